What follows belongs to an exercise in optimizing a design on an open flow for small area and a short achievable clock period; a production flow would make more cautious choices.
Where RTL was checked, it was by simulation tests only, not by an equivalence proof against the original.
Runs are listed by start time; runs that overlapped did not see each other's results, and the first one shown may already differ from the original design.
Not every run is shown, and edits may drop behaviour that the tests do not exercise.
No functional check of the RTL was part of runs 1 to 3, 6, 8, 10, 12, 13, 17, 19 to 21, 23, 32, 35 and 36.
The clock port is modelled as an ideal driver; clocking choices that lean on that would not hold on a real chip.
Power figures rest on the tool's default switching activity, not on a simulated workload.

==> flow/run.sh <==
#!/bin/bash
# synth_recipe.tcl (not shown) runs the flow's synth.tcl, then flattens the netlist and writes it again
# the make line also repeats each setting of config.mk as NAME=value (left out here)
make -C /OpenROAD-flow-scripts/flow DESIGN_CONFIG=/design/flow/config.mk WORK_HOME=/design/flow/orfs CLKGATE_MAP_FILE= SYNTH_SCRIPT=/design/flow/synth_recipe.tcl finish
==> flow/config.mk <==
export PLATFORM = sky130hd
export DESIGN_NAME = mem_responder_top
export DESIGN_NICKNAME = mem_responder_top
export VERILOG_FILES = /design/flow/design.v
export SDC_FILE = /design/flow/constraint.sdc
export NUM_CORES = 4
export LEC_CHECK = 0
export CAP_MARGIN = 20
export CORE_MARGIN = 2
export CORE_UTILIZATION = 40
export SLEW_MARGIN = 20
==> flow/constraint.sdc <==
create_clock -name core_clock -period 4.5 [get_ports {clk}]
set_input_delay 0.9000 -clock core_clock [delete_from_list [all_inputs] [get_ports {clk}]]
set_output_delay 0.9000 -clock core_clock [all_outputs]
set_load 0.01 [all_outputs]
==> flow/design.v <==
module mem_responder_top (
    input  logic       clk,
    input  logic       rst,
    input  logic       req,
    input  logic       we,
    input  logic [7:0] addr,
    input  logic [7:0] wdata,
    output logic [7:0] rdata,
    output logic       ack,
    output logic       err,
    output logic       busy
);
    mem_responder #(.DW(8), .AW(8), .DEPTH(200), .WAIT(2)) u_resp (
        .clk(clk), .rst(rst), .req(req), .we(we), .addr(addr), .wdata(wdata),
        .rdata(rdata), .ack(ack), .err(err), .busy(busy));
endmodule

module mem_responder #(
    parameter int DW    = 8,
    parameter int AW    = 8,
    parameter int DEPTH = 256,
    parameter int WAIT  = 2
) (
    input  logic          clk,
    input  logic          rst,
    input  logic          req,
    input  logic          we,
    input  logic [AW-1:0] addr,
    input  logic [DW-1:0] wdata,
    output logic [DW-1:0] rdata,
    output logic          ack,
    output logic          err,
    output logic          busy
);
    localparam int RL   = 3;                        
    localparam int NR   = (DEPTH + RL - 1) / RL;    
    localparam int RW   = $clog2(NR + 1);           
    localparam int RTAP = 1;                        
    localparam int WTAP = RL - 1;                   
    logic       busy_q, ack_q, err_q;
    logic [1:0] st_q;            
    logic          we_q;
    logic          inr_q;
    logic [RW-1:0] ring_q;
    logic [1:0]    word_q;
    logic [DW-1:0] wdata_q;
    logic [DW-1:0] rdata_q;
    logic [1:0] ph_q;
    logic       wp1_q, wp2_q;
    logic [DW-1:0] s0 [NR];
    logic [DW-1:0] s1 [NR];
    logic [DW-1:0] s2 [NR];
    logic       accessing, commit, on_rtap, on_wtap, wr_go;
    logic [2:0] pos;
    logic [DW-1:0] rd;
    assign accessing = busy_q && !ack_q && (st_q == 2'd3);
    assign commit    = accessing && !rst && we_q && inr_q;
    assign pos       = 3'(word_q) + 3'(ph_q);
    assign on_rtap   = (pos == 3'(RTAP)) || (pos == 3'(RTAP + RL));
    assign on_wtap   = (pos == 3'(WTAP)) || (pos == 3'(WTAP + RL));
    assign wr_go     = (commit || wp1_q || wp2_q) && on_wtap;
    always_ff @(posedge clk) begin
        ph_q  <= (ph_q >= 2'(RL - 1)) ? 2'd0 : ph_q + 2'd1;
        wp1_q <= commit;
        wp2_q <= wp1_q;
    end
    always_ff @(posedge clk) begin
        if (rst) begin
            busy_q <= 1'b0;
            ack_q  <= 1'b0;
            err_q  <= 1'b0;
            st_q   <= 2'd0;
        end else if (!busy_q) begin
            if (req) begin
                busy_q <= 1'b1;
                st_q   <= 2'd1;
            end
        end else if (!ack_q) begin
            if (st_q == 2'd3) begin
                ack_q <= 1'b1;
                err_q <= !inr_q;
                st_q  <= 2'd0;
            end else begin
                st_q <= st_q + 2'd1;
            end
        end else if (!req) begin
            busy_q <= 1'b0;
            ack_q  <= 1'b0;
            err_q  <= 1'b0;
        end
    end
    always_ff @(posedge clk) begin
        if (!busy_q) begin
            we_q    <= we;
            inr_q   <= ({1'b0, addr} < (AW+1)'(DEPTH));
            ring_q  <= RW'(addr / AW'(RL));
            word_q  <= 2'(addr % AW'(RL));
            wdata_q <= wdata;
        end
    end
    always_comb begin
        rd = '0;
        for (int r = 0; r < NR; r++)
            if (inr_q && ring_q == RW'(r)) rd = rd | s1[r];
    end
    always_ff @(posedge clk) begin
        if (!ack_q && on_rtap) rdata_q <= rd;
    end
    for (genvar r = 0; r < NR; r++) begin : g_ring
        always_ff @(posedge clk) begin
            s0[r] <= (wr_go && ring_q == RW'(r)) ? wdata_q : s2[r];
            s1[r] <= s0[r];
            s2[r] <= s1[r];
        end
    end
    assign rdata = rdata_q;
    assign ack   = ack_q;
    assign err   = err_q;
    assign busy  = busy_q;
endmodule
==> run summary, run 1 <==
CORE AREA ~0.11 mm^2; Crit path depth 13; drt total wl 134000 um; vias in the first global route roughly 25000; Final ANT Viol Nets 0; clk buf depth 3; Req. time, crit path 5.00 ns; number of gates resized after cts 0; VDD IR max 0.356 mV; RSZ-0062 raised after global routing no; WHS Path Cells 0; Area Overhead vs Synth 17.6%; Synth async-reset ratio 0; initial core utilization 0.404; fin util 0.475; fin cells roughly 5000; num rows roughly 120; worst reg2reg startpoint u_resp.word_q[0]; Placed Area slightly below 0.05 mm^2; Post CTS Setup Buffer Count 0; dpl ws -0.0331 ns; Final nets between 3000 and 4000; fraction of layout cells with a size suffix above 1 0.297; final hold vios 0; delay-heaviest family, CP simple AND/OR/NAND/NOR gates; Post-Place Cells ~4700; area of the multi-input gates approximately 0.012 mm^2; worst setup slack after layout roughly 0.70 ns; Net Switching roughly 6.7 mW; top_reg_cell synth dfxtp_1; Die Y 341 um; # DRC 0; Sequential Area 0.0332 mm^2; DIE AREA around 0.12 mm^2; CP Data Arrival Time approximately 4.3 ns; Relative slew margins 0.210; Achievable Freq around 260 MHz; type of the most critical hold path flop to flop; pwr dens ~540 mW/mm^2; Layout Skew around 0.04 ns; post-route cell area ~0.054 mm^2; first-pass GRT wire length 190000 um; Final Wtd Congestion roughly 0.93; Combinational Power Share 0.054; Pleak between 20 and 25 nW; Syn Nets 3178; Final period util 0.844; internal power around 22 mW; CP Capture Type flop; Reg2Reg Depth 8; Crit path largest cell delay between 0.6 and 0.7 ns; H-tree depth 4; IO Count 31; CP Cell Sequence clkdlybuf4s50_1, and4_1, o21ai_0, o21ai_0, a211o_1, ha_1, nor4_1, xor2_1, nor2_1, ha_1, nor4_1, a22oi_1, mux2_2; DRT Pass-1 Iters 6; nature of the critical path startpoint primary input; Reg-to-Reg End u_resp.s0[61][7]; DR vias/cell roughly 5.2; CTS root buf clkbuf_16; worst skew pair latency slightly below 0.8 ns; initial antenna violation count 5; Die X ~340 um; Mean Syn Cell Area about 14 um^2; CTS clk-pin slew, worst paths ~0.06 ns; GRT Util Overall 0.228; # clock sinks roughly 1600; post-synthesis cell count about 3200; vias 26087; CTS buffer count 153; Fillers about 10000; crit-path max FO 14; synthesized cell area roughly 0.046 mm^2; HPWL Detailed around 88000 um; hold path start u_resp.s0[29][4]; Critical Path Source addr[7]; setup violators final 0; WP buf/inv 1; YS warnings 4; Slew Limit Fails 0; post-cts hold buffer count 0; Flop pwr share 0.504; 1st-iter DRT viols 2767; register bit total from synthesis around 1600; gr ovfl total 0; FF-to-FF setup slack around 0.77 ns; Clock Power Share 0.442; crit path max-delay cell type clkdlybuf4s50_1; pin count of the biggest net entering global routing 68; Worst Hold Path EP u_resp.s1[29][4]; Port Buffer Count 30; max_cap viols 0; Switching Fraction 0.230; Min Clock Period, post-route 3.80 ns; status finished clean; Worst Max-Slew Pin Slew ~1.2 ns; Distinct cells, synth between 70 and 80; Seq/Total Area, Yosys 0.729; kind of critical path primary input to flop; Avg WL per Cell approximately 27 um; Post-synth EDFFs 27; CTS tree done
## kinds of logic after synthesis
kind of cell	share of synthesized area
AO/OA/AOI/OAI	0.0610
XOR/XNOR	0.00135
adder cells (fa/ha/maj)	0.00181
buffers and inverters	0.0152
flip-flops	0.729
multiplexers	0.152
AND/OR/NAND/NOR	0.0404
## routing by layer
| layer | up-vias | global-route usage | share of wire | wire length, um |
|---|---|---|---|---|
| met5 | - | 0 | 0.000097 | 13 |
| met4 | 2 | 0.0865 | 0.035 | 4680 |
| met3 | 257 | 0.0488 | 0.079 | 10700 |
| met2 | 1123 | 0.338 | 0.43 | 58100 |
| met1 | 13155 | 0.325 | 0.45 | 60900 |
| li1 | 11550 | - | - | - |
## power by group through the flow
stage / clock network (mW) / registers (mW) / logic [mW]
6_report: 12.9 / 14.7 / 1.57
5_1_grt: 13.6 / 14.7 / 1.57
4_1_cts: 13.0 / 14.7 / 1.53
3_5_place_dp: 0 / 15.0 / 1.52
3_3_place_gp: 0 / 15.0 / 1.52
2_1_floorplan: 0 / 15.0 / 0.601
## area by class of cell
type                            count  area share
Timing Repair Buffer              198      0.0314
Multi-Input combinational cell   1353       0.219
Tap cell                         1500      0.0350
Clock inverter                     49     0.00953
Inverter                           11    0.000771
Antenna cell                        1   0.0000467
Clock buffer                      226      0.0844
Sequential cell                  1644       0.619
## worst max path at each step
| stage | endpoint | slack, ns |
|---|---|---|
| after CTS | u_resp.word_q[1] | 0.77 |
| final | u_resp.word_q[1] | 0.70 |
| after global placement | u_resp.word_q[0] | -0.0003 |
| after global routing | u_resp.word_q[0] | 0.36 |
| after detailed placement | u_resp.word_q[1] | -0.03 |
| after floorplan | u_resp.word_q[1] | 0.74 |
## metrics by stage
stage	hold WS [ns]	total power, mW	TNS, ns
floorplan	0.310	15.6	0
global placement	0.310	16.5	-0.000292
detailed placement	0.312	16.5	-0.0648
CTS	0.307	29.3	0
global route	0.315	29.9	0
finish	0.306	29.2	0
## cells in the final DEF (no fill, tap or decap), types with 12 or more instances in the layout
master / n
a32o_1: 16
nand3_1: 31
a221oi_1: 18
clkinv_2: 23
o21ai_0: 33
clkbuf_1: 36
clkbuf_16: 157
nor2b_1: 13
clkdlybuf4s50_1: 30
nand2b_1: 12
clkbuf_8: 33
edfxtp_1: 27
nor3_1: 25
nor2_2: 27
mux2i_1: 35
nand2_1: 85
a31oi_1: 12
a22o_1: 47
a21oi_1: 47
a222oi_1: 19
o22ai_1: 25
a22oi_1: 80
nor2_1: 89
mux2_2: 566
buf_4: 158
a32oi_1: 16
dfxtp_1: 1617
## state kept, by name, indices dropped and copies added, names as in the netlist
register,cells
u_resp.wdata_q,8
u_resp.ack_q,1
u_resp.ring_q,7
u_resp.st_q,2
u_resp.wp2_q,1
u_resp.ph_q,2
u_resp.busy_q,1
u_resp.rdata_q,8
u_resp.wp1_q,1
u_resp.err_q,1
u_resp.inr_q,1
u_resp.s0,536
u_resp.s2,536
u_resp.s1,536
u_resp.word_q,2
u_resp.we_q,1
## Yosys cell counts, types with 8 or more instances
master,instances,area [um^2]
nor2_4,10,113
mux2_2,566,6370
nand2b_1,12,75.1
mux2i_1,35,350
edfxtp_1,27,811
buf_1,11,41.3
nor2_2,20,125
o22ai_1,25,156
nor2b_1,17,106
nor4_1,10,62.6
a31oi_1,12,75.1
a32oi_1,16,140
nor3_1,28,140
clkbuf_1,86,323
dfxtp_1,1617,32400
a221oi_1,18,158
and2_1,8,50.1
a21oi_1,47,235
nor2_1,96,360
o21ai_0,33,165
nand2_1,85,319
nand3_1,31,155
a222oi_1,19,190
buf_2,35,175
a22o_1,47,412
a22oi_1,80,601
a32o_1,16,160
inv_1,10,37.5
==> inputs of run 2 (changes only) <==
==> flow/design.v (replaced) <==
module mem_responder_top (
    input  logic       clk,
    input  logic       rst,
    input  logic       req,
    input  logic       we,
    input  logic [7:0] addr,
    input  logic [7:0] wdata,
    output logic [7:0] rdata,
    output logic       ack,
    output logic       err,
    output logic       busy
);
    mem_responder #(.DW(8), .AW(8), .DEPTH(200), .WAIT(2)) u_resp (
        .clk(clk), .rst(rst), .req(req), .we(we), .addr(addr), .wdata(wdata),
        .rdata(rdata), .ack(ack), .err(err), .busy(busy));
endmodule

module mem_responder #(
    parameter int DW    = 8,
    parameter int AW    = 8,
    parameter int DEPTH = 256,
    parameter int WAIT  = 2
) (
    input  logic          clk,
    input  logic          rst,
    input  logic          req,
    input  logic          we,
    input  logic [AW-1:0] addr,
    input  logic [DW-1:0] wdata,
    output logic [DW-1:0] rdata,
    output logic          ack,
    output logic          err,
    output logic          busy
);
    localparam int NR = 67;
    logic       busy_q, ack_q, err_q;
    logic [1:0] st_q;            
    logic          we_q;
    logic [AW-1:0] addr_q;
    logic [DW-1:0] wdata_q;
    logic [DW-1:0] rdata_q;
    logic [1:0] ph_q;
    logic       wp1_q, pre_q;
    logic [DW-1:0] s0 [NR];      
    logic [DW-1:0] s1 [NR];
    logic [DW-1:0] s2 [NR];
    logic          hi, inr, stage2, accessing, commit, at_s2, preset;
    logic [1:0]    word;
    logic [2:0]    pos;
    logic [NR-1:0] rsel;
    logic [DW-1:0] rd, setd;
    assign hi   = (addr_q[7:6] == 2'b11);
    assign inr  = !hi || (addr_q[5:3] == 3'd0);
    always_comb begin
        if (!hi) word = addr_q[7:6];
        else case (addr_q[2:0])
            3'd0, 3'd3, 3'd6: word = 2'd0;
            3'd1, 3'd4, 3'd7: word = 2'd1;
            default:          word = 2'd2;
        endcase
    end
    for (genvar r = 0; r < 64; r++) begin : g_sel
        assign rsel[r] = !hi && (addr_q[5:0] == 6'(r));
    end
    assign rsel[64] = hi && (addr_q[5:3] == 3'd0) && (addr_q[2:0] <= 3'd2);
    assign rsel[65] = hi && (addr_q[5:3] == 3'd0) && (addr_q[2:0] >= 3'd3) && (addr_q[2:0] <= 3'd5);
    assign rsel[66] = hi && (addr_q[5:3] == 3'd0) && (addr_q[2:0] >= 3'd6);
    assign stage2    = busy_q && !ack_q && (st_q == 2'd2);
    assign accessing = busy_q && !ack_q && (st_q == 2'd3);
    assign commit    = accessing && !rst && we_q && inr;
    assign pos       = 3'(word) + 3'(ph_q);
    assign at_s2     = (pos == 3'd2) || (pos == 3'd5);
    assign preset    = we_q && inr && at_s2 && (((stage2 || accessing) && !rst) || wp1_q);
    assign setd      = (accessing && rst) ? rdata_q : wdata_q;
    always_ff @(posedge clk) begin
        ph_q  <= (ph_q >= 2'd2) ? 2'd0 : ph_q + 2'd1;
        wp1_q <= commit;
        pre_q <= preset;
    end
    always_ff @(posedge clk) begin
        if (rst) begin
            busy_q <= 1'b0;
            ack_q  <= 1'b0;
            err_q  <= 1'b0;
            st_q   <= 2'd0;
        end else if (!busy_q) begin
            if (req) begin
                busy_q <= 1'b1;
                st_q   <= 2'd1;
            end
        end else if (!ack_q) begin
            if (st_q == 2'd3) begin
                ack_q <= 1'b1;
                err_q <= !inr;
                st_q  <= 2'd0;
            end else begin
                st_q <= st_q + 2'd1;
            end
        end else if (!req) begin
            busy_q <= 1'b0;
            ack_q  <= 1'b0;
            err_q  <= 1'b0;
        end
    end
    always_ff @(posedge clk) begin
        if (!busy_q) begin
            we_q    <= we;
            addr_q  <= addr;
            wdata_q <= wdata;
        end
    end
    always_comb begin
        rd = '0;
        for (int r = 0; r < NR; r++)
            if (rsel[r]) rd = rd | s2[r];
    end
    always_ff @(posedge clk) begin
        if (!ack_q && at_s2) rdata_q <= rd;
    end
    for (genvar r = 0; r < NR; r++) begin : g_ring
        always_ff @(posedge clk) begin
            s0[r] <= ~(s2[r] | {DW{preset && rsel[r]}});
            s1[r] <= ~(s0[r] | ({DW{pre_q && rsel[r]}} & ~setd));
            s2[r] <= s1[r];
        end
    end
    assign rdata = rdata_q;
    assign ack   = ack_q;
    assign err   = err_q;
    assign busy  = busy_q;
endmodule
==> run 2 against run 1 <==
Compared with the run above: area after synthesis decreased by 4.4%; first-iteration DRC count increased by 11%; via count increased by 9.3%; cell area shrank 3.7%; clock power increased by 4%; fmax shrank 3.4%; sequential cell count is 2 lower; total power rose by 0.36%; hold slack lost 0.0027 ns; register-to-register slack lost 0.20 ns; combinational power down 37%; cell count grew 5.4%.
==> run summary, run 2 <==
DRT Pass-1 Iters 6 (unchanged); Hold WS 0.303 ns (-0.00272 ns); post-synthesis cell count 3603 (+14%); Req. time, crit path 4.96 ns (-0.04 ns); status finished clean; Min Clock Period, post-route 3.93 ns (+0.135 ns); top_reg_cell synth dfxtp_1; WP buf/inv 2 (+1); Pleak 21.6 nW (+0.77%); post-cts hold buffer count 0 (unchanged); met1 WL 59800 um (-1.8%); Yosys top cell by area dfxtp_1; vias in the first global route 27119 (+7.0%); synth cell count leaders 1617 x dfxtp_1, 599 x nor2_1, 564 x a21oi_1; GRT Util Overall 0.244 (+0.0158); CP Cell Sequence buf_4, or4b_1, nor3_1, buf_4, a22o_1, a221oi_1, nand3_1, or4_1; CTS buffer count 153 (unchanged); IO Count 31 (unchanged); initial antenna violation count 4 (-1); type of the most critical hold path flop to flop; H-tree depth 4 (unchanged); # clock sinks 1642 (-0.12%); synthesized cell area 0.0435 mm^2 (-4.4%); Post-Place Cells 4974 (+5.7%); Synth area leaders dfxtp_1 74%, a21oi_1 6.5%, nor2_1 5.2%, a22oi_1 2.0%, edfxtp_1 1.7%; pin count of the biggest net entering global routing 68 (unchanged); Worst Max-Slew Pin Slew 1.13 ns (-0.0539 ns); delay-heaviest family, CP simple AND/OR/NAND/NOR gates; CTS tree done; clk buf depth 3 (unchanged); vias 28525 (+9.3%); Post-synth EDFFs 25 (-7.4%); max_cap viols 0 (unchanged); Final ANT Viol Nets 0 (unchanged); CP Capture Type flop; ant diodes 0 (-1); DIE AREA 0.111 mm^2 (-4.4%); final setup TNS 0 ns (unchanged); kind of critical path flop to flop; number of gates resized after cts 0 (unchanged); Crit path largest cell delay 0.68 ns (+0.03 ns); Final period util 0.874 (+0.0300); VDD IR max 0.344 mV (-3.4%); first-pass GRT wire length 197000 um (+3.6%); Compound-Gate Fraction of Synth Area 0.120 (+0.0588); Relative slew margins 0.243 (+0.0331); num rows 121 (-1.6%); max layer used met4; most common cell in the netlist dfxtp_1; Placed Area 0.0463 mm^2 (-4.7%); crit-path max FO 16 (+2); Final nets 3740 (+10%); RSZ-0062 raised after global routing no; main combinational cell family by area after synthesis compound AO/OA/AOI/OAI gates; Adder-Cell Fraction of Synth Area 0.00161 (-0.000204); area fraction of the dominant cell type after synthesis 0.744 (+0.0327); crit path max-delay cell type or4_1; Die X 334 um (-2.2%); Crit path depth 8 (-5); nature of the critical path startpoint flop; Achievable Freq 254 MHz (-3.4%); simple-gate share of the synthesized area 0.0962 (+0.0558); CTS clk-pin slew, worst paths 0.07 ns (about the same); Reg2Reg Depth 8 (unchanged); Syn Nets 3628 (+14%); initial core utilization 0.402 (-0.00263); post-route cell area 0.0516 mm^2 (-3.7%); fraction of layout cells with a size suffix above 1 0.122 (-0.175); WHS Path Cells 0 (unchanged); detailed-routed wire length on met3 12300 um (+15%); CORE AREA 0.108 mm^2 (-3.8%); setup violators final 0 (unchanged); 1st-iter DRT viols 3083 (+11%); Mean Syn Cell Area 12.1 um^2 (-16%); # DRC 0 (unchanged); register bit total from synthesis 1642 (-0.12%); Post CTS Setup Buffer Count 0 (unchanged); worst skew pair latency 0.78 ns (about the same); Area Overhead vs Synth 18.4%; Seq/Total Area, Yosys 0.761 (+0.0322); Distinct cells, synth 61 (-20%); Final Wtd Congestion 0.956 (+2.5%); Regs by FF count u_resp.s0 x536, u_resp.s1 x536, u_resp.s2 x536; drt total wl 138000 um (+2.8%); final hold vios 0 (unchanged); commonest non-fill, non-tap cell in the layout dfxtp_1; HPWL Detailed 90700 um (+2.8%); XOR/XNOR Fraction of Synth Area 0 (-0.00135); fin cells 5253 (+5.4%); CTS root buf clkbuf_16; pwr dens 567 mW/mm^2 (+4.3%); CP Data Arrival Time 4.40 ns (+0.10 ns); multiplexer share of the synthesized area 0.00233 (-0.149); commonest non-fill, non-tap cells in the layout 1617 x dfxtp_1, 597 x nor2_1, 564 x a21oi_1; YS warnings 4 (unchanged); gr ovfl total 0 (unchanged); DR vias/cell 5.43 (+3.7%); Avg WL per Cell 26.3 um (-2.5%); met2 routed WL 58900 um (+1.5%); Layout Skew 0.0284 ns (-0.0111 ns); Port Buffer Count 30 (unchanged); Die Y 334 um (-2.2%); Slew Limit Fails 0 (unchanged); most common cell type on the critical path buf_4; Synth async-reset ratio 0 (unchanged)
[run 2: cell types whose count changed in the layout (fill, tap and decap cells not counted), moves of 34 or more]
cell,change
a22oi_1,+36
mux2i_1,-34
nor2_1,+508
nand2_1,-56
buf_4,-52
nor3_2,+59
mux2_2,-565
a21oi_1,+517
[run 2: final timing paths]
path,start,endpoint,slack (ns)
worst max-delay path,u_resp.addr_q[0],u_resp.rdata_q[6],0.57
worst min-delay path,u_resp.s1[11][0],u_resp.s2[11][0],0.30
worst max register to register,u_resp.addr_q[0],u_resp.rdata_q[6],0.57
worst min register to register,u_resp.s1[11][0],u_resp.s2[11][0],0.30
[run 2: stage by stage]
stage,power (mW),utilization,worst slack [ns]
floorplan,15.6,-,0.979
global placement,16.2,0.427,0.683
detailed placement,16.2,0.427,0.712
CTS,29.3,0.476,0.649
global route,30.0,0.476,0.423
finish,29.3,0.476,0.569
[run 2: area by class of cell]
cell class / instances / area (um^2)
Tap cell: 1414 / 1770
Inverter: 10 / 37.5
Sequential cell: 1642 / 33100
Timing Repair Buffer: 156 / 1490
Clock buffer: 220 / 4430
Clock inverter: 59 / 861
Multi-Input combinational cell: 1752 / 9850
Fill cell: 9633 / 56800
[run 2: report_power, final]
part	switching [mW]	leakage [nW]	total, mW	internal, mW
sequential	0.0836	13.7	14.9	14.8
combinational	0.712	5.27	0.987	0.276
clock	5.65	2.60	13.4	7.70
[run 2: logic make-up (layout without fill, tap and decap cells)]
logic type                 count (synthesis)  count (layout)
muxes                                     10              10
DFF                                     1642            1642
and+or+nand+nor                          875             875
AOI/OAI and AO/OA                        862             862
adders and majority gates                  5               5
buffers and inverters                    209             445
[run 2: routing by layer]
layer  GRT usage  up-vias
met4       0.120        0
met5           0        -
met1       0.333    14262
met2       0.361     1306
li1            -    12663
met3      0.0587      294
==> inputs of run 3 (changes only) <==
--- a/flow/config.mk
+++ b/flow/config.mk
@@ -5,7 +5,9 @@
 export SDC_FILE = /design/flow/constraint.sdc
 export NUM_CORES = 4
 export LEC_CHECK = 0
+export ABC_CLOCK_PERIOD_IN_PS = 2200
 export CAP_MARGIN = 20
 export CORE_MARGIN = 2
-export CORE_UTILIZATION = 40
+export CORE_UTILIZATION = 60
+export SETUP_SLACK_MARGIN = 2.3
 export SLEW_MARGIN = 20
==> run 3 against run 2 <==
Compared with the run above: still clean; core utilization up 33 points; sequential cell count unchanged; area after synthesis unchanged; clock skew down 0.0060 ns; clock power down 4%; sequential power about the same; routed wire length up 14%; hold slack better by 0.012 ns; via count up 11%; critical path depth up 2; sequential share of layout area down 6.9 points; critical endpoint is now u_resp.rdata_q[4]; highest routed layer is now met5.
==> run summary, run 3 <==
CP Capture Type flop; VDD IR max 0.435 mV (+27%); CTS buffer count 151 (-1.3%); DRT Pass-1 Iters 8 (+2); Req. time, crit path 4.93 ns (-0.03 ns); CP Cell Sequence buf_6, buf_12, buf_12, buf_12, nor4bb_4, buf_12, a32o_2, a221oi_1, nand3_1, nand4b_1; GRT Util Overall 0.407 (+0.163); Distinct cells, synth 61 (unchanged); gr ovfl total 0 (unchanged); commonest non-fill, non-tap cell in the layout dfxtp_1; Layout Skew 0.0224 ns (-0.00604 ns); top_reg_cell synth dfxtp_1; register bit total from synthesis 1642 (unchanged); initial antenna violation count 4 (unchanged); type of the most critical hold path flop to flop; clk buf depth 3 (unchanged); most common cell type on the critical path buf_12; Synth async-reset ratio 0 (unchanged); Final ANT Viol Nets 0 (unchanged); Area Overhead vs Synth 32.7%; Worst Max-Slew Pin Slew 1.01 ns (-0.117 ns); Pleak 24.5 nW (+14%); Post-Place Cells 4517 (-9.2%); Regs by FF count u_resp.s0 x536, u_resp.s1 x536, u_resp.s2 x536; DR vias/cell 6.21 (+14%); CTS tree done; Slew Limit Fails 0 (unchanged); Relative slew margins 0.324 (+0.0811); vias in the first global route 30563 (+13%); Syn Nets 3628 (unchanged); Seq/Total Area, Yosys 0.761 (unchanged); DIE AREA 0.0747 mm^2 (-33%); synthesized cell area 0.0435 mm^2 (unchanged); HPWL Detailed 91600 um (+1.0%); fin cells 5101 (-2.9%); Synth area leaders dfxtp_1 74%, a21oi_1 6.5%, nor2_1 5.2%, a22oi_1 2.0%, edfxtp_1 1.7%; # clock sinks 1642 (unchanged); fraction of layout cells with a size suffix above 1 0.319 (+0.196); Yosys top cell by area dfxtp_1; H-tree depth 4 (unchanged); CTS root buf clkbuf_16; nature of the critical path startpoint flop; Die X 273 um (-18%); post-synthesis cell count 3603 (unchanged); Final Wtd Congestion 0.962 (+0.60%); most common cell in the netlist dfxtp_1; Port Buffer Count 30 (unchanged); Final period util 0.788 (-0.0859); area fraction of the dominant cell type after synthesis 0.744 (unchanged); CTS clk-pin slew, worst paths 0.06 ns (about the same); crit-path max FO 22 (+6); first-pass GRT wire length 216000 um (+9.9%); 1st-iter DRT viols 4051 (+31%); CORE AREA 0.0716 mm^2 (-34%); pin count of the biggest net entering global routing 50 (-26%); Mean Syn Cell Area 12.1 um^2 (unchanged); Min Clock Period, post-route 3.54 ns (-0.386 ns); initial core utilization 0.608 (+0.206); final setup TNS 0 ns (unchanged); FF-to-FF setup slack 0.96 ns (+0.39 ns); YS warnings 4 (unchanged); post-cts hold buffer count 0 (unchanged); CP Data Arrival Time 3.98 ns (-0.42 ns); Crit path largest cell delay 0.80 ns (+0.12 ns); Die Y 273 um (-18%); final hold vios 0 (unchanged); Achievable Freq 282 MHz (+11%); max_cap viols 0 (unchanged); status finished clean; setup violators final 0 (unchanged); Avg WL per Cell 30.9 um (+17%); RSZ-0062 raised after global routing yes; drt total wl 158000 um (+14%); pwr dens 506 mW/mm^2 (-11%); IO Count 31 (unchanged); Post-synth EDFFs 25 (unchanged); Final nets 4062 (+8.6%); kind of critical path flop to flop; synth cell count leaders 1617 x dfxtp_1, 599 x nor2_1, 564 x a21oi_1; fin util 0.807 (+0.331); crit path max-delay cell type a221oi_1; worst skew pair latency 0.76 ns (-0.02 ns); vias 31668 (+11%); Fillers 4094 (-58%); # DRC 0 (unchanged); num rows 98 (-19%); commonest non-fill, non-tap cells in the layout 1614 x dfxtp_1, 477 x a21oi_1, 292 x nor2_1
-- run 3: final timing paths --
check,from,to,cells after the start
worst max-delay path,u_resp.addr_q[1],u_resp.rdata_q[4],10
worst min-delay path,u_resp.s1[56][7],u_resp.s2[56][7],0
worst max register to register,u_resp.addr_q[1],u_resp.rdata_q[4],10
worst min register to register,u_resp.s1[56][7],u_resp.s2[56][7],0
-- run 3: per-stage QoR --
step | worst slack, ns | cell area (um^2) | hold WS, ns | power [mW]
final | 0.956 | 57800 | 0.315 | 29.2
after floorplan | 1.15 | 43900 | 0.310 | 15.6
after global routing | 0.901 | 57800 | 0.319 | 29.8
after CTS | 1.14 | 55300 | 0.309 | 29.0
after global placement | 0.568 | 45900 | 0.310 | 16.2
after detailed placement | 0.464 | 45900 | 0.312 | 16.2
-- run 3: layer usage --
layer,vias up,share of wire,track usage
met3,534,0.12,0.126
li1,13323,-,-
met1,15673,0.39,0.547
met5,-,0.00036,0
met2,2134,0.42,0.592
met4,4,0.065,0.218
-- run 3: layout make-up --
class,count,area (um^2),area share
sequential,1642,33100,0.574
clock buffer,219,4420,0.0765
antenna,3,7.51,0.000130
clock inverter,45,552,0.00955
inverter,10,63.8,0.00110
multi-input combinational,1754,12800,0.222
tap,950,1190,0.0206
timing repair buffer,478,5600,0.0969
-- run 3: cells by family (layout without fill, tap and decap cells) --
| logic type | count (synthesis) | in the layout | share of synthesized area |
|---|---|---|---|
| buffers and inverters | 209 | 752 | 0.0193 |
| multiplexers | 10 | 10 | 0.00233 |
| flip-flops | 1642 | 1642 | 0.761 |
| AND/OR/NAND/NOR | 875 | 877 | 0.0962 |
| adder cells (fa/ha/maj) | 5 | 5 | 0.00161 |
| other | 0 | 3 | 0 |
| AO/OA/AOI/OAI | 862 | 862 | 0.120 |
-- run 3: worst max-delay path: cells and delay by family, from the launching register on --
family | cells | cell delay (ns)
AO/OA/AOI/OAI | 2 | 1.16
buffers and inverters | 5 | 0.78
flip-flops | 1 | 0.50
AND/OR/NAND/NOR | 3 | 0.74
-- run 3: timing repair --
item	in CTS	in global routing
hold endpoints to repair	0	0
gates cloned	17	3
resized for setup	578	440
endpoints found under the setup margin	1100	1043
setup buffers	209	88
pin swaps	138	133
-- run 3: where the power goes --
part           internal [mW]  switching, mW
clock                   7.26           5.51
sequential              14.8         0.0800
combinational          0.548          0.994
total                   22.6           6.59
==> inputs of run 4 (changes only) <==
==> flow/design.v (replaced) <==
module mem_responder_top (
    input  logic       clk,
    input  logic       rst,
    input  logic       req,
    input  logic       we,
    input  logic [7:0] addr,
    input  logic [7:0] wdata,
    output logic [7:0] rdata,
    output logic       ack,
    output logic       err,
    output logic       busy
);
    mem_responder #(.DW(8), .AW(8), .DEPTH(200), .WAIT(2)) u_resp (
        .clk(clk), .rst(rst), .req(req), .we(we), .addr(addr), .wdata(wdata),
        .rdata(rdata), .ack(ack), .err(err), .busy(busy));
endmodule

module mem_responder #(
    parameter int DW    = 8,
    parameter int AW    = 8,
    parameter int DEPTH = 256,
    parameter int WAIT  = 2
) (
    input  logic          clk,
    input  logic          rst,
    input  logic          req,
    input  logic          we,
    input  logic [AW-1:0] addr,
    input  logic [DW-1:0] wdata,
    output logic [DW-1:0] rdata,
    output logic          ack,
    output logic          err,
    output logic          busy
);
    localparam int NR = 66;      
    logic       busy_q, ack_q, err_q;
    logic [1:0] st_q;            
    logic          wr_q, inr_q;
    logic [2:0]    tp_q;         
    logic          w1_q;         
    logic [7:0]    lo_q, gr_q;
    logic [2:0]    xr_q;
    logic [DW-1:0] wdata_q;
    logic [DW-1:0] rdata_q;
    logic [2:0] ph_q;            
    logic       ph2_q;
    logic       wp1_q, pre_q;
    logic [DW-1:0] s0 [NR];      
    logic [DW-1:0] s1 [NR];
    logic [DW-1:0] s2 [NR];
    logic [DW-1:0] t0;           
    logic [DW-1:0] t1;
    logic       a_hi, a_inr;
    logic [1:0] a_word;
    logic [2:0] a_tp;
    logic [7:0] a_lo, a_gr;
    logic [2:0] a_xr;
    assign a_hi  = (addr[7:6] == 2'b11);
    assign a_inr = !a_hi || (addr[5:3] == 3'd0);
    always_comb begin
        a_lo = '0;
        a_lo[addr[2:0]] = 1'b1;
        a_gr = '0;
        if (!a_hi) a_gr[addr[5:3]] = 1'b1;
        a_xr[0] = a_hi && (addr[5:3] == 3'd0) && (addr[2:0] <= 3'd2);
        a_xr[1] = a_hi && (addr[5:3] == 3'd0) && (addr[2:0] >= 3'd3) && (addr[2:0] <= 3'd5);
        a_xr[2] = a_hi && (addr[5:3] == 3'd0) && (addr[2:0] >= 3'd6);
        if (!a_hi) a_word = addr[7:6];
        else case (addr[2:0])
            3'd0, 3'd3, 3'd6: a_word = 2'd0;
            3'd1, 3'd4, 3'd7: a_word = 2'd1;
            default:          a_word = 2'd2;
        endcase
        case (a_word)
            2'd0:    a_tp = 3'b100;
            2'd1:    a_tp = 3'b010;
            default: a_tp = 3'b001;
        endcase
    end
    logic          stage2, accessing, commit, at3, at2, at_tap, win, preset;
    logic [NR:0]   rsel;
    logic [DW-1:0] rd, setd;
    for (genvar r = 0; r < 64; r++) begin : g_sel
        assign rsel[r] = gr_q[r / 8] && lo_q[r % 8];
    end
    assign rsel[64] = xr_q[0];
    assign rsel[65] = xr_q[1];
    assign rsel[66] = xr_q[2];
    assign stage2    = busy_q && !ack_q && (st_q == 2'd2);
    assign accessing = busy_q && !ack_q && (st_q == 2'd3);
    assign commit    = accessing && !rst && wr_q;
    assign at3       = |(tp_q & ph_q);
    assign at2       = w1_q ^ ph2_q;
    assign at_tap    = xr_q[2] ? at2 : at3;
    assign win       = ((stage2 || accessing) && !rst) || wp1_q;
    assign preset    = wr_q && at_tap && win;
    assign setd      = (accessing && rst) ? rdata_q : wdata_q;
    always_ff @(posedge clk) begin
        ph_q  <= {ph_q[1], ph_q[0], !(ph_q[1] || ph_q[0])};
        ph2_q <= !ph2_q;
        wp1_q <= commit;
        pre_q <= preset;
    end
    always_ff @(posedge clk) begin
        if (rst) begin
            busy_q <= 1'b0;
            ack_q  <= 1'b0;
            err_q  <= 1'b0;
            st_q   <= 2'd0;
        end else if (!busy_q) begin
            if (req) begin
                busy_q <= 1'b1;
                st_q   <= 2'd1;
            end
        end else if (!ack_q) begin
            if (st_q == 2'd3) begin
                ack_q <= 1'b1;
                err_q <= !inr_q;
                st_q  <= 2'd0;
            end else begin
                st_q <= st_q + 2'd1;
            end
        end else if (!req) begin
            busy_q <= 1'b0;
            ack_q  <= 1'b0;
            err_q  <= 1'b0;
        end
    end
    always_ff @(posedge clk) begin
        if (!busy_q) begin
            wr_q    <= we && a_inr;
            inr_q   <= a_inr;
            tp_q    <= a_tp;
            w1_q    <= a_word[0];
            lo_q    <= a_lo;
            gr_q    <= a_gr;
            xr_q    <= a_xr;
            wdata_q <= wdata;
        end
    end
    always_comb begin
        rd = '0;
        for (int r = 0; r < NR; r++)
            if (rsel[r]) rd = rd | s2[r];
        if (rsel[NR]) rd = rd | t1;
    end
    always_ff @(posedge clk) begin
        if (!ack_q && at_tap) rdata_q <= rd;
    end
    for (genvar r = 0; r < NR; r++) begin : g_ring
        always_ff @(posedge clk) begin
            s0[r] <= ~(s2[r] | {DW{preset && rsel[r]}});
            s1[r] <= ~(s0[r] | ({DW{pre_q && rsel[r]}} & ~setd));
            s2[r] <= s1[r];
        end
    end
    always_ff @(posedge clk) begin
        t0 <= ~(t1 | {DW{preset && rsel[NR]}});
        t1 <= ~(t0 | ({DW{pre_q && rsel[NR]}} & ~setd));
    end
    assign rdata = rdata_q;
    assign ack   = ack_q;
    assign err   = err_q;
    assign busy  = busy_q;
endmodule
--- a/flow/config.mk
+++ b/flow/config.mk
@@ -8,6 +8,7 @@
 export ABC_CLOCK_PERIOD_IN_PS = 2200
 export CAP_MARGIN = 20
 export CORE_MARGIN = 2
-export CORE_UTILIZATION = 60
+export CORE_UTILIZATION = 50
 export SETUP_SLACK_MARGIN = 2.3
 export SLEW_MARGIN = 20
+export TNS_END_PERCENT = 0
==> run 4 against run 3 <==
Compared with the run above: combinational power down 4%; hold slack about the same; worst setup slack better by 0.60 ns; area after synthesis up 2.3%; total power rose by 0.66%; critical path depth down 3; first-iteration DRC count fell by 21%; non-clock buffer count down 314; clock skew rose by 0.0017 ns; clock power is 3% higher; critical endpoint is now u_resp.rdata_q[1].
==> run summary, run 4 <==
status finished clean; worst skew pair latency 0.76 ns (about the same); Critical Path Source u_resp.lo_q[4]; VDD IR max 0.524 mV (+20%); nature of the critical path startpoint flop; CP Data Arrival Time 3.29 ns (-0.69 ns); FF-to-FF setup slack 1.56 ns (+0.60 ns); initial core utilization 0.504 (-0.104); WP buf/inv 2 (-3); commonest non-fill, non-tap cell in the layout dfxtp_1; Final period util 0.653 (-0.134); pwr dens 569 mW/mm^2 (+12%); Slew Limit Fails 0 (unchanged); CP Cell Sequence buf_6, buf_8, a22o_1, a222oi_1, o2111ai_1, nor4_2, nand4_1; IO Count 31 (unchanged); Relative slew margins 0.302 (-0.0225); Fillers 7243 (+77%); Worst Max-Slew Pin Slew 1.03 ns (+0.0162 ns); CTS buffer count 154 (+2.0%); Crit path depth 7 (-3); Mean Syn Cell Area 11.9 um^2 (-1.6%); first-pass GRT wire length 195000 um (-9.6%); DR vias/cell 5.79 (-6.7%); Final nets 3768 (-7.2%); # DRC 0 (unchanged); pin count of the biggest net entering global routing 87 (+74%); final setup TNS 0 ns (unchanged); Die X 302 um (+11%); Layout Skew 0.0241 ns (+0.00171 ns); num rows 109 (+11%); Pleak 22.5 nW (-8.3%); vias 29137 (-8.0%); Reg-to-Reg End u_resp.rdata_q[1]; post-route cell area 0.0517 mm^2 (-11%); CTS clk-pin slew, worst paths 0.07 ns (about the same); YS warnings 4 (unchanged); Min Clock Period, post-route 2.94 ns (-0.604 ns); Req. time, crit path 4.85 ns (-0.08 ns); kind of critical path flop to flop; Area Overhead vs Synth 16.1%; setup violators final 0 (unchanged); crit path max-delay cell type a222oi_1; commonest non-fill, non-tap cells in the layout 1609 x dfxtp_1, 599 x a21oi_1, 422 x nor2_1; most common cell in the netlist dfxtp_1; Port Buffer Count 30 (unchanged); post-synthesis cell count 3745 (+3.9%); synth cell count leaders 1611 x dfxtp_1, 599 x a21oi_1, 423 x nor2_1; CP Capture Type flop; clk buf depth 3 (unchanged); Yosys top cell by area dfxtp_1; fin cells 5028 (-1.4%); GRT Util Overall 0.297 (-0.110); CTS tree done; gr ovfl total 0 (unchanged); 1st-iter DRT viols 3192 (-21%); Post-Place Cells 4704 (+4.1%); Regs by FF count u_resp.s0 x528, u_resp.s1 x528, u_resp.s2 x528; # clock sinks 1652 (+0.61%); Achievable Freq 340 MHz (+21%); register bit total from synthesis 1652 (+0.61%); area fraction of the dominant cell type after synthesis 0.724 (-0.0192); DIE AREA 0.0915 mm^2 (+22%); Reg2Reg Depth 7 (-3); HPWL Detailed 88100 um (-3.8%); Final ANT Viol Nets 0 (unchanged); synthesized cell area 0.0445 mm^2 (+2.3%); Seq/Total Area, Yosys 0.752 (-0.00884); DRT Pass-1 Iters 7 (-1); H-tree depth 4 (unchanged); type of the most critical hold path flop to flop; top_reg_cell synth dfxtp_1; delay-heaviest family, CP compound AO/OA/AOI/OAI gates; Post-synth EDFFs 41 (+64%); Synth area leaders dfxtp_1 72%, a21oi_1 6.7%, nor2_1 3.6%, edfxtp_1 2.8%, a22oi_1 2.1%; drt total wl 137000 um (-13%); Placed Area 0.0460 mm^2 (+0.11%); Final Wtd Congestion 0.977 (+1.6%); final hold vios 0 (unchanged); worst reg2reg startpoint u_resp.lo_q[4]; vias in the first global route 27074 (-11%); fraction of layout cells with a size suffix above 1 0.109 (-0.209); crit-path max FO 4 (-82%); Synth async-reset ratio 0 (unchanged); Setup crit end u_resp.rdata_q[1]; CORE AREA 0.0884 mm^2 (+23%); Distinct cells, synth 54 (-11%); initial antenna violation count 2 (-2); Syn Nets 3777 (+4.1%); RSZ-0062 raised after global routing yes; Avg WL per Cell 27.2 um (-12%); total power 29.4 mW (+0.66%); max_cap viols 0 (unchanged); CTS root buf clkbuf_16; Die Y 302 um (+11%); Crit path largest cell delay 0.63 ns (-0.17 ns)
==> run 4: cell types whose count changed after synthesis, sizes merged, moves of 18 or more <==
| cell | delta |
|---|---|
| nor2 | -176 |
| buf | +126 |
| and3 | +101 |
| a31oi | +89 |
| nor3 | -81 |
| nand3 | +56 |
| a21oi | +35 |
| a222oi | +20 |
| a32oi | -18 |
| inv | +18 |
==> run 4: worst min-delay path by stage <==
stage	cells after the start	endpoint	startpoint	slack [ns]
3_5_place_dp	0	u_resp.s2[34][1]	u_resp.s1[34][1]	0.31
4_1_cts	0	u_resp.s2[60][4]	u_resp.s1[60][4]	0.31
6_report	0	u_resp.s2[60][4]	u_resp.s1[60][4]	0.32
5_1_grt	0	u_resp.s2[17][6]	u_resp.s1[17][6]	0.32
2_1_floorplan	0	u_resp.s2[0][0]	u_resp.s1[0][0]	0.31
3_3_place_gp	0	u_resp.s2[57][4]	u_resp.s1[57][4]	0.31
==> run 4: final cells by class <==
class	instances	area, um^2	share of cell area
Clock inverter	63	727	0.0141
Clock buffer	219	4470	0.0865
Antenna cell	1	2.50	0.0000484
Multi-Input combinational cell	1735	9740	0.188
Tap cell	1165	1460	0.0282
Sequential cell	1652	33500	0.648
Inverter	29	109	0.00211
Timing Repair Buffer	164	1700	0.0329
==> run 4: routing by layer <==
metal  vias up  global-route usage  routed length (um)
li1      12942                   -                   -
met1     14586               0.416               59100
met2      1316               0.428               57900
met3       291              0.0778               12600
met4         2               0.148                7290
met5         -                   0                  11
==> run 4: cell families (layout without fill, tap and decap cells) <==
kind of cell,after synthesis,count (layout),synth area share
fa+ha+maj,12,12,0.00337
buf+inv,358,475,0.0340
other cells,0,1,0
flops,1652,1652,0.752
mux,9,9,0.00205
compound gates,986,986,0.133
simple gates,726,726,0.0749
xor+xnor,2,2,0.000393
==> run 4: where the power goes <==
| part | switching (mW) | total (mW) | internal [mW] |
|---|---|---|---|
| Sequential | 0.0447 | 14.8 | 14.7 |
| Clock | 5.56 | 13.2 | 7.61 |
| Combinational | 1.05 | 1.48 | 0.428 |
| Total | 6.65 | 29.4 | 22.8 |
==> run 4: stage by stage <==
stage          setup slack (ns)   util  hold slack (ns)
5_1_grt                    1.69  0.585            0.316
2_1_floorplan              2.27      -            0.310
6_report                   1.56  0.585            0.315
4_1_cts                    1.65  0.583            0.315
3_5_place_dp               1.02  0.520            0.312
3_3_place_gp               1.03  0.520            0.309
==> run 4: repair_timing <==
action,CTS,global route
pin swaps,11,14
resized for setup,13,23
hold buffers,0,0
cloned,1,0
setup buffers,26,14
setup endpoints to repair,980,924
==> inputs of run 5 (changes only) <==
==> flow/config.mk (replaced) <==
export PLATFORM = sky130hd
export DESIGN_NAME = mem_responder_top
export DESIGN_NICKNAME = mem_responder_top
export VERILOG_FILES = /design/flow/design.v
export SDC_FILE = /design/flow/constraint.sdc
export NUM_CORES = 4
export LEC_CHECK = 0
export CAP_MARGIN = 20
export CORE_MARGIN = 2
export CORE_UTILIZATION = 40
export SLEW_MARGIN = 20
==> run 5 against run 4 <==
Compared with the run above: via count is 0.35% lower; cell area decreased by 0.31%; global-route usage decreased by 6.2 points; routed wire length shrank 1.1%; critical endpoint is now u_resp.rdata_q[7]; clock-buffer cell count fell by 8; synthesized cell count unchanged; fmax shrank 14%; sequential power barely moved; largest power group unchanged; total power shrank 0.51%.
==> run summary, run 5 <==
register bit total from synthesis 1652 (unchanged); synth cell count leaders 1611 x dfxtp_1, 599 x a21oi_1, 423 x nor2_1; Die Y 338 um (+12%); gr ovfl total 0 (unchanged); Post-synth EDFFs 41 (unchanged); Relative slew margins 0.288 (-0.0138); number of gates resized after cts 0 (-13); Final nets 3725 (-1.1%); max_cap viols 0 (unchanged); Avg WL per Cell 25.5 um (-6.2%); Final Wtd Congestion 0.952 (-2.6%); top_reg_cell synth dfxtp_1; commonest non-fill, non-tap cell in the layout dfxtp_1; GRT Util Overall 0.235 (-0.0622); crit-path max FO 24 (+20); worst skew pair latency 0.77 ns (about the same); Final ANT Viol Nets 0 (unchanged); initial core utilization 0.403 (-0.101); Distinct cells, synth 54 (unchanged); final setup TNS 0 ns (unchanged); final hold vios 0 (unchanged); Layout Skew 0.0262 ns (+0.00209 ns); pin count of the biggest net entering global routing 71 (-18%); GR peak layer met2; Crit path largest cell delay 0.75 ns (+0.12 ns); CORE AREA 0.111 mm^2 (+25%); pwr dens 568 mW/mm^2 (-0.20%); nature of the critical path startpoint flop; type of the most critical hold path flop to flop; DRT Pass-1 Iters 6 (-1); drt total wl 135000 um (-1.1%); status finished clean; Critical Path Source u_resp.gr_q[1]; ant diodes 0 (-1); CTS root buf clkbuf_16; Pleak 22.2 nW (-1.3%); clk buf depth 3 (unchanged); IO Count 31 (unchanged); CTS buffer count 154 (unchanged); Reg2Reg Depth 7 (unchanged); CP Cell Sequence buf_12, and2_1, a32oi_1, nand3_1, a2111oi_0, buf_4, nand4_1; GR met1 Demand/Resource 0.326 (-0.0901); CTS tree done; Reg-to-Reg End u_resp.rdata_q[7]; Worst Max-Slew Pin Slew 1.06 ns (+0.0328 ns); Area Overhead vs Synth 15.7%; YS warnings 4 (unchanged); CP Data Arrival Time 3.82 ns (+0.53 ns); first-pass GRT wire length 194000 um (-0.83%); grt met3 use 0.0541 (-0.0237); Yosys top cell by area dfxtp_1; post-cts hold buffer count 0 (unchanged); H-tree depth 4 (unchanged); Final period util 0.759 (+0.105); Mean Syn Cell Area 11.9 um^2 (unchanged); Post CTS Setup Buffer Count 0 (-100%); DIE AREA 0.114 mm^2 (+25%); kind of critical path flop to flop; Achievable Freq 293 MHz (-14%); vias 29034 (-0.35%); Req. time, crit path 4.91 ns (+0.06 ns); Port Buffer Count 30 (unchanged); Die X 338 um (+12%); Synth area leaders dfxtp_1 72%, a21oi_1 6.7%, nor2_1 3.6%, edfxtp_1 2.8%, a22oi_1 2.1%; RSZ-0062 raised after global routing no; CTS clk-pin slew, worst paths 0.07 ns (about the same); Fillers 9964 (+38%); fraction of layout cells with a size suffix above 1 0.0944 (-0.0148); DR vias/cell 5.48 (-5.5%); # DRC 0 (unchanged); Slew Limit Fails 0 (unchanged); 1st-iter DRT viols 3268 (+2.4%); synthesized cell area 0.0445 mm^2 (unchanged); crit path max-delay cell type edfxtp_1; Min Clock Period, post-route 3.41 ns (+0.474 ns); # clock sinks 1652 (unchanged); area fraction of the dominant cell type after synthesis 0.724 (unchanged); VDD IR max 0.335 mV (-36%); fin cells 5300 (+5.4%); setup violators final 0 (unchanged); worst reg2reg startpoint u_resp.gr_q[1]; post-synthesis cell count 3745 (unchanged); vias in the first global route 27097 (+0.085%); Synth async-reset ratio 0 (unchanged); commonest non-fill, non-tap cells in the layout 1610 x dfxtp_1, 599 x a21oi_1, 423 x nor2_1; Setup crit end u_resp.rdata_q[7]; GR Util met2 0.347 (-0.0803); initial antenna violation count 3 (+1); most common cell in the netlist dfxtp_1; Seq/Total Area, Yosys 0.752 (unchanged); hold path start u_resp.s1[62][4]; num rows 122 (+12%); FF-to-FF setup slack 1.09 ns (-0.47 ns); Post-Place Cells 5025 (+6.8%); HPWL Detailed 86800 um (-1.5%); Syn Nets 3777 (unchanged); CP Capture Type flop; Regs by FF count u_resp.s0 x528, u_resp.s1 x528, u_resp.s2 x528
[run 5: cell counts after synthesis]
No cell type changed its count.
[run 5: report_power, final]
group / internal, mW / total (mW) / switching, mW / leakage (nW)
clock: 7.52 / 13.1 / 5.59 / 2.56
combinational: 0.370 / 1.33 / 0.961 / 5.78
sequential: 14.7 / 14.8 / 0.0975 / 13.8
[run 5: kinds of logic (layout without fill, tap and decap cells)]
logic type                 count (synthesis)  count (layout)  share of synthesized area
muxes                                      9               9                    0.00205
buffers and inverters                    358             425                     0.0340
adders and majority gates                 12              12                    0.00337
and+or+nand+nor                          726             726                     0.0749
AOI/OAI and AO/OA                        986             986                      0.133
DFF                                     1652            1652                      0.752
xor gates and xnor gates                   2               2                   0.000393
[run 5: how the worst min path moves through the flow]
stage / endpoint / depth (start not counted)
2_1_floorplan: u_resp.s2[0][0] / 0
3_3_place_gp: u_resp.s2[64][3] / 0
3_5_place_dp: u_resp.s2[0][1] / 0
4_1_cts: u_resp.s2[61][4] / 0
5_1_grt: u_resp.s2[27][1] / 0
6_report: u_resp.s2[62][4] / 0
[run 5: critical path, delay by kind of cell, from the launching register on]
kind | cells | cell delay, ns
and+or+nand+nor | 3 | 0.76
AOI/OAI and AO/OA | 2 | 0.97
buffers and inverters | 2 | 0.55
DFF | 1 | 0.75
[run 5: stage by stage]
step | power [mW] | area, um^2 | worst slack [ns] | util | hold slack [ns]
3_3_place_gp | 16.4 | 46400 | 1.02 | 0.420 | 0.310
2_1_floorplan | 15.7 | 44500 | 2.23 | - | 0.310
6_report | 29.3 | 51500 | 1.09 | 0.466 | 0.313
5_1_grt | 30.0 | 51500 | 1.14 | 0.466 | 0.321
3_5_place_dp | 16.4 | 46400 | 0.979 | 0.420 | 0.312
4_1_cts | 29.4 | 51500 | 1.24 | 0.466 | 0.319
[run 5: layout make-up]
class | count | area [um^2] | area share
clock buffers | 211 | 4430 | 0.0860
clock inverters | 64 | 714 | 0.0139
inverters | 29 | 109 | 0.00211
multi-input cells | 1735 | 9640 | 0.187
flip-flops and latches | 1652 | 33500 | 0.650
well taps | 1488 | 1860 | 0.0361
repair buffers | 121 | 1300 | 0.0252
[run 5: metal layers]
metal  part of all wire  up-vias
li1                   -    12873
met1               0.44    14520
met2               0.43     1320
met3              0.088      317
met4              0.049        4
met5            0.00015        -
==> inputs of run 6 (changes only) <==
--- a/flow/design.v
+++ b/flow/design.v
@@ -33,12 +33,14 @@
     output logic          busy
 );
     localparam int NR = 66;      
+    localparam int NG = 5;       
     logic       busy_q, ack_q, err_q;
     logic [1:0] st_q;            
     logic          wr_q, inr_q;
     logic [2:0]    tp_q;         
     logic          w1_q;         
-    logic [7:0]    lo_q, gr_q;
+    logic [15:0]   lo_q;
+    logic [NG-1:0] gr_q;
     logic [2:0]    xr_q;
     logic [DW-1:0] wdata_q;
     logic [DW-1:0] rdata_q;
@@ -50,21 +52,24 @@
     logic [DW-1:0] s2 [NR];
     logic [DW-1:0] t0;           
     logic [DW-1:0] t1;
-    logic       a_hi, a_inr;
-    logic [1:0] a_word;
-    logic [2:0] a_tp;
-    logic [7:0] a_lo, a_gr;
-    logic [2:0] a_xr;
+    logic [DW-1:0] grp_q [NG];
+    logic          a_hi, a_inr;
+    logic [1:0]    a_word;
+    logic [2:0]    a_tp;
+    logic [15:0]   a_lo;
+    logic [NG-1:0] a_gr;
+    logic [2:0]    a_xr;
     assign a_hi  = (addr[7:6] == 2'b11);
     assign a_inr = !a_hi || (addr[5:3] == 3'd0);
     always_comb begin
         a_lo = '0;
-        a_lo[addr[2:0]] = 1'b1;
+        a_lo[addr[3:0]] = 1'b1;
         a_gr = '0;
-        if (!a_hi) a_gr[addr[5:3]] = 1'b1;
-        a_xr[0] = a_hi && (addr[5:3] == 3'd0) && (addr[2:0] <= 3'd2);
-        a_xr[1] = a_hi && (addr[5:3] == 3'd0) && (addr[2:0] >= 3'd3) && (addr[2:0] <= 3'd5);
-        a_xr[2] = a_hi && (addr[5:3] == 3'd0) && (addr[2:0] >= 3'd6);
+        if (!a_hi) a_gr[addr[5:4]] = 1'b1;
+        a_gr[4] = a_hi && (addr[5:3] == 3'd0);
+        a_xr[0] = (addr[2:0] <= 3'd2);
+        a_xr[1] = (addr[2:0] >= 3'd3) && (addr[2:0] <= 3'd5);
+        a_xr[2] = (addr[2:0] >= 3'd6);
         if (!a_hi) a_word = addr[7:6];
         else case (addr[2:0])
             3'd0, 3'd3, 3'd6: a_word = 2'd0;
@@ -77,29 +82,50 @@
             default: a_tp = 3'b001;
         endcase
     end
-    logic          stage2, accessing, commit, at3, at2, at_tap, win, preset;
+    logic          stage2, accessing, commit, at_tap, at_next, win, preset;
+    logic [15:0]   lo_sel;
+    logic [2:0]    xr_sel;
     logic [NR:0]   rsel;
     logic [DW-1:0] rd, setd;
     for (genvar r = 0; r < 64; r++) begin : g_sel
-        assign rsel[r] = gr_q[r / 8] && lo_q[r % 8];
+        assign rsel[r] = gr_q[r / 16] && lo_q[r % 16];
     end
-    assign rsel[64] = xr_q[0];
-    assign rsel[65] = xr_q[1];
-    assign rsel[66] = xr_q[2];
+    assign rsel[64] = gr_q[4] && xr_q[0];
+    assign rsel[65] = gr_q[4] && xr_q[1];
+    assign rsel[66] = gr_q[4] && xr_q[2];
     assign stage2    = busy_q && !ack_q && (st_q == 2'd2);
     assign accessing = busy_q && !ack_q && (st_q == 2'd3);
     assign commit    = accessing && !rst && wr_q;
-    assign at3       = |(tp_q & ph_q);
-    assign at2       = w1_q ^ ph2_q;
-    assign at_tap    = xr_q[2] ? at2 : at3;
+    assign at_tap    = gr_q[4] && xr_q[2] ? (w1_q ^ ph2_q) : |(tp_q & ph_q);
+    assign at_next   = gr_q[4] && xr_q[2] ? !(w1_q ^ ph2_q) : |({tp_q[1:0], tp_q[2]} & ph_q);
     assign win       = ((stage2 || accessing) && !rst) || wp1_q;
     assign preset    = wr_q && at_tap && win;
-    assign setd      = (accessing && rst) ? rdata_q : wdata_q;
+    assign lo_sel = busy_q ? lo_q : a_lo;
+    assign xr_sel = busy_q ? xr_q : a_xr;
+    logic [DW-1:0] grp_d [NG];
+    always_comb begin
+        for (int g = 0; g < 4; g++) begin
+            grp_d[g] = '0;
+            for (int i = 0; i < 16; i++)
+                if (lo_sel[i]) grp_d[g] = grp_d[g] | s2[16 * g + i];
+        end
+        grp_d[4] = '0;
+        for (int i = 0; i < 2; i++)
+            if (xr_sel[i]) grp_d[4] = grp_d[4] | s2[64 + i];
+        if (xr_sel[2]) grp_d[4] = grp_d[4] | t1;
+    end
+    always_comb begin
+        rd = '0;
+        for (int g = 0; g < NG; g++)
+            if (gr_q[g]) rd = rd | grp_q[g];
+    end
+    assign setd = (accessing && rst) ? rd : wdata_q;
     always_ff @(posedge clk) begin
         ph_q  <= {ph_q[1], ph_q[0], !(ph_q[1] || ph_q[0])};
         ph2_q <= !ph2_q;
         wp1_q <= commit;
         pre_q <= preset;
+        for (int g = 0; g < NG; g++) grp_q[g] <= grp_d[g];
     end
     always_ff @(posedge clk) begin
         if (rst) begin
@@ -138,14 +164,8 @@
             wdata_q <= wdata;
         end
     end
-    always_comb begin
-        rd = '0;
-        for (int r = 0; r < NR; r++)
-            if (rsel[r]) rd = rd | s2[r];
-        if (rsel[NR]) rd = rd | t1;
-    end
     always_ff @(posedge clk) begin
-        if (!ack_q && at_tap) rdata_q <= rd;
+        if (!ack_q && at_next) rdata_q <= rd;
     end
     for (genvar r = 0; r < NR; r++) begin : g_ring
         always_ff @(posedge clk) begin
==> run 6 against run 5 <==
Compared with the run above: critical endpoint is now u_resp.grp_q[2][2]; non-clock buffer count increased by 6; synthesized cell count increased by 8.7%; cell count rose by 7.0%; register-to-register slack better by 0.31 ns; still clean on timing, DRC and antenna.
==> run summary, run 6 <==
Flop pwr share 0.502 (-0.005); DR vias/cell 5.62 (+2.7%); Achievable Freq 294 MHz (+0.49%); VDD IR max 0.330 mV (-1.5%); fin util 0.467 (+0.000891); Yosys top cell by area dfxtp_1; crit-path max FO 17 (-29%); Slew Limit Fails 0 (unchanged); RSZ-0062 raised after global routing no; Clock Power Share 0.456 (+0.008); Synth area leaders dfxtp_1 71%, a21oi_1 6.4%, nor2_1 4.5%, a22oi_1 2.2%, and3_1 1.9%; initial antenna violation count 2 (-1); area fraction of the dominant cell type after synthesis 0.710 (-0.0143); pin count of the biggest net entering global routing 68 (-4.2%); drt total wl 148000 um (+9.0%); Crit path largest cell delay 0.60 ns (-0.15 ns); Min Clock Period, post-route 3.40 ns (-0.0165 ns); gr ovfl total 0 (unchanged); Final Wtd Congestion 0.960 (+0.86%); Final period util 0.755 (-0.00367); Avg WL per Cell 26.0 um (+1.9%); Seq/Total Area, Yosys 0.727 (-0.0248); Distinct cells, synth 66 (+22%); kind of critical path primary input to flop; GRT Util Overall 0.241 (+0.00563); Switching Fraction 0.221 (-0.00573); CTS buffer count 158 (+2.6%); Die X 347 um (+2.8%); IO Count 31 (unchanged); # DRC 0 (unchanged); CTS clk-pin slew, worst paths 0.07 ns (about the same); # clock sinks 1697 (+2.7%); Synth async-reset ratio 0 (unchanged); worst skew pair latency 0.77 ns (about the same); CORE AREA 0.117 mm^2 (+5.4%); post-cts hold buffer count 0 (unchanged); number of gates resized after cts 0 (unchanged); met2 routed WL 60800 um (+4.9%); nature of the critical path startpoint primary input; vias in the first global route 30253 (+12%); internal power 23.6 mW (+4.2%); first-pass GRT wire length 213000 um (+9.9%); delay-heaviest family, CP buffers and inverters; most common cell in the netlist dfxtp_1; Layout Skew 0.0350 ns (+0.00885 ns); status finished clean; num rows 125 (+2.5%); WP buf/inv 4 (+2); max_cap viols 0 (unchanged); Die Y 347 um (+2.8%); met1 WL 66000 um (+12%); top_reg_cell synth dfxtp_1; Pleak 23.3 nW (+5.2%); Regs by FF count u_resp.s0 x528, u_resp.s1 x528, u_resp.s2 x528; Worst Hold Path EP u_resp.s2[13][5]; Final nets 4039 (+8.4%); DIE AREA 0.120 mm^2 (+5.7%); area of the multi-input gates 0.0115 mm^2 (+19%); WHS Path Cells 0 (unchanged); setup violators final 0 (unchanged); final setup TNS 0 ns (unchanged); Req. time, crit path 5.13 ns (+0.22 ns); FF-to-FF setup slack 1.40 ns (+0.31 ns); HPWL Detailed 97200 um (+12%); Relative slew margins 0.144 (-0.144); DRT Pass-1 Iters 6 (unchanged); Worst Max-Slew Pin Slew 1.28 ns (+0.225 ns); Combinational Power Share 0.042 (-0.003); hold path start u_resp.s1[13][5]; max layer used met4; CTS tree done; Post CTS Setup Buffer Count 0 (unchanged); type of the most critical hold path flop to flop; H-tree depth 4 (unchanged); final hold vios 0 (unchanged); CP Capture Type flop; commonest non-fill, non-tap cells in the layout 1660 x dfxtp_1, 602 x a21oi_1, 558 x nor2_1; Final ANT Viol Nets 0 (unchanged); Fillers 10473 (+5.1%); crit path max-delay cell type clkdlybuf4s50_1; synth cell count leaders 1670 x dfxtp_1, 603 x a21oi_1, 560 x nor2_1; Post-synth EDFFs 27 (-34%); Reg2Reg Depth 6 (-1); Mean Syn Cell Area 11.6 um^2 (-2.7%); detailed-routed wire length on met3 14200 um (+20%); CP Cell Sequence clkdlybuf4s50_1, inv_1, ha_1, ha_1, buf_4, nor2b_1, a32o_2, buf_4, a222oi_1, a21boi_1, nand4_1; synthesized cell area 0.0471 mm^2 (+5.8%); commonest non-fill, non-tap cell in the layout dfxtp_1; CTS root buf clkbuf_16; vias 31892 (+9.8%); Sequential Area 0.0343 mm^2 (+2.3%); post-synthesis cell count 4069 (+8.7%); Reg-to-Reg End u_resp.s1[27][1]; worst reg2reg startpoint u_resp.gr_q[0]; Syn Nets 4096 (+8.4%); YS warnings 6 (+2); Port Buffer Count 30 (unchanged); register bit total from synthesis 1697 (+2.7%); 1st-iter DRT viols 3974 (+22%); pwr dens 556 mW/mm^2 (-2.1%); fraction of layout cells with a size suffix above 1 0.0984 (+0.00399); Net Switching 6.70 mW (+0.79%); clk buf depth 3 (unchanged); Area Overhead vs Synth 15.6%; initial core utilization 0.404 (+0.00125); CP Data Arrival Time 4.02 ns (+0.20 ns)
==> run 6: final cells by class <==
class / count / share of cell area
antenna: 1 / 0.0000460
sequential: 1697 / 0.629
multi-input combinational: 2011 / 0.211
inverter: 17 / 0.00117
clock buffer: 218 / 0.0832
timing repair buffer: 127 / 0.0217
clock inverter: 75 / 0.0181
tap: 1524 / 0.0350
==> run 6: worst max-delay path by stage <==
stage / slack, ns / from / end / cells past startpoint
floorplan: 1.27 / addr[1] / u_resp.grp_q[1][5] / 11
detailed placement: 0.39 / addr[1] / u_resp.grp_q[0][6] / 10
global placement: 0.49 / addr[1] / u_resp.grp_q[0][6] / 11
finish: 1.10 / addr[1] / u_resp.grp_q[2][2] / 11
CTS: 1.17 / addr[1] / u_resp.grp_q[0][6] / 10
global route: 0.91 / addr[1] / u_resp.grp_q[2][2] / 11
==> run 6: cells by family (layout without fill, tap and decap cells) <==
| family | Yosys count | in the layout | share of synthesized area |
|---|---|---|---|
| and+or+nand+nor | 900 | 900 | 0.0851 |
| adders and majority gates | 7 | 7 | 0.00186 |
| DFF | 1697 | 1697 | 0.727 |
| other | 0 | 1 | 0 |
| xor gates and xnor gates | 1 | 1 | 0.000186 |
| AOI/OAI and AO/OA | 1091 | 1091 | 0.151 |
| buffers and inverters | 361 | 437 | 0.0323 |
| muxes | 12 | 12 | 0.00260 |
==> run 6: through the flow <==
step                cell area (um^2)  power, mW  cells  hold WS, ns  worst slack [ns]
CTS                            54400       30.4   5669        0.292              1.17
finish                         54400       30.3   5670        0.296              1.10
floorplan                      47100       16.2   4069        0.310              1.27
detailed placement             48900       16.8   5376        0.312             0.390
global placement               48900       16.8   5376        0.310             0.494
global route                   54400       31.1   5669        0.296             0.911
==> run 6: routing by layer <==
metal | global-route usage | vias up
met5 | 0 | -
met4 | 0.106 | 0
met3 | 0.0558 | 384
met2 | 0.345 | 1677
met1 | 0.345 | 15758
li1 | - | 14073
==> run 6: worst register-to-register path, stage by stage (launching register included) <==
cell      delay (ns)
edfxtp_1        0.46
buf_4           0.33
a222oi_1        0.96
nand2_1         0.32
mux2i_4         0.27
buf_4           0.44
a21oi_1         0.19
==> run 6: power by group through the flow <==
stage                     registers [mW]  logic (mW)  clock network (mW)
final                               15.2        1.29                13.8
after global routing                15.2        1.34                14.6
after CTS                           15.2        1.25                14.0
after detailed placement            15.5        1.24                   0
after global placement              15.5        1.23                   0
after floorplan                     15.5       0.761                   0
==> inputs of run 7 (changes only) <==
==> flow/design.v: back to that of run 4 <==
--- a/flow/config.mk
+++ b/flow/config.mk
@@ -5,7 +5,13 @@
 export SDC_FILE = /design/flow/constraint.sdc
 export NUM_CORES = 4
 export LEC_CHECK = 0
+export ABC_CLOCK_PERIOD_IN_PS = 2200
 export CAP_MARGIN = 20
 export CORE_MARGIN = 2
-export CORE_UTILIZATION = 40
+export CORE_UTILIZATION = 50
+export CTS_BUF_LIST = sky130_fd_sc_hd__clkbuf_8
+export CTS_CLUSTER_DIAMETER = 50
+export CTS_CLUSTER_SIZE = 10
+export SETUP_SLACK_MARGIN = 2.3
 export SLEW_MARGIN = 20
+export TNS_END_PERCENT = 0
==> run 7 against run 6 <==
Compared with the run above: still clean; core utilization increased by 9.1 points; sequential cell count decreased by 45; non-clock buffer count is 44 higher; sequential power decreased by 3%; worst setup slack better by 0.47 ns; largest cell class unchanged; highest routed layer unchanged.
==> run summary, run 7 <==
Final Wtd Congestion 0.977 (+1.8%); Flop pwr share 0.594 (+0.092); worst setup slack after layout 1.57 ns (+0.472 ns); commonest non-fill, non-tap cells in the layout 1608 x dfxtp_1, 599 x a21oi_1, 422 x nor2_1; Synth area leaders dfxtp_1 72%, a21oi_1 6.7%, nor2_1 3.6%, edfxtp_1 2.8%, a22oi_1 2.1%; Syn Nets 3777 (-7.8%); gr ovfl total 0 (unchanged); DRT Pass-1 Iters 9 (+3); final setup TNS 0 ns (unchanged); fraction of layout cells with a size suffix above 1 0.100 (+0.00194); pin count of the biggest net entering global routing 87 (+28%); Combinational Power Share 0.060 (+0.018); GRT Util Overall 0.296 (+0.0547); CTS clk-pin slew, worst paths 0.08 ns (about the same); status finished clean; dpl ws 1.02 ns (+0.627 ns); total power 24.9 mW (-18%); Mean Syn Cell Area 11.9 um^2 (+2.7%); final hold vios 0 (unchanged); 1st-iter DRT viols 3443 (-13%); top_reg_cell synth dfxtp_1; drt total wl 137000 um (-7.1%); Yosys top cell by area dfxtp_1; Regs by FF count u_resp.s0 x528, u_resp.s1 x528, u_resp.s2 x528; Fillers 7559 (-28%); crit-path max FO 4 (-13); num rows 109 (-13%); Reg2Reg Depth 7 (+1); Pleak 21.4 nW (-8.2%); Die X 302 um (-13%); type of the most critical hold path flop to flop; DIE AREA 0.0915 mm^2 (-24%); Layout Skew 0.0387 ns (+0.00370 ns); CTS buffer count 185 (+17%); YS warnings 4 (-2); commonest non-fill, non-tap cell in the layout dfxtp_1; synth cell count leaders 1611 x dfxtp_1, 599 x a21oi_1, 423 x nor2_1; fin util 0.558 (+0.0913); Relative slew margins 0.275 (+0.130); Final period util 0.650 (-0.105); Seq/Total Area, Yosys 0.752 (+0.0248); HPWL Detailed 88100 um (-9.4%); Synth async-reset ratio 0 (unchanged); kind of critical path flop to flop; area fraction of the dominant cell type after synthesis 0.724 (+0.0143); Final nets 3806 (-5.8%); Req. time, crit path 4.96 ns (-0.17 ns); vias in the first global route 27093 (-10%); CTS tree done; post-synthesis cell count 3745 (-8.0%); Die Y 302 um (-13%); max_cap viols 0 (unchanged); H-tree depth 4 (unchanged); post-route cell area 0.0494 mm^2 (-9.3%); fin cells 4973 (-12%); Avg WL per Cell 27.6 um (+6.0%); Final ANT Viol Nets 0 (unchanged); Slew Limit Fails 0 (unchanged); initial antenna violation count 1 (-1); synthesized cell area 0.0445 mm^2 (-5.4%); WHS Path Cells 0 (unchanged); IO Count 31 (unchanged); CTS root buf clkbuf_8; VDD IR max 0.326 mV (-0.97%); Clock Power Share 0.347 (-0.109); Post-synth EDFFs 41 (+52%); first-pass GRT wire length 194000 um (-8.9%); Switching Fraction 0.238 (+0.0162); CP Data Arrival Time 3.39 ns (-0.63 ns); Post-Place Cells 4704 (-13%); register bit total from synthesis 1652 (-2.7%); initial core utilization 0.504 (+0.0997); Area Overhead vs Synth 10.8%; DR vias/cell 5.84 (+3.8%); pwr dens 504 mW/mm^2 (-9.3%); worst skew pair latency 0.85 ns (+0.08 ns); Hold WS 0.305 ns (+0.00860 ns); Port Buffer Count 30 (unchanged); Min Clock Period, post-route 2.93 ns (-0.472 ns); setup violators final 0 (unchanged); Distinct cells, synth 54 (-18%); Worst Max-Slew Pin Slew 1.07 ns (-0.218 ns); RSZ-0062 raised after global routing yes; nature of the critical path startpoint flop; # clock sinks 1652 (-2.7%); CP Capture Type flop; Placed Area 0.0460 mm^2 (-5.9%); clk buf depth 3 (unchanged); # DRC 0 (unchanged); Net Switching 5.91 mW (-12%); internal power 19.0 mW (-19%); most common cell in the netlist dfxtp_1; vias 29047 (-8.9%); CORE AREA 0.0884 mm^2 (-24%); Achievable Freq 342 MHz (+16%)
run 7: cell count changes in the layout (fill, tap and decap cells not counted), sizes merged, moves of 17 or more:
cell    delta
inv       +23
nand2     -82
dfxtp     -59
nand3     +64
clkbuf    -27
a31oi     +93
o22ai     +17
a22o      -54
nor2     -138
buf       +41
clkinv    -40
a221oi    -63
run 7: cells by family (layout without fill, tap and decap cells):
| family | Yosys count | in the layout | synth area share |
|---|---|---|---|
| and+or+nand+nor | 726 | 726 | 0.0749 |
| AOI/OAI and AO/OA | 986 | 986 | 0.133 |
| buffers and inverters | 358 | 419 | 0.0340 |
| adders and majority gates | 12 | 12 | 0.00337 |
| other | 0 | 2 | 0 |
| xor gates and xnor gates | 2 | 2 | 0.000393 |
| muxes | 9 | 9 | 0.00205 |
| DFF | 1652 | 1652 | 0.752 |
run 7: power groups by stage:
stage / Sequential (mW) / Clock (mW) / Combinational (mW)
4_1_cts: 14.8 / 8.76 / 1.37
6_report: 14.8 / 8.63 / 1.49
3_5_place_dp: 15.1 / 0 / 1.30
3_3_place_gp: 15.1 / 0 / 1.30
5_1_grt: 14.8 / 9.35 / 1.50
2_1_floorplan: 15.1 / 0 / 0.631
run 7: worst max-delay path: stages, from the launching register on:
cell	delay, ns
edfxtp_1	0.39
buf_6	0.16
buf_8	0.13
a22o_1	0.24
a222oi_1	0.66
o2111ai_1	0.24
nor4_2	0.33
nand4_1	0.38
run 7: final timing paths:
| kind | start | end | slack (ns) |
|---|---|---|---|
| min | u_resp.s1[61][2] | u_resp.s2[61][2] | 0.30 |
| max reg2reg | u_resp.lo_q[4] | u_resp.rdata_q[1] | 1.57 |
| max | u_resp.lo_q[4] | u_resp.rdata_q[1] | 1.57 |
| min reg2reg | u_resp.s1[61][2] | u_resp.s2[61][2] | 0.30 |
run 7: layout make-up:
class	count	area, um^2	area share
repair buffers	171	1780	0.0360
diodes	2	5.00	0.000101
well taps	1165	1460	0.0295
multi-input cells	1735	9740	0.197
clock inverters	31	194	0.00393
flip-flops and latches	1652	33500	0.678
clock buffers	188	2590	0.0524
inverters	29	109	0.00221
run 7: routing by layer:
| metal | routed length [um] | global-route usage |
|---|---|---|
| met5 | 0 | 0 |
| met4 | 6970 | 0.142 |
| met3 | 13000 | 0.0738 |
| met2 | 58200 | 0.427 |
| met1 | 59000 | 0.416 |
run 7: timing repair:
item / 4_1_cts / 5_1_grt
setup buffers: 28 / 17
hold buffers: 0 / 0
resized for setup: 19 / 20
pin swaps: 9 / 18
gates cloned: 0 / 3
endpoints found under the setup margin: 929 / 716
==> inputs of run 8 (changes only) <==
==> flow/design.v: back to that of run 6 <==
--- a/flow/config.mk
+++ b/flow/config.mk
@@ -9,9 +9,6 @@
 export CAP_MARGIN = 20
 export CORE_MARGIN = 2
 export CORE_UTILIZATION = 50
-export CTS_BUF_LIST = sky130_fd_sc_hd__clkbuf_8
-export CTS_CLUSTER_DIAMETER = 50
-export CTS_CLUSTER_SIZE = 10
 export SETUP_SLACK_MARGIN = 2.3
 export SLEW_MARGIN = 20
 export TNS_END_PERCENT = 0
==> run 8 against run 7 <==
Compared with the run above: still clean; synthesized cell count up 8.7%; sequential cell count rose by 45; die area grew 5.7%; non-clock buffer count up 22; cell count grew 9.9%; hold slack improved by 0.0090 ns; cell area up 12%; clock skew is 0.0082 ns lower; core utilization rose by 3.3 points; area after synthesis rose by 5.8%; routed wire length grew 13%; largest power group unchanged.
==> run summary, run 8 <==
GRT Util Overall 0.310 (+0.0141); DR vias/cell 5.98 (+2.3%); Seq/Total Area, Yosys 0.727 (-0.0248); Die X 311 um (+2.8%); Req. time, crit path 5.14 ns (+0.18 ns); Final ANT Viol Nets 0 (unchanged); vias in the first global route 30319 (+12%); WHS Path Cells 0 (unchanged); kind of critical path flop to flop; YS warnings 6 (+2); max_cap viols 0 (unchanged); drt total wl 156000 um (+13%); commonest non-fill, non-tap cells in the layout 1658 x dfxtp_1, 601 x a21oi_1, 557 x nor2_1; Synth async-reset ratio 0 (unchanged); FF-to-FF setup slack 1.65 ns (+0.08 ns); final hold vios 0 (unchanged); worst skew pair latency 0.78 ns (-0.07 ns); worst reg2reg startpoint u_resp.gr_q[0]; DRT Pass-1 Iters 13 (+4); hold path start u_resp.s1[2][3]; H-tree depth 4 (unchanged); pin count of the biggest net entering global routing 49 (-44%); area fraction of the dominant cell type after synthesis 0.710 (-0.0143); IO Count 31 (unchanged); Post-synth EDFFs 27 (-34%); Slew Limit Fails 0 (unchanged); Reg-to-Reg End u_resp.s1[53][2]; Layout Skew 0.0305 ns (-0.00818 ns); setup violators final 0 (unchanged); Min Clock Period, post-route 2.85 ns (-0.0755 ns); synthesized cell area 0.0471 mm^2 (+5.8%); fraction of layout cells with a size suffix above 1 0.117 (+0.0165); VDD IR max 0.400 mV (+22%); Yosys top cell by area dfxtp_1; CTS buffer count 159 (-14%); Synth area leaders dfxtp_1 71%, a21oi_1 6.4%, nor2_1 4.5%, a22oi_1 2.2%, and3_1 1.9%; most common cell in the netlist dfxtp_1; Worst Max-Slew Pin Slew 1.29 ns (+0.223 ns); fin util 0.591 (+0.0327); gr ovfl total 0 (unchanged); CP Data Arrival Time 3.49 ns (+0.10 ns); type of the most critical hold path flop to flop; first-pass GRT wire length 218000 um (+12%); initial antenna violation count 5 (+4); CTS clk-pin slew, worst paths 0.06 ns (-0.02 ns); Die Y 311 um (+2.8%); vias 32669 (+12%); Distinct cells, synth 66 (+22%); CTS root buf clkbuf_16; commonest non-fill, non-tap cell in the layout dfxtp_1; Regs by FF count u_resp.s0 x528, u_resp.s1 x528, u_resp.s2 x528; CTS tree done; Pleak 23.8 nW (+11%); Area Overhead vs Synth 17.2%; RSZ-0062 raised after global routing yes; # clock sinks 1697 (+2.7%); pwr dens 549 mW/mm^2 (+8.8%); CP Capture Type flop; Syn Nets 4096 (+8.4%); DIE AREA 0.0967 mm^2 (+5.7%); Worst Hold Path EP u_resp.s2[2][3]; register bit total from synthesis 1697 (+2.7%); crit-path max FO 8 (+4); initial core utilization 0.505 (+0.000721); CORE AREA 0.0933 mm^2 (+5.6%); Final period util 0.633 (-0.0168); clk buf depth 3 (unchanged); Final Wtd Congestion 0.967 (-1.1%); final setup TNS 0 ns (unchanged); Reg2Reg Depth 8 (+1); post-synthesis cell count 4069 (+8.7%); Mean Syn Cell Area 11.6 um^2 (-2.7%); Avg WL per Cell 28.5 um (+3.2%); Final nets 4107 (+7.9%); # DRC 0 (unchanged); top_reg_cell synth dfxtp_1; 1st-iter DRT viols 4956 (+44%); nature of the critical path startpoint flop; Achievable Freq 351 MHz (+2.6%); synth cell count leaders 1670 x dfxtp_1, 603 x a21oi_1, 560 x nor2_1; post-cts hold buffer count 0 (unchanged); num rows 112 (+2.8%); status finished clean; HPWL Detailed 97000 um (+10%); Relative slew margins 0.141 (-0.133); Port Buffer Count 30 (unchanged)
## run 8: cell count changes in the layout (fill, tap and decap cells not counted), sizes merged, moves of 54 or more
cell    change
nand2      +82
nand3      -64
a22o       +54
nor2      +138
a31oi      -93
a221oi     +63
dfxtp      +59
## run 8: through the flow
step,hold slack (ns),power (mW),instances,cell area [um^2],setup WS (ns)
after global placement,0.309,16.8,5100,48700,0.362
after floorplan,0.310,16.2,4069,47300,1.67
final,0.314,30.3,5467,55200,1.65
after detailed placement,0.312,16.8,5100,48700,0.313
after CTS,0.314,30.3,5453,54900,1.86
after global routing,0.315,31.1,5463,55200,1.78
## run 8: worst max-delay path by stage
stage                              start  slack, ns                 end  cells after the start
final                     u_resp.gr_q[0]       1.65    u_resp.s1[53][2]                      8
after global routing      u_resp.gr_q[0]       1.78    u_resp.s1[36][2]                      8
after global placement           addr[1]       0.36  u_resp.grp_q[2][1]                     11
after CTS                 u_resp.gr_q[0]       1.86    u_resp.s1[37][0]                      9
after floorplan                  addr[1]       1.67  u_resp.grp_q[2][5]                     11
after detailed placement         addr[1]       0.31  u_resp.grp_q[2][3]                     11
## run 8: per-layer routing
layer / GRT usage / part of all wire / vias up / wire length (um)
li1: - / - / 14238 / -
met1: 0.432 / 0.43 / 15865 / 66400
met2: 0.442 / 0.41 / 1988 / 63100
met4: 0.151 / 0.058 / 6 / 9070
met3: 0.0857 / 0.11 / 572 / 17000
met5: 0 / 0.00022 / - / 35
## run 8: logic make-up (layout without fill, tap and decap cells)
family	count (synthesis)	after routing	synth area share
DFF	1697	1697	0.727
adders and majority gates	7	7	0.00186
buffers and inverters	361	500	0.0323
other	0	4	0
AOI/OAI and AO/OA	1091	1091	0.151
and+or+nand+nor	900	901	0.0851
muxes	12	12	0.00260
xor gates and xnor gates	1	1	0.000186
## run 8: critical path: stages (launching register included)
cell       delay, ns
edfxtp_1        0.51
buf_12          0.19
a222oi_1        0.88
nand2_1         0.17
buf_4           0.22
mux2i_4         0.22
buf_8           0.21
clkbuf_16       0.23
a21oi_1         0.08
## run 8: area by class of cell
| type | count | area, um^2 |
|---|---|---|
| fillers | 7655 | 38200 |
| flip-flops and latches | 1697 | 34300 |
| multi-input cells | 2012 | 11700 |
| clock buffers | 235 | 4640 |
| repair buffers | 193 | 2220 |
| well taps | 1254 | 1570 |
| clock inverters | 55 | 731 |
| inverters | 17 | 71.3 |
| diodes | 4 | 10.0 |
## run 8: what timing repair did
item / in CTS / in global routing
setup endpoints to repair: 1149 / 1137
cloned: 10 / 8
setup buffers: 53 / 2
pin swaps: 19 / 5
resized for setup: 52 / 18
## run 8: report_power, final
group	switching, mW	leakage [nW]	total, mW	internal, mW
logic	0.913	7.02	1.50	0.592
registers	0.106	14.2	15.2	15.1
clock network	5.82	2.63	13.6	7.75
total	6.84	23.8	30.3	23.5
==> inputs of run 9 (changes only) <==
==> flow/design.v: back to that of run 4 <==
--- a/flow/config.mk
+++ b/flow/config.mk
@@ -9,6 +9,9 @@
 export CAP_MARGIN = 20
 export CORE_MARGIN = 2
 export CORE_UTILIZATION = 50
+export CTS_BUF_LIST = sky130_fd_sc_hd__clkbuf_16
+export CTS_CLUSTER_DIAMETER = 60
+export CTS_CLUSTER_SIZE = 24
 export SETUP_SLACK_MARGIN = 2.3
 export SLEW_MARGIN = 20
 export TNS_END_PERCENT = 0
==> run 9 against run 8 <==
Compared with the run above: register-to-register slack got worse by 0.22 ns; sequential cell count fell by 45; routed wire length fell by 13%; clock-buffer cell count decreased by 134; clock power shrank 29%; cell count down 10%; critical path type unchanged; critical endpoint is now u_resp.rdata_q[1].
==> run summary, run 9 <==
status finished clean; drt total wl 136000 um (-13%); vias 28677 (-12%); CTS buffer count 96 (-40%); first-pass GRT wire length 192000 um (-12%); WHS Path Cells 0 (unchanged); pin count of the biggest net entering global routing 87 (+78%); Worst Max-Slew Pin Slew 1.05 ns (-0.236 ns); main combinational cell family by area after synthesis compound AO/OA/AOI/OAI gates; Pleak 21.5 nW (-9.9%); 1st-iter DRT viols 3276 (-34%); final setup TNS 0 ns (unchanged); type of the most critical hold path flop to flop; Synth area leaders dfxtp_1 72%, a21oi_1 6.7%, nor2_1 3.6%, edfxtp_1 2.8%, a22oi_1 2.1%; pwr dens 521 mW/mm^2 (-5.1%); CP Data Arrival Time 3.38 ns (-0.11 ns); delay-heaviest family, CP compound AO/OA/AOI/OAI gates; Combinational Power Share 0.056 (+0.006); WP buf/inv 1 (-3); Relative slew margins 0.284 (+0.142); final hold vios 0 (unchanged); Flop pwr share 0.570 (+0.068); fin cells 4914 (-10%); Die X 302 um (-2.7%); Yosys top cell by area dfxtp_1; crit-path max FO 4 (-4); Achievable Freq 326 MHz (-7.1%); Reg2Reg Depth 6 (-2); Crit path largest cell delay 0.76 ns (-0.12 ns); Sequential Area 0.0335 mm^2 (-2.3%); Clock Power Share 0.374 (-0.074); area of the multi-input gates 0.00970 mm^2 (-17%); Die Y 302 um (-2.7%); vias in the first global route 26098 (-14%); Avg WL per Cell 27.6 um (-2.9%); Final nets 3708 (-9.7%); Hold WS 0.318 ns (+0.00359 ns); initial core utilization 0.504 (-0.000721); Req. time, crit path 4.81 ns (-0.33 ns); FF-to-FF setup slack 1.43 ns (-0.22 ns); Final Wtd Congestion 0.977 (+1.1%); Adder-Cell Fraction of Synth Area 0.00337 (+0.00151); Seq/Total Area, Yosys 0.752 (+0.0248); fraction of layout cells with a size suffix above 1 0.0846 (-0.0323); Synth async-reset ratio 0 (unchanged); VDD IR max 0.434 mV (+8.6%); DIE AREA 0.0915 mm^2 (-5.4%); Post-synth EDFFs 41 (+52%); Post-Place Cells 4704 (-7.8%); gr ovfl total 0 (unchanged); commonest non-fill, non-tap cells in the layout 1610 x dfxtp_1, 599 x a21oi_1, 422 x nor2_1; GRT Util Overall 0.292 (-0.0178); synth cell count leaders 1611 x dfxtp_1, 599 x a21oi_1, 423 x nor2_1; CORE AREA 0.0884 mm^2 (-5.3%); simple-gate share of the synthesized area 0.0749 (-0.0102); synthesized cell area 0.0445 mm^2 (-5.4%); Layout Skew 0.0284 ns (-0.00219 ns); clk buf depth 3 (unchanged); area fraction of the dominant cell type after synthesis 0.724 (+0.0143); CTS tree done; Regs by FF count u_resp.s0 x528, u_resp.s1 x528, u_resp.s2 x528; Distinct cells, synth 54 (-18%); # clock sinks 1652 (-2.7%); kind of critical path flop to flop; IO Count 31 (unchanged); worst skew pair latency 0.71 ns (-0.07 ns); YS warnings 4 (-2); worst reg2reg startpoint u_resp.lo_q[5]; initial antenna violation count 2 (-3); Switching Fraction 0.243 (+0.0173); RSZ-0062 raised after global routing yes; Compound-Gate Fraction of Synth Area 0.133 (-0.0174); Port Buffer Count 30 (unchanged); dpl ws 1.02 ns (+0.705 ns); Worst Hold Path EP u_resp.s2[1][7]; Reg-to-Reg End u_resp.rdata_q[1]; register bit total from synthesis 1652 (-2.7%); CP Cell Sequence buf_6, a22o_1, a222oi_1, o2111ai_1, nor4_2, nand4_1; worst setup slack after layout 1.43 ns (-0.217 ns); nature of the critical path startpoint flop; DR vias/cell 5.84 (-2.3%); Mean Syn Cell Area 11.9 um^2 (+2.7%); crit path max-delay cell type a222oi_1; CP Capture Type flop; post-cts hold buffer count 0 (unchanged); Fillers 7426 (-3.0%); Final period util 0.682 (+0.0482); CTS root buf clkbuf_16; XOR/XNOR Fraction of Synth Area 0.000393 (+0.000207); # DRC 0 (unchanged); Syn Nets 3777 (-7.8%); internal power 19.6 mW (-16%); hold path start u_resp.s1[1][7]; most common cell in the netlist dfxtp_1; num rows 109 (-2.7%); Min Clock Period, post-route 3.07 ns (+0.217 ns); Slew Limit Fails 0 (unchanged); CTS clk-pin slew, worst paths 0.09 ns (+0.03 ns); H-tree depth 3 (-1); Net Switching 6.30 mW (-7.8%); Final ANT Viol Nets 0 (unchanged); commonest non-fill, non-tap cell in the layout dfxtp_1; HPWL Detailed 88100 um (-9.2%); multiplexer share of the synthesized area 0.00205 (-0.000553); DRT Pass-1 Iters 6 (-7); Area Overhead vs Synth 11.7%; max_cap viols 0 (unchanged); top_reg_cell synth dfxtp_1; Critical Path Source u_resp.lo_q[5]; post-synthesis cell count 3745 (-8.0%); setup violators final 0 (unchanged)
-- run 9: cell types whose count changed after synthesis, sizes merged, moves of 16 or more --
cell | before | now
nand3 | 28 | 92
dfxtp | 1670 | 1611
buf | 173 | 191
a41o | 16 | 0
a221oi | 72 | 9
clkbuf | 171 | 138
nor2 | 561 | 423
nand2 | 104 | 22
o22ai | 6 | 23
a22o | 95 | 41
a31oi | 12 | 105
-- run 9: layout make-up --
type,instances,share of cell area
multi-input cells,1735,0.195
repair buffers,162,0.0347
inverters,29,0.00219
well taps,1165,0.0293
clock inverters,69,0.0147
clock buffers,101,0.0508
diodes,1,0.0000503
flip-flops and latches,1652,0.673
-- run 9: metrics by stage --
step	utilization	total power, mW	area, um^2
floorplan	-	15.7	44600
global placement	0.520	16.4	46000
detailed placement	0.520	16.4	46000
CTS	0.560	25.9	49500
global route	0.563	26.6	49700
finish	0.563	25.9	49700
-- run 9: cells by family after synthesis --
family | count (synthesis)
mux | 9
xor+xnor | 2
buf+inv | 358
simple gates | 726
flops | 1652
fa+ha+maj | 12
compound gates | 986
-- run 9: routing by layer --
metal | vias up | GRT usage | share of wire
li1 | 12784 | - | -
met1 | 14272 | 0.419 | 0.43
met2 | 1374 | 0.424 | 0.43
met3 | 243 | 0.0592 | 0.092
met4 | 4 | 0.136 | 0.049
met5 | - | 0 | 0.00017
-- run 9: what timing repair did --
action                     in CTS  in global routing
cloned                          0                  4
setup endpoints to repair    1042                976
setup buffers                  23                 12
resized for setup              14                  9
pin swaps                      11                 11
-- run 9: worst max-delay path by stage --
| stage | end | slack [ns] | cells after the start |
|---|---|---|---|
| 4_1_cts | u_resp.rdata_q[1] | 1.64 | 6 |
| 5_1_grt | u_resp.rdata_q[1] | 1.55 | 6 |
| 2_1_floorplan | u_resp.s0[58][0] | 2.27 | 8 |
| 3_5_place_dp | u_resp.s1[51][7] | 1.02 | 5 |
| 6_report | u_resp.rdata_q[1] | 1.43 | 6 |
| 3_3_place_gp | u_resp.s1[20][7] | 1.03 | 5 |
-- run 9: power by group through the flow --
stage	Combinational (mW)	Sequential [mW]	Clock (mW)
2_1_floorplan	0.631	15.1	0
3_3_place_gp	1.30	15.1	0
4_1_cts	1.37	14.8	9.80
5_1_grt	1.48	14.8	10.3
3_5_place_dp	1.30	15.1	0
6_report	1.46	14.8	9.68
-- run 9: worst register-to-register path, stage by stage, from the launching register on --
cell and delay [ns]:
edfxtp_1 0.55, buf_6 0.21, a22o_1 0.17, a222oi_1 0.76
o2111ai_1 0.25, nor4_2 0.34, nand4_1 0.40
==> inputs of run 10 (changes only) <==
==> flow/design.v: back to that of run 6 <==
==> flow/flow/run.sh (new file) <==
#!/bin/bash
# Standard ORFS layout (standard.sh), with the port buffers made of buf_4 cells
# instead of whatever buffer_ports picks by default (it has been picking delay cells).
set -euo pipefail
bash standard.sh finish 'BUFFER_PORTS_ARGS=-buffer_cell sky130_fd_sc_hd__buf_4' > make_finish.log 2>&1
==> flow/standard.sh (new file) <==
#!/bin/bash
# synth_recipe.tcl (not shown) runs the flow's synth.tcl, then flattens the netlist and writes it again
# the make line also repeats each setting of config.mk as NAME=value (left out here)
make -C /OpenROAD-flow-scripts/flow DESIGN_CONFIG=/design/flow/config.mk WORK_HOME=/design/flow/orfs CLKGATE_MAP_FILE= SYNTH_SCRIPT=/design/flow/synth_recipe.tcl "${@:-finish}"
--- a/flow/config.mk
+++ b/flow/config.mk
@@ -9,9 +9,9 @@
 export CAP_MARGIN = 20
 export CORE_MARGIN = 2
 export CORE_UTILIZATION = 50
-export CTS_BUF_LIST = sky130_fd_sc_hd__clkbuf_16
-export CTS_CLUSTER_DIAMETER = 60
-export CTS_CLUSTER_SIZE = 24
+export CTS_BUF_LIST = sky130_fd_sc_hd__clkbuf_8
+export CTS_CLUSTER_DIAMETER = 50
+export CTS_CLUSTER_SIZE = 10
 export SETUP_SLACK_MARGIN = 2.3
 export SLEW_MARGIN = 20
 export TNS_END_PERCENT = 0
removed: flow/run.sh
==> run 10 against run 9 <==
Compared with the run above: still clean on timing, DRC and antenna; area after synthesis increased by 5.8%; non-clock buffer count shrank 10; clock power down 3.7%; cell count rose by 9.4%; die area increased by 5.7%; worst setup slack gained 0.31 ns; global-route usage increased by 1.1 points; fmax up 11%; critical path type unchanged; critical endpoint is now u_resp.s1[8][0].
==> run summary, run 10 <==
CTS tree done; Post-synth EDFFs 27 (-34%); CTS root buf clkbuf_8; Pleak 22.5 nW (+5.1%); Reg-to-Reg End u_resp.s1[8][0]; # DRC 0 (unchanged); setup violators final 0 (unchanged); Avg WL per Cell 27.9 um (+0.78%); dpl ws 0.685 ns (-0.332 ns); 1st-iter DRT viols 4620 (+41%); Final period util 0.612 (-0.0692); simple-gate share of the synthesized area 0.0851 (+0.0102); most common cell in the netlist dfxtp_1; gr ovfl total 0 (unchanged); Distinct cells, synth 66 (+22%); post-cts hold buffer count 0 (unchanged); Regs by FF count u_resp.s0 x528, u_resp.s1 x528, u_resp.s2 x528; pin count of the biggest net entering global routing 68 (-22%); # clock sinks 1697 (+2.7%); crit-path max FO 21 (+17); DRT Pass-1 Iters 9 (+3); DIE AREA 0.0967 mm^2 (+5.7%); initial core utilization 0.505 (+0.000721); Placed Area 0.0485 mm^2 (+5.5%); Slew Limit Fails 0 (unchanged); Synth area leaders dfxtp_1 71%, a21oi_1 6.4%, nor2_1 4.5%, a22oi_1 2.2%, and3_1 1.9%; Fillers 8026 (+8.1%); initial antenna violation count 1 (-1); Adder-Cell Fraction of Synth Area 0.00186 (-0.00151); Port Buffer Count 30 (unchanged); CP Capture Type flop; H-tree depth 4 (+1); Setup crit end u_resp.s1[8][0]; final hold vios 0 (unchanged); Relative slew margins 0.164 (-0.120); drt total wl 150000 um (+10%); area fraction of the dominant cell type after synthesis 0.710 (-0.0143); type of the most critical hold path primary input to flop; Compound-Gate Fraction of Synth Area 0.151 (+0.0174); GRT Util Overall 0.303 (+0.0112); vias 32243 (+12%); max_cap viols 0 (unchanged); commonest non-fill, non-tap cells in the layout 1659 x dfxtp_1, 601 x a21oi_1, 557 x nor2_1; VDD IR max 0.391 mV (-9.9%); main combinational cell family by area after synthesis compound AO/OA/AOI/OAI gates; final setup TNS 0 ns (unchanged); Critical Path Source u_resp.gr_q[0]; Synth async-reset ratio 0 (unchanged); worst skew pair latency 0.89 ns (+0.18 ns); Post-Place Cells 5083 (+8.1%); CORE AREA 0.0933 mm^2 (+5.6%); YS warnings 6 (+2); multiplexer share of the synthesized area 0.00260 (+0.000553); Final Wtd Congestion 0.951 (-2.7%); num rows 112 (+2.8%); synthesized cell area 0.0471 mm^2 (+5.8%); CTS clk-pin slew, worst paths 0.07 ns (-0.02 ns); FF-to-FF setup slack 1.74 ns (+0.31 ns); fin util 0.560 (-0.00288); Yosys top cell by area dfxtp_1; Reg2Reg Depth 8 (+2); Die X 311 um (+2.8%); Die Y 311 um (+2.8%); first-pass GRT wire length 214000 um (+12%); Syn Nets 4096 (+8.4%); top_reg_cell synth dfxtp_1; DR vias/cell 6.00 (+2.8%); Final ANT Viol Nets 0 (unchanged); status finished clean; Achievable Freq 363 MHz (+11%); RSZ-0062 raised after global routing yes; clk buf depth 3 (unchanged); Min Clock Period, post-route 2.76 ns (-0.311 ns); fraction of layout cells with a size suffix above 1 0.113 (+0.0280); kind of critical path flop to flop; nature of the critical path startpoint flop; commonest non-fill, non-tap cell in the layout dfxtp_1; synth cell count leaders 1670 x dfxtp_1, 603 x a21oi_1, 560 x nor2_1; pwr dens 496 mW/mm^2 (-4.8%); vias in the first global route 30186 (+16%); Area Overhead vs Synth 11.0%; CTS buffer count 194 (+100%); post-synthesis cell count 4069 (+8.7%); Seq/Total Area, Yosys 0.727 (-0.0248); Req. time, crit path 5.23 ns (+0.42 ns); Layout Skew 0.0528 ns (+0.0244 ns); Mean Syn Cell Area 11.6 um^2 (-2.7%); IO Count 31 (unchanged); worst setup slack after layout 1.74 ns (+0.311 ns); Worst Max-Slew Pin Slew 1.25 ns (+0.195 ns); CP Data Arrival Time 3.48 ns (+0.10 ns); HPWL Detailed 96200 um (+9.2%); XOR/XNOR Fraction of Synth Area 0.000186 (-0.000207); register bit total from synthesis 1697 (+2.7%); Final nets 4102 (+11%); post-route cell area 0.0523 mm^2 (+5.1%); fin cells 5377 (+9.4%); worst reg2reg startpoint u_resp.gr_q[0]
run 10: worst min-delay path by stage:
stage	cells past startpoint	slack, ns	start	endpoint
after floorplan	0	0.31	u_resp.s1[0][0]	u_resp.s2[0][0]
after global placement	0	0.31	u_resp.s1[17][0]	u_resp.s2[17][0]
after detailed placement	0	0.31	u_resp.s1[14][1]	u_resp.s2[14][1]
after CTS	1	0.13	wdata[7]	u_resp.wdata_q[7]
after global routing	1	0.16	wdata[4]	u_resp.wdata_q[4]
final	1	0.20	wdata[3]	u_resp.wdata_q[3]
run 10: metrics by stage:
| step | hold slack, ns | power, mW |
|---|---|---|
| after global placement | 0.309 | 16.8 |
| after floorplan | 0.310 | 16.2 |
| after global routing | 0.156 | 26.7 |
| after CTS | 0.134 | 26.0 |
| final | 0.196 | 25.9 |
| after detailed placement | 0.312 | 16.8 |
run 10: kinds of logic (layout without fill, tap and decap cells):
group                      after synthesis  after routing
DFF                                   1697           1697
AOI/OAI and AO/OA                     1091           1092
and+or+nand+nor                        900            901
buffers and inverters                  361            410
muxes                                   12             12
adders and majority gates                7              7
xor gates and xnor gates                 1              1
other                                    0              3
run 10: where the power goes:
part / switching (mW) / total, mW / internal [mW]
clock network: 5.07 / 9.32 / 4.25
registers: 0.103 / 15.2 / 15.1
logic: 0.871 / 1.39 / 0.521
total: 6.04 / 25.9 / 19.9
run 10: area by class of cell:
| cell class | instances | area, um^2 | area share |
|---|---|---|---|
| Multi-Input combinational cell | 2013 | 11700 | 0.224 |
| Antenna cell | 3 | 7.51 | 0.000144 |
| Clock inverter | 38 | 337 | 0.00644 |
| Inverter | 17 | 71.3 | 0.00136 |
| Clock buffer | 203 | 2790 | 0.0535 |
| Sequential cell | 1697 | 34300 | 0.656 |
| Timing Repair Buffer | 152 | 1540 | 0.0294 |
| Tap cell | 1254 | 1570 | 0.0300 |
run 10: timing repair:
item	CTS	global route
setup endpoints to repair	1149	1142
resized for setup	24	13
setup buffers	34	13
gates cloned	3	0
pin swaps	15	6
run 10: layer usage:
metal	global-route usage	share of wire
met1	0.433	0.44
met2	0.433	0.41
met3	0.0749	0.10
met4	0.137	0.048
met5	0	0
run 10: critical path: stages, from the launching register on:
cell and delay, ns:
edfxtp_1 0.57, buf_6 0.23, a222oi_1 0.74, nand2_1 0.16, buf_4 0.19, mux2i_4 0.17, buf_12 0.21, buf_16 0.21
a21oi_1 0.08
==> inputs of run 11 (changes only) <==
==> flow/design.v: back to that of run 4 <==
==> run 11 against run 10 <==
Compared with the run above: sequential share of layout area grew 2.4 points; total power shrank 3.6%; synthesized cell count shrank 8.0%; worst setup slack gained 0.018 ns; clock-buffer cell count shrank 14; first-iteration DRC count shrank 19%; largest cell class unchanged.
==> run summary, run 11 <==
vias 29337 (-9.0%); clk buf depth 3 (unchanged); Slew Limit Fails 0 (unchanged); DR vias/cell 5.90 (-1.5%); num rows 109 (-2.7%); post-cts hold buffer count 0 (unchanged); post-route cell area 0.0492 mm^2 (-5.8%); area fraction of the dominant cell type after synthesis 0.724 (+0.0143); # DRC 0 (unchanged); Achievable Freq 365 MHz (+0.65%); Final Wtd Congestion 0.970 (+2.0%); Placed Area 0.0456 mm^2 (-6.0%); Avg WL per Cell 28.6 um (+2.8%); worst skew pair latency 0.88 ns (about the same); YS warnings 4 (-2); CP Cell Sequence buf_4, a22o_1, a22oi_1, nand4_1, or4_1; fraction of layout cells with a size suffix above 1 0.105 (-0.00741); Distinct cells, synth 54 (-18%); initial core utilization 0.504 (-0.000721); Req. time, crit path 5.12 ns (-0.11 ns); HPWL Detailed 90100 um (-6.3%); gr ovfl total 0 (unchanged); main combinational cell family by area after synthesis compound AO/OA/AOI/OAI gates; CTS buffer count 186 (-4.1%); Seq/Total Area, Yosys 0.752 (+0.0248); CP Data Arrival Time 3.36 ns (-0.12 ns); CP Capture Type flop; pwr dens 507 mW/mm^2 (+2.3%); type of the most critical hold path primary input to flop; vias in the first global route 27582 (-8.6%); simple-gate share of the synthesized area 0.0749 (-0.0102); area of the multi-input gates 0.00977 mm^2 (-16%); WP buf/inv 1 (-3); initial antenna violation count 4 (+3); post-synthesis cell count 3745 (-8.0%); Syn Nets 3777 (-7.8%); setup violators final 0 (unchanged); first-pass GRT wire length 202000 um (-5.4%); DIE AREA 0.0915 mm^2 (-5.4%); CTS clk-pin slew, worst paths 0.08 ns (about the same); Adder-Cell Fraction of Synth Area 0.00337 (+0.00151); Min Clock Period, post-route 2.74 ns (-0.0178 ns); Compound-Gate Fraction of Synth Area 0.133 (-0.0174); crit path max-delay cell type or4_1; kind of critical path flop to flop; 1st-iter DRT viols 3751 (-19%); Layout Skew 0.0418 ns (-0.0110 ns); commonest non-fill, non-tap cell in the layout dfxtp_1; crit-path max FO 49 (+130%); Synth async-reset ratio 0 (unchanged); H-tree depth 4 (unchanged); status finished clean; most common cell in the netlist dfxtp_1; Synth area leaders dfxtp_1 72%, a21oi_1 6.7%, nor2_1 3.6%, edfxtp_1 2.8%, a22oi_1 2.1%; Post-synth EDFFs 41 (+52%); final setup TNS 0 ns (unchanged); synth cell count leaders 1611 x dfxtp_1, 599 x a21oi_1, 423 x nor2_1; Mean Syn Cell Area 11.9 um^2 (+2.7%); VDD IR max 0.360 mV (-8.1%); # clock sinks 1652 (-2.7%); Die Y 302 um (-2.7%); pin count of the biggest net entering global routing 68 (unchanged); Final ANT Viol Nets 0 (unchanged); Final nets 3792 (-7.6%); XOR/XNOR Fraction of Synth Area 0.000393 (+0.000207); drt total wl 142000 um (-5.0%); GRT Util Overall 0.311 (+0.00771); commonest non-fill, non-tap cells in the layout 1610 x dfxtp_1, 599 x a21oi_1, 423 x nor2_1; synthesized cell area 0.0445 mm^2 (-5.4%); multiplexer share of the synthesized area 0.00205 (-0.000553); Sequential Area 0.0335 mm^2 (-2.3%); final hold vios 0 (unchanged); Pleak 21.4 nW (-4.9%); max_cap viols 0 (unchanged); Die X 302 um (-2.7%); top_reg_cell synth dfxtp_1; RSZ-0062 raised after global routing yes; delay-heaviest family, CP simple AND/OR/NAND/NOR gates; Worst Max-Slew Pin Slew 1.12 ns (-0.127 ns); Yosys top cell by area dfxtp_1; nature of the critical path startpoint flop; Relative slew margins 0.254 (+0.0899); Crit path largest cell delay 0.58 ns (-0.16 ns); Regs by FF count u_resp.s0 x528, u_resp.s1 x528, u_resp.s2 x528; Final period util 0.608 (-0.00395); CTS root buf clkbuf_8; CORE AREA 0.0884 mm^2 (-5.3%); CTS tree done; Area Overhead vs Synth 10.6%; Port Buffer Count 30 (unchanged); register bit total from synthesis 1652 (-2.7%); Fillers 7464 (-7.0%); DRT Pass-1 Iters 9 (unchanged); IO Count 31 (unchanged)
run 11: cell type report:
type | instances | area share
clock buffers | 189 | 0.0528
diodes | 2 | 0.000102
clock inverters | 41 | 0.00488
flip-flops and latches | 1652 | 0.680
inverters | 29 | 0.00229
multi-input cells | 1735 | 0.198
well taps | 1165 | 0.0296
repair buffers | 156 | 0.0319
run 11: what timing repair did:
action	4_1_cts	5_1_grt
setup buffers	51	0
setup endpoints to repair	905	943
gates cloned	4	0
resized for setup	34	7
pin swaps	14	5
run 11: cells by family after synthesis:
group,after synthesis
xor+xnor,2
fa+ha+maj,12
simple gates,726
compound gates,986
flops,1652
buf+inv,358
mux,9
run 11: report_power, final:
| group | switching, mW | total, mW | internal, mW |
|---|---|---|---|
| Combinational | 1.05 | 1.48 | 0.421 |
| Sequential | 0.0429 | 14.8 | 14.7 |
| Clock | 4.92 | 8.73 | 3.81 |
run 11: routing by layer:
layer  part of all wire  GRT usage  wire [um]  vias to the layer above
met4              0.053      0.155       7480                        4
met5            0.00022          0         31                        -
met1               0.43      0.434      60900                    14599
met2               0.42      0.442      59400                     1492
met3               0.10     0.0879      14600                      354
li1                   -          -          -                    12888
run 11: worst paths after layout:
path | to | slack [ns] | start | depth (start not counted)
setup / recovery | u_resp.rdata_q[5] | 1.76 | u_resp.lo_q[4] | 5
hold / removal | u_resp.wdata_q[1] | 0.20 | wdata[1] | 1
setup reg to reg | u_resp.rdata_q[5] | 1.76 | u_resp.lo_q[4] | 5
hold reg to reg | u_resp.s2[63][6] | 0.30 | u_resp.s1[63][6] | 0
run 11: stage by stage:
step / util / hold WS, ns / setup WS [ns] / instances / power, mW
final: 0.557 / 0.197 / 1.76 / 4969 / 25.0
after global placement: 0.516 / 0.310 / 0.950 / 4682 / 16.4
after detailed placement: 0.516 / 0.312 / 1.06 / 4682 / 16.4
after CTS: 0.557 / 0.139 / 1.92 / 4967 / 25.0
after floorplan: - / 0.310 / 2.27 / 3745 / 15.7
after global routing: 0.557 / 0.165 / 1.83 / 4969 / 25.7
==> inputs of run 12 (changes only) <==
==> flow/design.v (replaced) <==
module mem_responder_top (
    input  logic       clk,
    input  logic       rst,
    input  logic       req,
    input  logic       we,
    input  logic [7:0] addr,
    input  logic [7:0] wdata,
    output logic [7:0] rdata,
    output logic       ack,
    output logic       err,
    output logic       busy
);
    mem_responder #(.DW(8), .AW(8), .DEPTH(200), .WAIT(2)) u_resp (
        .clk(clk), .rst(rst), .req(req), .we(we), .addr(addr), .wdata(wdata),
        .rdata(rdata), .ack(ack), .err(err), .busy(busy));
endmodule

module mem_responder #(
    parameter int DW    = 8,
    parameter int AW    = 8,
    parameter int DEPTH = 256,
    parameter int WAIT  = 2
) (
    input  logic          clk,
    input  logic          rst,
    input  logic          req,
    input  logic          we,
    input  logic [AW-1:0] addr,
    input  logic [DW-1:0] wdata,
    output logic [DW-1:0] rdata,
    output logic          ack,
    output logic          err,
    output logic          busy
);
    localparam int NR = 66;      
    localparam int NG = 5;       
    logic       busy_q, ack_q, err_q;
    logic       idle_q, sw1_q, sw2_q, sw3_q, ak_q;
    logic          wr_q, inr_q;
    logic [2:0]    tp_q;         
    logic          w1_q;         
    logic [15:0]   lo_q;
    logic [NG-1:0] gr_q;
    logic [2:0]    xr_q;
    logic [DW-1:0] wdata_q;
    logic [DW-1:0] rdata_q;
    logic [2:0] ph_q;            
    logic       ph2_q;
    logic          wp1_q;
    logic [NG-1:0] preg_q;       
    logic [DW-1:0] s0 [NR];      
    logic [DW-1:0] s1 [NR];
    logic [DW-1:0] s2 [NR];
    logic [DW-1:0] t0;           
    logic [DW-1:0] t1;
    logic [DW-1:0] grp_q [NG];
    logic          a_hi, a_inr;
    logic [1:0]    a_word;
    logic [2:0]    a_tp;
    logic [15:0]   a_lo;
    logic [NG-1:0] a_gr;
    logic [2:0]    a_xr;
    assign a_hi  = (addr[7:6] == 2'b11);
    assign a_inr = !a_hi || (addr[5:3] == 3'd0);
    always_comb begin
        a_lo = '0;
        a_lo[addr[3:0]] = 1'b1;
        a_gr = '0;
        if (!a_hi) a_gr[addr[5:4]] = 1'b1;
        a_gr[4] = a_hi && (addr[5:3] == 3'd0);
        a_xr[0] = (addr[2:0] <= 3'd2);
        a_xr[1] = (addr[2:0] >= 3'd3) && (addr[2:0] <= 3'd5);
        a_xr[2] = (addr[2:0] >= 3'd6);
        if (!a_hi) a_word = addr[7:6];
        else case (addr[2:0])
            3'd0, 3'd3, 3'd6: a_word = 2'd0;
            3'd1, 3'd4, 3'd7: a_word = 2'd1;
            default:          a_word = 2'd2;
        endcase
        case (a_word)
            2'd0:    a_tp = 3'b100;
            2'd1:    a_tp = 3'b010;
            default: a_tp = 3'b001;
        endcase
    end
    logic          stage2, accessing, commit, at_tap, at_next, win, preset;
    logic [15:0]   lo_sel;
    logic [2:0]    xr_sel;
    logic [NR:0]   rsel;
    logic [DW-1:0] rd;
    logic [NR:0]   sset;
    for (genvar r = 0; r < 64; r++) begin : g_sel
        assign rsel[r] = gr_q[r / 16] && lo_q[r % 16];
        assign sset[r] = preg_q[r / 16] && lo_q[r % 16];
    end
    for (genvar r = 64; r <= NR; r++) begin : g_selx
        assign rsel[r] = gr_q[4] && xr_q[r - 64];
        assign sset[r] = preg_q[4] && xr_q[r - 64];
    end
    assign stage2    = sw2_q;
    assign accessing = sw3_q;
    assign commit    = accessing && !rst && wr_q;
    assign at_tap    = gr_q[4] && xr_q[2] ? (w1_q ^ ph2_q) : |(tp_q & ph_q);
    assign at_next   = gr_q[4] && xr_q[2] ? !(w1_q ^ ph2_q) : |({tp_q[1:0], tp_q[2]} & ph_q);
    assign win       = ((stage2 || accessing) && !rst) || wp1_q;
    assign preset    = wr_q && at_tap && win;
    assign lo_sel = idle_q ? a_lo : lo_q;
    assign xr_sel = idle_q ? a_xr : xr_q;
    logic [DW-1:0] grp_d [NG];
    always_comb begin
        for (int g = 0; g < 4; g++) begin
            grp_d[g] = '0;
            for (int i = 0; i < 16; i++)
                if (lo_sel[i]) grp_d[g] = grp_d[g] | s2[16 * g + i];
        end
        grp_d[4] = '0;
        for (int i = 0; i < 2; i++)
            if (xr_sel[i]) grp_d[4] = grp_d[4] | s2[64 + i];
        if (xr_sel[2]) grp_d[4] = grp_d[4] | t1;
    end
    always_comb begin
        rd = '0;
        for (int g = 0; g < NG; g++)
            if (gr_q[g]) rd = rd | grp_q[g];
    end
    logic restore;
    logic [DW-1:0] setd [NG];
    assign restore = accessing && rst;
    always_comb
        for (int g = 0; g < NG; g++) setd[g] = restore ? grp_q[g] : wdata_q;
    always_ff @(posedge clk) begin
        ph_q  <= {ph_q[1], ph_q[0], !(ph_q[1] || ph_q[0])};
        ph2_q <= !ph2_q;
        wp1_q <= commit;
        preg_q <= {NG{preset}} & gr_q;
        for (int g = 0; g < NG; g++) grp_q[g] <= grp_d[g];
    end
    always_ff @(posedge clk) begin
        idle_q <= rst || (idle_q && !req) || (ak_q && !req);
        sw1_q  <= !rst && idle_q && req;
        sw2_q  <= !rst && sw1_q;
        sw3_q  <= !rst && sw2_q;
        ak_q   <= !rst && (sw3_q || (ak_q && req));
        busy_q <= !rst && ((idle_q && req) || sw1_q || sw2_q || sw3_q || (ak_q && req));
        ack_q  <= !rst && (sw3_q || (ak_q && req));
        err_q  <= !rst && !inr_q && (sw3_q || (ak_q && req));
    end
    always_ff @(posedge clk) begin
        if (idle_q) begin
            wr_q    <= we && a_inr;
            inr_q   <= a_inr;
            tp_q    <= a_tp;
            w1_q    <= a_word[0];
            lo_q    <= a_lo;
            gr_q    <= a_gr;
            xr_q    <= a_xr;
            wdata_q <= wdata;
        end
    end
    always_ff @(posedge clk) begin
        if (!ak_q && at_next) rdata_q <= rd;
    end
    for (genvar r = 0; r < NR; r++) begin : g_ring
        always_ff @(posedge clk) begin
            s0[r] <= ~(s2[r] | {DW{preset && rsel[r]}});
            s1[r] <= ~(s0[r] | ({DW{sset[r]}} & ~setd[r < 64 ? r / 16 : 4]));
            s2[r] <= s1[r];
        end
    end
    always_ff @(posedge clk) begin
        t0 <= ~(t1 | {DW{preset && rsel[NR]}});
        t1 <= ~(t0 | ({DW{sset[NR]}} & ~setd[4]));
    end
    assign rdata = rdata_q;
    assign ack   = ack_q;
    assign err   = err_q;
    assign busy  = busy_q;
endmodule
==> run 12 against run 11 <==
Compared with the run above: cell area increased by 8.4%; register-to-register slack improved by 0.35 ns; total power increased by 3.6%; area after synthesis increased by 9.0%; hold slack improved by 0.0068 ns; clock-buffer cell count increased by 6; critical endpoint is now u_resp.grp_q[0][1]; highest routed layer unchanged.
==> run summary, run 12 <==
Post-synth EDFFs 27 (-34%); max_cap viols 0 (unchanged); Layout Skew 0.0430 ns (+0.00115 ns); H-tree depth 4 (unchanged); Placed Area 0.0500 mm^2 (+9.7%); kind of critical path primary input to flop; VDD IR max 0.307 mV (-15%); Hold WS 0.203 ns (+0.00676 ns); Slew Limit Fails 0 (unchanged); worst skew pair latency 0.89 ns (about the same); num rows 114 (+4.6%); Syn Nets 4209 (+11%); Die X 316 um (+4.4%); Final nets 4186 (+10%); vias 34615 (+18%); dpl ws 0.772 ns (-0.286 ns); pin count of the biggest net entering global routing 130 (+91%); initial core utilization 0.503 (about the same); Min Clock Period, post-route 2.44 ns (-0.301 ns); pwr dens 485 mW/mm^2 (-4.5%); top_reg_cell synth dfxtp_1; DIE AREA 0.0996 mm^2 (+8.9%); GRT Util Overall 0.303 (-0.00720); Final Wtd Congestion 0.831 (-14%); post-cts hold buffer count 0 (unchanged); Seq/Total Area, Yosys 0.708 (-0.0440); CP Data Arrival Time 3.26 ns (-0.10 ns); CTS clk-pin slew, worst paths 0.07 ns (about the same); clk buf depth 3 (unchanged); gr ovfl total 0 (unchanged); CTS root buf clkbuf_8; synthesized cell area 0.0485 mm^2 (+9.0%); Die Y 316 um (+4.4%); synth cell count leaders 1676 x dfxtp_1, 1171 x a21oi_1, 232 x clkbuf_1; Yosys top cell by area dfxtp_1; # clock sinks 1703 (+3.1%); fraction of layout cells with a size suffix above 1 0.111 (+0.00580); Mean Syn Cell Area 11.6 um^2 (-2.4%); CP Capture Type flop; crit-path max FO 46 (-6.1%); Synth async-reset ratio 0 (unchanged); drt total wl 158000 um (+11%); DRT Pass-1 Iters 6 (-3); post-route cell area 0.0534 mm^2 (+8.4%); register bit total from synthesis 1703 (+3.1%); HPWL Detailed 87300 um (-3.1%); Avg WL per Cell 28.9 um (+1.0%); worst setup slack after layout 2.06 ns (+0.301 ns); CTS tree done; Pleak 22.1 nW (+3.2%); Synth area leaders dfxtp_1 69%, a21oi_1 12%, a22oi_1 2.3%, clkbuf_1 1.8%, edfxtp_1 1.7%; YS warnings 7 (+3); area fraction of the dominant cell type after synthesis 0.691 (-0.0331); Final period util 0.542 (-0.0668); CTS buffer count 190 (+2.2%); CORE AREA 0.0964 mm^2 (+9.1%); IO Count 31 (unchanged); type of the most critical hold path primary input to flop; commonest non-fill, non-tap cells in the layout 1659 x dfxtp_1, 1167 x a21oi_1, 195 x clkbuf_8; Achievable Freq 410 MHz (+12%); Regs by FF count u_resp.s0 x528, u_resp.s1 x528, u_resp.s2 x528; Req. time, crit path 5.32 ns (+0.20 ns); setup violators final 0 (unchanged); vias in the first global route 32663 (+18%); # DRC 0 (unchanged); post-synthesis cell count 4184 (+12%); initial antenna violation count 4 (unchanged); nature of the critical path startpoint primary input; most common cell in the netlist dfxtp_1; first-pass GRT wire length 221000 um (+9.5%); Port Buffer Count 30 (unchanged); status finished clean; 1st-iter DRT viols 4610 (+23%); commonest non-fill, non-tap cell in the layout dfxtp_1; RSZ-0062 raised after global routing yes; final setup TNS 0 ns (unchanged); Worst Max-Slew Pin Slew 1.14 ns (+0.0162 ns); Relative slew margins 0.243 (-0.0108); Area Overhead vs Synth 9.98%; DR vias/cell 6.32 (+7.0%); Distinct cells, synth 61 (+13%); Final ANT Viol Nets 0 (unchanged); final hold vios 0 (unchanged)
==> run 12: timing repair <==
action / 4_1_cts / 5_1_grt
pin swaps: 2 / 4
hold endpoints to repair: 0 / 0
endpoints found under the setup margin: 755 / 581
gates resized for setup: 10 / 20
setup buffers: 9 / 13
cloned: 1 / 5
==> run 12: final timing paths <==
path | startpoint | endpoint | slack (ns) | cells after the start
min | wdata[3] | u_resp.wdata_q[3] | 0.20 | 1
min reg2reg | u_resp.s1[27][4] | u_resp.s2[27][4] | 0.31 | 0
max reg2reg | u_resp.gr_q[4] | u_resp.rdata_q[1] | 2.11 | 3
max | addr[0] | u_resp.grp_q[0][1] | 2.06 | 6
==> run 12: power by group <==
part | total, mW | switching (mW) | internal, mW | leakage (nW)
sequential | 15.4 | 0.187 | 15.2 | 14.2
combinational | 1.46 | 0.927 | 0.538 | 6.34
clock | 9.03 | 5.07 | 3.96 | 1.56
==> run 12: final cells by class <==
cell class | count | area [um^2]
inverters | 10 | 45.0
repair buffers | 154 | 1410
well taps | 1276 | 1600
multi-input cells | 2102 | 13000
fillers | 8325 | 43000
diodes | 4 | 10.0
clock buffers | 195 | 2680
flip-flops and latches | 1703 | 34400
clock inverters | 34 | 223
==> run 12: per-stage QoR <==
step	cells	utilization	power (mW)
after floorplan	4184	-	16.5
after global placement	5216	0.519	17.1
after detailed placement	5216	0.519	17.1
after CTS	5455	0.550	25.9
after global routing	5475	0.554	26.6
final	5478	0.554	25.9
==> run 12: cell families (layout without fill, tap and decap cells) <==
logic type	Yosys count	after routing	synth area share
muxes	33	33	0.00711
AOI/OAI and AO/OA	1702	1702	0.212
other	0	4	0
xor gates and xnor gates	1	1	0.000180
adders and majority gates	5	5	0.00129
buffers and inverters	385	393	0.0318
DFF	1703	1703	0.708
and+or+nand+nor	355	361	0.0398
==> run 12: layer usage <==
layer	GRT usage	up-vias	wire, um
li1	-	14979	-
met1	0.419	17213	66700
met2	0.456	1961	69100
met3	0.0591	460	14400
met4	0.151	2	8160
met5	0	-	8
==> run 12: worst max-delay path, stage by stage <==
cell      delay [ns]
buf_4           0.21
ha_4            0.72
inv_1           0.38
nor2_4          0.68
a221oi_1        0.18
nand3_1         0.15
==> inputs of run 13 (changes only) <==
--- a/flow/design.v
+++ b/flow/design.v
@@ -46,12 +46,8 @@
     logic [DW-1:0] rdata_q;
     logic [2:0] ph_q;            
     logic       ph2_q;
-    logic          wp1_q;
-    logic [NG-1:0] preg_q;       
-    logic [DW-1:0] s0 [NR];      
-    logic [DW-1:0] s1 [NR];
-    logic [DW-1:0] s2 [NR];
-    logic [DW-1:0] t0;           
+    logic       wp1_q, pre_q;
+    logic [DW-1:0] s2 [NR];      
     logic [DW-1:0] t1;
     logic [DW-1:0] grp_q [NG];
     logic          a_hi, a_inr;
@@ -88,15 +84,12 @@
     logic [2:0]    xr_sel;
     logic [NR:0]   rsel;
     logic [DW-1:0] rd;
-    logic [NR:0]   sset;
     for (genvar r = 0; r < 64; r++) begin : g_sel
         assign rsel[r] = gr_q[r / 16] && lo_q[r % 16];
-        assign sset[r] = preg_q[r / 16] && lo_q[r % 16];
-    end
-    for (genvar r = 64; r <= NR; r++) begin : g_selx
-        assign rsel[r] = gr_q[4] && xr_q[r - 64];
-        assign sset[r] = preg_q[4] && xr_q[r - 64];
-    end
+    end
+    assign rsel[64] = gr_q[4] && xr_q[0];
+    assign rsel[65] = gr_q[4] && xr_q[1];
+    assign rsel[66] = gr_q[4] && xr_q[2];
     assign stage2    = sw2_q;
     assign accessing = sw3_q;
     assign commit    = accessing && !rst && wr_q;
@@ -132,7 +125,7 @@
         ph_q  <= {ph_q[1], ph_q[0], !(ph_q[1] || ph_q[0])};
         ph2_q <= !ph2_q;
         wp1_q <= commit;
-        preg_q <= {NG{preset}} & gr_q;
+        pre_q <= preset;
         for (int g = 0; g < NG; g++) grp_q[g] <= grp_d[g];
     end
     always_ff @(posedge clk) begin
@@ -161,18 +154,47 @@
         if (!ak_q && at_next) rdata_q <= rd;
     end
     for (genvar r = 0; r < NR; r++) begin : g_ring
-        always_ff @(posedge clk) begin
-            s0[r] <= ~(s2[r] | {DW{preset && rsel[r]}});
-            s1[r] <= ~(s0[r] | ({DW{sset[r]}} & ~setd[r < 64 ? r / 16 : 4]));
-            s2[r] <= s1[r];
-        end
-    end
-    always_ff @(posedge clk) begin
-        t0 <= ~(t1 | {DW{preset && rsel[NR]}});
-        t1 <= ~(t0 | ({DW{sset[NR]}} & ~setd[4]));
-    end
+        mem_responder_ring3 #(.DW(DW)) u_ring (
+            .clk(clk), .pre(preset && rsel[r]), .set(pre_q && rsel[r]),
+            .nd(~setd[r < 64 ? r / 16 : 4]), .tap(s2[r]));
+    end
+    mem_responder_ring2 #(.DW(DW)) u_ring2 (
+        .clk(clk), .pre(preset && rsel[NR]), .set(pre_q && rsel[NR]), .nd(~setd[4]), .tap(t1));
     assign rdata = rdata_q;
     assign ack   = ack_q;
     assign err   = err_q;
     assign busy  = busy_q;
 endmodule
+module mem_responder_ring3 #(
+    parameter int DW = 8
+) (
+    input  logic          clk,
+    input  logic          pre,
+    input  logic          set,
+    input  logic [DW-1:0] nd,
+    output logic [DW-1:0] tap
+);
+    logic [DW-1:0] q0, q1, q2;
+    always_ff @(posedge clk) begin
+        q0 <= ~(q2 | {DW{pre}});
+        q1 <= ~(q0 | ({DW{set}} & nd));
+        q2 <= q1;
+    end
+    assign tap = q2;
+endmodule
+module mem_responder_ring2 #(
+    parameter int DW = 8
+) (
+    input  logic          clk,
+    input  logic          pre,
+    input  logic          set,
+    input  logic [DW-1:0] nd,
+    output logic [DW-1:0] tap
+);
+    logic [DW-1:0] q0, q1;
+    always_ff @(posedge clk) begin
+        q0 <= ~(q1 | {DW{pre}});
+        q1 <= ~(q0 | ({DW{set}} & nd));
+    end
+    assign tap = q1;
+endmodule
--- a/flow/config.mk
+++ b/flow/config.mk
@@ -14,4 +14,5 @@
 export CTS_CLUSTER_SIZE = 10
 export SETUP_SLACK_MARGIN = 2.3
 export SLEW_MARGIN = 20
+export SYNTH_HIERARCHICAL = 1
 export TNS_END_PERCENT = 0
==> run 13 against run 12 <==
Compared with the run above: via count decreased by 4.5%; register-to-register slack worse by 0.03 ns; global-route usage fell by 0.38 points; total power decreased by 0.38%; combinational power shrank 3%; clock skew rose by 0.011 ns; area after synthesis grew 1.1%; cell area about the same; sequential cell count down 4; fmax down 0.67%; non-clock buffer count decreased by 6; clock power grew 1%.
==> run summary, run 13 <==
status finished clean; pin count of the biggest net entering global routing 57 (-56%); # clock sinks 1699 (-0.23%); vias in the first global route 31130 (-4.7%); Worst Hold Path EP u_resp.wdata_q[3]; RSZ-0062 raised after global routing yes; commonest non-fill, non-tap cells in the layout 1657 x dfxtp_1, 550 x nor2_1, 482 x a21oi_1; DIE AREA 0.101 mm^2 (+1.1%); worst setup slack after layout 2.05 ns (-0.0165 ns); top_reg_cell synth dfxtp_1; register bit total from synthesis 1699 (-0.23%); internal power 19.8 mW (+0.74%); Critical Path Source addr[0]; post-synthesis cell count 4103 (-1.9%); setup violators final 0 (unchanged); CORE AREA 0.0970 mm^2 (+0.59%); Final period util 0.545 (+0.00366); pwr dens 483 mW/mm^2 (-0.43%); VDD IR max 0.314 mV (+2.3%); kind of critical path primary input to flop; Seq/Total Area, Yosys 0.698 (-0.00964); DR vias/cell 6.05 (-4.3%); Reg-to-Reg End u_resp.g_ring[26].u_ring.q0[0]; Die Y 317 um (+0.56%); 1st-iter DRT viols 4500 (-2.4%); CTS root buf clkbuf_8; most common cell in the netlist dfxtp_1; YS warnings 16 (+9); # DRC 0 (unchanged); Relative slew margins 0.320 (+0.0773); area fraction of the dominant cell type after synthesis 0.682 (-0.00945); type of the most critical hold path primary input to flop; IO Count 31 (unchanged); GR peak layer met2; Flop pwr share 0.590 (-0.004); clk buf depth 3 (unchanged); Synth area leaders dfxtp_1 68%, a21oi_1 5.3%, nor2_1 4.2%, buf_6 3.1%, a22o_1 2.4%; grt met3 use 0.0732 (+0.0141); gr ovfl total 0 (unchanged); Min Clock Period, post-route 2.45 ns (+0.0165 ns); Slew Limit Fails 0 (unchanged); GRT Util Overall 0.300 (-0.00377); synthesized cell area 0.0491 mm^2 (+1.1%); Distinct cells, synth 61 (unchanged); Worst Max-Slew Pin Slew 1.02 ns (-0.116 ns); hold path start wdata[3]; GR met1 Demand/Resource 0.423 (+0.00368); initial antenna violation count 9 (+5); fraction of layout cells with a size suffix above 1 0.144 (+0.0332); Combinational Power Share 0.055 (-0.002); Syn Nets 4129 (-1.9%); Area Overhead vs Synth 8.79%; initial core utilization 0.506 (+0.00277); max_cap viols 0 (unchanged); Die X 317 um (+0.56%); dpl ws 0.407 ns (-0.365 ns); crit-path max FO 14 (-70%); Net Switching 5.94 mW (-3.9%); HPWL Detailed 98000 um (+12%); CTS tree done; Achievable Freq 408 MHz (-0.67%); Mean Syn Cell Area 12.0 um^2 (+3.1%); DRT Pass-1 Iters 8 (+2); num rows 114 (unchanged); Final Wtd Congestion 0.928 (+12%); Reg2Reg Depth 6 (+3); Final nets 4168 (-0.43%); Final ANT Viol Nets 0 (unchanged); GR Util met2 0.438 (-0.0179); Post-synth EDFFs 27 (unchanged); Req. time, crit path 5.28 ns (-0.04 ns); WHS Path Cells 1 (unchanged); Hold WS 0.232 ns (+0.0285 ns); worst reg2reg startpoint u_resp.w1_q; CTS clk-pin slew, worst paths 0.07 ns (about the same); nature of the critical path startpoint primary input; CP Capture Type flop; Switching Fraction 0.231 (-0.00854); commonest non-fill, non-tap cell in the layout dfxtp_1; Clock Power Share 0.355 (+0.006); drt total wl 153000 um (-3.4%); worst skew pair latency 0.87 ns (-0.02 ns); H-tree depth 4 (unchanged); vias 33061 (-4.5%); first-pass GRT wire length 219000 um (-0.96%); FF-to-FF setup slack 2.08 ns (-0.03 ns); Synth async-reset ratio 0 (unchanged); Regs by FF count u_resp.g_ring.u_ring.q0 x528, u_resp.g_ring.u_ring.q1 x528, u_resp.g_ring.u_ring.q2 x528; Layout Skew 0.0535 ns (+0.0105 ns); synth cell count leaders 1672 x dfxtp_1, 552 x nor2_1, 516 x a21oi_1; final hold vios 0 (unchanged); Yosys top cell by area dfxtp_1; Avg WL per Cell 28.0 um (-3.2%); Pleak 23.3 nW (+5.2%); final setup TNS 0 ns (unchanged); Port Buffer Count 30 (unchanged); CP Data Arrival Time 3.24 ns (-0.02 ns); CTS buffer count 193 (+1.6%)
-- run 13: area by class of cell --
type                            count  area (um^2)
Clock buffer                      200         2750
Antenna cell                        9         22.5
Timing Repair Buffer              148         1260
Tap cell                         1276         1600
Inverter                           14         56.3
Multi-Input combinational cell   2086        13100
Fill cell                        8399        43600
Clock inverter                     34          278
Sequential cell                  1699        34300
-- run 13: cell families after synthesis --
family | share of synthesized area
AO/OA/AOI/OAI | 0.157
XOR/XNOR | 0.000178
multiplexers | 0.0137
buffers and inverters | 0.0466
adder cells (fa/ha/maj) | 0.00153
flip-flops | 0.698
AND/OR/NAND/NOR | 0.0829
-- run 13: worst max-delay path by stage --
stage | slack [ns] | depth (start not counted) | endpoint
floorplan | 1.82 | 11 | u_resp.grp_q[0][5]
global placement | 0.27 | 9 | u_resp.grp_q[1][7]
detailed placement | 0.41 | 10 | u_resp.grp_q[3][5]
global route | 2.08 | 11 | u_resp.grp_q[2][4]
CTS | 2.14 | 1 | rdata[1]
finish | 2.05 | 10 | u_resp.grp_q[3][0]
-- run 13: what timing repair did --
item                                    in CTS  in global routing
gates resized for setup                     38                 30
cloned                                       8                  1
pin swaps                                    8                  9
setup buffers                               15                 19
endpoints found under the setup margin     665                501
hold buffers                                 0                  0
-- run 13: power by group through the flow --
stage | registers, mW | logic, mW | clock network [mW]
after floorplan | 15.5 | 0.762 | 0
after global placement | 15.6 | 1.24 | 0
after detailed placement | 15.6 | 1.24 | 0
after global routing | 15.2 | 1.46 | 9.93
final | 15.2 | 1.41 | 9.16
after CTS | 15.2 | 1.31 | 9.35
-- run 13: critical path, stage by stage --
cell	delay [ns]
buf_6	0.20
inv_2	0.11
ha_4	0.19
ha_4	0.30
buf_4	0.16
nor2b_4	0.28
and3_4	0.31
and3_4	0.44
a222oi_1	0.18
nand3_1	0.13
-- run 13: per-stage QoR --
step | instances | cell area [um^2] | util | total power [mW]
2_1_floorplan | 4103 | 49300 | - | 16.3
3_3_place_gp | 5179 | 49700 | 0.512 | 16.8
3_5_place_dp | 5180 | 49700 | 0.512 | 16.8
4_1_cts | 5437 | 53100 | 0.547 | 25.9
5_1_grt | 5462 | 53400 | 0.551 | 26.6
6_report | 5466 | 53400 | 0.551 | 25.8
-- run 13: routing by layer --
layer,wire length (um),part of all wire
met5,15,0.000098
met4,6580,0.043
met3,15400,0.10
met2,64800,0.42
met1,66300,0.43
==> inputs of run 14 (changes only) <==
--- a/flow/design.v
+++ b/flow/design.v
@@ -35,7 +35,7 @@
     localparam int NR = 66;      
     localparam int NG = 5;       
     logic       busy_q, ack_q, err_q;
-    logic       idle_q, sw1_q, sw2_q, sw3_q, ak_q;
+    logic [1:0] st_q;            
     logic          wr_q, inr_q;
     logic [2:0]    tp_q;         
     logic          w1_q;         
@@ -47,7 +47,10 @@
     logic [2:0] ph_q;            
     logic       ph2_q;
     logic       wp1_q, pre_q;
-    logic [DW-1:0] s2 [NR];      
+    logic [DW-1:0] s0 [NR];      
+    logic [DW-1:0] s1 [NR];
+    logic [DW-1:0] s2 [NR];
+    logic [DW-1:0] t0;           
     logic [DW-1:0] t1;
     logic [DW-1:0] grp_q [NG];
     logic          a_hi, a_inr;
@@ -90,15 +93,15 @@
     assign rsel[64] = gr_q[4] && xr_q[0];
     assign rsel[65] = gr_q[4] && xr_q[1];
     assign rsel[66] = gr_q[4] && xr_q[2];
-    assign stage2    = sw2_q;
-    assign accessing = sw3_q;
+    assign stage2    = busy_q && !ack_q && (st_q == 2'd2);
+    assign accessing = busy_q && !ack_q && (st_q == 2'd3);
     assign commit    = accessing && !rst && wr_q;
     assign at_tap    = gr_q[4] && xr_q[2] ? (w1_q ^ ph2_q) : |(tp_q & ph_q);
     assign at_next   = gr_q[4] && xr_q[2] ? !(w1_q ^ ph2_q) : |({tp_q[1:0], tp_q[2]} & ph_q);
     assign win       = ((stage2 || accessing) && !rst) || wp1_q;
     assign preset    = wr_q && at_tap && win;
-    assign lo_sel = idle_q ? a_lo : lo_q;
-    assign xr_sel = idle_q ? a_xr : xr_q;
+    assign lo_sel = busy_q ? lo_q : a_lo;
+    assign xr_sel = busy_q ? xr_q : a_xr;
     logic [DW-1:0] grp_d [NG];
     always_comb begin
         for (int g = 0; g < 4; g++) begin
@@ -129,17 +132,32 @@
         for (int g = 0; g < NG; g++) grp_q[g] <= grp_d[g];
     end
     always_ff @(posedge clk) begin
-        idle_q <= rst || (idle_q && !req) || (ak_q && !req);
-        sw1_q  <= !rst && idle_q && req;
-        sw2_q  <= !rst && sw1_q;
-        sw3_q  <= !rst && sw2_q;
-        ak_q   <= !rst && (sw3_q || (ak_q && req));
-        busy_q <= !rst && ((idle_q && req) || sw1_q || sw2_q || sw3_q || (ak_q && req));
-        ack_q  <= !rst && (sw3_q || (ak_q && req));
-        err_q  <= !rst && !inr_q && (sw3_q || (ak_q && req));
+        if (rst) begin
+            busy_q <= 1'b0;
+            ack_q  <= 1'b0;
+            err_q  <= 1'b0;
+            st_q   <= 2'd0;
+        end else if (!busy_q) begin
+            if (req) begin
+                busy_q <= 1'b1;
+                st_q   <= 2'd1;
+            end
+        end else if (!ack_q) begin
+            if (st_q == 2'd3) begin
+                ack_q <= 1'b1;
+                err_q <= !inr_q;
+                st_q  <= 2'd0;
+            end else begin
+                st_q <= st_q + 2'd1;
+            end
+        end else if (!req) begin
+            busy_q <= 1'b0;
+            ack_q  <= 1'b0;
+            err_q  <= 1'b0;
+        end
     end
     always_ff @(posedge clk) begin
-        if (idle_q) begin
+        if (!busy_q) begin
             wr_q    <= we && a_inr;
             inr_q   <= a_inr;
             tp_q    <= a_tp;
@@ -151,50 +169,21 @@
         end
     end
     always_ff @(posedge clk) begin
-        if (!ak_q && at_next) rdata_q <= rd;
+        if (!ack_q && at_next) rdata_q <= rd;
     end
     for (genvar r = 0; r < NR; r++) begin : g_ring
-        mem_responder_ring3 #(.DW(DW)) u_ring (
-            .clk(clk), .pre(preset && rsel[r]), .set(pre_q && rsel[r]),
-            .nd(~setd[r < 64 ? r / 16 : 4]), .tap(s2[r]));
+        always_ff @(posedge clk) begin
+            s0[r] <= ~(s2[r] | {DW{preset && rsel[r]}});
+            s1[r] <= ~(s0[r] | ({DW{pre_q && rsel[r]}} & ~setd[r < 64 ? r / 16 : 4]));
+            s2[r] <= s1[r];
+        end
     end
-    mem_responder_ring2 #(.DW(DW)) u_ring2 (
-        .clk(clk), .pre(preset && rsel[NR]), .set(pre_q && rsel[NR]), .nd(~setd[4]), .tap(t1));
+    always_ff @(posedge clk) begin
+        t0 <= ~(t1 | {DW{preset && rsel[NR]}});
+        t1 <= ~(t0 | ({DW{pre_q && rsel[NR]}} & ~setd[4]));
+    end
     assign rdata = rdata_q;
     assign ack   = ack_q;
     assign err   = err_q;
     assign busy  = busy_q;
 endmodule
-module mem_responder_ring3 #(
-    parameter int DW = 8
-) (
-    input  logic          clk,
-    input  logic          pre,
-    input  logic          set,
-    input  logic [DW-1:0] nd,
-    output logic [DW-1:0] tap
-);
-    logic [DW-1:0] q0, q1, q2;
-    always_ff @(posedge clk) begin
-        q0 <= ~(q2 | {DW{pre}});
-        q1 <= ~(q0 | ({DW{set}} & nd));
-        q2 <= q1;
-    end
-    assign tap = q2;
-endmodule
-module mem_responder_ring2 #(
-    parameter int DW = 8
-) (
-    input  logic          clk,
-    input  logic          pre,
-    input  logic          set,
-    input  logic [DW-1:0] nd,
-    output logic [DW-1:0] tap
-);
-    logic [DW-1:0] q0, q1;
-    always_ff @(posedge clk) begin
-        q0 <= ~(q1 | {DW{pre}});
-        q1 <= ~(q0 | ({DW{set}} & nd));
-    end
-    assign tap = q1;
-endmodule
--- a/flow/config.mk
+++ b/flow/config.mk
@@ -14,5 +14,4 @@
 export CTS_CLUSTER_SIZE = 10
 export SETUP_SLACK_MARGIN = 2.3
 export SLEW_MARGIN = 20
-export SYNTH_HIERARCHICAL = 1
 export TNS_END_PERCENT = 0
==> run 14 against run 13 <==
Compared with the run above: routed wire length fell by 6.2%; largest cell class unchanged; die area shrank 4.6%; critical endpoint is now u_resp.grp_q[3][1]; first-iteration DRC count decreased by 7.4%; still clean.
==> run summary, run 14 <==
area of the multi-input gates 0.0119 mm^2 (-9.3%); nature of the critical path startpoint primary input; CTS clk-pin slew, worst paths 0.07 ns (about the same); top_reg_cell synth dfxtp_1; Req. time, crit path 5.31 ns (+0.03 ns); Area Overhead vs Synth 11.3%; Combinational Power Share 0.051 (-0.004); vias in the first global route 30012 (-3.6%); CP Capture Type flop; Port Buffer Count 30 (unchanged); Achievable Freq 414 MHz (+1.5%); CP Cell Sequence buf_4, inv_2, ha_4, nor4b_1, a31o_4, buf_12, a21oi_1, nand4_1, nand4b_1; Crit path largest cell delay 0.91 ns (+0.47 ns); Flop pwr share 0.592 (+0.002); Relative slew margins 0.238 (-0.0825); DR vias/cell 5.91 (-2.4%); synthesized cell area 0.0468 mm^2 (-4.6%); Reg-to-Reg End u_resp.s1[10][0]; Min Clock Period, post-route 2.42 ns (-0.0374 ns); final hold vios 0 (unchanged); CP Data Arrival Time 3.23 ns (about the same); status finished clean; synth cell count leaders 1670 x dfxtp_1, 593 x a21oi_1, 559 x nor2_1; crit-path max FO 9 (-5); clk buf depth 3 (unchanged); Placed Area 0.0484 mm^2 (-2.6%); Avg WL per Cell 26.7 um (-4.7%); 1st-iter DRT viols 4168 (-7.4%); Final Wtd Congestion 0.909 (-2.0%); first-pass GRT wire length 205000 um (-6.7%); Layout Skew 0.0578 ns (+0.00424 ns); drt total wl 144000 um (-6.2%); worst skew pair latency 0.89 ns (+0.02 ns); delay-heaviest family, CP simple AND/OR/NAND/NOR gates; setup violators final 0 (unchanged); pin count of the biggest net entering global routing 49 (-14%); Fillers 7936 (-5.5%); WP buf/inv 3 (unchanged); final setup TNS 0 ns (unchanged); commonest non-fill, non-tap cell in the layout dfxtp_1; WHS Path Cells 1 (unchanged); gr ovfl total 0 (unchanged); Final nets 4106 (-1.5%); initial antenna violation count 2 (-7); post-synthesis cell count 4054 (-1.2%); Sequential Area 0.0343 mm^2 (-0.12%); Switching Fraction 0.231 (+0.000574); CTS root buf clkbuf_8; YS warnings 7 (-9); HPWL Detailed 92100 um (-6.1%); RSZ-0062 raised after global routing yes; num rows 112 (-1.8%); Net Switching 5.92 mW (-0.39%); Mean Syn Cell Area 11.5 um^2 (-3.5%); worst reg2reg startpoint u_resp.pre_q; max_cap viols 0 (unchanged); VDD IR max 0.290 mV (-7.7%); kind of critical path primary input to flop; vias 31776 (-3.9%); area fraction of the dominant cell type after synthesis 0.714 (+0.0324); most common cell in the netlist dfxtp_1; Clock Power Share 0.356 (about the same); Pleak 22.5 nW (-3.4%); register bit total from synthesis 1697 (-0.12%); # DRC 0 (unchanged); fin util 0.560 (+0.00940); initial core utilization 0.503 (-0.00307); Regs by FF count u_resp.s0 x528, u_resp.s1 x528, u_resp.s2 x528; type of the most critical hold path primary input to flop; Hold WS 0.212 ns (-0.0201 ns); GRT Util Overall 0.293 (-0.00708); Syn Nets 4081 (-1.2%); Reg2Reg Depth 3 (-3); H-tree depth 4 (unchanged); Post-synth EDFFs 27 (unchanged); fraction of layout cells with a size suffix above 1 0.126 (-0.0181); DRT Pass-1 Iters 8 (unchanged); Synth async-reset ratio 0 (unchanged); Final period util 0.537 (-0.00831); post-route cell area 0.0521 mm^2 (-2.4%); Die X 310 um (-2.3%); post-cts hold buffer count 0 (unchanged); Distinct cells, synth 57 (-6.6%); Yosys top cell by area dfxtp_1; Die Y 310 um (-2.3%); CORE AREA 0.0930 mm^2 (-4.1%); # clock sinks 1697 (-0.12%); DIE AREA 0.0961 mm^2 (-4.6%); internal power 19.7 mW (-0.71%); Slew Limit Fails 0 (unchanged); Seq/Total Area, Yosys 0.731 (+0.0332); CTS buffer count 193 (unchanged); total power 25.6 mW (-0.64%); hold path start wdata[4]; FF-to-FF setup slack 2.13 ns (+0.05 ns); pwr dens 491 mW/mm^2 (+1.8%); crit path max-delay cell type nor4b_1; commonest non-fill, non-tap cells in the layout 1658 x dfxtp_1, 563 x a21oi_1, 553 x nor2_1; Synth area leaders dfxtp_1 71%, a21oi_1 6.3%, nor2_1 4.5%, and3_1 2.0%, a221oi_1 1.9%; Worst Max-Slew Pin Slew 1.13 ns (+0.108 ns); Final ANT Viol Nets 0 (unchanged); IO Count 31 (unchanged); Worst Hold Path EP u_resp.wdata_q[4]; CTS tree done
## run 14: what timing repair did
| action | CTS | global route |
|---|---|---|
| hold endpoints to repair | 0 | 0 |
| setup endpoints to repair | 1118 | 1105 |
| setup buffers | 12 | 14 |
| gates cloned | 4 | 4 |
| resized for setup | 32 | 74 |
| pin swaps | 4 | 8 |
## run 14: layout make-up
type / count / area share
sequential: 1697 / 0.658
multi-input combinational: 2029 / 0.229
clock buffer: 204 / 0.0539
tap: 1254 / 0.0301
timing repair buffer: 139 / 0.0237
clock inverter: 34 / 0.00444
inverter: 19 / 0.00142
antenna: 4 / 0.000192
## run 14: how the worst max path moves through the flow
stage | end | depth (start not counted) | slack, ns | startpoint
4_1_cts | busy | 2 | 2.06 | u_resp.busy_q
6_report | u_resp.grp_q[3][1] | 9 | 2.08 | addr[0]
5_1_grt | u_resp.grp_q[1][7] | 9 | 2.08 | addr[1]
2_1_floorplan | u_resp.grp_q[0][7] | 10 | 1.73 | addr[1]
3_3_place_gp | u_resp.grp_q[0][7] | 10 | 0.70 | addr[0]
3_5_place_dp | u_resp.grp_q[2][7] | 10 | 0.63 | addr[0]
## run 14: worst register-to-register path, stage by stage (launching register included)
cell and delay (ns):
dfxtp_2 0.76, buf_4 0.66, and3_1 0.64, a21oi_1 0.15
## run 14: metrics by stage
stage / worst slack (ns) / instances
detailed placement: 0.626 / 5104
CTS: 2.06 / 5358
global placement: 0.700 / 5103
floorplan: 1.73 / 4054
global route: 2.08 / 5377
finish: 2.08 / 5380
## run 14: per-layer routing
metal | vias up | wire length, um | track usage
met2 | 1662 | 61100 | 0.434
met3 | 369 | 13800 | 0.0655
met4 | 4 | 5590 | 0.119
li1 | 14126 | - | -
met1 | 15615 | 63100 | 0.414
met5 | - | 26 | 0
## run 14: power groups by stage
stage                     registers, mW  logic (mW)  clock network, mW
after floorplan                    15.5       0.747                  0
after global placement             15.5        1.18                  0
after detailed placement           15.5        1.19                  0
after CTS                          15.2        1.24               9.29
after global routing               15.2        1.37               9.89
final                              15.2        1.32               9.12
## run 14: kinds of logic (layout without fill, tap and decap cells)
logic type	count (synthesis)	count (layout)	share of synthesized area
XOR/XNOR	1	1	0.000187
multiplexers	40	40	0.00855
adder cells (fa/ha/maj)	7	7	0.00187
buffers and inverters	335	396	0.0278
AND/OR/NAND/NOR	934	939	0.0897
other	0	4	0
AO/OA/AOI/OAI	1040	1042	0.140
flip-flops	1697	1697	0.731
==> inputs of run 15 (changes only) <==
--- a/flow/design.v
+++ b/flow/design.v
@@ -62,14 +62,12 @@
     assign a_hi  = (addr[7:6] == 2'b11);
     assign a_inr = !a_hi || (addr[5:3] == 3'd0);
     always_comb begin
-        a_lo = '0;
-        a_lo[addr[3:0]] = 1'b1;
-        a_gr = '0;
-        if (!a_hi) a_gr[addr[5:4]] = 1'b1;
+        for (int i = 0; i < 16; i++) a_lo[i] = (addr[3:0] == 4'(i));
+        for (int g = 0; g < 4; g++) a_gr[g] = !a_hi && (addr[5:4] == 2'(g));
         a_gr[4] = a_hi && (addr[5:3] == 3'd0);
-        a_xr[0] = (addr[2:0] <= 3'd2);
-        a_xr[1] = (addr[2:0] >= 3'd3) && (addr[2:0] <= 3'd5);
-        a_xr[2] = (addr[2:0] >= 3'd6);
+        a_xr[0] = (addr[2:0] == 3'd0) || (addr[2:0] == 3'd1) || (addr[2:0] == 3'd2);
+        a_xr[1] = (addr[2:0] == 3'd3) || (addr[2:0] == 3'd4) || (addr[2:0] == 3'd5);
+        a_xr[2] = (addr[2:0] == 3'd6) || (addr[2:0] == 3'd7);
         if (!a_hi) a_word = addr[7:6];
         else case (addr[2:0])
             3'd0, 3'd3, 3'd6: a_word = 2'd0;
@@ -82,7 +80,9 @@
             default: a_tp = 3'b001;
         endcase
     end
-    logic          stage2, accessing, commit, at_tap, at_next, win, preset;
+    logic          stage2, accessing, commit, win, preset;
+    logic          at_tap_q, at_next_q;    
+    logic          is2_q;                  
     logic [15:0]   lo_sel;
     logic [2:0]    xr_sel;
     logic [NR:0]   rsel;
@@ -96,10 +96,8 @@
     assign stage2    = busy_q && !ack_q && (st_q == 2'd2);
     assign accessing = busy_q && !ack_q && (st_q == 2'd3);
     assign commit    = accessing && !rst && wr_q;
-    assign at_tap    = gr_q[4] && xr_q[2] ? (w1_q ^ ph2_q) : |(tp_q & ph_q);
-    assign at_next   = gr_q[4] && xr_q[2] ? !(w1_q ^ ph2_q) : |({tp_q[1:0], tp_q[2]} & ph_q);
     assign win       = ((stage2 || accessing) && !rst) || wp1_q;
-    assign preset    = wr_q && at_tap && win;
+    assign preset    = wr_q && at_tap_q && win;
     assign lo_sel = busy_q ? lo_q : a_lo;
     assign xr_sel = busy_q ? xr_q : a_xr;
     logic [DW-1:0] grp_d [NG];
@@ -124,8 +122,17 @@
     assign restore = accessing && rst;
     always_comb
         for (int g = 0; g < NG; g++) setd[g] = restore ? grp_q[g] : wdata_q;
+    logic [2:0] ph_d, tp_d;
+    logic       ph2_d, w1_d, is2_d;
+    assign ph_d  = {ph_q[1], ph_q[0], !(ph_q[1] || ph_q[0])};
+    assign ph2_d = !ph2_q;
+    assign tp_d  = busy_q ? tp_q : a_tp;
+    assign w1_d  = busy_q ? w1_q : a_word[0];
+    assign is2_d = busy_q ? is2_q : (a_gr[4] && a_xr[2]);
     always_ff @(posedge clk) begin
-        ph_q  <= {ph_q[1], ph_q[0], !(ph_q[1] || ph_q[0])};
+        at_tap_q  <= is2_d ? (w1_d ^ ph2_d) : |(tp_d & ph_d);
+        at_next_q <= is2_d ? !(w1_d ^ ph2_d) : |({tp_d[1:0], tp_d[2]} & ph_d);
+        ph_q  <= ph_d;
         ph2_q <= !ph2_q;
         wp1_q <= commit;
         pre_q <= preset;
@@ -162,6 +169,7 @@
             inr_q   <= a_inr;
             tp_q    <= a_tp;
             w1_q    <= a_word[0];
+            is2_q   <= a_gr[4] && a_xr[2];
             lo_q    <= a_lo;
             gr_q    <= a_gr;
             xr_q    <= a_xr;
@@ -169,7 +177,7 @@
         end
     end
     always_ff @(posedge clk) begin
-        if (!ack_q && at_next) rdata_q <= rd;
+        if (!ack_q && at_next_q) rdata_q <= rd;
     end
     for (genvar r = 0; r < NR; r++) begin : g_ring
         always_ff @(posedge clk) begin
==> run 15 against run 14 <==
Compared with the run above: still clean; largest power group unchanged; critical endpoint is now rdata[7]; via count fell by 7.7%; non-clock buffer count fell by 24; worst setup slack got worse by 0.043 ns; combinational power fell by 28%; cell count fell by 9.6%; clock power fell by 3.8%; cell area fell by 4.1%; sequential power barely moved.
==> run summary, run 15 <==
status finished clean; worst setup slack after layout 2.04 ns (-0.0433 ns); Sequential Area 0.0343 mm^2 (about the same); Relative slew margins 0.225 (-0.0123); Final Wtd Congestion 0.820 (-9.8%); max_cap viols 0 (unchanged); commonest non-fill, non-tap cell in the layout dfxtp_1; register bit total from synthesis 1699 (+0.12%); nature of the critical path startpoint flop; Synth async-reset ratio 0 (unchanged); vias in the first global route 29964 (-0.16%); Hold WS 0.229 ns (+0.0170 ns); drt total wl 136000 um (-5.2%); detailed-routed wire length on met3 10300 um (-25%); Worst Hold Path EP u_resp.wdata_q[3]; Final period util 0.547 (+0.00962); setup violators final 0 (unchanged); Regs by FF count u_resp.s0 x528, u_resp.s1 x528, u_resp.s2 x528; delay-heaviest family, CP flip-flops; IO Count 31 (unchanged); HPWL Detailed 77500 um (-16%); area of the multi-input gates 0.0104 mm^2 (-13%); Crit path largest cell delay 0.53 ns (-0.38 ns); Die Y 308 um (-0.76%); crit-path max FO 1 (-8); Final ANT Viol Nets 0 (unchanged); fraction of layout cells with a size suffix above 1 0.118 (-0.00775); Avg WL per Cell 28.0 um (+4.8%); initial core utilization 0.504 (+0.000510); CTS clk-pin slew, worst paths 0.08 ns (about the same); RSZ-0062 raised after global routing yes; kind of critical path flop to output pin; commonest non-fill, non-tap cells in the layout 1657 x dfxtp_1, 1062 x a21oi_1, 189 x clkbuf_8; CTS root buf clkbuf_8; type of the most critical hold path primary input to flop; Distinct cells, synth 56 (-1.8%); worst skew pair latency 0.87 ns (-0.02 ns); total power 24.9 mW (-2.8%); most common cell in the netlist dfxtp_1; first-pass GRT wire length 199000 um (-2.9%); # DRC 0 (unchanged); Synth area leaders dfxtp_1 73%, a21oi_1 12%, a22o_1 2.5%, a221oi_1 2.1%, edfxtp_1 1.5%; WP buf/inv 1 (-2); DR vias/cell 6.03 (+2.2%); synthesized cell area 0.0461 mm^2 (-1.5%); DIE AREA 0.0946 mm^2 (-1.5%); Port Buffer Count 30 (unchanged); Pleak 21.3 nW (-5.5%); Seq/Total Area, Yosys 0.743 (+0.0114); CP Cell Sequence buf_6; GRT Util Overall 0.284 (-0.00819); Syn Nets 3666 (-10%); met2 routed WL 61900 um (+1.4%); Final nets 3673 (-11%); CP Capture Type output pin; Post-synth EDFFs 23 (-15%); top_reg_cell synth dfxtp_1; Die X 308 um (-0.76%); post-synthesis cell count 3644 (-10%); Mean Syn Cell Area 12.6 um^2 (+9.5%); crit path max-delay cell type edfxtp_1; worst reg2reg startpoint u_resp.lo_q[2]; pin count of the biggest net entering global routing 74 (+51%); final hold vios 0 (unchanged); FF-to-FF setup slack 2.06 ns (-0.07 ns); 1st-iter DRT viols 3023 (-27%); CTS tree done; met1 WL 58200 um (-7.9%); H-tree depth 4 (unchanged); Slew Limit Fails 0 (unchanged); hold path start wdata[3]; Reg-to-Reg End u_resp.s1[2][7]; final setup TNS 0 ns (unchanged); YS warnings 7 (unchanged); DRT Pass-1 Iters 6 (-2); max layer used met4; Req. time, crit path 3.60 ns (-1.71 ns); Yosys top cell by area dfxtp_1; Area Overhead vs Synth 8.41%; gr ovfl total 0 (unchanged); num rows 111 (-0.89%); Fillers 7624 (-3.9%); VDD IR max 0.333 mV (+15%); CTS buffer count 188 (-2.6%); CP Data Arrival Time 1.56 ns (-1.67 ns); pwr dens 498 mW/mm^2 (+1.4%); clk buf depth 3 (unchanged); Achievable Freq 407 MHz (-1.8%); synth cell count leaders 1676 x dfxtp_1, 1062 x a21oi_1, 130 x a22o_1; Worst Max-Slew Pin Slew 1.16 ns (+0.0344 ns); initial antenna violation count 2 (unchanged); vias 29344 (-7.7%); dpl ws 1.28 ns (+0.652 ns); Layout Skew 0.0490 ns (-0.00881 ns); Min Clock Period, post-route 2.46 ns (+0.0433 ns); CORE AREA 0.0915 mm^2 (-1.6%); # clock sinks 1699 (+0.12%); WHS Path Cells 1 (unchanged); area fraction of the dominant cell type after synthesis 0.728 (+0.0138); Reg2Reg Depth 3 (unchanged)
## run 15: cell types whose count changed in the layout (fill, tap and decap cells not counted), sizes merged, moves of 38 or more
| cell | delta |
|---|---|
| o22ai | -38 |
| nand2 | -50 |
| a222oi | -45 |
| mux2i | -40 |
| nor2 | -520 |
| a22oi | -89 |
| and3 | -80 |
| nand3 | -60 |
| a21oi | +501 |
| a22o | +76 |
## run 15: metrics by stage
stage / utilization / area (um^2) / cells
after detailed placement: 0.512 / 46900 / 4632
final: 0.546 / 50000 / 4863
after floorplan: - / 46100 / 3644
after CTS: 0.546 / 49900 / 4857
after global routing: 0.546 / 50000 / 4863
after global placement: 0.512 / 46900 / 4632
## run 15: worst register-to-register path, delay by kind of cell (launching register included)
kind            cells  cell delay (ns)
flops               1             0.86
simple gates        1             0.71
buf+inv             1             0.54
compound gates      1             0.15
## run 15: logic make-up (layout without fill, tap and decap cells)
family,count (synthesis),in the layout,share of synthesized area
adder cells (fa/ha/maj),2,2,0.000543
AND/OR/NAND/NOR,223,226,0.0281
XOR/XNOR,3,3,0.000570
AO/OA/AOI/OAI,1409,1409,0.192
other,0,3,0
flip-flops,1699,1699,0.743
multiplexers,1,1,0.000244
buffers and inverters,307,334,0.0361
## run 15: where the power goes
| part | switching [mW] | internal [mW] | total, mW | leakage (nW) |
|---|---|---|---|---|
| combinational | 0.661 | 0.296 | 0.957 | 5.58 |
| sequential | 0.0589 | 15.1 | 15.2 | 14.2 |
| clock | 4.97 | 3.80 | 8.77 | 1.48 |
| total | 5.69 | 19.2 | 24.9 | 21.3 |
## run 15: how the worst max path moves through the flow
| stage | slack, ns | depth (start not counted) | endpoint | startpoint |
|---|---|---|---|---|
| after floorplan | 2.29 | 6 | u_resp.at_tap_q | addr[1] |
| after global placement | 1.13 | 7 | u_resp.grp_q[3][4] | addr[2] |
| after detailed placement | 1.28 | 7 | u_resp.grp_q[3][4] | addr[2] |
| after CTS | 1.99 | 1 | rdata[7] | u_resp.rdata_q[7] |
| after global routing | 2.00 | 1 | rdata[7] | u_resp.rdata_q[7] |
| final | 2.04 | 1 | rdata[7] | u_resp.rdata_q[7] |
## run 15: layout make-up
cell class | instances | share of cell area
Antenna cell | 3 | 0.000150
Tap cell | 1186 | 0.0297
Clock buffer | 189 | 0.0521
Inverter | 6 | 0.000451
Multi-Input combinational cell | 1641 | 0.208
Sequential cell | 1699 | 0.686
Clock inverter | 24 | 0.00396
Timing Repair Buffer | 115 | 0.0203
## run 15: per-layer routing
layer / track usage / vias to the layer above
met5: 0 / -
met4: 0.128 / 0
met3: 0.0497 / 331
met2: 0.448 / 1405
met1: 0.385 / 14793
li1: - / 12815
## run 15: repair_timing
action / CTS / global route
endpoints found under the setup margin: 1132 / 984
setup buffers: 9 / 3
cloned: 3 / 0
resized for setup: 19 / 1
pin swaps: 3 / 1
hold buffers: 0 / 0
==> inputs of run 16 (changes only) <==
--- a/flow/config.mk
+++ b/flow/config.mk
@@ -14,4 +14,4 @@
 export CTS_CLUSTER_SIZE = 10
 export SETUP_SLACK_MARGIN = 2.3
 export SLEW_MARGIN = 20
-export TNS_END_PERCENT = 0
+export TNS_END_PERCENT = 10
==> run 16 against run 15 <==
Compared with the run above: clock-buffer cell count is the same; largest power group unchanged; sequential power about the same; cell area increased by 0.41%; hold slack improved by 0.0087 ns; clock skew increased by 0.00089 ns; critical path type unchanged; register-to-register slack improved by 0.06 ns; critical path depth stayed put; sequential share of layout area is 0.27 points lower.
==> run summary, run 16 <==
status finished clean; Avg WL per Cell 28.1 um (+0.56%); Pleak 21.3 nW (+0.42%); GR peak layer met2; # clock sinks 1699 (unchanged); Area Overhead vs Synth 8.86%; CTS root buf clkbuf_8; Die X 308 um (unchanged); Regs by FF count u_resp.s0 x528, u_resp.s1 x528, u_resp.s2 x528; pwr dens 496 mW/mm^2 (-0.37%); DR vias/cell 6.08 (+0.68%); Post-synth EDFFs 23 (unchanged); DIE AREA 0.0946 mm^2 (unchanged); Distinct cells, synth 56 (unchanged); Final ANT Viol Nets 0 (unchanged); synth cell count leaders 1676 x dfxtp_1, 1062 x a21oi_1, 130 x a22o_1; Layout Skew 0.0499 ns (+0.000893 ns); Port Buffer Count 30 (unchanged); Slew Limit Fails 0 (unchanged); FF-to-FF setup slack 2.12 ns (+0.06 ns); Crit path depth 1 (unchanged); CTS tree done; Achievable Freq 409 MHz (+0.63%); Worst Max-Slew Pin Slew 1.14 ns (-0.0258 ns); CTS clk-pin slew, worst paths 0.08 ns (about the same); Syn Nets 3666 (unchanged); type of the most critical hold path primary input to flop; register bit total from synthesis 1699 (unchanged); IO Count 31 (unchanged); drt total wl 137000 um (+0.77%); GRT Util Overall 0.286 (+0.00120); 1st-iter DRT viols 3115 (+3.0%); Crit path largest cell delay 0.52 ns (about the same); hold path start wdata[3]; commonest non-fill, non-tap cell in the layout dfxtp_1; CP Capture Type output pin; RSZ-0062 raised after global routing yes; clk buf depth 3 (unchanged); delay-heaviest family, CP flip-flops; HPWL Detailed 77500 um (unchanged); commonest non-fill, non-tap cells in the layout 1657 x dfxtp_1, 1062 x a21oi_1, 189 x clkbuf_8; num rows 111 (unchanged); WHS Path Cells 1 (unchanged); kind of critical path flop to output pin; Final Wtd Congestion 0.820 (unchanged); VDD IR max 0.335 mV (+0.39%); gr ovfl total 0 (unchanged); Seq/Total Area, Yosys 0.743 (unchanged); nature of the critical path startpoint flop; Fillers 7606 (-0.24%); synthesized cell area 0.0461 mm^2 (unchanged); Reg2Reg Depth 3 (unchanged); area of the multi-input gates 0.0104 mm^2 (+0.40%); post-synthesis cell count 3644 (unchanged); worst reg2reg startpoint u_resp.lo_q[4]; GR Util met2 0.447 (-0.000681); max_cap viols 0 (unchanged); Final period util 0.543 (-0.00341); Worst Hold Path EP u_resp.wdata_q[3]; fin cells 4873 (+0.21%); vias 29605 (+0.89%); initial antenna violation count 2 (unchanged); final hold vios 0 (unchanged); final setup TNS 0 ns (unchanged); most common cell in the netlist dfxtp_1; crit path max-delay cell type edfxtp_1; Final nets 3683 (+0.27%); vias in the first global route 30035 (+0.24%); Min Clock Period, post-route 2.44 ns (-0.0153 ns); Reg-to-Reg End u_resp.s1[20][2]; CP Data Arrival Time 1.54 ns (-0.02 ns); Synth area leaders dfxtp_1 73%, a21oi_1 12%, a22o_1 2.5%, a221oi_1 2.1%, edfxtp_1 1.5%; Sequential Area 0.0343 mm^2 (about the same); crit-path max FO 1 (unchanged); Synth async-reset ratio 0 (unchanged); Mean Syn Cell Area 12.6 um^2 (unchanged); Yosys top cell by area dfxtp_1; pin count of the biggest net entering global routing 74 (unchanged); CORE AREA 0.0915 mm^2 (unchanged); first-pass GRT wire length 199000 um (+0.34%); top_reg_cell synth dfxtp_1; CTS buffer count 188 (unchanged); initial core utilization 0.504 (unchanged); WP buf/inv 1 (unchanged); YS warnings 7 (unchanged); CP Cell Sequence buf_6; area fraction of the dominant cell type after synthesis 0.728 (unchanged); H-tree depth 4 (unchanged); total power 24.9 mW (about the same); Die Y 308 um (unchanged); worst skew pair latency 0.86 ns (about the same); Post-Place Cells 4632 (unchanged); Req. time, crit path 3.60 ns (about the same); fraction of layout cells with a size suffix above 1 0.122 (+0.00348); GR met1 Demand/Resource 0.388 (+0.00306); setup violators final 0 (unchanged); grt met3 use 0.0487 (-0.00103); Critical Path Source u_resp.rdata_q[7]; # DRC 0 (unchanged); Relative slew margins 0.243 (+0.0172); DRT Pass-1 Iters 5 (-1)
-- run 16: cell count changes in the layout (fill, tap and decap cells not counted), moves of 2 or more --
cell      before  now
buf_6          2   10
a221oi_1     111  107
a221oi_2      20   24
buf_4        101   97
buf_16         0    2
dfxtp_2       17   15
dfxtp_4        2    4
-- run 16: how the worst max path moves through the flow --
stage / to / slack, ns
global placement: u_resp.grp_q[3][4] / 1.13
floorplan: u_resp.at_tap_q / 2.29
finish: rdata[7] / 2.06
global route: rdata[7] / 2.00
detailed placement: u_resp.grp_q[3][4] / 1.28
CTS: rdata[7] / 1.99
-- run 16: metal layers --
layer  share of wire  vias up
li1                -    12830
met1            0.43    14953
met2            0.45     1489
met3           0.076      333
met4           0.042        0
met5               0        -
-- run 16: final cells by class --
type | count | area share
Clock inverter | 24 | 0.00394
Timing Repair Buffer | 123 | 0.0234
Multi-Input combinational cell | 1643 | 0.208
Antenna cell | 3 | 0.000150
Clock buffer | 189 | 0.0518
Tap cell | 1186 | 0.0296
Sequential cell | 1699 | 0.683
Inverter | 6 | 0.000449
-- run 16: where the power goes --
| group | total, mW | switching (mW) | internal [mW] |
|---|---|---|---|
| clock | 8.77 | 4.96 | 3.80 |
| sequential | 15.2 | 0.0593 | 15.1 |
| combinational | 0.968 | 0.665 | 0.303 |
| total | 24.9 | 5.69 | 19.2 |
-- run 16: kinds of logic after synthesis --
family	after synthesis	share of synthesized area
flops	1699	0.743
compound gates	1409	0.192
buf+inv	307	0.0361
simple gates	223	0.0281
xor+xnor	3	0.000570
fa+ha+maj	2	0.000543
mux	1	0.000244
-- run 16: repair_timing --
item                       in CTS  in global routing
hold buffers                    0                  0
cloned                          5                  1
gates resized for setup        28                 17
setup endpoints to repair    1132                672
pin swaps                       5                  3
setup buffers                  10                  9
-- run 16: metrics by stage --
stage | utilization | worst slack, ns | hold slack [ns] | instance area [um^2]
6_report | 0.548 | 2.06 | 0.238 | 50200
5_1_grt | 0.548 | 2.00 | 0.202 | 50200
4_1_cts | 0.546 | 1.99 | 0.174 | 50000
3_5_place_dp | 0.512 | 1.28 | 0.312 | 46900
3_3_place_gp | 0.512 | 1.13 | 0.310 | 46900
2_1_floorplan | - | 2.29 | 0.310 | 46100
==> inputs of run 17 (changes only) <==
--- a/flow/design.v
+++ b/flow/design.v
@@ -46,7 +46,8 @@
     logic [DW-1:0] rdata_q;
     logic [2:0] ph_q;            
     logic       ph2_q;
-    logic       wp1_q, pre_q;
+    logic          wp1_q;
+    logic [NG-1:0] preg_q;       
     logic [DW-1:0] s0 [NR];      
     logic [DW-1:0] s1 [NR];
     logic [DW-1:0] s2 [NR];
@@ -87,12 +88,15 @@
     logic [2:0]    xr_sel;
     logic [NR:0]   rsel;
     logic [DW-1:0] rd;
+    logic [NR:0]   sset;
     for (genvar r = 0; r < 64; r++) begin : g_sel
         assign rsel[r] = gr_q[r / 16] && lo_q[r % 16];
-    end
-    assign rsel[64] = gr_q[4] && xr_q[0];
-    assign rsel[65] = gr_q[4] && xr_q[1];
-    assign rsel[66] = gr_q[4] && xr_q[2];
+        assign sset[r] = preg_q[r / 16] && lo_q[r % 16];
+    end
+    for (genvar r = 64; r <= NR; r++) begin : g_selx
+        assign rsel[r] = gr_q[4] && xr_q[r - 64];
+        assign sset[r] = preg_q[4] && xr_q[r - 64];
+    end
     assign stage2    = busy_q && !ack_q && (st_q == 2'd2);
     assign accessing = busy_q && !ack_q && (st_q == 2'd3);
     assign commit    = accessing && !rst && wr_q;
@@ -135,8 +139,9 @@
         ph_q  <= ph_d;
         ph2_q <= !ph2_q;
         wp1_q <= commit;
-        pre_q <= preset;
-        for (int g = 0; g < NG; g++) grp_q[g] <= grp_d[g];
+        preg_q <= {NG{preset}} & gr_q;
+        if (!busy_q || (at_tap_q && !ack_q))
+            for (int g = 0; g < NG; g++) grp_q[g] <= grp_d[g];
     end
     always_ff @(posedge clk) begin
         if (rst) begin
@@ -177,18 +182,18 @@
         end
     end
     always_ff @(posedge clk) begin
-        if (!ack_q && at_next_q) rdata_q <= rd;
+        rdata_q <= rd;
     end
     for (genvar r = 0; r < NR; r++) begin : g_ring
         always_ff @(posedge clk) begin
             s0[r] <= ~(s2[r] | {DW{preset && rsel[r]}});
-            s1[r] <= ~(s0[r] | ({DW{pre_q && rsel[r]}} & ~setd[r < 64 ? r / 16 : 4]));
+            s1[r] <= ~(s0[r] | ({DW{sset[r]}} & ~setd[r < 64 ? r / 16 : 4]));
             s2[r] <= s1[r];
         end
     end
     always_ff @(posedge clk) begin
         t0 <= ~(t1 | {DW{preset && rsel[NR]}});
-        t1 <= ~(t0 | ({DW{pre_q && rsel[NR]}} & ~setd[4]));
+        t1 <= ~(t0 | ({DW{sset[NR]}} & ~setd[4]));
     end
     assign rdata = rdata_q;
     assign ack   = ack_q;
==> run 17 against run 16 <==
Compared with the run above: combinational power rose by 18%; global-route usage fell by 0.52 points; first-iteration DRC count rose by 16%; clock power rose by 2%; still clean; critical path depth rose by 3; highest routed layer is now met5.
==> run summary, run 17 <==
final setup TNS 0 ns (unchanged); Worst Max-Slew Pin Slew 0.989 ns (-0.147 ns); commonest non-fill, non-tap cells in the layout 1629 x dfxtp_1, 1059 x a21oi_1, 189 x clkbuf_8; Yosys top cell by area dfxtp_1; Flop pwr share 0.604 (-0.005); WP buf/inv 3 (+2); Layout Skew 0.0473 ns (-0.00252 ns); CTS tree done; IO Count 31 (unchanged); initial core utilization 0.506 (+0.00278); CP Data Arrival Time 2.92 ns (+1.38 ns); Avg WL per Cell 27.8 um (-1.4%); area of the multi-input gates 0.0105 mm^2 (+0.65%); Net Switching 5.84 mW (+2.6%); Worst Hold Path EP u_resp.wdata_q[2]; Pleak 21.8 nW (+2.4%); Synth async-reset ratio 0 (unchanged); num rows 110 (-0.90%); Clock Power Share 0.351 (about the same); DIE AREA 0.0940 mm^2 (-0.65%); vias in the first global route 29708 (-1.1%); # clock sinks 1702 (+0.18%); commonest non-fill, non-tap cell in the layout dfxtp_1; Hold WS 0.214 ns (-0.0236 ns); HPWL Detailed 77000 um (-0.74%); YS warnings 7 (unchanged); Slew Limit Fails 0 (unchanged); Sequential Area 0.0346 mm^2 (+1.1%); Final period util 0.541 (-0.00231); Fillers 7281 (-4.3%); drt total wl 137000 um (about the same); hold path start wdata[2]; worst reg2reg startpoint u_resp.at_tap_q; initial antenna violation count 4 (+2); status finished clean; register bit total from synthesis 1702 (+0.18%); pin count of the biggest net entering global routing 130 (+76%); pwr dens 491 mW/mm^2 (-1.1%); Syn Nets 3655 (-0.30%); clk buf depth 3 (unchanged); Req. time, crit path 4.99 ns (+1.39 ns); VDD IR max 0.244 mV (-27%); Final ANT Viol Nets 0 (unchanged); nature of the critical path startpoint flop; Placed Area 0.0471 mm^2 (+0.52%); synthesized cell area 0.0458 mm^2 (-0.66%); CTS root buf clkbuf_8; vias 29702 (+0.33%); kind of critical path flop to flop; total power 25.4 mW (+1.8%); final hold vios 0 (unchanged); 1st-iter DRT viols 3609 (+16%); DR vias/cell 6.01 (-1.1%); crit-path max FO 20 (+19); synth cell count leaders 1647 x dfxtp_1, 1059 x a21oi_1, 130 x a221oi_1, 130 x a22o_1, 115 x clkbuf_1; fin cells 4944 (+1.5%); Min Clock Period, post-route 2.43 ns (-0.0104 ns); Seq/Total Area, Yosys 0.756 (+0.0132); Distinct cells, synth 49 (-13%); Die Y 307 um (-0.33%); max layer used met5; gr ovfl total 0 (unchanged); post-route cell area 0.0517 mm^2 (+2.9%); Port Buffer Count 30 (unchanged); crit path max-delay cell type dfxtp_1; met1 WL 59900 um (+2.4%); # DRC 0 (unchanged); Synth area leaders dfxtp_1 72%, a21oi_1 12%, edfxtp_1 3.6%, a221oi_1 2.5%, a22o_1 2.5%; worst skew pair latency 0.87 ns (about the same); Crit path largest cell delay 0.97 ns (+0.45 ns); Regs by FF count u_resp.s0 x528, u_resp.s1 x528, u_resp.s2 x528; CTS clk-pin slew, worst paths 0.07 ns (about the same); most common cell in the netlist dfxtp_1; post-cts hold buffer count 0 (unchanged); Reg-to-Reg End u_resp.grp_q[1][6]; Post-Place Cells 4613 (-0.41%); CP Cell Sequence inv_1, o21ai_4, buf_16, buf_4; H-tree depth 4 (unchanged); RSZ-0062 raised after global routing yes; CTS buffer count 188 (unchanged); Combinational Power Share 0.045 (+0.006); Area Overhead vs Synth 12.8%; area fraction of the dominant cell type after synthesis 0.720 (-0.00787); GRT Util Overall 0.280 (-0.00523); delay-heaviest family, CP flip-flops; setup violators final 0 (unchanged); Post-synth EDFFs 55 (+140%); CP Capture Type flop; post-synthesis cell count 3633 (-0.30%); Relative slew margins 0.340 (+0.0971); FF-to-FF setup slack 2.07 ns (-0.05 ns); CORE AREA 0.0904 mm^2 (-1.2%); Reg2Reg Depth 4 (+1); DRT Pass-1 Iters 9 (+4); first-pass GRT wire length 196000 um (-1.7%); WHS Path Cells 1 (unchanged); Die X 307 um (-0.33%); top_reg_cell synth dfxtp_1; Final nets 3730 (+1.3%); Achievable Freq 411 MHz (+0.43%); Mean Syn Cell Area 12.6 um^2 (-0.36%); type of the most critical hold path primary input to flop; internal power 19.5 mW (+1.6%); fraction of layout cells with a size suffix above 1 0.136 (+0.0145); Switching Fraction 0.230 (+0.00182); met2 routed WL 60700 um (-2.8%); Final Wtd Congestion 0.849 (+3.5%); max_cap viols 0 (unchanged); detailed-routed wire length on met3 11800 um (+13%)
-- run 17: layout make-up --
cell class	instances	area share
Multi-Input combinational cell	1637	0.203
Timing Repair Buffer	172	0.0403
Clock buffer	189	0.0504
Tap cell	1176	0.0285
Inverter	7	0.000509
Antenna cell	7	0.000339
Sequential cell	1702	0.671
Clock inverter	54	0.00635
-- run 17: worst max-delay path by stage --
stage	cells past startpoint	slack (ns)	to	from
floorplan	6	2.21	u_resp.grp_q[2][0]	addr[2]
global placement	5	1.20	u_resp.s1[48][1]	rst
detailed placement	5	1.14	u_resp.s1[48][1]	rst
CTS	2	1.98	busy	u_resp.busy_q
global route	2	2.02	busy	u_resp.busy_q
finish	4	2.07	u_resp.grp_q[1][6]	u_resp.at_tap_q
-- run 17: what timing repair did --
action	4_1_cts	5_1_grt
setup buffers	34	29
endpoints found under the setup margin	1081	640
pin swaps	3	16
endpoints found under the hold margin	0	0
gates cloned	6	12
resized for setup	24	71
-- run 17: per-layer routing --
layer  vias to the layer above  GRT usage
li1                      12973          -
met1                     14973      0.393
met2                      1453      0.427
met3                       299     0.0591
met4                         4      0.109
met5                         -          0
-- run 17: power groups by stage --
stage                     sequential [mW]  combinational (mW)  clock [mW]
after global routing                 15.3                1.17        9.66
after global placement               15.6               0.926           0
after floorplan                      15.6               0.545           0
after detailed placement             15.6               0.943           0
after CTS                            15.3                1.05        9.04
final                                15.3                1.14        8.91
-- run 17: logic make-up (layout without fill, tap and decap cells) --
logic type	after synthesis	count (layout)	synth area share
buffers and inverters	301	422	0.0288
adders and majority gates	2	2	0.000546
AOI/OAI and AO/OA	1406	1406	0.188
DFF	1702	1702	0.756
xor gates and xnor gates	2	2	0.000383
muxes	1	1	0.000246
other	0	7	0
and+or+nand+nor	219	226	0.0264
-- run 17: metrics by stage --
stage                     utilization  setup WS (ns)
after floorplan                     -           2.21
after global placement          0.521           1.20
after detailed placement        0.521           1.14
after CTS                       0.562           1.98
after global routing            0.571           2.02
final                           0.571           2.07
==> inputs of run 18 (changes only) <==
--- a/flow/design.v
+++ b/flow/design.v
@@ -46,8 +46,7 @@
     logic [DW-1:0] rdata_q;
     logic [2:0] ph_q;            
     logic       ph2_q;
-    logic          wp1_q;
-    logic [NG-1:0] preg_q;       
+    logic       wp1_q, pre_q;
     logic [DW-1:0] s0 [NR];      
     logic [DW-1:0] s1 [NR];
     logic [DW-1:0] s2 [NR];
@@ -88,15 +87,12 @@
     logic [2:0]    xr_sel;
     logic [NR:0]   rsel;
     logic [DW-1:0] rd;
-    logic [NR:0]   sset;
     for (genvar r = 0; r < 64; r++) begin : g_sel
         assign rsel[r] = gr_q[r / 16] && lo_q[r % 16];
-        assign sset[r] = preg_q[r / 16] && lo_q[r % 16];
     end
-    for (genvar r = 64; r <= NR; r++) begin : g_selx
-        assign rsel[r] = gr_q[4] && xr_q[r - 64];
-        assign sset[r] = preg_q[4] && xr_q[r - 64];
-    end
+    assign rsel[64] = gr_q[4] && xr_q[0];
+    assign rsel[65] = gr_q[4] && xr_q[1];
+    assign rsel[66] = gr_q[4] && xr_q[2];
     assign stage2    = busy_q && !ack_q && (st_q == 2'd2);
     assign accessing = busy_q && !ack_q && (st_q == 2'd3);
     assign commit    = accessing && !rst && wr_q;
@@ -139,9 +135,8 @@
         ph_q  <= ph_d;
         ph2_q <= !ph2_q;
         wp1_q <= commit;
-        preg_q <= {NG{preset}} & gr_q;
-        if (!busy_q || (at_tap_q && !ack_q))
-            for (int g = 0; g < NG; g++) grp_q[g] <= grp_d[g];
+        pre_q <= preset;
+        for (int g = 0; g < NG; g++) grp_q[g] <= grp_d[g];
     end
     always_ff @(posedge clk) begin
         if (rst) begin
@@ -182,18 +177,18 @@
         end
     end
     always_ff @(posedge clk) begin
-        rdata_q <= rd;
+        if (!ack_q && at_next_q) rdata_q <= rd;
     end
     for (genvar r = 0; r < NR; r++) begin : g_ring
         always_ff @(posedge clk) begin
             s0[r] <= ~(s2[r] | {DW{preset && rsel[r]}});
-            s1[r] <= ~(s0[r] | ({DW{sset[r]}} & ~setd[r < 64 ? r / 16 : 4]));
+            s1[r] <= ~(s0[r] | ({DW{pre_q && rsel[r]}} & ~setd[r < 64 ? r / 16 : 4]));
             s2[r] <= s1[r];
         end
     end
     always_ff @(posedge clk) begin
         t0 <= ~(t1 | {DW{preset && rsel[NR]}});
-        t1 <= ~(t0 | ({DW{sset[NR]}} & ~setd[4]));
+        t1 <= ~(t0 | ({DW{pre_q && rsel[NR]}} & ~setd[4]));
     end
     assign rdata = rdata_q;
     assign ack   = ack_q;
--- a/flow/config.mk
+++ b/flow/config.mk
@@ -8,7 +8,7 @@
 export ABC_CLOCK_PERIOD_IN_PS = 2200
 export CAP_MARGIN = 20
 export CORE_MARGIN = 2
-export CORE_UTILIZATION = 50
+export CORE_UTILIZATION = 62
 export CTS_BUF_LIST = sky130_fd_sc_hd__clkbuf_8
 export CTS_CLUSTER_DIAMETER = 50
 export CTS_CLUSTER_SIZE = 10
==> run 18 against run 17 <==
Compared with the run above: first-iteration DRC count did not move; critical path depth fell by 3; sequential share of layout area rose by 0.86 points; via count rose by 1.7%; combinational power fell by 7%; core utilization rose by 12 points; cell area fell by 2.3%.
==> run summary, run 18 <==
GRT Util Overall 0.358 (+0.0776); IO Count 31 (unchanged); Placed Area 0.0467 mm^2 (-1.0%); crit path max-delay cell type edfxtp_1; Mean Syn Cell Area 12.6 um^2 (+0.36%); Slew Limit Fails 0 (unchanged); final hold vios 0 (unchanged); Relative slew margins 0.328 (-0.0115); Worst Hold Path EP u_resp.wdata_q[0]; FF-to-FF setup slack 2.14 ns (+0.07 ns); Layout Skew 0.0416 ns (-0.00571 ns); num rows 99 (-10%); max_cap viols 0 (unchanged); total power 25.1 mW (-0.99%); Hold WS 0.215 ns (+0.000719 ns); Reg2Reg Depth 6 (+2); Crit path depth 1 (-3); # clock sinks 1699 (-0.18%); Final nets 3703 (-0.72%); type of the most critical hold path primary input to flop; WP buf/inv 1 (-2); kind of critical path flop to output pin; Die Y 277 um (-9.8%); Fillers 5299 (-27%); WHS Path Cells 1 (unchanged); 1st-iter DRT viols 3609 (unchanged); DR vias/cell 6.46 (+7.6%); VDD IR max 0.356 mV (+46%); Critical Path Source u_resp.rdata_q[3]; commonest non-fill, non-tap cell in the layout dfxtp_1; Distinct cells, synth 56 (+14%); Pleak 21.6 nW (-1.2%); # DRC 0 (unchanged); drt total wl 140000 um (+2.3%); Crit path largest cell delay 0.49 ns (-0.48 ns); Synth async-reset ratio 0 (unchanged); Die X 277 um (-9.8%); Post-synth EDFFs 23 (-58%); H-tree depth 4 (unchanged); vias 30201 (+1.7%); Synth area leaders dfxtp_1 73%, a21oi_1 12%, a22o_1 2.5%, a221oi_1 2.1%, edfxtp_1 1.5%; Req. time, crit path 3.60 ns (-1.39 ns); Yosys top cell by area dfxtp_1; clk buf depth 3 (unchanged); Seq/Total Area, Yosys 0.743 (-0.0132); Achievable Freq 416 MHz (+1.2%); area fraction of the dominant cell type after synthesis 0.728 (+0.00787); worst reg2reg startpoint u_resp.busy_q; CTS clk-pin slew, worst paths 0.08 ns (about the same); initial antenna violation count 3 (-1); initial core utilization 0.629 (+0.122); register bit total from synthesis 1699 (-0.18%); nature of the critical path startpoint flop; CP Data Arrival Time 1.50 ns (-1.42 ns); status finished clean; setup violators final 0 (unchanged); Avg WL per Cell 30.1 um (+8.3%); post-route cell area 0.0505 mm^2 (-2.3%); DRT Pass-1 Iters 8 (-1); HPWL Detailed 76500 um (-0.62%); Regs by FF count u_resp.s0 x528, u_resp.s1 x528, u_resp.s2 x528; pin count of the biggest net entering global routing 54 (-58%); worst skew pair latency 0.86 ns (about the same); CTS root buf clkbuf_8; synthesized cell area 0.0461 mm^2 (+0.66%); hold path start wdata[0]; CTS buffer count 188 (unchanged); Port Buffer Count 30 (unchanged); CORE AREA 0.0733 mm^2 (-19%); first-pass GRT wire length 202000 um (+3.1%); fin util 0.688 (+0.117); Syn Nets 3666 (+0.30%); gr ovfl total 0 (unchanged); fraction of layout cells with a size suffix above 1 0.129 (-0.00779); most common cell in the netlist dfxtp_1; Final Wtd Congestion 0.841 (-0.93%); Worst Max-Slew Pin Slew 1.01 ns (+0.0166 ns); Final period util 0.534 (-0.00656); Reg-to-Reg End u_resp.grp_q[3][7]; CP Capture Type output pin; YS warnings 7 (unchanged); CP Cell Sequence buf_6; synth cell count leaders 1676 x dfxtp_1, 1062 x a21oi_1, 130 x a22o_1; Min Clock Period, post-route 2.40 ns (-0.0295 ns); Final ANT Viol Nets 0 (unchanged); CTS tree done; Area Overhead vs Synth 9.47%; top_reg_cell synth dfxtp_1; vias in the first global route 30066 (+1.2%); RSZ-0062 raised after global routing yes; commonest non-fill, non-tap cells in the layout 1657 x dfxtp_1, 1062 x a21oi_1, 191 x clkbuf_8; final setup TNS 0 ns (unchanged); delay-heaviest family, CP flip-flops; DIE AREA 0.0765 mm^2 (-19%); post-synthesis cell count 3644 (+0.30%); crit-path max FO 1 (-95%); pwr dens 498 mW/mm^2 (+1.4%)
==> run 18: changes by cell type after synthesis, moves of 18 or more <==
cell      before   now
a221oi_1     130   112
clkbuf_1     115    89
buf_6          1    36
buf_2         93    66
buf_4         17    42
dfxtp_1     1647  1676
and3_1         8    71
edfxtp_1      55    23
and2_1        79    15
a221oi_2       0    19
==> run 18: kinds of logic after synthesis <==
family	after synthesis	synth area share
mux	1	0.000244
flops	1699	0.743
compound gates	1409	0.192
fa+ha+maj	2	0.000543
simple gates	223	0.0281
xor+xnor	3	0.000570
buf+inv	307	0.0361
==> run 18: what timing repair did <==
item                       4_1_cts  5_1_grt
hold buffers                     0        0
setup buffers                   10       25
cloned                          10        4
setup endpoints to repair     1056      909
pin swaps                        5        7
resized for setup               23       34
==> run 18: where the power goes <==
group	switching (mW)	leakage [nW]	internal (mW)	total (mW)
clock network	4.99	1.52	3.90	8.88
registers	0.0524	14.2	15.1	15.2
logic	0.715	5.86	0.345	1.06
==> run 18: layout make-up <==
class                           instances  area [um^2]  area share
Clock inverter                         27          236     0.00469
Sequential cell                      1699        34300       0.679
Multi-Input combinational cell       1648        10500       0.208
Tap cell                              959         1200      0.0238
Antenna cell                            4         10.0    0.000198
Clock buffer                          191         2630      0.0521
Timing Repair Buffer                  138         1600      0.0317
Inverter                                6         22.5    0.000446
==> run 18: how the worst max path moves through the flow <==
stage | endpoint | slack [ns]
after floorplan | u_resp.at_tap_q | 2.29
after global placement | u_resp.grp_q[1][5] | 1.27
after detailed placement | u_resp.s0[40][7] | 1.25
after CTS | rdata[6] | 2.06
after global routing | rdata[3] | 2.09
final | rdata[3] | 2.10
==> run 18: stage by stage <==
stage / setup WS (ns) / std cells
6_report: 2.10 / 4672
5_1_grt: 2.09 / 4669
4_1_cts: 2.06 / 4639
3_5_place_dp: 1.25 / 4401
3_3_place_gp: 1.27 / 4401
2_1_floorplan: 2.29 / 3644
==> run 18: metal layers <==
layer,vias up,global-route usage,part of all wire
met2,1796,0.548,0.44
li1,12907,-,-
met1,15161,0.501,0.41
met4,0,0.145,0.040
met3,337,0.0721,0.10
met5,-,0,0
==> inputs of run 19 (changes only) <==
--- a/flow/design.v
+++ b/flow/design.v
@@ -46,7 +46,8 @@
     logic [DW-1:0] rdata_q;
     logic [2:0] ph_q;            
     logic       ph2_q;
-    logic       wp1_q, pre_q;
+    logic          wp1_q;
+    logic [NG-1:0] preg_q;       
     logic [DW-1:0] s0 [NR];      
     logic [DW-1:0] s1 [NR];
     logic [DW-1:0] s2 [NR];
@@ -87,12 +88,15 @@
     logic [2:0]    xr_sel;
     logic [NR:0]   rsel;
     logic [DW-1:0] rd;
+    logic [NR:0]   sset;
     for (genvar r = 0; r < 64; r++) begin : g_sel
         assign rsel[r] = gr_q[r / 16] && lo_q[r % 16];
-    end
-    assign rsel[64] = gr_q[4] && xr_q[0];
-    assign rsel[65] = gr_q[4] && xr_q[1];
-    assign rsel[66] = gr_q[4] && xr_q[2];
+        assign sset[r] = preg_q[r / 16] && lo_q[r % 16];
+    end
+    for (genvar r = 64; r <= NR; r++) begin : g_selx
+        assign rsel[r] = gr_q[4] && xr_q[r - 64];
+        assign sset[r] = preg_q[4] && xr_q[r - 64];
+    end
     assign stage2    = busy_q && !ack_q && (st_q == 2'd2);
     assign accessing = busy_q && !ack_q && (st_q == 2'd3);
     assign commit    = accessing && !rst && wr_q;
@@ -135,7 +139,7 @@
         ph_q  <= ph_d;
         ph2_q <= !ph2_q;
         wp1_q <= commit;
-        pre_q <= preset;
+        preg_q <= {NG{preset}} & gr_q;
         for (int g = 0; g < NG; g++) grp_q[g] <= grp_d[g];
     end
     always_ff @(posedge clk) begin
@@ -182,13 +186,13 @@
     for (genvar r = 0; r < NR; r++) begin : g_ring
         always_ff @(posedge clk) begin
             s0[r] <= ~(s2[r] | {DW{preset && rsel[r]}});
-            s1[r] <= ~(s0[r] | ({DW{pre_q && rsel[r]}} & ~setd[r < 64 ? r / 16 : 4]));
+            s1[r] <= ~(s0[r] | ({DW{sset[r]}} & ~setd[r < 64 ? r / 16 : 4]));
             s2[r] <= s1[r];
         end
     end
     always_ff @(posedge clk) begin
         t0 <= ~(t1 | {DW{preset && rsel[NR]}});
-        t1 <= ~(t0 | ({DW{pre_q && rsel[NR]}} & ~setd[4]));
+        t1 <= ~(t0 | ({DW{sset[NR]}} & ~setd[4]));
     end
     assign rdata = rdata_q;
     assign ack   = ack_q;
--- a/flow/config.mk
+++ b/flow/config.mk
@@ -8,7 +8,7 @@
 export ABC_CLOCK_PERIOD_IN_PS = 2200
 export CAP_MARGIN = 20
 export CORE_MARGIN = 2
-export CORE_UTILIZATION = 62
+export CORE_UTILIZATION = 50
 export CTS_BUF_LIST = sky130_fd_sc_hd__clkbuf_8
 export CTS_CLUSTER_DIAMETER = 50
 export CTS_CLUSTER_SIZE = 10
==> run 19 against run 18 <==
Compared with the run above: largest power group unchanged; worst setup slack worse by 0.059 ns; still clean; die area up 22%; first-iteration DRC count down 11%; clock skew up 0.013 ns; synthesized cell count about the same; cell count up 4.8%; critical path type is now flop to flop.
==> run summary, run 19 <==
Pleak 21.3 nW (-1.1%); multiplexer share of the synthesized area 0.000247 (+0.00000249); Synth async-reset ratio 0 (unchanged); Crit path largest cell delay 0.58 ns (+0.09 ns); crit-path max FO 17 (+16); WP buf/inv 4 (+3); CTS root buf clkbuf_8; Yosys top cell by area dfxtp_1; Relative slew margins 0.435 (+0.107); main combinational cell family by area after synthesis compound AO/OA/AOI/OAI gates; XOR/XNOR Fraction of Synth Area 0.000576 (+0.00000580); 1st-iter DRT viols 3224 (-11%); Synth area leaders dfxtp_1 74%, a21oi_1 12%, a221oi_1 2.5%, a22o_1 2.5%, edfxtp_1 1.5%; Die Y 306 um (+11%); CP Capture Type flop; Layout Skew 0.0542 ns (+0.0125 ns); Distinct cells, synth 50 (-11%); synthesized cell area 0.0456 mm^2 (-1.0%); Mean Syn Cell Area 12.5 um^2 (-0.95%); status finished clean; GRT Util Overall 0.275 (-0.0826); Port Buffer Count 30 (unchanged); DRT Pass-1 Iters 6 (-2); fraction of layout cells with a size suffix above 1 0.122 (-0.00667); CORE AREA 0.0903 mm^2 (+23%); Die X 306 um (+11%); num rows 110 (+11%); post-synthesis cell count 3642 (-0.055%); CP Data Arrival Time 3.14 ns (+1.64 ns); CTS buffer count 189 (+0.53%); YS warnings 7 (unchanged); vias in the first global route 29375 (-2.3%); Final period util 0.547 (+0.0131); CTS tree done; VDD IR max 0.235 mV (-34%); type of the most critical hold path primary input to flop; drt total wl 132000 um (-5.8%); gr ovfl total 0 (unchanged); Regs by FF count u_resp.s0 x528, u_resp.s1 x528, u_resp.s2 x528; Final ANT Viol Nets 0 (unchanged); Final nets 3712 (+0.24%); RSZ-0062 raised after global routing yes; final setup TNS 0 ns (unchanged); initial core utilization 0.505 (-0.123); Achievable Freq 406 MHz (-2.4%); nature of the critical path startpoint flop; fin cells 4898 (+4.8%); Hold WS 0.214 ns (-0.00108 ns); fin util 0.561 (-0.127); Req. time, crit path 5.17 ns (+1.57 ns); register bit total from synthesis 1703 (+0.24%); first-pass GRT wire length 192000 um (-5.0%); # DRC 0 (unchanged); Worst Max-Slew Pin Slew 0.847 ns (-0.158 ns); crit path max-delay cell type a221oi_1; Syn Nets 3664 (-0.055%); synth cell count leaders 1680 x dfxtp_1, 1061 x a21oi_1, 131 x a221oi_1; # clock sinks 1703 (+0.24%); most common cell type on the critical path buf_4; area fraction of the dominant cell type after synthesis 0.737 (+0.00916); final hold vios 0 (unchanged); Min Clock Period, post-route 2.46 ns (+0.0590 ns); pwr dens 495 mW/mm^2 (-0.52%); simple-gate share of the synthesized area 0.0273 (-0.000866); Compound-Gate Fraction of Synth Area 0.189 (-0.00238); CTS clk-pin slew, worst paths 0.08 ns (about the same); top_reg_cell synth dfxtp_1; Seq/Total Area, Yosys 0.752 (+0.00931); DIE AREA 0.0937 mm^2 (+22%); DR vias/cell 5.97 (-7.7%); clk buf depth 3 (unchanged); Post-synth EDFFs 23 (unchanged); Avg WL per Cell 27.0 um (-10%); Final Wtd Congestion 0.848 (+0.83%); vias 29233 (-3.2%); most common cell in the netlist dfxtp_1; Slew Limit Fails 0 (unchanged); CP Cell Sequence buf_12, buf_4, buf_4, o41ai_4, buf_4, a22o_1, a221oi_1, nand4_1; Post-Place Cells 4617 (+4.9%); IO Count 31 (unchanged); setup violators final 0 (unchanged); Adder-Cell Fraction of Synth Area 0.000548 (+0.00000552); H-tree depth 4 (unchanged); commonest non-fill, non-tap cells in the layout 1662 x dfxtp_1, 1061 x a21oi_1, 193 x clkbuf_8; delay-heaviest family, CP compound AO/OA/AOI/OAI gates; Area Overhead vs Synth 11.0%; pin count of the biggest net entering global routing 62 (+15%); worst skew pair latency 0.89 ns (+0.03 ns); max_cap viols 0 (unchanged); initial antenna violation count 3 (unchanged); HPWL Detailed 74700 um (-2.4%); kind of critical path flop to flop; commonest non-fill, non-tap cell in the layout dfxtp_1
## run 19: cell types whose count changed in the layout (fill, tap and decap cells not counted), moves of 7 or more
cell | previous run | this run
a221oi_1 | 103 | 126
a221oi_2 | 28 | 5
and2_1 | 11 | 79
and2_4 | 7 | 0
and3_1 | 69 | 2
buf_12 | 29 | 42
## run 19: path summary, 6_finish.rpt
| path | start | end | slack, ns | cells after the start |
|---|---|---|---|---|
| worst min register to register | u_resp.s1[21][2] | u_resp.s2[21][2] | 0.28 | 0 |
| worst max-delay path | u_resp.busy_q | u_resp.grp_q[2][6] | 2.04 | 8 |
| worst min-delay path | wdata[4] | u_resp.wdata_q[4] | 0.21 | 1 |
| worst max register to register | u_resp.busy_q | u_resp.grp_q[2][6] | 2.04 | 8 |
## run 19: what timing repair did
item / in CTS / in global routing
cloned: 7 / 2
endpoints found under the setup margin: 1112 / 969
setup buffers: 36 / 13
pin swaps: 2 / 1
gates resized for setup: 20 / 7
hold buffers: 0 / 0
## run 19: final cells by class
type	count	area, um^2
Multi-Input combinational cell	1646	10200
Tap cell	1176	1470
Sequential cell	1703	34400
Fill cell	7222	39600
Timing Repair Buffer	144	1700
Clock buffer	193	2660
Inverter	6	22.5
Antenna cell	7	17.5
Clock inverter	23	191
## run 19: cell families (layout without fill, tap and decap cells)
logic type / after synthesis / count (layout)
AOI/OAI and AO/OA: 1408 / 1408
xor gates and xnor gates: 3 / 3
adders and majority gates: 2 / 2
buffers and inverters: 300 / 366
DFF: 1703 / 1703
muxes: 1 / 1
other: 0 / 7
and+or+nand+nor: 225 / 232
## run 19: layer usage
metal  global-route usage  wire (um)  vias to the layer above
met2                0.430      60500                     1297
met1                0.384      58300                    14841
met5                    0          0                        -
met4               0.0942       3440                        0
met3               0.0549      10100                      222
li1                     -          -                    12873
## run 19: power breakdown
part           total [mW]  switching (mW)  internal (mW)
Clock                8.84            4.97           3.88
Sequential           15.2          0.0493           15.2
Combinational        1.03           0.671          0.363
Total                25.1            5.69           19.4
## run 19: per-stage QoR
step                instance area [um^2]  power (mW)  worst slack (ns)
floorplan                          45700        16.0              2.29
global placement                   46800        16.4              1.38
detailed placement                 46800        16.4              1.35
CTS                                50400        25.2              2.04
global route                       50700        25.8              2.05
finish                             50700        25.1              2.04
==> inputs of run 20 (changes only) <==
--- a/flow/design.v
+++ b/flow/design.v
@@ -43,7 +43,7 @@
     logic [NG-1:0] gr_q;
     logic [2:0]    xr_q;
     logic [DW-1:0] wdata_q;
-    logic [DW-1:0] rdata_q;
+    logic [DW-1:0] rdata_q, rdata_h;
     logic [2:0] ph_q;            
     logic       ph2_q;
     logic          wp1_q;
@@ -97,13 +97,13 @@
         assign rsel[r] = gr_q[4] && xr_q[r - 64];
         assign sset[r] = preg_q[4] && xr_q[r - 64];
     end
-    assign stage2    = busy_q && !ack_q && (st_q == 2'd2);
-    assign accessing = busy_q && !ack_q && (st_q == 2'd3);
+    assign stage2    = !nbusy_q && nack_q && (st_q == 2'd2);
+    assign accessing = !nbusy_q && nack_q && (st_q == 2'd3);
     assign commit    = accessing && !rst && wr_q;
     assign win       = ((stage2 || accessing) && !rst) || wp1_q;
     assign preset    = wr_q && at_tap_q && win;
-    assign lo_sel = busy_q ? lo_q : a_lo;
-    assign xr_sel = busy_q ? xr_q : a_xr;
+    assign lo_sel = nbusy_q ? a_lo : lo_q;
+    assign xr_sel = nbusy_q ? a_xr : xr_q;
     logic [DW-1:0] grp_d [NG];
     always_comb begin
         for (int g = 0; g < 4; g++) begin
@@ -130,9 +130,9 @@
     logic       ph2_d, w1_d, is2_d;
     assign ph_d  = {ph_q[1], ph_q[0], !(ph_q[1] || ph_q[0])};
     assign ph2_d = !ph2_q;
-    assign tp_d  = busy_q ? tp_q : a_tp;
-    assign w1_d  = busy_q ? w1_q : a_word[0];
-    assign is2_d = busy_q ? is2_q : (a_gr[4] && a_xr[2]);
+    assign tp_d  = nbusy_q ? a_tp : tp_q;
+    assign w1_d  = nbusy_q ? a_word[0] : w1_q;
+    assign is2_d = nbusy_q ? (a_gr[4] && a_xr[2]) : is2_q;
     always_ff @(posedge clk) begin
         at_tap_q  <= is2_d ? (w1_d ^ ph2_d) : |(tp_d & ph_d);
         at_next_q <= is2_d ? !(w1_d ^ ph2_d) : |({tp_d[1:0], tp_d[2]} & ph_d);
@@ -148,12 +148,12 @@
             ack_q  <= 1'b0;
             err_q  <= 1'b0;
             st_q   <= 2'd0;
-        end else if (!busy_q) begin
+        end else if (nbusy_q) begin
             if (req) begin
                 busy_q <= 1'b1;
                 st_q   <= 2'd1;
             end
-        end else if (!ack_q) begin
+        end else if (nack_q) begin
             if (st_q == 2'd3) begin
                 ack_q <= 1'b1;
                 err_q <= !inr_q;
@@ -167,8 +167,22 @@
             err_q  <= 1'b0;
         end
     end
-    always_ff @(posedge clk) begin
-        if (!busy_q) begin
+    logic nbusy_q, nack_q;
+    always_ff @(posedge clk) begin
+        if (rst) begin
+            nbusy_q <= 1'b1;
+            nack_q  <= 1'b1;
+        end else if (nbusy_q) begin
+            if (req) nbusy_q <= 1'b0;
+        end else if (nack_q) begin
+            if (st_q == 2'd3) nack_q <= 1'b0;
+        end else if (!req) begin
+            nbusy_q <= 1'b1;
+            nack_q  <= 1'b1;
+        end
+    end
+    always_ff @(posedge clk) begin
+        if (nbusy_q) begin
             wr_q    <= we && a_inr;
             inr_q   <= a_inr;
             tp_q    <= a_tp;
@@ -181,7 +195,8 @@
         end
     end
     always_ff @(posedge clk) begin
-        if (!ack_q && at_next_q) rdata_q <= rd;
+        if (nack_q && at_next_q) rdata_h <= rd;
+        rdata_q <= (nack_q && at_next_q) ? rd : rdata_h;
     end
     for (genvar r = 0; r < NR; r++) begin : g_ring
         always_ff @(posedge clk) begin
==> run 20 against run 19 <==
Compared with the run above: register-to-register slack gained 0.06 ns; area after synthesis grew 0.91%; sequential power barely moved; critical endpoint is now u_resp.grp_q[0][6].
==> run summary, run 20 <==
status finished clean; final setup TNS 0 ns (unchanged); max_cap viols 0 (unchanged); Compound-Gate Fraction of Synth Area 0.191 (+0.00153); Synth async-reset ratio 0 (unchanged); CTS clk-pin slew, worst paths 0.07 ns (about the same); clk buf depth 3 (unchanged); Seq/Total Area, Yosys 0.746 (-0.00592); Final Wtd Congestion 0.841 (-0.77%); Regs by FF count u_resp.s0 x528, u_resp.s1 x528, u_resp.s2 x528; Mean Syn Cell Area 12.6 um^2 (+0.69%); multiplexer share of the synthesized area 0.000435 (+0.000188); Yosys top cell by area dfxtp_1; fin cells 4911 (+0.27%); worst skew pair latency 0.87 ns (-0.02 ns); CTS root buf clkbuf_8; type of the most critical hold path primary input to flop; main combinational cell family by area after synthesis compound AO/OA/AOI/OAI gates; gr ovfl total 0 (unchanged); Pleak 21.4 nW (+0.39%); CORE AREA 0.0915 mm^2 (+1.4%); Slew Limit Fails 0 (unchanged); Final ANT Viol Nets 0 (unchanged); pwr dens 494 mW/mm^2 (-0.31%); vias in the first global route 29861 (+1.7%); DIE AREA 0.0945 mm^2 (+0.90%); HPWL Detailed 77900 um (+4.3%); Layout Skew 0.0320 ns (-0.0222 ns); nature of the critical path startpoint primary input; Placed Area 0.0470 mm^2 (+0.59%); final hold vios 0 (unchanged); drt total wl 140000 um (+5.8%); area fraction of the dominant cell type after synthesis 0.731 (-0.00578); pin count of the biggest net entering global routing 78 (+26%); Min Clock Period, post-route 2.50 ns (+0.0317 ns); CTS buffer count 190 (+0.53%); post-route cell area 0.0510 mm^2 (+0.59%); most common cell in the netlist dfxtp_1; DR vias/cell 6.03 (+1.0%); num rows 111 (+0.91%); Synth area leaders dfxtp_1 73%, a21oi_1 12%, a22o_1 2.4%, a221oi_1 1.9%, edfxtp_1 1.5%; Avg WL per Cell 28.5 um (+5.5%); initial antenna violation count 3 (unchanged); RSZ-0062 raised after global routing yes; Post-synth EDFFs 23 (unchanged); XOR/XNOR Fraction of Synth Area 0.000571 (-0.00000519); DRT Pass-1 Iters 8 (+2); Distinct cells, synth 54 (+8.0%); Adder-Cell Fraction of Synth Area 0.000543 (-0.00000495); commonest non-fill, non-tap cell in the layout dfxtp_1; YS warnings 7 (unchanged); first-pass GRT wire length 202000 um (+5.3%); Die X 307 um (+0.45%); vias 29616 (+1.3%); kind of critical path primary input to flop; CTS tree done; Achievable Freq 401 MHz (-1.3%); Die Y 307 um (+0.45%); synthesized cell area 0.0460 mm^2 (+0.91%); setup violators final 0 (unchanged); crit-path max FO 29 (+12); GRT Util Overall 0.292 (+0.0162); top_reg_cell synth dfxtp_1; synth cell count leaders 1682 x dfxtp_1, 1060 x a21oi_1, 128 x a22o_1; post-synthesis cell count 3650 (+0.22%); Port Buffer Count 30 (unchanged); Worst Max-Slew Pin Slew 1.00 ns (+0.154 ns); 1st-iter DRT viols 3176 (-1.5%); initial core utilization 0.503 (-0.00229); Final nets 3714 (+0.054%); Final period util 0.554 (+0.00706); register bit total from synthesis 1705 (+0.12%); CP Data Arrival Time 3.29 ns (+0.15 ns); VDD IR max 0.245 mV (+4.5%); IO Count 31 (unchanged); simple-gate share of the synthesized area 0.0278 (+0.000569); post-cts hold buffer count 0 (unchanged); commonest non-fill, non-tap cells in the layout 1663 x dfxtp_1, 1060 x a21oi_1, 195 x clkbuf_8; CP Capture Type flop; Req. time, crit path 5.29 ns (+0.12 ns); # DRC 0 (unchanged); Post-Place Cells 4625 (+0.17%); fraction of layout cells with a size suffix above 1 0.137 (+0.0146); H-tree depth 4 (unchanged); Syn Nets 3672 (+0.22%); Relative slew margins 0.313 (-0.122); # clock sinks 1705 (+0.12%); Area Overhead vs Synth 10.6%
run 20: changes by cell type in the layout (fill, tap and decap cells not counted), moves of 6 or more:
| cell | previous run | this run |
|---|---|---|
| nor2_1 | 40 | 33 |
| nand2_1 | 37 | 17 |
| buf_12 | 42 | 27 |
| and2_1 | 79 | 71 |
| o41ai_4 | 6 | 0 |
| inv_1 | 12 | 25 |
| nor2b_1 | 5 | 27 |
| a31o_4 | 0 | 11 |
| and2_4 | 0 | 8 |
| o31ai_4 | 9 | 0 |
| a221oi_2 | 5 | 64 |
| a221oi_1 | 126 | 64 |
run 20: metal layers:
metal,vias up,GRT usage,share of wire,wire (um)
li1,12903,-,-,-
met1,14965,0.402,0.43,60500
met2,1455,0.446,0.45,62500
met3,291,0.0604,0.083,11600
met4,2,0.122,0.037,5200
met5,-,0.00672,0.00061,85
run 20: worst max-delay path, cell delays in order:
cell,delay (ns)
buf_4,0.18
nor2b_1,0.73
a31o_2,0.41
buf_6,0.43
a22o_1,0.28
a221oi_2,0.05
nand4_1,0.22
run 20: area by class of cell:
| class | instances | area, um^2 |
|---|---|---|
| clock inverter | 26 | 171 |
| antenna | 4 | 10.0 |
| sequential | 1705 | 34400 |
| inverter | 13 | 48.8 |
| timing repair buffer | 135 | 1570 |
| fill | 7383 | 40600 |
| multi-input combinational | 1647 | 10600 |
| clock buffer | 195 | 2680 |
| tap | 1186 | 1480 |
run 20: final timing paths:
path	from	endpoint	slack, ns	cells past startpoint
worst min register to register	u_resp.s1[22][4]	u_resp.s2[22][4]	0.31	0
worst max register to register	u_resp.lo_q[8]	u_resp.grp_q[2][4]	2.10	5
worst max-delay path	addr[2]	u_resp.grp_q[0][6]	2.00	7
worst min-delay path	wdata[6]	u_resp.wdata_q[6]	0.22	1
run 20: per-stage QoR:
step	power, mW	setup WS [ns]	utilization	hold slack, ns
after global routing	25.9	2.09	0.557	0.174
after global placement	16.5	1.35	0.514	0.310
after detailed placement	16.5	1.30	0.514	0.312
after CTS	25.2	2.09	0.554	0.150
final	25.1	2.00	0.557	0.216
after floorplan	16.1	2.25	-	0.310
run 20: cell families after synthesis:
family	Yosys count
xor+xnor	3
buf+inv	307
fa+ha+maj	2
flops	1705
simple gates	218
mux	2
compound gates	1413
run 20: where the power goes:
part           switching (mW)  leakage, nW  internal [mW]
registers              0.0532         14.2           15.2
logic                   0.667         5.70          0.355
clock network            5.01         1.50           3.89
total                    5.73         21.4           19.4
run 20: repair_timing:
| item | in CTS | in global routing |
|---|---|---|
| cloned | 11 | 4 |
| endpoints found under the setup margin | 1128 | 767 |
| pin swaps | 8 | 1 |
| gates resized for setup | 27 | 10 |
| setup buffers | 40 | 6 |
==> inputs of run 21 (changes only) <==
--- a/flow/config.mk
+++ b/flow/config.mk
@@ -9,9 +9,9 @@
 export CAP_MARGIN = 20
 export CORE_MARGIN = 2
 export CORE_UTILIZATION = 50
-export CTS_BUF_LIST = sky130_fd_sc_hd__clkbuf_8
-export CTS_CLUSTER_DIAMETER = 50
-export CTS_CLUSTER_SIZE = 10
+export CTS_BUF_LIST = sky130_fd_sc_hd__clkbuf_16
+export CTS_CLUSTER_DIAMETER = 60
+export CTS_CLUSTER_SIZE = 24
 export SETUP_SLACK_MARGIN = 2.3
 export SLEW_MARGIN = 20
 export TNS_END_PERCENT = 10
==> run 21 against run 20 <==
Compared with the run above: sequential share of layout area is 0.94 points lower; critical path depth stayed put; largest cell class unchanged; sequential cell count stayed put; worst setup slack better by 0.098 ns; core utilization is 0.78 points higher; die area stayed put; non-clock buffer count is 24 higher; critical path type is now flop to flop; hold slack better by 0.088 ns; highest routed layer unchanged; clock power is 6.2% higher; first-iteration DRC count is 20% higher; area after synthesis stayed put; cell count is 0.67% lower.
==> run summary, run 21 <==
Fillers 7270 (-1.5%); clk buf depth 3 (unchanged); synthesized cell area 0.0460 mm^2 (unchanged); pin count of the biggest net entering global routing 66 (-15%); Final period util 0.533 (-0.0217); crit path max-delay cell type dfxtp_4; vias 29891 (+0.93%); Post-synth EDFFs 23 (unchanged); most common cell in the netlist dfxtp_1; Regs by FF count u_resp.s0 x528, u_resp.s1 x528, u_resp.s2 x528; commonest non-fill, non-tap cells in the layout 1664 x dfxtp_1, 1059 x a21oi_1, 128 x a22o_1; # DRC 0 (unchanged); worst skew pair latency 0.68 ns (-0.19 ns); Req. time, crit path 5.00 ns (-0.29 ns); Final ANT Viol Nets 0 (unchanged); Worst Max-Slew Pin Slew 1.02 ns (+0.0172 ns); top_reg_cell synth dfxtp_1; Port Buffer Count 30 (unchanged); final setup TNS 0 ns (unchanged); num rows 111 (unchanged); Min Clock Period, post-route 2.40 ns (-0.0978 ns); fraction of layout cells with a size suffix above 1 0.133 (-0.00370); kind of critical path flop to flop; 1st-iter DRT viols 3796 (+20%); CP Cell Sequence buf_8, nor2b_1, a31o_2, buf_6, a22o_1, a221oi_2, nand4_1; Distinct cells, synth 54 (unchanged); RSZ-0062 raised after global routing yes; Hold WS 0.304 ns (+0.0878 ns); post-cts hold buffer count 0 (unchanged); Syn Nets 3672 (unchanged); Die Y 307 um (unchanged); Synth area leaders dfxtp_1 73%, a21oi_1 12%, a22o_1 2.4%, a221oi_1 1.9%, edfxtp_1 1.5%; DR vias/cell 6.13 (+1.6%); CTS buffer count 95 (-50%); Avg WL per Cell 29.6 um (+3.9%); crit-path max FO 29 (unchanged); VDD IR max 0.278 mV (+14%); Mean Syn Cell Area 12.6 um^2 (unchanged); CTS tree done; H-tree depth 3 (-1); Final nets 3652 (-1.7%); area of the multi-input gates 0.0108 mm^2 (+2.0%); Crit path largest cell delay 0.48 ns (-0.25 ns); gr ovfl total 0 (unchanged); area fraction of the dominant cell type after synthesis 0.731 (unchanged); HPWL Detailed 77900 um (unchanged); CTS root buf clkbuf_16; vias in the first global route 29254 (-2.0%); Achievable Freq 417 MHz (+4.1%); Pleak 21.7 nW (+1.2%); Relative slew margins 0.302 (-0.0118); DIE AREA 0.0945 mm^2 (unchanged); Yosys top cell by area dfxtp_1; CP Data Arrival Time 2.90 ns (-0.39 ns); Sequential Area 0.0344 mm^2 (about the same); final hold vios 0 (unchanged); status finished clean; IO Count 31 (unchanged); CTS clk-pin slew, worst paths 0.09 ns (+0.02 ns); post-synthesis cell count 3650 (unchanged); Die X 307 um (unchanged); Final Wtd Congestion 0.841 (unchanged); Seq/Total Area, Yosys 0.746 (unchanged); synth cell count leaders 1682 x dfxtp_1, 1060 x a21oi_1, 128 x a22o_1; YS warnings 7 (unchanged); initial antenna violation count 2 (-1); GRT Util Overall 0.294 (+0.00240); drt total wl 144000 um (+3.2%); # clock sinks 1705 (unchanged); Area Overhead vs Synth 12.2%; Slew Limit Fails 0 (unchanged); register bit total from synthesis 1705 (unchanged); type of the most critical hold path flop to flop; Synth async-reset ratio 0 (unchanged); commonest non-fill, non-tap cell in the layout dfxtp_1; CP Capture Type flop; Layout Skew 0.0318 ns (-0.000210 ns); nature of the critical path startpoint flop; max_cap viols 0 (unchanged); first-pass GRT wire length 204000 um (+0.71%); initial core utilization 0.503 (unchanged); CORE AREA 0.0915 mm^2 (unchanged); pwr dens 498 mW/mm^2 (+0.96%); setup violators final 0 (unchanged); DRT Pass-1 Iters 7 (-1)
==> run 21: worst paths after layout <==
| kind | end | startpoint | slack, ns | cells after the start |
|---|---|---|---|---|
| setup reg to reg | u_resp.grp_q[0][6] | u_resp.nbusy_q | 2.10 | 7 |
| setup / recovery | u_resp.grp_q[0][6] | u_resp.nbusy_q | 2.10 | 7 |
| hold / removal | u_resp.s2[11][3] | u_resp.s1[11][3] | 0.30 | 0 |
| hold reg to reg | u_resp.s2[11][3] | u_resp.s1[11][3] | 0.30 | 0 |
==> run 21: through the flow <==
step	util	instances	setup WS, ns	area (um^2)	total power, mW
final	0.564	4878	2.10	51700	25.7
after floorplan	-	3650	2.25	46300	16.1
after detailed placement	0.514	4625	1.30	47000	16.5
after CTS	0.560	4849	2.15	51200	25.7
after global placement	0.514	4625	1.35	47000	16.5
after global routing	0.564	4876	2.09	51700	26.4
==> run 21: final cells by class <==
class / instances / share of cell area
Multi-Input combinational cell: 1656 / 0.209
Clock inverter: 58 / 0.0115
Antenna cell: 3 / 0.000145
Tap cell: 1186 / 0.0287
Sequential cell: 1705 / 0.666
Inverter: 13 / 0.000944
Clock buffer: 98 / 0.0475
Timing Repair Buffer: 159 / 0.0365
==> run 21: cells by family after synthesis <==
family	count (synthesis)	synth area share
XOR/XNOR	3	0.000571
flip-flops	1705	0.746
AND/OR/NAND/NOR	218	0.0278
buffers and inverters	307	0.0337
multiplexers	2	0.000435
adder cells (fa/ha/maj)	2	0.000543
AO/OA/AOI/OAI	1413	0.191
==> run 21: worst max-delay path: cells and delay by family (launching register included) <==
kind	cells	cell delay (ns)
flops	1	0.48
simple gates	2	0.32
compound gates	3	0.83
buf+inv	2	0.44
==> run 21: power by group <==
group	internal, mW	total, mW	switching (mW)
clock	4.30	9.45	5.15
sequential	15.2	15.2	0.0552
combinational	0.375	1.08	0.707
==> run 21: per-layer routing <==
| metal | vias to the layer above | routed length, um | global-route usage | part of all wire |
|---|---|---|---|---|
| li1 | 12866 | - | - | - |
| met1 | 15105 | 62200 | 0.411 | 0.43 |
| met4 | 2 | 5840 | 0.116 | 0.040 |
| met5 | - | 16 | 0 | 0.00011 |
| met2 | 1608 | 63300 | 0.449 | 0.44 |
| met3 | 310 | 13100 | 0.0596 | 0.091 |
==> run 21: repair_timing <==
action	in CTS	in global routing
setup buffers	53	17
endpoints found under the setup margin	1117	1026
pin swaps	17	4
cloned	15	9
gates resized for setup	40	23
==> inputs of run 22 (changes only) <==
==> flow/design.v: back to that of run 15 <==
--- a/flow/config.mk
+++ b/flow/config.mk
@@ -9,9 +9,9 @@
 export CAP_MARGIN = 20
 export CORE_MARGIN = 2
 export CORE_UTILIZATION = 50
-export CTS_BUF_LIST = sky130_fd_sc_hd__clkbuf_16
-export CTS_CLUSTER_DIAMETER = 60
-export CTS_CLUSTER_SIZE = 24
-export SETUP_SLACK_MARGIN = 2.3
+export CTS_BUF_LIST = sky130_fd_sc_hd__clkbuf_8
+export CTS_CLUSTER_DIAMETER = 50
+export CTS_CLUSTER_SIZE = 10
+export SETUP_SLACK_MARGIN = 2.15
 export SLEW_MARGIN = 20
-export TNS_END_PERCENT = 10
+export TNS_END_PERCENT = 100
==> run 22 against run 21 <==
Compared with the run above: core utilization decreased by 1.6 points; clock-buffer cell count increased by 93; still clean on timing, DRC and antenna; register-to-register slack improved by 0.03 ns; cell count decreased by 0.14%; critical endpoint is now rdata[1]; hold slack got worse by 0.10 ns; non-clock buffer count decreased by 42; global-route usage decreased by 1.3 points; worst setup slack got worse by 0.10 ns; sequential cell count decreased by 6; clock skew increased by 0.0028 ns; via count decreased by 1.9%; critical path type is now flop to output pin.
==> run summary, run 22 <==
status finished clean; Final Wtd Congestion 0.845 (+0.49%); num rows 111 (unchanged); Compound-Gate Fraction of Synth Area 0.192 (+0.000857); first-pass GRT wire length 197000 um (-3.4%); area fraction of the dominant cell type after synthesis 0.728 (-0.00338); initial core utilization 0.504 (+0.000533); DIE AREA 0.0946 mm^2 (+0.10%); worst skew pair latency 0.87 ns (+0.19 ns); drt total wl 135000 um (-6.8%); XOR/XNOR Fraction of Synth Area 0.000570 (-0.000000604); Seq/Total Area, Yosys 0.743 (-0.00340); Die Y 308 um (about the same); CP Data Arrival Time 1.60 ns (-1.30 ns); Worst Max-Slew Pin Slew 1.08 ns (+0.0650 ns); multiplexer share of the synthesized area 0.000244 (-0.000190); Hold WS 0.203 ns (-0.100 ns); Final ANT Viol Nets 0 (unchanged); post-cts hold buffer count 0 (unchanged); YS warnings 7 (unchanged); Port Buffer Count 30 (unchanged); Adder-Cell Fraction of Synth Area 0.000543 (-0.000000575); RSZ-0062 raised after global routing yes; # DRC 0 (unchanged); Pleak 21.3 nW (-1.7%); Post-synth EDFFs 23 (unchanged); pwr dens 496 mW/mm^2 (-0.39%); gr ovfl total 0 (unchanged); clk buf depth 3 (unchanged); Synth async-reset ratio 0 (unchanged); H-tree depth 4 (+1); DR vias/cell 6.02 (-1.8%); CP Capture Type output pin; VDD IR max 0.295 mV (+5.9%); synthesized cell area 0.0461 mm^2 (+0.11%); setup violators final 0 (unchanged); CTS clk-pin slew, worst paths 0.08 ns (about the same); max_cap viols 0 (unchanged); simple-gate share of the synthesized area 0.0281 (+0.000296); GRT Util Overall 0.281 (-0.0133); final hold vios 0 (unchanged); post-synthesis cell count 3644 (-0.16%); Crit path largest cell delay 0.54 ns (+0.06 ns); Syn Nets 3666 (-0.16%); Final period util 0.555 (+0.0226); WP buf/inv 1 (-1); Min Clock Period, post-route 2.50 ns (+0.102 ns); Avg WL per Cell 27.6 um (-6.6%); kind of critical path flop to output pin; CP Cell Sequence buf_6; fraction of layout cells with a size suffix above 1 0.123 (-0.0101); Relative slew margins 0.276 (-0.0254); 1st-iter DRT viols 3094 (-18%); pin count of the biggest net entering global routing 68 (+3.0%); crit-path max FO 1 (-97%); IO Count 31 (unchanged); type of the most critical hold path primary input to flop; # clock sinks 1699 (-0.35%); crit path max-delay cell type edfxtp_1; Slew Limit Fails 0 (unchanged); most common cell in the netlist dfxtp_1; final setup TNS 0 ns (unchanged); Fillers 7544 (+3.8%); delay-heaviest family, CP flip-flops; Area Overhead vs Synth 8.89%; Synth area leaders dfxtp_1 73%, a21oi_1 12%, a22o_1 2.5%, a221oi_1 2.1%, edfxtp_1 1.5%; CTS root buf clkbuf_8; register bit total from synthesis 1699 (-0.35%); HPWL Detailed 76300 um (-2.1%); main combinational cell family by area after synthesis compound AO/OA/AOI/OAI gates; CTS buffer count 189 (+99%); initial antenna violation count 4 (+2); synth cell count leaders 1676 x dfxtp_1, 1062 x a21oi_1, 130 x a22o_1; Die X 308 um (about the same); vias in the first global route 29621 (+1.3%); Mean Syn Cell Area 12.6 um^2 (+0.27%); CTS tree done; top_reg_cell synth dfxtp_1; CORE AREA 0.0915 mm^2 (unchanged); Req. time, crit path 3.60 ns (-1.40 ns); Achievable Freq 400 MHz (-4.1%); Regs by FF count u_resp.s0 x528, u_resp.s1 x528, u_resp.s2 x528; DRT Pass-1 Iters 10 (+3); Layout Skew 0.0346 ns (+0.00282 ns); vias 29323 (-1.9%); Distinct cells, synth 56 (+3.7%); Yosys top cell by area dfxtp_1; commonest non-fill, non-tap cell in the layout dfxtp_1; Final nets 3678 (+0.71%); nature of the critical path startpoint flop; commonest non-fill, non-tap cells in the layout 1656 x dfxtp_1, 1062 x a21oi_1, 191 x clkbuf_8
run 22: metal layers:
metal | vias to the layer above | part of all wire | track usage
met3 | 298 | 0.078 | 0.0529
met4 | 2 | 0.036 | 0.112
met5 | - | 0.000097 | 0
met2 | 1436 | 0.46 | 0.445
li1 | 12858 | - | -
met1 | 14729 | 0.43 | 0.380
run 22: layout make-up:
class	instances	area, um^2	area share
inverters	6	22.5	0.000449
clock buffers	191	2630	0.0524
flip-flops and latches	1699	34300	0.683
well taps	1186	1480	0.0296
multi-input cells	1643	10400	0.208
diodes	2	5.00	0.0000997
clock inverters	27	178	0.00354
repair buffers	117	1160	0.0231
run 22: kinds of logic after synthesis:
| group | after synthesis |
|---|---|
| AND/OR/NAND/NOR | 223 |
| XOR/XNOR | 3 |
| flip-flops | 1699 |
| adder cells (fa/ha/maj) | 2 |
| AO/OA/AOI/OAI | 1409 |
| multiplexers | 1 |
| buffers and inverters | 307 |
run 22: what timing repair did:
item,4_1_cts,5_1_grt
resized for setup,31,17
cloned,5,1
pin swaps,3,1
setup buffers,17,5
setup endpoints to repair,1116,305
run 22: per-stage QoR:
stage	worst slack [ns]	utilization	std cells	total power [mW]	area, um^2
3_3_place_gp	1.23	0.512	4623	16.4	46800
4_1_cts	1.96	0.546	4863	25.0	50000
2_1_floorplan	2.25	-	3644	16.0	46100
5_1_grt	1.96	0.548	4871	25.7	50200
6_report	2.00	0.548	4871	24.9	50200
3_5_place_dp	1.16	0.512	4623	16.4	46800
run 22: report_power, final:
part / leakage, nW / internal (mW) / switching (mW)
sequential: 14.2 / 15.1 / 0.0783
clock: 1.46 / 3.81 / 4.94
combinational: 5.65 / 0.308 / 0.655
total: 21.3 / 19.2 / 5.68
run 22: path summary, 6_finish.rpt:
kind	slack, ns	depth (start not counted)	end	from
setup / recovery	2.00	1	rdata[1]	u_resp.rdata_q[1]
hold / removal	0.20	1	u_resp.wdata_q[7]	wdata[7]
setup reg to reg	2.13	3	u_resp.s1[34][6]	u_resp.lo_q[2]
hold reg to reg	0.30	0	u_resp.s2[41][3]	u_resp.s1[41][3]
run 22: worst reg2reg max path, cell delays in order, from the launching register on:
cell	delay [ns]
dfxtp_2	0.85
buf_4	0.53
and3_1	0.67
a21oi_1	0.17
==> inputs of run 23 (changes only) <==
==> flow/design.v: back to that of run 20 <==
==> run 23 against run 22 <==
Compared with the run above: total power rose by 1.6%; combinational power rose by 12%; hold slack improved by 0.010 ns; clock-buffer cell count increased by 3; still clean; cell area up 1.9%; fmax grew 3.7%; via count rose by 1.7%.
==> run summary, run 23 <==
status finished clean; Reg2Reg Depth 6 (+3); top_reg_cell synth dfxtp_1; CTS root buf clkbuf_8; CP Cell Sequence buf_4, nor2_1, a31o_4, a221oi_1, nand4_1; nature of the critical path startpoint primary input; HPWL Detailed 76500 um (+0.33%); # DRC 0 (unchanged); commonest non-fill, non-tap cell in the layout dfxtp_1; FF-to-FF setup slack 2.12 ns (about the same); WHS Path Cells 1 (unchanged); Hold WS 0.214 ns (+0.0105 ns); Mean Syn Cell Area 12.6 um^2 (-0.27%); post-synthesis cell count 3650 (+0.16%); pwr dens 495 mW/mm^2 (-0.33%); most common cell in the netlist dfxtp_1; vias in the first global route 29925 (+1.0%); RSZ-0062 raised after global routing yes; CP Capture Type flop; area fraction of the dominant cell type after synthesis 0.731 (+0.00338); DR vias/cell 6.06 (+0.58%); commonest non-fill, non-tap cells in the layout 1664 x dfxtp_1, 1056 x a21oi_1, 194 x clkbuf_8; vias 29821 (+1.7%); Die Y 307 um (about the same); synthesized cell area 0.0460 mm^2 (-0.11%); Crit path largest cell delay 0.88 ns (+0.34 ns); max_cap viols 0 (unchanged); CORE AREA 0.0915 mm^2 (unchanged); kind of critical path primary input to flop; pin count of the biggest net entering global routing 70 (+2.9%); initial antenna violation count 3 (-1); Regs by FF count u_resp.s0 x528, u_resp.s1 x528, u_resp.s2 x528; drt total wl 140000 um (+4.1%); Yosys top cell by area dfxtp_1; Final ANT Viol Nets 0 (unchanged); GRT Util Overall 0.290 (+0.00949); 1st-iter DRT viols 3333 (+7.7%); Req. time, crit path 5.27 ns (+1.67 ns); final setup TNS 0 ns (unchanged); hold path start wdata[3]; Post-synth EDFFs 23 (unchanged); worst skew pair latency 0.89 ns (+0.02 ns); Die X 307 um (about the same); CP Data Arrival Time 3.18 ns (+1.58 ns); first-pass GRT wire length 202000 um (+2.6%); IO Count 31 (unchanged); fin util 0.559 (+0.0105); Worst Hold Path EP u_resp.wdata_q[3]; VDD IR max 0.343 mV (+16%); initial core utilization 0.503 (-0.000533); CTS tree done; Final Wtd Congestion 0.854 (+1.1%); Final nets 3729 (+1.4%); H-tree depth 4 (unchanged); Pleak 21.5 nW (+1.0%); Layout Skew 0.0491 ns (+0.0145 ns); Fillers 7392 (-2.0%); CTS buffer count 191 (+1.1%); post-route cell area 0.0512 mm^2 (+1.9%); Final period util 0.535 (-0.0200); gr ovfl total 0 (unchanged); crit-path max FO 33 (+32); fraction of layout cells with a size suffix above 1 0.135 (+0.0124); Achievable Freq 415 MHz (+3.7%); Placed Area 0.0468 mm^2 (-0.14%); Syn Nets 3672 (+0.16%); Crit path depth 5 (+4); Relative slew margins 0.362 (+0.0856); YS warnings 7 (unchanged); DRT Pass-1 Iters 7 (-3); Port Buffer Count 30 (unchanged); synth cell count leaders 1682 x dfxtp_1, 1060 x a21oi_1, 128 x a22o_1; Distinct cells, synth 54 (-3.6%); num rows 111 (unchanged); Critical Path Source addr[2]; Min Clock Period, post-route 2.41 ns (-0.0901 ns); # clock sinks 1705 (+0.35%); register bit total from synthesis 1705 (+0.35%); setup violators final 0 (unchanged); Reg-to-Reg End u_resp.grp_q[3][7]; final hold vios 0 (unchanged); CTS clk-pin slew, worst paths 0.08 ns (about the same); clk buf depth 3 (unchanged); Area Overhead vs Synth 11.1%; WP buf/inv 1 (unchanged); DIE AREA 0.0945 mm^2 (-0.10%); Synth area leaders dfxtp_1 73%, a21oi_1 12%, a22o_1 2.4%, a221oi_1 1.9%, edfxtp_1 1.5%; type of the most critical hold path primary input to flop; Seq/Total Area, Yosys 0.746 (+0.00340); Worst Max-Slew Pin Slew 0.957 ns (-0.126 ns); crit path max-delay cell type a31o_4; worst reg2reg startpoint u_resp.nbusy_q; Avg WL per Cell 28.5 um (+3.0%); Synth async-reset ratio 0 (unchanged); delay-heaviest family, CP compound AO/OA/AOI/OAI gates; Slew Limit Fails 0 (unchanged)
run 23: changes by cell type in the layout (fill, tap and decap cells not counted), sizes merged, moves of 6 or more:
cell    change
nor2b      +21
buf        +31
nand2      -21
a31o       +14
o41ai       -6
and2       +61
o31ai       -9
clkbuf      +6
inv        +13
dfxtp       +6
nor2        -7
and3       -67
run 23: repair_timing:
| action | 4_1_cts | 5_1_grt |
|---|---|---|
| gates cloned | 8 | 4 |
| setup endpoints to repair | 1076 | 674 |
| setup buffers | 51 | 17 |
| gates resized for setup | 44 | 22 |
| hold buffers | 0 | 0 |
| pin swaps | 3 | 2 |
run 23: area by class of cell:
cell class                 count  area, um^2  share of cell area
multi-input combinational   1646       10500               0.205
tap                         1186        1480              0.0290
clock inverter                30         248             0.00484
sequential                  1705       34400               0.672
inverter                      13        48.8            0.000954
timing repair buffer         150        1830              0.0357
antenna                        1        2.50           0.0000489
clock buffer                 194        2670              0.0522
run 23: power breakdown:
group / switching, mW / internal (mW)
Sequential: 0.0530 / 15.2
Combinational: 0.701 / 0.376
Clock: 5.05 / 3.96
run 23: worst register-to-register path, delay by kind of cell, from the launching register on:
| kind | cells | cell delay, ns |
|---|---|---|
| AOI/OAI and AO/OA | 3 | 1.26 |
| buffers and inverters | 1 | 0.20 |
| DFF | 1 | 0.44 |
| and+or+nand+nor | 2 | 0.32 |
run 23: metal layers:
metal / global-route usage / part of all wire / up-vias / wire length [um]
met5: 0 / 0 / - / 0
met1: 0.403 / 0.43 / 15065 / 60500
met3: 0.0583 / 0.083 / 298 / 11700
met4: 0.126 / 0.039 / 0 / 5520
met2: 0.442 / 0.45 / 1555 / 62500
li1: - / - / 12903 / -
run 23: cells by family (layout without fill, tap and decap cells):
kind of cell / after synthesis / after routing / synth area share
xor+xnor: 3 / 3 / 0.000571
simple gates: 218 / 222 / 0.0278
fa+ha+maj: 2 / 2 / 0.000543
buf+inv: 307 / 387 / 0.0337
flops: 1705 / 1705 / 0.746
compound gates: 1413 / 1417 / 0.191
mux: 2 / 2 / 0.000435
other cells: 0 / 1 / 0
run 23: how the worst max path moves through the flow:
stage                         end  slack, ns
3_3_place_gp   u_resp.grp_q[3][6]       1.15
5_1_grt        u_resp.grp_q[3][7]       2.11
4_1_cts        u_resp.grp_q[3][7]       2.11
3_5_place_dp   u_resp.grp_q[3][6]       1.13
6_report       u_resp.grp_q[3][4]       2.09
2_1_floorplan  u_resp.grp_q[0][6]       2.19
run 23: metrics by stage:
| step | instances | setup WS (ns) | power, mW |
|---|---|---|---|
| 6_report | 4925 | 2.09 | 25.3 |
| 5_1_grt | 4925 | 2.11 | 26.0 |
| 4_1_cts | 4903 | 2.11 | 25.3 |
| 3_5_place_dp | 4620 | 1.13 | 16.4 |
| 3_3_place_gp | 4620 | 1.15 | 16.4 |
| 2_1_floorplan | 3650 | 2.19 | 16.1 |
==> inputs of run 24 (changes only) <==
==> flow/design.v (replaced) <==
module mem_responder_top (
    input  logic       clk,
    input  logic       rst,
    input  logic       req,
    input  logic       we,
    input  logic [7:0] addr,
    input  logic [7:0] wdata,
    output logic [7:0] rdata,
    output logic       ack,
    output logic       err,
    output logic       busy
);
    mem_responder #(.DW(8), .AW(8), .DEPTH(200), .WAIT(2)) u_resp (
        .clk(clk), .rst(rst), .req(req), .we(we), .addr(addr), .wdata(wdata),
        .rdata(rdata), .ack(ack), .err(err), .busy(busy));
endmodule

module mem_responder #(
    parameter int DW    = 8,
    parameter int AW    = 8,
    parameter int DEPTH = 256,
    parameter int WAIT  = 2
) (
    input  logic          clk,
    input  logic          rst,
    input  logic          req,
    input  logic          we,
    input  logic [AW-1:0] addr,
    input  logic [DW-1:0] wdata,
    output logic [DW-1:0] rdata,
    output logic          ack,
    output logic          err,
    output logic          busy
);
    localparam int NR = 66;      
    localparam int NG = 5;       
    logic       busy_q, ack_q, err_q;
    logic [1:0] st_q;            
    logic          wr_q, inr_q;
    logic [2:0]    tp_q;         
    logic          w1_q;         
    logic [15:0]   lo_q;
    logic [NG-1:0] gr_q;
    logic [2:0]    xr_q;
    logic [DW-1:0] wdata_q;
    logic [DW-1:0] rdata_q;
    logic [2:0] ph_q;            
    logic       ph2_q;
    logic       wp1_q, pre_q;
    logic [DW-1:0] x2 [2];       
    logic [DW-1:0] t1;           
    logic [DW-1:0] grpb [4];     
    logic [DW-1:0] grpx_q;       
    logic          a_hi, a_inr;
    logic [1:0]    a_word;
    logic [2:0]    a_tp;
    logic [15:0]   a_lo;
    logic [NG-1:0] a_gr;
    logic [2:0]    a_xr;
    assign a_hi  = (addr[7:6] == 2'b11);
    assign a_inr = !a_hi || (addr[5:3] == 3'd0);
    always_comb begin
        for (int i = 0; i < 16; i++) a_lo[i] = (addr[3:0] == 4'(i));
        for (int g = 0; g < 4; g++) a_gr[g] = !a_hi && (addr[5:4] == 2'(g));
        a_gr[4] = a_hi && (addr[5:3] == 3'd0);
        a_xr[0] = (addr[2:0] == 3'd0) || (addr[2:0] == 3'd1) || (addr[2:0] == 3'd2);
        a_xr[1] = (addr[2:0] == 3'd3) || (addr[2:0] == 3'd4) || (addr[2:0] == 3'd5);
        a_xr[2] = (addr[2:0] == 3'd6) || (addr[2:0] == 3'd7);
        if (!a_hi) a_word = addr[7:6];
        else case (addr[2:0])
            3'd0, 3'd3, 3'd6: a_word = 2'd0;
            3'd1, 3'd4, 3'd7: a_word = 2'd1;
            default:          a_word = 2'd2;
        endcase
        case (a_word)
            2'd0:    a_tp = 3'b100;
            2'd1:    a_tp = 3'b010;
            default: a_tp = 3'b001;
        endcase
    end
    logic          stage2, accessing, commit, win, preset;
    logic          at_tap_q, at_next_q;    
    logic          is2_q;                  
    logic [2:0]    xr_sel;
    logic [NR:64]  rsel;
    logic [DW-1:0] rd;
    assign rsel[64] = gr_q[4] && xr_q[0];
    assign rsel[65] = gr_q[4] && xr_q[1];
    assign rsel[66] = gr_q[4] && xr_q[2];
    assign stage2    = busy_q && !ack_q && (st_q == 2'd2);
    assign accessing = busy_q && !ack_q && (st_q == 2'd3);
    assign commit    = accessing && !rst && wr_q;
    assign win       = ((stage2 || accessing) && !rst) || wp1_q;
    assign preset    = wr_q && at_tap_q && win;
    assign xr_sel = busy_q ? xr_q : a_xr;
    logic [DW-1:0] grp_x;
    always_comb begin
        grp_x = '0;
        for (int i = 0; i < 2; i++)
            if (xr_sel[i]) grp_x = grp_x | x2[i];
        if (xr_sel[2]) grp_x = grp_x | t1;
    end
    always_comb begin
        rd = '0;
        for (int g = 0; g < NG; g++)
            if (gr_q[g]) rd = rd | (g < 4 ? grpb[g % 4] : grpx_q);
    end
    logic restore;
    logic [DW-1:0] setd_x;
    assign restore = accessing && rst;
    assign setd_x  = restore ? grpx_q : wdata_q;
    logic [2:0] ph_d, tp_d;
    logic       ph2_d, w1_d, is2_d;
    assign ph_d  = {ph_q[1], ph_q[0], !(ph_q[1] || ph_q[0])};
    assign ph2_d = !ph2_q;
    assign tp_d  = busy_q ? tp_q : a_tp;
    assign w1_d  = busy_q ? w1_q : a_word[0];
    assign is2_d = busy_q ? is2_q : (a_gr[4] && a_xr[2]);
    always_ff @(posedge clk) begin
        at_tap_q  <= is2_d ? (w1_d ^ ph2_d) : |(tp_d & ph_d);
        at_next_q <= is2_d ? !(w1_d ^ ph2_d) : |({tp_d[1:0], tp_d[2]} & ph_d);
        ph_q  <= ph_d;
        ph2_q <= !ph2_q;
        wp1_q <= commit;
        pre_q <= preset;
        grpx_q <= grp_x;
    end
    always_ff @(posedge clk) begin
        if (rst) begin
            busy_q <= 1'b0;
            ack_q  <= 1'b0;
            err_q  <= 1'b0;
            st_q   <= 2'd0;
        end else if (!busy_q) begin
            if (req) begin
                busy_q <= 1'b1;
                st_q   <= 2'd1;
            end
        end else if (!ack_q) begin
            if (st_q == 2'd3) begin
                ack_q <= 1'b1;
                err_q <= !inr_q;
                st_q  <= 2'd0;
            end else begin
                st_q <= st_q + 2'd1;
            end
        end else if (!req) begin
            busy_q <= 1'b0;
            ack_q  <= 1'b0;
            err_q  <= 1'b0;
        end
    end
    always_ff @(posedge clk) begin
        if (!busy_q) begin
            wr_q    <= we && a_inr;
            inr_q   <= a_inr;
            tp_q    <= a_tp;
            w1_q    <= a_word[0];
            is2_q   <= a_gr[4] && a_xr[2];
            lo_q    <= a_lo;
            gr_q    <= a_gr;
            xr_q    <= a_xr;
            wdata_q <= wdata;
        end
    end
    always_ff @(posedge clk) begin
        if (!ack_q && at_next_q) rdata_q <= rd;
    end
    for (genvar g = 0; g < 4; g++) begin : g_bank
        mem_responder_bank #(.DW(DW)) u_bank (
            .clk(clk), .idle(!busy_q), .a_lo(a_lo), .lo_q(lo_q),
            .pre(preset && gr_q[g]), .set(pre_q && gr_q[g]), .restore(restore),
            .wdata_q(wdata_q), .grp_q(grpb[g]));
    end
    for (genvar i = 0; i < 2; i++) begin : g_xring
        mem_responder_ring3 #(.DW(DW)) u_ring (
            .clk(clk), .pre(preset && rsel[64 + i]), .set(pre_q && rsel[64 + i]),
            .nd(~setd_x), .tap(x2[i]));
    end
    mem_responder_ring2 #(.DW(DW)) u_ring2 (
        .clk(clk), .pre(preset && rsel[NR]), .set(pre_q && rsel[NR]), .nd(~setd_x), .tap(t1));
    assign rdata = rdata_q;
    assign ack   = ack_q;
    assign err   = err_q;
    assign busy  = busy_q;
endmodule
module mem_responder_bank #(
    parameter int DW = 8
) (
    input  logic          clk,
    input  logic          idle,
    input  logic [15:0]   a_lo,
    input  logic [15:0]   lo_q,
    input  logic          pre,
    input  logic          set,
    input  logic          restore,
    input  logic [DW-1:0] wdata_q,
    output logic [DW-1:0] grp_q
);
    logic [DW-1:0] tap [16];
    logic [DW-1:0] setd, grp_d;
    logic [15:0]   lo_sel;
    assign setd   = restore ? grp_q : wdata_q;
    assign lo_sel = idle ? a_lo : lo_q;
    for (genvar i = 0; i < 16; i++) begin : g_ring
        mem_responder_ring3 #(.DW(DW)) u_ring (
            .clk(clk), .pre(pre && lo_q[i]), .set(set && lo_q[i]), .nd(~setd), .tap(tap[i]));
    end
    always_comb begin
        grp_d = '0;
        for (int i = 0; i < 16; i++)
            if (lo_sel[i]) grp_d = grp_d | tap[i];
    end
    always_ff @(posedge clk) grp_q <= grp_d;
endmodule
module mem_responder_ring3 #(
    parameter int DW = 8
) (
    input  logic          clk,
    input  logic          pre,
    input  logic          set,
    input  logic [DW-1:0] nd,
    output logic [DW-1:0] tap
);
    logic [DW-1:0] q0, q1, q2;
    always_ff @(posedge clk) begin
        q0 <= ~(q2 | {DW{pre}});
        q1 <= ~(q0 | ({DW{set}} & nd));
        q2 <= q1;
    end
    assign tap = q2;
endmodule
module mem_responder_ring2 #(
    parameter int DW = 8
) (
    input  logic          clk,
    input  logic          pre,
    input  logic          set,
    input  logic [DW-1:0] nd,
    output logic [DW-1:0] tap
);
    logic [DW-1:0] q0, q1;
    always_ff @(posedge clk) begin
        q0 <= ~(q1 | {DW{pre}});
        q1 <= ~(q0 | ({DW{set}} & nd));
    end
    assign tap = q1;
endmodule
--- a/flow/config.mk
+++ b/flow/config.mk
@@ -12,6 +12,7 @@
 export CTS_BUF_LIST = sky130_fd_sc_hd__clkbuf_8
 export CTS_CLUSTER_DIAMETER = 50
 export CTS_CLUSTER_SIZE = 10
-export SETUP_SLACK_MARGIN = 2.15
+export SETUP_SLACK_MARGIN = 2.3
 export SLEW_MARGIN = 20
-export TNS_END_PERCENT = 100
+export SYNTH_HIERARCHICAL = 1
+export TNS_END_PERCENT = 10
==> run 24 against run 23 <==
Compared with the run above: sequential power hardly changed; core utilization is 0.20 points higher; clock-buffer cell count is 1 higher; total power is 0.10% lower; routed wire length is 15% lower; via count is 8.4% lower; sequential cell count is 6 lower; clock skew is 0.016 ns lower; synthesized cell count is 0.93% lower; non-clock buffer count is 14 lower; worst setup slack worse by 0.024 ns; cell count is 2.7% higher; critical path type is now flop to output pin.
==> run summary, run 24 <==
DIE AREA 0.0956 mm^2 (+1.2%); final setup TNS 0 ns (unchanged); Worst Max-Slew Pin Slew 1.21 ns (+0.256 ns); Achievable Freq 411 MHz (-0.98%); CTS buffer count 189 (-1.0%); Slew Limit Fails 0 (unchanged); Sequential Area 0.0344 mm^2 (about the same); Die Y 309 um (+0.58%); CP Capture Type output pin; Synth async-reset ratio 0 (unchanged); grt met3 use 0.0475 (-0.0108); Final period util 0.541 (+0.00528); nature of the critical path startpoint flop; synthesized cell area 0.0466 mm^2 (+1.2%); post-synthesis cell count 3616 (-0.93%); crit path max-delay cell type edfxtp_1; Req. time, crit path 3.60 ns (-1.67 ns); final hold vios 0 (unchanged); max_cap viols 0 (unchanged); gr ovfl total 0 (unchanged); CP Cell Sequence buf_6; Seq/Total Area, Yosys 0.738 (-0.00788); fin cells 5057 (+2.7%); RSZ-0062 raised after global routing yes; vias 27319 (-8.4%); GRT Util Overall 0.249 (-0.0417); Regs by FF count u_resp.g_bank.u_bank.g_ring.u_ring.q0 x512, u_resp.g_bank.u_bank.g_ring.u_ring.q1 x512, u_resp.g_bank.u_bank.g_ring.u_ring.q2 x512; delay-heaviest family, CP flip-flops; HPWL Detailed 73700 um (-3.7%); Fillers 7816 (+5.7%); Die X 309 um (+0.58%); GR peak layer met2; worst setup slack after layout 2.07 ns (-0.0238 ns); CTS clk-pin slew, worst paths 0.07 ns (about the same); H-tree depth 4 (unchanged); area of the multi-input gates 0.0110 mm^2 (+5.3%); initial antenna violation count 7 (+4); CORE AREA 0.0919 mm^2 (+0.46%); setup violators final 0 (unchanged); Post-Place Cells 4757 (+3.0%); Crit path largest cell delay 0.51 ns (-0.37 ns); GR met1 Demand/Resource 0.362 (-0.0403); Yosys top cell by area dfxtp_1; # clock sinks 1699 (-0.35%); Final ANT Viol Nets 0 (unchanged); # DRC 0 (unchanged); Distinct cells, synth 49 (-9.3%); fin util 0.561 (+0.00200); Relative slew margins 0.187 (-0.175); IO Count 31 (unchanged); synth cell count leaders 1660 x dfxtp_1, 554 x nor2_1, 476 x a21oi_1; pwr dens 490 mW/mm^2 (-0.91%); Syn Nets 3638 (-0.93%); VDD IR max 0.367 mV (+6.9%); Pleak 22.7 nW (+5.7%); worst skew pair latency 0.85 ns (-0.04 ns); 1st-iter DRT viols 2260 (-32%); Placed Area 0.0473 mm^2 (+1.3%); num rows 111 (unchanged); Area Overhead vs Synth 10.7%; Final nets 3799 (+1.9%); clk buf depth 3 (unchanged); total power 25.3 mW (-0.10%); Avg WL per Cell 23.6 um (-17%); pin count of the biggest net entering global routing 23 (-67%); top_reg_cell synth dfxtp_1; register bit total from synthesis 1699 (-0.35%); post-cts hold buffer count 0 (unchanged); CTS tree done; post-route cell area 0.0516 mm^2 (+0.81%); vias in the first global route 26740 (-11%); type of the most critical hold path primary input to flop; DRT Pass-1 Iters 7 (unchanged); CP Data Arrival Time 1.53 ns (-1.65 ns); Synth area leaders dfxtp_1 71%, a21oi_1 5.1%, nor2_1 4.5%, buf_6 3.4%, edfxtp_1 2.5%; YS warnings 13 (+6); DR vias/cell 5.40 (-11%); Hold WS 0.229 ns (+0.0148 ns); commonest non-fill, non-tap cell in the layout dfxtp_1; CTS root buf clkbuf_8; status finished clean; most common cell in the netlist dfxtp_1; kind of critical path flop to output pin; Layout Skew 0.0332 ns (-0.0159 ns); Final Wtd Congestion 0.827 (-3.2%); Port Buffer Count 30 (unchanged); Post-synth EDFFs 39 (+70%); area fraction of the dominant cell type after synthesis 0.713 (-0.0180); initial core utilization 0.507 (+0.00365); drt total wl 120000 um (-15%); Mean Syn Cell Area 12.9 um^2 (+2.1%); fraction of layout cells with a size suffix above 1 0.158 (+0.0226); crit-path max FO 1 (-97%); Min Clock Period, post-route 2.43 ns (+0.0238 ns); GR Util met2 0.369 (-0.0733); commonest non-fill, non-tap cells in the layout 1658 x dfxtp_1, 553 x nor2_1, 476 x a21oi_1; WP buf/inv 1 (unchanged); dpl ws 1.15 ns (+0.0212 ns); first-pass GRT wire length 174000 um (-14%)
[run 24: report_power, final]
group	internal [mW]	total [mW]	switching (mW)
clock	3.95	8.88	4.93
sequential	15.1	15.2	0.0915
combinational	0.467	1.18	0.710
total	19.6	25.3	5.73
[run 24: logic make-up after synthesis]
logic type | share of synthesized area
XOR/XNOR | 0.000940
buffers and inverters | 0.0389
AND/OR/NAND/NOR | 0.0734
adder cells (fa/ha/maj) | 0.000537
flip-flops | 0.738
AO/OA/AOI/OAI | 0.121
multiplexers | 0.0266
[run 24: layout make-up]
class                           count  area share
Timing Repair inverter              3    0.000607
Inverter                           14     0.00160
Antenna cell                        3    0.000146
Clock buffer                      195      0.0520
Timing Repair Buffer              136      0.0298
Multi-Input combinational cell   1734       0.214
Tap cell                         1243      0.0302
Sequential cell                  1699       0.667
Clock inverter                     30     0.00420
[run 24: final timing paths]
check	from	endpoint	slack [ns]	cells past startpoint
max	u_resp.rdata_q[1]	rdata[1]	2.07	1
min	wdata[2]	u_resp.wdata_q[2]	0.23	1
max reg2reg	u_resp.busy_q	u_resp.g_bank[2].u_bank.grp_q[5]	2.09	7
min reg2reg	u_resp.g_bank[0].u_bank.g_ring[14].u_ring.q1[2]	u_resp.g_bank[0].u_bank.g_ring[14].u_ring.q2[2]	0.30	0
[run 24: what timing repair did]
| action | CTS | global route |
|---|---|---|
| setup endpoints to repair | 1096 | 610 |
| setup buffers | 53 | 14 |
| resized for setup | 72 | 33 |
| pin swaps | 1 | 1 |
| cloned | 3 | 2 |
[run 24: metal layers]
layer	routed length (um)	vias up
li1	-	12676
met1	57300	13600
met2	51500	835
met3	7060	204
met4	3590	4
met5	27	-
==> inputs of run 25 (changes only) <==
--- a/flow/config.mk
+++ b/flow/config.mk
@@ -9,9 +9,9 @@
 export CAP_MARGIN = 20
 export CORE_MARGIN = 2
 export CORE_UTILIZATION = 50
-export CTS_BUF_LIST = sky130_fd_sc_hd__clkbuf_8
-export CTS_CLUSTER_DIAMETER = 50
-export CTS_CLUSTER_SIZE = 10
+export CTS_BUF_LIST = sky130_fd_sc_hd__clkbuf_16
+export CTS_CLUSTER_DIAMETER = 60
+export CTS_CLUSTER_SIZE = 24
 export SETUP_SLACK_MARGIN = 2.3
 export SLEW_MARGIN = 20
 export SYNTH_HIERARCHICAL = 1
==> run 25 against run 24 <==
Compared with the run above: still clean; sequential cell count did not move; fmax grew 5.6%; critical path depth grew 7; critical path type is now primary input to flop; critical endpoint is now u_resp.g_bank[3].u_bank.grp_q[0]; largest power group unchanged.
==> run summary, run 25 <==
CP Data Arrival Time 2.84 ns (+1.31 ns); Worst Max-Slew Pin Slew 1.05 ns (-0.159 ns); fraction of layout cells with a size suffix above 1 0.154 (-0.00342); initial core utilization 0.507 (unchanged); top_reg_cell synth dfxtp_1; final setup TNS 0 ns (unchanged); most common cell in the netlist dfxtp_1; Net Switching 5.99 mW (+4.5%); CORE AREA 0.0919 mm^2 (unchanged); max_cap viols 0 (unchanged); num rows 111 (unchanged); Final Wtd Congestion 0.827 (unchanged); Synth area leaders dfxtp_1 71%, a21oi_1 5.1%, nor2_1 4.5%, buf_6 3.4%, edfxtp_1 2.5%; DRT Pass-1 Iters 8 (+1); H-tree depth 3 (-1); CTS tree done; FF-to-FF setup slack 2.26 ns (+0.17 ns); register bit total from synthesis 1699 (unchanged); Seq/Total Area, Yosys 0.738 (unchanged); worst setup slack after layout 2.20 ns (+0.129 ns); WHS Path Cells 0 (-1); Placed Area 0.0473 mm^2 (unchanged); worst skew pair latency 0.69 ns (-0.16 ns); Critical Path Source addr[2]; kind of critical path primary input to flop; clk buf depth 3 (unchanged); post-synthesis cell count 3616 (unchanged); Synth async-reset ratio 0 (unchanged); Final ANT Viol Nets 0 (unchanged); VDD IR max 0.414 mV (+13%); Min Clock Period, post-route 2.30 ns (-0.129 ns); CTS clk-pin slew, worst paths 0.09 ns (+0.02 ns); vias in the first global route 25985 (-2.8%); Req. time, crit path 5.03 ns (+1.43 ns); IO Count 31 (unchanged); pin count of the biggest net entering global routing 26 (+13%); YS warnings 13 (unchanged); Layout Skew 0.0349 ns (+0.00173 ns); # clock sinks 1699 (unchanged); synth cell count leaders 1660 x dfxtp_1, 554 x nor2_1, 476 x a21oi_1; dpl ws 1.15 ns (unchanged); internal power 19.9 mW (+1.8%); setup violators final 0 (unchanged); Distinct cells, synth 49 (unchanged); commonest non-fill, non-tap cell in the layout dfxtp_1; CTS root buf clkbuf_16; HPWL Detailed 73700 um (unchanged); nature of the critical path startpoint primary input; final hold vios 0 (unchanged); Yosys top cell by area dfxtp_1; Switching Fraction 0.231 (+0.00467); Post-synth EDFFs 39 (unchanged); CTS buffer count 98 (-48%); initial antenna violation count 7 (unchanged); Reg2Reg Depth 6 (-1); pwr dens 499 mW/mm^2 (+1.8%); hold path start u_resp.g_bank[3].u_bank.g_ring[2].u_ring.q1[0]; Avg WL per Cell 23.6 um (about the same); 1st-iter DRT viols 2334 (+3.3%); vias 26949 (-1.4%); synthesized cell area 0.0466 mm^2 (unchanged); Regs by FF count u_resp.g_bank.u_bank.g_ring.u_ring.q0 x512, u_resp.g_bank.u_bank.g_ring.u_ring.q1 x512, u_resp.g_bank.u_bank.g_ring.u_ring.q2 x512; ant diodes 0 (-3); Clock Power Share 0.367 (+0.016); Slew Limit Fails 0 (unchanged); RSZ-0062 raised after global routing yes; Syn Nets 3638 (unchanged); Die X 309 um (unchanged); DIE AREA 0.0956 mm^2 (unchanged); Combinational Power Share 0.046 (about the same); Final period util 0.512 (-0.0286); status finished clean; Area Overhead vs Synth 11.4%; area fraction of the dominant cell type after synthesis 0.713 (unchanged); Die Y 309 um (unchanged); Pleak 22.8 nW (about the same); CP Capture Type flop; # DRC 0 (unchanged); gr ovfl total 0 (unchanged); worst reg2reg startpoint u_resp.busy_q; DR vias/cell 5.41 (+0.11%); Final nets 3694 (-2.8%); GRT Util Overall 0.245 (-0.00382); first-pass GRT wire length 172000 um (-1.1%); Port Buffer Count 30 (unchanged); post-route cell area 0.0519 mm^2 (+0.62%); Achievable Freq 434 MHz (+5.6%); Mean Syn Cell Area 12.9 um^2 (unchanged); Relative slew margins 0.296 (+0.109); drt total wl 118000 um (-1.5%); commonest non-fill, non-tap cells in the layout 1658 x dfxtp_1, 553 x nor2_1, 476 x a21oi_1; type of the most critical hold path flop to flop; Flop pwr share 0.587 (-0.015); crit-path max FO 16 (+15); post-cts hold buffer count 0 (unchanged)
run 25: repair_timing:
| action | CTS | global route |
|---|---|---|
| endpoints found under the setup margin | 1094 | 645 |
| cloned | 4 | 0 |
| pin swaps | 1 | 0 |
| resized for setup | 99 | 46 |
| setup buffers | 52 | 2 |
run 25: through the flow:
stage                     utilization  cells  total power, mW  hold WS [ns]
after floorplan                     -   3616             16.1         0.310
after global placement          0.515   4757             16.6         0.310
after detailed placement        0.515   4757             16.6         0.312
after CTS                       0.562   4981             26.0         0.321
after global routing            0.564   4983             26.7         0.314
final                           0.564   4983             25.9         0.315
run 25: power by group through the flow:
stage	combinational, mW	sequential, mW	clock [mW]
after CTS	1.15	15.2	9.66
after global placement	0.982	15.6	0
after detailed placement	0.984	15.6	0
after floorplan	0.580	15.5	0
after global routing	1.23	15.2	10.2
final	1.18	15.2	9.50
run 25: per-layer routing:
layer | vias to the layer above | track usage | wire (um)
met2 | 765 | 0.369 | 51000
li1 | 12556 | - | -
met4 | 4 | 0.0735 | 2960
met3 | 142 | 0.0351 | 6890
met5 | - | 0 | 30
met1 | 13482 | 0.365 | 56800
run 25: cells by family after synthesis:
| family | share of synthesized area |
|---|---|
| adder cells (fa/ha/maj) | 0.000537 |
| AO/OA/AOI/OAI | 0.121 |
| buffers and inverters | 0.0389 |
| multiplexers | 0.0266 |
| XOR/XNOR | 0.000940 |
| AND/OR/NAND/NOR | 0.0734 |
| flip-flops | 0.738 |
run 25: area by class of cell:
class                      count  area, um^2
timing repair inverter         2        17.5
multi-input combinational   1734       11200
clock buffer                 102        2550
clock inverter                66         598
fill                        7724       40100
tap                         1243        1560
sequential                  1699       34400
timing repair buffer         123        1430
inverter                      14        72.6
run 25: final timing paths:
check                                                   endpoint
setup / recovery                u_resp.g_bank[3].u_bank.grp_q[0]
hold / removal    u_resp.g_bank[3].u_bank.g_ring[2].u_ring.q2[0]
setup reg to reg                u_resp.g_bank[2].u_bank.grp_q[7]
hold reg to reg   u_resp.g_bank[3].u_bank.g_ring[2].u_ring.q2[0]
run 25: worst max-delay path: stages:
cell and delay, ns:
buf_4 0.18, nand2b_1 0.18, nor3_1 0.08, buf_4 0.22
mux2_2 0.39, a22o_1 0.22, a221oi_1 0.44, nand4_1 0.20
==> inputs of run 26 (changes only) <==
==> flow/design.v: back to that of run 15 <==
--- a/flow/config.mk
+++ b/flow/config.mk
@@ -8,11 +8,10 @@
 export ABC_CLOCK_PERIOD_IN_PS = 2200
 export CAP_MARGIN = 20
 export CORE_MARGIN = 2
-export CORE_UTILIZATION = 50
+export CORE_UTILIZATION = 62
 export CTS_BUF_LIST = sky130_fd_sc_hd__clkbuf_16
 export CTS_CLUSTER_DIAMETER = 60
 export CTS_CLUSTER_SIZE = 24
 export SETUP_SLACK_MARGIN = 2.3
 export SLEW_MARGIN = 20
-export SYNTH_HIERARCHICAL = 1
 export TNS_END_PERCENT = 10
==> run 26 against run 25 <==
Compared with the run above: still clean on timing, DRC and antenna; die area decreased by 20%; hold slack improved by 0.0041 ns; sequential power about the same; fmax decreased by 0.84%; sequential cell count unchanged; clock power decreased by 6.8%; register-to-register slack got worse by 0.08 ns; total power decreased by 3.0%; sequential share of layout area increased by 1.2 points; cell area decreased by 2.2%; first-iteration DRC count increased by 57%; critical endpoint is now u_resp.rdata_q[5].
==> run summary, run 26 <==
initial core utilization 0.629 (+0.122); Final nets 3643 (-1.4%); CP Capture Type flop; total power 25.1 mW (-3.0%); pin count of the biggest net entering global routing 54 (+110%); Area Overhead vs Synth 10.1%; CORE AREA 0.0733 mm^2 (-20%); CTS root buf clkbuf_16; Mean Syn Cell Area 12.6 um^2 (-1.8%); Relative slew margins 0.349 (+0.0533); commonest non-fill, non-tap cell in the layout dfxtp_1; Req. time, crit path 4.85 ns (-0.18 ns); pwr dens 495 mW/mm^2 (-0.84%); CTS buffer count 88 (-10%); max_cap viols 0 (unchanged); vias 29851 (+11%); GR met1 Demand/Resource 0.499 (+0.134); synth cell count leaders 1676 x dfxtp_1, 1062 x a21oi_1, 130 x a22o_1; simple-gate share of the synthesized area 0.0281 (-0.0453); Compound-Gate Fraction of Synth Area 0.192 (+0.0704); CP Data Arrival Time 2.68 ns (-0.16 ns); CP Cell Sequence buf_8, a222oi_1, nand2_1; post-synthesis cell count 3644 (+0.77%); worst skew pair latency 0.67 ns (-0.02 ns); drt total wl 140000 um (+19%); fraction of layout cells with a size suffix above 1 0.117 (-0.0376); Adder-Cell Fraction of Synth Area 0.000543 (+0.00000579); grt met3 use 0.0680 (+0.0329); Worst Max-Slew Pin Slew 0.974 ns (-0.0798 ns); area fraction of the dominant cell type after synthesis 0.728 (+0.0146); top_reg_cell synth dfxtp_1; # clock sinks 1699 (unchanged); Final Wtd Congestion 0.841 (+1.6%); XOR/XNOR Fraction of Synth Area 0.000570 (-0.000370); VDD IR max 0.397 mV (-4.2%); Fillers 5227 (-32%); Die Y 277 um (-11%); Flop pwr share 0.604 (+0.017); GRT Util Overall 0.352 (+0.107); Syn Nets 3666 (+0.77%); gr ovfl total 0 (unchanged); Final period util 0.516 (+0.00434); Seq/Total Area, Yosys 0.743 (+0.00448); Die X 277 um (-11%); kind of critical path flop to flop; CTS tree done; num rows 99 (-11%); Synth area leaders dfxtp_1 73%, a21oi_1 12%, a22o_1 2.5%, a221oi_1 2.1%, edfxtp_1 1.5%; H-tree depth 3 (unchanged); Layout Skew 0.0330 ns (-0.00184 ns); initial antenna violation count 2 (-5); ant diodes 0 (unchanged); clk buf depth 3 (unchanged); first-pass GRT wire length 199000 um (+16%); status finished clean; Distinct cells, synth 56 (+14%); DIE AREA 0.0765 mm^2 (-20%); Crit path largest cell delay 0.77 ns (+0.33 ns); DRT Pass-1 Iters 7 (-1); commonest non-fill, non-tap cells in the layout 1658 x dfxtp_1, 1062 x a21oi_1, 130 x a22o_1; GR Util met2 0.538 (+0.169); internal power 19.5 mW (-2.2%); dpl ws 1.25 ns (+0.0982 ns); synthesized cell area 0.0461 mm^2 (-1.1%); YS warnings 7 (-6); Pleak 21.7 nW (-4.8%); vias in the first global route 29039 (+12%); IO Count 31 (unchanged); most common cell in the netlist dfxtp_1; DR vias/cell 6.46 (+19%); nature of the critical path startpoint flop; post-cts hold buffer count 0 (unchanged); RSZ-0062 raised after global routing yes; Avg WL per Cell 30.2 um (+28%); Min Clock Period, post-route 2.32 ns (+0.0195 ns); Yosys top cell by area dfxtp_1; Post-synth EDFFs 23 (-41%); crit-path max FO 15 (-1); Net Switching 5.64 mW (-5.9%); worst setup slack after layout 2.18 ns (-0.0195 ns); final setup TNS 0 ns (unchanged); Final ANT Viol Nets 0 (unchanged); Switching Fraction 0.225 (-0.00670); 1st-iter DRT viols 3663 (+57%); setup violators final 0 (unchanged); crit path max-delay cell type a222oi_1; GR peak layer met2; type of the most critical hold path flop to flop; Combinational Power Share 0.044 (-0.002); final hold vios 0 (unchanged); Achievable Freq 430 MHz (-0.84%); CTS clk-pin slew, worst paths 0.09 ns (about the same); Clock Power Share 0.353 (-0.014); Regs by FF count u_resp.s0 x528, u_resp.s1 x528, u_resp.s2 x528; # DRC 0 (unchanged); Slew Limit Fails 0 (unchanged); main combinational cell family by area after synthesis compound AO/OA/AOI/OAI gates; multiplexer share of the synthesized area 0.000244 (-0.0264); register bit total from synthesis 1699 (unchanged); Synth async-reset ratio 0 (unchanged); HPWL Detailed 76500 um (+3.8%); Port Buffer Count 30 (unchanged)
[run 26: layer usage]
metal  share of wire  up-vias
met3            0.11      294
met5         0.00033        -
met4           0.037        6
met1            0.42    14960
li1                -    12836
met2            0.44     1755
[run 26: layout make-up]
class / count / area, um^2 / share of cell area
clock buffers: 93 / 2330 / 0.0459
clock inverters: 36 / 372 / 0.00732
inverters: 6 / 22.5 / 0.000444
multi-input cells: 1647 / 10500 / 0.206
flip-flops and latches: 1699 / 34300 / 0.675
well taps: 959 / 1200 / 0.0236
repair buffers: 179 / 2070 / 0.0409
[run 26: critical path, delay by kind of cell (launching register included)]
family	cells	cell delay, ns
AOI/OAI and AO/OA	1	0.77
DFF	1	0.71
buffers and inverters	1	0.30
and+or+nand+nor	1	0.22
[run 26: per-stage QoR]
stage	hold slack, ns	cells	instance area [um^2]	utilization
3_5_place_dp	0.312	4401	46700	0.636
6_report	0.319	4619	50700	0.692
5_1_grt	0.321	4619	50700	0.692
4_1_cts	0.321	4554	49800	0.679
2_1_floorplan	0.310	3644	46100	-
3_3_place_gp	0.310	4401	46700	0.636
[run 26: what timing repair did]
item,4_1_cts,5_1_grt
resized for setup,27,26
setup buffers,15,59
endpoints found under the hold margin,0,0
pin swaps,6,24
cloned,9,6
endpoints found under the setup margin,1043,932
[run 26: worst paths after layout]
kind	startpoint	slack (ns)	cells past startpoint	to
hold reg to reg	u_resp.s1[2][4]	0.32	0	u_resp.s2[2][4]
setup reg to reg	u_resp.gr_q[1]	2.18	3	u_resp.rdata_q[5]
hold / removal	u_resp.s1[2][4]	0.32	0	u_resp.s2[2][4]
setup / recovery	u_resp.gr_q[1]	2.18	3	u_resp.rdata_q[5]
[run 26: power by group through the flow]
| stage | logic (mW) | registers [mW] | clock network [mW] |
|---|---|---|---|
| 4_1_cts | 0.970 | 15.2 | 8.88 |
| 5_1_grt | 1.13 | 15.2 | 9.44 |
| 3_5_place_dp | 0.944 | 15.5 | 0 |
| 3_3_place_gp | 0.937 | 15.5 | 0 |
| 2_1_floorplan | 0.575 | 15.5 | 0 |
| 6_report | 1.10 | 15.2 | 8.85 |
[run 26: cells by family (layout without fill, tap and decap cells)]
kind of cell               count (synthesis)  count (layout)
adders and majority gates                  2               2
DFF                                     1699            1699
and+or+nand+nor                          223             232
xor gates and xnor gates                   3               3
AOI/OAI and AO/OA                       1409            1409
buffers and inverters                    307             314
muxes                                      1               1
==> inputs of run 27 (changes only) <==
==> flow/design.v: back to that of run 24 <==
--- a/flow/config.mk
+++ b/flow/config.mk
@@ -14,4 +14,5 @@
 export CTS_CLUSTER_SIZE = 24
 export SETUP_SLACK_MARGIN = 2.3
 export SLEW_MARGIN = 20
+export SYNTH_HIERARCHICAL = 1
 export TNS_END_PERCENT = 10
==> run 27 against run 26 <==
Compared with the run above: largest power group unchanged; non-clock buffer count is 75 lower; total power grew 0.69%; critical endpoint is now rdata[3]; die area increased by 1.1%.
==> run summary, run 27 <==
VDD IR max 0.393 mV (-0.84%); area fraction of the dominant cell type after synthesis 0.713 (-0.0146); post-route cell area 0.0510 mm^2 (+0.56%); Achievable Freq 440 MHz (+2.2%); Port Buffer Count 30 (unchanged); Reg-to-Reg End u_resp.g_bank[2].u_bank.grp_q[3]; CTS root buf clkbuf_16; CTS tree done; initial antenna violation count 2 (unchanged); Pleak 22.4 nW (+3.6%); Syn Nets 3638 (-0.76%); FF-to-FF setup slack 2.28 ns (+0.10 ns); CORE AREA 0.0744 mm^2 (+1.5%); clk buf depth 3 (unchanged); register bit total from synthesis 1699 (unchanged); Area Overhead vs Synth 9.51%; Relative slew margins 0.334 (-0.0149); Fillers 5350 (+2.4%); Distinct cells, synth 49 (-13%); drt total wl 117000 um (-16%); area of the multi-input gates 0.0114 mm^2 (+9.1%); crit path max-delay cell type edfxtp_1; Mean Syn Cell Area 12.9 um^2 (+1.9%); WP buf/inv 1 (unchanged); total power 25.3 mW (+0.69%); synth cell count leaders 1660 x dfxtp_1, 554 x nor2_1, 476 x a21oi_1; synthesized cell area 0.0466 mm^2 (+1.1%); Sequential Area 0.0344 mm^2 (+0.39%); Final ANT Viol Nets 0 (unchanged); IO Count 31 (unchanged); crit-path max FO 1 (-14); CP Cell Sequence buf_4; Hold WS 0.319 ns (+0.0000390 ns); vias in the first global route 27234 (-6.2%); CP Data Arrival Time 1.37 ns (-1.31 ns); Seq/Total Area, Yosys 0.738 (-0.00448); setup violators final 0 (unchanged); Crit path depth 1 (-2); commonest non-fill, non-tap cell in the layout dfxtp_1; num rows 100 (+1.0%); final setup TNS 0 ns (unchanged); CTS clk-pin slew, worst paths 0.09 ns (about the same); Critical Path Source u_resp.rdata_q[3]; delay-heaviest family, CP flip-flops; RSZ-0062 raised after global routing yes; most common cell in the netlist dfxtp_1; Final Wtd Congestion 0.840 (about the same); YS warnings 13 (+6); CTS buffer count 88 (unchanged); ant diodes 0 (unchanged); kind of critical path flop to output pin; Reg2Reg Depth 6 (+3); 1st-iter DRT viols 2403 (-34%); Worst Max-Slew Pin Slew 0.996 ns (+0.0223 ns); DIE AREA 0.0774 mm^2 (+1.1%); final hold vios 0 (unchanged); max_cap viols 0 (unchanged); Die Y 278 um (+0.53%); vias 27405 (-8.2%); worst reg2reg startpoint u_resp.busy_q; gr ovfl total 0 (unchanged); Synth async-reset ratio 0 (unchanged); CP Capture Type output pin; pwr dens 495 mW/mm^2 (+0.13%); status finished clean; top_reg_cell synth dfxtp_1; worst skew pair latency 0.66 ns (about the same); Slew Limit Fails 0 (unchanged); GRT Util Overall 0.295 (-0.0575); nature of the critical path startpoint flop; Synth area leaders dfxtp_1 71%, a21oi_1 5.1%, nor2_1 4.5%, buf_6 3.4%, edfxtp_1 2.5%; first-pass GRT wire length 172000 um (-14%); Min Clock Period, post-route 2.27 ns (-0.0499 ns); Final period util 0.505 (-0.0111); DRT Pass-1 Iters 8 (+1); H-tree depth 3 (unchanged); Req. time, crit path 3.60 ns (-1.25 ns); Die X 278 um (+0.53%); Yosys top cell by area dfxtp_1; commonest non-fill, non-tap cells in the layout 1658 x dfxtp_1, 546 x nor2_1, 476 x a21oi_1; Post-synth EDFFs 39 (+70%); # clock sinks 1699 (unchanged); Placed Area 0.0469 mm^2 (+0.54%); Regs by FF count u_resp.g_bank.u_bank.g_ring.u_ring.q0 x512, u_resp.g_bank.u_bank.g_ring.u_ring.q1 x512, u_resp.g_bank.u_bank.g_ring.u_ring.q2 x512; initial core utilization 0.626 (-0.00275); post-synthesis cell count 3616 (-0.77%); HPWL Detailed 74000 um (-3.2%); DR vias/cell 5.89 (-8.9%); Layout Skew 0.0242 ns (-0.00881 ns); # DRC 0 (unchanged); Setup crit end rdata[3]; Avg WL per Cell 25.1 um (-17%); Crit path largest cell delay 0.52 ns (-0.25 ns); fraction of layout cells with a size suffix above 1 0.150 (+0.0334); type of the most critical hold path flop to flop; Final nets 3666 (+0.63%); pin count of the biggest net entering global routing 43 (-20%)
-- run 27: changes by cell type in the layout (fill, tap and decap cells not counted), sizes merged, moves of 63 or more --
cell   previous run  this run
and2             24       138
and3             72         9
mux2              1        64
nor2             40       555
a21oi          1094       543
buf             173       103
-- run 27: layer usage --
layer,part of all wire,global-route usage,up-vias
li1,-,-,12431
met1,0.45,0.424,13806
met2,0.45,0.455,943
met3,0.066,0.0463,225
met4,0.035,0.103,0
met5,0,0,-
-- run 27: repair_timing --
item	4_1_cts	5_1_grt
setup buffers	47	4
setup endpoints to repair	1090	578
hold buffers	0	0
pin swaps	1	0
gates cloned	0	3
resized for setup	62	113
-- run 27: kinds of logic (layout without fill, tap and decap cells) --
group           Yosys count  in the layout  share of synthesized area
flops                  1699           1699                      0.738
compound gates          846            846                      0.121
simple gates            777            778                     0.0734
buf+inv                 183            250                     0.0389
mux                     104            104                     0.0266
xor+xnor                  5              5                   0.000940
fa+ha+maj                 2              2                   0.000537
-- run 27: final cells by class --
| cell class | instances | share of cell area |
|---|---|---|
| Clock buffer | 92 | 0.0451 |
| Clock inverter | 38 | 0.00897 |
| Inverter | 14 | 0.00162 |
| Multi-Input combinational cell | 1735 | 0.224 |
| Sequential cell | 1699 | 0.674 |
| Tap cell | 969 | 0.0238 |
| Timing Repair Buffer | 104 | 0.0219 |
| Timing Repair inverter | 2 | 0.000441 |
-- run 27: worst min-delay path by stage --
stage                                                    startpoint                                               to  slack, ns  cells past startpoint
detailed placement   u_resp.g_bank[0].u_bank.g_ring[2].u_ring.q1[2]   u_resp.g_bank[0].u_bank.g_ring[2].u_ring.q2[2]       0.31                      0
global route        u_resp.g_bank[3].u_bank.g_ring[13].u_ring.q1[3]  u_resp.g_bank[3].u_bank.g_ring[13].u_ring.q2[3]       0.32                      0
global placement                     u_resp.g_xring[0].u_ring.q1[6]                   u_resp.g_xring[0].u_ring.q2[6]       0.31                      0
finish               u_resp.g_bank[3].u_bank.g_ring[9].u_ring.q1[4]   u_resp.g_bank[3].u_bank.g_ring[9].u_ring.q2[4]       0.32                      0
CTS                  u_resp.g_bank[0].u_bank.g_ring[6].u_ring.q1[6]   u_resp.g_bank[0].u_bank.g_ring[6].u_ring.q2[6]       0.32                      0
floorplan            u_resp.g_bank[0].u_bank.g_ring[0].u_ring.q1[0]   u_resp.g_bank[0].u_bank.g_ring[0].u_ring.q2[0]       0.31                      0
-- run 27: where the power goes --
part | switching, mW | internal, mW | total, mW
registers | 0.113 | 15.1 | 15.2
logic | 0.702 | 0.453 | 1.15
clock network | 4.77 | 4.13 | 8.89
-- run 27: metrics by stage --
stage               utilization  worst slack, ns  cells
floorplan                     -             2.10   3616
global placement          0.630             1.00   4469
detailed placement        0.630            0.917   4469
CTS                       0.678             2.08   4646
global route              0.685             2.18   4653
finish                    0.685             2.23   4653
==> inputs of run 28 (changes only) <==
--- a/flow/config.mk
+++ b/flow/config.mk
@@ -10,8 +10,8 @@
 export CORE_MARGIN = 2
 export CORE_UTILIZATION = 62
 export CTS_BUF_LIST = sky130_fd_sc_hd__clkbuf_16
-export CTS_CLUSTER_DIAMETER = 60
-export CTS_CLUSTER_SIZE = 24
+export CTS_CLUSTER_DIAMETER = 70
+export CTS_CLUSTER_SIZE = 30
 export SETUP_SLACK_MARGIN = 2.3
 export SLEW_MARGIN = 20
 export SYNTH_HIERARCHICAL = 1
==> run 28 against run 27 <==
Compared with the run above: cell count is 0.95% lower; sequential share of layout area is 1.4 points higher; clock power is 18% lower; non-clock buffer count is 1 lower; routed wire length is 1.3% lower; area after synthesis stayed put; synthesized cell count stayed put; combinational power hardly changed; hold slack better by 0.0046 ns; still clean; worst setup slack worse by 0.14 ns; first-iteration DRC count is 8.6% higher.
==> run summary, run 28 <==
synth cell count leaders 1660 x dfxtp_1, 554 x nor2_1, 476 x a21oi_1; initial antenna violation count 4 (+2); Area Overhead vs Synth 7.21%; Min Clock Period, post-route 2.41 ns (+0.139 ns); pwr dens 473 mW/mm^2 (-4.5%); vias in the first global route 26812 (-1.5%); Slew Limit Fails 0 (unchanged); Relative slew margins 0.330 (-0.00395); Final nets 3642 (-0.65%); Yosys top cell by area dfxtp_1; # clock sinks 1699 (unchanged); CP Data Arrival Time 3.00 ns (+1.63 ns); first-pass GRT wire length 170000 um (-0.95%); crit-path max FO 13 (+12); CTS tree done; post-synthesis cell count 3616 (unchanged); gr ovfl total 0 (unchanged); Synth async-reset ratio 0 (unchanged); num rows 100 (unchanged); CORE AREA 0.0744 mm^2 (unchanged); clk buf depth 3 (unchanged); area of the multi-input gates 0.0112 mm^2 (-2.1%); type of the most critical hold path flop to flop; Final Wtd Congestion 0.840 (unchanged); Req. time, crit path 5.08 ns (+1.48 ns); nature of the critical path startpoint primary input; status finished clean; vias 27195 (-0.77%); pin count of the biggest net entering global routing 43 (unchanged); commonest non-fill, non-tap cells in the layout 1659 x dfxtp_1, 548 x nor2_1, 476 x a21oi_1; Achievable Freq 414 MHz (-5.8%); Port Buffer Count 30 (unchanged); WHS Path Cells 0 (unchanged); post-cts hold buffer count 0 (unchanged); final hold vios 0 (unchanged); area fraction of the dominant cell type after synthesis 0.713 (unchanged); Post-synth EDFFs 39 (unchanged); fraction of layout cells with a size suffix above 1 0.130 (-0.0199); worst skew pair latency 0.66 ns (about the same); Die Y 278 um (unchanged); HPWL Detailed 74000 um (unchanged); Post-Place Cells 4469 (unchanged); Reg2Reg Depth 6 (unchanged); Final period util 0.536 (+0.0309); register bit total from synthesis 1699 (unchanged); Sequential Area 0.0344 mm^2 (about the same); kind of critical path primary input to flop; DR vias/cell 5.90 (+0.18%); 1st-iter DRT viols 2609 (+8.6%); RSZ-0062 raised after global routing yes; drt total wl 115000 um (-1.3%); Avg WL per Cell 25.0 um (-0.35%); GRT Util Overall 0.292 (-0.00234); top_reg_cell synth dfxtp_1; commonest non-fill, non-tap cell in the layout dfxtp_1; CP Capture Type flop; Worst Max-Slew Pin Slew 1.00 ns (+0.00592 ns); fin cells 4609 (-0.95%); CTS buffer count 67 (-24%); Distinct cells, synth 49 (unchanged); H-tree depth 3 (unchanged); YS warnings 13 (unchanged); Seq/Total Area, Yosys 0.738 (unchanged); most common cell in the netlist dfxtp_1; ant diodes 0 (unchanged); Layout Skew 0.0281 ns (+0.00384 ns); synthesized cell area 0.0466 mm^2 (unchanged); Final ANT Viol Nets 0 (unchanged); Synth area leaders dfxtp_1 71%, a21oi_1 5.1%, nor2_1 4.5%, buf_6 3.4%, edfxtp_1 2.5%; Pleak 21.9 nW (-2.2%); DIE AREA 0.0774 mm^2 (unchanged); Mean Syn Cell Area 12.9 um^2 (unchanged); IO Count 31 (unchanged); Fillers 5467 (+2.2%); max_cap viols 0 (unchanged); VDD IR max 0.370 mV (-5.8%); # DRC 0 (unchanged); post-route cell area 0.0500 mm^2 (-2.1%); final setup TNS 0 ns (unchanged); Syn Nets 3638 (unchanged); Placed Area 0.0469 mm^2 (unchanged); CTS clk-pin slew, worst paths 0.11 ns (+0.02 ns); DRT Pass-1 Iters 8 (unchanged); Regs by FF count u_resp.g_bank.u_bank.g_ring.u_ring.q0 x512, u_resp.g_bank.u_bank.g_ring.u_ring.q1 x512, u_resp.g_bank.u_bank.g_ring.u_ring.q2 x512; initial core utilization 0.626 (unchanged); setup violators final 0 (unchanged); CTS root buf clkbuf_16; Die X 278 um (unchanged)
[run 28: layer usage]
| layer | vias up | global-route usage | wire length [um] |
|---|---|---|---|
| met1 | 13747 | 0.424 | 52400 |
| met4 | 2 | 0.0947 | 3440 |
| met3 | 186 | 0.0439 | 7520 |
| met2 | 910 | 0.453 | 51800 |
| li1 | 12350 | - | - |
| met5 | - | 0 | 11 |
[run 28: worst paths after layout]
check	slack, ns	endpoint	startpoint
max	2.09	u_resp.g_bank[2].u_bank.grp_q[4]	addr[0]
min	0.32	u_resp.g_bank[3].u_bank.g_ring[12].u_ring.q2[6]	u_resp.g_bank[3].u_bank.g_ring[12].u_ring.q1[6]
max reg2reg	2.19	u_resp.g_bank[2].u_bank.grp_q[3]	u_resp.busy_q
min reg2reg	0.32	u_resp.g_bank[3].u_bank.g_ring[12].u_ring.q2[6]	u_resp.g_bank[3].u_bank.g_ring[12].u_ring.q1[6]
[run 28: per-stage QoR]
| step | worst slack (ns) | hold slack (ns) | power [mW] | utilization |
|---|---|---|---|---|
| 2_1_floorplan | 2.10 | 0.310 | 16.1 | - |
| 6_report | 2.09 | 0.324 | 23.6 | 0.671 |
| 4_1_cts | 2.03 | 0.322 | 23.7 | 0.666 |
| 3_3_place_gp | 1.00 | 0.310 | 16.5 | 0.630 |
| 3_5_place_dp | 0.917 | 0.312 | 16.6 | 0.630 |
| 5_1_grt | 2.08 | 0.333 | 24.3 | 0.671 |
[run 28: final cells by class]
class / instances / area share
Tap cell: 969 / 0.0243
Clock inverter: 19 / 0.00286
Clock buffer: 70 / 0.0351
Timing Repair Buffer: 103 / 0.0232
Multi-Input combinational cell: 1734 / 0.224
Sequential cell: 1699 / 0.689
Timing Repair inverter: 1 / 0.000225
Inverter: 14 / 0.00165
[run 28: what timing repair did]
item,CTS,global route
setup endpoints to repair,1090,1079
resized for setup,49,83
gates cloned,0,1
setup buffers,45,5
[run 28: worst max-delay path, stage by stage]
cell and delay [ns]:
buf_4 0.18, nand2b_1 0.26, nor2_1 0.80, mux2_2 0.51, a221oi_1 0.20, nand4_1 0.13
[run 28: kinds of logic after synthesis]
logic type | share of synthesized area
adders and majority gates | 0.000537
AOI/OAI and AO/OA | 0.121
muxes | 0.0266
xor gates and xnor gates | 0.000940
and+or+nand+nor | 0.0734
buffers and inverters | 0.0389
DFF | 0.738
[run 28: report_power, final]
group	internal, mW	total (mW)	switching (mW)
Sequential	15.1	15.2	0.112
Clock	2.87	7.28	4.41
Combinational	0.439	1.12	0.685
Total	18.4	23.6	5.20
==> inputs of run 29 (changes only) <==
--- a/flow/config.mk
+++ b/flow/config.mk
@@ -8,10 +8,10 @@
 export ABC_CLOCK_PERIOD_IN_PS = 2200
 export CAP_MARGIN = 20
 export CORE_MARGIN = 2
-export CORE_UTILIZATION = 62
+export CORE_UTILIZATION = 76
 export CTS_BUF_LIST = sky130_fd_sc_hd__clkbuf_16
-export CTS_CLUSTER_DIAMETER = 70
-export CTS_CLUSTER_SIZE = 30
+export CTS_CLUSTER_DIAMETER = 60
+export CTS_CLUSTER_SIZE = 24
 export SETUP_SLACK_MARGIN = 2.3
 export SLEW_MARGIN = 20
 export SYNTH_HIERARCHICAL = 1
==> run 29 against run 28 <==
Compared with the run above: still clean on timing, DRC and antenna; cell area increased by 1.6%; core utilization increased by 17 points; worst setup slack improved by 0.027 ns; sequential cell count unchanged; fmax increased by 1.1%; synthesized cell count unchanged; first-iteration DRC count increased by 11%.
==> run summary, run 29 <==
status finished clean; WP buf/inv 2 (+1); Min Clock Period, post-route 2.39 ns (-0.0267 ns); Relative slew margins 0.359 (+0.0282); Distinct cells, synth 49 (unchanged); initial antenna violation count 8 (+4); DIE AREA 0.0633 mm^2 (-18%); worst skew pair latency 0.67 ns (about the same); Layout Skew 0.0240 ns (-0.00405 ns); Clock Power Share 0.325 (+0.017); CORE AREA 0.0605 mm^2 (-19%); Final nets 3671 (+0.80%); Synth async-reset ratio 0 (unchanged); setup violators final 0 (unchanged); Area Overhead vs Synth 8.90%; CP Capture Type flop; # DRC 0 (unchanged); synthesized cell area 0.0466 mm^2 (unchanged); first-pass GRT wire length 170000 um (-0.14%); Combinational Power Share 0.050 (+0.002); most common cell in the netlist dfxtp_1; Post-Place Cells 4276 (-4.3%); worst setup slack after layout 2.11 ns (+0.0267 ns); IO Count 31 (unchanged); synth cell count leaders 1660 x dfxtp_1, 554 x nor2_1, 476 x a21oi_1; gr ovfl total 0 (unchanged); Flop pwr share 0.626 (-0.019); final setup TNS 0 ns (unchanged); Final ANT Viol Nets 0 (unchanged); post-synthesis cell count 3616 (unchanged); RSZ-0062 raised after global routing yes; num rows 90 (-10%); max_cap viols 0 (unchanged); fin cells 4450 (-3.4%); Die X 252 um (-9.5%); Avg WL per Cell 26.5 um (+6.0%); clk buf depth 3 (unchanged); crit-path max FO 14 (+1); Net Switching 5.28 mW (+1.5%); CTS root buf clkbuf_16; H-tree depth 3 (unchanged); Crit path largest cell delay 0.76 ns (-0.04 ns); kind of critical path primary input to flop; Placed Area 0.0466 mm^2 (-0.59%); delay-heaviest family, CP simple AND/OR/NAND/NOR gates; HPWL Detailed 70100 um (-5.3%); Final Wtd Congestion 0.889 (+5.9%); fraction of layout cells with a size suffix above 1 0.150 (+0.0195); vias in the first global route 28153 (+5.0%); Hold WS 0.326 ns (+0.00266 ns); area fraction of the dominant cell type after synthesis 0.713 (unchanged); commonest non-fill, non-tap cells in the layout 1658 x dfxtp_1, 547 x nor2_1, 476 x a21oi_1; dpl ws 1.16 ns (+0.243 ns); DR vias/cell 6.34 (+7.4%); 1st-iter DRT viols 2892 (+11%); CTS clk-pin slew, worst paths 0.09 ns (-0.02 ns); final hold vios 0 (unchanged); total power 24.4 mW (+3.0%); # clock sinks 1699 (unchanged); Die Y 252 um (-9.5%); fin util 0.839 (+0.168); Req. time, crit path 5.09 ns (about the same); drt total wl 118000 um (+2.3%); vias 28191 (+3.7%); CP Cell Sequence buf_4, inv_1, nand2_2, nor2_1, mux2_2, a221oi_1, nand4_1; DRT Pass-1 Iters 6 (-2); internal power 19.1 mW (+3.5%); CTS tree done; YS warnings 13 (unchanged); crit path max-delay cell type nor2_1; Fillers 3063 (-44%); GRT Util Overall 0.358 (+0.0656); nature of the critical path startpoint primary input; CP Data Arrival Time 2.98 ns (-0.02 ns); pwr dens 480 mW/mm^2 (+1.4%); Post-synth EDFFs 39 (unchanged); type of the most critical hold path flop to flop; pin count of the biggest net entering global routing 30 (-30%); Yosys top cell by area dfxtp_1; Synth area leaders dfxtp_1 71%, a21oi_1 5.1%, nor2_1 4.5%, buf_6 3.4%, edfxtp_1 2.5%; Syn Nets 3638 (unchanged); Switching Fraction 0.217 (-0.00332); commonest non-fill, non-tap cell in the layout dfxtp_1; Mean Syn Cell Area 12.9 um^2 (unchanged); Achievable Freq 419 MHz (+1.1%); Slew Limit Fails 0 (unchanged); initial core utilization 0.770 (+0.145); Seq/Total Area, Yosys 0.738 (unchanged); register bit total from synthesis 1699 (unchanged); Pleak 22.4 nW (+2.1%); post-route cell area 0.0507 mm^2 (+1.6%); Regs by FF count u_resp.g_bank.u_bank.g_ring.u_ring.q0 x512, u_resp.g_bank.u_bank.g_ring.u_ring.q1 x512, u_resp.g_bank.u_bank.g_ring.u_ring.q2 x512; top_reg_cell synth dfxtp_1; VDD IR max 0.402 mV (+8.7%); Worst Max-Slew Pin Slew 0.958 ns (-0.0438 ns); CTS buffer count 81 (+21%); Final period util 0.530 (-0.00594); Port Buffer Count 30 (unchanged)
run 29: final cells by class:
cell class,instances,area [um^2],area share
Timing Repair Buffer,114,1400,0.0277
Tap cell,782,978,0.0193
Inverter,14,82.6,0.00163
Antenna cell,1,2.50,0.0000493
Sequential cell,1699,34400,0.678
Clock inverter,16,119,0.00234
Clock buffer,85,2130,0.0419
Timing Repair inverter,1,11.3,0.000222
Multi-Input combinational cell,1738,11600,0.229
run 29: what timing repair did:
| action | CTS | global route |
|---|---|---|
| gates cloned | 2 | 8 |
| setup endpoints to repair | 1089 | 730 |
| pin swaps | 1 | 5 |
| gates resized for setup | 138 | 80 |
| hold buffers | 0 | 0 |
| setup buffers | 39 | 23 |
run 29: cells by family after synthesis:
logic type / synth area share
DFF: 0.738
AOI/OAI and AO/OA: 0.121
and+or+nand+nor: 0.0734
buffers and inverters: 0.0389
muxes: 0.0266
xor gates and xnor gates: 0.000940
adders and majority gates: 0.000537
run 29: worst paths after layout:
path / end / from / slack, ns / depth (start not counted)
min: u_resp.g_bank[1].u_bank.g_ring[0].u_ring.q2[7] / u_resp.g_bank[1].u_bank.g_ring[0].u_ring.q1[7] / 0.33 / 0
min reg2reg: u_resp.g_bank[1].u_bank.g_ring[0].u_ring.q2[7] / u_resp.g_bank[1].u_bank.g_ring[0].u_ring.q1[7] / 0.33 / 0
max: u_resp.g_bank[0].u_bank.grp_q[4] / addr[1] / 2.11 / 7
max reg2reg: u_resp.g_bank[1].u_bank.grp_q[4] / u_resp.busy_q / 2.15 / 8
run 29: worst reg2reg max path, delay by kind of cell (launching register included):
family          cells  cell delay, ns
simple gates        1            0.18
compound gates      2            0.66
mux                 1            0.46
flops               1            0.38
buf+inv             4            0.55
run 29: per-layer routing:
metal	part of all wire	vias to the layer above	GRT usage
met1	0.39	13920	0.477
met3	0.095	379	0.0773
met4	0.050	12	0.167
met2	0.46	1465	0.565
met5	0.00069	-	0
li1	-	12415	-
run 29: power by group through the flow:
stage          clock network (mW)  registers (mW)  logic (mW)
2_1_floorplan                   0            15.5       0.580
5_1_grt                      8.44            15.2        1.24
6_report                     7.91            15.2        1.21
3_3_place_gp                    0            15.6       0.921
4_1_cts                      7.92            15.2        1.09
3_5_place_dp                    0            15.6       0.929
==> inputs of run 30 (changes only) <==
--- a/flow/config.mk
+++ b/flow/config.mk
@@ -8,10 +8,10 @@
 export ABC_CLOCK_PERIOD_IN_PS = 2200
 export CAP_MARGIN = 20
 export CORE_MARGIN = 2
-export CORE_UTILIZATION = 76
+export CORE_UTILIZATION = 70
 export CTS_BUF_LIST = sky130_fd_sc_hd__clkbuf_16
-export CTS_CLUSTER_DIAMETER = 60
-export CTS_CLUSTER_SIZE = 24
+export CTS_CLUSTER_DIAMETER = 70
+export CTS_CLUSTER_SIZE = 30
 export SETUP_SLACK_MARGIN = 2.3
 export SLEW_MARGIN = 20
 export SYNTH_HIERARCHICAL = 1
==> run 30 against run 29 <==
Compared with the run above: clock skew up 0.010 ns; fmax up 1.7%; cell count up 1.3%; register-to-register slack better by 0.03 ns; still clean on timing, DRC and antenna; worst setup slack better by 0.041 ns; clock power down 9.4%; routed wire length down 3.7%; highest routed layer unchanged.
==> run summary, run 30 <==
status finished clean; 1st-iter DRT viols 2520 (-13%); Min Clock Period, post-route 2.35 ns (-0.0407 ns); most common cell in the netlist dfxtp_1; DR vias/cell 6.08 (-4.1%); pin count of the biggest net entering global routing 32 (+6.7%); nature of the critical path startpoint primary input; commonest non-fill, non-tap cell in the layout dfxtp_1; synthesized cell area 0.0466 mm^2 (unchanged); GR met1 Demand/Resource 0.463 (-0.0139); Placed Area 0.0468 mm^2 (+0.32%); register bit total from synthesis 1699 (unchanged); RSZ-0062 raised after global routing yes; Final ANT Viol Nets 0 (unchanged); commonest non-fill, non-tap cells in the layout 1658 x dfxtp_1, 548 x nor2_1, 476 x a21oi_1; synth cell count leaders 1660 x dfxtp_1, 554 x nor2_1, 476 x a21oi_1; clk buf depth 3 (unchanged); Syn Nets 3638 (unchanged); CP Cell Sequence buf_4, nand2_2, nor3_4, mux2_2, a22o_2, a221oi_1, nand4_1; type of the most critical hold path flop to flop; worst skew pair latency 0.67 ns (about the same); kind of critical path primary input to flop; CORE AREA 0.0659 mm^2 (+8.9%); Final nets 3649 (-0.60%); post-cts hold buffer count 0 (unchanged); initial antenna violation count 4 (-4); Regs by FF count u_resp.g_bank.u_bank.g_ring.u_ring.q0 x512, u_resp.g_bank.u_bank.g_ring.u_ring.q1 x512, u_resp.g_bank.u_bank.g_ring.u_ring.q2 x512; Synth async-reset ratio 0 (unchanged); delay-heaviest family, CP compound AO/OA/AOI/OAI gates; worst setup slack after layout 2.15 ns (+0.0407 ns); DRT Pass-1 Iters 6 (unchanged); hold path start u_resp.g_bank[3].u_bank.g_ring[11].u_ring.q1[0]; Yosys top cell by area dfxtp_1; CTS buffer count 67 (-17%); Layout Skew 0.0345 ns (+0.0105 ns); Achievable Freq 426 MHz (+1.7%); Final Wtd Congestion 0.864 (-2.9%); DIE AREA 0.0686 mm^2 (+8.4%); drt total wl 114000 um (-3.7%); Seq/Total Area, Yosys 0.738 (unchanged); H-tree depth 3 (unchanged); Clock Power Share 0.304 (-0.021); initial core utilization 0.707 (-0.0631); CTS root buf clkbuf_16; Worst Max-Slew Pin Slew 0.929 ns (-0.0297 ns); HPWL Detailed 72300 um (+3.0%); CP Data Arrival Time 2.84 ns (-0.14 ns); VDD IR max 0.412 mV (+2.3%); Critical Path Source addr[0]; post-synthesis cell count 3616 (unchanged); GR peak layer met2; Combinational Power Share 0.050 (about the same); CTS tree done; CTS clk-pin slew, worst paths 0.12 ns (+0.03 ns); vias in the first global route 27077 (-3.8%); WP buf/inv 1 (-1); top_reg_cell synth dfxtp_1; crit path max-delay cell type a221oi_1; area fraction of the dominant cell type after synthesis 0.713 (unchanged); first-pass GRT wire length 168000 um (-1.3%); final setup TNS 0 ns (unchanged); crit-path max FO 13 (-1); Hold WS 0.326 ns (-0.000569 ns); vias 27399 (-2.8%); Crit path largest cell delay 0.57 ns (-0.19 ns); Avg WL per Cell 25.2 um (-5.0%); Flop pwr share 0.646 (+0.020); GR Util met2 0.503 (-0.0624); # clock sinks 1699 (unchanged); Area Overhead vs Synth 7.73%; Port Buffer Count 30 (unchanged); setup violators final 0 (unchanged); Net Switching 5.15 mW (-2.5%); dpl ws 1.09 ns (-0.0735 ns); YS warnings 13 (unchanged); Req. time, crit path 5.00 ns (-0.09 ns); CP Capture Type flop; Fillers 4188 (+37%); GRT Util Overall 0.327 (-0.0311); internal power 18.5 mW (-3.3%); Post-synth EDFFs 39 (unchanged); Synth area leaders dfxtp_1 71%, a21oi_1 5.1%, nor2_1 4.5%, buf_6 3.4%, edfxtp_1 2.5%; grt met3 use 0.0666 (-0.0106); Mean Syn Cell Area 12.9 um^2 (unchanged); fraction of layout cells with a size suffix above 1 0.143 (-0.00670); Pleak 22.1 nW (-1.4%); Final period util 0.521 (-0.00904); Distinct cells, synth 49 (unchanged); Switching Fraction 0.218 (+0.00140); Die X 262 um (+4.1%); final hold vios 0 (unchanged); pwr dens 470 mW/mm^2 (-2.1%); max_cap viols 0 (unchanged); worst reg2reg startpoint u_resp.busy_q; Die Y 262 um (+4.1%); post-route cell area 0.0502 mm^2 (-1.1%); Relative slew margins 0.381 (+0.0222); num rows 94 (+4.4%); Slew Limit Fails 0 (unchanged); gr ovfl total 0 (unchanged); IO Count 31 (unchanged); # DRC 0 (unchanged)
## run 30: power by group through the flow
stage | registers [mW] | logic [mW] | clock network, mW
finish | 15.2 | 1.19 | 7.17
global route | 15.2 | 1.23 | 7.70
CTS | 15.2 | 1.12 | 7.20
detailed placement | 15.6 | 0.955 | 0
global placement | 15.6 | 0.948 | 0
floorplan | 15.5 | 0.580 | 0
## run 30: layout make-up
type	count	area [um^2]	share of cell area
flip-flops and latches	1699	34400	0.685
multi-input cells	1735	11500	0.229
clock buffers	68	1700	0.0339
repair buffers	109	1290	0.0257
well taps	864	1080	0.0215
clock inverters	17	128	0.00254
inverters	14	72.6	0.00145
repair inverters	1	8.76	0.000174
diodes	1	2.50	0.0000499
## run 30: cells by family after synthesis
group / Yosys count / synth area share
mux: 104 / 0.0266
buf+inv: 183 / 0.0389
simple gates: 777 / 0.0734
xor+xnor: 5 / 0.000940
flops: 1699 / 0.738
compound gates: 846 / 0.121
fa+ha+maj: 2 / 0.000537
## run 30: timing repair
item                       4_1_cts  5_1_grt
setup endpoints to repair     1066     1065
pin swaps                        1        2
gates cloned                     3        2
gates resized for setup         98       97
setup buffers                   51        0
## run 30: stage by stage
step                 util  instances  power, mW
finish              0.762       4508       23.6
global placement    0.710       4366       16.5
global route        0.762       4507       24.2
CTS                 0.756       4505       23.6
floorplan               -       3616       16.1
detailed placement  0.710       4366       16.5
## run 30: worst paths after layout
| path | end | slack (ns) | depth (start not counted) |
|---|---|---|---|
| setup / recovery | u_resp.g_bank[1].u_bank.grp_q[7] | 2.15 | 7 |
| hold / removal | u_resp.g_bank[3].u_bank.g_ring[11].u_ring.q2[0] | 0.33 | 0 |
| setup reg to reg | u_resp.g_bank[3].u_bank.grp_q[1] | 2.18 | 7 |
| hold reg to reg | u_resp.g_bank[3].u_bank.g_ring[11].u_ring.q2[0] | 0.33 | 0 |
## run 30: per-layer routing
metal | vias up | share of wire
met1 | 13648 | 0.43
met5 | - | 0.00030
met2 | 1132 | 0.45
met3 | 245 | 0.083
li1 | 12368 | -
met4 | 6 | 0.037
==> inputs of run 31 (changes only) <==
--- a/flow/config.mk
+++ b/flow/config.mk
@@ -10,8 +10,8 @@
 export CORE_MARGIN = 2
 export CORE_UTILIZATION = 70
 export CTS_BUF_LIST = sky130_fd_sc_hd__clkbuf_16
-export CTS_CLUSTER_DIAMETER = 70
-export CTS_CLUSTER_SIZE = 30
+export CTS_CLUSTER_DIAMETER = 60
+export CTS_CLUSTER_SIZE = 24
 export SETUP_SLACK_MARGIN = 2.3
 export SLEW_MARGIN = 20
 export SYNTH_HIERARCHICAL = 1
==> run 31 against run 30 <==
Compared with the run above: clock power is 11% higher; cell area is 1.7% higher; combinational power is 5% higher; largest cell class unchanged; clock-buffer cell count is 15 higher; critical endpoint is now rdata[2]; hold slack worse by 0.010 ns; worst setup slack better by 0.078 ns; core utilization is 1.3 points higher; die area stayed put; sequential share of layout area is 1.1 points lower; still clean on timing, DRC and antenna; critical path depth is 6 lower.
==> run summary, run 31 <==
status finished clean; synthesized cell area 0.0466 mm^2 (unchanged); final setup TNS 0 ns (unchanged); VDD IR max 0.383 mV (-7.1%); synth cell count leaders 1660 x dfxtp_1, 554 x nor2_1, 476 x a21oi_1; drt total wl 115000 um (+1.5%); post-synthesis cell count 3616 (unchanged); vias 27718 (+1.2%); H-tree depth 3 (unchanged); Distinct cells, synth 49 (unchanged); register bit total from synthesis 1699 (unchanged); Placed Area 0.0468 mm^2 (unchanged); Worst Max-Slew Pin Slew 0.952 ns (+0.0232 ns); DR vias/cell 6.10 (+0.43%); CTS tree done; crit path max-delay cell type edfxtp_1; DRT Pass-1 Iters 6 (unchanged); gr ovfl total 0 (unchanged); worst skew pair latency 0.67 ns (about the same); CORE AREA 0.0659 mm^2 (unchanged); CTS clk-pin slew, worst paths 0.10 ns (-0.02 ns); Relative slew margins 0.365 (-0.0155); fraction of layout cells with a size suffix above 1 0.157 (+0.0136); HPWL Detailed 72300 um (unchanged); most common cell in the netlist dfxtp_1; Mean Syn Cell Area 12.9 um^2 (unchanged); delay-heaviest family, CP flip-flops; Post-synth EDFFs 39 (unchanged); CP Cell Sequence buf_4; Avg WL per Cell 25.4 um (+0.75%); RSZ-0062 raised after global routing yes; Regs by FF count u_resp.g_bank.u_bank.g_ring.u_ring.q0 x512, u_resp.g_bank.u_bank.g_ring.u_ring.q1 x512, u_resp.g_bank.u_bank.g_ring.u_ring.q2 x512; Final ANT Viol Nets 0 (unchanged); IO Count 31 (unchanged); Layout Skew 0.0264 ns (-0.00806 ns); Slew Limit Fails 0 (unchanged); DIE AREA 0.0686 mm^2 (unchanged); kind of critical path flop to output pin; Yosys top cell by area dfxtp_1; first-pass GRT wire length 169000 um (+0.82%); pwr dens 479 mW/mm^2 (+1.8%); post-route cell area 0.0510 mm^2 (+1.7%); # DRC 0 (unchanged); CP Capture Type output pin; Hold WS 0.316 ns (-0.0103 ns); CTS buffer count 82 (+22%); Final Wtd Congestion 0.864 (unchanged); Min Clock Period, post-route 2.27 ns (-0.0777 ns); commonest non-fill, non-tap cells in the layout 1658 x dfxtp_1, 546 x nor2_1, 476 x a21oi_1; YS warnings 13 (unchanged); ant diodes 0 (-1); initial core utilization 0.707 (unchanged); final hold vios 0 (unchanged); nature of the critical path startpoint flop; max_cap viols 0 (unchanged); initial antenna violation count 6 (+2); CP Data Arrival Time 1.37 ns (-1.47 ns); pin count of the biggest net entering global routing 26 (-19%); Synth async-reset ratio 0 (unchanged); Req. time, crit path 3.60 ns (-1.40 ns); GRT Util Overall 0.330 (+0.00289); top_reg_cell synth dfxtp_1; Achievable Freq 441 MHz (+3.4%); dpl ws 1.09 ns (unchanged); num rows 94 (unchanged); Final period util 0.504 (-0.0173); 1st-iter DRT viols 2633 (+4.5%); Pleak 22.5 nW (+1.8%); Die Y 262 um (unchanged); setup violators final 0 (unchanged); vias in the first global route 27414 (+1.2%); commonest non-fill, non-tap cell in the layout dfxtp_1; Area Overhead vs Synth 9.54%; # clock sinks 1699 (unchanged); Die X 262 um (unchanged); Final nets 3675 (+0.71%); type of the most critical hold path flop to flop; WP buf/inv 1 (unchanged); Syn Nets 3638 (unchanged); Seq/Total Area, Yosys 0.738 (unchanged); crit-path max FO 1 (-12); Reg2Reg Depth 4 (-3); Crit path depth 1 (-6); area fraction of the dominant cell type after synthesis 0.713 (unchanged); CTS root buf clkbuf_16; post-cts hold buffer count 0 (unchanged); clk buf depth 3 (unchanged); WHS Path Cells 0 (unchanged); Synth area leaders dfxtp_1 71%, a21oi_1 5.1%, nor2_1 4.5%, buf_6 3.4%, edfxtp_1 2.5%; worst setup slack after layout 2.23 ns (+0.0777 ns); Crit path largest cell delay 0.51 ns (-0.06 ns); Port Buffer Count 30 (unchanged)
[run 31: routing by layer]
metal | up-vias | track usage | share of wire
li1 | 12423 | - | -
met5 | - | 0 | 0.00048
met4 | 10 | 0.118 | 0.034
met1 | 13861 | 0.459 | 0.42
met2 | 1182 | 0.513 | 0.46
met3 | 242 | 0.0729 | 0.087
[run 31: final cells by class]
class	count	area [um^2]
Sequential cell	1699	34400
Fill cell	4081	14800
Multi-Input combinational cell	1735	11800
Clock buffer	83	2080
Timing Repair Buffer	120	1410
Tap cell	864	1080
Clock inverter	25	201
Inverter	14	82.6
Timing Repair inverter	1	8.76
[run 31: cells by family after synthesis]
kind of cell / Yosys count / share of synthesized area
flip-flops: 1699 / 0.738
XOR/XNOR: 5 / 0.000940
adder cells (fa/ha/maj): 2 / 0.000537
AND/OR/NAND/NOR: 777 / 0.0734
multiplexers: 104 / 0.0266
buffers and inverters: 183 / 0.0389
AO/OA/AOI/OAI: 846 / 0.121
[run 31: path summary, 6_finish.rpt]
| path | start | to | slack [ns] |
|---|---|---|---|
| hold reg to reg | u_resp.g_bank[1].u_bank.g_ring[11].u_ring.q1[7] | u_resp.g_bank[1].u_bank.g_ring[11].u_ring.q2[7] | 0.32 |
| hold / removal | u_resp.g_bank[1].u_bank.g_ring[11].u_ring.q1[7] | u_resp.g_bank[1].u_bank.g_ring[11].u_ring.q2[7] | 0.32 |
| setup reg to reg | u_resp.lo_q[12] | u_resp.g_bank[1].u_bank.grp_q[4] | 2.29 |
| setup / recovery | u_resp.rdata_q[2] | rdata[2] | 2.23 |
[run 31: power breakdown]
group	total, mW	internal [mW]	leakage, nW	switching [mW]
logic	1.25	0.514	7.09	0.733
registers	15.2	15.1	14.2	0.109
clock network	7.96	3.44	1.16	4.53
total	24.4	19.1	22.5	5.37
[run 31: what timing repair did]
action	4_1_cts	5_1_grt
setup endpoints to repair	1067	1055
resized for setup	105	137
setup buffers	47	15
cloned	2	3
pin swaps	0	4
[run 31: stage by stage]
stage / power (mW) / instances / utilization
2_1_floorplan: 16.1 / 3616 / -
3_3_place_gp: 16.5 / 4366 / 0.710
3_5_place_dp: 16.5 / 4366 / 0.710
4_1_cts: 24.4 / 4523 / 0.762
5_1_grt: 25.1 / 4541 / 0.775
6_report: 24.4 / 4541 / 0.775
==> inputs of run 32 (changes only) <==
--- a/flow/design.v
+++ b/flow/design.v
@@ -81,6 +81,7 @@
     logic          stage2, accessing, commit, win, preset;
     logic          at_tap_q, at_next_q;    
     logic          is2_q;                  
+    logic [15:0]   lo_sel;
     logic [2:0]    xr_sel;
     logic [NR:64]  rsel;
     logic [DW-1:0] rd;
@@ -92,6 +93,7 @@
     assign commit    = accessing && !rst && wr_q;
     assign win       = ((stage2 || accessing) && !rst) || wp1_q;
     assign preset    = wr_q && at_tap_q && win;
+    assign lo_sel = busy_q ? lo_q : a_lo;
     assign xr_sel = busy_q ? xr_q : a_xr;
     logic [DW-1:0] grp_x;
     always_comb begin
@@ -168,7 +170,7 @@
     end
     for (genvar g = 0; g < 4; g++) begin : g_bank
         mem_responder_bank #(.DW(DW)) u_bank (
-            .clk(clk), .idle(!busy_q), .a_lo(a_lo), .lo_q(lo_q),
+            .clk(clk), .lo_sel(lo_sel), .lo_q(lo_q),
             .pre(preset && gr_q[g]), .set(pre_q && gr_q[g]), .restore(restore),
             .wdata_q(wdata_q), .grp_q(grpb[g]));
     end
@@ -188,8 +190,7 @@
     parameter int DW = 8
 ) (
     input  logic          clk,
-    input  logic          idle,
-    input  logic [15:0]   a_lo,
+    input  logic [15:0]   lo_sel,
     input  logic [15:0]   lo_q,
     input  logic          pre,
     input  logic          set,
@@ -199,9 +200,7 @@
 );
     logic [DW-1:0] tap [16];
     logic [DW-1:0] setd, grp_d;
-    logic [15:0]   lo_sel;
     assign setd   = restore ? grp_q : wdata_q;
-    assign lo_sel = idle ? a_lo : lo_q;
     for (genvar i = 0; i < 16; i++) begin : g_ring
         mem_responder_ring3 #(.DW(DW)) u_ring (
             .clk(clk), .pre(pre && lo_q[i]), .set(set && lo_q[i]), .nd(~setd), .tap(tap[i]));
==> run 32 against run 31 <==
Compared with the run above: cell count is 0.26% lower; critical path type is now flop to flop; critical path depth is 2 higher; hold slack improved by 0.0055 ns; still clean.
==> run summary, run 32 <==
status finished clean; Post-synth EDFFs 23 (-41%); DRT Pass-1 Iters 6 (unchanged); CORE AREA 0.0656 mm^2 (-0.36%); Layout Skew 0.0229 ns (-0.00357 ns); CTS tree done; Regs by FF count u_resp.g_bank.u_bank.g_ring.u_ring.q0 x512, u_resp.g_bank.u_bank.g_ring.u_ring.q1 x512, u_resp.g_bank.u_bank.g_ring.u_ring.q2 x512; YS warnings 13 (unchanged); post-synthesis cell count 3625 (+0.25%); vias 27774 (+0.20%); setup violators final 0 (unchanged); vias in the first global route 26879 (-2.0%); RSZ-0062 raised after global routing yes; crit-path max FO 16 (+15); area fraction of the dominant cell type after synthesis 0.724 (+0.0112); Final period util 0.529 (+0.0249); Reg2Reg Depth 3 (-1); initial core utilization 0.706 (-0.00170); Mean Syn Cell Area 12.8 um^2 (-0.84%); fin cells 4529 (-0.26%); gr ovfl total 0 (unchanged); Port Buffer Count 30 (unchanged); Reg-to-Reg End u_resp.g_bank[1].u_bank.g_ring[12].u_ring.q1[2]; post-cts hold buffer count 0 (unchanged); Final nets 3653 (-0.60%); Post-Place Cells 4325 (-0.94%); Placed Area 0.0464 mm^2 (-0.83%); H-tree depth 3 (unchanged); pwr dens 486 mW/mm^2 (+1.4%); Die X 261 um (-0.29%); CP Data Arrival Time 2.90 ns (+1.53 ns); DIE AREA 0.0682 mm^2 (-0.59%); CTS clk-pin slew, worst paths 0.09 ns (about the same); FF-to-FF setup slack 2.12 ns (-0.17 ns); commonest non-fill, non-tap cell in the layout dfxtp_1; Slew Limit Fails 0 (unchanged); initial antenna violation count 4 (-2); # DRC 0 (unchanged); Avg WL per Cell 26.3 um (+3.6%); Min Clock Period, post-route 2.38 ns (+0.112 ns); num rows 94 (unchanged); 1st-iter DRT viols 2961 (+12%); Worst Hold Path EP u_resp.g_bank[3].u_bank.g_ring[1].u_ring.q2[0]; Die Y 261 um (-0.29%); Yosys top cell by area dfxtp_1; synthesized cell area 0.0463 mm^2 (-0.60%); Pleak 22.1 nW (-1.8%); kind of critical path flop to flop; clk buf depth 3 (unchanged); CTS buffer count 85 (+3.7%); final hold vios 0 (unchanged); synth cell count leaders 1676 x dfxtp_1, 545 x nor2_1, 476 x a21oi_1; IO Count 31 (unchanged); HPWL Detailed 75400 um (+4.4%); Worst Max-Slew Pin Slew 0.979 ns (+0.0267 ns); register bit total from synthesis 1699 (unchanged); GRT Util Overall 0.341 (+0.0117); Achievable Freq 420 MHz (-4.7%); fraction of layout cells with a size suffix above 1 0.132 (-0.0250); # clock sinks 1699 (unchanged); final setup TNS 0 ns (unchanged); DR vias/cell 6.13 (+0.47%); type of the most critical hold path flop to flop; Relative slew margins 0.347 (-0.0187); worst skew pair latency 0.67 ns (about the same); Distinct cells, synth 49 (unchanged); nature of the critical path startpoint flop; hold path start u_resp.g_bank[3].u_bank.g_ring[1].u_ring.q1[0]; WHS Path Cells 0 (unchanged); Synth async-reset ratio 0 (unchanged); first-pass GRT wire length 172000 um (+1.6%); commonest non-fill, non-tap cells in the layout 1669 x dfxtp_1, 544 x nor2_1, 476 x a21oi_1; pin count of the biggest net entering global routing 52 (+100%); CP Capture Type flop; Area Overhead vs Synth 8.31%; top_reg_cell synth dfxtp_1; drt total wl 119000 um (+3.3%); Synth area leaders dfxtp_1 72%, a21oi_1 5.1%, nor2_1 4.4%, buf_6 4.2%, a22o_1 2.5%; worst reg2reg startpoint u_resp.gr_q[1]; max_cap viols 0 (unchanged); Final Wtd Congestion 0.914 (+5.8%); VDD IR max 0.411 mV (+7.5%); Req. time, crit path 5.02 ns (+1.42 ns); Seq/Total Area, Yosys 0.739 (+0.000970); CTS root buf clkbuf_16; Final ANT Viol Nets 0 (unchanged); Syn Nets 3647 (+0.25%); most common cell in the netlist dfxtp_1; post-route cell area 0.0502 mm^2 (-1.7%)
-- run 32: per-stage QoR --
step / power (mW) / setup slack [ns] / hold WS, ns / util
final: 24.4 / 2.12 / 0.321 / 0.764
after global routing: 25.0 / 2.16 / 0.326 / 0.764
after CTS: 24.3 / 1.91 / 0.320 / 0.754
after detailed placement: 16.3 / 1.15 / 0.312 / 0.707
after global placement: 16.3 / 1.17 / 0.310 / 0.707
after floorplan: 16.0 / 2.21 / 0.310 / -
-- run 32: kinds of logic after synthesis --
family / count (synthesis) / synth area share
buffers and inverters: 240 / 0.0485
DFF: 1699 / 0.739
adders and majority gates: 2 / 0.000540
AOI/OAI and AO/OA: 861 / 0.128
muxes: 41 / 0.00886
and+or+nand+nor: 779 / 0.0741
xor gates and xnor gates: 3 / 0.000567
-- run 32: what timing repair did --
action,4_1_cts,5_1_grt
setup buffers,42,31
gates resized for setup,39,73
hold endpoints to repair,0,0
cloned,6,4
pin swaps,7,12
setup endpoints to repair,1084,948
-- run 32: worst max-delay path by stage --
| stage | from | end | slack (ns) | depth (start not counted) |
|---|---|---|---|---|
| 3_5_place_dp | addr[1] | u_resp.g_bank[1].u_bank.grp_q[0] | 1.15 | 7 |
| 6_report | u_resp.gr_q[1] | u_resp.g_bank[1].u_bank.g_ring[12].u_ring.q1[2] | 2.12 | 3 |
| 4_1_cts | addr[3] | u_resp.g_bank[3].u_bank.grp_q[4] | 1.91 | 6 |
| 2_1_floorplan | rst | u_resp.g_bank[0].u_bank.g_ring[0].u_ring.q1[5] | 2.21 | 7 |
| 3_3_place_gp | addr[1] | u_resp.g_bank[1].u_bank.grp_q[0] | 1.17 | 7 |
| 5_1_grt | u_resp.gr_q[1] | u_resp.g_bank[1].u_bank.g_ring[3].u_ring.q1[7] | 2.16 | 3 |
-- run 32: critical path, cell delays in order (launching register included) --
cell and delay (ns):
edfxtp_1 0.77, and2_1 0.85, and2_1 0.48, a21oi_1 0.12
-- run 32: area by class of cell --
type                            instances  area (um^2)
Timing Repair Buffer                  138         1540
Timing Repair inverter                  2         31.3
Clock inverter                         29          229
Multi-Input combinational cell       1692        10800
Fill cell                            4142        15500
Inverter                               13         65.1
Tap cell                              864         1080
Clock buffer                           87         2180
Sequential cell                      1699        34300
Antenna cell                            5         12.5
-- run 32: report_power, final --
group	switching [mW]	leakage (nW)	internal (mW)
registers	0.0945	14.2	15.1
clock network	4.58	1.21	3.61
logic	0.617	6.67	0.371
total	5.29	22.1	19.1
-- run 32: per-layer routing --
metal | track usage | wire (um) | up-vias | share of wire
met4 | 0.124 | 5090 | 2 | 0.043
met2 | 0.527 | 52600 | 1306 | 0.44
met3 | 0.0542 | 10100 | 277 | 0.085
li1 | - | - | 12335 | -
met5 | 0 | 8 | - | 0.000067
met1 | 0.492 | 51300 | 13854 | 0.43
==> inputs of run 33 (changes only) <==
--- a/flow/design.v
+++ b/flow/design.v
@@ -81,7 +81,6 @@
     logic          stage2, accessing, commit, win, preset;
     logic          at_tap_q, at_next_q;    
     logic          is2_q;                  
-    logic [15:0]   lo_sel;
     logic [2:0]    xr_sel;
     logic [NR:64]  rsel;
     logic [DW-1:0] rd;
@@ -93,7 +92,6 @@
     assign commit    = accessing && !rst && wr_q;
     assign win       = ((stage2 || accessing) && !rst) || wp1_q;
     assign preset    = wr_q && at_tap_q && win;
-    assign lo_sel = busy_q ? lo_q : a_lo;
     assign xr_sel = busy_q ? xr_q : a_xr;
     logic [DW-1:0] grp_x;
     always_comb begin
@@ -170,7 +168,7 @@
     end
     for (genvar g = 0; g < 4; g++) begin : g_bank
         mem_responder_bank #(.DW(DW)) u_bank (
-            .clk(clk), .lo_sel(lo_sel), .lo_q(lo_q),
+            .clk(clk), .idle(!busy_q), .a_lo(a_lo), .lo_q(lo_q),
             .pre(preset && gr_q[g]), .set(pre_q && gr_q[g]), .restore(restore),
             .wdata_q(wdata_q), .grp_q(grpb[g]));
     end
@@ -190,7 +188,8 @@
     parameter int DW = 8
 ) (
     input  logic          clk,
-    input  logic [15:0]   lo_sel,
+    input  logic          idle,
+    input  logic [15:0]   a_lo,
     input  logic [15:0]   lo_q,
     input  logic          pre,
     input  logic          set,
@@ -200,7 +199,9 @@
 );
     logic [DW-1:0] tap [16];
     logic [DW-1:0] setd, grp_d;
+    logic [15:0]   lo_sel;
     assign setd   = restore ? grp_q : wdata_q;
+    assign lo_sel = idle ? a_lo : lo_q;
     for (genvar i = 0; i < 16; i++) begin : g_ring
         mem_responder_ring3 #(.DW(DW)) u_ring (
             .clk(clk), .pre(pre && lo_q[i]), .set(set && lo_q[i]), .nd(~setd), .tap(tap[i]));
--- a/flow/config.mk
+++ b/flow/config.mk
@@ -12,6 +12,7 @@
 export CTS_BUF_LIST = sky130_fd_sc_hd__clkbuf_16
 export CTS_CLUSTER_DIAMETER = 60
 export CTS_CLUSTER_SIZE = 24
+export PLACE_DENSITY = 0.85
 export SETUP_SLACK_MARGIN = 2.3
 export SLEW_MARGIN = 20
 export SYNTH_HIERARCHICAL = 1
==> run 33 against run 32 <==
Compared with the run above: critical path depth up 4; global-route usage down 0.63 points; first-iteration DRC count up 12%; largest cell class unchanged; die area up 0.59%; largest power group unchanged; critical path type unchanged.
==> run summary, run 33 <==
status finished clean; Pleak 22.4 nW (+1.8%); initial antenna violation count 5 (+1); Yosys top cell by area dfxtp_1; vias in the first global route 28185 (+4.9%); Area Overhead vs Synth 9.19%; Mean Syn Cell Area 12.9 um^2 (+0.85%); Final nets 3688 (+0.96%); 1st-iter DRT viols 3324 (+12%); Regs by FF count u_resp.g_bank.u_bank.g_ring.u_ring.q0 x512, u_resp.g_bank.u_bank.g_ring.u_ring.q1 x512, u_resp.g_bank.u_bank.g_ring.u_ring.q2 x512; top_reg_cell synth dfxtp_1; IO Count 31 (unchanged); commonest non-fill, non-tap cell in the layout dfxtp_1; Req. time, crit path 5.03 ns (about the same); GRT Util Overall 0.335 (-0.00628); final hold vios 0 (unchanged); synthesized cell area 0.0466 mm^2 (+0.60%); fin cells 4554 (+0.55%); Port Buffer Count 30 (unchanged); final setup TNS 0 ns (unchanged); Worst Max-Slew Pin Slew 1.09 ns (+0.115 ns); worst reg2reg startpoint u_resp.ack_q; HPWL Detailed 69300 um (-8.2%); Relative slew margins 0.269 (-0.0773); Critical Path Source u_resp.ack_q; DR vias/cell 6.28 (+2.3%); type of the most critical hold path flop to flop; Reg2Reg Depth 7 (+4); Fillers 3508 (-15%); post-synthesis cell count 3616 (-0.25%); CTS buffer count 81 (-4.7%); worst skew pair latency 0.66 ns (about the same); CP Capture Type flop; Slew Limit Fails 0 (unchanged); kind of critical path flop to flop; Min Clock Period, post-route 2.37 ns (-0.00889 ns); Synth async-reset ratio 0 (unchanged); gr ovfl total 0 (unchanged); setup violators final 0 (unchanged); CTS root buf clkbuf_16; most common cell in the netlist dfxtp_1; area fraction of the dominant cell type after synthesis 0.713 (-0.0112); vias 28580 (+2.9%); Setup crit end u_resp.g_bank[2].u_bank.g_ring[15].u_ring.q0[6]; Layout Skew 0.0285 ns (+0.00567 ns); CTS clk-pin slew, worst paths 0.10 ns (about the same); YS warnings 13 (unchanged); Final Wtd Congestion 0.913 (about the same); pin count of the biggest net entering global routing 26 (-50%); clk buf depth 3 (unchanged); CTS tree done; post-cts hold buffer count 0 (unchanged); max_cap viols 0 (unchanged); FF-to-FF setup slack 2.13 ns (about the same); Final ANT Viol Nets 0 (unchanged); nature of the critical path startpoint flop; Avg WL per Cell 26.1 um (-0.82%); Die Y 262 um (+0.29%); Achievable Freq 422 MHz (+0.37%); DRT Pass-1 Iters 9 (+3); # DRC 0 (unchanged); Reg-to-Reg End u_resp.g_bank[2].u_bank.g_ring[15].u_ring.q0[6]; DIE AREA 0.0686 mm^2 (+0.59%); pwr dens 480 mW/mm^2 (-1.1%); Distinct cells, synth 49 (unchanged); # clock sinks 1699 (unchanged); Die X 262 um (+0.29%); initial core utilization 0.707 (+0.00170); fraction of layout cells with a size suffix above 1 0.144 (+0.0123); CORE AREA 0.0659 mm^2 (+0.36%); crit-path max FO 16 (unchanged); synth cell count leaders 1660 x dfxtp_1, 554 x nor2_1, 476 x a21oi_1; Seq/Total Area, Yosys 0.738 (-0.000970); drt total wl 119000 um (-0.27%); Post-Place Cells 4361 (+0.83%); register bit total from synthesis 1699 (unchanged); RSZ-0062 raised after global routing yes; Final period util 0.527 (-0.00198); commonest non-fill, non-tap cells in the layout 1659 x dfxtp_1, 545 x nor2_1, 476 x a21oi_1; first-pass GRT wire length 172000 um (+0.13%); Synth area leaders dfxtp_1 71%, a21oi_1 5.1%, nor2_1 4.5%, buf_6 3.4%, edfxtp_1 2.5%; CP Data Arrival Time 2.90 ns (about the same); Post-synth EDFFs 39 (+70%); H-tree depth 3 (unchanged); VDD IR max 0.455 mV (+11%); num rows 94 (unchanged); Syn Nets 3638 (-0.25%)
## run 33: cell type report
cell class	instances	area, um^2	share of cell area
diodes	3	7.51	0.000148
clock buffers	85	2130	0.0418
repair buffers	134	1490	0.0294
flip-flops and latches	1699	34400	0.676
repair inverters	1	8.76	0.000172
well taps	864	1080	0.0212
clock inverters	19	134	0.00263
inverters	14	82.6	0.00162
multi-input cells	1735	11500	0.227
## run 33: report_power, final
| group | internal [mW] | switching, mW |
|---|---|---|
| Combinational | 0.500 | 0.751 |
| Clock | 3.47 | 4.49 |
| Sequential | 15.1 | 0.101 |
## run 33: worst min path at each step
stage                                                     endpoint  slack, ns                                      startpoint  depth (start not counted)
global placement    u_resp.g_bank[0].u_bank.g_ring[5].u_ring.q2[4]       0.31  u_resp.g_bank[0].u_bank.g_ring[5].u_ring.q1[4]                          0
global route        u_resp.g_bank[3].u_bank.g_ring[6].u_ring.q2[0]       0.31  u_resp.g_bank[3].u_bank.g_ring[6].u_ring.q1[0]                          0
detailed placement  u_resp.g_bank[0].u_bank.g_ring[8].u_ring.q2[7]       0.31  u_resp.g_bank[0].u_bank.g_ring[8].u_ring.q1[7]                          0
finish              u_resp.g_bank[3].u_bank.g_ring[6].u_ring.q2[0]       0.31  u_resp.g_bank[3].u_bank.g_ring[6].u_ring.q1[0]                          0
floorplan           u_resp.g_bank[0].u_bank.g_ring[0].u_ring.q2[0]       0.31  u_resp.g_bank[0].u_bank.g_ring[0].u_ring.q1[0]                          0
CTS                 u_resp.g_bank[3].u_bank.g_ring[6].u_ring.q2[0]       0.31  u_resp.g_bank[3].u_bank.g_ring[6].u_ring.q1[0]                          0
## run 33: logic make-up after synthesis
kind of cell	share of synthesized area
compound gates	0.121
xor+xnor	0.000940
fa+ha+maj	0.000537
buf+inv	0.0389
flops	0.738
mux	0.0266
simple gates	0.0734
## run 33: layer usage
layer | track usage | wire (um) | vias up
met5 | 0 | 0 | -
met4 | 0.173 | 6410 | 0
met3 | 0.0708 | 11800 | 387
met2 | 0.525 | 54300 | 1697
met1 | 0.444 | 46200 | 14039
li1 | - | - | 12457
## run 33: critical path, cell delays in order, from the launching register on
cell	delay (ns)
dfxtp_1	0.45
nor2b_2	0.28
o21ai_0	0.18
nor2_1	0.17
o211a_4	0.31
and2_4	0.32
and2_1	0.41
nor2_1	0.10
## run 33: stage by stage
step / cell area, um^2 / setup WS (ns) / total power [mW] / hold WS, ns / utilization
5_1_grt: 50900 / 2.10 / 25.0 / 0.313 / 0.772
2_1_floorplan: 47100 / 2.10 / 16.1 / 0.310 / -
6_report: 50900 / 2.13 / 24.4 / 0.312 / 0.772
4_1_cts: 50100 / 2.14 / 24.2 / 0.308 / 0.761
3_3_place_gp: 46700 / 1.18 / 16.5 / 0.310 / 0.710
3_5_place_dp: 46700 / 1.09 / 16.5 / 0.312 / 0.710
## run 33: timing repair
| item | CTS | global route |
|---|---|---|
| setup buffers | 50 | 34 |
| gates resized for setup | 82 | 94 |
| endpoints found under the hold margin | 0 | 0 |
| pin swaps | 0 | 6 |
| setup endpoints to repair | 1069 | 1017 |
| gates cloned | 1 | 1 |
==> inputs of run 34 (changes only) <==
--- a/flow/config.mk
+++ b/flow/config.mk
@@ -12,8 +12,7 @@
 export CTS_BUF_LIST = sky130_fd_sc_hd__clkbuf_16
 export CTS_CLUSTER_DIAMETER = 60
 export CTS_CLUSTER_SIZE = 24
-export PLACE_DENSITY = 0.85
-export SETUP_SLACK_MARGIN = 2.3
+export SETUP_SLACK_MARGIN = 2.4
 export SLEW_MARGIN = 20
 export SYNTH_HIERARCHICAL = 1
-export TNS_END_PERCENT = 10
+export TNS_END_PERCENT = 25
==> run 34 against run 33 <==
Compared with the run above: fmax rose by 5.3%; sequential power hardly changed; hold slack improved by 0.0068 ns; first-iteration DRC count shrank 21%; clock skew is 0.0041 ns lower; largest power group unchanged; critical path depth is 1 lower; synthesized cell count is the same; combinational power down 6%.
==> run summary, run 34 <==
# clock sinks 1699 (unchanged); post-cts hold buffer count 0 (unchanged); pwr dens 484 mW/mm^2 (+0.71%); GRT Util Overall 0.331 (-0.00435); Seq/Total Area, Yosys 0.738 (unchanged); status finished clean; VDD IR max 0.408 mV (-10%); area of the multi-input gates 0.0116 mm^2 (+0.74%); 1st-iter DRT viols 2639 (-21%); fin cells 4539 (-0.33%); Crit path largest cell delay 0.44 ns (about the same); worst setup slack after layout 2.25 ns (+0.119 ns); DRT Pass-1 Iters 6 (-3); Worst Max-Slew Pin Slew 0.955 ns (-0.139 ns); max_cap viols 0 (unchanged); Placed Area 0.0468 mm^2 (+0.15%); Hold WS 0.319 ns (+0.00676 ns); CP Data Arrival Time 2.77 ns (-0.13 ns); register bit total from synthesis 1699 (unchanged); Die Y 262 um (unchanged); DIE AREA 0.0686 mm^2 (unchanged); Final Wtd Congestion 0.882 (-3.4%); drt total wl 115000 um (-3.0%); Avg WL per Cell 25.4 um (-2.7%); Relative slew margins 0.363 (+0.0939); H-tree depth 3 (unchanged); Port Buffer Count 30 (unchanged); Min Clock Period, post-route 2.25 ns (-0.119 ns); Reg-to-Reg End u_resp.g_bank[3].u_bank.grp_q[7]; IO Count 31 (unchanged); WHS Path Cells 0 (unchanged); synth cell count leaders 1660 x dfxtp_1, 554 x nor2_1, 476 x a21oi_1; kind of critical path flop to flop; post-synthesis cell count 3616 (unchanged); initial core utilization 0.707 (unchanged); Synth async-reset ratio 0 (unchanged); dpl ws 1.11 ns (+0.0157 ns); setup violators final 0 (unchanged); Fillers 4105 (+17%); Sequential Area 0.0344 mm^2 (about the same); gr ovfl total 0 (unchanged); CORE AREA 0.0659 mm^2 (unchanged); CP Capture Type flop; Synth area leaders dfxtp_1 71%, a21oi_1 5.1%, nor2_1 4.5%, buf_6 3.4%, edfxtp_1 2.5%; Crit path depth 6 (-1); Syn Nets 3638 (unchanged); worst reg2reg startpoint u_resp.busy_q; final hold vios 0 (unchanged); Final ANT Viol Nets 0 (unchanged); commonest non-fill, non-tap cells in the layout 1657 x dfxtp_1, 550 x nor2_1, 476 x a21oi_1; Mean Syn Cell Area 12.9 um^2 (unchanged); YS warnings 13 (unchanged); Die X 262 um (unchanged); FF-to-FF setup slack 2.25 ns (+0.12 ns); Layout Skew 0.0245 ns (-0.00409 ns); Post-synth EDFFs 39 (unchanged); commonest non-fill, non-tap cell in the layout dfxtp_1; CTS root buf clkbuf_16; type of the most critical hold path flop to flop; first-pass GRT wire length 169000 um (-1.6%); Distinct cells, synth 49 (unchanged); initial antenna violation count 3 (-2); top_reg_cell synth dfxtp_1; Worst Hold Path EP u_resp.g_bank[2].u_bank.g_ring[9].u_ring.q2[3]; # DRC 0 (unchanged); area fraction of the dominant cell type after synthesis 0.713 (unchanged); clk buf depth 3 (unchanged); Final nets 3669 (-0.52%); final setup TNS 0 ns (unchanged); num rows 94 (unchanged); fin util 0.774 (+0.00116); crit-path max FO 26 (+10); post-route cell area 0.0510 mm^2 (+0.15%); CTS tree done; crit path max-delay cell type mux2_2; total power 24.6 mW (+0.86%); HPWL Detailed 72200 um (+4.2%); CTS buffer count 83 (+2.5%); Achievable Freq 444 MHz (+5.3%); Regs by FF count u_resp.g_bank.u_bank.g_ring.u_ring.q0 x512, u_resp.g_bank.u_bank.g_ring.u_ring.q1 x512, u_resp.g_bank.u_bank.g_ring.u_ring.q2 x512; CTS clk-pin slew, worst paths 0.09 ns (about the same); Final period util 0.500 (-0.0265); RSZ-0062 raised after global routing yes; delay-heaviest family, CP compound AO/OA/AOI/OAI gates; most common cell in the netlist dfxtp_1; fraction of layout cells with a size suffix above 1 0.148 (+0.00350); Area Overhead vs Synth 9.36%; hold path start u_resp.g_bank[2].u_bank.g_ring[9].u_ring.q1[3]; Pleak 22.5 nW (about the same); Reg2Reg Depth 6 (-1); DR vias/cell 6.07 (-3.4%); Req. time, crit path 5.02 ns (about the same); Slew Limit Fails 0 (unchanged); pin count of the biggest net entering global routing 27 (+3.8%); vias in the first global route 27570 (-2.2%); nature of the critical path startpoint flop; synthesized cell area 0.0466 mm^2 (unchanged); Post-Place Cells 4369 (+0.18%); Yosys top cell by area dfxtp_1; vias 27531 (-3.7%); worst skew pair latency 0.66 ns (about the same); WP buf/inv 2 (+2); CP Cell Sequence inv_16, buf_4, mux2_2, a22o_1, a221oi_1, nand4_1
run 34: layout make-up:
cell class                 instances  area share
antenna                            1   0.0000491
clock buffer                      86      0.0422
clock inverter                    26     0.00528
inverter                          14     0.00142
multi-input combinational       1737       0.228
sequential                      1699       0.675
tap                              864      0.0212
timing repair buffer             111      0.0260
timing repair inverter             1    0.000393
run 34: logic make-up (layout without fill, tap and decap cells):
group / Yosys count / after routing / synth area share
AND/OR/NAND/NOR: 777 / 780 / 0.0734
buffers and inverters: 183 / 238 / 0.0389
flip-flops: 1699 / 1699 / 0.738
adder cells (fa/ha/maj): 2 / 2 / 0.000537
other: 0 / 1 / 0
XOR/XNOR: 5 / 5 / 0.000940
multiplexers: 104 / 104 / 0.0266
AO/OA/AOI/OAI: 846 / 846 / 0.121
run 34: worst max-delay path by stage:
stage               slack (ns)         startpoint                                         endpoint
floorplan                 2.10                rst   u_resp.g_bank[0].u_bank.g_ring[0].u_ring.q1[5]
global placement          1.29      u_resp.busy_q  u_resp.g_bank[0].u_bank.g_ring[12].u_ring.q1[4]
detailed placement        1.11      u_resp.busy_q   u_resp.g_bank[0].u_bank.g_ring[3].u_ring.q1[4]
CTS                       2.26  u_resp.rdata_q[1]                                         rdata[1]
global route              2.23      u_resp.busy_q                 u_resp.g_bank[3].u_bank.grp_q[7]
finish                    2.25      u_resp.busy_q                 u_resp.g_bank[3].u_bank.grp_q[7]
run 34: report_power, final:
part           switching (mW)  internal [mW]  total, mW
logic                   0.697          0.484       1.18
clock network            4.56           3.67       8.23
registers               0.112           15.1       15.2
total                    5.37           19.3       24.6
run 34: worst register-to-register path: stages, from the launching register on:
cell	delay (ns)
dfxtp_4	0.40
inv_16	0.17
buf_4	0.31
mux2_2	0.44
a22o_1	0.21
a221oi_1	0.43
nand4_1	0.16
run 34: layer usage:
layer / track usage / vias to the layer above / share of wire
met3: 0.0603 / 267 / 0.078
met5: 0 / - / 0.00023
met2: 0.525 / 1096 / 0.46
met4: 0.136 / 4 / 0.043
li1: - / 12427 / -
met1: 0.453 / 13737 / 0.42
run 34: what timing repair did:
action / 4_1_cts / 5_1_grt
setup endpoints to repair: 1115 / 993
setup buffers: 45 / 7
gates cloned: 2 / 3
resized for setup: 142 / 101
pin swaps: 1 / 3
==> inputs of run 35 (changes only) <==
--- a/flow/design.v
+++ b/flow/design.v
@@ -168,7 +168,7 @@
     end
     for (genvar g = 0; g < 4; g++) begin : g_bank
         mem_responder_bank #(.DW(DW)) u_bank (
-            .clk(clk), .idle(!busy_q), .a_lo(a_lo), .lo_q(lo_q),
+            .clk(clk), .idle(!busy_q), .a_low(addr[3:0]), .lo_q(lo_q),
             .pre(preset && gr_q[g]), .set(pre_q && gr_q[g]), .restore(restore),
             .wdata_q(wdata_q), .grp_q(grpb[g]));
     end
@@ -189,7 +189,7 @@
 ) (
     input  logic          clk,
     input  logic          idle,
-    input  logic [15:0]   a_lo,
+    input  logic [3:0]    a_low,
     input  logic [15:0]   lo_q,
     input  logic          pre,
     input  logic          set,
@@ -201,7 +201,8 @@
     logic [DW-1:0] setd, grp_d;
     logic [15:0]   lo_sel;
     assign setd   = restore ? grp_q : wdata_q;
-    assign lo_sel = idle ? a_lo : lo_q;
+    always_comb
+        for (int i = 0; i < 16; i++) lo_sel[i] = idle ? (a_low == 4'(i)) : lo_q[i];
     for (genvar i = 0; i < 16; i++) begin : g_ring
         mem_responder_ring3 #(.DW(DW)) u_ring (
             .clk(clk), .pre(pre && lo_q[i]), .set(set && lo_q[i]), .nd(~setd), .tap(tap[i]));
--- a/flow/config.mk
+++ b/flow/config.mk
@@ -12,7 +12,7 @@
 export CTS_BUF_LIST = sky130_fd_sc_hd__clkbuf_16
 export CTS_CLUSTER_DIAMETER = 60
 export CTS_CLUSTER_SIZE = 24
-export SETUP_SLACK_MARGIN = 2.4
+export SETUP_SLACK_MARGIN = 2.3
 export SLEW_MARGIN = 20
 export SYNTH_HIERARCHICAL = 1
-export TNS_END_PERCENT = 25
+export TNS_END_PERCENT = 10
==> run 35 against run 34 <==
Compared with the run above: synthesized cell count rose by 19%; critical endpoint is now u_resp.g_bank[3].u_bank.grp_q[1]; sequential power barely moved; cell area rose by 6.8%; largest cell class unchanged; still clean; core utilization fell by 1.3 points.
==> run summary, run 35 <==
status finished clean; Die X 273 um (+4.1%); Avg WL per Cell 28.3 um (+12%); GRT Util Overall 0.390 (+0.0591); Area Overhead vs Synth 7.56%; DIE AREA 0.0744 mm^2 (+8.4%); Crit path largest cell delay 0.38 ns (-0.06 ns); Relative slew margins 0.379 (+0.0158); Final ANT Viol Nets 0 (unchanged); Die Y 273 um (+4.1%); GR peak layer met2; CTS root buf clkbuf_16; worst skew pair latency 0.67 ns (about the same); Port Buffer Count 30 (unchanged); drt total wl 148000 um (+28%); grt met3 use 0.0805 (+0.0202); Mean Syn Cell Area 11.8 um^2 (-8.5%); first-pass GRT wire length 215000 um (+27%); HPWL Detailed 95300 um (+32%); WP buf/inv 1 (-1); most common cell in the netlist dfxtp_1; RSZ-0062 raised after global routing yes; fraction of layout cells with a size suffix above 1 0.116 (-0.0313); Min Clock Period, post-route 2.30 ns (+0.0523 ns); initial core utilization 0.707 (about the same); final setup TNS 0 ns (unchanged); GR met1 Demand/Resource 0.533 (+0.0805); Achievable Freq 434 MHz (-2.3%); post-synthesis cell count 4288 (+19%); Yosys top cell by area dfxtp_1; synth cell count leaders 1660 x dfxtp_1, 598 x nor2_1, 560 x a21oi_1; CTS clk-pin slew, worst paths 0.10 ns (about the same); post-route cell area 0.0544 mm^2 (+6.8%); register bit total from synthesis 1699 (unchanged); synthesized cell area 0.0506 mm^2 (+8.6%); CORE AREA 0.0715 mm^2 (+8.5%); Slew Limit Fails 0 (unchanged); Syn Nets 4310 (+18%); hold path start u_resp.g_bank[3].u_bank.g_ring[9].u_ring.q1[5]; VDD IR max 0.382 mV (-6.2%); Worst Hold Path EP u_resp.g_bank[3].u_bank.g_ring[9].u_ring.q2[5]; H-tree depth 3 (unchanged); Pleak 23.9 nW (+6.3%); Regs by FF count u_resp.g_bank.u_bank.g_ring.u_ring.q0 x512, u_resp.g_bank.u_bank.g_ring.u_ring.q1 x512, u_resp.g_bank.u_bank.g_ring.u_ring.q2 x512; Placed Area 0.0505 mm^2 (+7.8%); commonest non-fill, non-tap cells in the layout 1658 x dfxtp_1, 598 x nor2_1, 560 x a21oi_1; crit-path max FO 38 (+46%); Reg-to-Reg End u_resp.g_bank[0].u_bank.grp_q[1]; GR Util met2 0.605 (+0.0807); FF-to-FF setup slack 2.24 ns (about the same); 1st-iter DRT viols 4586 (+74%); final hold vios 0 (unchanged); CTS tree done; CP Cell Sequence buf_6, nor2b_1, and3_4, a22o_1, a2111oi_2, nand4_1; gr ovfl total 0 (unchanged); Final period util 0.512 (+0.0116); Post-synth EDFFs 39 (unchanged); IO Count 31 (unchanged); initial antenna violation count 10 (+7); Final nets 4253 (+16%); Layout Skew 0.0223 ns (-0.00211 ns); Worst Max-Slew Pin Slew 0.931 ns (-0.0237 ns); clk buf depth 3 (unchanged); Distinct cells, synth 61 (+24%); DRT Pass-1 Iters 7 (+1); Final Wtd Congestion 1.03 (+17%); kind of critical path primary input to flop; Reg2Reg Depth 7 (+1); top_reg_cell synth dfxtp_1; vias 34179 (+24%); # DRC 0 (unchanged); commonest non-fill, non-tap cell in the layout dfxtp_1; YS warnings 13 (unchanged); WHS Path Cells 0 (unchanged); nature of the critical path startpoint primary input; post-cts hold buffer count 0 (unchanged); area fraction of the dominant cell type after synthesis 0.657 (-0.0562); pin count of the biggest net entering global routing 70 (+160%); DR vias/cell 6.55 (+8.0%); delay-heaviest family, CP simple AND/OR/NAND/NOR gates; num rows 98 (+4.3%); Req. time, crit path 4.98 ns (-0.04 ns); CTS buffer count 89 (+7.2%); worst reg2reg startpoint u_resp.busy_q; setup violators final 0 (unchanged); Synth area leaders dfxtp_1 66%, a21oi_1 5.5%, nor2_1 4.4%, buf_6 3.3%, a22oi_1 2.9%; type of the most critical hold path flop to flop; # clock sinks 1699 (unchanged); Synth async-reset ratio 0 (unchanged); vias in the first global route 32705 (+19%); crit path max-delay cell type buf_6; CP Data Arrival Time 2.79 ns (+0.02 ns); Seq/Total Area, Yosys 0.680 (-0.0582); CP Capture Type flop; pwr dens 466 mW/mm^2 (-3.7%); max_cap viols 0 (unchanged)
==> run 35: changes by cell type in the layout (fill, tap and decap cells not counted), sizes merged, moves of 28 or more <==
cell    previous run  this run
and3               9        45
a22oi             14       198
buf              111       139
nor2             555       599
nand3              2        34
mux2i             40       104
mux2              64         8
a21oi            543       627
a41o               0        28
o22ai              0        32
a221oi           128        68
nand2             20        76
a22o             132        88
==> run 35: area by class of cell <==
type / instances / area (um^2)
antenna: 1 / 2.50
clock buffer: 93 / 2330
clock inverter: 34 / 375
fill: 4603 / 17100
inverter: 18 / 83.8
multi-input combinational: 2283 / 14400
sequential: 1699 / 34400
tap: 950 / 1190
timing repair buffer: 139 / 1590
timing repair inverter: 1 / 8.76
==> run 35: how the worst max path moves through the flow <==
stage,from,endpoint,depth (start not counted)
2_1_floorplan,rst,u_resp.g_bank[0].u_bank.g_ring[0].u_ring.q1[5],7
3_3_place_gp,addr[0],u_resp.g_bank[2].u_bank.grp_q[2],7
3_5_place_dp,addr[0],u_resp.g_bank[2].u_bank.grp_q[1],7
4_1_cts,u_resp.ack_q,ack,1
5_1_grt,u_resp.rdata_q[4],rdata[4],1
6_report,addr[1],u_resp.g_bank[3].u_bank.grp_q[1],6
==> run 35: logic make-up (layout without fill, tap and decap cells) <==
logic type,after synthesis,after routing,share of synthesized area
multiplexers,124,124,0.0277
other,0,1,0
buffers and inverters,307,285,0.0463
AO/OA/AOI/OAI,1130,1130,0.150
adder cells (fa/ha/maj),2,2,0.000495
XOR/XNOR,5,5,0.000866
AND/OR/NAND/NOR,1021,1022,0.0946
flip-flops,1699,1699,0.680
==> run 35: power by group <==
group / leakage, nW / total (mW) / internal (mW) / switching [mW]
Sequential: 14.2 / 15.2 / 15.1 / 0.0898
Clock: 1.35 / 8.80 / 3.96 / 4.84
Combinational: 8.30 / 1.34 / 0.494 / 0.847
==> run 35: stage by stage <==
| stage | std cells | setup slack (ns) | util | power, mW | hold WS [ns] |
|---|---|---|---|---|---|
| 3_3_place_gp | 5022 | 1.27 | 0.706 | 16.7 | 0.309 |
| 6_report | 5218 | 2.20 | 0.761 | 25.3 | 0.317 |
| 4_1_cts | 5207 | 2.22 | 0.758 | 25.3 | 0.319 |
| 2_1_floorplan | 4288 | 2.10 | - | 16.2 | 0.310 |
| 3_5_place_dp | 5022 | 1.22 | 0.706 | 16.7 | 0.312 |
| 5_1_grt | 5218 | 2.20 | 0.761 | 26.0 | 0.322 |
==> run 35: timing repair <==
action                     in CTS  in global routing
cloned                          2                  1
setup endpoints to repair    1119                928
resized for setup              51                 58
pin swaps                       1                  2
setup buffers                  56                  9
==> run 35: layer usage <==
layer / vias to the layer above / share of wire
met4: 10 / 0.051
met2: 2165 / 0.44
met1: 16661 / 0.40
met5: - / 0.00043
li1: 14816 / -
met3: 527 / 0.10
==> inputs of run 36 (changes only) <==
--- a/flow/design.v
+++ b/flow/design.v
@@ -46,7 +46,8 @@
     logic [DW-1:0] rdata_q;
     logic [2:0] ph_q;            
     logic       ph2_q;
-    logic       wp1_q, pre_q;
+    logic          wp1_q, pre_q;
+    logic [NG-1:0] preg_q;       
     logic [DW-1:0] x2 [2];       
     logic [DW-1:0] t1;           
     logic [DW-1:0] grpb [4];     
@@ -123,6 +124,7 @@
         ph2_q <= !ph2_q;
         wp1_q <= commit;
         pre_q <= preset;
+        preg_q <= {NG{preset}} & gr_q;
         grpx_q <= grp_x;
     end
     always_ff @(posedge clk) begin
@@ -168,8 +170,8 @@
     end
     for (genvar g = 0; g < 4; g++) begin : g_bank
         mem_responder_bank #(.DW(DW)) u_bank (
-            .clk(clk), .idle(!busy_q), .a_low(addr[3:0]), .lo_q(lo_q),
-            .pre(preset && gr_q[g]), .set(pre_q && gr_q[g]), .restore(restore),
+            .clk(clk), .idle(!busy_q), .a_lo(a_lo), .lo_q(lo_q),
+            .pre(preset && gr_q[g]), .set(preg_q[g]), .restore(restore),
             .wdata_q(wdata_q), .grp_q(grpb[g]));
     end
     for (genvar i = 0; i < 2; i++) begin : g_xring
@@ -189,7 +191,7 @@
 ) (
     input  logic          clk,
     input  logic          idle,
-    input  logic [3:0]    a_low,
+    input  logic [15:0]   a_lo,
     input  logic [15:0]   lo_q,
     input  logic          pre,
     input  logic          set,
@@ -201,8 +203,7 @@
     logic [DW-1:0] setd, grp_d;
     logic [15:0]   lo_sel;
     assign setd   = restore ? grp_q : wdata_q;
-    always_comb
-        for (int i = 0; i < 16; i++) lo_sel[i] = idle ? (a_low == 4'(i)) : lo_q[i];
+    assign lo_sel = idle ? a_lo : lo_q;
     for (genvar i = 0; i < 16; i++) begin : g_ring
         mem_responder_ring3 #(.DW(DW)) u_ring (
             .clk(clk), .pre(pre && lo_q[i]), .set(set && lo_q[i]), .nd(~setd), .tap(tap[i]));
==> run 36 against run 35 <==
Compared with the run above: still clean; synthesized cell count is 16% lower; combinational power is 11% lower; global-route usage is 6.4 points lower; sequential share of layout area is 4.4 points higher; cell count is 13% lower; fmax is 0.12% higher; sequential power hardly changed; critical path depth is 1 higher; cell area is 6.3% lower; area after synthesis is 7.8% lower; register-to-register slack worse by 0.04 ns; largest cell class unchanged.
==> run summary, run 36 <==
Die X 262 um (-3.9%); Req. time, crit path 5.00 ns (+0.02 ns); Fillers 4088 (-11%); Final ANT Viol Nets 0 (unchanged); register bit total from synthesis 1703 (+0.24%); pin count of the biggest net entering global routing 43 (-39%); Final nets 3675 (-14%); DR vias/cell 6.09 (-7.1%); Synth area leaders dfxtp_1 71%, a21oi_1 5.1%, nor2_1 4.5%, buf_6 3.3%, edfxtp_1 2.5%; CORE AREA 0.0659 mm^2 (-7.9%); synthesized cell area 0.0466 mm^2 (-7.8%); Regs by FF count u_resp.g_bank.u_bank.g_ring.u_ring.q0 x512, u_resp.g_bank.u_bank.g_ring.u_ring.q1 x512, u_resp.g_bank.u_bank.g_ring.u_ring.q2 x512; Seq/Total Area, Yosys 0.739 (+0.0590); type of the most critical hold path flop to flop; clk buf depth 3 (unchanged); 1st-iter DRT viols 2465 (-46%); vias in the first global route 27129 (-17%); crit-path max FO 21 (-45%); CTS buffer count 84 (-5.6%); Syn Nets 3636 (-16%); VDD IR max 0.357 mV (-6.7%); Final Wtd Congestion 0.871 (-16%); Post-synth EDFFs 39 (unchanged); kind of critical path flop to flop; # DRC 0 (unchanged); DRT Pass-1 Iters 9 (+2); post-synthesis cell count 3614 (-16%); synth cell count leaders 1664 x dfxtp_1, 555 x nor2_1, 473 x a21oi_1; Avg WL per Cell 25.2 um (-11%); Layout Skew 0.0269 ns (+0.00458 ns); first-pass GRT wire length 167000 um (-22%); RSZ-0062 raised after global routing yes; fin util 0.774 (+0.0130); most common cell in the netlist dfxtp_1; Distinct cells, synth 49 (-20%); GRT Util Overall 0.325 (-0.0644); status finished clean; Synth async-reset ratio 0 (unchanged); CTS root buf clkbuf_16; gr ovfl total 0 (unchanged); Achievable Freq 435 MHz (+0.12%); CTS tree done; Relative slew margins 0.349 (-0.0303); top_reg_cell synth dfxtp_1; IO Count 31 (unchanged); CTS clk-pin slew, worst paths 0.10 ns (about the same); CP Capture Type flop; worst skew pair latency 0.66 ns (about the same); H-tree depth 3 (unchanged); Pleak 22.4 nW (-6.0%); Yosys top cell by area dfxtp_1; fraction of layout cells with a size suffix above 1 0.151 (+0.0346); # clock sinks 1703 (+0.24%); num rows 94 (-4.1%); Port Buffer Count 30 (unchanged); commonest non-fill, non-tap cell in the layout dfxtp_1; Die Y 262 um (-3.9%); setup violators final 0 (unchanged); Final period util 0.511 (-0.000622); nature of the critical path startpoint flop; CP Data Arrival Time 2.80 ns (about the same); Area Overhead vs Synth 9.27%; Slew Limit Fails 0 (unchanged); drt total wl 114000 um (-23%); final hold vios 0 (unchanged); pwr dens 484 mW/mm^2 (+3.8%); Worst Max-Slew Pin Slew 0.977 ns (+0.0454 ns); Mean Syn Cell Area 12.9 um^2 (+9.4%); commonest non-fill, non-tap cells in the layout 1662 x dfxtp_1, 549 x nor2_1, 473 x a21oi_1; YS warnings 13 (unchanged); max_cap viols 0 (unchanged); vias 27660 (-19%); post-cts hold buffer count 0 (unchanged); HPWL Detailed 70600 um (-26%); final setup TNS 0 ns (unchanged); Min Clock Period, post-route 2.30 ns (-0.00280 ns); DIE AREA 0.0687 mm^2 (-7.7%); area fraction of the dominant cell type after synthesis 0.714 (+0.0570); initial antenna violation count 4 (-6); initial core utilization 0.708 (+0.000769)
## run 36: changes by cell type in the layout (fill, tap and decap cells not counted), moves of 39 or more
cell      change
a22oi_1     -187
a21oi_1      -87
mux2i_1      -64
a221oi_2     +63
nand2_1      -54
nor2_1       -49
mux2_4       +39
## run 36: cell families after synthesis
group | count (synthesis) | share of synthesized area
adders and majority gates | 2 | 0.000536
DFF | 1703 | 0.739
and+or+nand+nor | 788 | 0.0746
AOI/OAI and AO/OA | 839 | 0.120
buffers and inverters | 174 | 0.0378
xor gates and xnor gates | 3 | 0.000563
muxes | 105 | 0.0268
## run 36: final timing paths
| path | startpoint | end | slack [ns] | depth (start not counted) |
|---|---|---|---|---|
| hold / removal | u_resp.g_bank[3].u_bank.g_ring[11].u_ring.q1[2] | u_resp.g_bank[3].u_bank.g_ring[11].u_ring.q2[2] | 0.32 | 0 |
| setup / recovery | u_resp.busy_q | u_resp.g_bank[1].u_bank.grp_q[3] | 2.20 | 7 |
| setup reg to reg | u_resp.busy_q | u_resp.g_bank[1].u_bank.grp_q[3] | 2.20 | 7 |
| hold reg to reg | u_resp.g_bank[3].u_bank.g_ring[11].u_ring.q1[2] | u_resp.g_bank[3].u_bank.g_ring[11].u_ring.q2[2] | 0.32 | 0 |
## run 36: worst max-delay path: stages (launching register included)
cell and delay (ns):
dfxtp_4 0.38, buf_12 0.14, clkinv_16 0.11, buf_16 0.21
mux2_4 0.39, a22o_1 0.26, a221oi_1 0.38, nand4_1 0.20
## run 36: timing repair
action / CTS / global route
gates cloned: 0 / 4
setup buffers: 46 / 23
pin swaps: 1 / 6
resized for setup: 63 / 135
endpoints found under the setup margin: 1070 / 581
## run 36: layer usage
metal | GRT usage | vias to the layer above | wire, um
met5 | 0 | - | 23
met1 | 0.461 | 13890 | 49500
met2 | 0.506 | 1105 | 52400
li1 | - | 12438 | -
met3 | 0.0540 | 223 | 8470
met4 | 0.125 | 4 | 4000
## run 36: power by group
part | switching [mW] | total [mW] | internal [mW]
logic | 0.702 | 1.19 | 0.483
clock network | 4.56 | 8.20 | 3.64
registers | 0.117 | 15.3 | 15.2
## run 36: per-stage QoR
stage / setup slack, ns / cell area, um^2 / hold WS, ns / total power, mW / instances
after floorplan: 2.10 / 47200 / 0.310 / 16.1 / 3614
after global placement: 0.976 / 46800 / 0.310 / 16.5 / 4357
after detailed placement: 0.901 / 46800 / 0.312 / 16.6 / 4358
after CTS: 1.97 / 50100 / 0.323 / 24.6 / 4516
after global routing: 2.19 / 51000 / 0.321 / 25.3 / 4543
final: 2.20 / 51000 / 0.320 / 24.7 / 4545
## run 36: area by class of cell
| cell class | count | area, um^2 | area share |
|---|---|---|---|
| clock inverters | 25 | 221 | 0.00434 |
| well taps | 864 | 1080 | 0.0212 |
| clock buffers | 87 | 2180 | 0.0427 |
| flip-flops and latches | 1703 | 34500 | 0.677 |
| repair inverters | 2 | 25.0 | 0.000491 |
| multi-input cells | 1738 | 11500 | 0.226 |
| diodes | 2 | 5.00 | 0.0000982 |
| inverters | 7 | 56.3 | 0.00110 |
| repair buffers | 117 | 1400 | 0.0275 |
==> inputs of run 37 (changes only) <==
--- a/flow/design.v
+++ b/flow/design.v
@@ -46,8 +46,7 @@
     logic [DW-1:0] rdata_q;
     logic [2:0] ph_q;            
     logic       ph2_q;
-    logic          wp1_q, pre_q;
-    logic [NG-1:0] preg_q;       
+    logic       wp1_q, pre_q;
     logic [DW-1:0] x2 [2];       
     logic [DW-1:0] t1;           
     logic [DW-1:0] grpb [4];     
@@ -124,7 +123,6 @@
         ph2_q <= !ph2_q;
         wp1_q <= commit;
         pre_q <= preset;
-        preg_q <= {NG{preset}} & gr_q;
         grpx_q <= grp_x;
     end
     always_ff @(posedge clk) begin
@@ -171,7 +169,7 @@
     for (genvar g = 0; g < 4; g++) begin : g_bank
         mem_responder_bank #(.DW(DW)) u_bank (
             .clk(clk), .idle(!busy_q), .a_lo(a_lo), .lo_q(lo_q),
-            .pre(preset && gr_q[g]), .set(preg_q[g]), .restore(restore),
+            .pre(preset && gr_q[g]), .set(pre_q && gr_q[g]), .restore(restore),
             .wdata_q(wdata_q), .grp_q(grpb[g]));
     end
     for (genvar i = 0; i < 2; i++) begin : g_xring
--- a/flow/config.mk
+++ b/flow/config.mk
@@ -12,7 +12,7 @@
 export CTS_BUF_LIST = sky130_fd_sc_hd__clkbuf_16
 export CTS_CLUSTER_DIAMETER = 60
 export CTS_CLUSTER_SIZE = 24
-export SETUP_SLACK_MARGIN = 2.3
+export SETUP_SLACK_MARGIN = 2.25
 export SLEW_MARGIN = 20
 export SYNTH_HIERARCHICAL = 1
-export TNS_END_PERCENT = 10
+export TNS_END_PERCENT = 100
==> run 37 against run 36 <==
Compared with the run above: still clean; critical path depth down 4; sequential cell count down 4; core utilization down 0.75 points; first-iteration DRC count grew 1.5%; non-clock buffer count decreased by 7; critical path type unchanged; largest cell class unchanged; largest power group unchanged.
==> run summary, run 37 <==
CTS tree done; HPWL Detailed 74000 um (+4.8%); num rows 94 (unchanged); Min Clock Period, post-route 2.29 ns (-0.0113 ns); Die X 262 um (about the same); crit-path max FO 16 (-24%); Avg WL per Cell 25.4 um (+0.76%); initial core utilization 0.707 (-0.000855); Mean Syn Cell Area 12.9 um^2 (-0.18%); type of the most critical hold path flop to flop; drt total wl 115000 um (+0.63%); Hold WS 0.324 ns (+0.00430 ns); YS warnings 13 (unchanged); Synth area leaders dfxtp_1 71%, a21oi_1 5.1%, nor2_1 4.5%, buf_6 3.4%, edfxtp_1 2.5%; WP buf/inv 0 (-3); area fraction of the dominant cell type after synthesis 0.713 (-0.000856); synth cell count leaders 1660 x dfxtp_1, 554 x nor2_1, 476 x a21oi_1; Post-synth EDFFs 39 (unchanged); CORE AREA 0.0659 mm^2 (unchanged); setup violators final 0 (unchanged); pwr dens 482 mW/mm^2 (-0.35%); pin count of the biggest net entering global routing 26 (-40%); fraction of layout cells with a size suffix above 1 0.141 (-0.0100); Regs by FF count u_resp.g_bank.u_bank.g_ring.u_ring.q0 x512, u_resp.g_bank.u_bank.g_ring.u_ring.q1 x512, u_resp.g_bank.u_bank.g_ring.u_ring.q2 x512; final hold vios 0 (unchanged); DIE AREA 0.0686 mm^2 (-0.12%); Sequential Area 0.0344 mm^2 (-0.23%); GRT Util Overall 0.330 (+0.00477); CP Data Arrival Time 2.80 ns (about the same); commonest non-fill, non-tap cells in the layout 1658 x dfxtp_1, 549 x nor2_1, 476 x a21oi_1; RSZ-0062 raised after global routing yes; IO Count 31 (unchanged); CTS root buf clkbuf_16; Synth async-reset ratio 0 (unchanged); most common cell type on the critical path and2_1; post-route cell area 0.0505 mm^2 (-0.97%); total power 24.3 mW (-1.3%); Post-Place Cells 4369 (+0.25%); Layout Skew 0.0224 ns (-0.00452 ns); # DRC 0 (unchanged); Final nets 3668 (-0.19%); CTS buffer count 82 (-2.4%); max_cap viols 0 (unchanged); worst skew pair latency 0.66 ns (about the same); initial antenna violation count 8 (+4); kind of critical path flop to flop; Worst Max-Slew Pin Slew 0.991 ns (+0.0141 ns); vias 27666 (+0.022%); commonest non-fill, non-tap cell in the layout dfxtp_1; Distinct cells, synth 49 (unchanged); Placed Area 0.0468 mm^2 (about the same); area of the multi-input gates 0.0114 mm^2 (-1.3%); Port Buffer Count 30 (unchanged); synthesized cell area 0.0466 mm^2 (-0.12%); final setup TNS 0 ns (unchanged); most common cell in the netlist dfxtp_1; DRT Pass-1 Iters 8 (-1); Achievable Freq 437 MHz (+0.49%); Relative slew margins 0.338 (-0.0108); Area Overhead vs Synth 8.35%; delay-heaviest family, CP simple AND/OR/NAND/NOR gates; fin cells 4539 (-0.13%); 1st-iter DRT viols 2503 (+1.5%); fin util 0.766 (-0.00748); H-tree depth 3 (unchanged); crit path max-delay cell type and2_1; VDD IR max 0.363 mV (+1.7%); CP Capture Type flop; Seq/Total Area, Yosys 0.738 (-0.000825); status finished clean; Crit path largest cell delay 0.80 ns (+0.41 ns); first-pass GRT wire length 168000 um (+1.1%); Slew Limit Fails 0 (unchanged); Pleak 22.3 nW (-0.63%); Req. time, crit path 5.01 ns (about the same); Final period util 0.509 (-0.00251); Die Y 262 um (about the same); CTS clk-pin slew, worst paths 0.09 ns (about the same); Syn Nets 3638 (+0.055%); register bit total from synthesis 1699 (-0.23%); Final ANT Viol Nets 0 (unchanged); nature of the critical path startpoint flop; top_reg_cell synth dfxtp_1; gr ovfl total 0 (unchanged); dpl ws 1.13 ns (+0.224 ns); DR vias/cell 6.10 (+0.15%); vias in the first global route 27542 (+1.5%); worst setup slack after layout 2.21 ns (+0.0113 ns); CP Cell Sequence and2_1, and2_1, a21oi_1; post-synthesis cell count 3616 (+0.055%); Final Wtd Congestion 0.874 (+0.34%); # clock sinks 1699 (-0.23%); Yosys top cell by area dfxtp_1; Fillers 4163 (+1.8%); clk buf depth 3 (unchanged)
==> run 37: final timing paths <==
kind                                                       start                                             end  slack (ns)  depth (start not counted)
setup / recovery                                  u_resp.gr_q[2]  u_resp.g_bank[2].u_bank.g_ring[5].u_ring.q1[6]        2.21                          3
hold / removal    u_resp.g_bank[1].u_bank.g_ring[6].u_ring.q1[3]  u_resp.g_bank[1].u_bank.g_ring[6].u_ring.q2[3]        0.32                          0
setup reg to reg                                  u_resp.gr_q[2]  u_resp.g_bank[2].u_bank.g_ring[5].u_ring.q1[6]        2.21                          3
hold reg to reg   u_resp.g_bank[1].u_bank.g_ring[6].u_ring.q1[3]  u_resp.g_bank[1].u_bank.g_ring[6].u_ring.q2[3]        0.32                          0
==> run 37: layer usage <==
layer / share of wire / GRT usage
met5: 0.00027 / 0
met4: 0.042 / 0.132
met3: 0.076 / 0.0622
met2: 0.45 / 0.517
met1: 0.43 / 0.458
==> run 37: final cells by class <==
class	instances	area share
diodes	4	0.000198
clock buffers	86	0.0426
clock inverters	23	0.00250
inverters	14	0.00144
multi-input cells	1738	0.225
flip-flops and latches	1699	0.682
well taps	864	0.0214
repair buffers	110	0.0248
repair inverters	1	0.000173
==> run 37: cells by family (layout without fill, tap and decap cells) <==
| group | count (synthesis) | count (layout) | share of synthesized area |
|---|---|---|---|
| adder cells (fa/ha/maj) | 2 | 2 | 0.000537 |
| other | 0 | 4 | 0 |
| XOR/XNOR | 5 | 5 | 0.000940 |
| AND/OR/NAND/NOR | 777 | 780 | 0.0734 |
| multiplexers | 104 | 104 | 0.0266 |
| buffers and inverters | 183 | 234 | 0.0389 |
| AO/OA/AOI/OAI | 846 | 847 | 0.121 |
| flip-flops | 1699 | 1699 | 0.738 |
==> run 37: worst reg2reg max path, cell delays in order (launching register included) <==
cell and delay, ns:
edfxtp_1 0.68, and2_1 0.81, and2_1 0.53, a21oi_1 0.14
==> run 37: power breakdown <==
group	switching (mW)	leakage (nW)	internal, mW	total [mW]
combinational	0.693	6.89	0.460	1.15
clock	4.50	1.17	3.46	7.96
sequential	0.105	14.2	15.1	15.2
==> run 37: what timing repair did <==
item / 4_1_cts / 5_1_grt
hold endpoints to repair: 0 / 0
pin swaps: 1 / 1
gates cloned: 1 / 4
gates resized for setup: 124 / 54
setup endpoints to repair: 1080 / 570
hold buffers: 0 / 0
setup buffers: 50 / 2
==> inputs of run 38 (changes only) <==
--- a/flow/config.mk
+++ b/flow/config.mk
@@ -8,11 +8,11 @@
 export ABC_CLOCK_PERIOD_IN_PS = 2200
 export CAP_MARGIN = 20
 export CORE_MARGIN = 2
-export CORE_UTILIZATION = 70
+export CORE_UTILIZATION = 66
 export CTS_BUF_LIST = sky130_fd_sc_hd__clkbuf_16
 export CTS_CLUSTER_DIAMETER = 60
 export CTS_CLUSTER_SIZE = 24
-export SETUP_SLACK_MARGIN = 2.25
+export SETUP_SLACK_MARGIN = 2.3
 export SLEW_MARGIN = 20
 export SYNTH_HIERARCHICAL = 1
-export TNS_END_PERCENT = 100
+export TNS_END_PERCENT = 10
==> run 38 against run 37 <==
Compared with the run above: sequential share of layout area shrank 0.75 points; clock power rose by 7.7%; total power rose by 2.8%; sequential cell count unchanged; critical endpoint is now u_resp.g_bank[3].u_bank.grp_q[5]; largest cell class unchanged; largest power group unchanged.
==> run summary, run 38 <==
Final nets 3664 (-0.11%); 1st-iter DRT viols 2820 (+13%); Critical Path Source addr[0]; setup violators final 0 (unchanged); Pleak 22.5 nW (+0.78%); gr ovfl total 0 (unchanged); Adder-Cell Fraction of Synth Area 0.000537 (unchanged); Avg WL per Cell 25.3 um (about the same); Seq/Total Area, Yosys 0.738 (unchanged); fin cells 4629 (+2.0%); Final period util 0.513 (+0.00426); Achievable Freq 433 MHz (-0.83%); hold path start u_resp.g_bank[2].u_bank.g_ring[13].u_ring.q1[3]; final setup TNS 0 ns (unchanged); CTS root buf clkbuf_16; fraction of layout cells with a size suffix above 1 0.148 (+0.00749); DRT Pass-1 Iters 8 (unchanged); register bit total from synthesis 1699 (unchanged); DR vias/cell 5.99 (-1.8%); CP Capture Type flop; # DRC 0 (unchanged); VDD IR max 0.361 mV (-0.46%); Die X 270 um (+2.9%); vias in the first global route 27627 (+0.31%); commonest non-fill, non-tap cell in the layout dfxtp_1; synth cell count leaders 1660 x dfxtp_1, 554 x nor2_1, 476 x a21oi_1; Fillers 4770 (+15%); type of the most critical hold path flop to flop; area fraction of the dominant cell type after synthesis 0.713 (unchanged); Layout Skew 0.0286 ns (+0.00619 ns); fin util 0.730 (-0.0363); CORE AREA 0.0699 mm^2 (+6.1%); CTS tree done; Yosys top cell by area dfxtp_1; Synth area leaders dfxtp_1 71%, a21oi_1 5.1%, nor2_1 4.5%, buf_6 3.4%, edfxtp_1 2.5%; Distinct cells, synth 49 (unchanged); max_cap viols 0 (unchanged); Die Y 270 um (+2.9%); Reg2Reg Depth 6 (+3); first-pass GRT wire length 173000 um (+2.8%); simple-gate share of the synthesized area 0.0734 (unchanged); Relative slew margins 0.258 (-0.0798); worst setup slack after layout 2.19 ns (-0.0192 ns); Sequential Area 0.0344 mm^2 (unchanged); HPWL Detailed 76600 um (+3.5%); Mean Syn Cell Area 12.9 um^2 (unchanged); IO Count 31 (unchanged); num rows 97 (+3.2%); worst skew pair latency 0.67 ns (about the same); Final Wtd Congestion 0.895 (+2.4%); Post-Place Cells 4441 (+1.6%); Hold WS 0.314 ns (-0.00984 ns); commonest non-fill, non-tap cells in the layout 1658 x dfxtp_1, 551 x nor2_1, 476 x a21oi_1; # clock sinks 1699 (unchanged); H-tree depth 3 (unchanged); pwr dens 490 mW/mm^2 (+1.7%); clk buf depth 3 (unchanged); Area Overhead vs Synth 9.55%; Placed Area 0.0469 mm^2 (+0.17%); Final ANT Viol Nets 0 (unchanged); main combinational cell family by area after synthesis compound AO/OA/AOI/OAI gates; crit-path max FO 13 (-3); Slew Limit Fails 0 (unchanged); Compound-Gate Fraction of Synth Area 0.121 (unchanged); pin count of the biggest net entering global routing 35 (+35%); dpl ws 1.14 ns (+0.0157 ns); FF-to-FF setup slack 2.21 ns (about the same); Reg-to-Reg End u_resp.g_bank[0].u_bank.grp_q[7]; Regs by FF count u_resp.g_bank.u_bank.g_ring.u_ring.q0 x512, u_resp.g_bank.u_bank.g_ring.u_ring.q1 x512, u_resp.g_bank.u_bank.g_ring.u_ring.q2 x512; status finished clean; Worst Max-Slew Pin Slew 1.11 ns (+0.119 ns); nature of the critical path startpoint primary input; total power 25.0 mW (+2.8%); area of the multi-input gates 0.0116 mm^2 (+1.7%); Req. time, crit path 5.03 ns (+0.02 ns); worst reg2reg startpoint u_resp.busy_q; Min Clock Period, post-route 2.31 ns (+0.0192 ns); CTS clk-pin slew, worst paths 0.10 ns (about the same); synthesized cell area 0.0466 mm^2 (unchanged); kind of critical path primary input to flop; Syn Nets 3638 (unchanged); DIE AREA 0.0727 mm^2 (+6.0%); drt total wl 117000 um (+2.0%); multiplexer share of the synthesized area 0.0266 (unchanged); vias 27713 (+0.17%); Post-synth EDFFs 39 (unchanged); WHS Path Cells 0 (unchanged); YS warnings 13 (unchanged); post-route cell area 0.0510 mm^2 (+1.1%); XOR/XNOR Fraction of Synth Area 0.000940 (unchanged); CTS buffer count 87 (+6.1%); top_reg_cell synth dfxtp_1; Port Buffer Count 30 (unchanged); post-synthesis cell count 3616 (unchanged); initial antenna violation count 1 (-7); initial core utilization 0.666 (-0.0409); Synth async-reset ratio 0 (unchanged); RSZ-0062 raised after global routing yes; GRT Util Overall 0.315 (-0.0155); most common cell in the netlist dfxtp_1; CP Data Arrival Time 2.84 ns (+0.04 ns); final hold vios 0 (unchanged); Worst Hold Path EP u_resp.g_bank[2].u_bank.g_ring[13].u_ring.q2[3]
## run 38: how the worst max path moves through the flow
stage | end | slack, ns | cells past startpoint
final | u_resp.g_bank[3].u_bank.grp_q[5] | 2.19 | 9
after global routing | u_resp.g_bank[3].u_bank.grp_q[5] | 2.17 | 9
after CTS | u_resp.g_bank[1].u_bank.grp_q[4] | 2.02 | 6
after detailed placement | u_resp.g_bank[0].u_bank.g_ring[10].u_ring.q1[4] | 1.14 | 6
after global placement | u_resp.g_bank[0].u_bank.g_ring[14].u_ring.q1[4] | 1.22 | 6
after floorplan | u_resp.g_bank[0].u_bank.g_ring[0].u_ring.q1[5] | 2.10 | 7
## run 38: area by class of cell
class / instances / area share
Tap cell: 940 / 0.0230
Clock inverter: 45 / 0.00706
Multi-Input combinational cell: 1735 / 0.227
Clock buffer: 90 / 0.0441
Timing Repair Buffer: 105 / 0.0236
Sequential cell: 1699 / 0.674
Inverter: 14 / 0.00142
Antenna cell: 1 / 0.0000490
## run 38: what timing repair did
action | in CTS | in global routing
pin swaps | 1 | 0
setup buffers | 44 | 5
gates cloned | 1 | 2
hold buffers | 0 | 0
gates resized for setup | 48 | 133
setup endpoints to repair | 1100 | 751
## run 38: worst max-delay path, cell delays in order
cell	delay, ns
buf_4	0.18
nand2_2	0.19
nor3_2	0.07
buf_4	0.22
mux2_2	0.41
a22o_1	0.28
a221oi_1	0.28
buf_4	0.22
nand4_1	0.09
## run 38: per-layer routing
layer	up-vias	GRT usage	routed length (um)
met4	0	0.0943	3510
met3	207	0.0560	8810
met5	-	0	0
met2	1102	0.482	52500
met1	13970	0.460	52600
li1	12434	-	-
## run 38: power breakdown
group          internal [mW]  switching [mW]
Combinational          0.477           0.722
Clock                   3.82            4.75
Sequential              15.1           0.128
Total                   19.4            5.60
## run 38: logic make-up (layout without fill, tap and decap cells)
logic type | after synthesis | count (layout)
other cells | 0 | 1
simple gates | 777 | 778
xor+xnor | 5 | 5
fa+ha+maj | 2 | 2
flops | 1699 | 1699
buf+inv | 183 | 254
compound gates | 846 | 846
mux | 104 | 104
==> inputs of run 39 (changes only) <==
--- a/flow/config.mk
+++ b/flow/config.mk
@@ -8,10 +8,10 @@
 export ABC_CLOCK_PERIOD_IN_PS = 2200
 export CAP_MARGIN = 20
 export CORE_MARGIN = 2
-export CORE_UTILIZATION = 66
+export CORE_UTILIZATION = 70
 export CTS_BUF_LIST = sky130_fd_sc_hd__clkbuf_16
-export CTS_CLUSTER_DIAMETER = 60
-export CTS_CLUSTER_SIZE = 24
+export CTS_CLUSTER_DIAMETER = 50
+export CTS_CLUSTER_SIZE = 20
 export SETUP_SLACK_MARGIN = 2.3
 export SLEW_MARGIN = 20
 export SYNTH_HIERARCHICAL = 1
==> run 39 against run 38 <==
Compared with the run above: non-clock buffer count is 8 higher; synthesized cell count stayed put; critical path depth is 1 lower; cell area is 2.5% higher; area after synthesis stayed put; core utilization is 6.4 points higher; sequential share of layout area is 1.6 points lower; sequential cell count stayed put; hold slack worse by 0.00095 ns; critical endpoint is now u_resp.g_bank[2].u_bank.grp_q[3].
==> run summary, run 39 <==
drt total wl 117000 um (-0.41%); Pleak 23.1 nW (+2.8%); most common cell in the netlist dfxtp_1; Port Buffer Count 30 (unchanged); fraction of layout cells with a size suffix above 1 0.172 (+0.0238); gr ovfl total 0 (unchanged); commonest non-fill, non-tap cells in the layout 1659 x dfxtp_1, 548 x nor2_1, 476 x a21oi_1; setup violators final 0 (unchanged); register bit total from synthesis 1699 (unchanged); Post-synth EDFFs 39 (unchanged); Synth area leaders dfxtp_1 71%, a21oi_1 5.1%, nor2_1 4.5%, buf_6 3.4%, edfxtp_1 2.5%; VDD IR max 0.397 mV (+9.8%); Yosys top cell by area dfxtp_1; pin count of the biggest net entering global routing 25 (-29%); DRT Pass-1 Iters 6 (-2); worst setup slack after layout 2.16 ns (-0.0354 ns); max_cap viols 0 (unchanged); Area Overhead vs Synth 12.3%; crit path max-delay cell type mux2_2; CP Cell Sequence buf_4, nand2_2, nor3_4, buf_4, mux2_2, a22o_1, a221oi_2, nand4_1; worst skew pair latency 0.69 ns (+0.02 ns); Adder-Cell Fraction of Synth Area 0.000537 (unchanged); DIE AREA 0.0686 mm^2 (-5.6%); dpl ws 1.09 ns (-0.0547 ns); # clock sinks 1699 (unchanged); type of the most critical hold path flop to flop; grt met3 use 0.0765 (+0.0205); main combinational cell family by area after synthesis compound AO/OA/AOI/OAI gates; area fraction of the dominant cell type after synthesis 0.713 (unchanged); top_reg_cell synth dfxtp_1; Slew Limit Fails 0 (unchanged); most common cell type on the critical path buf_4; Seq/Total Area, Yosys 0.738 (unchanged); initial antenna violation count 8 (+7); GRT Util Overall 0.335 (+0.0207); post-synthesis cell count 3616 (unchanged); Relative slew margins 0.385 (+0.127); clk buf depth 3 (unchanged); Syn Nets 3638 (unchanged); Crit path largest cell delay 0.39 ns (-0.02 ns); final setup TNS 0 ns (unchanged); Final Wtd Congestion 0.864 (-3.5%); pwr dens 522 mW/mm^2 (+6.5%); YS warnings 13 (unchanged); XOR/XNOR Fraction of Synth Area 0.000940 (unchanged); Avg WL per Cell 25.2 um (-0.41%); kind of critical path primary input to flop; CTS root buf clkbuf_16; Achievable Freq 427 MHz (-1.5%); # DRC 0 (unchanged); Compound-Gate Fraction of Synth Area 0.121 (unchanged); GR peak layer met2; Final nets 3702 (+1.0%); CTS clk-pin slew, worst paths 0.08 ns (-0.02 ns); CP Capture Type flop; multiplexer share of the synthesized area 0.0266 (unchanged); final hold vios 0 (unchanged); Die X 262 um (-2.9%); commonest non-fill, non-tap cell in the layout dfxtp_1; Worst Max-Slew Pin Slew 0.922 ns (-0.188 ns); Regs by FF count u_resp.g_bank.u_bank.g_ring.u_ring.q0 x512, u_resp.g_bank.u_bank.g_ring.u_ring.q1 x512, u_resp.g_bank.u_bank.g_ring.u_ring.q2 x512; simple-gate share of the synthesized area 0.0734 (unchanged); Distinct cells, synth 49 (unchanged); CP Data Arrival Time 2.87 ns (+0.03 ns); Min Clock Period, post-route 2.34 ns (+0.0354 ns); Layout Skew 0.0235 ns (-0.00506 ns); Fillers 3863 (-19%); crit-path max FO 13 (unchanged); Req. time, crit path 5.02 ns (about the same); total power 27.3 mW (+9.1%); GR met1 Demand/Resource 0.460 (about the same); first-pass GRT wire length 172000 um (-0.69%); RSZ-0062 raised after global routing yes; Final ANT Viol Nets 0 (unchanged); H-tree depth 3 (unchanged); Final period util 0.521 (+0.00786); synthesized cell area 0.0466 mm^2 (unchanged); DR vias/cell 6.06 (+1.3%); CTS tree done; CTS buffer count 116 (+33%); Synth async-reset ratio 0 (unchanged); GR Util met2 0.524 (+0.0415); Die Y 262 um (-2.9%); status finished clean; IO Count 31 (unchanged); synth cell count leaders 1660 x dfxtp_1, 554 x nor2_1, 476 x a21oi_1; nature of the critical path startpoint primary input; vias in the first global route 28053 (+1.5%); HPWL Detailed 72300 um (-5.6%); 1st-iter DRT viols 2509 (-11%); num rows 94 (-3.1%); CORE AREA 0.0659 mm^2 (-5.8%); vias 28067 (+1.3%); initial core utilization 0.707 (+0.0409); Mean Syn Cell Area 12.9 um^2 (unchanged)
==> run 39: cell type report <==
| type | count | area (um^2) | share of cell area |
|---|---|---|---|
| Antenna cell | 1 | 2.50 | 0.0000478 |
| Timing Repair Buffer | 113 | 1290 | 0.0247 |
| Clock inverter | 80 | 836 | 0.0160 |
| Clock buffer | 122 | 3050 | 0.0584 |
| Multi-Input combinational cell | 1735 | 11600 | 0.221 |
| Timing Repair inverter | 1 | 8.76 | 0.000167 |
| Inverter | 14 | 72.6 | 0.00139 |
| Tap cell | 864 | 1080 | 0.0207 |
| Sequential cell | 1699 | 34400 | 0.658 |
==> run 39: critical path, delay by kind of cell <==
kind	cells	cell delay, ns
compound gates	2	0.67
simple gates	3	0.50
mux	1	0.39
buf+inv	2	0.38
==> run 39: logic make-up (layout without fill, tap and decap cells) <==
group,Yosys count,count (layout)
fa+ha+maj,2,2
compound gates,846,846
mux,104,104
buf+inv,183,330
other cells,0,1
xor+xnor,5,5
simple gates,777,778
flops,1699,1699
==> run 39: metal layers <==
layer / wire length, um / vias up
met2: 53000 / 1296
met1: 49200 / 13949
li1: - / 12552
met4: 4470 / 12
met5: 79 / -
met3: 10000 / 258
==> run 39: path summary, 6_finish.rpt <==
path / end / from / cells past startpoint / slack, ns
max reg2reg: u_resp.g_bank[2].u_bank.grp_q[3] / u_resp.busy_q / 7 / 2.17
max: u_resp.g_bank[2].u_bank.grp_q[3] / addr[0] / 8 / 2.16
min: u_resp.g_bank[0].u_bank.g_ring[7].u_ring.q2[1] / u_resp.g_bank[0].u_bank.g_ring[7].u_ring.q1[1] / 0 / 0.31
min reg2reg: u_resp.g_bank[0].u_bank.g_ring[7].u_ring.q2[1] / u_resp.g_bank[0].u_bank.g_ring[7].u_ring.q1[1] / 0 / 0.31
==> run 39: what timing repair did <==
item                                    4_1_cts  5_1_grt
setup buffers                                55        0
endpoints found under the hold margin         0        0
gates cloned                                  3        2
hold buffers                                  0        0
endpoints found under the setup margin     1066     1065
resized for setup                           103      106
pin swaps                                     0        2
==> run 39: metrics by stage <==
stage	instances	utilization	hold WS (ns)	area, um^2
detailed placement	4366	0.710	0.312	46800
global route	4628	0.794	0.322	52300
finish	4629	0.794	0.313	52300
CTS	4626	0.787	0.318	51800
floorplan	3616	-	0.310	47100
global placement	4366	0.710	0.310	46800
==> run 39: report_power, final <==
part	total, mW	internal, mW	leakage, nW	switching (mW)
logic	1.21	0.483	6.95	0.724
registers	15.2	15.1	14.2	0.112
clock network	10.9	5.56	1.91	5.31
==> inputs of run 40 (changes only) <==
==> flow/flow/run.sh (replaced) <==
#!/bin/bash
# Standard ORFS layout (standard.sh), with the port buffers made of buf_4 cells
# instead of whatever buffer_ports picks by default (it has been picking delay cells), and
# an extra setup repair pass at the end of clock tree synthesis (flow/post_cts.tcl).
set -euo pipefail
bash standard.sh finish 'BUFFER_PORTS_ARGS=-buffer_cell sky130_fd_sc_hd__buf_4' \
    "POST_CTS_TCL=$PWD/flow/post_cts.tcl" > make_finish.log 2>&1
==> flow/flow/post_cts.tcl (new file) <==
# Extra setup repair after clock tree synthesis, with a tighter target than the standard
# repair, over more endpoints; then legalize again.
puts "post_cts: extra setup repair"
estimate_parasitics -placement
repair_timing -setup -setup_margin 2.4 -repair_tns 30 -verbose
detailed_placement
check_placement -verbose
--- a/flow/config.mk
+++ b/flow/config.mk
@@ -10,8 +10,8 @@
 export CORE_MARGIN = 2
 export CORE_UTILIZATION = 70
 export CTS_BUF_LIST = sky130_fd_sc_hd__clkbuf_16
-export CTS_CLUSTER_DIAMETER = 50
-export CTS_CLUSTER_SIZE = 20
+export CTS_CLUSTER_DIAMETER = 60
+export CTS_CLUSTER_SIZE = 24
 export SETUP_SLACK_MARGIN = 2.3
 export SLEW_MARGIN = 20
 export SYNTH_HIERARCHICAL = 1
==> run 40 against run 39 <==
Compared with the run above: die area unchanged; critical path depth down 7; fmax up 3.5%; first-iteration DRC count shrank 2.8%; area after synthesis stayed put; cell count shrank 1.7%; register-to-register slack improved by 0.12 ns; cell area down 2.0%; non-clock buffer count is 16 higher; total power decreased by 10%.
==> run summary, run 40 <==
status finished clean; 1st-iter DRT viols 2439 (-2.8%); Syn Nets 3638 (unchanged); Switching Fraction 0.221 (-0.00422); commonest non-fill, non-tap cells in the layout 1658 x dfxtp_1, 547 x nor2_1, 476 x a21oi_1; post-synthesis cell count 3616 (unchanged); final hold vios 0 (unchanged); Mean Syn Cell Area 12.9 um^2 (unchanged); total power 24.5 mW (-10%); final setup TNS 0 ns (unchanged); Regs by FF count u_resp.g_bank.u_bank.g_ring.u_ring.q0 x512, u_resp.g_bank.u_bank.g_ring.u_ring.q1 x512, u_resp.g_bank.u_bank.g_ring.u_ring.q2 x512; CTS tree done; gr ovfl total 0 (unchanged); worst reg2reg startpoint u_resp.lo_q[2]; crit-path max FO 1 (-12); Achievable Freq 441 MHz (+3.5%); worst setup slack after layout 2.23 ns (+0.0783 ns); synth cell count leaders 1660 x dfxtp_1, 554 x nor2_1, 476 x a21oi_1; nature of the critical path startpoint flop; CP Cell Sequence buf_6; CP Data Arrival Time 1.37 ns (-1.50 ns); VDD IR max 0.431 mV (+8.7%); internal power 19.1 mW (-9.8%); Req. time, crit path 3.60 ns (-1.42 ns); drt total wl 116000 um (-0.48%); Yosys top cell by area dfxtp_1; Final ANT Viol Nets 0 (unchanged); Synth async-reset ratio 0 (unchanged); GRT Util Overall 0.338 (+0.00221); fin util 0.779 (-0.0156); IO Count 31 (unchanged); Min Clock Period, post-route 2.27 ns (-0.0783 ns); setup violators final 0 (unchanged); # DRC 0 (unchanged); Net Switching 5.41 mW (-12%); kind of critical path flop to output pin; DRT Pass-1 Iters 7 (+1); Die Y 262 um (unchanged); pwr dens 478 mW/mm^2 (-8.5%); Combinational Power Share 0.052 (+0.008); top_reg_cell synth dfxtp_1; Seq/Total Area, Yosys 0.738 (unchanged); Slew Limit Fails 0 (unchanged); CORE AREA 0.0659 mm^2 (unchanged); # clock sinks 1699 (unchanged); FF-to-FF setup slack 2.29 ns (+0.12 ns); Layout Skew 0.0270 ns (+0.00345 ns); most common cell in the netlist dfxtp_1; Synth area leaders dfxtp_1 71%, a21oi_1 5.1%, nor2_1 4.5%, buf_6 3.4%, edfxtp_1 2.5%; max_cap viols 0 (unchanged); RSZ-0062 raised after global routing yes; vias in the first global route 27987 (-0.24%); initial antenna violation count 6 (-2); Placed Area 0.0468 mm^2 (unchanged); DR vias/cell 6.11 (+0.74%); hold path start u_resp.g_bank[1].u_bank.g_ring[11].u_ring.q1[7]; commonest non-fill, non-tap cell in the layout dfxtp_1; DIE AREA 0.0686 mm^2 (unchanged); Final period util 0.504 (-0.0174); Port Buffer Count 30 (unchanged); synthesized cell area 0.0466 mm^2 (unchanged); HPWL Detailed 72300 um (unchanged); pin count of the biggest net entering global routing 26 (+4.0%); vias 27799 (-0.95%); post-route cell area 0.0513 mm^2 (-2.0%); Final nets 3684 (-0.49%); WHS Path Cells 0 (unchanged); num rows 94 (unchanged); initial core utilization 0.707 (unchanged); WP buf/inv 1 (-1); register bit total from synthesis 1699 (unchanged); Reg-to-Reg End u_resp.g_bank[2].u_bank.grp_q[5]; Worst Hold Path EP u_resp.g_bank[1].u_bank.g_ring[11].u_ring.q2[7]; fraction of layout cells with a size suffix above 1 0.158 (-0.0140); Area Overhead vs Synth 10.1%; Reg2Reg Depth 4 (-3); YS warnings 13 (unchanged); Pleak 22.6 nW (-2.3%); crit path max-delay cell type edfxtp_1; Post-Place Cells 4366 (unchanged); worst skew pair latency 0.68 ns (about the same); Crit path largest cell delay 0.52 ns (+0.13 ns); fin cells 4551 (-1.7%); dpl ws 1.09 ns (unchanged); Distinct cells, synth 49 (unchanged); Worst Max-Slew Pin Slew 0.934 ns (+0.0115 ns); first-pass GRT wire length 173000 um (+0.63%); area fraction of the dominant cell type after synthesis 0.713 (unchanged); Post-synth EDFFs 39 (unchanged); Final Wtd Congestion 0.864 (unchanged); Relative slew margins 0.377 (-0.00769); Clock Power Share 0.326 (-0.072); CTS clk-pin slew, worst paths 0.10 ns (+0.02 ns); type of the most critical hold path flop to flop; Hold WS 0.320 ns (+0.00686 ns); Die X 262 um (unchanged); Avg WL per Cell 25.6 um (+1.2%); delay-heaviest family, CP flip-flops; CP Capture Type output pin; Flop pwr share 0.622 (+0.064)
==> run 40: changes by cell type in the layout (fill, tap and decap cells not counted), moves of 8 or more <==
cell,delta
clkbuf_16,-35
a221oi_4,+16
a221oi_1,-11
clkinv_4,-11
clkinvlp_4,-10
buf_6,+9
inv_6,-9
bufinv_16,-8
==> run 40: how the worst max path moves through the flow <==
stage	end	depth (start not counted)	slack, ns	startpoint
after floorplan	u_resp.g_bank[0].u_bank.g_ring[0].u_ring.q1[5]	7	2.10	rst
after global placement	u_resp.g_bank[2].u_bank.g_ring[15].u_ring.q1[7]	6	1.17	rst
after detailed placement	u_resp.g_bank[0].u_bank.g_ring[6].u_ring.q1[3]	6	1.09	rst
after global routing	u_resp.g_bank[2].u_bank.grp_q[6]	8	2.20	addr[2]
final	rdata[0]	1	2.23	u_resp.rdata_q[0]
==> run 40: layout make-up <==
type,count,area [um^2]
Antenna cell,1,2.50
Clock buffer,83,2080
Clock inverter,25,201
Fill cell,4029,14600
Inverter,14,82.6
Multi-Input combinational cell,1734,11800
Sequential cell,1699,34400
Tap cell,864,1080
Timing Repair Buffer,129,1570
Timing Repair inverter,2,20.0
==> run 40: power by group through the flow <==
stage                     Clock [mW]  Sequential, mW  Combinational (mW)
final                           7.98            15.2                1.28
after global routing            8.53            15.2                1.32
after detailed placement           0            15.6               0.955
after global placement             0            15.6               0.948
after floorplan                    0            15.5               0.580
==> run 40: per-layer routing <==
metal / share of wire / vias up / track usage
met5: 0.00054 / - / 0
met3: 0.087 / 272 / 0.0778
met4: 0.042 / 10 / 0.138
li1: - / 12456 / -
met2: 0.45 / 1238 / 0.521
met1: 0.42 / 13823 / 0.464
==> run 40: cell families after synthesis <==
group	synth area share
flops	0.738
compound gates	0.121
simple gates	0.0734
buf+inv	0.0389
mux	0.0266
xor+xnor	0.000940
fa+ha+maj	0.000537

-- what the ideal ports hide --
Ports are ideal in the flow. The routed layouts listed here were re-timed in OpenROAD.
Step 1 sets driving cells, clkbuf_16 on the clock port and buf_2 on the other inputs (assumed; they add their load-dependent delay and slew).
Step 2 also shifts input and output timing later by t, the mid clock arrival at the registers, as if the neighbouring blocks saw the same clock.
Slacks: ideal ports / drivers / drivers and shift; pairs: ideal ports / drivers.
| run | t, ns | setup WS [ns] | slew at the worst register clock pin (ns) |
|---|---|---|---|
| run 1 | 0.816 | 0.704 / 0.754 / -0.061 | 0.07 / 0.07 |
| run 2 | 0.833 | 0.569 / 0.569 / 0.569 | 0.07 / 0.07 |
| run 3 | 0.820 | 0.956 / 0.956 / 0.956 | 0.07 / 0.07 |
| run 4 | 0.810 | 1.560 / 1.560 / 1.060 | 0.07 / 0.07 |
| run 5 | 0.830 | 1.085 / 1.085 / 0.984 | 0.07 / 0.07 |
| run 6 | 0.825 | 1.102 / 1.129 / 0.305 | 0.07 / 0.07 |
| run 7 | 0.897 | 1.574 / 1.574 / 1.026 | 0.08 / 0.08 |
| run 8 | 0.839 | 1.650 / 1.650 / 0.989 | 0.07 / 0.07 |
| run 9 | 0.759 | 1.433 / 1.433 / 1.041 | 0.10 / 0.10 |
| run 10 | 0.934 | 1.744 / 1.744 / 0.910 | 0.08 / 0.08 |
| run 11 | 0.929 | 1.762 / 1.762 / 1.689 | 0.08 / 0.08 |
| run 12 | 0.933 | 2.063 / 2.082 / 1.149 | 0.08 / 0.08 |
| run 13 | 0.910 | 2.046 / 1.998 / 1.088 | 0.08 / 0.08 |
| run 14 | 0.923 | 2.084 / 2.079 / 1.156 | 0.08 / 0.08 |
| run 15 | 0.905 | 2.040 / 1.979 / 1.419 | 0.08 / 0.08 |
| run 16 | 0.901 | 2.056 / 1.994 / 1.549 | 0.08 / 0.08 |
| run 17 | 0.912 | 2.066 / 2.007 / 1.336 | 0.08 / 0.08 |
| run 18 | 0.903 | 2.096 / 2.030 / 1.355 | 0.08 / 0.08 |
| run 19 | 0.933 | 2.037 / 2.035 / 1.350 | 0.08 / 0.08 |
| run 20 | 0.920 | 2.005 / 1.938 / 1.018 | 0.08 / 0.08 |
| run 21 | 0.744 | 2.103 / 2.103 / 1.377 | 0.09 / 0.09 |
| run 22 | 0.923 | 2.001 / 1.936 / 1.301 | 0.08 / 0.08 |
| run 23 | 0.925 | 2.091 / 2.119 / 1.206 | 0.08 / 0.08 |
| run 24 | 0.897 | 2.067 / 2.004 / 1.304 | 0.08 / 0.08 |
| run 25 | 0.750 | 2.196 / 2.133 / 1.451 | 0.09 / 0.09 |
| run 26 | 0.726 | 2.176 / 2.176 / 1.522 | 0.10 / 0.10 |
| run 27 | 0.721 | 2.226 / 2.158 / 1.577 | 0.10 / 0.10 |
| run 28 | 0.720 | 2.087 / 2.104 / 1.419 | 0.12 / 0.12 |
| run 29 | 0.726 | 2.114 / 2.108 / 1.381 | 0.10 / 0.10 |
| run 30 | 0.718 | 2.154 / 2.112 / 1.393 | 0.12 / 0.12 |
| run 31 | 0.728 | 2.232 / 2.163 / 1.505 | 0.10 / 0.10 |
| run 32 | 0.726 | 2.120 / 2.120 / 1.494 | 0.10 / 0.10 |
| run 33 | 0.707 | 2.129 / 2.107 / 1.482 | 0.10 / 0.10 |
| run 34 | 0.718 | 2.248 / 2.211 / 1.619 | 0.10 / 0.10 |
| run 35 | 0.730 | 2.196 / 2.138 / 1.497 | 0.10 / 0.10 |
| run 36 | 0.720 | 2.199 / 2.132 / 1.439 | 0.10 / 0.10 |
| run 37 | 0.714 | 2.210 / 2.170 / 1.470 | 0.10 / 0.10 |
| run 38 | 0.728 | 2.191 / 2.155 / 1.512 | 0.10 / 0.10 |
| run 39 | 0.752 | 2.156 / 2.142 / 1.393 | 0.08 / 0.08 |
| run 40 | 0.734 | 2.234 / 2.163 / 1.476 | 0.10 / 0.10 |
Met with ideal ports but missed after step 2: setup timing in run 1. For run 20, which loses most, drivers alone change the setup slack by -0.067 ns; drivers and shift together by -0.987 ns.
